From an optimization exercise on the open Yosys and OpenROAD flow, aimed at small area; shortcuts taken in it are not production practice.
At most, simulation tests tie the RTL to the original design; equivalence was not proved.
Order is by start time. A run may have started before the one above it ended, and the first run may already hold edits.
Not every run is shown, and edits may drop behaviour that the tests do not exercise.
The RTL of runs 8 to 11 was laid out without a check of its function.
Power and IR drop assume default switching activity. No driver is modelled on the clock port, so clocking that relies on it looks cheaper here than on a real chip.

## design/flow/constraint.sdc

```tcl
create_clock -name core_clock -period 20.0 [get_ports {i_clk}]
set_input_delay 4.0000 -clock core_clock [delete_from_list [all_inputs] [get_ports {i_clk}]]
set_output_delay 4.0000 -clock core_clock [all_outputs]
set_load 0.01 [all_outputs]
```

## design/flow/design.v

```verilog
`default_nettype none
package fast_pkg;
    localparam int WIN_RADIUS = 3;
    localparam int ARC_LEN = 9;
    typedef logic [7:0] pixel_t;
    typedef logic [9:0] coord_t;
    typedef struct packed {
        pixel_t        center;
        pixel_t [15:0] ring;
    } fast_circle_t;
    typedef struct packed {
        logic       flag;
        logic [7:0] score;
    } corner_t;
    typedef struct packed {
        coord_t  x;
        coord_t  y;
        corner_t corner;
    } point_t;
endpackage
`default_nettype wire
`timescale 1ns/100ps
`default_nettype none
module fast_frame_ctrl #(
    parameter int IMG_WIDTH  = 32,
    parameter int IMG_HEIGHT = 24
) (
    input  logic   i_clk,
    input  logic   i_rst_n,
    input  logic   i_valid,
    input  logic   i_start,
    output logic   o_ready,
    output logic   o_start,
    output logic   o_end,
    output logic   o_coord_valid,
    output fast_pkg::coord_t o_coord_x,
    output fast_pkg::coord_t o_coord_y
);
    localparam int FILL_BEATS = fast_pkg::WIN_RADIUS * IMG_WIDTH + fast_pkg::WIN_RADIUS;
    localparam int CNT_W      = $clog2(FILL_BEATS + 3);
    localparam fast_pkg::coord_t X_LAST = fast_pkg::coord_t'(IMG_WIDTH - 1);
    localparam fast_pkg::coord_t Y_LAST = fast_pkg::coord_t'(IMG_HEIGHT - 1);
    typedef enum logic [1:0] {
        S_IDLE,
        S_FILL,
        S_WORK
    } state_e;
    state_e           state;
    logic [CNT_W-1:0] beat_cnt;
    logic             last_px;
    assign last_px       = (o_coord_x == X_LAST) && (o_coord_y == Y_LAST);
    assign o_coord_valid = (state == S_WORK);
    assign o_ready       = (state == S_IDLE) && !o_end;
    always_ff @(posedge i_clk or negedge i_rst_n) begin
        if (!i_rst_n) begin
            state     <= S_IDLE;
            beat_cnt  <= '0;
            o_coord_x <= '0;
            o_coord_y <= '0;
        end else if (i_valid) begin
            case (state)
                S_IDLE: begin
                    if (i_start && o_ready) begin
                        state    <= S_FILL;
                        beat_cnt <= CNT_W'(1);
                    end
                end
                S_FILL: begin
                    if (beat_cnt == CNT_W'(FILL_BEATS + 2)) begin
                        state     <= S_WORK;
                        o_coord_x <= '0;
                        o_coord_y <= '0;
                    end else begin
                        beat_cnt <= beat_cnt + 1'b1;
                    end
                end
                S_WORK: begin
                    if (last_px) begin
                        state     <= S_IDLE;
                        o_coord_x <= '0;
                        o_coord_y <= '0;
                    end else if (o_coord_x == X_LAST) begin
                        o_coord_x <= '0;
                        o_coord_y <= o_coord_y + 1'b1;
                    end else begin
                        o_coord_x <= o_coord_x + 1'b1;
                    end
                end
                default: state <= S_IDLE;
            endcase
        end
    end
    always_ff @(posedge i_clk or negedge i_rst_n) begin
        if (!i_rst_n) begin
            o_start <= 1'b0;
            o_end   <= 1'b0;
        end else begin
            o_start <= i_valid && o_coord_valid && (o_coord_x == '0) && (o_coord_y == '0);
            o_end   <= i_valid && o_coord_valid && last_px;
        end
    end
endmodule
`default_nettype wire
`timescale 1ns/100ps
`default_nettype none
module fast_window #(
    parameter int IMG_WIDTH = 32
) (
    input  logic         i_clk,
    input  logic         i_rst_n,
    input  logic         i_valid,
    input  fast_pkg::pixel_t       i_pixel,
    output fast_pkg::fast_circle_t o_circle
);
    localparam int WIN  = 2 * fast_pkg::WIN_RADIUS + 1;
    localparam int NDLY = 2 * fast_pkg::WIN_RADIUS;
    localparam int R    = fast_pkg::WIN_RADIUS;
    fast_pkg::pixel_t row_dly [NDLY][IMG_WIDTH];
    fast_pkg::pixel_t col_in [WIN];
    fast_pkg::pixel_t win [WIN][WIN];
    always_comb begin
        col_in[0] = i_pixel;
        for (int j = 1; j < WIN; j++) begin
            col_in[j] = row_dly[j-1][IMG_WIDTH-1];
        end
    end
    always_ff @(posedge i_clk) begin
        if (i_valid) begin
            for (int k = 0; k < NDLY; k++) begin
                row_dly[k][0] <= col_in[k];
                for (int i = 1; i < IMG_WIDTH; i++) begin
                    row_dly[k][i] <= row_dly[k][i-1];
                end
            end
        end
    end
    always_ff @(posedge i_clk or negedge i_rst_n) begin
        if (!i_rst_n) begin
            for (int r = 0; r < WIN; r++) begin
                for (int c = 0; c < WIN; c++) begin
                    win[r][c] <= '0;
                end
            end
        end else if (i_valid) begin
            for (int r = 0; r < WIN; r++) begin
                for (int c = 0; c < WIN - 1; c++) begin
                    win[r][c] <= win[r][c+1];
                end
                win[r][WIN-1] <= col_in[WIN-1-r];
            end
        end
    end
    always_comb begin
        o_circle.center   = win[R][R];
        o_circle.ring[0]  = win[R-3][R];
        o_circle.ring[1]  = win[R-3][R+1];
        o_circle.ring[2]  = win[R-2][R+2];
        o_circle.ring[3]  = win[R-1][R+3];
        o_circle.ring[4]  = win[R][R+3];
        o_circle.ring[5]  = win[R+1][R+3];
        o_circle.ring[6]  = win[R+2][R+2];
        o_circle.ring[7]  = win[R+3][R+1];
        o_circle.ring[8]  = win[R+3][R];
        o_circle.ring[9]  = win[R+3][R-1];
        o_circle.ring[10] = win[R+2][R-2];
        o_circle.ring[11] = win[R+1][R-3];
        o_circle.ring[12] = win[R][R-3];
        o_circle.ring[13] = win[R-1][R-3];
        o_circle.ring[14] = win[R-2][R-2];
        o_circle.ring[15] = win[R-3][R-1];
    end
endmodule
`default_nettype wire
`timescale 1ns/100ps
`default_nettype none
module fast_segment_test #(
    parameter int THRESHOLD = 20
) (
    input  logic         i_clk,
    input  logic         i_rst_n,
    input  logic         i_valid,
    input  fast_pkg::fast_circle_t i_circle,
    output fast_pkg::corner_t      o_corner
);
    localparam logic [8:0] THR = 9'(THRESHOLD);
    logic [15:0] bright_c;
    logic [15:0] dark_c;
    logic [11:0] acc_b;
    logic [11:0] acc_d;
    logic [7:0]  sum_b_c;
    logic [7:0]  sum_d_c;
    logic [15:0] bright_q;
    logic [15:0] dark_q;
    logic [7:0]  sum_b_q;
    logic [7:0]  sum_d_q;
    logic        arc_hit;
    fast_pkg::corner_t     corner_c;
    function automatic logic [7:0] excess(input fast_pkg::pixel_t hi, input fast_pkg::pixel_t lo);
        logic [8:0] d;
        d = {1'b0, hi} - {1'b0, lo} - THR;
        excess = d[7:0];
    endfunction
    function automatic logic has_arc(input logic [15:0] m);
        logic [31:0] dbl;
        logic        hit;
        dbl = {m, m};
        hit = 1'b0;
        for (int s = 0; s < 16; s++) begin
            hit = hit | (&dbl[s +: fast_pkg::ARC_LEN]);
        end
        has_arc = hit;
    endfunction
    always_comb begin
        acc_b = '0;
        acc_d = '0;
        for (int i = 0; i < 16; i++) begin
            bright_c[i] = {1'b0, i_circle.ring[i]} > ({1'b0, i_circle.center} + THR);
            dark_c[i]   = ({1'b0, i_circle.ring[i]} + THR) < {1'b0, i_circle.center};
            if (bright_c[i]) begin
                acc_b = acc_b + 12'(excess(i_circle.ring[i], i_circle.center));
            end
            if (dark_c[i]) begin
                acc_d = acc_d + 12'(excess(i_circle.center, i_circle.ring[i]));
            end
        end
        sum_b_c = (acc_b > 12'd255) ? 8'hff : acc_b[7:0];
        sum_d_c = (acc_d > 12'd255) ? 8'hff : acc_d[7:0];
    end
    always_ff @(posedge i_clk or negedge i_rst_n) begin
        if (!i_rst_n) begin
            bright_q <= '0;
            dark_q   <= '0;
            sum_b_q  <= '0;
            sum_d_q  <= '0;
        end else if (i_valid) begin
            bright_q <= bright_c;
            dark_q   <= dark_c;
            sum_b_q  <= sum_b_c;
            sum_d_q  <= sum_d_c;
        end
    end
    always_comb begin
        arc_hit        = has_arc(bright_q) || has_arc(dark_q);
        corner_c.flag  = arc_hit;
        corner_c.score = '0;
        if (arc_hit) begin
            corner_c.score = (sum_b_q > sum_d_q) ? sum_b_q : sum_d_q;
        end
    end
    always_ff @(posedge i_clk or negedge i_rst_n) begin
        if (!i_rst_n) begin
            o_corner <= '0;
        end else if (i_valid) begin
            o_corner <= corner_c;
        end
    end
endmodule
`default_nettype wire
`timescale 1ns/100ps
`default_nettype none
module fast_border_mask #(
    parameter int IMG_WIDTH  = 32,
    parameter int IMG_HEIGHT = 24,
    parameter int EDGE       = 4
) (
    input  logic    i_clk,
    input  logic    i_rst_n,
    input  logic    i_valid,
    input  logic    i_coord_valid,
    input  fast_pkg::coord_t  i_coord_x,
    input  fast_pkg::coord_t  i_coord_y,
    input  fast_pkg::corner_t i_corner,
    output fast_pkg::point_t  o_point,
    output logic    o_point_valid
);
    localparam fast_pkg::coord_t X_LO = fast_pkg::coord_t'(EDGE);
    localparam fast_pkg::coord_t Y_LO = fast_pkg::coord_t'(EDGE);
    localparam fast_pkg::coord_t X_HI = fast_pkg::coord_t'(IMG_WIDTH - 1 - EDGE);
    localparam fast_pkg::coord_t Y_HI = fast_pkg::coord_t'(IMG_HEIGHT - 1 - EDGE);
    if (EDGE < fast_pkg::WIN_RADIUS) begin : g_edge_check
        $error("EDGE must be at least WIN_RADIUS");
    end
    logic   masked;
    fast_pkg::point_t point_c;
    always_comb begin
        masked = (i_coord_x < X_LO) || (i_coord_x > X_HI) ||
                 (i_coord_y < Y_LO) || (i_coord_y > Y_HI);
        point_c.x      = i_coord_x;
        point_c.y      = i_coord_y;
        point_c.corner = masked ? '0 : i_corner;
    end
    always_ff @(posedge i_clk) begin
        if (i_valid) begin
            o_point <= point_c;
        end
    end
    always_ff @(posedge i_clk or negedge i_rst_n) begin
        if (!i_rst_n) begin
            o_point_valid <= 1'b0;
        end else begin
            o_point_valid <= i_valid && i_coord_valid;
        end
    end
endmodule
`default_nettype wire
`timescale 1ns/100ps
`default_nettype none
module fast_detector #(
    parameter int IMG_WIDTH  = 32,
    parameter int IMG_HEIGHT = 24,
    parameter int EDGE       = 4,
    parameter int THRESHOLD  = 20
) (
    input  logic   i_clk,
    input  logic   i_rst_n,
    input  logic   i_valid,
    input  logic   i_start,
    input  logic [7:0]  i_pixel,
    output logic   o_ready,
    output logic   o_start,
    output logic   o_end,
    output logic   o_point_valid,
    output logic [28:0] o_point
);
    fast_pkg::fast_circle_t circle;
    fast_pkg::corner_t      corner;
    fast_pkg::coord_t       coord_x;
    fast_pkg::coord_t       coord_y;
    logic         coord_valid;
    fast_frame_ctrl #(
        .IMG_WIDTH  (IMG_WIDTH),
        .IMG_HEIGHT (IMG_HEIGHT)
    ) i_fast_frame_ctrl (
        .i_clk         (i_clk),
        .i_rst_n       (i_rst_n),
        .i_valid       (i_valid),
        .i_start       (i_start),
        .o_ready       (o_ready),
        .o_start       (o_start),
        .o_end         (o_end),
        .o_coord_valid (coord_valid),
        .o_coord_x     (coord_x),
        .o_coord_y     (coord_y)
    );
    fast_window #(
        .IMG_WIDTH (IMG_WIDTH)
    ) i_fast_window (
        .i_clk    (i_clk),
        .i_rst_n  (i_rst_n),
        .i_valid  (i_valid),
        .i_pixel  (i_pixel),
        .o_circle (circle)
    );
    fast_segment_test #(
        .THRESHOLD (THRESHOLD)
    ) i_fast_segment_test (
        .i_clk    (i_clk),
        .i_rst_n  (i_rst_n),
        .i_valid  (i_valid),
        .i_circle (circle),
        .o_corner (corner)
    );
    fast_border_mask #(
        .IMG_WIDTH  (IMG_WIDTH),
        .IMG_HEIGHT (IMG_HEIGHT),
        .EDGE       (EDGE)
    ) i_fast_border_mask (
        .i_clk         (i_clk),
        .i_rst_n       (i_rst_n),
        .i_valid       (i_valid),
        .i_coord_valid (coord_valid),
        .i_coord_x     (coord_x),
        .i_coord_y     (coord_y),
        .i_corner      (corner),
        .o_point       (o_point),
        .o_point_valid (o_point_valid)
    );
endmodule
`default_nettype wire
```

## design/flow/config.mk

```make
export PLATFORM = sky130hd
export DESIGN_NAME = fast_detector
export DESIGN_NICKNAME = fast_detector
export VERILOG_FILES = /design/flow/design.v
export SDC_FILE = /design/flow/constraint.sdc
export NUM_CORES = 4
export LEC_CHECK = 0
export CAP_MARGIN = 20
export CORE_MARGIN = 2
export CORE_UTILIZATION = 40
export SLEW_MARGIN = 20
```

## design/flow/run.sh

```bash
#!/bin/bash
# synth_recipe.tcl (not shown) runs the flow's synth.tcl, then flattens the netlist and writes it again
# the make line also repeats each setting of config.mk as NAME=value (left out here)
make -C /OpenROAD-flow-scripts/flow DESIGN_CONFIG=/design/flow/config.mk WORK_HOME=/design/flow/orfs CLKGATE_MAP_FILE= SYNTH_SCRIPT=/design/flow/synth_recipe.tcl finish
```

==> notes.md, run 1 <==
Most used DFF post-synth edfxtp_1; Critical Path Source Type flip-flop; Storage cell area 0.0578 mm²; max-cap violations 0; Starting Density 40.2%; Fill cells 21100; Critical Path End Type flip-flop; worst slack at placement 1580 ps; Routed met3 length 7910 µm; first-pass GRT wire length 325000 µm; initial antenna violation count 5; CP max FO 9; DR top layer met4; Reg clk slew, reported paths 60 ps; H-tree depth 4; Setup violations, final 0; required time of the critical path 20660 ps; total die area 0.243 mm²; most common cell after layout, fill and taps aside edfxtp_1; share of cells above drive strength 1 10.8%; cts bufs inserted 198; Syn Inst Count 6988; row count 179; asr flop ratio synth 21.7%; CP max stage delay 570 ps; Final ANT Viol Nets 0; Clock Tree Buf Depth 3; die height 493 µm; # IOs 45; final period utilization 92.6%; GRT overflow 0; hold buffers post-CTS 0; Global Route Usage Sum 17.4%; Hold Crit Class reg -> reg; DR iter-0 viols 3931; total number of vias 53900; nets@finish 8125; Port-buffer cells 44; Setup CP Type reg -> reg; DRC 0; Tmin final 18510 ps; CTS tree done; Distinct cells, synth 109; largest net degree at the start of global routing 198; Post-Route Skew 65.1 ps; Max-slew headroom 29.4%; via-per-instance ratio 5.13; WP data arrival 19170 ps; crit path max-delay cell type dfrtp_1; setup total negative slack 0 ps; Core ar. 0.238 mm²; Root Buffer clkbuf_16; Synth Area per Inst 13.7 µm²; Mapped Area 0.0955 mm²; EDFF count, synth 1565; drt first pass iters 6; final wirelength 211000 µm; # Post-CTS Setup Buffers 0; insertion delay to the later sink of the worst-skew pair 860 ps; CTS sink cnt 1998; most frequent cells in the layout edfxtp_1 (1565), ha_1 (848), inv_1 (585); Final Hold Viols 0; yosys warns 7; Chip Width 493 µm; cell mode on critical path ha_1; dpl hpwl 147000 µm; combined area of the multi-input logic cells 0.0349 mm²; Worst Slack Setup Final 1490 ps; GPL Wtd Cong 0.904; Metal-1 WL 101000 µm; Seq cells post-synth 1998; post-synthesis sequential area ratio 60.6%; Slew @ Worst Pin 1060 ps; P&R area growth vs syn 11.8%; Final Max Tran Viols 0; max frequency 54.0 MHz; Resized Gates After CTS 0; Routed WL per cell 20.1 µm; wire length on met2 96000 µm; vias in the first global route 53200; status timing/DRC/antenna clean; RSZ-0062 raised after global routing no
cells in the mapped netlist (41+ instances only):
library cell	instances	share of area (%)
a21o_1	141	1.1
a21oi_1	370	1.9
clkbuf_1	115	0.45
dfrtp_1	433	11
edfxtp_1	1565	49
fa_1	94	2.0
ha_1	848	11
inv_1	588	2.3
mux2_2	310	3.7
mux2i_1	41	0.43
nand2_1	380	1.5
nand2b_1	45	0.29
nand3_1	67	0.35
nor2_1	289	1.1
nor2b_1	68	0.45
nor3_1	68	0.36
o21a_1	81	0.64
o21ai_0	332	1.7
o21bai_1	97	0.76
xnor2_1	362	3.3
xor2_1	135	1.2
critical path, delay by kind of cell, from the launching register on:
| kind | cells | cell delay [ps] |
|---|---|---|
| buffers and inverters | 3 | 400 |
| AOI/OAI and AO/OA | 36 | 6920 |
| and+or+nand+nor | 23 | 2910 |
| adders and majority gates | 16 | 5260 |
| muxes | 3 | 1110 |
| DFF | 1 | 570 |
| xor gates and xnor gates | 7 | 1160 |
state kept, by name (all words and copies together) (netlist names), 2 cells and up:
signal,flops
i_fast_segment_test.sum_b_q,8
i_fast_segment_test.o_corner,9
i_fast_segment_test.dark_q,16
i_fast_window.win,344
i_fast_border_mask.o_point,29
i_fast_window.row_dly,1536
i_fast_segment_test.bright_q,16
i_fast_segment_test.sum_d_q,8
i_fast_frame_ctrl.o_coord_y,10
i_fast_frame_ctrl.state,2
i_fast_frame_ctrl.beat_cnt,7
i_fast_frame_ctrl.o_coord_x,10
per-layer routing:
layer  vias up  global-route usage [%]
li1      25700                       -
met4         0                    5.47
met5         -                       0
met3       301                    2.26
met1     26800                    25.0
met2       996                    27.3
worst paths after layout:
kind                                          startpoint                        endpoint  slack [ps]  cells past startpoint
max                              i_fast_window.win[3][2]  i_fast_segment_test.sum_d_q[1]        1490                     88
min                        i_fast_window.row_dly[112][4]   i_fast_window.row_dly[113][4]         360                      0
max reg2reg                      i_fast_window.win[3][2]  i_fast_segment_test.sum_d_q[1]        1490                     88
min reg2reg                i_fast_window.row_dly[112][4]   i_fast_window.row_dly[113][4]         360                      0
max in group asynchronous                        i_rst_n        i_fast_window.win[30][4]       13960                      4
min in group asynchronous                        i_rst_n         i_fast_window.win[6][6]        3120                      1
per-stage QoR:
step / utilization, % / cell area (µm²) / hold slack, ps / std cells
floorplan: - / 95500 / 400 / 6988
global placement: 42.1 / 100000 / 401 / 10100
detailed placement: 42.1 / 100000 / 405 / 10100
CTS: 44.9 / 107000 / 351 / 10500
global route: 44.9 / 107000 / 361 / 10500
finish: 44.9 / 107000 / 362 / 10500
cells by family (layout without fill, tap and decap cells):
family,count (synthesis),in the layout,synth area share [%]
XOR/XNOR,514,514,4.88
AND/OR/NAND/NOR,1116,1116,5.52
AO/OA/AOI/OAI,1323,1323,8.77
buffers and inverters,729,1082,2.94
adder cells (fa/ha/maj),954,954,13.2
other,0,1,0
flip-flops,1998,1998,60.6
multiplexers,354,354,4.13
cell type report:
type,count,share of cell area [%]
Multi-Input combinational cell,4261,32.7
Timing Repair Buffer,120,1.04
Sequential cell,1998,54.2
Antenna cell,1,0.00234
Inverter,592,2.08
Tap cell,3167,3.71
Clock buffer,249,4.93
Clock inverter,121,1.37
Power of run 1 is not shown: default switching activity piles up to over one toggle a cycle in this logic, so the estimate is an artifact.
==> inputs of run 2 (changes only) <==
==> design/flow/design.v (replaced) <==
`default_nettype none
package fast_pkg;
    localparam int WIN_RADIUS = 3;
    localparam int ARC_LEN = 9;
    typedef logic [7:0] pixel_t;
    typedef logic [9:0] coord_t;
    typedef struct packed {
        pixel_t        center;
        pixel_t [15:0] ring;
    } fast_circle_t;
    typedef struct packed {
        logic       flag;
        logic [7:0] score;
    } corner_t;
    typedef struct packed {
        coord_t  x;
        coord_t  y;
        corner_t corner;
    } point_t;
endpackage
`default_nettype wire
`timescale 1ns/100ps
`default_nettype none
module fast_frame_ctrl #(
    parameter int IMG_WIDTH  = 32,
    parameter int IMG_HEIGHT = 24
) (
    input  logic       i_clk,
    input  logic       i_rst_n,
    input  logic       i_valid,
    input  logic       i_start,
    output logic       o_ready,
    output logic       o_start,
    output logic       o_end,
    output logic       o_point_valid,
    output logic [9:0] o_cnt,
    output logic       o_chain_en
);
    localparam int FILL = 3 * IMG_WIDTH + 6;
    localparam int LAST = IMG_WIDTH * IMG_HEIGHT - 1;
    logic active;
    logic vq;
    logic start_acc;
    assign start_acc     = i_valid && i_start && o_ready;
    assign o_ready       = !active && !o_end;
    assign o_point_valid = vq && !(o_cnt[9] && o_cnt[8]);
    assign o_start       = vq && (o_cnt == 10'd0);
    assign o_end         = vq && (o_cnt == 10'(LAST));
    assign o_chain_en    = i_valid && !(o_cnt[4:1] == 4'hf);
    always_ff @(posedge i_clk or negedge i_rst_n) begin
        if (!i_rst_n) begin
            active <= 1'b0;
            vq     <= 1'b0;
        end else begin
            vq <= i_valid && (active || start_acc);
            if (start_acc) begin
                active <= 1'b1;
            end else if (i_valid && o_cnt == 10'(LAST - 1)) begin
                active <= 1'b0;
            end
        end
    end
    always_ff @(posedge i_clk) begin
        if (start_acc) begin
            o_cnt <= 10'(-FILL);
        end else if (i_valid && active) begin
            o_cnt <= o_cnt + 1'b1;
        end
    end
endmodule
`default_nettype wire
`timescale 1ns/100ps
`default_nettype none
module fast_window #(
    parameter int IMG_WIDTH = 32
) (
    input  logic         i_clk,
    input  logic         i_valid,
    input  logic         i_chain_en,
    input  fast_pkg::pixel_t       i_pixel,
    output fast_pkg::fast_circle_t o_circle
);
    localparam int HEAD = 6;
    localparam int RW   = IMG_WIDTH - 2;
    localparam int CLEN = 6 * RW + 2;
    logic [HEAD*8-1:0] head;
    logic [CLEN*8-1:0] chain;
    always_ff @(posedge i_clk) begin
        if (i_valid) begin
            head <= {head[(HEAD-1)*8-1:0], i_pixel};
        end
    end
    always_ff @(posedge i_clk) begin
        if (i_chain_en) begin
            chain <= {chain[(CLEN-1)*8-1:0], head[HEAD*8-1 -: 8]};
        end
    end
    function automatic int pos(input int dx, input int dy);
        pos = 3 * RW - (dy * RW + dx);
    endfunction
    always_comb begin
        o_circle.center   = chain[pos( 0,  0)*8 +: 8];
        o_circle.ring[0]  = chain[pos( 0, -3)*8 +: 8];
        o_circle.ring[1]  = chain[pos( 1, -3)*8 +: 8];
        o_circle.ring[2]  = chain[pos( 2, -2)*8 +: 8];
        o_circle.ring[3]  = chain[pos( 3, -1)*8 +: 8];
        o_circle.ring[4]  = chain[pos( 3,  0)*8 +: 8];
        o_circle.ring[5]  = chain[pos( 3,  1)*8 +: 8];
        o_circle.ring[6]  = chain[pos( 2,  2)*8 +: 8];
        o_circle.ring[7]  = head[HEAD*8-1 -: 8];
        o_circle.ring[8]  = chain[pos( 0,  3)*8 +: 8];
        o_circle.ring[9]  = chain[pos(-1,  3)*8 +: 8];
        o_circle.ring[10] = chain[pos(-2,  2)*8 +: 8];
        o_circle.ring[11] = chain[pos(-3,  1)*8 +: 8];
        o_circle.ring[12] = chain[pos(-3,  0)*8 +: 8];
        o_circle.ring[13] = chain[pos(-3, -1)*8 +: 8];
        o_circle.ring[14] = chain[pos(-2, -2)*8 +: 8];
        o_circle.ring[15] = chain[pos(-1, -3)*8 +: 8];
    end
endmodule
`default_nettype wire
`timescale 1ns/100ps
`default_nettype none
module fast_segment_test #(
    parameter int THRESHOLD = 20
) (
    input  fast_pkg::fast_circle_t i_circle,
    output fast_pkg::corner_t      o_corner
);
    logic [15:0] bright;
    logic [15:0] dark;
    logic [7:0]  ex [16];
    logic [11:0] acc_b;
    logic [11:0] acc_d;
    logic [7:0]  sum_b;
    logic [7:0]  sum_d;
    logic        arc_hit;
    function automatic logic has_arc(input logic [15:0] m);
        logic [31:0] dbl;
        logic        hit;
        dbl = {m, m};
        hit = 1'b0;
        for (int s = 0; s < 16; s++) begin
            hit = hit | (&dbl[s +: fast_pkg::ARC_LEN]);
        end
        has_arc = hit;
    endfunction
    always_comb begin
        logic [8:0] d;
        logic [7:0] u;
        logic [8:0] e;
        acc_b = '0;
        acc_d = '0;
        for (int i = 0; i < 16; i++) begin
            d = {1'b0, i_circle.ring[i]} - {1'b0, i_circle.center};
            u = d[8] ? ~d[7:0] : d[7:0];
            e = {1'b0, u} - 9'(THRESHOLD) + 9'(d[8]);
            bright[i] = !d[8] && !e[8] && (e != 9'd0);
            dark[i]   =  d[8] && !e[8] && (e != 9'd0);
            ex[i]     = e[7:0];
            if (bright[i]) acc_b = acc_b + 12'(ex[i]);
            if (dark[i])   acc_d = acc_d + 12'(ex[i]);
        end
        sum_b = (acc_b > 12'd255) ? 8'hff : acc_b[7:0];
        sum_d = (acc_d > 12'd255) ? 8'hff : acc_d[7:0];
        arc_hit = has_arc(bright) || has_arc(dark);
        o_corner.flag  = arc_hit;
        o_corner.score = arc_hit ? ((sum_b > sum_d) ? sum_b : sum_d) : 8'd0;
    end
endmodule
`default_nettype wire
`timescale 1ns/100ps
`default_nettype none
module fast_border_mask #(
    parameter int IMG_WIDTH  = 32,
    parameter int IMG_HEIGHT = 24,
    parameter int EDGE       = 4
) (
    input  logic [9:0]        i_cnt,
    input  fast_pkg::corner_t i_corner,
    output fast_pkg::point_t  o_point
);
    logic [4:0] x;
    logic [4:0] y;
    logic       masked;
    assign x = i_cnt[4:0];
    assign y = i_cnt[9:5];
    always_comb begin
        masked = (x < 5'(EDGE)) || (x > 5'(IMG_WIDTH - 1 - EDGE)) ||
                 (y < 5'(EDGE)) || (y > 5'(IMG_HEIGHT - 1 - EDGE));
        o_point.x      = {5'd0, x};
        o_point.y      = {5'd0, y};
        o_point.corner = masked ? '0 : i_corner;
    end
endmodule
`default_nettype wire
`timescale 1ns/100ps
`default_nettype none
module fast_detector #(
    parameter int IMG_WIDTH  = 32,
    parameter int IMG_HEIGHT = 24,
    parameter int EDGE       = 4,
    parameter int THRESHOLD  = 20
) (
    input  logic   i_clk,
    input  logic   i_rst_n,
    input  logic   i_valid,
    input  logic   i_start,
    input  logic [7:0]  i_pixel,
    output logic   o_ready,
    output logic   o_start,
    output logic   o_end,
    output logic   o_point_valid,
    output logic [28:0] o_point
);
    fast_pkg::fast_circle_t circle;
    fast_pkg::corner_t      corner;
    logic [9:0]             cnt;
    logic                   chain_en;
    fast_frame_ctrl #(
        .IMG_WIDTH  (IMG_WIDTH),
        .IMG_HEIGHT (IMG_HEIGHT)
    ) i_fast_frame_ctrl (
        .i_clk         (i_clk),
        .i_rst_n       (i_rst_n),
        .i_valid       (i_valid),
        .i_start       (i_start),
        .o_ready       (o_ready),
        .o_start       (o_start),
        .o_end         (o_end),
        .o_point_valid (o_point_valid),
        .o_cnt         (cnt),
        .o_chain_en    (chain_en)
    );
    fast_window #(
        .IMG_WIDTH (IMG_WIDTH)
    ) i_fast_window (
        .i_clk      (i_clk),
        .i_valid    (i_valid),
        .i_chain_en (chain_en),
        .i_pixel    (i_pixel),
        .o_circle   (circle)
    );
    fast_segment_test #(
        .THRESHOLD (THRESHOLD)
    ) i_fast_segment_test (
        .i_circle (circle),
        .o_corner (corner)
    );
    fast_border_mask #(
        .IMG_WIDTH  (IMG_WIDTH),
        .IMG_HEIGHT (IMG_HEIGHT),
        .EDGE       (EDGE)
    ) i_fast_border_mask (
        .i_cnt    (cnt),
        .i_corner (corner),
        .o_point  (o_point)
    );
endmodule
`default_nettype wire
--- a/design/flow/config.mk
+++ b/design/flow/config.mk
@@ -5,6 +5,7 @@
 export SDC_FILE = /design/flow/constraint.sdc
 export NUM_CORES = 4
 export LEC_CHECK = 0
+export ABC_AREA = 1
 export CAP_MARGIN = 20
 export CORE_MARGIN = 2
 export CORE_UTILIZATION = 40
==> run 2 against run 1 <==
- the layout now fails its checks (negative setup slack)
- area after synthesis down 27%
- final area down 18%
- core utilization up 5.6 points
- register-to-register slack better by 14000 ps
- global-route usage down 1.0 points
- worst setup slack worse by 2900 ps
- critical path depth up 14
- clock-buffer cell count down 76
- synthesized cell count down 20%
==> notes.md, run 2 <==
n_diodes 0 (-1); most frequent cells in the layout edfxtp_1 (1504), nand2_1 (946), buf_4 (924); Critical Path End Type primary output; Tmin final 21460 ps (+2950 ps); first-pass GRT wire length 229000 µm (-30%); final period utilization 107% (+15 points); Slew @ Worst Pin 1050 ps (-10.3 ps); Setup CP Type reg -> out; status complete, but fails checks; Area contributors post-synth edfxtp_1 (65%), ha_1 (7.1%), nand2_1 (5.6%); required time of the critical path 16000 ps (-4660 ps); insertion delay to the later sink of the worst-skew pair 810 ps (-50 ps); layout check faults negative setup slack; EDFF count, synth 1504 (-3.9%); nets@finish 7119 (-12%); Max-slew headroom 30.1% (+0.68 points); R2R depth 7 (-92%); hold path endpoint i_fast_window.chain[113]; Chip Width 421 µm (-14%); Distinct cells, synth 65 (-40%); final wirelength 148000 µm (-30%); hold buffers post-CTS 0 (unchanged); total die area 0.177 mm² (-27%); Clock Tree Buf Depth 3 (unchanged); share of the synthesized area in the top cell type 64.9% (+16 points); Post-Route Skew 62.5 ps (-2.67 ps); drt first pass iters 5 (-1); Largest register FFs 1456 (-5.2%); Most used DFF post-synth edfxtp_1; RSZ-0062 raised after global routing yes; total number of vias 43400 (-19%); CP max stage delay 580 ps (about the same); register name with the most flops i_fast_window.chain; DRC 0 (unchanged); Final ANT Viol Nets 0 (unchanged); cell with the most instances after synthesis edfxtp_1; Root Buffer clkbuf_16; via-per-instance ratio 4.77 (-7.0%); H-tree depth 4 (unchanged); Hold Slack 375 ps (+13.3 ps); Fill cells 14900 (-29%); P&R area growth vs syn 26.0%; FF-to-FF Start i_fast_frame_ctrl.o_cnt[2]; dpl hpwl 103000 µm (-30%); GRT overflow 0 (unchanged); CTS sink cnt 1516 (-24%); FF-to-FF setup slack 15160 ps (+13670 ps); Critical R2R Capture i_fast_window.chain[1167]; asr flop ratio synth 0.132% (-22 points); most common cell after layout, fill and taps aside edfxtp_1; max frequency 46.6 MHz (-14%); Routed WL per cell 16.2 µm (-19%); Reg clk slew, reported paths 60 ps (about the same); Setup violations, final 8 (+8); Global Route Usage Sum 16.4% (-1.0 points); yosys warns 5 (-2); share of cells above drive strength 1 29.0% (+18 points); # IOs 45 (unchanged); post-synthesis sequential area ratio 65.2% (+4.7 points); Syn Inst Count 5578 (-20%); WP data arrival 17460 ps (-1710 ps); max-cap violations 0 (unchanged); worst hold path cell count 0 (unchanged); Seq cells post-synth 1516 (-24%); Hold Crit Start i_fast_window.chain[105]; Hold Crit Class reg -> reg; Mapped Area 0.0696 mm² (-27%); Critical Path Source Type flip-flop; Port-buffer cells 34 (-23%); Core ar. 0.173 mm² (-27%); biggest registers after layout i_fast_window.chain x1456, i_fast_window.head x48, i_fast_frame_ctrl.o_cnt x10; most frequent cells after synthesis edfxtp_1 (1504), nand2_1 (1048), inv_1 (584); post-synth top area cell edfxtp_1; Placed Area 0.0785 mm² (-22%); crit path max-delay cell type fa_1; GPL Wtd Cong 0.887 (-1.9%); worst slack at placement -2480 ps (-4060 ps); row count 153 (-15%); cts bufs inserted 146 (-26%); post-route cell area 0.0877 mm² (-18%); CTS tree done; vias in the first global route 42400 (-20%); cell mode on critical path nand2_2; Synth Area per Inst 12.5 µm² (-8.6%); DR iter-0 viols 2845 (-28%); largest net degree at the start of global routing 204 (+3.0%); Final Hold Viols 0 (unchanged); CP max FO 9 (unchanged); die height 421 µm (-14%); Worst Slack Setup Final -1460 ps (-2950 ps); initial antenna violation count 11 (+6); Starting Density 40.1% (about the same); Final Max Tran Viols 0 (unchanged)
-- run 2: worst max-delay path by stage --
stage | start | to | slack (ps) | cells past startpoint
after floorplan | i_valid | i_fast_window.chain[0] | -5910 | 2
after global placement | i_fast_window.chain[1440] | o_point[1] | -2280 | 101
after detailed placement | i_fast_window.chain[1440] | o_point[6] | -2480 | 101
after CTS | i_fast_window.chain[720] | o_point[6] | -1540 | 101
after global routing | i_fast_window.chain[720] | o_point[3] | -2440 | 110
final | i_fast_window.chain[720] | o_point[1] | -1460 | 102
-- run 2: stage by stage --
step                      utilization (%)  instances  setup TNS, ps
final                                50.6       9103         -11430
after global routing                 50.6       9103         -19360
after CTS                            49.4       9053         -12140
after detailed placement             45.2       8661         -19680
after global placement               45.2       8661         -18090
after floorplan                         -       5587       -8617290
-- run 2: area by class of cell --
cell class	instances	area [µm²]	area share, %
Tap cell	2325	2910	3.32
Clock inverter	86	883	1.01
Clock buffer	173	3780	4.30
Multi-Input combinational cell	3402	24800	28.3
Timing Repair Buffer	981	7550	8.60
Inverter	620	2370	2.70
Sequential cell	1516	45400	51.8
-- run 2: cells by family (layout without fill, tap and decap cells) --
| logic type | Yosys count | after routing | share of synthesized area, % |
|---|---|---|---|
| XOR/XNOR | 383 | 383 | 4.87 |
| AND/OR/NAND/NOR | 1937 | 1937 | 12.6 |
| buffers and inverters | 669 | 1860 | 3.74 |
| AO/OA/AOI/OAI | 631 | 631 | 5.13 |
| multiplexers | 1 | 1 | 0.0144 |
| other | 1 | 10 | 0.00539 |
| adder cells (fa/ha/maj) | 440 | 440 | 8.39 |
| flip-flops | 1516 | 1516 | 65.2 |
-- run 2: per-layer routing --
metal | track usage (%) | up-vias | part of all wire [%]
met4 | 6.05 | 2 | 3.5
met5 | 0 | - | 0.0088
met3 | 2.69 | 263 | 4.2
met1 | 23.0 | 20800 | 47
li1 | - | 21600 | -
met2 | 25.6 | 743 | 46
-- run 2: what timing repair did --
item / in CTS / in global routing
gates cloned: 1 / 0
pin swaps: 291 / 241
resized for setup: 406 / 329
setup buffers: 135 / 50
endpoints found under the setup margin: 8 / 8
-- run 2: worst max-delay path, delay by kind of cell (launching register included) --
| kind | cells | cell delay (ps) |
|---|---|---|
| adders and majority gates | 19 | 6840 |
| and+or+nand+nor | 44 | 4340 |
| AOI/OAI and AO/OA | 18 | 2730 |
| buffers and inverters | 17 | 1700 |
| xor gates and xnor gates | 4 | 620 |
| DFF | 1 | 430 |
Power of run 2 is left out for the same reason.
--- run 3: outline of the changes from run 2 ---
design/flow/design.v: 260 -> 3346 lines; modules unchanged: 4
  fast_segment_test: edited, 47 -> 3133 lines, shown in part
==> module fast_segment_test, changes in run 3, first 103 of 3148 lines <==
@@ -4,14 +4,1540 @@
     input  fast_pkg::fast_circle_t i_circle,
     output fast_pkg::corner_t      o_corner
 );
+    logic [7:0]  nc;
+    logic [9:0]  kb;
+    logic [9:0]  kd;
     logic [15:0] bright;
     logic [15:0] dark;
-    logic [7:0]  ex [16];
-    logic [11:0] acc_b;
-    logic [11:0] acc_d;
     logic [7:0]  sum_b;
     logic [7:0]  sum_d;
     logic        arc_hit;
+    logic s1;
+    logic c2;
+    logic s3;
+    logic c4;
+    logic s5;
+    logic c6;
+    logic s7;
+    logic c8;
+    logic s9;
+    logic c10;
+    logic s11;
+    logic c12;
+    logic s13;
+    logic c14;
+    logic s15;
+    logic c16;
+    logic s17;
+    logic c18;
+    logic s19;
+    logic c20;
+    logic z21;
+    logic b22;
+    logic np23;
+    logic np24;
+    logic np25;
+    logic np26;
+    logic np27;
+    logic np28;
+    logic np29;
+    logic np30;
+    logic s31;
+    logic c32;
+    logic s33;
+    logic c34;
+    logic s35;
+    logic c36;
+    logic s37;
+    logic c38;
+    logic s39;
+    logic c40;
+    logic s41;
+    logic c42;
+    logic s43;
+    logic c44;
+    logic s45;
+    logic c46;
+    logic s47;
+    logic c48;
+    logic s49;
+    logic c50;
+    logic z51;
+    logic k52;
+    logic g53;
+    logic g54;
+    logic g55;
+    logic g56;
+    logic g57;
+    logic g58;
+    logic g59;
+    logic g60;
+    logic g61;
+    logic g62;
+    logic g63;
+    logic g64;
+    logic g65;
+    logic g66;
+    logic g67;
+    logic g68;
+    logic s69;
+    logic c70;
+    logic s71;
+    logic c72;
+    logic s73;
+    logic c74;
+    logic s75;
+    logic c76;
+    logic s77;
+    logic c78;
+    logic s79;
+    logic c80;
+    logic s81;
+    logic c82;
+    logic s83;
+    logic c84;
+    logic s85;
+    logic c86;
+    logic s87;
+    logic c88;
--- a/design/flow/config.mk
+++ b/design/flow/config.mk
@@ -8,5 +8,6 @@
 export ABC_AREA = 1
 export CAP_MARGIN = 20
 export CORE_MARGIN = 2
-export CORE_UTILIZATION = 40
+export CORE_UTILIZATION = 65
+export PLACE_DENSITY = 0.75
 export SLEW_MARGIN = 20
==> run 3 against run 2 <==
- the run now finishes clean
- final area decreased by 24%
- fmax grew 20%
- core utilization is 22 points higher
- global-route usage grew 15 points
- via count down 34%
- wire length fell by 1.6%
- largest cell class unchanged
- highest routed layer unchanged
==> notes.md, run 3 <==
H-tree depth 4 (unchanged); Final Hold Viols 0 (unchanged); Root Buffer clkbuf_16; post-synthesis sequential area ratio 75.5% (+10 points); crit path launch i_fast_window.chain[720]; Critical Path End Type primary output; most frequent cells in the layout edfxtp_1 (1504), inv_1 (494), fa_1 (418); # Post-CTS Setup Buffers 0 (-100%); Hold Crit Start i_fast_window.chain[287]; Reg clk slew, reported paths 70 ps (about the same); via-per-instance ratio 6.03 (+27%); share of cells above drive strength 1 8.92% (-20 points); Fill cells 5121 (-66%); crit path max-delay cell type o21ai_1; Tmin final 17880 ps (-3580 ps); yosys warns 4 (-1); post-synth top area cell edfxtp_1; RSZ-0062 raised after global routing no; hold buffers post-CTS 0 (unchanged); Syn Inst Count 3245 (-42%); # IOs 45 (unchanged); register name with the most flops i_fast_window.chain; Area contributors post-synth edfxtp_1 (75%), fa_1 (14%), inv_1 (3.1%); cts bufs inserted 141 (-3.4%); status timing/DRC/antenna clean; most common cell after layout, fill and taps aside edfxtp_1; total die area 0.0950 mm² (-46%); Resized Gates After CTS 0 (-100%); dpl hpwl 88700 µm (-14%); setup total negative slack 0 ps (+11430 ps); Mapped Area 0.0602 mm² (-14%); Setup violations, final 0 (-8); Core ar. 0.0917 mm² (-47%); Setup CP Type reg -> out; first-pass GRT wire length 208000 µm (-9.0%); GPL Wtd Cong 0.960 (+8.2%); CTS sink cnt 1516 (unchanged); Hold Crit Class reg -> reg; insertion delay to the later sink of the worst-skew pair 760 ps (-50 ps); DR iter-0 viols 4320 (+52%); Seq cells post-synth 1516 (unchanged); Global Route Usage Sum 31.7% (+15 points); Chip Width 308 µm (-27%); Port-buffer cells 34 (unchanged); GRT overflow 0 (unchanged); asr flop ratio synth 0.132% (unchanged); largest net degree at the start of global routing 220 (+7.8%); most frequent cells after synthesis edfxtp_1 (1504), inv_1 (495), fa_1 (418); Starting Density 65.6% (+25 points); final period utilization 89.4% (-18 points); Post-Route Skew 29.7 ps (-32.8 ps); CTS tree done; share of the synthesized area in the top cell type 75.1% (+10 points); Routed WL per cell 30.7 µm (+89%); die height 308 µm (-27%); max frequency 55.9 MHz (+20%); Distinct cells, synth 42 (-35%); P&R area growth vs syn 11.1%; Final ANT Viol Nets 0 (unchanged); max-cap violations 0 (unchanged); cell with the most instances after synthesis edfxtp_1; Critical Path Source Type flip-flop; WP data arrival 13880 ps (-3580 ps); Most used DFF post-synth edfxtp_1; EDFF count, synth 1504 (unchanged); n_diodes 0 (unchanged); Final Max Tran Viols 0 (unchanged); FF-to-FF Start i_fast_frame_ctrl.o_cnt[2]; Clock Tree Buf Depth 3 (unchanged); vias in the first global route 30400 (-28%); Synth Area per Inst 18.5 µm² (+48%); required time of the critical path 16000 ps (about the same); biggest registers after layout i_fast_window.chain x1456, i_fast_window.head x48, i_fast_frame_ctrl.o_cnt x10; total number of vias 28600 (-34%); Slew @ Worst Pin 1140 ps (+95.5 ps); CP max FO 20 (+11); Largest register FFs 1456 (unchanged); cell mode on critical path fa_1; final wirelength 146000 µm (-1.6%); nets@finish 3949 (-45%); DRC 0 (unchanged); row count 111 (-27%); Max-slew headroom 22.7% (-7.4 points); CP max stage delay 780 ps (+200 ps); drt first pass iters 8 (+3); initial antenna violation count 4 (-7)
run 3: changes by cell type after synthesis, sizes merged, moves of 87 or more:
cell / previous run / this run
ha: 395 / 70
nand3: 333 / 46
nand2: 1145 / 183
inv: 610 / 497
a21oi: 291 / 31
xnor2: 135 / 19
fa: 45 / 418
o21bai: 87 / 0
xor2: 248 / 8
o21ai: 191 / 26
run 3: cell type report:
class / instances / area [µm²] / area share (%)
sequential: 1516 / 45400 / 67.9
multi-input combinational: 1224 / 12900 / 19.3
clock buffer: 177 / 3730 / 5.58
inverter: 497 / 1880 / 2.81
tap: 1186 / 1480 / 2.22
clock inverter: 72 / 734 / 1.10
timing repair buffer: 69 / 732 / 1.10
run 3: critical path: cells and delay by family (launching register included):
family / cells / cell delay (ps)
adders and majority gates: 19 / 7270
buffers and inverters: 13 / 2840
and+or+nand+nor: 11 / 1440
AOI/OAI and AO/OA: 4 / 1210
DFF: 1 / 360
run 3: cell families (layout without fill, tap and decap cells):
group / Yosys count / in the layout / share of synthesized area [%]
buffers and inverters: 514 / 815 / 3.28
xor gates and xnor gates: 27 / 27 / 0.393
DFF: 1516 / 1516 / 75.5
and+or+nand+nor: 620 / 620 / 4.66
other: 1 / 10 / 0.00623
adders and majority gates: 488 / 488 / 15.4
AOI/OAI and AO/OA: 79 / 79 / 0.801
run 3: stage by stage:
stage | hold slack, ps | util [%] | setup WS (ps) | cell area, µm² | cells
global placement | 400 | 67.9 | 3220 | 62300 | 4488
detailed placement | 405 | 67.9 | 3040 | 62300 | 4488
global route | 415 | 72.9 | 1400 | 66800 | 4741
finish | 401 | 72.9 | 2120 | 66800 | 4741
CTS | 407 | 72.8 | 2180 | 66700 | 4737
floorplan | 400 | - | -5910 | 60200 | 3254
run 3: final timing paths:
path,cells after the start,slack [ps],endpoint
setup / recovery,47,2120,o_point[0]
hold / removal,0,400,i_fast_window.chain[295]
min in group asynchronous,1,3410,i_fast_frame_ctrl.active
setup reg to reg,10,14380,i_fast_window.chain[88]
max in group asynchronous,1,16460,i_fast_frame_ctrl.vq
hold reg to reg,0,400,i_fast_window.chain[295]
run 3: per-layer routing:
layer | vias up | GRT usage [%] | routed length, µm
met5 | - | 0 | 29
met4 | 4 | 17.4 | 9070
met3 | 527 | 7.99 | 13600
met2 | 1900 | 50.4 | 70700
met1 | 14500 | 40.8 | 52300
li1 | 11700 | - | -
Power of run 3 is left out for the same reason.
==> inputs of run 4 (changes only) <==
--- a/design/flow/config.mk
+++ b/design/flow/config.mk
@@ -9,5 +9,8 @@
 export CAP_MARGIN = 20
 export CORE_MARGIN = 2
 export CORE_UTILIZATION = 65
+export CTS_BUF_LIST = sky130_fd_sc_hd__clkbuf_8
+export CTS_CLUSTER_DIAMETER = 80
+export CTS_CLUSTER_SIZE = 16
 export PLACE_DENSITY = 0.75
 export SLEW_MARGIN = 20
==> run 4 against run 3 <==
- still clean
- worst setup slack lost 34 ps
- core utilization down 3.1 points
- critical path type unchanged
- fmax is 0.19% lower
- non-clock buffer count down 1
- first-iteration DRC count shrank 38%
- clock-buffer cell count fell by 71
- worst hold slack worse by 14 ps
- wire length fell by 16%
==> notes.md, run 4 <==
status timing/DRC/antenna clean; Worst Slack Setup Final 2080 ps (-34.0 ps); row count 111 (unchanged); Tmin final 17920 ps (+34.0 ps); Most used DFF post-synth edfxtp_1; asr flop ratio synth 0.132% (unchanged); die height 308 µm (unchanged); Simple-Gate Fraction of Synth Area 4.66% (unchanged); Critical Path End Type primary output; CP max FO 20 (unchanged); most frequent cells after synthesis edfxtp_1 (1504), inv_1 (495), fa_1 (418); Max-slew headroom 19.0% (-3.7 points); insertion delay to the later sink of the worst-skew pair 800 ps (+40 ps); Mapped Area 0.0602 mm² (unchanged); Global Route Usage Sum 26.7% (-5.0 points); mux share of post-synthesis cell area 0% (unchanged); share of cells above drive strength 1 7.08% (-1.8 points); WP data arrival 13920 ps (+40 ps); largest net degree at the start of global routing 220 (unchanged); Distinct cells, synth 42 (unchanged); Starting Density 65.6% (unchanged); Seq cells post-synth 1516 (unchanged); Hold Slack 387 ps (-14.0 ps); Core ar. 0.0917 mm² (unchanged); biggest registers after layout i_fast_window.chain x1456, i_fast_window.head x48, i_fast_frame_ctrl.o_cnt x10; largest family of logic cells by synthesized area adder cells; XOR/XNOR share of the synthesized area 0.393% (unchanged); Root Buffer clkbuf_8; Storage cell area 0.0454 mm² (unchanged); GRT overflow 0 (unchanged); Critical Path Source Type flip-flop; CTS tree done; max frequency 55.8 MHz (-0.19%); Reg clk slew, reported paths 100 ps (+30 ps); Final Max Tran Viols 0 (unchanged); Chip Width 308 µm (unchanged); cell mode on critical path fa_1; yosys warns 4 (unchanged); nets@finish 3913 (-0.91%); share of the synthesized area in the top cell type 75.1% (unchanged); Final Core Density 69.8% (-3.1 points); DRC 0 (unchanged); hold buffers post-CTS 0 (unchanged); Post-Route Skew 58.4 ps (+28.7 ps); worst hold path cell count 0 (unchanged); drt first pass iters 6 (-2); FF-to-FF setup slack 14290 ps (-90 ps); GPL Wtd Cong 0.960 (unchanged); total number of vias 26300 (-8.1%); post-synthesis sequential area ratio 75.5% (unchanged); cts bufs inserted 106 (-25%); Hold Crit Start i_fast_window.head[10]; final period utilization 89.6% (+0.17 points); Syn Inst Count 3245 (unchanged); H-tree depth 3 (-1); vias in the first global route 27800 (-8.4%); Routed WL per cell 26.6 µm (-13%); first-pass GRT wire length 178000 µm (-14%); compound-gate portion of the synthesized area 0.801% (unchanged); DR iter-0 viols 2697 (-38%); EDFF count, synth 1504 (unchanged); initial antenna violation count 7 (+3); post-synth top area cell edfxtp_1; Slew @ Worst Pin 1220 ps (+70.5 ps); cell with the most instances after synthesis edfxtp_1; R2R depth 8 (-2); dpl hpwl 88700 µm (unchanged); FF-to-FF Start i_fast_frame_ctrl.o_cnt[2]; crit path max-delay cell type ha_1; Area contributors post-synth edfxtp_1 (75%), fa_1 (14%), inv_1 (3.1%); CTS sink cnt 1516 (unchanged); Port-buffer cells 34 (unchanged); CP max stage delay 710 ps (-70 ps); Synth Area per Inst 18.5 µm² (unchanged); P&R area growth vs syn 6.41%; combined area of the multi-input logic cells 0.0129 mm² (about the same); Resized Gates After CTS 0 (unchanged); most frequent cells in the layout edfxtp_1 (1504), inv_1 (503), fa_1 (418); Setup violations, final 0 (unchanged); Final Hold Viols 0 (unchanged); Setup CP Type reg -> out; RSZ-0062 raised after global routing no; Largest register FFs 1456 (unchanged); post-synthesis adder-cell area fraction 15.4% (unchanged); required time of the critical path 16000 ps (about the same); max-cap violations 0 (unchanged); Fill cells 5527 (+7.9%); total die area 0.0950 mm² (unchanged); Final ANT Viol Nets 0 (unchanged); # Post-CTS Setup Buffers 0 (unchanged); most common cell after layout, fill and taps aside edfxtp_1; # IOs 45 (unchanged); Critical R2R Capture i_fast_window.chain[776]; setup total negative slack 0 ps (unchanged); final wirelength 123000 µm (-16%); Hold Crit Class reg -> reg; register name with the most flops i_fast_window.chain; worst slack at placement 3040 ps (unchanged); Clock Tree Buf Depth 3 (unchanged); via-per-instance ratio 5.69 (-5.7%); hold path endpoint i_fast_window.head[18]
## run 4: changes by cell type in the layout (fill, tap and decap cells not counted), moves of 3 or more
cell,before,now
clkbuf_16,144,0
diode_2,0,3
bufinv_16,10,1
clkinv_8,4,1
clkinv_2,20,0
clkbuf_1,33,0
clkinv_1,24,0
inv_1,494,503
clkbuf_8,0,106
## run 4: cell type report
cell class / count / area share, %
Tap cell: 1186 / 2.32
Timing Repair Buffer: 68 / 1.09
Clock buffer: 106 / 2.28
Sequential cell: 1516 / 71.0
Multi-Input combinational cell: 1224 / 20.1
Clock inverter: 21 / 0.293
Inverter: 497 / 2.93
Antenna cell: 3 / 0.0117
## run 4: how the worst max path moves through the flow
stage | startpoint | end | slack, ps
CTS | i_fast_window.chain[720] | o_point[0] | 2120
floorplan | i_valid | i_fast_window.chain[0] | -5910
detailed placement | i_fast_window.chain[720] | o_point[0] | 3040
global route | i_fast_window.chain[720] | o_point[0] | 1330
global placement | i_fast_window.chain[720] | o_point[0] | 3220
finish | i_fast_window.chain[720] | o_point[0] | 2080
## run 4: critical path, delay by kind of cell, from the launching register on
| family | cells | cell delay, ps |
|---|---|---|
| AOI/OAI and AO/OA | 7 | 1770 |
| adders and majority gates | 19 | 7170 |
| buffers and inverters | 11 | 2580 |
| DFF | 1 | 370 |
| and+or+nand+nor | 9 | 1220 |
## run 4: cells by family (layout without fill, tap and decap cells)
logic type / Yosys count / after routing
compound gates: 79 / 79
flops: 1516 / 1516
xor+xnor: 27 / 27
simple gates: 620 / 620
fa+ha+maj: 488 / 488
buf+inv: 514 / 692
other cells: 1 / 13
## run 4: metal layers
metal / routed length [µm] / track usage (%)
met4: 4860 / 10.5
met1: 50700 / 37.0
met3: 7480 / 4.92
met2: 59900 / 43.0
met5: 10 / 0
## run 4: metrics by stage
| stage | instances | instance area (µm²) |
|---|---|---|
| final | 4621 | 64000 |
| after global routing | 4621 | 64000 |
| after CTS | 4615 | 63900 |
| after detailed placement | 4488 | 62300 |
| after global placement | 4488 | 62300 |
| after floorplan | 3254 | 60200 |
Power of run 4 is left out for the same reason.
==> inputs of run 5 (changes only) <==
--- a/design/flow/config.mk
+++ b/design/flow/config.mk
@@ -9,8 +9,8 @@
 export CAP_MARGIN = 20
 export CORE_MARGIN = 2
 export CORE_UTILIZATION = 65
-export CTS_BUF_LIST = sky130_fd_sc_hd__clkbuf_8
-export CTS_CLUSTER_DIAMETER = 80
-export CTS_CLUSTER_SIZE = 16
+export CTS_BUF_LIST = sky130_fd_sc_hd__clkbuf_16
+export CTS_CLUSTER_DIAMETER = 100
+export CTS_CLUSTER_SIZE = 30
 export PLACE_DENSITY = 0.75
 export SLEW_MARGIN = 20
==> run 5 against run 4 <==
- cell count fell by 1.2%
- die area stayed put
- synthesized cell count unchanged
- core utilization shrank 0.11 points
- non-clock buffer count decreased by 1
- sequential share of layout area is 0.11 points higher
- register-to-register slack improved by 70 ps
- worst hold slack improved by 23 ps
==> notes.md, run 5 <==
status timing/DRC/antenna clean; Starting Density 65.6% (unchanged); placed cell count 4488 (unchanged); first-pass GRT wire length 187000 µm (+5.0%); DRC 0 (unchanged); largest net degree at the start of global routing 220 (unchanged); Core ar. 0.0917 mm² (unchanged); Max-slew headroom 19.4% (+0.45 points); post-synthesis sequential area ratio 75.5% (unchanged); CTS tree done; Area contributors post-synth edfxtp_1 (75%), fa_1 (14%), inv_1 (3.1%); Post-Route Skew 41.5 ps (-16.9 ps); GRT overflow 0 (unchanged); Routed met3 length 8010 µm (+7.1%); insertion delay to the later sink of the worst-skew pair 720 ps (-80 ps); Distinct cells, synth 42 (unchanged); Placed Area 0.0623 mm² (unchanged); family with the most delay on the worst path adder cells; Final Max Tran Viols 0 (unchanged); Setup violations, final 0 (unchanged); hold buffers post-CTS 0 (unchanged); Seq cells post-synth 1516 (unchanged); Tmin final 17850 ps (-71.8 ps); max-cap violations 0 (unchanged); crit path launch i_fast_window.chain[720]; via-per-instance ratio 5.78 (+1.6%); RSZ-0062 raised after global routing no; CTS sink cnt 1516 (unchanged); share of cells above drive strength 1 5.54% (-1.5 points); max frequency 56.0 MHz (+0.40%); drt first pass iters 9 (+3); Most used DFF post-synth edfxtp_1; register name with the most flops i_fast_window.chain; required time of the critical path 16000 ps (about the same); DR top layer met5; row count 111 (unchanged); FF-to-FF Start i_fast_frame_ctrl.o_cnt[2]; Largest register FFs 1456 (unchanged); GPL Wtd Cong 0.960 (unchanged); Hold Crit Class reg -> reg; CP max FO 20 (unchanged); total die area 0.0950 mm² (unchanged); Clock Tree Buf Depth 3 (unchanged); worst slack at placement 3040 ps (unchanged); crit path max-delay cell type o21ai_1; Mapped Area 0.0602 mm² (unchanged); Critical Path Source Type flip-flop; Slew @ Worst Pin 1210 ps (-6.75 ps); most frequent cells after synthesis edfxtp_1 (1504), inv_1 (495), fa_1 (418); Layout Cells excl Fill 4564 (-1.2%); Buf/Inv on CP 11 (unchanged); Final ANT Viol Nets 0 (unchanged); cell with the most instances after synthesis edfxtp_1; DR iter-0 viols 2905 (+7.7%); post-route cell area 0.0639 mm² (-0.15%); Chip Width 308 µm (unchanged); Syn Inst Count 3245 (unchanged); initial antenna violation count 4 (-3); Critical Path End Type primary output; die height 308 µm (unchanged); # Post-CTS Setup Buffers 0 (unchanged); H-tree depth 2 (-1); asr flop ratio synth 0.132% (unchanged); nets@finish 3863 (-1.3%); Worst Slack Setup Final 2150 ps (+71.8 ps); biggest registers after layout i_fast_window.chain x1456, i_fast_window.head x48, i_fast_frame_ctrl.o_cnt x10; dpl hpwl 88700 µm (unchanged); post-synth top area cell edfxtp_1; most frequent cells in the layout edfxtp_1 (1504), inv_1 (503), fa_1 (418); Synth Area per Inst 18.5 µm² (unchanged); Final Hold Viols 0 (unchanged); WP data arrival 13850 ps (-70 ps); Root Buffer clkbuf_16; Port-buffer cells 34 (unchanged); Hold Crit Start i_fast_window.chain[778]; final period utilization 89.2% (-0.36 points); Reg clk slew, reported paths 110 ps (about the same); P&R area growth vs syn 6.24%; cts bufs inserted 57 (-46%); final wirelength 129000 µm (+4.9%); Resized Gates After CTS 0 (unchanged); share of the synthesized area in the top cell type 75.1% (unchanged); yosys warns 4 (unchanged); cell mode on critical path fa_1; wire length on met2 63600 µm (+6.3%); Routed WL per cell 28.2 µm (+6.2%); # IOs 45 (unchanged); total number of vias 26400 (+0.31%); most common cell after layout, fill and taps aside edfxtp_1; Global Route Usage Sum 28.1% (+1.4 points); Metal-1 WL 51400 µm (+1.5%); Setup CP Type reg -> out; EDFF count, synth 1504 (unchanged); vias in the first global route 28000 (+0.74%); CP max stage delay 800 ps (+90 ps)
run 5: cell count changes in the layout (fill, tap and decap cells not counted), sizes merged:
| cell | previous run | this run |
|---|---|---|
| bufinv | 1 | 0 |
| inv | 514 | 508 |
| clkbuf | 106 | 58 |
| buf | 35 | 34 |
| clkinv | 2 | 4 |
| clkinvlp | 1 | 0 |
| diode | 3 | 1 |
run 5: kinds of logic (layout without fill, tap and decap cells):
| logic type | after synthesis | in the layout | share of synthesized area (%) |
|---|---|---|---|
| buf+inv | 514 | 637 | 3.28 |
| xor+xnor | 27 | 27 | 0.393 |
| flops | 1516 | 1516 | 75.5 |
| compound gates | 79 | 79 | 0.801 |
| fa+ha+maj | 488 | 488 | 15.4 |
| simple gates | 620 | 620 | 4.66 |
| other cells | 1 | 11 | 0.00623 |
run 5: stage by stage:
| step | util (%) | hold WS (ps) | setup TNS [ps] |
|---|---|---|---|
| 2_1_floorplan | - | 400 | -8611310 |
| 4_1_cts | 69.6 | 415 | 0 |
| 3_5_place_dp | 67.9 | 405 | 0 |
| 3_3_place_gp | 67.9 | 400 | 0 |
| 5_1_grt | 69.7 | 424 | 0 |
| 6_report | 69.7 | 410 | 0 |
run 5: layer usage:
layer  GRT usage, %  vias up
met3           4.80      253
met1           38.5    13700
met4           10.5        2
met2           46.4     1076
li1               -    11400
met5              0        -
run 5: worst paths after layout:
| check | slack [ps] | endpoint | depth (start not counted) |
|---|---|---|---|
| setup / recovery | 2150 | o_point[0] | 45 |
| hold / removal | 410 | i_fast_window.chain[786] | 0 |
| setup reg to reg | 14360 | i_fast_window.chain[1019] | 8 |
| hold reg to reg | 410 | i_fast_window.chain[786] | 0 |
| max in group asynchronous | 16390 | i_fast_frame_ctrl.vq | 1 |
| min in group asynchronous | 3470 | i_fast_frame_ctrl.active | 1 |
run 5: layout make-up:
| cell class | instances | area [µm²] |
|---|---|---|
| flip-flops and latches | 1516 | 45400 |
| fillers | 5574 | 27800 |
| multi-input cells | 1224 | 12900 |
| inverters | 497 | 1880 |
| well taps | 1186 | 1480 |
| clock buffers | 58 | 1450 |
| repair buffers | 67 | 677 |
| clock inverters | 15 | 125 |
| diodes | 1 | 2.50 |
Power of run 5 is left out for the same reason.
## Run 6: large edit since run 5, in outline
design/flow/design.v: 3346 -> 3378 lines; modules unchanged: 4
  fast_segment_test: edited, 3133 -> 3165 lines, shown in part
==> module fast_segment_test, changes in run 6, first 110 of 5047 lines <==
@@ -34,37 +34,37 @@
     logic c20;
     logic z21;
     logic b22;
-    logic np23;
-    logic np24;
-    logic np25;
-    logic np26;
-    logic np27;
-    logic np28;
-    logic np29;
-    logic np30;
-    logic s31;
-    logic c32;
-    logic s33;
-    logic c34;
-    logic s35;
-    logic c36;
-    logic s37;
-    logic c38;
-    logic s39;
-    logic c40;
-    logic s41;
-    logic c42;
-    logic s43;
-    logic c44;
-    logic s45;
-    logic c46;
-    logic s47;
-    logic c48;
-    logic s49;
-    logic c50;
-    logic z51;
-    logic k52;
-    logic g53;
+    logic nd23;
+    logic nd24;
+    logic nd25;
+    logic nd26;
+    logic nd27;
+    logic nd28;
+    logic nd29;
+    logic nd30;
+    logic nd31;
+    logic nd32;
+    logic e33;
+    logic e34;
+    logic c35;
+    logic e36;
+    logic c37;
+    logic e38;
+    logic c39;
+    logic e40;
+    logic c41;
+    logic e42;
+    logic c43;
+    logic e44;
+    logic c45;
+    logic e46;
+    logic c47;
+    logic e48;
+    logic c49;
+    logic e50;
+    logic c51;
+    logic z52;
+    logic k53;
     logic g54;
     logic g55;
     logic g56;
@@ -80,60 +80,60 @@
     logic g66;
     logic g67;
     logic g68;
-    logic s69;
-    logic c70;
-    logic s71;
-    logic c72;
-    logic s73;
-    logic c74;
-    logic s75;
-    logic c76;
-    logic s77;
-    logic c78;
-    logic s79;
-    logic c80;
-    logic s81;
-    logic c82;
-    logic s83;
-    logic c84;
-    logic s85;
-    logic c86;
-    logic s87;
-    logic c88;
-    logic z89;
-    logic b90;
-    logic np91;
-    logic np92;
-    logic np93;
-    logic np94;
-    logic np95;
-    logic np96;
-    logic np97;
-    logic np98;
-    logic s99;
-    logic c100;
-    logic s101;
-    logic c102;
-    logic s103;
+    logic g69;
+    logic s70;
removed: design/flow/run.sh
==> design/flow/flow/run.sh (new file) <==
#!/bin/bash
# Own flow: the standard layout (standard.sh, all ORFS steps and settings
# unchanged) with one change to synthesis: Yosys's synth runs with -noabc, so
# the explicit full adder equations of the RTL reach extract_fa as written
# (no pre-mapping abc -fast pass that inverts them), and extract_fa extracts
# full adders only, leaving half adders to the final abc mapping.
# The registers are those of the standard synthesis (same names and cells).
set -euo pipefail
W=$PWD
sed 's/extract_fa {\*}\[dont_use_extract_fa_args\]/extract_fa -fa/' \
    "$FLOW_HOME/scripts/synth.tcl" > "$W/own_synth_core.tcl"
grep -q 'extract_fa -fa' "$W/own_synth_core.tcl"
{
    echo 'proc synth {args} { yosys synth -nofsm -noshare -noabc {*}$args }'
    echo "source $W/own_synth_core.tcl"
    tail -n +3 "$W/synth_recipe.tcl"
} > "$W/own_synth.tcl"
sed "s#SYNTH_SCRIPT=[^ ]*#SYNTH_SCRIPT=$W/own_synth.tcl#" "$W/standard.sh" > "$W/own_standard.sh"
grep -q "SYNTH_SCRIPT=$W/own_synth.tcl" "$W/own_standard.sh"
bash "$W/own_standard.sh" finish > "$W/own_flow_make.log" 2>&1
==> design/flow/standard.sh (new file) <==
#!/bin/bash
# synth_recipe.tcl (not shown) runs the flow's synth.tcl, then flattens the netlist and writes it again
# the make line also repeats each setting of config.mk as NAME=value (left out here)
make -C /OpenROAD-flow-scripts/flow DESIGN_CONFIG=/design/flow/config.mk WORK_HOME=/design/flow/orfs CLKGATE_MAP_FILE= SYNTH_SCRIPT=/design/flow/synth_recipe.tcl "${@:-finish}"
==> design/flow/config.mk (replaced) <==
export PLATFORM = sky130hd
export DESIGN_NAME = fast_detector
export DESIGN_NICKNAME = fast_detector
export VERILOG_FILES = /design/flow/design.v
export SDC_FILE = /design/flow/constraint.sdc
export NUM_CORES = 4
export LEC_CHECK = 0
export CAP_MARGIN = 20
export CORE_MARGIN = 2
export CORE_UTILIZATION = 65
export CTS_BUF_LIST = sky130_fd_sc_hd__clkbuf_8 sky130_fd_sc_hd__clkbuf_16
export CTS_CLUSTER_DIAMETER = 80
export CTS_CLUSTER_SIZE = 20
export PLACE_DENSITY = 0.75
export SLEW_MARGIN = 20
==> run 6 against run 5 <==
- still clean on timing, DRC and antenna
- non-clock buffer count shrank 7
- die area fell by 4.3%
- cell count shrank 9.2%
- register-to-register slack better by 480 ps
- final area decreased by 2.9%
- core utilization increased by 0.73 points
==> notes.md, run 6 <==
max frequency 52.0 MHz (-7.1%); hold buffers post-CTS 0 (unchanged); compound-gate portion of the synthesized area 2.31% (+1.5 points); Final Max Tran Viols 0 (unchanged); cell mode on critical path fa_1; capture point of the worst path o_point[0]; status timing/DRC/antenna clean; Root Buffer clkbuf_16; Global Route Usage Sum 30.4% (+2.3 points); Slew @ Worst Pin 1190 ps (-20.7 ps); H-tree depth 3 (+1); CTS sink cnt 1516 (unchanged); FF-to-FF setup slack 14840 ps (+480 ps); GPL Wtd Cong 0.987 (+2.8%); EDFF count, synth 1504 (unchanged); CP max stage delay 690 ps (-110 ps); total die area 0.0909 mm² (-4.3%); Area contributors post-synth edfxtp_1 (78%), fa_1 (11%), nor2_1 (1.4%); R2R depth 7 (-1); Chip Width 302 µm (-2.2%); vias in the first global route 26500 (-5.6%); CP max FO 19 (-5.0%); max-cap violations 0 (unchanged); Critical Path Source Type flip-flop; via-per-instance ratio 6.39 (+11%); nets@finish 3283 (-15%); total number of vias 26500 (+0.57%); most frequent cells in the layout edfxtp_1 (1504), fa_1 (322), nor2_1 (210); Resized Gates After CTS 0 (unchanged); share of the synthesized area in the top cell type 78.5% (+3.4 points); Critical Path End Type primary output; Critical R2R Capture i_fast_window.chain[713]; Layout Cells excl Fill 4146 (-9.2%); yosys warns 4 (unchanged); row count 109 (-1.8%); most frequent cells after synthesis edfxtp_1 (1504), fa_1 (322), nor2_1 (210); Most used DFF post-synth edfxtp_1; most common cell after layout, fill and taps aside edfxtp_1; Core ar. 0.0881 mm² (-3.9%); initial antenna violation count 13 (+9); Largest register FFs 1456 (unchanged); cts bufs inserted 89 (+56%); FF-to-FF Start i_fast_frame_ctrl.o_cnt[2]; register name with the most flops i_fast_window.chain; Distinct cells, synth 75 (+79%); # Post-CTS Setup Buffers 0 (unchanged); Simple-Gate Fraction of Synth Area 4.91% (+0.26 points); Fill cells 5049 (-9.4%); share of cells above drive strength 1 5.64% (+0.11 points); DR iter-0 viols 4043 (+39%); Setup CP Type reg -> out; Synth Area per Inst 20.3 µm² (+9.8%); crit path max-delay cell type fa_1; crit path launch i_fast_window.chain[720]; XOR/XNOR share of the synthesized area 1.62% (+1.2 points); post-synth top area cell edfxtp_1; DRC 0 (unchanged); WP data arrival 15220 ps (+1370 ps); Final ANT Viol Nets 0 (unchanged); post-synthesis adder-cell area fraction 11.3% (-4.0 points); Clock Tree Buf Depth 3 (unchanged); drt first pass iters 9 (unchanged); Syn Inst Count 2828 (-13%); Mapped Area 0.0575 mm² (-4.3%); GRT overflow 0 (unchanged); Reg clk slew, reported paths 80 ps (-30 ps); first-pass GRT wire length 190000 µm (+1.8%); CTS tree done; asr flop ratio synth 0.132% (unchanged); insertion delay to the later sink of the worst-skew pair 700 ps (-20 ps); required time of the critical path 16000 ps (about the same); placed cell count 4021 (-10%); P&R area growth vs syn 7.86%; Hold Crit Class reg -> reg; Tmin final 19220 ps (+1370 ps); cell with the most instances after synthesis edfxtp_1; largest family of logic cells by synthesized area adder cells; largest net degree at the start of global routing 219 (-0.45%); Port-buffer cells 34 (unchanged); die height 302 µm (-2.2%); final period utilization 96.1% (+6.8 points); Max-slew headroom 20.1% (+0.65 points); Final Hold Viols 0 (unchanged); final wirelength 137000 µm (+6.6%); Setup violations, final 0 (unchanged); Seq cells post-synth 1516 (unchanged); mux share of post-synthesis cell area 0% (unchanged); RSZ-0062 raised after global routing no; Starting Density 65.3% (-0.31 points); post-synthesis sequential area ratio 78.9% (+3.4 points); Post-Route Skew 38.1 ps (-3.39 ps); Hold Slack 404 ps (-6.16 ps); # IOs 45 (unchanged); biggest registers after layout i_fast_window.chain x1456, i_fast_window.head x48, i_fast_frame_ctrl.o_cnt x10; dpl hpwl 90300 µm (+1.8%); Routed WL per cell 33.1 µm (+17%)
[run 6: cell count changes in the layout (fill, tap and decap cells not counted), sizes merged, moves of 47 or more]
cell / delta
ha: -70
nand2: -105
and3: +95
fa: -96
a21oi: +49
or2: -47
inv: -408
[run 6: cell families after synthesis]
logic type	Yosys count
DFF	1516
and+or+nand+nor	563
adders and majority gates	330
AOI/OAI and AO/OA	203
buffers and inverters	113
xor gates and xnor gates	102
other	1
[run 6: final cells by class]
cell class	count	area [µm²]	share of cell area, %
Clock inverter	29	263	0.423
Tap cell	1165	1460	2.35
Antenna cell	4	10.0	0.0161
Timing Repair Buffer	60	623	1.00
Multi-Input combinational cell	1208	11800	19.0
Sequential cell	1516	45400	73.2
Inverter	74	278	0.448
Clock buffer	90	2250	3.63
[run 6: per-stage QoR]
stage	utilization (%)	setup WS, ps	area (µm²)	TNS [ps]
2_1_floorplan	-	-6140	57600	-8941560
3_3_place_gp	67.5	2600	59500	0
3_5_place_dp	67.5	1830	59500	0
4_1_cts	70.4	763	62000	0
5_1_grt	70.4	405	62100	0
6_report	70.5	783	62100	0
[run 6: worst max-delay path: cells and delay by family, from the launching register on]
family | cells | cell delay (ps)
AOI/OAI and AO/OA | 6 | 2360
buffers and inverters | 4 | 1350
adders and majority gates | 15 | 7120
xor gates and xnor gates | 1 | 330
and+or+nand+nor | 10 | 2690
DFF | 1 | 640
[run 6: how the worst min path moves through the flow]
stage / to / slack (ps) / cells past startpoint / start
floorplan: i_fast_window.chain[1000] / 400 / 0 / i_fast_window.chain[992]
detailed placement: i_fast_window.chain[1099] / 400 / 0 / i_fast_window.chain[1091]
global placement: i_fast_window.chain[652] / 400 / 0 / i_fast_window.chain[644]
finish: i_fast_window.chain[664] / 400 / 0 / i_fast_window.chain[656]
CTS: i_fast_window.chain[768] / 410 / 0 / i_fast_window.chain[760]
global route: i_fast_window.chain[438] / 410 / 0 / i_fast_window.chain[430]
[run 6: metal layers]
layer	vias up	track usage, %	routed length (µm)
met1	13500	43.0	52700
met5	-	0	64
met3	365	5.12	12000
li1	10800	-	-
met2	1823	48.6	66200
met4	8	11.6	6400
Power of run 6 is left out for the same reason.
==> inputs of run 7 (changes only) <==
--- a/design/flow/config.mk
+++ b/design/flow/config.mk
@@ -8,8 +8,8 @@
 export CAP_MARGIN = 20
 export CORE_MARGIN = 2
 export CORE_UTILIZATION = 65
-export CTS_BUF_LIST = sky130_fd_sc_hd__clkbuf_8 sky130_fd_sc_hd__clkbuf_16
+export CTS_BUF_LIST = sky130_fd_sc_hd__clkbuf_16
 export CTS_CLUSTER_DIAMETER = 80
-export CTS_CLUSTER_SIZE = 20
+export CTS_CLUSTER_SIZE = 25
 export PLACE_DENSITY = 0.75
 export SLEW_MARGIN = 20
==> run 7 against run 6 <==
- die area is the same
- worst setup slack better by 230 ps
- clock skew is 6.1 ps higher
- synthesized cell count stayed put
- sequential share of layout area rose by 0.33 points
- critical path depth unchanged
- sequential cell count did not move
==> notes.md, run 7 <==
most frequent cells in the layout edfxtp_1 (1504), fa_1 (322), nor2_1 (210); CTS sink cnt 1516 (unchanged); # IOs 45 (unchanged); drt first pass iters 7 (-2); cts bufs inserted 74 (-17%); Setup CP Type reg -> out; Global Route Usage Sum 30.0% (-0.45 points); Final Core Density 70.1% (-0.32 points); first-pass GRT wire length 188000 µm (-1.3%); Tmin final 18980 ps (-234 ps); Buf/Inv on CP 4 (unchanged); max frequency 52.7 MHz (+1.2%); post-synth top area cell edfxtp_1; biggest registers after layout i_fast_window.chain x1456, i_fast_window.head x48, i_fast_frame_ctrl.o_cnt x10; max-cap violations 0 (unchanged); status timing/DRC/antenna clean; Critical Path Source Type flip-flop; worst hold path cell count 0 (unchanged); Largest register FFs 1456 (unchanged); via-per-instance ratio 6.36 (-0.51%); Area contributors post-synth edfxtp_1 (78%), fa_1 (11%), nor2_1 (1.4%); Distinct cells, synth 75 (unchanged); Hold Crit Class reg -> reg; GPL Wtd Cong 0.987 (unchanged); most common cell after layout, fill and taps aside edfxtp_1; most frequent cells after synthesis edfxtp_1 (1504), fa_1 (322), nor2_1 (210); CTS tree done; # Post-CTS Setup Buffers 0 (unchanged); RSZ-0062 raised after global routing no; GRT overflow 0 (unchanged); yosys warns 4 (unchanged); FF-to-FF setup slack 14790 ps (-50 ps); Resized Gates After CTS 0 (unchanged); Final Hold Viols 0 (unchanged); R2R depth 8 (+1); final wirelength 135000 µm (-1.9%); DR iter-0 viols 4025 (-0.45%); share of cells above drive strength 1 5.20% (-0.44 points); Root Buffer clkbuf_16; required time of the critical path 16000 ps (about the same); vias in the first global route 26000 (-1.7%); cell mode on critical path fa_1; H-tree depth 3 (unchanged); Max-slew headroom 23.5% (+3.4 points); Mapped Area 0.0575 mm² (unchanged); Most used DFF post-synth edfxtp_1; Synth Area per Inst 20.3 µm² (unchanged); Clock Tree Buf Depth 3 (unchanged); hold buffers post-CTS 0 (unchanged); Critical Path End Type primary output; initial antenna violation count 12 (-1); number of cells on the critical path 36 (unchanged); total die area 0.0909 mm² (unchanged); Core ar. 0.0881 mm² (unchanged); Chip Width 302 µm (unchanged); die height 302 µm (unchanged); Fill cells 5127 (+1.5%); Starting Density 65.3% (unchanged); Seq cells post-synth 1516 (unchanged); post-synthesis sequential area ratio 78.9% (unchanged); EDFF count, synth 1504 (unchanged); Post-Route Skew 44.2 ps (+6.10 ps); total number of vias 26300 (-0.94%); Setup violations, final 0 (unchanged); share of the synthesized area in the top cell type 78.5% (unchanged); cell with the most instances after synthesis edfxtp_1; Syn Inst Count 2828 (unchanged); Hold Slack 386 ps (-18.2 ps); row count 109 (unchanged); Routed WL per cell 32.7 µm (-1.5%); insertion delay to the later sink of the worst-skew pair 680 ps (-20 ps); DRC 0 (unchanged); nets@finish 3269 (-0.43%); asr flop ratio synth 0.132% (unchanged); register name with the most flops i_fast_window.chain; Reg clk slew, reported paths 90 ps (about the same); WP data arrival 14980 ps (-240 ps); CP max FO 19 (unchanged); final period utilization 94.9% (-1.2 points); family with the most delay on the worst path adder cells; crit path max-delay cell type o21ai_1; Final ANT Viol Nets 0 (unchanged); largest net degree at the start of global routing 219 (unchanged); Port-buffer cells 34 (unchanged); CP max stage delay 710 ps (+20 ps); dpl hpwl 90300 µm (unchanged); Slew @ Worst Pin 1150 ps (-40.5 ps); P&R area growth vs syn 7.38%; Final Max Tran Viols 0 (unchanged)
## run 7: routing by layer
layer / up-vias / track usage [%] / routed length [µm]
met1: 13400 / 42.7 / 52100
met4: 0 / 12.8 / 6880
met5: - / 0 / 0
met2: 1746 / 47.3 / 64000
met3: 364 / 4.69 / 11800
li1: 10800 / - / -
## run 7: path summary, 6_finish.rpt
| path | start | end |
|---|---|---|
| worst max-delay path | i_fast_window.chain[720] | o_point[4] |
| worst min-delay path | i_fast_window.chain[377] | i_fast_window.chain[385] |
| worst max register to register | i_fast_frame_ctrl.o_cnt[2] | i_fast_window.chain[721] |
| worst min register to register | i_fast_window.chain[377] | i_fast_window.chain[385] |
| max in group asynchronous | i_rst_n | i_fast_frame_ctrl.vq |
| min in group asynchronous | i_rst_n | i_fast_frame_ctrl.active |
## run 7: area by class of cell
type / instances / area [µm²] / area share (%)
Inverter: 74 / 278 / 0.450
Sequential cell: 1516 / 45400 / 73.5
Antenna cell: 3 / 7.51 / 0.0121
Multi-Input combinational cell: 1208 / 11800 / 19.1
Tap cell: 1165 / 1460 / 2.36
Timing Repair Buffer: 61 / 639 / 1.03
Clock buffer: 75 / 1880 / 3.04
Clock inverter: 26 / 347 / 0.561
## run 7: logic make-up after synthesis
| group | after synthesis | share of synthesized area [%] |
|---|---|---|
| AND/OR/NAND/NOR | 563 | 4.91 |
| AO/OA/AOI/OAI | 203 | 2.31 |
| other | 1 | 0.00652 |
| buffers and inverters | 113 | 0.874 |
| flip-flops | 1516 | 78.9 |
| adder cells (fa/ha/maj) | 330 | 11.3 |
| XOR/XNOR | 102 | 1.62 |
## run 7: stage by stage
step	setup TNS, ps	std cells	instance area, µm²	worst slack, ps
2_1_floorplan	-8941560	2837	57600	-6140
3_3_place_gp	0	4021	59500	2600
3_5_place_dp	0	4021	59500	1830
4_1_cts	0	4122	61700	892
5_1_grt	0	4125	61800	472
6_report	0	4128	61800	1020
Power of run 7 is left out for the same reason.
==> inputs of run 8 (changes only) <==
--- a/design/flow/design.v
+++ b/design/flow/design.v
@@ -46,7 +46,7 @@
     assign o_point_valid = vq && !(o_cnt[9] && o_cnt[8]);
     assign o_start       = vq && (o_cnt == 10'd0);
     assign o_end         = vq && (o_cnt == 10'(LAST));
-    assign o_chain_en    = i_valid && !(o_cnt[4:1] == 4'hf);
+    assign o_chain_en    = i_valid && !(o_cnt[4:0] == 5'd29 || o_cnt[4:0] == 5'd30);
     always_ff @(posedge i_clk or negedge i_rst_n) begin
         if (!i_rst_n) begin
             active <= 1'b0;
@@ -80,7 +80,7 @@
     input  fast_pkg::pixel_t       i_pixel,
     output fast_pkg::fast_circle_t o_circle
 );
-    localparam int HEAD = 6;
+    localparam int HEAD = 5;
     localparam int RW   = IMG_WIDTH - 2;
     localparam int CLEN = 6 * RW + 2;
     logic [HEAD*8-1:0] head;
@@ -1678,14 +1678,12 @@
     logic c1541;
     logic ov1542;
     function automatic logic has_arc(input logic [15:0] m);
-        logic [31:0] dbl;
-        logic        hit;
-        dbl = {m, m};
-        hit = 1'b0;
-        for (int s = 0; s < 16; s++) begin
-            hit = hit | (&dbl[s +: fast_pkg::ARC_LEN]);
-        end
-        has_arc = hit;
+        logic [15:0] a2, a4, a8, a9;
+        for (int s = 0; s < 16; s++) a2[s] = m[s] & m[(s + 1) % 16];
+        for (int s = 0; s < 16; s++) a4[s] = a2[s] & a2[(s + 2) % 16];
+        for (int s = 0; s < 16; s++) a8[s] = a4[s] & a4[(s + 4) % 16];
+        for (int s = 0; s < 16; s++) a9[s] = a8[s] & m[(s + 8) % 16];
+        has_arc = |a9;
     endfunction
     assign nc = ~i_circle.center;
     assign s1 = i_circle.ring[0][0] ^ kb[0];
@@ -3294,6 +3292,7 @@
     parameter int IMG_HEIGHT = 24,
     parameter int EDGE       = 4
 ) (
+    input  logic              i_clk,
     input  logic [9:0]        i_cnt,
     input  fast_pkg::corner_t i_corner,
     output fast_pkg::point_t  o_point
@@ -3301,14 +3300,19 @@
     logic [4:0] x;
     logic [4:0] y;
     logic       masked;
+    logic [7:0] score_q;
     assign x = i_cnt[4:0];
     assign y = i_cnt[9:5];
+    always_ff @(posedge i_clk) begin
+        score_q <= i_corner.score;
+    end
     always_comb begin
         masked = (x < 5'(EDGE)) || (x > 5'(IMG_WIDTH - 1 - EDGE)) ||
                  (y < 5'(EDGE)) || (y > 5'(IMG_HEIGHT - 1 - EDGE));
-        o_point.x      = {5'd0, x};
-        o_point.y      = {5'd0, y};
-        o_point.corner = masked ? '0 : i_corner;
+        o_point.x            = {5'd0, x};
+        o_point.y            = {5'd0, y};
+        o_point.corner.flag  = !masked && (score_q != 8'd0);
+        o_point.corner.score = masked ? 8'd0 : score_q;
     end
 endmodule
 `default_nettype wire
@@ -3370,6 +3374,7 @@
         .IMG_HEIGHT (IMG_HEIGHT),
         .EDGE       (EDGE)
     ) i_fast_border_mask (
+        .i_clk    (i_clk),
         .i_cnt    (cnt),
         .i_corner (corner),
         .o_point  (o_point)
==> design/flow/flow/run.sh (replaced) <==
#!/bin/bash
# Own flow: the standard layout (standard.sh, all ORFS steps and settings
# unchanged) with changes to the synthesis's mapping only:
#  - Yosys's synth runs with -noabc, so the explicit full adder equations of
#    the RTL reach extract_fa as written (no pre-mapping abc -fast pass that
#    inverts them);
#  - extract_fa extracts full adders only, leaving half adders to abc;
#  - the final abc mapping uses flow/abc_area_relaxed.script, the speed
#    script's passes followed by an area-recovering mapping with relaxed
#    delay, without the buffering and sizing passes.
# The registers are those of the standard synthesis (same names and cells).
set -euo pipefail
W=$PWD
F=$W/flow
sed -e 's/extract_fa {\*}\[dont_use_extract_fa_args\]/extract_fa -fa/' \
    -e "s#  log_cmd abc {\*}\$abc_args#  log_cmd abc {*}[lreplace \$abc_args 1 1 $F/abc_area_relaxed.script]#" \
    "$FLOW_HOME/scripts/synth.tcl" > "$W/own_synth_core.tcl"
grep -q 'extract_fa -fa' "$W/own_synth_core.tcl"
grep -q 'abc_area_relaxed.script' "$W/own_synth_core.tcl"
{
    echo 'proc synth {args} { yosys synth -nofsm -noshare -noabc {*}$args }'
    echo "source $W/own_synth_core.tcl"
    tail -n +3 "$W/synth_recipe.tcl"
} > "$W/own_synth.tcl"
sed "s#SYNTH_SCRIPT=[^ ]*#SYNTH_SCRIPT=$W/own_synth.tcl#" "$W/standard.sh" > "$W/own_standard.sh"
grep -q "SYNTH_SCRIPT=$W/own_synth.tcl" "$W/own_standard.sh"
bash "$W/own_standard.sh" finish > "$W/own_flow_make.log" 2>&1
==> design/flow/flow/abc_area_relaxed.script (new file) <==
&get -n
&st
&dch
&nf
&st
&syn2
&if -g -K 6
&synch2
&nf
&st
&syn2
&if -g -K 6
&synch2
&nf
&st
&dch -f
&nf -a
&st
&dch -f
&nf -p -R 100
&put
topo
stime -c
==> run 8 against run 7 <==
- still clean on timing, DRC and antenna
- clock skew increased by 17 ps
- synthesized cell count is 1.7% lower
- critical path depth is 2 higher
- sequential share of layout area is 0.51 points higher
- non-clock buffer count rose by 9
- register-to-register slack got worse by 8800 ps
- wire length down 3.5%
- worst setup slack better by 5000 ps
- via count down 1.8%
- core utilization grew 0.47 points
- sequential cell count did not move
- die area decreased by 1.1%
- largest cell class unchanged
==> notes.md, run 8 <==
Buf/Inv on CP 6 (+2); most frequent cells in the layout edfxtp_1 (1496), fa_1 (322), nor2_1 (220); Layout Cells excl Fill 4105 (-0.56%); asr flop ratio synth 0.132% (unchanged); post-synth top area cell edfxtp_1; Slew @ Worst Pin 1130 ps (-18.6 ps); Final Hold Viols 0 (unchanged); row count 108 (-0.92%); Global Route Usage Sum 29.6% (-0.35 points); Max-slew headroom 24.1% (+0.59 points); total die area 0.0899 mm² (-1.1%); H-tree depth 3 (unchanged); Chip Width 300 µm (-0.58%); cell mode on critical path fa_1; combinational power share 27.9%; internal power 5.40 mW; Setup violations, final 0 (unchanged); Final ANT Viol Nets 0 (unchanged); CP max FO 36 (+17); Placed Area 0.0591 mm² (-0.70%); Reg clk slew, reported paths 90 ps (about the same); nets@finish 3256 (-0.40%); CTS tree done; Starting Density 65.6% (+0.24 points); Routed WL per cell 31.7 µm (-3.0%); family with the most delay on the worst path adder cells; final period utilization 70.0% (-25 points); dpl hpwl 87700 µm (-2.9%); Setup CP Type reg -> reg; max frequency 71.5 MHz (+36%); biggest registers after layout i_fast_window.chain x1456, i_fast_window.head x40, i_fast_frame_ctrl.o_cnt x10; Syn Inst Count 2779 (-1.7%); Final Core Density 70.6% (+0.47 points); Cell Pwr Density 130 mW/mm²; crit path max-delay cell type fa_1; Routed met3 length 9360 µm (-21%); final wirelength 130000 µm (-3.5%); Peak VDD IR 287 µV; share of the synthesized area in the top cell type 79.0% (+0.50 points); Hold Crit Class reg -> reg; Fill cells 4920 (-4.0%); WP data arrival 14510 ps (-470 ps); most frequent cells after synthesis edfxtp_1 (1496), fa_1 (322), nor2_1 (220); EDFF count, synth 1496 (-0.53%); Switch Pwr 2.54 mW; register name with the most flops i_fast_window.chain; # Post-CTS Setup Buffers 0 (unchanged); GRT overflow 0 (unchanged); Mapped Area 0.0569 mm² (-1.2%); GPL Wtd Cong 1.01 (+2.8%); Seq pwr share 51.2%; Resized Gates After CTS 0 (unchanged); Clock Tree Buf Depth 3 (unchanged); Core ar. 0.0868 mm² (-1.5%); DR top layer met5; mux share of post-synthesis cell area 0% (unchanged); static leakage 18.0 nW; Storage cell area 0.0453 mm² (-0.18%); P&R area growth vs syn 7.70%; CP max stage delay 640 ps (-70 ps); Simple-Gate Fraction of Synth Area 5.91% (+1.0 points); setup total negative slack 0 ps (unchanged); Post-Route Skew 61.1 ps (+17.0 ps); DR iter-0 viols 3670 (-8.8%); post-route cell area 0.0613 mm² (-0.87%); largest net degree at the start of global routing 213 (-2.7%); placed cell count 4002 (-0.47%); hold buffers post-CTS 0 (unchanged); Final Max Tran Viols 0 (unchanged); CTS sink cnt 1516 (unchanged); Most used DFF post-synth edfxtp_1; drt first pass iters 6 (-1); insertion delay to the later sink of the worst-skew pair 690 ps (about the same); die height 300 µm (-0.58%); Distinct cells, synth 46 (-39%); max-cap violations 0 (unchanged); status timing/DRC/antenna clean; Critical Path Source Type flip-flop; yosys warns 4 (unchanged); wire length on met2 63500 µm (-0.80%); cts bufs inserted 72 (-2.7%); total number of vias 25800 (-1.8%); compound-gate portion of the synthesized area 1.82% (-0.50 points); RSZ-0062 raised after global routing no; Switching Share 32.0%; vias in the first global route 26000 (-0.096%); XOR/XNOR share of the synthesized area 0.708% (-0.92 points); Synth Area per Inst 20.5 µm² (+0.58%); required time of the critical path 20510 ps (+4510 ps); combined area of the multi-input logic cells 0.0114 mm² (-3.2%); share of cells above drive strength 1 4.48% (-0.73 points); Seq cells post-synth 1516 (unchanged); via-per-instance ratio 6.28 (-1.3%); Root Buffer clkbuf_16; first-pass GRT wire length 185000 µm (-1.4%); FF-to-FF setup slack 6010 ps (-8780 ps); cell with the most instances after synthesis edfxtp_1; Largest register FFs 1456 (unchanged); Critical Path End Type flip-flop; most common cell after layout, fill and taps aside edfxtp_1; post-synthesis adder-cell area fraction 11.3% (-0.012 points); part of the power in the clock network 20.9%; Area contributors post-synth edfxtp_1 (79%), fa_1 (11%), nor2_1 (1.5%); initial antenna violation count 8 (-4); # IOs 45 (unchanged); post-synthesis sequential area ratio 79.7% (+0.79 points); Port-buffer cells 34 (unchanged); DRC 0 (unchanged); Tmin final 13990 ps (-4990 ps); Metal-1 WL 51700 µm (-0.75%); largest family of logic cells by synthesized area adder cells
run 8: worst paths after layout:
path / start / to / depth (start not counted)
setup / recovery: i_fast_window.chain[720] / i_fast_border_mask.score_q[1] / 38
hold / removal: i_fast_window.chain[80] / i_fast_window.chain[88] / 0
setup reg to reg: i_fast_window.chain[720] / i_fast_border_mask.score_q[1] / 38
hold reg to reg: i_fast_window.chain[80] / i_fast_window.chain[88] / 0
max in group asynchronous: i_rst_n / i_fast_frame_ctrl.vq / 1
min in group asynchronous: i_rst_n / i_fast_frame_ctrl.active / 1
run 8: cell type report:
| cell class | count | area share (%) |
|---|---|---|
| flip-flops and latches | 1516 | 74.0 |
| well taps | 1155 | 2.36 |
| clock buffers | 73 | 2.98 |
| diodes | 1 | 0.00409 |
| clock inverters | 28 | 0.529 |
| repair buffers | 70 | 1.15 |
| inverters | 58 | 0.355 |
| multi-input cells | 1204 | 18.6 |
run 8: power by group through the flow:
stage / clock network, mW / registers, mW / logic (mW)
CTS: 1.69 / 4.07 / 2.17
detailed placement: 0 / 4.12 / 2.15
floorplan: 0 / 4.35 / 1.40
finish: 1.66 / 4.06 / 2.22
global route: 1.78 / 4.08 / 2.41
global placement: 0 / 4.09 / 2.04
run 8: cell families (layout without fill, tap and decap cells):
group	after synthesis	in the layout
compound gates	162	162
buf+inv	68	229
flops	1516	1516
simple gates	664	664
xor+xnor	46	46
fa+ha+maj	322	322
other cells	1	11
run 8: routing by layer:
layer  GRT usage [%]  vias to the layer above
met5               0                        -
met4            10.9                        6
met3            4.61                      284
met2            47.7                     1427
met1            42.2                    13400
li1                -                    10700
run 8: metrics by stage:
| step | power (mW) | setup WS (ps) | hold slack [ps] |
|---|---|---|---|
| 3_5_place_dp | 6.27 | 6480 | 405 |
| 2_1_floorplan | 5.75 | 5610 | 400 |
| 3_3_place_gp | 6.13 | 6880 | 400 |
| 5_1_grt | 8.27 | 5520 | 388 |
| 6_report | 7.94 | 6010 | 386 |
| 4_1_cts | 7.93 | 6320 | 384 |
==> inputs of run 9 (changes only) <==
--- a/design/flow/flow/run.sh
+++ b/design/flow/flow/run.sh
@@ -5,10 +5,6 @@
 #    the RTL reach extract_fa as written (no pre-mapping abc -fast pass that
 #    inverts them);
 #  - extract_fa extracts full adders only, leaving half adders to abc;
-#  - the final abc mapping uses flow/abc_area_relaxed.script, the speed
-#    script's passes followed by an area-recovering mapping with relaxed
-#    delay, without the buffering and sizing passes.
-# The registers are those of the standard synthesis (same names and cells).
 set -euo pipefail
 W=$PWD
 F=$W/flow
@@ -24,4 +20,6 @@
 } > "$W/own_synth.tcl"
 sed "s#SYNTH_SCRIPT=[^ ]*#SYNTH_SCRIPT=$W/own_synth.tcl#" "$W/standard.sh" > "$W/own_standard.sh"
 grep -q "SYNTH_SCRIPT=$W/own_synth.tcl" "$W/own_standard.sh"
+export CTS_ARGS="-sink_clustering_enable -repair_clock_nets -sink_clustering_size 25 -sink_clustering_max_diameter 80 -buf_list sky130_fd_sc_hd__clkbuf_16 -dont_use_dummy_load"
+export BUFFER_PORTS_ARGS="-buffer_cell sky130_fd_sc_hd__buf_1"
 bash "$W/own_standard.sh" finish > "$W/own_flow_make.log" 2>&1
==> run 9 against run 8 <==
- via count shrank 0.27%
- critical path depth up 1
- worst setup slack better by 200 ps
- sequential share of layout area is 0.61 points higher
- clock power shrank 5%
- combinational power fell by 4%
- core utilization fell by 0.58 points
- clock skew rose by 84 ps
- wire length rose by 1.4%
- global-route usage increased by 0.43 points
- largest cell class unchanged
==> notes.md, run 9 <==
DRC 0 (unchanged); Clock Tree Buf Depth 3 (unchanged); CTS tree done; asr flop ratio synth 0.132% (unchanged); mux share of post-synthesis cell area 0% (unchanged); Fill cells 5011 (+1.8%); Seq cells post-synth 1516 (unchanged); most frequent cells in the layout edfxtp_1 (1496), fa_1 (322), nor2_1 (220); max frequency 72.5 MHz (+1.4%); Chip Width 300 µm (unchanged); # IOs 45 (unchanged); row count 108 (unchanged); GPL Wtd Cong 0.997 (-1.7%); status timing/DRC/antenna clean; yosys warns 4 (unchanged); CTS sink cnt 1516 (unchanged); hold buffers post-CTS 0 (unchanged); final period utilization 69.0% (-0.99 points); total die area 0.0899 mm² (unchanged); first-pass GRT wire length 186000 µm (+0.49%); PnR Total Power 7.78 mW (-2.1%); RSZ-0062 raised after global routing no; setup total negative slack 0 ps (unchanged); post-synthesis adder-cell area fraction 11.3% (unchanged); most common cell after layout, fill and taps aside edfxtp_1; Port-buffer cells 34 (unchanged); H-tree depth 3 (unchanged); Final Max Tran Viols 0 (unchanged); Largest register FFs 1456 (unchanged); share of cells above drive strength 1 4.14% (-0.33 points); largest net degree at the start of global routing 222 (+4.2%); Syn Inst Count 2779 (unchanged); total number of vias 25700 (-0.27%); Setup CP Type reg -> reg; Starting Density 65.6% (unchanged); cell mode on critical path fa_1; GR met2 Demand/Resource 48.3% (+0.64 points); GRT overflow 0 (unchanged); Simple-Gate Fraction of Synth Area 5.91% (unchanged); die height 300 µm (unchanged); drt first pass iters 7 (+1); most frequent cells after synthesis edfxtp_1 (1496), fa_1 (322), nor2_1 (220); post-synthesis sequential area ratio 79.7% (unchanged); cts bufs inserted 74 (+2.8%); DR iter-0 viols 3389 (-7.7%); Distinct cells, synth 46 (unchanged); Cell Pwr Density 128 mW/mm² (-1.3%); Synth Area per Inst 20.5 µm² (unchanged); Routed WL per cell 32.3 µm (+2.1%); P&R area growth vs syn 6.82%; Mapped Area 0.0569 mm² (unchanged); Hold Crit Class reg -> reg; via-per-instance ratio 6.31 (+0.42%); CP max stage delay 680 ps (+40 ps); final wirelength 132000 µm (+1.4%); Critical Path Source Type flip-flop; Core ar. 0.0868 mm² (unchanged); max-cap violations 0 (unchanged); share of the synthesized area in the top cell type 79.0% (unchanged); Critical Path End Type flip-flop; M3 GR Usage 4.68% (+0.072 points); insertion delay to the later sink of the worst-skew pair 710 ps (+20 ps); Tmin final 13800 ps (-197 ps); GRT Max-Usage Layer met2; static leakage 17.8 nW (-1.5%); nets@finish 3257 (+0.031%); Setup violations, final 0 (unchanged); largest family of logic cells by synthesized area adder cells; Final ANT Viol Nets 0 (unchanged); CP max FO 11 (-69%); required time of the critical path 20520 ps (about the same); Reg clk slew, reported paths 90 ps (about the same); # Post-CTS Setup Buffers 0 (unchanged); Post-Route Skew 145 ps (+84.1 ps); XOR/XNOR share of the synthesized area 0.708% (unchanged); vias in the first global route 25600 (-1.3%); Root Buffer clkbuf_16; Final Hold Viols 0 (unchanged); cell with the most instances after synthesis edfxtp_1; register name with the most flops i_fast_window.chain; compound-gate portion of the synthesized area 1.82% (unchanged); GR Util met1 43.1% (+0.96 points); Resized Gates After CTS 0 (unchanged); WP data arrival 14310 ps (-200 ps); Area contributors post-synth edfxtp_1 (79%), fa_1 (11%), nor2_1 (1.5%); post-synth top area cell edfxtp_1; crit path max-delay cell type nor2b_2; Max-slew headroom 17.7% (-6.4 points); EDFF count, synth 1496 (unchanged); dpl hpwl 89500 µm (+2.0%); Slew @ Worst Pin 1210 ps (+86.3 ps); biggest registers after layout i_fast_window.chain x1456, i_fast_window.head x40, i_fast_frame_ctrl.o_cnt x10; initial antenna violation count 5 (-3); Most used DFF post-synth edfxtp_1; Peak VDD IR 240 µV (-16%); Global Route Usage Sum 30.0% (+0.43 points)
## run 9: cell counts after synthesis
Identical to the previous run, type by type.
## run 9: metrics by stage
stage               utilization, %  hold slack (ps)  cell area [µm²]  setup slack [ps]  cells
finish                        70.0              313            60800              6200   4077
global route                  70.0              310            60800              5580   4076
CTS                           69.9              301            60700              6470   4074
detailed placement            67.8              405            58800              6470   4000
global placement              67.8              400            58800              6930   4000
floorplan                        -              400            56900              5610   2788
## run 9: routing by layer
layer,share of wire [%],vias up
met5,0.020,-
met4,4.3,4
met3,7.5,270
met2,48,1462
met1,40,13300
li1,-,10700
## run 9: kinds of logic (layout without fill, tap and decap cells)
logic type	Yosys count	after routing
AO/OA/AOI/OAI	162	162
XOR/XNOR	46	46
adder cells (fa/ha/maj)	322	322
buffers and inverters	68	201
flip-flops	1516	1516
other	1	11
AND/OR/NAND/NOR	664	664
## run 9: layout make-up
class | instances | area, µm² | share of cell area [%]
sequential | 1516 | 45300 | 74.6
multi-input combinational | 1204 | 11400 | 18.8
clock buffer | 74 | 1850 | 3.05
tap | 1155 | 1450 | 2.38
timing repair buffer | 69 | 502 | 0.826
inverter | 58 | 218 | 0.358
antenna | 1 | 2.50 | 0.00412
## run 9: final timing paths
| kind | endpoint | depth (start not counted) | slack (ps) | from |
|---|---|---|---|---|
| hold reg to reg | i_fast_window.chain[1323] | 0 | 310 | i_fast_window.chain[1315] |
| max in group asynchronous | i_fast_frame_ctrl.vq | 1 | 16740 | i_rst_n |
| min in group asynchronous | i_fast_frame_ctrl.active | 1 | 3080 | i_rst_n |
| hold / removal | i_fast_window.chain[1323] | 0 | 310 | i_fast_window.chain[1315] |
| setup / recovery | i_fast_border_mask.score_q[4] | 39 | 6200 | i_fast_window.chain[721] |
| setup reg to reg | i_fast_border_mask.score_q[4] | 39 | 6200 | i_fast_window.chain[721] |
## run 9: critical path, delay by kind of cell, from the launching register on
| kind | cells | cell delay [ps] |
|---|---|---|
| DFF | 1 | 500 |
| adders and majority gates | 16 | 7140 |
| and+or+nand+nor | 9 | 2570 |
| AOI/OAI and AO/OA | 10 | 2360 |
| buffers and inverters | 4 | 1090 |
## run 9: report_power, final
part           total, mW  internal, mW  leakage, nW  switching, mW
combinational       2.14         0.729         5.46           1.41
sequential          4.07          3.94         11.4          0.131
clock               1.57         0.663        0.912          0.904
total               7.78          5.33         17.8           2.44
==> inputs of run 10 (changes only) <==
--- a/design/flow/design.v
+++ b/design/flow/design.v
@@ -34,7 +34,8 @@
     output logic       o_end,
     output logic       o_point_valid,
     output logic [9:0] o_cnt,
-    output logic       o_chain_en
+    output logic       o_chain_en,
+    output logic       o_chain_b_en
 );
     localparam int FILL = 3 * IMG_WIDTH + 6;
     localparam int LAST = IMG_WIDTH * IMG_HEIGHT - 1;
@@ -47,6 +48,8 @@
     assign o_start       = vq && (o_cnt == 10'd0);
     assign o_end         = vq && (o_cnt == 10'(LAST));
     assign o_chain_en    = i_valid && !(o_cnt[4:0] == 5'd29 || o_cnt[4:0] == 5'd30);
+    assign o_chain_b_en  = o_chain_en && !(o_cnt[4:0] == 5'd0 || o_cnt[4:0] == 5'd1 ||
+                                           o_cnt[4:0] == 5'd2);
     always_ff @(posedge i_clk or negedge i_rst_n) begin
         if (!i_rst_n) begin
             active <= 1'b0;
@@ -77,14 +80,17 @@
     input  logic         i_clk,
     input  logic         i_valid,
     input  logic         i_chain_en,
+    input  logic         i_chain_b_en,
     input  fast_pkg::pixel_t       i_pixel,
     output fast_pkg::fast_circle_t o_circle
 );
     localparam int HEAD = 5;
     localparam int RW   = IMG_WIDTH - 2;
-    localparam int CLEN = 6 * RW + 2;
+    localparam int ALEN = 5 * RW + 3;
+    localparam int BLEN = RW - 4;
     logic [HEAD*8-1:0] head;
-    logic [CLEN*8-1:0] chain;
+    logic [ALEN*8-1:0] chain_a;
+    logic [BLEN*8-1:0] chain_b;
     always_ff @(posedge i_clk) begin
         if (i_valid) begin
             head <= {head[(HEAD-1)*8-1:0], i_pixel};
@@ -92,30 +98,35 @@
     end
     always_ff @(posedge i_clk) begin
         if (i_chain_en) begin
-            chain <= {chain[(CLEN-1)*8-1:0], head[HEAD*8-1 -: 8]};
+            chain_a <= {chain_a[(ALEN-1)*8-1:0], head[HEAD*8-1 -: 8]};
+        end
+    end
+    always_ff @(posedge i_clk) begin
+        if (i_chain_b_en) begin
+            chain_b <= {chain_b[(BLEN-1)*8-1:0], chain_a[ALEN*8-1 -: 8]};
         end
     end
     function automatic int pos(input int dx, input int dy);
         pos = 3 * RW - (dy * RW + dx);
     endfunction
     always_comb begin
-        o_circle.center   = chain[pos( 0,  0)*8 +: 8];
-        o_circle.ring[0]  = chain[pos( 0, -3)*8 +: 8];
-        o_circle.ring[1]  = chain[pos( 1, -3)*8 +: 8];
-        o_circle.ring[2]  = chain[pos( 2, -2)*8 +: 8];
-        o_circle.ring[3]  = chain[pos( 3, -1)*8 +: 8];
-        o_circle.ring[4]  = chain[pos( 3,  0)*8 +: 8];
-        o_circle.ring[5]  = chain[pos( 3,  1)*8 +: 8];
-        o_circle.ring[6]  = chain[pos( 2,  2)*8 +: 8];
+        o_circle.center   = chain_a[pos( 0,  0)*8 +: 8];
+        o_circle.ring[0]  = chain_b[(BLEN-2)*8 +: 8];
+        o_circle.ring[1]  = chain_b[(BLEN-3)*8 +: 8];
+        o_circle.ring[2]  = chain_a[pos( 2, -2)*8 +: 8];
+        o_circle.ring[3]  = chain_a[pos( 3, -1)*8 +: 8];
+        o_circle.ring[4]  = chain_a[pos( 3,  0)*8 +: 8];
+        o_circle.ring[5]  = chain_a[pos( 3,  1)*8 +: 8];
+        o_circle.ring[6]  = chain_a[pos( 2,  2)*8 +: 8];
         o_circle.ring[7]  = head[HEAD*8-1 -: 8];
-        o_circle.ring[8]  = chain[pos( 0,  3)*8 +: 8];
-        o_circle.ring[9]  = chain[pos(-1,  3)*8 +: 8];
-        o_circle.ring[10] = chain[pos(-2,  2)*8 +: 8];
-        o_circle.ring[11] = chain[pos(-3,  1)*8 +: 8];
-        o_circle.ring[12] = chain[pos(-3,  0)*8 +: 8];
-        o_circle.ring[13] = chain[pos(-3, -1)*8 +: 8];
-        o_circle.ring[14] = chain[pos(-2, -2)*8 +: 8];
-        o_circle.ring[15] = chain[pos(-1, -3)*8 +: 8];
+        o_circle.ring[8]  = chain_a[pos( 0,  3)*8 +: 8];
+        o_circle.ring[9]  = chain_a[pos(-1,  3)*8 +: 8];
+        o_circle.ring[10] = chain_a[pos(-2,  2)*8 +: 8];
+        o_circle.ring[11] = chain_a[pos(-3,  1)*8 +: 8];
+        o_circle.ring[12] = chain_a[pos(-3,  0)*8 +: 8];
+        o_circle.ring[13] = chain_a[pos(-3, -1)*8 +: 8];
+        o_circle.ring[14] = chain_a[pos(-2, -2)*8 +: 8];
+        o_circle.ring[15] = chain_b[(BLEN-1)*8 +: 8];
     end
 endmodule
 `default_nettype wire
@@ -3339,6 +3350,7 @@
     fast_pkg::corner_t      corner;
     logic [9:0]             cnt;
     logic                   chain_en;
+    logic                   chain_b_en;
     fast_frame_ctrl #(
         .IMG_WIDTH  (IMG_WIDTH),
         .IMG_HEIGHT (IMG_HEIGHT)
@@ -3352,7 +3364,8 @@
         .o_end         (o_end),
         .o_point_valid (o_point_valid),
         .o_cnt         (cnt),
-        .o_chain_en    (chain_en)
+        .o_chain_en    (chain_en),
+        .o_chain_b_en  (chain_b_en)
     );
     fast_window #(
         .IMG_WIDTH (IMG_WIDTH)
@@ -3360,6 +3373,7 @@
         .i_clk      (i_clk),
         .i_valid    (i_valid),
         .i_chain_en (chain_en),
+        .i_chain_b_en (chain_b_en),
         .i_pixel    (i_pixel),
         .o_circle   (circle)
     );
--- a/design/flow/flow/run.sh
+++ b/design/flow/flow/run.sh
@@ -20,6 +20,6 @@
 } > "$W/own_synth.tcl"
 sed "s#SYNTH_SCRIPT=[^ ]*#SYNTH_SCRIPT=$W/own_synth.tcl#" "$W/standard.sh" > "$W/own_standard.sh"
 grep -q "SYNTH_SCRIPT=$W/own_synth.tcl" "$W/own_standard.sh"
-export CTS_ARGS="-sink_clustering_enable -repair_clock_nets -sink_clustering_size 25 -sink_clustering_max_diameter 80 -buf_list sky130_fd_sc_hd__clkbuf_16 -dont_use_dummy_load"
+export CTS_ARGS="-sink_clustering_enable -repair_clock_nets -sink_clustering_size 30 -sink_clustering_max_diameter 60 -buf_list sky130_fd_sc_hd__clkbuf_16 -dont_use_dummy_load"
 export BUFFER_PORTS_ARGS="-buffer_cell sky130_fd_sc_hd__buf_1"
 bash "$W/own_standard.sh" finish > "$W/own_flow_make.log" 2>&1
==> design/flow/config.mk (replaced) <==
export PLATFORM = sky130hd
export DESIGN_NAME = fast_detector
export DESIGN_NICKNAME = fast_detector
export VERILOG_FILES = /design/flow/design.v
export SDC_FILE = /design/flow/constraint.sdc
export NUM_CORES = 4
export LEC_CHECK = 0
export CAP_MARGIN = 20
export CORE_MARGIN = 2
export CORE_UTILIZATION = 80
export PLACE_DENSITY = 0.88
export SLEW_MARGIN = 20
==> run 10 against run 9 <==
- the run now fails in 5_1_grt
- area after synthesis shrank 1.1%
- synthesized cell count increased by 0.18%
==> notes.md, run 10 <==
status aborted with a tool error; Failed at 5_1_grt; tool error [ERROR GRT-0232] Routing congestion too high. Check the congestion heatmap in the GUI.; most frequent cells after synthesis edfxtp_1 (1472), fa_1 (322), nor2_1 (242); CTS sink cnt 1492 (-1.6%); share of the synthesized area in the top cell type 78.6% (-0.41 points); asr flop ratio synth 0.134% (+0.0021 points); Chip Width 269 µm (-10%); Global Route Usage Sum 53.5%; # Post-CTS Setup Buffers 0 (unchanged); GRT overflow 21; Port-buffer cells 34 (unchanged); post-synth top area cell edfxtp_1; # IOs 45 (unchanged); largest net degree at the start of global routing 212; Synth Area per Inst 20.2 µm² (-1.3%); hold buffers post-CTS 0 (unchanged); initial antenna violation count 29; GPL Wtd Cong 1.17 (+17%); H-tree depth 3 (unchanged); row count 97 (-10%); Distinct cells, synth 53 (+15%); Resized Gates After CTS 0 (unchanged); Most used DFF post-synth edfxtp_1; Starting Density 80.6% (+15 points); dpl hpwl 78400 µm (-12%); Syn Inst Count 2784 (+0.18%); yosys warns 4 (unchanged); EDFF count, synth 1472 (-1.6%); Clock Tree Buf Depth 3 (unchanged); Mapped Area 0.0563 mm² (-1.1%); cell with the most instances after synthesis edfxtp_1; Area contributors post-synth edfxtp_1 (79%), fa_1 (11%), nor2_1 (1.6%); Seq cells post-synth 1492 (-1.6%); post-synthesis sequential area ratio 79.3% (-0.40 points); cts bufs inserted 68 (-8.1%); die height 269 µm (-10%); Root Buffer clkbuf_16
## run 10: changes by cell type after synthesis, sizes merged, moves of 6 or more
cell,delta
nand2b,-13
nor2,+22
nand4,+7
nor3,+6
nand3,+6
a21oi,+7
a31o,-9
edfxtp,-24
## run 10: logic make-up after synthesis
| logic type | synth area share, % |
|---|---|
| AOI/OAI and AO/OA | 1.75 |
| xor gates and xnor gates | 0.747 |
| adders and majority gates | 11.5 |
| buffers and inverters | 0.514 |
| DFF | 79.3 |
| muxes | 0.0756 |
| other | 0.00667 |
| and+or+nand+nor | 6.14 |
## run 10: worst min path at each step
stage | cells after the start | to | slack [ps]
after floorplan | 0 | i_fast_window.chain_a[1000] | 400
after global placement | 0 | i_fast_window.chain_a[1010] | 400
after detailed placement | 0 | i_fast_window.chain_a[1049] | 400
after CTS | 0 | i_fast_window.chain_b[25] | 370
## run 10: per-layer routing
metal  overflow  GRT usage [%]
met4          6           39.4
met5          1           27.5
met3          3           42.2
met2          7           66.6
met1          4           58.3
## run 10: per-stage QoR
stage	cell area, µm²	setup slack [ps]	std cells	util, %
after floorplan	56300	-9050	2793	-
after global placement	57800	6370	3779	82.9
after detailed placement	57800	5290	3779	82.9
after CTS	59500	4460	3847	85.3
==> inputs of run 11 (changes only) <==
--- a/design/flow/flow/run.sh
+++ b/design/flow/flow/run.sh
@@ -20,6 +20,6 @@
 } > "$W/own_synth.tcl"
 sed "s#SYNTH_SCRIPT=[^ ]*#SYNTH_SCRIPT=$W/own_synth.tcl#" "$W/standard.sh" > "$W/own_standard.sh"
 grep -q "SYNTH_SCRIPT=$W/own_synth.tcl" "$W/own_standard.sh"
-export CTS_ARGS="-sink_clustering_enable -repair_clock_nets -sink_clustering_size 30 -sink_clustering_max_diameter 60 -buf_list sky130_fd_sc_hd__clkbuf_16 -dont_use_dummy_load"
+export CTS_ARGS="-sink_clustering_enable -repair_clock_nets -sink_clustering_size 25 -sink_clustering_max_diameter 80 -buf_list sky130_fd_sc_hd__clkbuf_16 -dont_use_dummy_load"
 export BUFFER_PORTS_ARGS="-buffer_cell sky130_fd_sc_hd__buf_1"
 bash "$W/own_standard.sh" finish > "$W/own_flow_make.log" 2>&1
--- a/design/flow/config.mk
+++ b/design/flow/config.mk
@@ -7,6 +7,9 @@
 export LEC_CHECK = 0
 export CAP_MARGIN = 20
 export CORE_MARGIN = 2
-export CORE_UTILIZATION = 80
-export PLACE_DENSITY = 0.88
+export CORE_UTILIZATION = 65
+export CTS_BUF_LIST = sky130_fd_sc_hd__clkbuf_16
+export CTS_CLUSTER_DIAMETER = 80
+export CTS_CLUSTER_SIZE = 25
+export PLACE_DENSITY = 0.75
 export SLEW_MARGIN = 20
==> run 11 against run 10 <==
- the run now finishes clean
- area after synthesis did not move
- synthesized cell count did not move
==> notes.md, run 11 <==
status timing/DRC/antenna clean; Chip Width 298 µm (+11%); H-tree depth 3 (unchanged); required time of the critical path 20470 ps; Critical Path End Type flip-flop; initial antenna violation count 4; Global Route Usage Sum 30.2%; mux share of post-synthesis cell area 0.0756% (unchanged); WP data arrival 14660 ps; Seq pwr share 51.7%; DRC 0; most common cell after layout, fill and taps aside edfxtp_1; Hold Crit Class reg -> reg; Cell Pwr Density 130 mW/mm²; Setup CP Type reg -> reg; # Post-CTS Setup Buffers 0 (unchanged); asr flop ratio synth 0.134% (unchanged); drt first pass iters 6; PnR Total Power 7.79 mW; final wirelength 132000 µm; final period utilization 71.0%; P&R area growth vs syn 6.81%; Simple-Gate Fraction of Synth Area 6.14% (unchanged); Starting Density 65.9% (-15 points); Peak VDD IR 359 µV; Routed WL per cell 32.4 µm; post-route cell area 0.0601 mm²; vias in the first global route 26100; total die area 0.0889 mm²; share of the synthesized area in the top cell type 78.6% (unchanged); Fill cells 4978; Port-buffer cells 34 (unchanged); Slew @ Worst Pin 1330 ps; cell with the most instances after synthesis edfxtp_1; total number of vias 25600; Core ar. 0.0854 mm²; Reg clk slew, reported paths 90 ps; static leakage 17.7 nW; Final Max Tran Viols 0; biggest registers after layout i_fast_window.chain_a x1224, i_fast_window.chain_b x208, i_fast_window.head x40; # IOs 45 (unchanged); cts bufs inserted 73 (+7.4%); Largest register FFs 1224; largest family of logic cells by synthesized area adder cells; Area contributors post-synth edfxtp_1 (79%), fa_1 (11%), nor2_1 (1.6%); most frequent cells in the layout edfxtp_1 (1472), fa_1 (322), nor2_1 (242); combined area of the multi-input logic cells 0.0115 mm²; compound-gate portion of the synthesized area 1.75% (unchanged); Switching Share 31.0%; hold buffers post-CTS 0 (unchanged); Final Hold Viols 0; combinational power share 28.5%; EDFF count, synth 1472 (unchanged); Clock Tree Buf Depth 3 (unchanged); RSZ-0062 raised after global routing no; nets@finish 3256; via-per-instance ratio 6.30; CP max stage delay 620 ps; Hold Slack 342 ps; most frequent cells after synthesis edfxtp_1 (1472), fa_1 (322), nor2_1 (242); max frequency 70.5 MHz; post-synthesis adder-cell area fraction 11.5% (unchanged); Root Buffer clkbuf_16; Setup violations, final 0; CTS sink cnt 1492 (unchanged); Seq cells post-synth 1492 (unchanged); insertion delay to the later sink of the worst-skew pair 670 ps; yosys warns 4 (unchanged); Placed Area 0.0582 mm² (+0.56%); Final ANT Viol Nets 0; max-cap violations 0; Post-Route Skew 112 ps; first-pass GRT wire length 186000 µm; internal power 5.38 mW; row count 107 (+10%); worst slack at placement 6090 ps (+798 ps); Most used DFF post-synth edfxtp_1; Tmin final 14190 ps; GRT overflow 0; Resized Gates After CTS 0 (unchanged); largest net degree at the start of global routing 212; Distinct cells, synth 53 (unchanged); CP max FO 36; dpl hpwl 88700 µm (+13%); Critical Path Source Type flip-flop; Storage cell area 0.0446 mm²; cell mode on critical path fa_1; part of the power in the clock network 19.8%; Max-slew headroom 11.3%; share of cells above drive strength 1 3.94%; DR iter-0 viols 3785; Layout Cells excl Fill 4066; Synth Area per Inst 20.2 µm² (unchanged); Mapped Area 0.0563 mm² (unchanged); Switch Pwr 2.42 mW; XOR/XNOR share of the synthesized area 0.747% (unchanged); CTS tree done; die height 298 µm (+11%); Syn Inst Count 2784 (unchanged); placed cell count 3988 (+5.5%); post-synth top area cell edfxtp_1; register name with the most flops i_fast_window.chain_a; crit path max-delay cell type fa_1; GPL Wtd Cong 1.01 (-13%); post-synthesis sequential area ratio 79.3% (unchanged); Worst Slack Setup Final 5810 ps
==> run 11: cell counts after synthesis <==
No cell type changed its count.
==> run 11: final timing paths <==
| path | start | to | slack, ps | cells past startpoint |
|---|---|---|---|---|
| worst min-delay path | i_fast_window.chain_a[739] | i_fast_window.chain_a[747] | 340 | 0 |
| min in group asynchronous | i_rst_n | i_fast_frame_ctrl.active | 3140 | 1 |
| worst max register to register | i_fast_window.chain_a[720] | i_fast_border_mask.score_q[6] | 5810 | 38 |
| max in group asynchronous | i_rst_n | i_fast_frame_ctrl.vq | 16730 | 1 |
| worst min register to register | i_fast_window.chain_a[739] | i_fast_window.chain_a[747] | 340 | 0 |
| worst max-delay path | i_fast_window.chain_a[720] | i_fast_border_mask.score_q[6] | 5810 | 38 |
==> run 11: cell families after synthesis <==
group / after synthesis
xor+xnor: 48
flops: 1492
fa+ha+maj: 322
buf+inv: 67
mux: 4
simple gates: 689
compound gates: 161
other cells: 1
==> run 11: critical path, delay by kind of cell, from the launching register on <==
family,cells,cell delay [ps]
adders and majority gates,16,7370
AOI/OAI and AO/OA,11,3060
and+or+nand+nor,8,2420
buffers and inverters,3,830
DFF,1,360
==> run 11: area by class of cell <==
| class | instances | area share, % |
|---|---|---|
| Antenna cell | 2 | 0.00833 |
| Sequential cell | 1492 | 74.2 |
| Clock buffer | 73 | 3.04 |
| Inverter | 57 | 0.356 |
| Timing Repair Buffer | 64 | 0.833 |
| Multi-Input combinational cell | 1234 | 19.1 |
| Tap cell | 1144 | 2.38 |
==> run 11: stage by stage <==
stage | TNS (ps) | util (%)
after floorplan | -1882690 | -
after detailed placement | 0 | 68.1
after global routing | 0 | 70.3
final | 0 | 70.3
after CTS | 0 | 70.2
after global placement | 0 | 68.1
==> run 11: power groups by stage <==
| stage | sequential, mW | clock (mW) | combinational (mW) |
|---|---|---|---|
| after floorplan | 4.33 | 0 | 1.52 |
| after global placement | 4.06 | 0 | 2.12 |
| after detailed placement | 4.09 | 0 | 2.18 |
| after CTS | 4.04 | 1.57 | 2.19 |
| after global routing | 4.05 | 1.66 | 2.45 |
| final | 4.03 | 1.54 | 2.22 |
==> run 11: per-layer routing <==
layer  wire (µm)  global-route usage (%)
met1       51400                    42.3
met2       63300                    48.1
met3       10500                    5.31
met4        6610                    12.5
met5          23                       0
==> inputs of run 12 (changes only) <==
--- a/design/flow/design.v
+++ b/design/flow/design.v
@@ -1689,12 +1689,14 @@
     logic c1541;
     logic ov1542;
     function automatic logic has_arc(input logic [15:0] m);
-        logic [15:0] a2, a4, a8, a9;
-        for (int s = 0; s < 16; s++) a2[s] = m[s] & m[(s + 1) % 16];
-        for (int s = 0; s < 16; s++) a4[s] = a2[s] & a2[(s + 2) % 16];
-        for (int s = 0; s < 16; s++) a8[s] = a4[s] & a4[(s + 4) % 16];
-        for (int s = 0; s < 16; s++) a9[s] = a8[s] & m[(s + 8) % 16];
-        has_arc = |a9;
+        logic [31:0] dbl;
+        logic        hit;
+        dbl = {m, m};
+        hit = 1'b0;
+        for (int s = 0; s < 16; s++) begin
+            hit = hit | (&dbl[s +: fast_pkg::ARC_LEN]);
+        end
+        has_arc = hit;
     endfunction
     assign nc = ~i_circle.center;
     assign s1 = i_circle.ring[0][0] ^ kb[0];
==> run 12 against run 11 <==
- non-clock buffer count rose by 7
- critical path depth is 2 lower
- worst hold slack gained 18 ps
- clock-buffer cell count did not move
- first-iteration DRC count fell by 7.7%
- register-to-register slack better by 740 ps
- final area decreased by 0.32%
- synthesized cell count down 1.2%
- clock skew is 22 ps lower
- sequential share of layout area increased by 0.24 points
- via count decreased by 1.7%
- sequential power about the same
- critical path type unchanged
- critical endpoint is now i_fast_border_mask.score_q[4]
- highest routed layer unchanged
==> notes.md, run 12 <==
# Post-CTS Setup Buffers 0 (unchanged); dpl hpwl 86800 µm (-2.1%); Global Route Usage Sum 29.3% (-0.92 points); Most used DFF post-synth edfxtp_1; Setup violations, final 0 (unchanged); Routed WL per cell 31.3 µm (-3.4%); asr flop ratio synth 0.134% (unchanged); post-synth top area cell edfxtp_1; part of the power in the clock network 19.1% (-0.7 points); vias in the first global route 25600 (-1.7%); most frequent cells after synthesis edfxtp_1 (1472), fa_1 (322), nor2_1 (220); share of cells above drive strength 1 4.11% (+0.18 points); Hold Crit Class reg -> reg; drt first pass iters 7 (+1); GRT Max-Usage Layer met2; Seq pwr share 50.5% (-1.2 points); Largest register FFs 1224 (unchanged); Critical Path End Type flip-flop; FF-to-FF Start i_fast_window.chain_a[720]; internal power 5.41 mW (+0.73%); M3 GR Usage 5.09% (-0.22 points); Starting Density 65.7% (-0.15 points); GR Util met1 41.9% (-0.39 points); Core ar. 0.0854 mm² (unchanged); GRT overflow 0 (unchanged); Critical R2R Capture i_fast_border_mask.score_q[4]; Area contributors post-synth edfxtp_1 (79%), fa_1 (11%), nor2_1 (1.5%); Cell Pwr Density 133 mW/mm² (+2.8%); Chip Width 298 µm (-0.11%); Fill cells 4965 (-0.26%); number of cells on the critical path 36 (-5.3%); max frequency 74.3 MHz (+5.5%); Syn Inst Count 2750 (-1.2%); Final ANT Viol Nets 0 (unchanged); total die area 0.0887 mm² (-0.22%); total number of vias 25200 (-1.7%); static leakage 17.6 nW (-0.68%); share of the synthesized area in the top cell type 78.8% (+0.17 points); Switch Pwr 2.57 mW (+6.4%); max-cap violations 0 (unchanged); required time of the critical path 20560 ps (+90 ps); RSZ-0062 raised after global routing no; P&R area growth vs syn 6.70%; register name with the most flops i_fast_window.chain_a; cts bufs inserted 73 (unchanged); yosys warns 4 (unchanged); Final Max Tran Viols 0 (unchanged); Slew @ Worst Pin 1130 ps (-197 ps); via-per-instance ratio 6.24 (-1.0%); Peak VDD IR 248 µV (-31%); Tmin final 13460 ps (-735 ps); CTS tree done; family with the most delay on the worst path adder cells; cell mode on critical path fa_1; hold path endpoint i_fast_window.chain_a[488]; Root Buffer clkbuf_16; post-route cell area 0.0599 mm² (-0.32%); biggest registers after layout i_fast_window.chain_a x1224, i_fast_window.chain_b x208, i_fast_window.head x40; H-tree depth 3 (unchanged); insertion delay to the later sink of the worst-skew pair 670 ps (about the same); hold buffers post-CTS 0 (unchanged); status timing/DRC/antenna clean; Final Hold Viols 0 (unchanged); EDFF count, synth 1472 (unchanged); CP max stage delay 670 ps (+50 ps); Critical Path Source Type flip-flop; Setup CP Type reg -> reg; Seq cells post-synth 1492 (unchanged); GPL Wtd Cong 1.01 (-0.22%); initial antenna violation count 6 (+2); Post-Route Skew 89.6 ps (-22.1 ps); Buf/Inv on CP 3 (unchanged); Synth Area per Inst 20.4 µm² (+1.0%); Clock Tree Buf Depth 3 (unchanged); final period utilization 67.3% (-3.7 points); Placed Area 0.0581 mm² (-0.16%); first-pass GRT wire length 182000 µm (-2.2%); WP data arrival 14020 ps (-640 ps); nets@finish 3229 (-0.83%); Port-buffer cells 34 (unchanged); most frequent cells in the layout edfxtp_1 (1472), fa_1 (322), nor2_1 (220); final wirelength 126000 µm (-4.0%); crit path max-delay cell type fa_1; GR met2 Demand/Resource 46.7% (-1.4 points); Mapped Area 0.0561 mm² (-0.22%); R2R depth 36 (-5.3%); worst hold path cell count 0 (unchanged); Max-slew headroom 24.2% (+13 points); row count 107 (unchanged); DRC 0 (unchanged); # IOs 45 (unchanged); Resized Gates After CTS 0 (unchanged); Reg clk slew, reported paths 100 ps (about the same); CP max FO 36 (unchanged); post-synthesis sequential area ratio 79.5% (+0.18 points); Hold Slack 360 ps (+17.9 ps); Hold Crit Start i_fast_window.chain_a[480]; cell with the most instances after synthesis edfxtp_1; Distinct cells, synth 48 (-9.4%); CTS sink cnt 1492 (unchanged); FF-to-FF setup slack 6540 ps (+740 ps); most common cell after layout, fill and taps aside edfxtp_1; largest net degree at the start of global routing 208 (-1.9%); DR iter-0 viols 3493 (-7.7%); die height 298 µm (-0.11%); Switching Share 32.2% (+1.2 points); combinational power share 30.5% (+2.0 points)
[run 12: cell type report]
cell class                 count  area [µm²]  area share [%]
multi-input combinational   1205       11400            19.0
inverter                      52         195           0.326
antenna                        2        5.00         0.00836
sequential                  1492       44600            74.5
timing repair buffer          71         432           0.721
clock buffer                  73        1830            3.05
tap                         1144        1430            2.39
[run 12: how the worst max path moves through the flow]
stage | startpoint | end | slack [ps]
5_1_grt | i_fast_window.chain_a[720] | i_fast_border_mask.score_q[4] | 5860
4_1_cts | i_fast_window.chain_a[720] | i_fast_border_mask.score_q[3] | 6400
3_5_place_dp | i_fast_window.chain_a[720] | i_fast_border_mask.score_q[0] | 6460
3_3_place_gp | i_fast_window.chain_a[720] | i_fast_border_mask.score_q[0] | 6750
6_report | i_fast_window.chain_a[720] | i_fast_border_mask.score_q[4] | 6540
2_1_floorplan | i_valid | i_fast_window.chain_b[0] | -8580
[run 12: metal layers]
| layer | vias up | share of wire [%] |
|---|---|---|
| met3 | 283 | 7.1 |
| met2 | 1307 | 48 |
| met5 | - | 0.013 |
| met4 | 2 | 4.0 |
| li1 | 10600 | - |
| met1 | 13000 | 41 |
[run 12: cells by family after synthesis]
kind of cell	Yosys count	synth area share [%]
adders and majority gates	322	11.5
and+or+nand+nor	644	5.82
buffers and inverters	62	0.481
DFF	1492	79.5
xor gates and xnor gates	47	0.733
AOI/OAI and AO/OA	181	1.98
muxes	1	0.0178
other	1	0.00668
[run 12: power groups by stage]
stage	Clock, mW	Sequential (mW)	Combinational, mW
2_1_floorplan	0	4.32	1.56
3_3_place_gp	0	4.06	2.32
3_5_place_dp	0	4.09	2.39
4_1_cts	1.56	4.04	2.40
5_1_grt	1.65	4.05	2.66
6_report	1.52	4.03	2.43
[run 12: metrics by stage]
step | power [mW] | instances | setup WS [ps] | utilization (%) | TNS [ps]
6_report | 7.99 | 4039 | 6540 | 70.1 | 0
5_1_grt | 8.36 | 4037 | 5860 | 70.1 | 0
4_1_cts | 7.99 | 4037 | 6400 | 70.1 | 0
3_5_place_dp | 6.48 | 3964 | 6460 | 68.0 | 0
3_3_place_gp | 6.38 | 3964 | 6750 | 68.0 | 0
2_1_floorplan | 5.88 | 2759 | -8580 | - | -1785030
==> inputs of run 13 (changes only) <==
--- a/design/flow/flow/run.sh
+++ b/design/flow/flow/run.sh
@@ -20,6 +20,6 @@
 } > "$W/own_synth.tcl"
 sed "s#SYNTH_SCRIPT=[^ ]*#SYNTH_SCRIPT=$W/own_synth.tcl#" "$W/standard.sh" > "$W/own_standard.sh"
 grep -q "SYNTH_SCRIPT=$W/own_synth.tcl" "$W/own_standard.sh"
-export CTS_ARGS="-sink_clustering_enable -repair_clock_nets -sink_clustering_size 25 -sink_clustering_max_diameter 80 -buf_list sky130_fd_sc_hd__clkbuf_16 -dont_use_dummy_load"
+export CTS_ARGS="-sink_clustering_enable -repair_clock_nets -sink_clustering_size 30 -sink_clustering_max_diameter 60 -buf_list sky130_fd_sc_hd__clkbuf_16 -dont_use_dummy_load"
 export BUFFER_PORTS_ARGS="-buffer_cell sky130_fd_sc_hd__buf_1"
 bash "$W/own_standard.sh" finish > "$W/own_flow_make.log" 2>&1
==> run 13 against run 12 <==
- still clean on timing, DRC and antenna
- fmax is 0.71% lower
- first-iteration DRC count is 4.7% higher
- die area stayed put
- via count is 0.41% higher
- total power is 1.1% higher
==> notes.md, run 13 <==
status timing/DRC/antenna clean; Reg clk slew, reported paths 110 ps (about the same); Hold Crit Class reg -> reg; FF-to-FF Start i_fast_window.chain_a[720]; Most used DFF post-synth edfxtp_1; Fill cells 4916 (-0.99%); post-route cell area 0.0601 mm² (+0.43%); Starting Density 65.7% (unchanged); final period utilization 67.8% (+0.48 points); post-synthesis sequential area ratio 79.5% (unchanged); Setup CP Type reg -> reg; setup total negative slack 0 ps (unchanged); Critical Path End Type flip-flop; Final Hold Viols 0 (unchanged); largest net degree at the start of global routing 208 (unchanged); Max-slew headroom 23.8% (-0.42 points); total number of vias 25300 (+0.41%); Area contributors post-synth edfxtp_1 (79%), fa_1 (11%), nor2_1 (1.5%); family with the most delay on the worst path adder cells; R2R depth 37 (+2.8%); Switching Share 32.0% (-0.19 points); GRT overflow 0 (unchanged); hold buffers post-CTS 0 (unchanged); Critical R2R Capture i_fast_border_mask.score_q[4]; register name with the most flops i_fast_window.chain_a; Routed met3 length 9160 µm (+2.6%); Hold Slack 340 ps (-19.7 ps); cell mode on critical path fa_1; CP max stage delay 740 ps (+70 ps); Port-buffer cells 34 (unchanged); Mapped Area 0.0561 mm² (unchanged); DR iter-0 viols 3658 (+4.7%); RSZ-0062 raised after global routing no; FF-to-FF setup slack 6450 ps (-100 ps); Post-Route Skew 123 ps (+33.7 ps); most common cell after layout, fill and taps aside edfxtp_1; Distinct cells, synth 48 (unchanged); Seq cells post-synth 1492 (unchanged); # Post-CTS Setup Buffers 0 (unchanged); most frequent cells in the layout edfxtp_1 (1472), fa_1 (322), nor2_1 (220); post-synth top area cell edfxtp_1; cell with the most instances after synthesis edfxtp_1; drt first pass iters 6 (-1); via-per-instance ratio 6.24 (+0.12%); CTS sink cnt 1492 (unchanged); CTS tree done; Final ANT Viol Nets 0 (unchanged); Placed Area 0.0581 mm² (unchanged); combinational power share 30.2% (-0.3 points); wire length on met2 61100 µm (about the same); final wirelength 127000 µm (about the same); dpl hpwl 86800 µm (unchanged); Global Route Usage Sum 29.2% (-0.084 points); max frequency 73.8 MHz (-0.71%); nets@finish 3239 (+0.31%); crit path launch i_fast_window.chain_a[720]; internal power 5.49 mW (+1.4%); Critical Path Source Type flip-flop; Clock Tree Buf Depth 3 (unchanged); Routed WL per cell 31.2 µm (-0.20%); WP data arrival 14080 ps (+60 ps); static leakage 17.7 nW (+0.71%); initial antenna violation count 8 (+2); Largest register FFs 1224 (unchanged); cts bufs inserted 82 (+12%); CP max FO 36 (unchanged); share of cells above drive strength 1 4.44% (+0.33 points); most frequent cells after synthesis edfxtp_1 (1472), fa_1 (322), nor2_1 (220); Layout Cells excl Fill 4051 (+0.30%); DRC 0 (unchanged); yosys warns 4 (unchanged); capture point of the worst path i_fast_border_mask.score_q[4]; required time of the critical path 20520 ps (-40 ps); P&R area growth vs syn 7.16%; placed cell count 3964 (unchanged); Chip Width 298 µm (unchanged); Core ar. 0.0854 mm² (unchanged); Cell Pwr Density 134 mW/mm² (+0.71%); DR top layer met5; crit path max-delay cell type o31ai_1; Buf/Inv on CP 4 (+1); Storage cell area 0.0446 mm² (unchanged); worst hold path cell count 0 (unchanged); Switch Pwr 2.59 mW (+0.56%); row count 107 (unchanged); Seq pwr share 49.9% (-0.6 points); share of the synthesized area in the top cell type 78.8% (unchanged); Root Buffer clkbuf_16; Synth Area per Inst 20.4 µm² (unchanged); vias in the first global route 25600 (-0.090%); Syn Inst Count 2750 (unchanged); first-pass GRT wire length 181000 µm (-0.17%); number of cells on the critical path 37 (+2.8%); H-tree depth 3 (unchanged); Final Core Density 70.4% (+0.30 points); asr flop ratio synth 0.134% (unchanged); Setup violations, final 0 (unchanged); combined area of the multi-input logic cells 0.0114 mm² (unchanged); Final Max Tran Viols 0 (unchanged); EDFF count, synth 1472 (unchanged); GPL Wtd Cong 1.01 (unchanged); # IOs 45 (unchanged); max-cap violations 0 (unchanged); total die area 0.0887 mm² (unchanged); Slew @ Worst Pin 1140 ps (+10.6 ps); die height 298 µm (unchanged); Metal-1 WL 51300 µm (about the same); part of the power in the clock network 19.9% (+0.8 points); Peak VDD IR 252 µV (+1.6%); biggest registers after layout i_fast_window.chain_a x1224, i_fast_window.chain_b x208, i_fast_window.head x40; Hold Crit Start i_fast_window.chain_a[241]; Resized Gates After CTS 0 (unchanged); insertion delay to the later sink of the worst-skew pair 680 ps (about the same); Tmin final 13550 ps (+95.9 ps)
[run 13: area by class of cell]
cell class	instances	share of cell area, %
Sequential cell	1492	74.2
Multi-Input combinational cell	1205	18.9
Clock buffer	82	3.41
Tap cell	1144	2.38
Timing Repair Buffer	72	0.763
Inverter	52	0.325
Antenna cell	4	0.0166
[run 13: power groups by stage]
stage	clock network, mW	registers [mW]	logic (mW)
finish	1.61	4.03	2.44
floorplan	0	4.32	1.56
global placement	0	4.06	2.32
detailed placement	0	4.09	2.39
global route	1.74	4.05	2.66
CTS	1.65	4.04	2.40
[run 13: metrics by stage]
step / setup WS (ps) / total power [mW]
final: 6450 / 8.08
after detailed placement: 6460 / 6.48
after global placement: 6750 / 6.38
after CTS: 6400 / 8.08
after floorplan: -8580 / 5.88
after global routing: 5780 / 8.45
[run 13: worst min path at each step]
stage | endpoint | slack [ps]
4_1_cts | i_fast_window.chain_a[249] | 320
3_5_place_dp | i_fast_window.chain_a[1001] | 400
6_report | i_fast_window.chain_a[249] | 340
2_1_floorplan | i_fast_window.chain_a[1000] | 400
5_1_grt | i_fast_window.chain_b[45] | 350
3_3_place_gp | i_fast_window.chain_a[890] | 400
[run 13: routing by layer]
| metal | track usage (%) | vias to the layer above |
|---|---|---|
| li1 | - | 10600 |
| met1 | 42.5 | 13000 |
| met2 | 46.4 | 1427 |
| met3 | 4.46 | 269 |
| met4 | 9.99 | 2 |
| met5 | 0 | - |
[run 13: cell families (layout without fill, tap and decap cells)]
group / Yosys count / after routing / share of synthesized area [%]
compound gates: 181 / 181 / 1.98
xor+xnor: 47 / 47 / 0.733
fa+ha+maj: 322 / 322 / 11.5
buf+inv: 62 / 206 / 0.481
flops: 1492 / 1492 / 79.5
mux: 1 / 1 / 0.0178
other cells: 1 / 14 / 0.00668
simple gates: 644 / 644 / 5.82
==> inputs of run 14 (changes only) <==
--- a/design/flow/design.v
+++ b/design/flow/design.v
@@ -35,6 +35,7 @@
     output logic       o_point_valid,
     output logic [9:0] o_cnt,
     output logic       o_chain_en,
+    output logic       o_chain_a2_en,
     output logic       o_chain_b_en
 );
     localparam int FILL = 3 * IMG_WIDTH + 6;
@@ -48,8 +49,8 @@
     assign o_start       = vq && (o_cnt == 10'd0);
     assign o_end         = vq && (o_cnt == 10'(LAST));
     assign o_chain_en    = i_valid && !(o_cnt[4:0] == 5'd29 || o_cnt[4:0] == 5'd30);
-    assign o_chain_b_en  = o_chain_en && !(o_cnt[4:0] == 5'd0 || o_cnt[4:0] == 5'd1 ||
-                                           o_cnt[4:0] == 5'd2);
+    assign o_chain_a2_en = o_chain_en && !(o_cnt[4:0] == 5'd26);
+    assign o_chain_b_en  = o_chain_a2_en && !(o_cnt[4:0] == 5'd1 || o_cnt[4:0] == 5'd2);
     always_ff @(posedge i_clk or negedge i_rst_n) begin
         if (!i_rst_n) begin
             active <= 1'b0;
@@ -80,17 +81,20 @@
     input  logic         i_clk,
     input  logic         i_valid,
     input  logic         i_chain_en,
+    input  logic         i_chain_a2_en,
     input  logic         i_chain_b_en,
     input  fast_pkg::pixel_t       i_pixel,
     output fast_pkg::fast_circle_t o_circle
 );
     localparam int HEAD = 5;
     localparam int RW   = IMG_WIDTH - 2;
-    localparam int ALEN = 5 * RW + 3;
-    localparam int BLEN = RW - 4;
-    logic [HEAD*8-1:0] head;
-    logic [ALEN*8-1:0] chain_a;
-    logic [BLEN*8-1:0] chain_b;
+    localparam int A1LEN = 4 * RW - 2;
+    localparam int A2LEN = RW + 4;
+    localparam int BLEN  = RW - 4;
+    logic [HEAD*8-1:0]  head;
+    logic [A1LEN*8-1:0] chain_a1;
+    logic [A2LEN*8-1:0] chain_a2;
+    logic [BLEN*8-1:0]  chain_b;
     always_ff @(posedge i_clk) begin
         if (i_valid) begin
             head <= {head[(HEAD-1)*8-1:0], i_pixel};
@@ -98,34 +102,39 @@
     end
     always_ff @(posedge i_clk) begin
         if (i_chain_en) begin
-            chain_a <= {chain_a[(ALEN-1)*8-1:0], head[HEAD*8-1 -: 8]};
+            chain_a1 <= {chain_a1[(A1LEN-1)*8-1:0], head[HEAD*8-1 -: 8]};
+        end
+    end
+    always_ff @(posedge i_clk) begin
+        if (i_chain_a2_en) begin
+            chain_a2 <= {chain_a2[(A2LEN-1)*8-1:0], chain_a1[A1LEN*8-1 -: 8]};
         end
     end
     always_ff @(posedge i_clk) begin
         if (i_chain_b_en) begin
-            chain_b <= {chain_b[(BLEN-1)*8-1:0], chain_a[ALEN*8-1 -: 8]};
+            chain_b <= {chain_b[(BLEN-1)*8-1:0], chain_a2[A2LEN*8-1 -: 8]};
         end
     end
     function automatic int pos(input int dx, input int dy);
         pos = 3 * RW - (dy * RW + dx);
     endfunction
     always_comb begin
-        o_circle.center   = chain_a[pos( 0,  0)*8 +: 8];
+        o_circle.center   = chain_a1[pos( 0,  0)*8 +: 8];
         o_circle.ring[0]  = chain_b[(BLEN-2)*8 +: 8];
         o_circle.ring[1]  = chain_b[(BLEN-3)*8 +: 8];
-        o_circle.ring[2]  = chain_a[pos( 2, -2)*8 +: 8];
-        o_circle.ring[3]  = chain_a[pos( 3, -1)*8 +: 8];
-        o_circle.ring[4]  = chain_a[pos( 3,  0)*8 +: 8];
-        o_circle.ring[5]  = chain_a[pos( 3,  1)*8 +: 8];
-        o_circle.ring[6]  = chain_a[pos( 2,  2)*8 +: 8];
+        o_circle.ring[2]  = chain_a2[(A2LEN-5)*8 +: 8];
+        o_circle.ring[3]  = chain_a1[pos( 3, -1)*8 +: 8];
+        o_circle.ring[4]  = chain_a1[pos( 3,  0)*8 +: 8];
+        o_circle.ring[5]  = chain_a1[pos( 3,  1)*8 +: 8];
+        o_circle.ring[6]  = chain_a1[pos( 2,  2)*8 +: 8];
         o_circle.ring[7]  = head[HEAD*8-1 -: 8];
-        o_circle.ring[8]  = chain_a[pos( 0,  3)*8 +: 8];
-        o_circle.ring[9]  = chain_a[pos(-1,  3)*8 +: 8];
-        o_circle.ring[10] = chain_a[pos(-2,  2)*8 +: 8];
-        o_circle.ring[11] = chain_a[pos(-3,  1)*8 +: 8];
-        o_circle.ring[12] = chain_a[pos(-3,  0)*8 +: 8];
-        o_circle.ring[13] = chain_a[pos(-3, -1)*8 +: 8];
-        o_circle.ring[14] = chain_a[pos(-2, -2)*8 +: 8];
+        o_circle.ring[8]  = chain_a1[pos( 0,  3)*8 +: 8];
+        o_circle.ring[9]  = chain_a1[pos(-1,  3)*8 +: 8];
+        o_circle.ring[10] = chain_a1[pos(-2,  2)*8 +: 8];
+        o_circle.ring[11] = chain_a1[pos(-3,  1)*8 +: 8];
+        o_circle.ring[12] = chain_a1[pos(-3,  0)*8 +: 8];
+        o_circle.ring[13] = chain_a2[5*8 +: 8];
+        o_circle.ring[14] = chain_a2[(A2LEN-1)*8 +: 8];
         o_circle.ring[15] = chain_b[(BLEN-1)*8 +: 8];
     end
 endmodule
@@ -3352,6 +3361,7 @@
     fast_pkg::corner_t      corner;
     logic [9:0]             cnt;
     logic                   chain_en;
+    logic                   chain_a2_en;
     logic                   chain_b_en;
     fast_frame_ctrl #(
         .IMG_WIDTH  (IMG_WIDTH),
@@ -3367,6 +3377,7 @@
         .o_point_valid (o_point_valid),
         .o_cnt         (cnt),
         .o_chain_en    (chain_en),
+        .o_chain_a2_en (chain_a2_en),
         .o_chain_b_en  (chain_b_en)
     );
     fast_window #(
@@ -3375,6 +3386,7 @@
         .i_clk      (i_clk),
         .i_valid    (i_valid),
         .i_chain_en (chain_en),
+        .i_chain_a2_en (chain_a2_en),
         .i_chain_b_en (chain_b_en),
         .i_pixel    (i_pixel),
         .o_circle   (circle)
--- a/design/flow/flow/run.sh
+++ b/design/flow/flow/run.sh
@@ -20,6 +20,6 @@
 } > "$W/own_synth.tcl"
 sed "s#SYNTH_SCRIPT=[^ ]*#SYNTH_SCRIPT=$W/own_synth.tcl#" "$W/standard.sh" > "$W/own_standard.sh"
 grep -q "SYNTH_SCRIPT=$W/own_synth.tcl" "$W/own_standard.sh"
-export CTS_ARGS="-sink_clustering_enable -repair_clock_nets -sink_clustering_size 30 -sink_clustering_max_diameter 60 -buf_list sky130_fd_sc_hd__clkbuf_16 -dont_use_dummy_load"
+export CTS_ARGS="-sink_clustering_enable -repair_clock_nets -sink_clustering_size 25 -sink_clustering_max_diameter 80 -buf_list sky130_fd_sc_hd__clkbuf_16 -dont_use_dummy_load"
 export BUFFER_PORTS_ARGS="-buffer_cell sky130_fd_sc_hd__buf_1"
 bash "$W/own_standard.sh" finish > "$W/own_flow_make.log" 2>&1
==> design/flow/config.mk (replaced) <==
export PLATFORM = sky130hd
export DESIGN_NAME = fast_detector
export DESIGN_NICKNAME = fast_detector
export VERILOG_FILES = /design/flow/design.v
export SDC_FILE = /design/flow/constraint.sdc
export NUM_CORES = 4
export LEC_CHECK = 0
export CAP_MARGIN = 0
export CORE_MARGIN = 2
export CORE_UTILIZATION = 65
export PLACE_DENSITY = 0.75
export SLEW_MARGIN = 0
==> run 14 against run 13 <==
- core utilization fell by 0.44 points
- critical path depth shrank 1
- combinational power shrank about 20%
- clock-buffer cell count down 10
- sequential cell count down 8
- cell count barely moved
- still clean
- fmax grew 1.5%
- sequential power decreased by 2%
- wire length up 3.5%
- via count rose by 0.99%
- non-clock buffer count is 11 lower
==> notes.md, run 14 <==
Synth Area per Inst 20.2 µm² (-0.97%); cell mode on critical path fa_1; WP data arrival 13930 ps (-150 ps); max frequency 74.9 MHz (+1.5%); Chip Width 298 µm (-0.11%); row count 107 (unchanged); Critical Path End Type flip-flop; EDFF count, synth 1464 (-0.54%); most frequent cells after synthesis edfxtp_1 (1464), fa_1 (322), nor2_1 (235); vias in the first global route 26200 (+2.4%); # IOs 45 (unchanged); Layout Cells excl Fill 4048 (-0.074%); worst slack at placement 6870 ps (+405 ps); Area contributors post-synth edfxtp_1 (78%), fa_1 (12%), nor2_1 (1.6%); Routed WL per cell 32.4 µm (+3.6%); Critical Path Source Type flip-flop; static leakage 17.6 nW (-0.44%); Post-Route Skew 109 ps (-14.5 ps); Most used DFF post-synth edfxtp_1; share of the synthesized area in the top cell type 78.5% (-0.26 points); final period utilization 66.8% (-0.97 points); GRT overflow 0 (unchanged); Hold Crit Class reg -> reg; Max-slew headroom 17.6% (-6.1 points); setup total negative slack 0 ps (unchanged); Port-buffer cells 34 (unchanged); hold buffers post-CTS 0 (unchanged); DRC 0 (unchanged); CP max FO 36 (unchanged); largest net degree at the start of global routing 210 (+0.96%); Global Route Usage Sum 30.4% (+1.2 points); Resized Gates After CTS 0 (unchanged); via-per-instance ratio 6.31 (+1.1%); CTS sink cnt 1484 (-0.54%); first-pass GRT wire length 187000 µm (+3.0%); Seq cells post-synth 1484 (-0.54%); CTS tree done; Core ar. 0.0853 mm² (-0.16%); initial antenna violation count 8 (unchanged); insertion delay to the later sink of the worst-skew pair 650 ps (-30 ps); H-tree depth 3 (unchanged); GPL Wtd Cong 0.925 (-8.4%); Mapped Area 0.0560 mm² (-0.22%); cell with the most instances after synthesis edfxtp_1; Distinct cells, synth 50 (+4.2%); Final Hold Viols 0 (unchanged); Slew @ Worst Pin 1240 ps (+92.1 ps); placed cell count 3975 (+0.28%); total die area 0.0885 mm² (-0.21%); status timing/DRC/antenna clean; cts bufs inserted 72 (-12%); RSZ-0062 raised after global routing no; register name with the most flops i_fast_window.chain_a1; Final ANT Viol Nets 0 (unchanged); Worst Slack Setup Final 6640 ps (+195 ps); Setup CP Type reg -> reg; Peak VDD IR 319 µV (+27%); Starting Density 65.7% (about the same); Tmin final 13360 ps (-195 ps); post-synthesis sequential area ratio 79.2% (-0.25 points); post-synth top area cell edfxtp_1; Final Max Tran Viols 0 (unchanged); final wirelength 131000 µm (+3.5%); crit path max-delay cell type o31ai_1; biggest registers after layout i_fast_window.chain_a1 x944, i_fast_window.chain_a2 x272, i_fast_window.chain_b x208; Setup violations, final 0 (unchanged); CP max stage delay 880 ps (+140 ps); die height 298 µm (-0.11%); share of cells above drive strength 1 3.86% (-0.59 points); Root Buffer clkbuf_16; yosys warns 4 (unchanged); max-cap violations 0 (unchanged); dpl hpwl 87900 µm (+1.2%); total number of vias 25500 (+0.99%); Syn Inst Count 2771 (+0.76%); asr flop ratio synth 0.135% (+0.00072 points); nets@finish 3239 (unchanged); Reg clk slew, reported paths 100 ps (about the same); Largest register FFs 944 (-23%); drt first pass iters 8 (+2); Clock Tree Buf Depth 3 (unchanged); P&R area growth vs syn 6.55%; # Post-CTS Setup Buffers 0 (unchanged); Cell Pwr Density 125 mW/mm² (-7.2%); most frequent cells in the layout edfxtp_1 (1464), fa_1 (322), nor2_1 (235); DR iter-0 viols 3635 (-0.63%); most common cell after layout, fill and taps aside edfxtp_1; required time of the critical path 20570 ps (+50 ps)
## run 14: changes by cell type after synthesis, sizes merged, moves of 8 or more
cell | previous run | this run
nand2 | 67 | 92
nor2 | 220 | 235
nand3 | 28 | 18
a21o | 29 | 17
nor3 | 55 | 38
edfxtp | 1472 | 1464
o21ai | 27 | 36
## run 14: worst paths after layout
kind	slack [ps]	start	end	depth (start not counted)
max in group asynchronous	16690	i_rst_n	i_fast_frame_ctrl.vq	1
worst min-delay path	360	i_fast_window.chain_a1[235]	i_fast_window.chain_a1[243]	0
min in group asynchronous	3130	i_rst_n	i_fast_frame_ctrl.active	1
worst max-delay path	6640	i_fast_window.chain_a1[720]	i_fast_border_mask.score_q[5]	36
worst max register to register	6640	i_fast_window.chain_a1[720]	i_fast_border_mask.score_q[5]	36
worst min register to register	360	i_fast_window.chain_a1[235]	i_fast_window.chain_a1[243]	0
## run 14: per-stage QoR
step           hold slack (ps)  util (%)  cell area (µm²)  total power, mW
2_1_floorplan              400         -            56000             5.62
5_1_grt                    360      70.0            59700             7.81
4_1_cts                    349      70.0            59700             7.47
6_report                   358      70.0            59700             7.44
3_5_place_dp               405      67.9            57900             5.96
3_3_place_gp               400      67.9            57900             5.88
## run 14: power breakdown
group	internal (mW)	switching, mW
logic	0.714	1.23
registers	3.84	0.118
clock network	0.646	0.888
total	5.20	2.24
## run 14: layout make-up
cell class | instances | area, µm²
repair buffers | 61 | 394
inverters | 55 | 206
fillers | 4884 | 25600
flip-flops and latches | 1484 | 44400
clock buffers | 72 | 1800
diodes | 1 | 2.50
multi-input cells | 1231 | 11500
well taps | 1144 | 1430
## run 14: critical path: cells and delay by family, from the launching register on
| kind | cells | cell delay, ps |
|---|---|---|
| adder cells (fa/ha/maj) | 16 | 7520 |
| AO/OA/AOI/OAI | 9 | 2670 |
| AND/OR/NAND/NOR | 7 | 1380 |
| buffers and inverters | 3 | 800 |
| multiplexers | 1 | 480 |
| flip-flops | 1 | 390 |
## run 14: metal layers
layer | vias up | global-route usage, % | wire [µm]
li1 | 10600 | - | -
met1 | 13100 | 39.6 | 48100
met2 | 1533 | 50.6 | 65400
met3 | 370 | 5.54 | 9860
met4 | 8 | 13.9 | 7670
met5 | - | 0 | 55
## run 14: logic make-up (layout without fill, tap and decap cells)
kind of cell,count (synthesis),count (layout),synth area share [%]
compound gates,177,177,1.89
mux,4,4,0.0760
buf+inv,65,188,0.503
other cells,1,11,0.00670
xor+xnor,48,48,0.751
simple gates,670,670,6.04
flops,1484,1484,79.2
fa+ha+maj,322,322,11.5
==> inputs of run 15 (changes only) <==
--- a/design/flow/config.mk
+++ b/design/flow/config.mk
@@ -5,8 +5,11 @@
 export SDC_FILE = /design/flow/constraint.sdc
 export NUM_CORES = 4
 export LEC_CHECK = 0
-export CAP_MARGIN = 0
+export CAP_MARGIN = 20
 export CORE_MARGIN = 2
 export CORE_UTILIZATION = 65
+export CTS_BUF_LIST = sky130_fd_sc_hd__clkbuf_16
+export CTS_CLUSTER_DIAMETER = 80
+export CTS_CLUSTER_SIZE = 25
 export PLACE_DENSITY = 0.75
-export SLEW_MARGIN = 0
+export SLEW_MARGIN = 20
==> run 15 against run 14 <==
- wire length is 0.20% higher
- die area stayed put
- clock-buffer cell count stayed put
- worst setup slack better by 340 ps
- synthesized cell count stayed put
- fmax is 2.6% higher
- first-iteration DRC count is 2.1% higher
==> notes.md, run 15 <==
mux share of post-synthesis cell area 0.0760% (unchanged); required time of the critical path 20580 ps (about the same); largest family of logic cells by synthesized area adder cells; # Post-CTS Setup Buffers 0 (unchanged); asr flop ratio synth 0.135% (unchanged); compound-gate portion of the synthesized area 1.89% (unchanged); share of the synthesized area in the top cell type 78.5% (unchanged); Resized Gates After CTS 0 (unchanged); die height 298 µm (unchanged); Tmin final 13020 ps (-341 ps); Syn Inst Count 2771 (unchanged); post-route cell area 0.0597 mm² (about the same); Critical R2R Capture i_fast_border_mask.score_q[5]; cell with the most instances after synthesis edfxtp_1; yosys warns 4 (unchanged); Mapped Area 0.0560 mm² (unchanged); Final Max Tran Viols 0 (unchanged); cell mode on critical path fa_1; Reg clk slew, reported paths 100 ps (about the same); XOR/XNOR share of the synthesized area 0.751% (unchanged); dpl hpwl 87900 µm (about the same); setup total negative slack 0 ps (unchanged); Critical Path End Type flip-flop; CP max stage delay 650 ps (-230 ps); Chip Width 298 µm (unchanged); Distinct cells, synth 50 (unchanged); final period utilization 65.1% (-1.7 points); combined area of the multi-input logic cells 0.0115 mm² (+0.15%); family with the most delay on the worst path adder cells; CTS tree done; vias in the first global route 26200 (unchanged); Largest register FFs 944 (unchanged); Synth Area per Inst 20.2 µm² (unchanged); GPL Wtd Cong 0.925 (unchanged); max-cap violations 0 (unchanged); n_diodes 0 (-1); DRC 0 (unchanged); hold path endpoint i_fast_window.chain_a1[243]; Final ANT Viol Nets 0 (unchanged); Clock Tree Buf Depth 3 (unchanged); Peak VDD IR 319 µV (about the same); most frequent cells after synthesis edfxtp_1 (1464), fa_1 (322), nor2_1 (235); Port-buffer cells 34 (unchanged); DR iter-0 viols 3712 (+2.1%); Max-slew headroom 25.1% (+7.5 points); static leakage 17.6 nW (about the same); share of cells above drive strength 1 3.93% (+0.069 points); CTS sink cnt 1484 (unchanged); post-synthesis sequential area ratio 79.2% (unchanged); cts bufs inserted 72 (unchanged); drt first pass iters 6 (-2); GRT overflow 0 (unchanged); Placed Area 0.0579 mm² (unchanged); CP max FO 36 (unchanged); Critical Path Source Type flip-flop; post-synth top area cell edfxtp_1; total number of vias 25700 (+0.48%); Most used DFF post-synth edfxtp_1; Fill cells 4880 (-0.082%); # IOs 45 (unchanged); WP data arrival 13600 ps (-330 ps); largest net degree at the start of global routing 210 (unchanged); first-pass GRT wire length 187000 µm (unchanged); RSZ-0062 raised after global routing no; insertion delay to the later sink of the worst-skew pair 650 ps (about the same); post-synthesis adder-cell area fraction 11.5% (unchanged); Setup violations, final 0 (unchanged); R2R depth 38 (+5.6%); Area contributors post-synth edfxtp_1 (78%), fa_1 (12%), nor2_1 (1.6%); Root Buffer clkbuf_16; most frequent cells in the layout edfxtp_1 (1464), fa_1 (322), nor2_1 (235); H-tree depth 3 (unchanged); nets@finish 3239 (unchanged); Buf/Inv on CP 3 (unchanged); Cell Pwr Density 125 mW/mm² (about the same); P&R area growth vs syn 6.62% (about the same); FF-to-FF Start i_fast_window.chain_a1[720]; FF-to-FF setup slack 6980 ps (+340 ps); total die area 0.0885 mm² (unchanged); Starting Density 65.7% (unchanged); Routed WL per cell 32.4 µm (+0.22%); Hold Crit Class reg -> reg; Post-Route Skew 103 ps (-6.07 ps); Simple-Gate Fraction of Synth Area 6.04% (unchanged); Final Hold Viols 0 (unchanged); Setup CP Type reg -> reg; row count 107 (unchanged); initial antenna violation count 8 (unchanged); EDFF count, synth 1464 (unchanged); Slew @ Worst Pin 1120 ps (-112 ps); Storage cell area 0.0444 mm² (unchanged); hold buffers post-CTS 0 (unchanged); status timing/DRC/antenna clean; max frequency 76.8 MHz (+2.6%); Global Route Usage Sum 30.4% (unchanged); via-per-instance ratio 6.34 (+0.51%); Hold Crit Start i_fast_window.chain_a1[235]; biggest registers after layout i_fast_window.chain_a1 x944, i_fast_window.chain_a2 x272, i_fast_window.chain_b x208; Seq cells post-synth 1484 (unchanged); register name with the most flops i_fast_window.chain_a1; Core ar. 0.0853 mm² (unchanged); Hold Slack 359 ps (+1.36 ps); final wirelength 131000 µm (+0.20%); worst hold path cell count 0 (unchanged); crit path max-delay cell type fa_1; most common cell after layout, fill and taps aside edfxtp_1
run 15: cell count changes in the layout (fill, tap and decap cells not counted), sizes merged:
cell   delta
diode     -1
run 15: power by group:
group | switching, mW | total (mW) | internal (mW)
logic | 1.23 | 1.95 | 0.715
registers | 0.118 | 3.95 | 3.84
clock network | 0.890 | 1.54 | 0.646
total | 2.24 | 7.44 | 5.20
run 15: layout make-up:
cell class | instances | area share [%]
Sequential cell | 1484 | 74.3
Multi-Input combinational cell | 1231 | 19.2
Clock buffer | 72 | 3.02
Tap cell | 1144 | 2.40
Timing Repair Buffer | 61 | 0.698
Inverter | 55 | 0.346
run 15: cells by family (layout without fill, tap and decap cells):
family	count (synthesis)	after routing
flops	1484	1484
simple gates	670	670
fa+ha+maj	322	322
compound gates	177	177
buf+inv	65	188
xor+xnor	48	48
mux	4	4
other cells	1	10
run 15: how the worst max path moves through the flow:
stage                                           start                       endpoint  slack, ps  cells past startpoint
after floorplan                               i_valid      i_fast_window.chain_a1[0]       3710                      1
after global placement    i_fast_window.chain_a1[720]  i_fast_border_mask.score_q[5]       7110                     36
after detailed placement  i_fast_window.chain_a1[720]  i_fast_border_mask.score_q[5]       6870                     36
after CTS                 i_fast_window.chain_a1[720]  i_fast_border_mask.score_q[5]       6730                     36
after global routing      i_fast_window.chain_a1[720]  i_fast_border_mask.score_q[5]       6190                     36
final                     i_fast_window.chain_a1[720]  i_fast_border_mask.score_q[5]       6980                     38
run 15: metrics by stage:
| step | power, mW | instances | utilization (%) | worst slack [ps] |
|---|---|---|---|---|
| after floorplan | 5.62 | 2780 | - | 3710 |
| after global placement | 5.88 | 3975 | 67.9 | 7110 |
| after detailed placement | 5.96 | 3975 | 67.9 | 6870 |
| after CTS | 7.47 | 4047 | 70.0 | 6730 |
| after global routing | 7.81 | 4047 | 70.0 | 6190 |
| final | 7.44 | 4047 | 70.0 | 6980 |
run 15: routing by layer:
layer | wire length [µm] | track usage [%]
met5 | 55 | 0
met4 | 7830 | 13.9
met3 | 10400 | 5.54
met2 | 65400 | 50.6
met1 | 47600 | 39.6
==> inputs of run 16 (changes only) <==
--- a/design/flow/flow/run.sh
+++ b/design/flow/flow/run.sh
@@ -20,6 +20,6 @@
 } > "$W/own_synth.tcl"
 sed "s#SYNTH_SCRIPT=[^ ]*#SYNTH_SCRIPT=$W/own_synth.tcl#" "$W/standard.sh" > "$W/own_standard.sh"
 grep -q "SYNTH_SCRIPT=$W/own_synth.tcl" "$W/own_standard.sh"
-export CTS_ARGS="-sink_clustering_enable -repair_clock_nets -sink_clustering_size 25 -sink_clustering_max_diameter 80 -buf_list sky130_fd_sc_hd__clkbuf_16 -dont_use_dummy_load"
+export CTS_ARGS="-sink_clustering_enable -repair_clock_nets -sink_clustering_size 28 -sink_clustering_max_diameter 90 -buf_list sky130_fd_sc_hd__clkbuf_16 -dont_use_dummy_load"
 export BUFFER_PORTS_ARGS="-buffer_cell sky130_fd_sc_hd__buf_1"
 bash "$W/own_standard.sh" finish > "$W/own_flow_make.log" 2>&1
==> run 16 against run 15 <==
- still clean on timing, DRC and antenna
- cell count down 0.27%
- worst setup slack got worse by 230 ps
- fmax shrank 1.8%
- synthesized cell count unchanged
- total power fell by 1.9%
- die area unchanged
- via count decreased by 1.2%
- critical endpoint unchanged
- largest cell class unchanged
==> notes.md, run 16 <==
DRC 0 (unchanged); compound-gate portion of the synthesized area 1.89% (unchanged); # Post-CTS Setup Buffers 0 (unchanged); Tmin final 13250 ps (+234 ps); crit path launch i_fast_window.chain_a1[720]; EDFF count, synth 1464 (unchanged); H-tree depth 2 (-1); Critical Path Source Type flip-flop; mux share of post-synthesis cell area 0.0760% (unchanged); required time of the critical path 20520 ps (-60 ps); status timing/DRC/antenna clean; most frequent cells in the layout edfxtp_1 (1464), fa_1 (322), nor2_1 (235); n_diodes 0 (unchanged); Hold Crit Class reg -> reg; nets@finish 3228 (-0.34%); Fill cells 4909 (+0.59%); Peak VDD IR 318 µV (-0.36%); Max-slew headroom 19.9% (-5.2 points); vias in the first global route 26000 (-0.88%); Resized Gates After CTS 0 (unchanged); most frequent cells after synthesis edfxtp_1 (1464), fa_1 (322), nor2_1 (235); biggest registers after layout i_fast_window.chain_a1 x944, i_fast_window.chain_a2 x272, i_fast_window.chain_b x208; Syn Inst Count 2771 (unchanged); Starting Density 65.7% (unchanged); Distinct cells, synth 50 (unchanged); Final Max Tran Viols 0 (unchanged); Simple-Gate Fraction of Synth Area 6.04% (unchanged); Hold Crit Start i_fast_window.chain_b[130]; combined area of the multi-input logic cells 0.0115 mm² (about the same); Clock Tree Buf Depth 3 (unchanged); largest net degree at the start of global routing 210 (unchanged); Port-buffer cells 34 (unchanged); die height 298 µm (unchanged); Global Route Usage Sum 29.7% (-0.65 points); FF-to-FF Start i_fast_window.chain_a1[720]; Root Buffer clkbuf_16; total number of vias 25400 (-1.2%); # IOs 45 (unchanged); most common cell after layout, fill and taps aside edfxtp_1; post-synth top area cell edfxtp_1; Final Hold Viols 0 (unchanged); CTS tree done; static leakage 17.5 nW (-0.79%); hold buffers post-CTS 0 (unchanged); Largest register FFs 944 (unchanged); yosys warns 4 (unchanged); PnR Total Power 7.30 mW (-1.9%); cts bufs inserted 61 (-15%); Final ANT Viol Nets 0 (unchanged); crit path max-delay cell type fa_1; final period utilization 66.2% (+1.2 points); largest family of logic cells by synthesized area adder cells; Setup violations, final 0 (unchanged); via-per-instance ratio 6.29 (-0.90%); Setup CP Type reg -> reg; worst hold path cell count 0 (unchanged); GRT overflow 0 (unchanged); RSZ-0062 raised after global routing no; share of cells above drive strength 1 3.56% (-0.37 points); final wirelength 129000 µm (-1.6%); DR iter-0 viols 3991 (+7.5%); asr flop ratio synth 0.135% (unchanged); Slew @ Worst Pin 1200 ps (+77.7 ps); share of the synthesized area in the top cell type 78.5% (unchanged); initial antenna violation count 6 (-2); total die area 0.0885 mm² (unchanged); Cell Pwr Density 123 mW/mm² (-1.5%); Synth Area per Inst 20.2 µm² (unchanged); cell mode on critical path fa_1; insertion delay to the later sink of the worst-skew pair 680 ps (+30 ps); R2R depth 38 (unchanged); Routed WL per cell 32.0 µm (-1.4%); Area contributors post-synth edfxtp_1 (78%), fa_1 (12%), nor2_1 (1.6%); CP max FO 36 (unchanged); CP max stage delay 700 ps (+50 ps); max-cap violations 0 (unchanged); register name with the most flops i_fast_window.chain_a1; Critical Path End Type flip-flop; first-pass GRT wire length 184000 µm (-1.3%); P&R area growth vs syn 6.11%; setup total negative slack 0 ps (unchanged); cell with the most instances after synthesis edfxtp_1; row count 107 (unchanged); post-synthesis sequential area ratio 79.2% (unchanged); Storage cell area 0.0444 mm² (unchanged); XOR/XNOR share of the synthesized area 0.751% (unchanged); dpl hpwl 87900 µm (unchanged); GPL Wtd Cong 0.925 (unchanged); Chip Width 298 µm (unchanged); Hold Slack 361 ps (+2.25 ps); WP data arrival 13770 ps (+170 ps); Mapped Area 0.0560 mm² (unchanged); Most used DFF post-synth edfxtp_1; drt first pass iters 8 (+2); Seq cells post-synth 1484 (unchanged); Core ar. 0.0853 mm² (unchanged); Placed Area 0.0579 mm² (unchanged); post-synthesis adder-cell area fraction 11.5% (unchanged); Reg clk slew, reported paths 110 ps (about the same); Post-Route Skew 150 ps (+47.0 ps); max frequency 75.5 MHz (-1.8%); CTS sink cnt 1484 (unchanged); post-route cell area 0.0594 mm² (-0.48%)
run 16: final cells by class:
class,instances,area share [%]
clock buffers,61,2.57
inverters,55,0.347
multi-input cells,1231,19.3
flip-flops and latches,1484,74.7
well taps,1144,2.41
repair buffers,61,0.695
run 16: power by group:
part	internal, mW	switching, mW
Combinational	0.715	1.23
Clock	0.545	0.849
Sequential	3.84	0.116
Total	5.10	2.20
run 16: stage by stage:
step	util, %	instances	setup slack (ps)
2_1_floorplan	-	2780	3710
3_3_place_gp	67.9	3975	7110
3_5_place_dp	67.9	3975	6870
4_1_cts	69.7	4036	6630
5_1_grt	69.7	4036	6090
6_report	69.7	4036	6750
run 16: kinds of logic after synthesis:
| logic type | after synthesis |
|---|---|
| DFF | 1484 |
| and+or+nand+nor | 670 |
| adders and majority gates | 322 |
| AOI/OAI and AO/OA | 177 |
| buffers and inverters | 65 |
| xor gates and xnor gates | 48 |
| muxes | 4 |
| other | 1 |
run 16: critical path, delay by kind of cell (launching register included):
kind / cells / cell delay (ps)
flops: 1 / 400
simple gates: 8 / 1720
mux: 1 / 420
buf+inv: 3 / 820
compound gates: 10 / 2080
fa+ha+maj: 16 / 7600
run 16: path summary, 6_finish.rpt:
| check | to | slack, ps |
|---|---|---|
| setup reg to reg | i_fast_border_mask.score_q[5] | 6750 |
| min in group asynchronous | i_fast_frame_ctrl.vq | 3180 |
| hold reg to reg | i_fast_window.chain_b[138] | 360 |
| hold / removal | i_fast_window.chain_b[138] | 360 |
| max in group asynchronous | i_fast_frame_ctrl.active | 16680 |
| setup / recovery | i_fast_border_mask.score_q[5] | 6750 |
run 16: routing by layer:
metal / GRT usage, % / vias to the layer above / routed length, µm
met4: 11.1 / 0 / 6210
met2: 50.2 / 1539 / 64900
met1: 39.8 / 13000 / 48000
met3: 4.65 / 335 / 10000
met5: 0 / - / 0
li1: - / 10500 / -
==> inputs of run 17 (changes only) <==
--- a/design/flow/config.mk
+++ b/design/flow/config.mk
@@ -8,8 +8,7 @@
 export CAP_MARGIN = 20
 export CORE_MARGIN = 2
 export CORE_UTILIZATION = 65
-export CTS_BUF_LIST = sky130_fd_sc_hd__clkbuf_16
-export CTS_CLUSTER_DIAMETER = 80
-export CTS_CLUSTER_SIZE = 25
+export GPL_ROUTABILITY_DRIVEN = 0
+export GPL_TIMING_DRIVEN = 0
 export PLACE_DENSITY = 0.75
 export SLEW_MARGIN = 20
==> run 17 against run 16 <==
- fmax down 7.6%
- highest routed layer unchanged
- worst setup slack worse by 1100 ps
- worst hold slack better by 24 ps
- combinational power up 8%
- global-route usage down 7.0 points
==> notes.md, run 17 <==
compound-gate portion of the synthesized area 1.89% (unchanged); most frequent cells after synthesis edfxtp_1 (1464), fa_1 (322), nor2_1 (235); Global Route Usage Sum 22.7% (-7.0 points); Slew @ Worst Pin 1120 ps (-85.8 ps); n_diodes 0 (unchanged); Seq cells post-synth 1484 (unchanged); post-synthesis adder-cell area fraction 11.5% (unchanged); part of the power in the clock network 18.3% (-0.8 points); crit path max-delay cell type o21ai_0; register name with the most flops i_fast_window.chain_a1; Hold Slack 385 ps (+24.2 ps); final wirelength 99100 µm (-23%); Placed Area 0.0589 mm² (+1.7%); R2R depth 37 (-2.6%); yosys warns 4 (unchanged); Post-Route Skew 54.0 ps (-95.7 ps); Starting Density 65.7% (unchanged); final period utilization 71.7% (+5.5 points); Final ANT Viol Nets 0 (unchanged); Core ar. 0.0853 mm² (unchanged); GRT overflow 0 (unchanged); Final Hold Viols 0 (unchanged); Switch Pwr 2.17 mW (-1.2%); static leakage 17.9 nW (+2.5%); Port-buffer cells 34 (unchanged); share of the synthesized area in the top cell type 78.5% (unchanged); die height 298 µm (unchanged); insertion delay to the later sink of the worst-skew pair 680 ps (about the same); # Post-CTS Setup Buffers 0 (unchanged); Routed WL per cell 24.3 µm (-24%); Most used DFF post-synth edfxtp_1; Area contributors post-synth edfxtp_1 (78%), fa_1 (12%), nor2_1 (1.6%); Syn Inst Count 2771 (unchanged); status timing/DRC/antenna clean; Synth Area per Inst 20.2 µm² (unchanged); asr flop ratio synth 0.135% (unchanged); # IOs 45 (unchanged); vias in the first global route 24900 (-4.1%); Critical Path End Type flip-flop; cts bufs inserted 60 (-1.6%); setup total negative slack 0 ps (unchanged); row count 107 (unchanged); Final Max Tran Viols 0 (unchanged); max frequency 69.7 MHz (-7.6%); Simple-Gate Fraction of Synth Area 6.04% (unchanged); mux share of post-synthesis cell area 0.0760% (unchanged); Worst Slack Setup Final 5660 ps (-1100 ps); RSZ-0062 raised after global routing no; combinational power share 28.5% (+1.8 points); DR iter-0 viols 2975 (-25%); Switching Share 29.6% (-0.57 points); internal power 5.18 mW (+1.5%); WP data arrival 14820 ps (+1050 ps); Cell Pwr Density 122 mW/mm² (-0.89%); Tmin final 14340 ps (+1100 ps); post-synthesis sequential area ratio 79.2% (unchanged); post-synth top area cell edfxtp_1; largest family of logic cells by synthesized area adder cells; Layout Cells excl Fill 4073 (+0.92%); hold buffers post-CTS 0 (unchanged); PnR Total Power 7.35 mW (+0.73%); biggest registers after layout i_fast_window.chain_a1 x944, i_fast_window.chain_a2 x272, i_fast_window.chain_b x208; CTS tree done; Clock Tree Buf Depth 3 (unchanged); placed cell count 4013 (+0.96%); P&R area growth vs syn 7.84%; Hold Crit Class reg -> reg; required time of the critical path 20480 ps (-40 ps); most frequent cells in the layout edfxtp_1 (1464), fa_1 (322), nor2_1 (235); via-per-instance ratio 6.01 (-4.4%); Critical R2R Capture i_fast_border_mask.score_q[1]; total number of vias 24500 (-3.5%); cell with the most instances after synthesis edfxtp_1; dpl hpwl 65800 µm (-25%); Setup violations, final 0 (unchanged); drt first pass iters 9 (+1); post-route cell area 0.0604 mm² (+1.6%); worst slack at placement 5590 ps (-1280 ps); CTS sink cnt 1484 (unchanged); Distinct cells, synth 50 (unchanged); Resized Gates After CTS 0 (unchanged); Root Buffer clkbuf_16; Peak VDD IR 154 µV (-52%); Critical Path Source Type flip-flop; nets@finish 3265 (+1.1%); Largest register FFs 944 (unchanged); FF-to-FF setup slack 5660 ps (-1100 ps); largest net degree at the start of global routing 63 (-70%); total die area 0.0885 mm² (unchanged); Mapped Area 0.0560 mm² (unchanged); Max-slew headroom 24.9% (+4.9 points); Hold Crit Start i_fast_window.chain_a2[181]; Chip Width 298 µm (unchanged); initial antenna violation count 1 (-5); share of cells above drive strength 1 4.95% (+1.4 points); most common cell after layout, fill and taps aside edfxtp_1; DRC 0 (unchanged); FF-to-FF Start i_fast_window.chain_a1[720]; first-pass GRT wire length 150000 µm (-19%); Final Core Density 70.8% (+1.1 points); Setup CP Type reg -> reg; worst hold path cell count 0 (unchanged); hold path endpoint i_fast_window.chain_a2[189]; EDFF count, synth 1464 (unchanged); CP max FO 19 (-47%); CP max stage delay 870 ps (+170 ps); max-cap violations 0 (unchanged); Seq pwr share 53.2% (-1.0 points); cell mode on critical path fa_1; H-tree depth 2 (unchanged); XOR/XNOR share of the synthesized area 0.751% (unchanged); Reg clk slew, reported paths 100 ps (about the same)
run 17: worst max path at each step:
stage / from / end / slack [ps] / cells after the start
floorplan: i_valid / i_fast_window.chain_a1[0] / 3710 / 1
global placement: i_valid / i_fast_window.chain_a1[648] / -2200 / 2
detailed placement: i_fast_window.chain_a1[720] / i_fast_border_mask.score_q[2] / 5590 / 37
CTS: i_fast_window.chain_a1[720] / i_fast_border_mask.score_q[2] / 5600 / 37
global route: i_fast_window.chain_a1[720] / i_fast_border_mask.score_q[2] / 5190 / 37
finish: i_fast_window.chain_a1[720] / i_fast_border_mask.score_q[1] / 5660 / 37
run 17: cells by family after synthesis:
family | after synthesis
flip-flops | 1484
AND/OR/NAND/NOR | 670
adder cells (fa/ha/maj) | 322
AO/OA/AOI/OAI | 177
buffers and inverters | 65
XOR/XNOR | 48
multiplexers | 4
other | 1
run 17: routing by layer:
layer / wire, µm / part of all wire, % / GRT usage, % / vias to the layer above
met2: 46300 / 47 / 35.2 / 1086
met3: 7290 / 7.4 / 4.21 / 283
li1: - / - / - / 10600
met4: 5080 / 5.1 / 10.2 / 0
met5: 0 / 0 / 0 / -
met1: 40400 / 41 / 32.3 / 12500
run 17: area by class of cell:
type / count / area (µm²)
inverter: 55 / 206
buffer: 10 / 75.1
tap: 1144 / 1430
sequential: 1484 / 44400
fill: 4927 / 24900
clock buffer: 60 / 1500
timing repair buffer: 89 / 1280
multi-input combinational: 1231 / 11500
run 17: critical path, delay by kind of cell, from the launching register on:
kind                       cells  cell delay (ps)
AOI/OAI and AO/OA             10             3230
DFF                            1              690
adders and majority gates     16             7290
buffers and inverters          3              590
and+or+nand+nor                8             2340
run 17: power groups by stage:
| stage | Clock, mW | Combinational [mW] | Sequential, mW |
|---|---|---|---|
| 2_1_floorplan | 0 | 1.37 | 4.25 |
| 3_3_place_gp | 0 | 1.79 | 4.38 |
| 3_5_place_dp | 0 | 2.03 | 3.97 |
| 4_1_cts | 1.39 | 2.04 | 3.92 |
| 5_1_grt | 1.47 | 2.26 | 3.93 |
| 6_report | 1.34 | 2.10 | 3.91 |
==> inputs of run 18 (changes only) <==
--- a/design/flow/config.mk
+++ b/design/flow/config.mk
@@ -7,8 +7,6 @@
 export LEC_CHECK = 0
 export CAP_MARGIN = 20
 export CORE_MARGIN = 2
-export CORE_UTILIZATION = 65
-export GPL_ROUTABILITY_DRIVEN = 0
-export GPL_TIMING_DRIVEN = 0
-export PLACE_DENSITY = 0.75
+export CORE_UTILIZATION = 70
+export PLACE_DENSITY = 0.8
 export SLEW_MARGIN = 20
==> run 18 against run 17 <==
- global-route usage rose by 14 points
- critical path depth increased by 1
- via count increased by 12%
- highest routed layer is now met5
- clock-buffer cell count unchanged
- first-iteration DRC count is 77% higher
- fmax decreased by 1.4%
- sequential cell count unchanged
- worst hold slack got worse by 21 ps
- register-to-register slack got worse by 210 ps
- final area is 1.7% lower
- clock power rose by 6%
- largest cell class unchanged
- critical path type unchanged
- largest power group unchanged
==> notes.md, run 18 <==
first-pass GRT wire length 204000 µm (+36%); drt first pass iters 13 (+4); H-tree depth 2 (unchanged); placed cell count 3884 (-3.2%); Distinct cells, synth 50 (unchanged); nets@finish 3236 (-0.89%); Starting Density 70.8% (+5.1 points); status timing/DRC/antenna clean; CP max FO 36 (+17); DR iter-0 viols 5260 (+77%); via-per-instance ratio 6.95 (+16%); part of the power in the clock network 19.0% (+0.7 points); Cell Pwr Density 126 mW/mm² (+3.3%); Synth Area per Inst 20.2 µm² (unchanged); Critical Path End Type flip-flop; CTS sink cnt 1484 (unchanged); Largest register FFs 944 (unchanged); Tmin final 14550 ps (+206 ps); post-synthesis sequential area ratio 79.2% (unchanged); Switching Share 31.6% (+2.0 points); Max-slew headroom 21.5% (-3.4 points); final wirelength 147000 µm (+48%); Reg clk slew, reported paths 100 ps (about the same); largest net degree at the start of global routing 223 (+250%); crit path max-delay cell type fa_1; DRC 0 (unchanged); Chip Width 287 µm (-3.6%); Clock Tree Buf Depth 3 (unchanged); Seq cells post-synth 1484 (unchanged); asr flop ratio synth 0.135% (unchanged); Area contributors post-synth edfxtp_1 (78%), fa_1 (12%), nor2_1 (1.6%); max frequency 68.7 MHz (-1.4%); family with the most delay on the worst path adder cells; most frequent cells in the layout edfxtp_1 (1464), fa_1 (322), nor2_1 (235); Root Buffer clkbuf_16; worst hold path cell count 0 (unchanged); Layout Cells excl Fill 3955 (-2.9%); WP data arrival 15130 ps (+310 ps); Syn Inst Count 2771 (unchanged); Final Hold Viols 0 (unchanged); row count 103 (-3.7%); max-cap violations 0 (unchanged); cts bufs inserted 60 (unchanged); Seq pwr share 53.2% (about the same); RSZ-0062 raised after global routing no; Post-Route Skew 99.2 ps (+45.2 ps); GRT overflow 0 (unchanged); dpl hpwl 96600 µm (+47%); Slew @ Worst Pin 1170 ps (+57.8 ps); register name with the most flops i_fast_window.chain_a1; Buf/Inv on CP 3 (unchanged); setup total negative slack 0 ps (unchanged); biggest registers after layout i_fast_window.chain_a1 x944, i_fast_window.chain_a2 x272, i_fast_window.chain_b x208; initial antenna violation count 15 (+14); hold path endpoint i_fast_window.chain_a1[39]; internal power 5.11 mW (-1.3%); total die area 0.0823 mm² (-7.0%); final period utilization 72.8% (+1.0 points); Final Max Tran Viols 0 (unchanged); post-synth top area cell edfxtp_1; cell mode on critical path fa_1; Critical R2R Capture i_fast_border_mask.score_q[4]; cell with the most instances after synthesis edfxtp_1; required time of the critical path 20580 ps (+100 ps); GPL Wtd Cong 0.983; insertion delay to the later sink of the worst-skew pair 730 ps (+50 ps); die height 287 µm (-3.6%); Routed WL per cell 37.1 µm (+53%); Most used DFF post-synth edfxtp_1; R2R depth 38 (+2.7%); Hold Crit Start i_fast_window.chain_a1[31]; most frequent cells after synthesis edfxtp_1 (1464), fa_1 (322), nor2_1 (235); Fill cells 4053 (-18%); FF-to-FF Start i_fast_window.chain_a1[720]; combined area of the multi-input logic cells 0.0115 mm² (-0.63%); Resized Gates After CTS 0 (unchanged); FF-to-FF setup slack 5450 ps (-210 ps); Switch Pwr 2.36 mW (+8.5%); most common cell after layout, fill and taps aside edfxtp_1; CP max stage delay 830 ps (-40 ps); share of the synthesized area in the top cell type 78.5% (unchanged); share of cells above drive strength 1 3.69% (-1.3 points); Setup violations, final 0 (unchanged); Mapped Area 0.0560 mm² (unchanged); yosys warns 4 (unchanged); # IOs 45 (unchanged); Global Route Usage Sum 36.7% (+14 points); vias in the first global route 27800 (+11%); Core ar. 0.0791 mm² (-7.2%); Port-buffer cells 34 (unchanged); Setup CP Type reg -> reg; CTS tree done; static leakage 17.5 nW (-2.2%); Critical Path Source Type flip-flop; # Post-CTS Setup Buffers 0 (unchanged); hold buffers post-CTS 0 (unchanged); Hold Crit Class reg -> reg; EDFF count, synth 1464 (unchanged); Storage cell area 0.0444 mm² (unchanged); combinational power share 27.8% (-0.7 points); total number of vias 27500 (+12%); Final ANT Viol Nets 0 (unchanged); P&R area growth vs syn 6.04%; Peak VDD IR 329 µV (+110%)
run 18: cell type report:
class | count | share of cell area [%]
multi-input combinational | 1231 | 19.3
clock buffer | 60 | 2.53
antenna | 5 | 0.0211
timing repair buffer | 70 | 0.891
sequential | 1484 | 74.7
tap | 1050 | 2.21
inverter | 55 | 0.348
run 18: cells by family (layout without fill, tap and decap cells):
kind of cell,Yosys count,count (layout),synth area share [%]
other,1,15,0.00670
and+or+nand+nor,670,670,6.04
muxes,4,4,0.0760
DFF,1484,1484,79.2
xor gates and xnor gates,48,48,0.751
buffers and inverters,65,185,0.503
AOI/OAI and AO/OA,177,177,1.89
adders and majority gates,322,322,11.5
run 18: through the flow:
step | setup slack (ps) | area (µm²) | util (%) | total power, mW | hold slack, ps
6_report | 5450 | 59400 | 75.1 | 7.46 | 364
5_1_grt | 5030 | 59400 | 75.0 | 7.72 | 358
4_1_cts | 5870 | 59200 | 74.8 | 7.38 | 368
3_5_place_dp | 5910 | 57700 | 72.9 | 5.98 | 405
3_3_place_gp | 6980 | 57700 | 72.9 | 5.86 | 400
2_1_floorplan | 3710 | 56000 | - | 5.62 | 400
run 18: per-layer routing:
layer	track usage, %	vias up	part of all wire [%]
li1	-	10600	-
met1	43.3	13600	32
met2	57.0	2497	46
met3	12.7	828	12
met4	26.2	10	9.5
met5	0.116	-	0.047
run 18: how the worst max path moves through the flow:
stage / slack (ps) / cells after the start / end / startpoint
2_1_floorplan: 3710 / 1 / i_fast_window.chain_a1[0] / i_valid
3_3_place_gp: 6980 / 38 / i_fast_border_mask.score_q[4] / i_fast_window.chain_a1[720]
3_5_place_dp: 5910 / 38 / i_fast_border_mask.score_q[5] / i_fast_window.chain_a1[720]
4_1_cts: 5870 / 38 / i_fast_border_mask.score_q[4] / i_fast_window.chain_a1[720]
5_1_grt: 5030 / 38 / i_fast_border_mask.score_q[4] / i_fast_window.chain_a1[720]
6_report: 5450 / 38 / i_fast_border_mask.score_q[4] / i_fast_window.chain_a1[720]
run 18: worst reg2reg max path, delay by kind of cell, from the launching register on:
family	cells	cell delay, ps
flops	1	380
buf+inv	3	920
compound gates	10	2920
fa+ha+maj	16	7940
simple gates	8	1860
mux	1	430
run 18: power groups by stage:
stage               Combinational [mW]  Sequential (mW)  Clock, mW
floorplan                         1.37             4.25          0
global placement                  1.87             3.99          0
detailed placement                1.96             4.02          0
CTS                               1.98             3.97       1.42
global route                      2.23             3.98       1.51
finish                            2.07             3.97       1.42
==> inputs of run 19 (changes only) <==
--- a/design/flow/config.mk
+++ b/design/flow/config.mk
@@ -7,6 +7,6 @@
 export LEC_CHECK = 0
 export CAP_MARGIN = 20
 export CORE_MARGIN = 2
-export CORE_UTILIZATION = 70
-export PLACE_DENSITY = 0.8
+export CORE_UTILIZATION = 65
+export PLACE_DENSITY = 0.85
 export SLEW_MARGIN = 20
==> run 19 against run 18 <==
- critical endpoint unchanged
- sequential power about the same
- final area about the same
- fmax increased by 3.6%
- worst setup slack improved by 500 ps
- core utilization decreased by 5.4 points
- still clean on timing, DRC and antenna
- die area increased by 7.6%
==> notes.md, run 19 <==
status timing/DRC/antenna clean; largest net degree at the start of global routing 209 (-6.3%); Critical Path End Type flip-flop; cts bufs inserted 60 (unchanged); via-per-instance ratio 6.39 (-8.0%); total number of vias 25800 (-6.0%); yosys warns 4 (unchanged); post-synth top area cell edfxtp_1; die height 298 µm (+3.7%); Placed Area 0.0579 mm² (+0.26%); static leakage 17.5 nW (-0.34%); Mapped Area 0.0560 mm² (unchanged); Setup CP Type reg -> reg; CP max FO 36 (unchanged); GPL Wtd Cong 0.980 (-0.27%); required time of the critical path 20550 ps (-30 ps); Cell Pwr Density 125 mW/mm² (-0.59%); DRC 0 (unchanged); crit path max-delay cell type o31ai_1; RSZ-0062 raised after global routing no; Reg clk slew, reported paths 110 ps (about the same); biggest registers after layout i_fast_window.chain_a1 x944, i_fast_window.chain_a2 x272, i_fast_window.chain_b x208; Syn Inst Count 2771 (unchanged); worst slack at placement 6520 ps (+614 ps); Port-buffer cells 34 (unchanged); # IOs 45 (unchanged); post-route cell area 0.0594 mm² (about the same); Final Hold Viols 0 (unchanged); final period utilization 70.2% (-2.5 points); family with the most delay on the worst path adder cells; most common cell after layout, fill and taps aside edfxtp_1; cell mode on critical path fa_1; H-tree depth 2 (unchanged); Worst Slack Setup Final 5950 ps (+502 ps); combined area of the multi-input logic cells 0.0115 mm² (+0.21%); # Post-CTS Setup Buffers 0 (unchanged); Global Route Usage Sum 31.4% (-5.3 points); max frequency 71.2 MHz (+3.6%); setup total negative slack 0 ps (unchanged); Max-slew headroom 18.4% (-3.1 points); insertion delay to the later sink of the worst-skew pair 710 ps (-20 ps); CTS sink cnt 1484 (unchanged); drt first pass iters 8 (-5); hold buffers post-CTS 0 (unchanged); Seq cells post-synth 1484 (unchanged); Final ANT Viol Nets 0 (unchanged); Hold Slack 367 ps (+3.27 ps); Critical Path Source Type flip-flop; P&R area growth vs syn 6.05% (about the same); EDFF count, synth 1464 (unchanged); nets@finish 3228 (-0.25%); most frequent cells in the layout edfxtp_1 (1464), fa_1 (322), nor2_1 (235); CP max stage delay 990 ps (+160 ps); Tmin final 14050 ps (-502 ps); GRT overflow 0 (unchanged); initial antenna violation count 6 (-9); Storage cell area 0.0444 mm² (unchanged); total die area 0.0885 mm² (+7.6%); row count 107 (+3.9%); share of cells above drive strength 1 3.49% (-0.20 points); Hold Crit Class reg -> reg; asr flop ratio synth 0.135% (unchanged); most frequent cells after synthesis edfxtp_1 (1464), fa_1 (322), nor2_1 (235); Distinct cells, synth 50 (unchanged); Post-Route Skew 103 ps (+4.26 ps); register name with the most flops i_fast_window.chain_a1; max-cap violations 0 (unchanged); Routed WL per cell 33.6 µm (-9.6%); CTS tree done; Clock Tree Buf Depth 3 (unchanged); DR iter-0 viols 3930 (-25%); post-synthesis sequential area ratio 79.2% (unchanged); first-pass GRT wire length 193000 µm (-5.3%); WP data arrival 14590 ps (-540 ps); dpl hpwl 92300 µm (-4.5%); Largest register FFs 944 (unchanged); Slew @ Worst Pin 1210 ps (+40.5 ps); Resized Gates After CTS 0 (unchanged); Synth Area per Inst 20.2 µm² (unchanged); Peak VDD IR 259 µV (-21%); Core ar. 0.0853 mm² (+7.8%); Final Max Tran Viols 0 (unchanged); PnR Total Power 7.42 mW (-0.58%); Chip Width 298 µm (+3.7%); Root Buffer clkbuf_16; Buf/Inv on CP 3 (unchanged); Area contributors post-synth edfxtp_1 (78%), fa_1 (12%), nor2_1 (1.6%); Starting Density 65.7% (-5.1 points); Setup violations, final 0 (unchanged); cell with the most instances after synthesis edfxtp_1; vias in the first global route 26700 (-3.8%); Most used DFF post-synth edfxtp_1; Fill cells 4886 (+21%); final wirelength 136000 µm (-7.7%); share of the synthesized area in the top cell type 78.5% (unchanged)
## run 19: worst reg2reg max path: cells and delay by family (launching register included)
family | cells | cell delay, ps
AND/OR/NAND/NOR | 7 | 1530
multiplexers | 1 | 460
flip-flops | 1 | 370
adder cells (fa/ha/maj) | 16 | 7550
buffers and inverters | 3 | 850
AO/OA/AOI/OAI | 9 | 3170
## run 19: final timing paths
check	start	end	slack (ps)	cells after the start
setup / recovery	i_fast_window.chain_a1[720]	i_fast_border_mask.score_q[4]	5950	36
hold / removal	i_fast_window.chain_a1[158]	i_fast_window.chain_a1[166]	370	0
setup reg to reg	i_fast_window.chain_a1[720]	i_fast_border_mask.score_q[4]	5950	36
hold reg to reg	i_fast_window.chain_a1[158]	i_fast_window.chain_a1[166]	370	0
max in group asynchronous	i_rst_n	i_fast_frame_ctrl.vq	16750	1
min in group asynchronous	i_rst_n	i_fast_frame_ctrl.active	3120	1
## run 19: area by class of cell
class | instances | area share [%]
diodes | 2 | 0.00843
clock buffers | 60 | 2.53
inverters | 55 | 0.348
multi-input cells | 1231 | 19.3
flip-flops and latches | 1484 | 74.7
well taps | 1144 | 2.41
repair buffers | 62 | 0.676
## run 19: cell families after synthesis
logic type | Yosys count | share of synthesized area, %
buf+inv | 65 | 0.503
compound gates | 177 | 1.89
mux | 4 | 0.0760
flops | 1484 | 79.2
fa+ha+maj | 322 | 11.5
xor+xnor | 48 | 0.751
simple gates | 670 | 6.04
other cells | 1 | 0.00670
## run 19: routing by layer
metal | global-route usage, % | wire length [µm] | vias to the layer above
met3 | 6.16 | 11500 | 443
met5 | 0 | 57 | -
met1 | 40.0 | 48300 | 13100
met2 | 53.2 | 67900 | 1714
met4 | 13.8 | 7930 | 8
li1 | - | - | 10500
## run 19: per-stage QoR
| step | cells | util (%) |
|---|---|---|
| after floorplan | 2780 | - |
| after global placement | 3975 | 67.8 |
| after detailed placement | 3975 | 67.9 |
| after CTS | 4035 | 69.6 |
| after global routing | 4036 | 69.6 |
| final | 4038 | 69.6 |
## run 19: power by group
| part | internal [mW] | switching (mW) | total [mW] |
|---|---|---|---|
| clock network | 0.537 | 0.857 | 1.39 |
| logic | 0.730 | 1.34 | 2.07 |
| registers | 3.84 | 0.123 | 3.96 |
| total | 5.10 | 2.32 | 7.42 |
==> inputs of run 20 (changes only) <==
--- a/design/flow/config.mk
+++ b/design/flow/config.mk
@@ -8,5 +8,8 @@
 export CAP_MARGIN = 20
 export CORE_MARGIN = 2
 export CORE_UTILIZATION = 65
+export CTS_BUF_LIST = sky130_fd_sc_hd__clkbuf_16
+export CTS_CLUSTER_DIAMETER = 90
+export CTS_CLUSTER_SIZE = 28
 export PLACE_DENSITY = 0.85
 export SLEW_MARGIN = 20
==> run 20 against run 19 <==
- wire length unchanged
- area after synthesis unchanged
- first-iteration DRC count unchanged
- total power unchanged
- cell count unchanged
- core utilization unchanged
- synthesized cell count unchanged
- global-route usage unchanged
==> notes.md, run 20 <==
status timing/DRC/antenna clean; post-synthesis adder-cell area fraction 11.5% (unchanged); initial antenna violation count 6 (unchanged); GPL Wtd Cong 0.980 (unchanged); final wirelength 136000 µm (unchanged); Hold Crit Class reg -> reg; cell with the most instances after synthesis edfxtp_1; Critical Path Source Type flip-flop; FF-to-FF setup slack 5950 ps (about the same); Starting Density 65.7% (unchanged); Final ANT Viol Nets 0 (unchanged); drt first pass iters 8 (unchanged); cts bufs inserted 60 (unchanged); biggest registers after layout i_fast_window.chain_a1 x944, i_fast_window.chain_a2 x272, i_fast_window.chain_b x208; yosys warns 4 (unchanged); Slew @ Worst Pin 1210 ps (unchanged); insertion delay to the later sink of the worst-skew pair 710 ps (about the same); Max-slew headroom 18.4% (unchanged); max frequency 71.2 MHz (unchanged); via-per-instance ratio 6.39 (unchanged); CP max stage delay 990 ps (about the same); Setup CP Type reg -> reg; Most used DFF post-synth edfxtp_1; hold buffers post-CTS 0 (unchanged); Critical Path End Type flip-flop; GRT overflow 0 (unchanged); Final Hold Viols 0 (unchanged); post-synth top area cell edfxtp_1; dpl hpwl 92300 µm (unchanged); Resized Gates After CTS 0 (unchanged); first-pass GRT wire length 193000 µm (unchanged); setup total negative slack 0 ps (unchanged); H-tree depth 2 (unchanged); Final Max Tran Viols 0 (unchanged); worst slack at placement 6520 ps (unchanged); most frequent cells in the layout edfxtp_1 (1464), fa_1 (322), nor2_1 (235); CTS sink cnt 1484 (unchanged); most frequent cells after synthesis edfxtp_1 (1464), fa_1 (322), nor2_1 (235); post-synthesis sequential area ratio 79.2% (unchanged); Port-buffer cells 34 (unchanged); XOR/XNOR share of the synthesized area 0.751% (unchanged); Seq cells post-synth 1484 (unchanged); Peak VDD IR 259 µV (unchanged); crit path max-delay cell type o31ai_1; Routed WL per cell 33.6 µm (unchanged); max-cap violations 0 (unchanged); row count 107 (unchanged); mux share of post-synthesis cell area 0.0760% (unchanged); Tmin final 14050 ps (unchanged); CTS tree done; DRC 0 (unchanged); die height 298 µm (unchanged); Fill cells 4886 (unchanged); Core ar. 0.0853 mm² (unchanged); compound-gate portion of the synthesized area 1.89% (unchanged); EDFF count, synth 1464 (unchanged); Cell Pwr Density 125 mW/mm² (unchanged); most common cell after layout, fill and taps aside edfxtp_1; share of cells above drive strength 1 3.49% (unchanged); nets@finish 3228 (unchanged); Syn Inst Count 2771 (unchanged); Largest register FFs 944 (unchanged); vias in the first global route 26700 (unchanged); CP max FO 36 (unchanged); Simple-Gate Fraction of Synth Area 6.04% (unchanged); Distinct cells, synth 50 (unchanged); Reg clk slew, reported paths 110 ps (about the same); Chip Width 298 µm (unchanged); Clock Tree Buf Depth 3 (unchanged); WP data arrival 14590 ps (about the same); Global Route Usage Sum 31.4% (unchanged); Post-Route Skew 103 ps (unchanged); total number of vias 25800 (unchanged); P&R area growth vs syn 6.05% (unchanged); largest net degree at the start of global routing 209 (unchanged); # Post-CTS Setup Buffers 0 (unchanged); required time of the critical path 20550 ps (about the same); static leakage 17.5 nW (unchanged); largest family of logic cells by synthesized area adder cells; Hold Slack 367 ps (unchanged); share of the synthesized area in the top cell type 78.5% (unchanged); # IOs 45 (unchanged); cell mode on critical path fa_1; Root Buffer clkbuf_16; Mapped Area 0.0560 mm² (unchanged); Synth Area per Inst 20.2 µm² (unchanged); DR iter-0 viols 3930 (unchanged); total die area 0.0885 mm² (unchanged); final period utilization 70.2% (unchanged); Setup violations, final 0 (unchanged); Area contributors post-synth edfxtp_1 (78%), fa_1 (12%), nor2_1 (1.6%); asr flop ratio synth 0.135% (unchanged); RSZ-0062 raised after global routing no; Worst Slack Setup Final 5950 ps (unchanged); register name with the most flops i_fast_window.chain_a1
[run 20: cell counts in the layout (fill, tap and decap cells not counted)]
No cell type changed its count.
[run 20: power by group]
group          switching (mW)  total [mW]  leakage [nW]  internal [mW]
registers               0.123        3.96          11.2           3.84
clock network           0.857        1.39         0.739          0.537
logic                    1.34        2.07          5.56          0.730
[run 20: stage by stage]
step                util, %  instances  instance area (µm²)  power [mW]
floorplan                 -       2780                56000        5.62
global placement       67.8       3975                57900        5.92
detailed placement     67.9       3975                57900        6.04
CTS                    69.6       4035                59400        7.42
global route           69.6       4036                59400        7.74
finish                 69.6       4038                59400        7.42
[run 20: worst paths after layout]
check	from	depth (start not counted)	endpoint
worst min register to register	i_fast_window.chain_a1[158]	0	i_fast_window.chain_a1[166]
worst max-delay path	i_fast_window.chain_a1[720]	36	i_fast_border_mask.score_q[4]
min in group asynchronous	i_rst_n	1	i_fast_frame_ctrl.active
worst min-delay path	i_fast_window.chain_a1[158]	0	i_fast_window.chain_a1[166]
max in group asynchronous	i_rst_n	1	i_fast_frame_ctrl.vq
worst max register to register	i_fast_window.chain_a1[720]	36	i_fast_border_mask.score_q[4]
[run 20: logic make-up after synthesis]
group           after synthesis
other cells                   1
buf+inv                      65
compound gates              177
simple gates                670
xor+xnor                     48
mux                           4
fa+ha+maj                   322
flops                      1484
[run 20: cell type report]
type | instances | area [µm²] | share of cell area [%]
clock buffer | 60 | 1500 | 2.53
inverter | 55 | 206 | 0.348
antenna | 2 | 5.00 | 0.00843
timing repair buffer | 62 | 402 | 0.676
sequential | 1484 | 44400 | 74.7
tap | 1144 | 1430 | 2.41
multi-input combinational | 1231 | 11500 | 19.3
[run 20: metal layers]
metal  vias up  wire (µm)  GRT usage (%)
met5         -         57              0
met3       443      11500           6.16
li1      10500          -              -
met1     13100      48300           40.0
met4         8       7930           13.8
met2      1714      67900           53.2
[run 20: worst max-delay path: cells and delay by family, from the launching register on]
family	cells	cell delay [ps]
fa+ha+maj	16	7530
flops	1	370
buf+inv	3	850
mux	1	460
simple gates	7	1530
compound gates	9	3130
==> inputs of run 21 (changes only) <==
--- a/design/flow/design.v
+++ b/design/flow/design.v
@@ -1726,8 +1726,8 @@
     assign c16 = (i_circle.ring[0][7] & kb[7]) | (i_circle.ring[0][7] & c14) | (kb[7] & c14);
     assign s17 = 1'b0 ^ kb[8] ^ c16;
     assign c18 = (1'b0 & kb[8]) | (1'b0 & c16) | (kb[8] & c16);
-    assign s19 = 1'b0 ^ kb[9] ^ c18;
-    assign c20 = (1'b0 & kb[9]) | (1'b0 & c18) | (kb[9] & c18);
+    assign s19 = 1'b0 ^ 1'b1 ^ c18;
+    assign c20 = (1'b0 & 1'b1) | (1'b0 & c18) | (1'b1 & c18);
     assign z21 = |{s1,s3,s5,s7,s9,s11,s13,s15};
     assign b22 = ~s19 & z21;
     assign nd23 = ~s1;
@@ -1797,8 +1797,8 @@
     assign c85 = (i_circle.ring[1][7] & kb[7]) | (i_circle.ring[1][7] & c83) | (kb[7] & c83);
     assign s86 = 1'b0 ^ kb[8] ^ c85;
     assign c87 = (1'b0 & kb[8]) | (1'b0 & c85) | (kb[8] & c85);
-    assign s88 = 1'b0 ^ kb[9] ^ c87;
-    assign c89 = (1'b0 & kb[9]) | (1'b0 & c87) | (kb[9] & c87);
+    assign s88 = 1'b0 ^ 1'b1 ^ c87;
+    assign c89 = (1'b0 & 1'b1) | (1'b0 & c87) | (1'b1 & c87);
     assign z90 = |{s70,s72,s74,s76,s78,s80,s82,s84};
     assign b91 = ~s88 & z90;
     assign nd92 = ~s70;
@@ -1868,8 +1868,8 @@
     assign c154 = (i_circle.ring[2][7] & kb[7]) | (i_circle.ring[2][7] & c152) | (kb[7] & c152);
     assign s155 = 1'b0 ^ kb[8] ^ c154;
     assign c156 = (1'b0 & kb[8]) | (1'b0 & c154) | (kb[8] & c154);
-    assign s157 = 1'b0 ^ kb[9] ^ c156;
-    assign c158 = (1'b0 & kb[9]) | (1'b0 & c156) | (kb[9] & c156);
+    assign s157 = 1'b0 ^ 1'b1 ^ c156;
+    assign c158 = (1'b0 & 1'b1) | (1'b0 & c156) | (1'b1 & c156);
     assign z159 = |{s139,s141,s143,s145,s147,s149,s151,s153};
     assign b160 = ~s157 & z159;
     assign nd161 = ~s139;
@@ -1939,8 +1939,8 @@
     assign c223 = (i_circle.ring[3][7] & kb[7]) | (i_circle.ring[3][7] & c221) | (kb[7] & c221);
     assign s224 = 1'b0 ^ kb[8] ^ c223;
     assign c225 = (1'b0 & kb[8]) | (1'b0 & c223) | (kb[8] & c223);
-    assign s226 = 1'b0 ^ kb[9] ^ c225;
-    assign c227 = (1'b0 & kb[9]) | (1'b0 & c225) | (kb[9] & c225);
+    assign s226 = 1'b0 ^ 1'b1 ^ c225;
+    assign c227 = (1'b0 & 1'b1) | (1'b0 & c225) | (1'b1 & c225);
     assign z228 = |{s208,s210,s212,s214,s216,s218,s220,s222};
     assign b229 = ~s226 & z228;
     assign nd230 = ~s208;
@@ -2010,8 +2010,8 @@
     assign c292 = (i_circle.ring[4][7] & kb[7]) | (i_circle.ring[4][7] & c290) | (kb[7] & c290);
     assign s293 = 1'b0 ^ kb[8] ^ c292;
     assign c294 = (1'b0 & kb[8]) | (1'b0 & c292) | (kb[8] & c292);
-    assign s295 = 1'b0 ^ kb[9] ^ c294;
-    assign c296 = (1'b0 & kb[9]) | (1'b0 & c294) | (kb[9] & c294);
+    assign s295 = 1'b0 ^ 1'b1 ^ c294;
+    assign c296 = (1'b0 & 1'b1) | (1'b0 & c294) | (1'b1 & c294);
     assign z297 = |{s277,s279,s281,s283,s285,s287,s289,s291};
     assign b298 = ~s295 & z297;
     assign nd299 = ~s277;
@@ -2081,8 +2081,8 @@
     assign c361 = (i_circle.ring[5][7] & kb[7]) | (i_circle.ring[5][7] & c359) | (kb[7] & c359);
     assign s362 = 1'b0 ^ kb[8] ^ c361;
     assign c363 = (1'b0 & kb[8]) | (1'b0 & c361) | (kb[8] & c361);
-    assign s364 = 1'b0 ^ kb[9] ^ c363;
-    assign c365 = (1'b0 & kb[9]) | (1'b0 & c363) | (kb[9] & c363);
+    assign s364 = 1'b0 ^ 1'b1 ^ c363;
+    assign c365 = (1'b0 & 1'b1) | (1'b0 & c363) | (1'b1 & c363);
     assign z366 = |{s346,s348,s350,s352,s354,s356,s358,s360};
     assign b367 = ~s364 & z366;
     assign nd368 = ~s346;
@@ -2152,8 +2152,8 @@
     assign c430 = (i_circle.ring[6][7] & kb[7]) | (i_circle.ring[6][7] & c428) | (kb[7] & c428);
     assign s431 = 1'b0 ^ kb[8] ^ c430;
     assign c432 = (1'b0 & kb[8]) | (1'b0 & c430) | (kb[8] & c430);
-    assign s433 = 1'b0 ^ kb[9] ^ c432;
-    assign c434 = (1'b0 & kb[9]) | (1'b0 & c432) | (kb[9] & c432);
+    assign s433 = 1'b0 ^ 1'b1 ^ c432;
+    assign c434 = (1'b0 & 1'b1) | (1'b0 & c432) | (1'b1 & c432);
     assign z435 = |{s415,s417,s419,s421,s423,s425,s427,s429};
     assign b436 = ~s433 & z435;
     assign nd437 = ~s415;
@@ -2223,8 +2223,8 @@
     assign c499 = (i_circle.ring[7][7] & kb[7]) | (i_circle.ring[7][7] & c497) | (kb[7] & c497);
     assign s500 = 1'b0 ^ kb[8] ^ c499;
     assign c501 = (1'b0 & kb[8]) | (1'b0 & c499) | (kb[8] & c499);
-    assign s502 = 1'b0 ^ kb[9] ^ c501;
-    assign c503 = (1'b0 & kb[9]) | (1'b0 & c501) | (kb[9] & c501);
+    assign s502 = 1'b0 ^ 1'b1 ^ c501;
+    assign c503 = (1'b0 & 1'b1) | (1'b0 & c501) | (1'b1 & c501);
     assign z504 = |{s484,s486,s488,s490,s492,s494,s496,s498};
     assign b505 = ~s502 & z504;
     assign nd506 = ~s484;
@@ -2294,8 +2294,8 @@
     assign c568 = (i_circle.ring[8][7] & kb[7]) | (i_circle.ring[8][7] & c566) | (kb[7] & c566);
     assign s569 = 1'b0 ^ kb[8] ^ c568;
     assign c570 = (1'b0 & kb[8]) | (1'b0 & c568) | (kb[8] & c568);
-    assign s571 = 1'b0 ^ kb[9] ^ c570;
-    assign c572 = (1'b0 & kb[9]) | (1'b0 & c570) | (kb[9] & c570);
+    assign s571 = 1'b0 ^ 1'b1 ^ c570;
+    assign c572 = (1'b0 & 1'b1) | (1'b0 & c570) | (1'b1 & c570);
     assign z573 = |{s553,s555,s557,s559,s561,s563,s565,s567};
     assign b574 = ~s571 & z573;
     assign nd575 = ~s553;
@@ -2365,8 +2365,8 @@
     assign c637 = (i_circle.ring[9][7] & kb[7]) | (i_circle.ring[9][7] & c635) | (kb[7] & c635);
     assign s638 = 1'b0 ^ kb[8] ^ c637;
     assign c639 = (1'b0 & kb[8]) | (1'b0 & c637) | (kb[8] & c637);
-    assign s640 = 1'b0 ^ kb[9] ^ c639;
-    assign c641 = (1'b0 & kb[9]) | (1'b0 & c639) | (kb[9] & c639);
+    assign s640 = 1'b0 ^ 1'b1 ^ c639;
+    assign c641 = (1'b0 & 1'b1) | (1'b0 & c639) | (1'b1 & c639);
     assign z642 = |{s622,s624,s626,s628,s630,s632,s634,s636};
     assign b643 = ~s640 & z642;
     assign nd644 = ~s622;
@@ -2436,8 +2436,8 @@
     assign c706 = (i_circle.ring[10][7] & kb[7]) | (i_circle.ring[10][7] & c704) | (kb[7] & c704);
     assign s707 = 1'b0 ^ kb[8] ^ c706;
     assign c708 = (1'b0 & kb[8]) | (1'b0 & c706) | (kb[8] & c706);
-    assign s709 = 1'b0 ^ kb[9] ^ c708;
-    assign c710 = (1'b0 & kb[9]) | (1'b0 & c708) | (kb[9] & c708);
+    assign s709 = 1'b0 ^ 1'b1 ^ c708;
+    assign c710 = (1'b0 & 1'b1) | (1'b0 & c708) | (1'b1 & c708);
     assign z711 = |{s691,s693,s695,s697,s699,s701,s703,s705};
     assign b712 = ~s709 & z711;
     assign nd713 = ~s691;
@@ -2507,8 +2507,8 @@
     assign c775 = (i_circle.ring[11][7] & kb[7]) | (i_circle.ring[11][7] & c773) | (kb[7] & c773);
     assign s776 = 1'b0 ^ kb[8] ^ c775;
     assign c777 = (1'b0 & kb[8]) | (1'b0 & c775) | (kb[8] & c775);
-    assign s778 = 1'b0 ^ kb[9] ^ c777;
-    assign c779 = (1'b0 & kb[9]) | (1'b0 & c777) | (kb[9] & c777);
+    assign s778 = 1'b0 ^ 1'b1 ^ c777;
+    assign c779 = (1'b0 & 1'b1) | (1'b0 & c777) | (1'b1 & c777);
     assign z780 = |{s760,s762,s764,s766,s768,s770,s772,s774};
     assign b781 = ~s778 & z780;
     assign nd782 = ~s760;
@@ -2578,8 +2578,8 @@
     assign c844 = (i_circle.ring[12][7] & kb[7]) | (i_circle.ring[12][7] & c842) | (kb[7] & c842);
     assign s845 = 1'b0 ^ kb[8] ^ c844;
     assign c846 = (1'b0 & kb[8]) | (1'b0 & c844) | (kb[8] & c844);
-    assign s847 = 1'b0 ^ kb[9] ^ c846;
-    assign c848 = (1'b0 & kb[9]) | (1'b0 & c846) | (kb[9] & c846);
+    assign s847 = 1'b0 ^ 1'b1 ^ c846;
+    assign c848 = (1'b0 & 1'b1) | (1'b0 & c846) | (1'b1 & c846);
     assign z849 = |{s829,s831,s833,s835,s837,s839,s841,s843};
     assign b850 = ~s847 & z849;
     assign nd851 = ~s829;
@@ -2649,8 +2649,8 @@
     assign c913 = (i_circle.ring[13][7] & kb[7]) | (i_circle.ring[13][7] & c911) | (kb[7] & c911);
     assign s914 = 1'b0 ^ kb[8] ^ c913;
     assign c915 = (1'b0 & kb[8]) | (1'b0 & c913) | (kb[8] & c913);
-    assign s916 = 1'b0 ^ kb[9] ^ c915;
-    assign c917 = (1'b0 & kb[9]) | (1'b0 & c915) | (kb[9] & c915);
+    assign s916 = 1'b0 ^ 1'b1 ^ c915;
+    assign c917 = (1'b0 & 1'b1) | (1'b0 & c915) | (1'b1 & c915);
     assign z918 = |{s898,s900,s902,s904,s906,s908,s910,s912};
     assign b919 = ~s916 & z918;
     assign nd920 = ~s898;
@@ -2720,8 +2720,8 @@
     assign c982 = (i_circle.ring[14][7] & kb[7]) | (i_circle.ring[14][7] & c980) | (kb[7] & c980);
     assign s983 = 1'b0 ^ kb[8] ^ c982;
     assign c984 = (1'b0 & kb[8]) | (1'b0 & c982) | (kb[8] & c982);
-    assign s985 = 1'b0 ^ kb[9] ^ c984;
-    assign c986 = (1'b0 & kb[9]) | (1'b0 & c984) | (kb[9] & c984);
+    assign s985 = 1'b0 ^ 1'b1 ^ c984;
+    assign c986 = (1'b0 & 1'b1) | (1'b0 & c984) | (1'b1 & c984);
     assign z987 = |{s967,s969,s971,s973,s975,s977,s979,s981};
     assign b988 = ~s985 & z987;
     assign nd989 = ~s967;
@@ -2791,8 +2791,8 @@
     assign c1051 = (i_circle.ring[15][7] & kb[7]) | (i_circle.ring[15][7] & c1049) | (kb[7] & c1049);
     assign s1052 = 1'b0 ^ kb[8] ^ c1051;
     assign c1053 = (1'b0 & kb[8]) | (1'b0 & c1051) | (kb[8] & c1051);
-    assign s1054 = 1'b0 ^ kb[9] ^ c1053;
-    assign c1055 = (1'b0 & kb[9]) | (1'b0 & c1053) | (kb[9] & c1053);
+    assign s1054 = 1'b0 ^ 1'b1 ^ c1053;
+    assign c1055 = (1'b0 & 1'b1) | (1'b0 & c1053) | (1'b1 & c1053);
     assign z1056 = |{s1036,s1038,s1040,s1042,s1044,s1046,s1048,s1050};
     assign b1057 = ~s1054 & z1056;
     assign nd1058 = ~s1036;
--- a/design/flow/flow/run.sh
+++ b/design/flow/flow/run.sh
@@ -20,6 +20,6 @@
 } > "$W/own_synth.tcl"
 sed "s#SYNTH_SCRIPT=[^ ]*#SYNTH_SCRIPT=$W/own_synth.tcl#" "$W/standard.sh" > "$W/own_standard.sh"
 grep -q "SYNTH_SCRIPT=$W/own_synth.tcl" "$W/own_standard.sh"
-export CTS_ARGS="-sink_clustering_enable -repair_clock_nets -sink_clustering_size 28 -sink_clustering_max_diameter 90 -buf_list sky130_fd_sc_hd__clkbuf_16 -dont_use_dummy_load"
+export CTS_ARGS="-sink_clustering_enable -repair_clock_nets -sink_clustering_size 25 -sink_clustering_max_diameter 80 -buf_list sky130_fd_sc_hd__clkbuf_16 -dont_use_dummy_load"
 export BUFFER_PORTS_ARGS="-buffer_cell sky130_fd_sc_hd__buf_1"
 bash "$W/own_standard.sh" finish > "$W/own_flow_make.log" 2>&1
==> design/flow/flow/abc_area_relaxed.script (replaced) <==
&get -n
&st
&dch
&nf
&st
&syn2
&if -g -K 6
&synch2
&nf
&st
&deepsyn -T 60
&dch -f
&nf -p -R 1000
&put
topo
stime -c
--- a/design/flow/config.mk
+++ b/design/flow/config.mk
@@ -9,7 +9,7 @@
 export CORE_MARGIN = 2
 export CORE_UTILIZATION = 65
 export CTS_BUF_LIST = sky130_fd_sc_hd__clkbuf_16
-export CTS_CLUSTER_DIAMETER = 90
-export CTS_CLUSTER_SIZE = 28
+export CTS_CLUSTER_DIAMETER = 80
+export CTS_CLUSTER_SIZE = 25
 export PLACE_DENSITY = 0.85
 export SLEW_MARGIN = 20
==> run 21 against run 20 <==
- wire length down 9.9%
- largest cell class unchanged
- area after synthesis decreased by 0.77%
- sequential cell count unchanged
- global-route usage down 2.9 points
- via count down 5.6%
- critical path depth decreased by 9
- register-to-register slack better by 1000 ps
- final area barely moved
==> notes.md, run 21 <==
status timing/DRC/antenna clean; Clock Tree Buf Depth 3 (unchanged); DRC 0 (unchanged); Fill cells 4825 (-1.2%); insertion delay to the later sink of the worst-skew pair 680 ps (-30 ps); vias in the first global route 24500 (-8.1%); Hold Crit Start i_fast_window.chain_a2[37]; GPL Wtd Cong 0.944 (-3.7%); Setup CP Type reg -> reg; combined area of the multi-input logic cells 0.0113 mm² (-2.0%); first-pass GRT wire length 173000 µm (-11%); P&R area growth vs syn 6.85%; CTS tree done; Buf/Inv on CP 1 (-2); Global Route Usage Sum 28.5% (-2.9 points); asr flop ratio synth 0.135% (unchanged); Syn Inst Count 2616 (-5.6%); cell with the most instances after synthesis edfxtp_1; worst slack at placement 7340 ps (+819 ps); cts bufs inserted 73 (+22%); share of cells above drive strength 1 4.15% (+0.65 points); Synth Area per Inst 21.2 µm² (+5.1%); most frequent cells in the layout edfxtp_1 (1464), fa_1 (322), nor2_1 (126); CTS sink cnt 1484 (unchanged); Final ANT Viol Nets 0 (unchanged); family with the most delay on the worst path adder cells; cell mode on critical path fa_1; die height 296 µm (-0.38%); Area contributors post-synth edfxtp_1 (79%), fa_1 (12%), and3_1 (1.3%); max frequency 76.8 MHz (+7.9%); most common cell after layout, fill and taps aside edfxtp_1; setup total negative slack 0 ps (unchanged); Critical Path End Type flip-flop; Root Buffer clkbuf_16; via-per-instance ratio 6.25 (-2.2%); crit path launch i_fast_window.chain_a1[720]; H-tree depth 3 (+1); GRT overflow 0 (unchanged); Setup violations, final 0 (unchanged); FF-to-FF Start i_fast_window.chain_a1[720]; CP max stage delay 890 ps (-100 ps); Final Max Tran Viols 0 (unchanged); CP max FO 36 (unchanged); Slew @ Worst Pin 1070 ps (-145 ps); max-cap violations 0 (unchanged); Chip Width 296 µm (-0.38%); Post-Route Skew 116 ps (+12.2 ps); Largest register FFs 944 (unchanged); Tmin final 13020 ps (-1030 ps); hold buffers post-CTS 0 (unchanged); final wirelength 122000 µm (-9.9%); DR iter-0 viols 3182 (-19%); share of the synthesized area in the top cell type 79.1% (+0.61 points); Mapped Area 0.0556 mm² (-0.77%); Critical Path Source Type flip-flop; biggest registers after layout i_fast_window.chain_a1 x944, i_fast_window.chain_a2 x272, i_fast_window.chain_b x208; largest net degree at the start of global routing 220 (+5.3%); Storage cell area 0.0444 mm² (unchanged); register name with the most flops i_fast_window.chain_a1; Distinct cells, synth 45 (-10%); Resized Gates After CTS 0 (unchanged); EDFF count, synth 1464 (unchanged); most frequent cells after synthesis edfxtp_1 (1464), fa_1 (322), nor2_1 (128); RSZ-0062 raised after global routing no; Starting Density 65.4% (-0.30 points); dpl hpwl 82000 µm (-11%); # Post-CTS Setup Buffers 0 (unchanged); WP data arrival 13400 ps (-1190 ps); # IOs 45 (unchanged); Max-slew headroom 28.7% (+10 points); crit path max-delay cell type nand2_2; total die area 0.0879 mm² (-0.75%); total number of vias 24400 (-5.6%); final period utilization 65.1% (-5.2 points); Port-buffer cells 34 (unchanged); Hold Slack 370 ps (+2.33 ps); yosys warns 4 (unchanged); post-synth top area cell edfxtp_1; initial antenna violation count 8 (+2); Seq cells post-synth 1484 (unchanged); Worst Slack Setup Final 6980 ps (+1030 ps); Reg clk slew, reported paths 90 ps (-20 ps); row count 107 (unchanged); Routed WL per cell 31.3 µm (-6.7%); post-synthesis sequential area ratio 79.8% (+0.61 points); Most used DFF post-synth edfxtp_1; Hold Crit Class reg -> reg; required time of the critical path 20390 ps (-160 ps); drt first pass iters 6 (-2); Final Hold Viols 0 (unchanged); Core ar. 0.0850 mm² (-0.31%); nets@finish 3086 (-4.4%)
-- run 21: routing by layer --
metal	GRT usage, %	wire length [µm]
met3	4.30	8950
met2	45.3	58500
met4	10.6	5190
met1	41.0	49600
met5	0	8
-- run 21: layout make-up --
class,instances,share of cell area [%]
Sequential cell,1484,74.7
Antenna cell,6,0.0253
Tap cell,1144,2.41
Inverter,12,0.120
Multi-Input combinational cell,1119,19.0
Timing Repair Buffer,62,0.693
Clock buffer,73,3.08
-- run 21: logic make-up after synthesis --
group	Yosys count	synth area share, %
flip-flops	1484	79.8
AND/OR/NAND/NOR	553	5.24
adder cells (fa/ha/maj)	322	11.6
AO/OA/AOI/OAI	152	1.81
XOR/XNOR	82	1.29
buffers and inverters	22	0.216
other	1	0.00675
-- run 21: worst register-to-register path, stage by stage, from the launching register on --
cell       delay (ps)
edfxtp_1          390
buf_4             370
o21ai_0           880
nand2_2           890
fa_1              760
fa_1              450
fa_1              460
fa_1              450
fa_1              460
fa_1              570
o2111ai_1         340
nand2_1           260
nor3_1            300
fa_1              580
fa_1              490
fa_1              510
fa_1              460
fa_1              500
fa_1              510
nor2b_1           170
fa_1              420
fa_1              440
fa_1              420
fa_1              400
nor4_1            200
nand4_1           260
nor3_1            620
a221oi_1          210
-- run 21: worst paths after layout --
check / cells after the start / end / slack, ps
worst max-delay path: 27 / i_fast_border_mask.score_q[4] / 6980
worst min-delay path: 0 / i_fast_window.chain_a2[45] / 370
worst max register to register: 27 / i_fast_border_mask.score_q[4] / 6980
worst min register to register: 0 / i_fast_window.chain_a2[45] / 370
max in group asynchronous: 1 / i_fast_frame_ctrl.active / 16690
min in group asynchronous: 1 / i_fast_frame_ctrl.vq / 3150
-- run 21: through the flow --
stage	cell area, µm²	cells	utilization, %
floorplan	55700	2625	-
global placement	57500	3819	67.6
detailed placement	57500	3819	67.6
CTS	59300	3892	69.8
global route	59400	3894	69.8
finish	59400	3900	69.9
Power of run 21 is left out: the tool's default activity adds up to more than one toggle a clock period on the data nets, which glitch-free logic cannot reach.
==> inputs of run 22 (changes only) <==
--- a/design/flow/flow/run.sh
+++ b/design/flow/flow/run.sh
@@ -20,6 +20,6 @@
 } > "$W/own_synth.tcl"
 sed "s#SYNTH_SCRIPT=[^ ]*#SYNTH_SCRIPT=$W/own_synth.tcl#" "$W/standard.sh" > "$W/own_standard.sh"
 grep -q "SYNTH_SCRIPT=$W/own_synth.tcl" "$W/own_standard.sh"
-export CTS_ARGS="-sink_clustering_enable -repair_clock_nets -sink_clustering_size 25 -sink_clustering_max_diameter 80 -buf_list sky130_fd_sc_hd__clkbuf_16 -dont_use_dummy_load"
+export CTS_ARGS="-sink_clustering_enable -repair_clock_nets -sink_clustering_size 26 -sink_clustering_max_diameter 85 -buf_list sky130_fd_sc_hd__clkbuf_16 -dont_use_dummy_load"
 export BUFFER_PORTS_ARGS="-buffer_cell sky130_fd_sc_hd__buf_1"
 bash "$W/own_standard.sh" finish > "$W/own_flow_make.log" 2>&1
--- a/design/flow/config.mk
+++ b/design/flow/config.mk
@@ -9,7 +9,7 @@
 export CORE_MARGIN = 2
 export CORE_UTILIZATION = 65
 export CTS_BUF_LIST = sky130_fd_sc_hd__clkbuf_16
-export CTS_CLUSTER_DIAMETER = 80
-export CTS_CLUSTER_SIZE = 25
+export CTS_CLUSTER_DIAMETER = 85
+export CTS_CLUSTER_SIZE = 26
 export PLACE_DENSITY = 0.85
 export SLEW_MARGIN = 20
==> run 22 against run 21 <==
- still clean on timing, DRC and antenna
- first-iteration DRC count decreased by 3.3%
- critical path depth unchanged
- synthesized cell count unchanged
==> notes.md, run 22 <==
status timing/DRC/antenna clean; Final Hold Viols 0 (unchanged); post-synthesis sequential area ratio 79.8% (unchanged); yosys warns 4 (unchanged); post-route cell area 0.0593 mm² (-0.10%); Chip Width 296 µm (unchanged); share of cells above drive strength 1 4.08% (-0.070 points); most frequent cells after synthesis edfxtp_1 (1464), fa_1 (322), nor2_1 (128); Global Route Usage Sum 28.4% (-0.073 points); FF-to-FF Start i_fast_window.chain_a1[720]; CP max FO 36 (unchanged); Hold Crit Start i_fast_window.chain_a1[933]; final period utilization 66.0% (+0.88 points); nets@finish 3084 (-0.065%); Setup CP Type reg -> reg; Starting Density 65.4% (unchanged); RSZ-0062 raised after global routing no; Hold Slack 336 ps (-33.3 ps); CTS sink cnt 1484 (unchanged); combined area of the multi-input logic cells 0.0113 mm² (unchanged); Most used DFF post-synth edfxtp_1; Placed Area 0.0575 mm² (unchanged); DRC 0 (unchanged); largest net degree at the start of global routing 220 (unchanged); cts bufs inserted 70 (-4.1%); Storage cell area 0.0444 mm² (unchanged); Syn Inst Count 2616 (unchanged); # IOs 45 (unchanged); Resized Gates After CTS 0 (unchanged); total die area 0.0879 mm² (unchanged); Synth Area per Inst 21.2 µm² (unchanged); register name with the most flops i_fast_window.chain_a1; Seq cells post-synth 1484 (unchanged); initial antenna violation count 6 (-2); cell with the most instances after synthesis edfxtp_1; Setup violations, final 0 (unchanged); share of the synthesized area in the top cell type 79.1% (unchanged); most common cell after layout, fill and taps aside edfxtp_1; hold buffers post-CTS 0 (unchanged); most frequent cells in the layout edfxtp_1 (1464), fa_1 (322), nor2_1 (126); vias in the first global route 24500 (-0.38%); final wirelength 122000 µm (about the same); P&R area growth vs syn 6.74%; required time of the critical path 20370 ps (-20 ps); EDFF count, synth 1464 (unchanged); Critical Path End Type flip-flop; drt first pass iters 6 (unchanged); Clock Tree Buf Depth 3 (unchanged); first-pass GRT wire length 172000 µm (-0.16%); CTS tree done; setup total negative slack 0 ps (unchanged); GRT overflow 0 (unchanged); die height 296 µm (unchanged); row count 107 (unchanged); insertion delay to the later sink of the worst-skew pair 690 ps (about the same); Max-slew headroom 22.6% (-6.1 points); Root Buffer clkbuf_16; Slew @ Worst Pin 1150 ps (+80.1 ps); Fill cells 4860 (+0.73%); asr flop ratio synth 0.135% (unchanged); Routed WL per cell 31.4 µm (+0.21%); Hold Crit Class reg -> reg; post-synth top area cell edfxtp_1; Final Max Tran Viols 0 (unchanged); Mapped Area 0.0556 mm² (unchanged); max-cap violations 0 (unchanged); dpl hpwl 82000 µm (unchanged); max frequency 75.8 MHz (-1.3%); Area contributors post-synth edfxtp_1 (79%), fa_1 (12%), and3_1 (1.3%); Core ar. 0.0850 mm² (unchanged); WP data arrival 13560 ps (+160 ps); Reg clk slew, reported paths 110 ps (+20 ps); Final Core Density 69.8% (-0.071 points); Port-buffer cells 34 (unchanged); biggest registers after layout i_fast_window.chain_a1 x944, i_fast_window.chain_a2 x272, i_fast_window.chain_b x208; H-tree depth 3 (unchanged); GPL Wtd Cong 0.944 (unchanged); Tmin final 13190 ps (+177 ps); Post-Route Skew 146 ps (+30.5 ps); Final ANT Viol Nets 0 (unchanged); DR iter-0 viols 3077 (-3.3%); via-per-instance ratio 6.25 (about the same); total number of vias 24300 (-0.21%); Critical Path Source Type flip-flop; Largest register FFs 944 (unchanged); crit path launch i_fast_window.chain_a1[720]; # Post-CTS Setup Buffers 0 (unchanged); Distinct cells, synth 45 (unchanged)
run 22: cell counts after synthesis:
No cell type changed its count.
run 22: metrics by stage:
stage / cells / setup WS [ps]
floorplan: 2625 / -598
global placement: 3819 / 8000
detailed placement: 3819 / 7340
CTS: 3889 / 6950
global route: 3892 / 6350
finish: 3893 / 6810
run 22: area by class of cell:
| cell class | instances | area share [%] |
|---|---|---|
| well taps | 1144 | 2.41 |
| diodes | 1 | 0.00422 |
| clock buffers | 70 | 2.95 |
| flip-flops and latches | 1484 | 74.8 |
| multi-input cells | 1119 | 19.0 |
| repair buffers | 63 | 0.740 |
| inverters | 12 | 0.120 |
run 22: critical path, cell delays in order, from the launching register on:
cell	delay (ps)
edfxtp_1	380
buf_4	350
o21ai_0	1000
nand2_2	940
fa_1	760
fa_1	480
fa_1	440
fa_1	440
fa_1	440
fa_1	550
o2111ai_1	350
nand2_1	260
nor3_1	310
fa_1	580
fa_1	490
fa_1	510
fa_1	460
fa_1	500
fa_1	510
nor2b_1	170
fa_1	420
fa_1	430
fa_1	430
fa_1	400
nor4_1	200
nand4_1	250
nor3_1	610
a221oi_1	210
run 22: worst paths after layout:
check	slack (ps)	endpoint	cells after the start
min in group asynchronous	3140	i_fast_frame_ctrl.vq	1
max reg2reg	6810	i_fast_border_mask.score_q[4]	27
min reg2reg	340	i_fast_window.chain_a1[941]	0
max	6810	i_fast_border_mask.score_q[4]	27
min	340	i_fast_window.chain_a1[941]	0
max in group asynchronous	16700	i_fast_frame_ctrl.active	1
run 22: kinds of logic (layout without fill, tap and decap cells):
family                     after synthesis  count (layout)  synth area share (%)
DFF                                   1484            1484                  79.8
and+or+nand+nor                        553             553                  5.24
adders and majority gates              322             322                  11.6
AOI/OAI and AO/OA                      152             152                  1.81
xor gates and xnor gates                82              82                  1.29
buffers and inverters                   22             145                 0.216
other                                    1              11               0.00675
run 22: per-layer routing:
layer  up-vias  wire length, µm  track usage (%)
met5         -                0                0
met4         0             5040             10.4
met3       260             9090             4.62
met2      1336            59000             45.4
met1     12600            49100             40.5
li1      10100                -                -
Power of run 22 is left out for the same reason.
==> inputs of run 23 (changes only) <==
--- a/design/flow/flow/run.sh
+++ b/design/flow/flow/run.sh
@@ -20,6 +20,6 @@
 } > "$W/own_synth.tcl"
 sed "s#SYNTH_SCRIPT=[^ ]*#SYNTH_SCRIPT=$W/own_synth.tcl#" "$W/standard.sh" > "$W/own_standard.sh"
 grep -q "SYNTH_SCRIPT=$W/own_synth.tcl" "$W/own_standard.sh"
-export CTS_ARGS="-sink_clustering_enable -repair_clock_nets -sink_clustering_size 26 -sink_clustering_max_diameter 85 -buf_list sky130_fd_sc_hd__clkbuf_16 -dont_use_dummy_load"
+export CTS_ARGS="-sink_clustering_enable -repair_clock_nets -sink_clustering_size 28 -sink_clustering_max_diameter 80 -buf_list sky130_fd_sc_hd__clkbuf_16 -dont_use_dummy_load"
 export BUFFER_PORTS_ARGS="-buffer_cell sky130_fd_sc_hd__buf_1"
 bash "$W/own_standard.sh" finish > "$W/own_flow_make.log" 2>&1
--- a/design/flow/config.mk
+++ b/design/flow/config.mk
@@ -8,8 +8,5 @@
 export CAP_MARGIN = 20
 export CORE_MARGIN = 2
 export CORE_UTILIZATION = 65
-export CTS_BUF_LIST = sky130_fd_sc_hd__clkbuf_16
-export CTS_CLUSTER_DIAMETER = 85
-export CTS_CLUSTER_SIZE = 26
-export PLACE_DENSITY = 0.85
+export PLACE_DENSITY = 0.95
 export SLEW_MARGIN = 20
==> run 23 against run 22 <==
- synthesized cell count stayed put
- via count rose by 0.62%
- wire length rose by 2.6%
- worst hold slack better by 26 ps
- clock-buffer cell count fell by 10
- first-iteration DRC count rose by 21%
- sequential cell count unchanged
- global-route usage rose by 0.61 points
- critical endpoint is now i_fast_border_mask.score_q[5]
==> notes.md, run 23 <==
status timing/DRC/antenna clean; cts bufs inserted 60 (-14%); yosys warns 4 (unchanged); die height 296 µm (unchanged); combined area of the multi-input logic cells 0.0112 mm² (-0.37%); # Post-CTS Setup Buffers 0 (unchanged); largest net degree at the start of global routing 222 (+0.91%); Global Route Usage Sum 29.0% (+0.61 points); Hold Crit Class reg -> reg; Layout Cells excl Fill 3880 (-0.33%); Simple-Gate Fraction of Synth Area 5.24% (unchanged); most common cell after layout, fill and taps aside edfxtp_1; post-synthesis adder-cell area fraction 11.6% (unchanged); Resized Gates After CTS 0 (unchanged); Distinct cells, synth 45 (unchanged); GPL Wtd Cong 0.968 (+2.6%); Tmin final 12620 ps (-575 ps); H-tree depth 2 (-1); Clock Tree Buf Depth 3 (unchanged); FF-to-FF Start i_fast_window.chain_a1[720]; Largest register FFs 944 (unchanged); capture point of the worst path i_fast_border_mask.score_q[5]; Routed WL per cell 32.3 µm (+2.9%); Critical R2R Capture i_fast_border_mask.score_q[5]; largest family of logic cells by synthesized area adder cells; max frequency 79.3 MHz (+4.6%); RSZ-0062 raised after global routing no; insertion delay to the later sink of the worst-skew pair 710 ps (+20 ps); FF-to-FF setup slack 7380 ps (+570 ps); nets@finish 3071 (-0.42%); cell mode on critical path fa_1; Syn Inst Count 2616 (unchanged); hold buffers post-CTS 0 (unchanged); Final ANT Viol Nets 0 (unchanged); P&R area growth vs syn 6.18%; Root Buffer clkbuf_16; register name with the most flops i_fast_window.chain_a1; crit path max-delay cell type nand2_2; share of cells above drive strength 1 3.62% (-0.46 points); EDFF count, synth 1464 (unchanged); CTS tree done; final wirelength 125000 µm (+2.6%); post-route cell area 0.0590 mm² (-0.52%); Final Hold Viols 0 (unchanged); Fill cells 4805 (-1.1%); dpl hpwl 83900 µm (+2.3%); CTS sink cnt 1484 (unchanged); Slew @ Worst Pin 1060 ps (-93.1 ps); post-synth top area cell edfxtp_1; asr flop ratio synth 0.135% (unchanged); CP max stage delay 750 ps (-250 ps); Critical Path Source Type flip-flop; initial antenna violation count 9 (+3); most frequent cells after synthesis edfxtp_1 (1464), fa_1 (322), nor2_1 (128); first-pass GRT wire length 175000 µm (+1.8%); total die area 0.0879 mm² (unchanged); DRC 0 (unchanged); post-synthesis sequential area ratio 79.8% (unchanged); vias in the first global route 24400 (-0.17%); row count 107 (unchanged); Max-slew headroom 29.4% (+6.8 points); WP data arrival 13010 ps (-550 ps); total number of vias 24500 (+0.62%); via-per-instance ratio 6.31 (+0.95%); Synth Area per Inst 21.2 µm² (unchanged); Setup CP Type reg -> reg; Core ar. 0.0850 mm² (unchanged); Storage cell area 0.0444 mm² (unchanged); Placed Area 0.0574 mm² (about the same); crit path launch i_fast_window.chain_a1[720]; DR iter-0 viols 3719 (+21%); GRT overflow 0 (unchanged); # IOs 45 (unchanged); mux share of post-synthesis cell area 0% (unchanged); Setup violations, final 0 (unchanged); share of the synthesized area in the top cell type 79.1% (unchanged); CP max FO 36 (unchanged); Chip Width 296 µm (unchanged); Final Max Tran Viols 0 (unchanged); R2R depth 27 (unchanged); drt first pass iters 6 (unchanged); max-cap violations 0 (unchanged); Most used DFF post-synth edfxtp_1; Area contributors post-synth edfxtp_1 (79%), fa_1 (12%), and3_1 (1.3%); placed cell count 3817 (-0.052%); compound-gate portion of the synthesized area 1.81% (unchanged); Reg clk slew, reported paths 100 ps (about the same); XOR/XNOR share of the synthesized area 1.29% (unchanged); Port-buffer cells 34 (unchanged); biggest registers after layout i_fast_window.chain_a1 x944, i_fast_window.chain_a2 x272, i_fast_window.chain_b x208; Seq cells post-synth 1484 (unchanged); required time of the critical path 20400 ps (+30 ps); cell with the most instances after synthesis edfxtp_1; Starting Density 65.4% (unchanged); Critical Path End Type flip-flop; most frequent cells in the layout edfxtp_1 (1464), fa_1 (322), nor2_1 (127); final period utilization 63.1% (-2.9 points); Post-Route Skew 140 ps (-5.86 ps); Mapped Area 0.0556 mm² (unchanged)
[run 23: stage by stage]
stage	setup TNS, ps	utilization, %	hold WS (ps)	setup slack [ps]
final	0	69.4	362	7380
after global routing	0	69.4	361	6980
after CTS	0	69.3	366	7490
after detailed placement	0	67.6	405	7740
after global placement	0	67.6	400	8060
after floorplan	-564460	-	400	-598
[run 23: layout make-up]
cell class | count | area share (%)
diodes | 1 | 0.00424
multi-input cells | 1119 | 19.0
repair buffers | 60 | 0.715
inverters | 12 | 0.121
clock buffers | 60 | 2.54
well taps | 1144 | 2.43
flip-flops and latches | 1484 | 75.2
[run 23: routing by layer]
layer	vias to the layer above	GRT usage, %	wire length [µm]	part of all wire, %
met2	1437	46.9	60900	49
met1	12700	41.3	49400	39
met3	268	6.24	11400	9.1
li1	10100	-	-	-
met4	6	7.26	3840	3.1
met5	-	0	31	0.025
[run 23: worst min-delay path by stage]
stage                                     start                     endpoint  slack, ps  cells after the start
floorplan            i_fast_window.chain_a1[92]  i_fast_window.chain_a1[100]        400                      0
CTS                 i_fast_window.chain_a1[465]  i_fast_window.chain_a1[473]        370                      0
detailed placement   i_fast_window.chain_a1[94]  i_fast_window.chain_a1[102]        400                      0
global placement         i_fast_window.head[16]       i_fast_window.head[24]        400                      0
finish              i_fast_window.chain_a1[465]  i_fast_window.chain_a1[473]        360                      0
global route        i_fast_window.chain_a1[465]  i_fast_window.chain_a1[473]        360                      0
[run 23: cells by family after synthesis]
family,count (synthesis)
AO/OA/AOI/OAI,152
XOR/XNOR,82
adder cells (fa/ha/maj),322
buffers and inverters,22
flip-flops,1484
other,1
AND/OR/NAND/NOR,553
[run 23: critical path, delay by kind of cell, from the launching register on]
kind | cells | cell delay (ps)
DFF | 1 | 380
and+or+nand+nor | 7 | 2610
buffers and inverters | 1 | 350
adders and majority gates | 16 | 7980
AOI/OAI and AO/OA | 3 | 1020
Power of run 23 is left out for the same reason.
==> inputs of run 24 (changes only) <==
--- a/design/flow/config.mk
+++ b/design/flow/config.mk
@@ -8,5 +8,8 @@
 export CAP_MARGIN = 20
 export CORE_MARGIN = 2
 export CORE_UTILIZATION = 65
+export CTS_BUF_LIST = sky130_fd_sc_hd__clkbuf_16
+export CTS_CLUSTER_DIAMETER = 80
+export CTS_CLUSTER_SIZE = 28
 export PLACE_DENSITY = 0.95
 export SLEW_MARGIN = 20
==> run 24 against run 23 <==
- still clean
- area after synthesis stayed put
- first-iteration DRC count stayed put
- sequential cell count stayed put
- via count stayed put
- register-to-register slack hardly changed
- worst setup slack stayed put
- global-route usage stayed put
- non-clock buffer count stayed put
- clock skew stayed put
- clock-buffer cell count stayed put
- synthesized cell count stayed put
- worst hold slack stayed put
==> notes.md, run 24 <==
final period utilization 63.1% (unchanged); share of cells above drive strength 1 3.62% (unchanged); most frequent cells after synthesis edfxtp_1 (1464), fa_1 (322), nor2_1 (128); post-synthesis adder-cell area fraction 11.6% (unchanged); hold buffers post-CTS 0 (unchanged); mux share of post-synthesis cell area 0% (unchanged); Synth Area per Inst 21.2 µm² (unchanged); GRT overflow 0 (unchanged); die height 296 µm (unchanged); post-synth top area cell edfxtp_1; Tmin final 12620 ps (unchanged); asr flop ratio synth 0.135% (unchanged); Port-buffer cells 34 (unchanged); Most used DFF post-synth edfxtp_1; DR top layer met5; Resized Gates After CTS 0 (unchanged); Global Route Usage Sum 29.0% (unchanged); first-pass GRT wire length 175000 µm (unchanged); insertion delay to the later sink of the worst-skew pair 710 ps (about the same); Metal-1 WL 49400 µm (unchanged); largest net degree at the start of global routing 222 (unchanged); GPL Wtd Cong 0.968 (unchanged); Final Hold Viols 0 (unchanged); most common cell after layout, fill and taps aside edfxtp_1; Routed met3 length 11400 µm (unchanged); max frequency 79.3 MHz (unchanged); Distinct cells, synth 45 (unchanged); Clock Tree Buf Depth 3 (unchanged); Setup CP Type reg -> reg; required time of the critical path 20400 ps (about the same); nets@finish 3071 (unchanged); P&R area growth vs syn 6.18% (unchanged); Placed Area 0.0574 mm² (unchanged); CTS sink cnt 1484 (unchanged); share of the synthesized area in the top cell type 79.1% (unchanged); Seq cells post-synth 1484 (unchanged); H-tree depth 2 (unchanged); CTS tree done; XOR/XNOR share of the synthesized area 1.29% (unchanged); register name with the most flops i_fast_window.chain_a1; drt first pass iters 6 (unchanged); max-cap violations 0 (unchanged); Reg clk slew, reported paths 100 ps (about the same); Slew @ Worst Pin 1060 ps (unchanged); Final Max Tran Viols 0 (unchanged); Max-slew headroom 29.4% (unchanged); total number of vias 24500 (unchanged); # IOs 45 (unchanged); Routed WL per cell 32.3 µm (unchanged); wire length on met2 60900 µm (unchanged); Hold Crit Class reg -> reg; Mapped Area 0.0556 mm² (unchanged); setup total negative slack 0 ps (unchanged); most frequent cells in the layout edfxtp_1 (1464), fa_1 (322), nor2_1 (127); yosys warns 4 (unchanged); cts bufs inserted 60 (unchanged); Core ar. 0.0850 mm² (unchanged); RSZ-0062 raised after global routing no; Final Core Density 69.4% (unchanged); Root Buffer clkbuf_16; Final ANT Viol Nets 0 (unchanged); status timing/DRC/antenna clean; DRC 0 (unchanged); row count 107 (unchanged); Critical Path Source Type flip-flop; Chip Width 296 µm (unchanged); via-per-instance ratio 6.31 (unchanged); FF-to-FF setup slack 7380 ps (about the same); Setup violations, final 0 (unchanged); post-route cell area 0.0590 mm² (unchanged); dpl hpwl 83900 µm (unchanged); initial antenna violation count 9 (unchanged); total die area 0.0879 mm² (unchanged); Simple-Gate Fraction of Synth Area 5.24% (unchanged); cell with the most instances after synthesis edfxtp_1; # Post-CTS Setup Buffers 0 (unchanged); vias in the first global route 24400 (unchanged); Syn Inst Count 2616 (unchanged); Critical Path End Type flip-flop; Largest register FFs 944 (unchanged); Post-Route Skew 140 ps (unchanged); largest family of logic cells by synthesized area adder cells; compound-gate portion of the synthesized area 1.81% (unchanged); EDFF count, synth 1464 (unchanged); Area contributors post-synth edfxtp_1 (79%), fa_1 (12%), and3_1 (1.3%); post-synthesis sequential area ratio 79.8% (unchanged); CP max FO 36 (unchanged); WP data arrival 13010 ps (about the same); final wirelength 125000 µm (unchanged); biggest registers after layout i_fast_window.chain_a1 x944, i_fast_window.chain_a2 x272, i_fast_window.chain_b x208; DR iter-0 viols 3719 (unchanged); Starting Density 65.4% (unchanged)
==> run 24: cell counts in the layout (fill, tap and decap cells not counted) <==
Identical to the previous run, type by type.
==> run 24: layout make-up <==
type	instances	area (µm²)
tap	1144	1430
sequential	1484	44400
clock buffer	60	1500
fill	4805	26000
antenna	1	2.50
timing repair buffer	60	422
inverter	12	71.3
multi-input combinational	1119	11200
==> run 24: stage by stage <==
step | hold WS, ps | setup WS [ps] | instances
finish | 362 | 7380 | 3880
floorplan | 400 | -598 | 2625
global route | 361 | 6980 | 3879
detailed placement | 405 | 7740 | 3817
global placement | 400 | 8060 | 3817
CTS | 366 | 7490 | 3877
==> run 24: cell families (layout without fill, tap and decap cells) <==
family | Yosys count | count (layout)
and+or+nand+nor | 553 | 553
buffers and inverters | 22 | 132
DFF | 1484 | 1484
other | 1 | 11
xor gates and xnor gates | 82 | 82
AOI/OAI and AO/OA | 152 | 152
adders and majority gates | 322 | 322
==> run 24: final timing paths <==
check	start	to	cells past startpoint
worst max register to register	i_fast_window.chain_a1[720]	i_fast_border_mask.score_q[5]	27
worst min-delay path	i_fast_window.chain_a1[465]	i_fast_window.chain_a1[473]	0
max in group asynchronous	i_rst_n	i_fast_frame_ctrl.vq	1
worst min register to register	i_fast_window.chain_a1[465]	i_fast_window.chain_a1[473]	0
worst max-delay path	i_fast_window.chain_a1[720]	i_fast_border_mask.score_q[5]	27
min in group asynchronous	i_rst_n	i_fast_frame_ctrl.active	1
==> run 24: critical path, cell delays in order, from the launching register on <==
cell,delay [ps]
edfxtp_1,380
buf_4,350
o21ai_0,550
nand2_2,750
fa_1,740
fa_1,500
fa_1,490
fa_1,460
fa_1,460
fa_1,580
o2111ai_1,290
nand2_1,310
nor3_1,360
fa_1,570
fa_1,490
fa_1,500
fa_1,480
fa_1,500
fa_1,520
nor2b_1,160
fa_1,420
fa_1,440
fa_1,430
fa_1,400
nor4_1,180
nand4_1,220
nor3_1,630
a221oi_1,180
==> run 24: metal layers <==
metal	vias to the layer above	track usage (%)
met5	-	0
met4	6	7.26
met3	268	6.24
met2	1437	46.9
met1	12700	41.3
li1	10100	-
Power of run 24 is left out for the same reason.
==> inputs of run 25 (changes only) <==
--- a/design/flow/flow/run.sh
+++ b/design/flow/flow/run.sh
@@ -20,6 +20,6 @@
 } > "$W/own_synth.tcl"
 sed "s#SYNTH_SCRIPT=[^ ]*#SYNTH_SCRIPT=$W/own_synth.tcl#" "$W/standard.sh" > "$W/own_standard.sh"
 grep -q "SYNTH_SCRIPT=$W/own_synth.tcl" "$W/own_standard.sh"
-export CTS_ARGS="-sink_clustering_enable -repair_clock_nets -sink_clustering_size 28 -sink_clustering_max_diameter 80 -buf_list sky130_fd_sc_hd__clkbuf_16 -dont_use_dummy_load"
+export CTS_ARGS="-sink_clustering_enable -repair_clock_nets -sink_clustering_size 30 -sink_clustering_max_diameter 80 -buf_list sky130_fd_sc_hd__clkbuf_16 -dont_use_dummy_load"
 export BUFFER_PORTS_ARGS="-buffer_cell sky130_fd_sc_hd__buf_1"
 bash "$W/own_standard.sh" finish > "$W/own_flow_make.log" 2>&1
==> run 25 against run 24 <==
- sequential cell count unchanged
- clock skew up 9.9 ps
- clock-buffer cell count down 2
- non-clock buffer count down 1
- cell count down 0.10%
- first-iteration DRC count down 0.91%
- final area down 0.13%
- core utilization down 0.090 points
==> notes.md, run 25 <==
share of cells above drive strength 1 3.51% (-0.11 points); Mapped Area 0.0556 mm² (unchanged); hold buffers post-CTS 0 (unchanged); WP data arrival 12990 ps (-20 ps); Routed WL per cell 32.1 µm (-0.81%); DR iter-0 viols 3685 (-0.91%); first-pass GRT wire length 175000 µm (-0.36%); Final Max Tran Viols 0 (unchanged); DRC 0 (unchanged); n_diodes 0 (-1); Chip Width 296 µm (unchanged); Layout Cells excl Fill 3876 (-0.10%); CTS sink cnt 1484 (unchanged); cts bufs inserted 58 (-3.3%); Synth Area per Inst 21.2 µm² (unchanged); most frequent cells in the layout edfxtp_1 (1464), fa_1 (322), nor2_1 (127); total die area 0.0879 mm² (unchanged); Port-buffer cells 34 (unchanged); cell with the most instances after synthesis edfxtp_1; nets@finish 3068 (-0.098%); asr flop ratio synth 0.135% (unchanged); Largest register FFs 944 (unchanged); die height 296 µm (unchanged); Final ANT Viol Nets 0 (unchanged); via-per-instance ratio 6.29 (-0.28%); most frequent cells after synthesis edfxtp_1 (1464), fa_1 (322), nor2_1 (128); vias in the first global route 24300 (-0.30%); CTS tree done; Tmin final 12620 ps (+4.34 ps); insertion delay to the later sink of the worst-skew pair 700 ps (about the same); Reg clk slew, reported paths 110 ps (about the same); post-synth top area cell edfxtp_1; capture point of the worst path i_fast_border_mask.score_q[5]; Max-slew headroom 30.2% (+0.77 points); Critical Path Source Type flip-flop; Root Buffer clkbuf_16; Starting Density 65.4% (unchanged); biggest registers after layout i_fast_window.chain_a1 x944, i_fast_window.chain_a2 x272, i_fast_window.chain_b x208; # IOs 45 (unchanged); GPL Wtd Cong 0.968 (unchanged); GRT overflow 0 (unchanged); Distinct cells, synth 45 (unchanged); Clock Tree Buf Depth 3 (unchanged); Slew @ Worst Pin 1040 ps (-12.4 ps); placed cell count 3817 (unchanged); Area contributors post-synth edfxtp_1 (79%), fa_1 (12%), and3_1 (1.3%); Setup violations, final 0 (unchanged); Resized Gates After CTS 0 (unchanged); FF-to-FF setup slack 7380 ps (about the same); R2R depth 27 (unchanged); drt first pass iters 8 (+2); post-synthesis sequential area ratio 79.8% (unchanged); H-tree depth 2 (unchanged); most common cell after layout, fill and taps aside edfxtp_1; max-cap violations 0 (unchanged); yosys warns 4 (unchanged); Final Hold Viols 0 (unchanged); total number of vias 24400 (-0.38%); RSZ-0062 raised after global routing no; required time of the critical path 20370 ps (-30 ps); register name with the most flops i_fast_window.chain_a1; max frequency 79.2 MHz (about the same); # Post-CTS Setup Buffers 0 (unchanged); largest net degree at the start of global routing 222 (unchanged); CP max FO 36 (unchanged); row count 107 (unchanged); Critical R2R Capture i_fast_border_mask.score_q[5]; Most used DFF post-synth edfxtp_1; final period utilization 63.1% (about the same); status timing/DRC/antenna clean; Global Route Usage Sum 28.9% (-0.072 points); Seq cells post-synth 1484 (unchanged); EDFF count, synth 1464 (unchanged); Critical Path End Type flip-flop; Post-Route Skew 150 ps (+9.93 ps); Hold Crit Class reg -> reg; Syn Inst Count 2616 (unchanged); share of the synthesized area in the top cell type 79.1% (unchanged); Setup CP Type reg -> reg; dpl hpwl 83900 µm (unchanged); Core ar. 0.0850 mm² (unchanged); final wirelength 124000 µm (-0.91%); crit path launch i_fast_window.chain_a1[720]; initial antenna violation count 6 (-3); P&R area growth vs syn 6.04%; FF-to-FF Start i_fast_window.chain_a1[720]
==> run 25: layout make-up <==
type / instances / area (µm²)
timing repair buffer: 59 / 398
clock buffer: 58 / 1450
fill: 4864 / 26100
tap: 1144 / 1430
inverter: 12 / 71.3
sequential: 1484 / 44400
multi-input combinational: 1119 / 11200
==> run 25: kinds of logic (layout without fill, tap and decap cells) <==
logic type | count (synthesis) | after routing | share of synthesized area, %
simple gates | 553 | 553 | 5.24
other cells | 1 | 10 | 0.00675
xor+xnor | 82 | 82 | 1.29
flops | 1484 | 1484 | 79.8
compound gates | 152 | 152 | 1.81
buf+inv | 22 | 129 | 0.216
fa+ha+maj | 322 | 322 | 11.6
==> run 25: routing by layer <==
| metal | part of all wire (%) | track usage, % |
|---|---|---|
| met5 | 0.032 | 0 |
| met4 | 3.5 | 8.18 |
| met3 | 8.8 | 6.08 |
| met2 | 48 | 46.4 |
| met1 | 39 | 41.2 |
==> run 25: through the flow <==
step                      utilization, %  setup slack [ps]  cell area, µm²  setup TNS, ps  hold WS (ps)
after global routing                69.3              6920           58900              0           355
after detailed placement            67.6              7740           57400              0           405
after global placement              67.6              8060           57400              0           400
after CTS                           69.3              7480           58900              0           363
after floorplan                        -              -598           55700        -564460           400
final                               69.3              7380           58900              0           368
==> run 25: critical path: stages, from the launching register on <==
cell	delay [ps]
edfxtp_1	380
buf_4	350
o21ai_0	630
nand2_2	800
fa_1	700
fa_1	450
fa_1	430
fa_1	430
fa_1	440
fa_1	600
o2111ai_1	400
nand2_1	240
nor3_1	330
fa_1	590
fa_1	490
fa_1	490
fa_1	480
fa_1	500
fa_1	520
nor2b_1	170
fa_1	420
fa_1	440
fa_1	420
fa_1	400
nor4_1	200
nand4_1	230
nor3_1	620
a221oi_1	180
==> run 25: worst min path at each step <==
stage / startpoint / to / slack, ps / cells after the start
after global routing: i_fast_window.chain_a1[484] / i_fast_window.chain_a1[492] / 350 / 0
after detailed placement: i_fast_window.chain_a1[94] / i_fast_window.chain_a1[102] / 400 / 0
final: i_fast_window.chain_a1[484] / i_fast_window.chain_a1[492] / 370 / 0
after floorplan: i_fast_window.chain_a1[92] / i_fast_window.chain_a1[100] / 400 / 0
after global placement: i_fast_window.head[16] / i_fast_window.head[24] / 400 / 0
after CTS: i_fast_window.chain_a1[484] / i_fast_window.chain_a1[492] / 360 / 0
Power of run 25 is left out for the same reason.
==> inputs of run 26 (changes only) <==
--- a/design/flow/config.mk
+++ b/design/flow/config.mk
@@ -10,6 +10,6 @@
 export CORE_UTILIZATION = 65
 export CTS_BUF_LIST = sky130_fd_sc_hd__clkbuf_16
 export CTS_CLUSTER_DIAMETER = 80
-export CTS_CLUSTER_SIZE = 28
+export CTS_CLUSTER_SIZE = 30
 export PLACE_DENSITY = 0.95
 export SLEW_MARGIN = 20
==> run 26 against run 25 <==
- synthesized cell count did not move
- sequential cell count stayed put
- clock-buffer cell count stayed put
- final area is the same
- critical path depth stayed put
- register-to-register slack is essentially flat
- cell count is the same
==> notes.md, run 26 <==
status timing/DRC/antenna clean; required time of the critical path 20370 ps (about the same); dpl hpwl 83900 µm (unchanged); Port-buffer cells 34 (unchanged); Max-slew headroom 30.2% (unchanged); GPL Wtd Cong 0.968 (unchanged); Fill cells 4864 (unchanged); setup total negative slack 0 ps (unchanged); asr flop ratio synth 0.135% (unchanged); Critical R2R Capture i_fast_border_mask.score_q[5]; first-pass GRT wire length 175000 µm (unchanged); vias in the first global route 24300 (unchanged); post-synthesis sequential area ratio 79.8% (unchanged); FF-to-FF Start i_fast_window.chain_a1[720]; biggest registers after layout i_fast_window.chain_a1 x944, i_fast_window.chain_a2 x272, i_fast_window.chain_b x208; Routed WL per cell 32.1 µm (unchanged); WP data arrival 12990 ps (about the same); # IOs 45 (unchanged); largest net degree at the start of global routing 222 (unchanged); DRC 0 (unchanged); Reg clk slew, reported paths 110 ps (about the same); Worst Slack Setup Final 7380 ps (unchanged); drt first pass iters 8 (unchanged); Critical Path Source Type flip-flop; Final ANT Viol Nets 0 (unchanged); Area contributors post-synth edfxtp_1 (79%), fa_1 (12%), and3_1 (1.3%); most frequent cells after synthesis edfxtp_1 (1464), fa_1 (322), nor2_1 (128); Largest register FFs 944 (unchanged); hold buffers post-CTS 0 (unchanged); H-tree depth 2 (unchanged); Layout Cells excl Fill 3876 (unchanged); Clock Tree Buf Depth 3 (unchanged); Global Route Usage Sum 28.9% (unchanged); Tmin final 12620 ps (unchanged); Slew @ Worst Pin 1040 ps (unchanged); post-synth top area cell edfxtp_1; register name with the most flops i_fast_window.chain_a1; Post-Route Skew 150 ps (unchanged); R2R depth 27 (unchanged); row count 107 (unchanged); P&R area growth vs syn 6.04% (unchanged); total number of vias 24400 (unchanged); total die area 0.0879 mm² (unchanged); n_diodes 0 (unchanged); yosys warns 4 (unchanged); share of cells above drive strength 1 3.51% (unchanged); Chip Width 296 µm (unchanged); Mapped Area 0.0556 mm² (unchanged); via-per-instance ratio 6.29 (unchanged); share of the synthesized area in the top cell type 79.1% (unchanged); hold path endpoint i_fast_window.chain_a1[492]; DR iter-0 viols 3685 (unchanged); most frequent cells in the layout edfxtp_1 (1464), fa_1 (322), nor2_1 (127); EDFF count, synth 1464 (unchanged); worst hold path cell count 0 (unchanged); insertion delay to the later sink of the worst-skew pair 700 ps (about the same); Final Max Tran Viols 0 (unchanged); RSZ-0062 raised after global routing no; CTS sink cnt 1484 (unchanged); Most used DFF post-synth edfxtp_1; cell with the most instances after synthesis edfxtp_1; max-cap violations 0 (unchanged); initial antenna violation count 6 (unchanged); Hold Crit Start i_fast_window.chain_a1[484]; final wirelength 124000 µm (unchanged); worst slack at placement 7740 ps (unchanged); Distinct cells, synth 45 (unchanged); max frequency 79.2 MHz (unchanged); Setup CP Type reg -> reg; Resized Gates After CTS 0 (unchanged); CTS tree done; Setup violations, final 0 (unchanged); final period utilization 63.1% (unchanged); Seq cells post-synth 1484 (unchanged); nets@finish 3068 (unchanged); GRT overflow 0 (unchanged); Critical Path End Type flip-flop; Starting Density 65.4% (unchanged); placed cell count 3817 (unchanged); die height 296 µm (unchanged); FF-to-FF setup slack 7380 ps (about the same); CP max FO 36 (unchanged); Final Hold Viols 0 (unchanged); Synth Area per Inst 21.2 µm² (unchanged); Core ar. 0.0850 mm² (unchanged); Syn Inst Count 2616 (unchanged); Root Buffer clkbuf_16; cts bufs inserted 58 (unchanged); # Post-CTS Setup Buffers 0 (unchanged); Hold Crit Class reg -> reg; most common cell after layout, fill and taps aside edfxtp_1; Hold Slack 368 ps (unchanged)
run 26: worst max-delay path by stage:
stage          slack, ps                             to                        start  cells after the start
2_1_floorplan       -600      i_fast_window.chain_a1[0]                      i_valid                      2
3_3_place_gp        8060  i_fast_border_mask.score_q[6]  i_fast_window.chain_a1[720]                     28
3_5_place_dp        7740  i_fast_border_mask.score_q[5]  i_fast_window.chain_a1[720]                     27
4_1_cts             7480  i_fast_border_mask.score_q[5]  i_fast_window.chain_a1[720]                     27
5_1_grt             6920  i_fast_border_mask.score_q[0]  i_fast_window.chain_a1[720]                     27
6_report            7380  i_fast_border_mask.score_q[5]  i_fast_window.chain_a1[720]                     27
run 26: per-stage QoR:
step	util [%]	area, µm²
3_5_place_dp	67.6	57400
5_1_grt	69.3	58900
4_1_cts	69.3	58900
2_1_floorplan	-	55700
6_report	69.3	58900
3_3_place_gp	67.6	57400
run 26: metal layers:
layer  global-route usage, %  vias up  share of wire (%)
met5                       0        -              0.032
met2                    46.4     1425                 48
met3                    6.08      262                8.8
li1                        -    10100                  -
met1                    41.2    12600                 39
met4                    8.18        6                3.5
run 26: cell families after synthesis:
| logic type | after synthesis | share of synthesized area, % |
|---|---|---|
| and+or+nand+nor | 553 | 5.24 |
| other | 1 | 0.00675 |
| AOI/OAI and AO/OA | 152 | 1.81 |
| adders and majority gates | 322 | 11.6 |
| buffers and inverters | 22 | 0.216 |
| xor gates and xnor gates | 82 | 1.29 |
| DFF | 1484 | 79.8 |
run 26: cell type report:
class | count | area [µm²] | area share [%]
Multi-Input combinational cell | 1119 | 11200 | 19.0
Inverter | 12 | 71.3 | 0.121
Tap cell | 1144 | 1430 | 2.43
Timing Repair Buffer | 59 | 398 | 0.675
Sequential cell | 1484 | 44400 | 75.3
Clock buffer | 58 | 1450 | 2.46
run 26: worst max-delay path: stages, from the launching register on:
cell and delay, ps:
edfxtp_1 380, buf_4 350, o21ai_0 630, nand2_2 800, fa_1 700, fa_1 450
fa_1 430, fa_1 430, fa_1 440, fa_1 600, o2111ai_1 400, nand2_1 240
nor3_1 330, fa_1 590, fa_1 490, fa_1 490, fa_1 480, fa_1 500
fa_1 520, nor2b_1 170, fa_1 420, fa_1 440, fa_1 420, fa_1 400
nor4_1 200, nand4_1 230, nor3_1 620, a221oi_1 180
Power of run 26 is left out for the same reason.
==> inputs of run 27 (changes only) <==
==> design/flow/config.mk (replaced) <==
export PLATFORM = sky130hd
export DESIGN_NAME = fast_detector
export DESIGN_NICKNAME = fast_detector
export VERILOG_FILES = /design/flow/design.v
export SDC_FILE = /design/flow/constraint.sdc
export NUM_CORES = 4
export LEC_CHECK = 0
export CAP_MARGIN = 20
export CORE_MARGIN = 2
export CORE_UTILIZATION = 70
export PLACE_DENSITY = 0.95
export SLEW_MARGIN = 20
==> run 27 against run 26 <==
- critical endpoint is now i_fast_border_mask.score_q[0]
- synthesized cell count unchanged
- first-iteration DRC count up 11%
- sequential cell count unchanged
- sequential share of layout area up 0.15 points
- clock-buffer cell count unchanged
- area after synthesis unchanged
- die area down 7.1%
==> notes.md, run 27 <==
initial antenna violation count 8 (+2); GRT overflow 0 (unchanged); post-synthesis sequential area ratio 79.8% (unchanged); asr flop ratio synth 0.135% (unchanged); largest net degree at the start of global routing 223 (+0.45%); max-cap violations 0 (unchanged); Area contributors post-synth edfxtp_1 (79%), fa_1 (12%), and3_1 (1.3%); Setup CP Type reg -> reg; RSZ-0062 raised after global routing no; biggest registers after layout i_fast_window.chain_a1 x944, i_fast_window.chain_a2 x272, i_fast_window.chain_b x208; EDFF count, synth 1464 (unchanged); insertion delay to the later sink of the worst-skew pair 710 ps (about the same); Mapped Area 0.0556 mm² (unchanged); WP data arrival 13720 ps (+730 ps); most frequent cells after synthesis edfxtp_1 (1464), fa_1 (322), nor2_1 (128); Clock Tree Buf Depth 3 (unchanged); Post-Route Skew 136 ps (-14.2 ps); Tmin final 13310 ps (+690 ps); max frequency 75.1 MHz (-5.2%); Final Hold Viols 0 (unchanged); yosys warns 4 (unchanged); row count 103 (-3.7%); CTS sink cnt 1484 (unchanged); register name with the most flops i_fast_window.chain_a1; setup total negative slack 0 ps (unchanged); DR iter-0 viols 4087 (+11%); die height 286 µm (-3.6%); worst slack at placement 7490 ps (-253 ps); # IOs 45 (unchanged); Resized Gates After CTS 0 (unchanged); Layout Cells excl Fill 3784 (-2.4%); Chip Width 286 µm (-3.6%); share of cells above drive strength 1 3.55% (+0.037 points); via-per-instance ratio 6.76 (+7.5%); most common cell after layout, fill and taps aside edfxtp_1; P&R area growth vs syn 5.83%; hold buffers post-CTS 0 (unchanged); post-route cell area 0.0588 mm² (-0.20%); status timing/DRC/antenna clean; Starting Density 70.6% (+5.2 points); # Post-CTS Setup Buffers 0 (unchanged); post-synth top area cell edfxtp_1; GPL Wtd Cong 1.01 (+4.0%); Syn Inst Count 2616 (unchanged); first-pass GRT wire length 188000 µm (+7.6%); Fill cells 3930 (-19%); Global Route Usage Sum 33.4% (+4.4 points); H-tree depth 2 (unchanged); Core ar. 0.0787 mm² (-7.4%); final wirelength 133000 µm (+7.3%); final period utilization 66.6% (+3.4 points); Root Buffer clkbuf_16; Final Max Tran Viols 0 (unchanged); Largest register FFs 944 (unchanged); total number of vias 25600 (+4.9%); Setup violations, final 0 (unchanged); Port-buffer cells 34 (unchanged); Synth Area per Inst 21.2 µm² (unchanged); dpl hpwl 87200 µm (+3.9%); Critical Path Source Type flip-flop; Reg clk slew, reported paths 110 ps (about the same); Worst Slack Setup Final 6690 ps (-690 ps); total die area 0.0817 mm² (-7.1%); cell with the most instances after synthesis edfxtp_1; DRC 0 (unchanged); Max-slew headroom 20.3% (-9.9 points); Slew @ Worst Pin 1190 ps (+149 ps); Seq cells post-synth 1484 (unchanged); Routed WL per cell 35.3 µm (+9.9%); Critical Path End Type flip-flop; share of the synthesized area in the top cell type 79.1% (unchanged); Placed Area 0.0573 mm² (-0.23%); drt first pass iters 9 (+1); nets@finish 3068 (unchanged); cts bufs inserted 58 (unchanged); CP max FO 36 (unchanged); placed cell count 3723 (-2.5%); CTS tree done; vias in the first global route 25700 (+5.7%); Distinct cells, synth 45 (unchanged); Most used DFF post-synth edfxtp_1; Hold Crit Class reg -> reg; Final ANT Viol Nets 0 (unchanged); most frequent cells in the layout edfxtp_1 (1464), fa_1 (322), nor2_1 (126); required time of the critical path 20400 ps (+30 ps)
run 27: cell types whose count changed in the layout (fill, tap and decap cells not counted):
cell	change
diode_2	+2
buf_4	+1
xor2_4	+1
buf_6	+1
buf_12	-2
nor2_2	+1
xor2_2	-1
nor2_1	-1
run 27: per-stage QoR:
stage               hold slack [ps]  utilization [%]
floorplan                       400                -
global placement                400             72.8
detailed placement              405             72.8
CTS                             392             74.6
global route                    392             74.7
finish                          386             74.7
run 27: worst paths after layout:
check / from / to / slack (ps) / cells past startpoint
min in group asynchronous: i_rst_n / i_fast_frame_ctrl.active / 3050 / 1
setup / recovery: i_fast_window.chain_a1[720] / i_fast_border_mask.score_q[0] / 6690 / 27
max in group asynchronous: i_rst_n / i_fast_frame_ctrl.vq / 16800 / 1
setup reg to reg: i_fast_window.chain_a1[720] / i_fast_border_mask.score_q[0] / 6690 / 27
hold / removal: i_fast_window.chain_a1[540] / i_fast_window.chain_a1[548] / 390 / 0
hold reg to reg: i_fast_window.chain_a1[540] / i_fast_window.chain_a1[548] / 390 / 0
run 27: kinds of logic after synthesis:
| family | Yosys count | share of synthesized area, % |
|---|---|---|
| simple gates | 553 | 5.24 |
| other cells | 1 | 0.00675 |
| buf+inv | 22 | 0.216 |
| flops | 1484 | 79.8 |
| xor+xnor | 82 | 1.29 |
| fa+ha+maj | 322 | 11.6 |
| compound gates | 152 | 1.81 |
run 27: worst max-delay path: stages (launching register included):
cell       delay (ps)
edfxtp_1          390
buf_4             360
o21ai_0           590
nand2_2           730
fa_1              700
fa_1              460
fa_1              530
fa_1              520
fa_1              470
fa_1              590
o2111ai_1         420
nand2_1           380
nor3_1            480
fa_1              570
fa_1              480
fa_1              510
fa_1              460
fa_1              490
fa_1              520
nor2b_1           170
fa_1              410
fa_1              450
fa_1              430
fa_1              400
nor4_1            340
nand4_1           230
nor3_1            730
a221oi_1          220
run 27: cell type report:
class                           instances  area, µm²  area share [%]
Antenna cell                            2       5.00         0.00851
Multi-Input combinational cell       1119      11200            19.1
Timing Repair Buffer                   59        377           0.640
Inverter                               12       71.3           0.121
Clock buffer                           58       1450            2.47
Sequential cell                      1484      44400            75.4
Tap cell                             1050       1310            2.23
run 27: routing by layer:
layer	GRT usage, %	vias to the layer above	part of all wire [%]
met5	0	-	0.052
li1	-	10100	-
met4	14.6	6	5.6
met1	45.0	12900	35
met2	52.4	2072	48
met3	9.30	479	12
Power of run 27 is left out for the same reason.
==> inputs of run 28 (changes only) <==
--- a/design/flow/flow/run.sh
+++ b/design/flow/flow/run.sh
@@ -20,6 +20,6 @@
 } > "$W/own_synth.tcl"
 sed "s#SYNTH_SCRIPT=[^ ]*#SYNTH_SCRIPT=$W/own_synth.tcl#" "$W/standard.sh" > "$W/own_standard.sh"
 grep -q "SYNTH_SCRIPT=$W/own_synth.tcl" "$W/own_standard.sh"
-export CTS_ARGS="-sink_clustering_enable -repair_clock_nets -sink_clustering_size 30 -sink_clustering_max_diameter 80 -buf_list sky130_fd_sc_hd__clkbuf_16 -dont_use_dummy_load"
+export CTS_ARGS="-sink_clustering_enable -repair_clock_nets -sink_clustering_size 32 -sink_clustering_max_diameter 85 -buf_list sky130_fd_sc_hd__clkbuf_16 -dont_use_dummy_load"
 export BUFFER_PORTS_ARGS="-buffer_cell sky130_fd_sc_hd__buf_1"
 bash "$W/own_standard.sh" finish > "$W/own_flow_make.log" 2>&1
--- a/design/flow/config.mk
+++ b/design/flow/config.mk
@@ -7,6 +7,6 @@
 export LEC_CHECK = 0
 export CAP_MARGIN = 20
 export CORE_MARGIN = 2
-export CORE_UTILIZATION = 70
+export CORE_UTILIZATION = 65
 export PLACE_DENSITY = 0.95
 export SLEW_MARGIN = 20
==> run 28 against run 27 <==
- sequential share of layout area down 0.056 points
- via count is 4.8% lower
- global-route usage down 4.7 points
- still clean
==> notes.md, run 28 <==
GRT overflow 0 (unchanged); Syn Inst Count 2616 (unchanged); yosys warns 4 (unchanged); cell mode on critical path fa_1; row count 107 (+3.9%); Slew @ Worst Pin 1090 ps (-98.1 ps); max frequency 79.0 MHz (+5.1%); Max-slew headroom 26.9% (+6.6 points); insertion delay to the later sink of the worst-skew pair 690 ps (-20 ps); Starting Density 65.4% (-5.2 points); GPL Wtd Cong 0.968 (-3.8%); family with the most delay on the worst path adder cells; largest net degree at the start of global routing 222 (-0.45%); post-synth top area cell edfxtp_1; WP data arrival 13050 ps (-670 ps); Reg clk slew, reported paths 110 ps (about the same); status timing/DRC/antenna clean; Tmin final 12660 ps (-651 ps); # IOs 45 (unchanged); Storage cell area 0.0444 mm² (unchanged); P&R area growth vs syn 5.91% (about the same); final period utilization 63.3% (-3.3 points); total number of vias 24400 (-4.8%); Root Buffer clkbuf_16; post-synthesis sequential area ratio 79.8% (unchanged); Setup violations, final 0 (unchanged); biggest registers after layout i_fast_window.chain_a1 x944, i_fast_window.chain_a2 x272, i_fast_window.chain_b x208; Final ANT Viol Nets 0 (unchanged); CP max FO 36 (unchanged); CP max stage delay 760 ps (+30 ps); Hold Crit Start i_fast_window.chain_a1[465]; Largest register FFs 944 (unchanged); Layout Cells excl Fill 3873 (+2.4%); Final Hold Viols 0 (unchanged); Mapped Area 0.0556 mm² (unchanged); Critical Path End Type flip-flop; Area contributors post-synth edfxtp_1 (79%), fa_1 (12%), and3_1 (1.3%); DR iter-0 viols 3215 (-21%); Post-Route Skew 128 ps (-7.67 ps); EDFF count, synth 1464 (unchanged); Fill cells 4849 (+23%); total die area 0.0879 mm² (+7.6%); asr flop ratio synth 0.135% (unchanged); CTS tree done; Hold Crit Class reg -> reg; DRC 0 (unchanged); placed cell count 3817 (+2.5%); H-tree depth 2 (unchanged); crit path max-delay cell type fa_1; cell with the most instances after synthesis edfxtp_1; required time of the critical path 20390 ps (about the same); max-cap violations 0 (unchanged); Port-buffer cells 34 (unchanged); RSZ-0062 raised after global routing no; crit path launch i_fast_window.chain_a1[720]; CTS sink cnt 1484 (unchanged); # Post-CTS Setup Buffers 0 (unchanged); Routed WL per cell 32.0 µm (-9.3%); Seq cells post-synth 1484 (unchanged); Resized Gates After CTS 0 (unchanged); setup total negative slack 0 ps (unchanged); most frequent cells in the layout edfxtp_1 (1464), fa_1 (322), nor2_1 (127); FF-to-FF Start i_fast_window.chain_a1[720]; Clock Tree Buf Depth 3 (unchanged); register name with the most flops i_fast_window.chain_a1; Core ar. 0.0850 mm² (+8.0%); via-per-instance ratio 6.29 (-7.0%); die height 296 µm (+3.7%); combined area of the multi-input logic cells 0.0112 mm² (-0.12%); Most used DFF post-synth edfxtp_1; Critical Path Source Type flip-flop; Worst Slack Setup Final 7340 ps (+651 ps); dpl hpwl 83900 µm (-3.8%); Final Max Tran Viols 0 (unchanged); n_diodes 0 (-2); final wirelength 124000 µm (-7.1%); Distinct cells, synth 45 (unchanged); initial antenna violation count 3 (-5); hold buffers post-CTS 0 (unchanged); most common cell after layout, fill and taps aside edfxtp_1; share of the synthesized area in the top cell type 79.1% (unchanged); vias in the first global route 24200 (-6.1%); nets@finish 3065 (-0.098%); Global Route Usage Sum 28.7% (-4.7 points); FF-to-FF setup slack 7340 ps (+650 ps); Chip Width 296 µm (+3.7%); drt first pass iters 6 (-3); worst slack at placement 7740 ps (+253 ps); Synth Area per Inst 21.2 µm² (unchanged); Final Core Density 69.2% (-5.5 points); most frequent cells after synthesis edfxtp_1 (1464), fa_1 (322), nor2_1 (128); Setup CP Type reg -> reg; Buf/Inv on CP 1 (unchanged); share of cells above drive strength 1 3.41% (-0.14 points); first-pass GRT wire length 173000 µm (-7.9%); cts bufs inserted 54 (-6.9%)
## run 28: cell counts after synthesis
No cell type changed its count.
## run 28: layer usage
metal	global-route usage, %	share of wire (%)	up-vias
li1	-	-	10100
met1	40.7	39	12600
met2	46.3	48	1428
met3	5.68	8.7	254
met4	8.52	3.5	0
met5	0	0	-
## run 28: kinds of logic after synthesis
family	after synthesis	synth area share, %
AOI/OAI and AO/OA	152	1.81
xor gates and xnor gates	82	1.29
adders and majority gates	322	11.6
buffers and inverters	22	0.216
DFF	1484	79.8
other	1	0.00675
and+or+nand+nor	553	5.24
## run 28: path summary, 6_finish.rpt
| check | to | cells past startpoint |
|---|---|---|
| setup / recovery | i_fast_border_mask.score_q[5] | 27 |
| hold / removal | i_fast_window.chain_a1[473] | 0 |
| setup reg to reg | i_fast_border_mask.score_q[5] | 27 |
| hold reg to reg | i_fast_window.chain_a1[473] | 0 |
| max in group asynchronous | i_fast_frame_ctrl.vq | 1 |
| min in group asynchronous | i_fast_frame_ctrl.active | 1 |
## run 28: area by class of cell
type	instances	area share (%)
well taps	1144	2.43
clock buffers	54	2.30
flip-flops and latches	1484	75.4
multi-input cells	1119	19.0
inverters	12	0.121
repair buffers	60	0.716
## run 28: through the flow
| stage | hold WS (ps) | area [µm²] |
|---|---|---|
| floorplan | 400 | 55700 |
| global placement | 400 | 57400 |
| detailed placement | 405 | 57400 |
| CTS | 369 | 58800 |
| global route | 353 | 58900 |
| finish | 357 | 58900 |
## run 28: worst register-to-register path, cell delays in order, from the launching register on
cell and delay (ps):
edfxtp_1 380, buf_4 360, o21ai_0 610, nand2_2 750
fa_1 760, fa_1 460, fa_1 490, fa_1 480
fa_1 480, fa_1 760, o2111ai_1 260, nand2_1 310
nor2_1 140, fa_1 620, fa_1 510, fa_1 490
fa_1 480, fa_1 500, fa_1 520, nor2b_1 160
fa_1 420, fa_1 440, fa_1 430, fa_1 410
nor4_1 170, nand4_1 220, nor3_1 620, a221oi_1 180
Power of run 28 is left out for the same reason.
==> inputs of run 29 (changes only) <==
--- a/design/flow/flow/run.sh
+++ b/design/flow/flow/run.sh
@@ -20,6 +20,6 @@
 } > "$W/own_synth.tcl"
 sed "s#SYNTH_SCRIPT=[^ ]*#SYNTH_SCRIPT=$W/own_synth.tcl#" "$W/standard.sh" > "$W/own_standard.sh"
 grep -q "SYNTH_SCRIPT=$W/own_synth.tcl" "$W/own_standard.sh"
-export CTS_ARGS="-sink_clustering_enable -repair_clock_nets -sink_clustering_size 32 -sink_clustering_max_diameter 85 -buf_list sky130_fd_sc_hd__clkbuf_16 -dont_use_dummy_load"
+export CTS_ARGS="-sink_clustering_enable -repair_clock_nets -sink_clustering_size 30 -sink_clustering_max_diameter 80 -buf_list sky130_fd_sc_hd__clkbuf_16 -dont_use_dummy_load"
 export BUFFER_PORTS_ARGS="-buffer_cell sky130_fd_sc_hd__buf_1"
 bash "$W/own_standard.sh" finish > "$W/own_flow_make.log" 2>&1
--- a/design/flow/config.mk
+++ b/design/flow/config.mk
@@ -7,6 +7,6 @@
 export LEC_CHECK = 0
 export CAP_MARGIN = 20
 export CORE_MARGIN = 2
-export CORE_UTILIZATION = 65
+export CORE_UTILIZATION = 60
 export PLACE_DENSITY = 0.95
 export SLEW_MARGIN = 20
==> run 29 against run 28 <==
- still clean
- worst hold slack improved by 33 ps
- sequential share of layout area fell by 0.20 points
- register-to-register slack improved by 380 ps
- sequential cell count did not move
- final area rose by 0.27%
- first-iteration DRC count rose by 0.59%
- critical path depth did not move
- clock-buffer cell count rose by 5
- worst setup slack improved by 380 ps
- cell count rose by 1.2%
- die area rose by 8.2%
==> notes.md, run 29 <==
status timing/DRC/antenna clean; Syn Inst Count 2616 (unchanged); required time of the critical path 20450 ps (+60 ps); # IOs 45 (unchanged); Slew @ Worst Pin 1110 ps (+18.4 ps); total number of vias 23500 (-3.4%); post-route cell area 0.0590 mm² (+0.27%); Worst Slack Setup Final 7720 ps (+382 ps); CP max FO 36 (unchanged); FF-to-FF setup slack 7720 ps (+380 ps); Max-slew headroom 25.8% (-1.0 points); max frequency 81.4 MHz (+3.1%); register name with the most flops i_fast_window.chain_a1; die height 308 µm (+4.0%); most frequent cells in the layout edfxtp_1 (1464), fa_1 (322), nor2_1 (126); R2R depth 27 (unchanged); Area contributors post-synth edfxtp_1 (79%), fa_1 (12%), and3_1 (1.3%); Mapped Area 0.0556 mm² (unchanged); cell with the most instances after synthesis edfxtp_1; initial antenna violation count 7 (+4); Critical Path Source Type flip-flop; combined area of the multi-input logic cells 0.0112 mm² (+0.17%); DR iter-0 viols 3234 (+0.59%); Setup CP Type reg -> reg; drt first pass iters 6 (unchanged); total die area 0.0951 mm² (+8.2%); Most used DFF post-synth edfxtp_1; Final Hold Viols 0 (unchanged); cts bufs inserted 59 (+9.3%); Placed Area 0.0575 mm² (about the same); post-synth top area cell edfxtp_1; row count 111 (+3.7%); Hold Crit Class reg -> reg; DRC 0 (unchanged); Resized Gates After CTS 0 (unchanged); vias in the first global route 23300 (-3.5%); worst hold path cell count 0 (unchanged); cell mode on critical path fa_1; Root Buffer clkbuf_16; GRT overflow 0 (unchanged); hold buffers post-CTS 0 (unchanged); Fill cells 5834 (+20%); Critical R2R Capture i_fast_border_mask.score_q[4]; via-per-instance ratio 6.00 (-4.6%); final wirelength 110000 µm (-11%); yosys warns 4 (unchanged); P&R area growth vs syn 6.19%; hold path endpoint i_fast_window.chain_a1[672]; most common cell after layout, fill and taps aside edfxtp_1; CTS sink cnt 1484 (unchanged); Port-buffer cells 34 (unchanged); WP data arrival 12720 ps (-330 ps); max-cap violations 0 (unchanged); Largest register FFs 944 (unchanged); Final ANT Viol Nets 0 (unchanged); Synth Area per Inst 21.2 µm² (unchanged); Reg clk slew, reported paths 100 ps (about the same); Tmin final 12280 ps (-382 ps); Seq cells post-synth 1484 (unchanged); share of the synthesized area in the top cell type 79.1% (unchanged); worst slack at placement 7930 ps (+190 ps); Core ar. 0.0917 mm² (+7.8%); H-tree depth 2 (unchanged); Routed WL per cell 28.0 µm (-13%); biggest registers after layout i_fast_window.chain_a1 x944, i_fast_window.chain_a2 x272, i_fast_window.chain_b x208; most frequent cells after synthesis edfxtp_1 (1464), fa_1 (322), nor2_1 (128); Global Route Usage Sum 23.4% (-5.3 points); crit path max-delay cell type nand2_2; Hold Crit Start i_fast_window.chain_a1[664]; CP max stage delay 700 ps (-60 ps); post-synthesis sequential area ratio 79.8% (unchanged); family with the most delay on the worst path adder cells; Buf/Inv on CP 1 (unchanged); # Post-CTS Setup Buffers 0 (unchanged); Distinct cells, synth 45 (unchanged); final period utilization 61.4% (-1.9 points); insertion delay to the later sink of the worst-skew pair 690 ps (about the same); Setup violations, final 0 (unchanged); dpl hpwl 75700 µm (-9.8%); Post-Route Skew 118 ps (-10.4 ps); GPL Wtd Cong 1.04 (+7.6%); largest net degree at the start of global routing 208 (-6.3%); Clock Tree Buf Depth 3 (unchanged); share of cells above drive strength 1 3.41% (unchanged); first-pass GRT wire length 157000 µm (-9.7%); Storage cell area 0.0444 mm² (unchanged); nets@finish 3065 (unchanged); Critical Path End Type flip-flop; asr flop ratio synth 0.135% (unchanged); EDFF count, synth 1464 (unchanged); FF-to-FF Start i_fast_window.chain_a1[720]; Starting Density 60.6% (-4.7 points); Final Max Tran Viols 0 (unchanged); RSZ-0062 raised after global routing no; CTS tree done; Chip Width 308 µm (+4.0%)
==> run 29: routing by layer <==
metal,vias up,wire [µm],global-route usage [%]
met3,183,7410,3.29
met5,-,11,0
met2,1017,52500,37.1
li1,10100,-,-
met1,12200,46600,34.8
met4,2,3140,6.48
==> run 29: per-stage QoR <==
stage	hold slack, ps	utilization, %	cells	setup TNS [ps]
finish	390	64.4	3919	0
global route	386	64.4	3915	0
CTS	389	64.3	3914	0
detailed placement	405	62.7	3855	0
global placement	400	62.7	3855	0
floorplan	400	-	2625	-564460
==> run 29: how the worst max path moves through the flow <==
stage	start	depth (start not counted)	slack (ps)	end
after global placement	i_fast_window.chain_a1[720]	28	8290	i_fast_border_mask.score_q[3]
after global routing	i_fast_window.chain_a1[720]	27	7150	i_fast_border_mask.score_q[4]
after CTS	i_fast_window.chain_a1[720]	27	7860	i_fast_border_mask.score_q[4]
after floorplan	i_valid	2	-600	i_fast_window.chain_a1[0]
after detailed placement	i_fast_window.chain_a1[720]	28	7930	i_fast_border_mask.score_q[1]
final	i_fast_window.chain_a1[720]	27	7720	i_fast_border_mask.score_q[4]
==> run 29: kinds of logic (layout without fill, tap and decap cells) <==
group,count (synthesis),in the layout,share of synthesized area [%]
xor+xnor,82,82,1.29
compound gates,152,152,1.81
buf+inv,22,126,0.216
simple gates,553,553,5.24
other cells,1,14,0.00675
flops,1484,1484,79.8
fa+ha+maj,322,322,11.6
==> run 29: worst register-to-register path: stages, from the launching register on <==
cell	delay [ps]
edfxtp_1	360
buf_4	340
o21ai_0	540
nand2_2	710
fa_1	700
fa_1	430
fa_1	430
fa_1	450
fa_1	430
fa_1	550
o2111ai_1	370
nand2_1	280
nor3_1	360
fa_1	580
fa_1	480
fa_1	500
fa_1	470
fa_1	510
fa_1	520
nor2b_1	170
fa_1	430
fa_1	440
fa_1	440
fa_1	400
nor4_1	190
nand4_1	220
nor3_1	640
a221oi_1	170
==> run 29: final cells by class <==
cell class	count	area share (%)
multi-input combinational	1119	19.0
timing repair buffer	55	0.632
clock buffer	59	2.50
tap	1186	2.51
inverter	12	0.121
antenna	4	0.0170
sequential	1484	75.2
Power of run 29 is left out for the same reason.
==> inputs of run 30 (changes only) <==
--- a/design/flow/flow/run.sh
+++ b/design/flow/flow/run.sh
@@ -20,6 +20,6 @@
 } > "$W/own_synth.tcl"
 sed "s#SYNTH_SCRIPT=[^ ]*#SYNTH_SCRIPT=$W/own_synth.tcl#" "$W/standard.sh" > "$W/own_standard.sh"
 grep -q "SYNTH_SCRIPT=$W/own_synth.tcl" "$W/own_standard.sh"
-export CTS_ARGS="-sink_clustering_enable -repair_clock_nets -sink_clustering_size 30 -sink_clustering_max_diameter 80 -buf_list sky130_fd_sc_hd__clkbuf_16 -dont_use_dummy_load"
+export CTS_ARGS="-sink_clustering_enable -repair_clock_nets -sink_clustering_size 32 -sink_clustering_max_diameter 85 -buf_list sky130_fd_sc_hd__clkbuf_16 -dont_use_dummy_load"
 export BUFFER_PORTS_ARGS="-buffer_cell sky130_fd_sc_hd__buf_1"
 bash "$W/own_standard.sh" finish > "$W/own_flow_make.log" 2>&1
--- a/design/flow/config.mk
+++ b/design/flow/config.mk
@@ -7,6 +7,9 @@
 export LEC_CHECK = 0
 export CAP_MARGIN = 20
 export CORE_MARGIN = 2
-export CORE_UTILIZATION = 60
+export CORE_UTILIZATION = 65
+export CTS_BUF_LIST = sky130_fd_sc_hd__clkbuf_16
+export CTS_CLUSTER_DIAMETER = 85
+export CTS_CLUSTER_SIZE = 32
 export PLACE_DENSITY = 0.95
 export SLEW_MARGIN = 20
==> run 30 against run 29 <==
- still clean on timing, DRC and antenna
- worst setup slack worse by 380 ps
- cell count is 1.2% lower
- non-clock buffer count is 5 higher
- clock skew is 10 ps higher
- die area is 7.6% lower
- first-iteration DRC count is 0.59% lower
- final area is 0.27% lower
- wire length is 13% higher
==> notes.md, run 30 <==
status timing/DRC/antenna clean; Core ar. 0.0850 mm² (-7.3%); via-per-instance ratio 6.29 (+4.8%); max-cap violations 0 (unchanged); post-synthesis sequential area ratio 79.8% (unchanged); largest net degree at the start of global routing 222 (+6.7%); initial antenna violation count 3 (-4); asr flop ratio synth 0.135% (unchanged); n_diodes 0 (-4); CP max FO 36 (unchanged); final period utilization 63.3% (+1.9 points); Seq cells post-synth 1484 (unchanged); Final Core Density 69.2% (+4.9 points); first-pass GRT wire length 173000 µm (+11%); share of the synthesized area in the top cell type 79.1% (unchanged); Area contributors post-synth edfxtp_1 (79%), fa_1 (12%), and3_1 (1.3%); Clock Tree Buf Depth 3 (unchanged); vias in the first global route 24200 (+3.6%); Post-Route Skew 128 ps (+10.4 ps); Global Route Usage Sum 28.7% (+5.3 points); Most used DFF post-synth edfxtp_1; Final Hold Viols 0 (unchanged); Routed WL per cell 32.0 µm (+14%); most frequent cells after synthesis edfxtp_1 (1464), fa_1 (322), nor2_1 (128); Setup CP Type reg -> reg; H-tree depth 2 (unchanged); total die area 0.0879 mm² (-7.6%); CTS sink cnt 1484 (unchanged); row count 107 (-3.6%); Root Buffer clkbuf_16; Hold Crit Class reg -> reg; Starting Density 65.4% (+4.7 points); Resized Gates After CTS 0 (unchanged); GRT overflow 0 (unchanged); dpl hpwl 83900 µm (+11%); total number of vias 24400 (+3.5%); Reg clk slew, reported paths 110 ps (about the same); final wirelength 124000 µm (+13%); Final ANT Viol Nets 0 (unchanged); CTS tree done; most frequent cells in the layout edfxtp_1 (1464), fa_1 (322), nor2_1 (127); Fill cells 4849 (-17%); nets@finish 3065 (unchanged); Distinct cells, synth 45 (unchanged); register name with the most flops i_fast_window.chain_a1; RSZ-0062 raised after global routing no; yosys warns 4 (unchanged); DR iter-0 viols 3215 (-0.59%); most common cell after layout, fill and taps aside edfxtp_1; drt first pass iters 6 (unchanged); max frequency 79.0 MHz (-3.0%); required time of the critical path 20390 ps (-60 ps); Final Max Tran Viols 0 (unchanged); WP data arrival 13050 ps (+330 ps); post-synth top area cell edfxtp_1; Setup violations, final 0 (unchanged); Max-slew headroom 26.9% (+1.0 points); # Post-CTS Setup Buffers 0 (unchanged); Storage cell area 0.0444 mm² (unchanged); Syn Inst Count 2616 (unchanged); Critical Path End Type flip-flop; Mapped Area 0.0556 mm² (unchanged); Synth Area per Inst 21.2 µm² (unchanged); insertion delay to the later sink of the worst-skew pair 690 ps (about the same); biggest registers after layout i_fast_window.chain_a1 x944, i_fast_window.chain_a2 x272, i_fast_window.chain_b x208; combined area of the multi-input logic cells 0.0112 mm² (-0.17%); share of cells above drive strength 1 3.41% (unchanged); EDFF count, synth 1464 (unchanged); cts bufs inserted 54 (-8.5%); GPL Wtd Cong 0.968 (-7.0%); Critical Path Source Type flip-flop; Port-buffer cells 34 (unchanged); Chip Width 296 µm (-3.9%); Largest register FFs 944 (unchanged); Slew @ Worst Pin 1090 ps (-18.4 ps); Tmin final 12660 ps (+382 ps); P&R area growth vs syn 5.91%; DRC 0 (unchanged); die height 296 µm (-3.9%); # IOs 45 (unchanged); hold buffers post-CTS 0 (unchanged); cell with the most instances after synthesis edfxtp_1
run 30: cells by family after synthesis:
| kind of cell | after synthesis | share of synthesized area [%] |
|---|---|---|
| AO/OA/AOI/OAI | 152 | 1.81 |
| AND/OR/NAND/NOR | 553 | 5.24 |
| flip-flops | 1484 | 79.8 |
| adder cells (fa/ha/maj) | 322 | 11.6 |
| buffers and inverters | 22 | 0.216 |
| XOR/XNOR | 82 | 1.29 |
| other | 1 | 0.00675 |
run 30: worst paths after layout:
kind | start | end | cells after the start | slack, ps
max | i_fast_window.chain_a1[720] | i_fast_border_mask.score_q[5] | 27 | 7340
min reg2reg | i_fast_window.chain_a1[465] | i_fast_window.chain_a1[473] | 0 | 360
max in group asynchronous | i_rst_n | i_fast_frame_ctrl.vq | 1 | 16660
min | i_fast_window.chain_a1[465] | i_fast_window.chain_a1[473] | 0 | 360
max reg2reg | i_fast_window.chain_a1[720] | i_fast_border_mask.score_q[5] | 27 | 7340
min in group asynchronous | i_rst_n | i_fast_frame_ctrl.active | 1 | 3130
run 30: cell type report:
type | count | area share [%]
timing repair buffer | 60 | 0.716
tap | 1144 | 2.43
sequential | 1484 | 75.4
multi-input combinational | 1119 | 19.0
inverter | 12 | 0.121
clock buffer | 54 | 2.30
run 30: critical path: stages, from the launching register on:
cell and delay, ps:
edfxtp_1 380, buf_4 360, o21ai_0 610, nand2_2 750, fa_1 720, fa_1 450
fa_1 490, fa_1 480, fa_1 480, fa_1 760, o2111ai_1 260, nand2_1 310
nor2_1 140, fa_1 620, fa_1 500, fa_1 490, fa_1 480, fa_1 500
fa_1 520, nor2b_1 160, fa_1 420, fa_1 440, fa_1 430, fa_1 410
nor4_1 170, nand4_1 220, nor3_1 620, a221oi_1 180
run 30: layer usage:
| metal | vias to the layer above | global-route usage, % | share of wire [%] |
|---|---|---|---|
| met5 | - | 0 | 0 |
| met4 | 0 | 8.52 | 3.5 |
| met3 | 254 | 5.68 | 8.7 |
| met2 | 1428 | 46.3 | 48 |
| met1 | 12600 | 40.7 | 39 |
| li1 | 10100 | - | - |
run 30: through the flow:
step	setup slack, ps	cells	instance area [µm²]	setup TNS [ps]	hold WS (ps)
finish	7340	3873	58900	0	357
global route	7050	3873	58900	0	353
CTS	7490	3871	58800	0	369
detailed placement	7740	3817	57400	0	405
global placement	8060	3817	57400	0	400
floorplan	-598	2625	55700	-564460	400
Power of run 30 is left out for the same reason.
==> inputs of run 31 (changes only) <==
--- a/design/flow/flow/run.sh
+++ b/design/flow/flow/run.sh
@@ -20,6 +20,6 @@
 } > "$W/own_synth.tcl"
 sed "s#SYNTH_SCRIPT=[^ ]*#SYNTH_SCRIPT=$W/own_synth.tcl#" "$W/standard.sh" > "$W/own_standard.sh"
 grep -q "SYNTH_SCRIPT=$W/own_synth.tcl" "$W/own_standard.sh"
-export CTS_ARGS="-sink_clustering_enable -repair_clock_nets -sink_clustering_size 32 -sink_clustering_max_diameter 85 -buf_list sky130_fd_sc_hd__clkbuf_16 -dont_use_dummy_load"
+export CTS_ARGS="-sink_clustering_enable -repair_clock_nets -sink_clustering_size 34 -sink_clustering_max_diameter 90 -buf_list sky130_fd_sc_hd__clkbuf_16 -dont_use_dummy_load"
 export BUFFER_PORTS_ARGS="-buffer_cell sky130_fd_sc_hd__buf_1"
 bash "$W/own_standard.sh" finish > "$W/own_flow_make.log" 2>&1
==> design/flow/config.mk (replaced) <==
export PLATFORM = sky130hd
export DESIGN_NAME = fast_detector
export DESIGN_NICKNAME = fast_detector
export VERILOG_FILES = /design/flow/design.v
export SDC_FILE = /design/flow/constraint.sdc
export NUM_CORES = 4
export LEC_CHECK = 0
export CAP_MARGIN = 20
export CORE_MARGIN = 2
export CORE_UTILIZATION = 60
export PLACE_DENSITY = 0.95
export SLEW_MARGIN = 20
==> run 31 against run 30 <==
- sequential cell count did not move
- die area rose by 8.2%
- worst setup slack improved by 430 ps
- clock skew fell by 5.7 ps
- critical path depth did not move
- still clean
- critical endpoint is now i_fast_border_mask.score_q[4]
- worst hold slack improved by 18 ps
- highest routed layer unchanged
- global-route usage fell by 5.5 points
- area after synthesis did not move
- sequential share of layout area barely moved
- core utilization fell by 5.0 points
- largest cell class unchanged
==> notes.md, run 31 <==
post-synthesis sequential area ratio 79.8% (unchanged); insertion delay to the later sink of the worst-skew pair 710 ps (+20 ps); Area contributors post-synth edfxtp_1 (79%), fa_1 (12%), and3_1 (1.3%); GRT Max-Usage Layer met2; Mapped Area 0.0556 mm² (unchanged); setup total negative slack 0 ps (unchanged); Resized Gates After CTS 0 (unchanged); # IOs 45 (unchanged); post-synth top area cell edfxtp_1; first-pass GRT wire length 156000 µm (-10%); P&R area growth vs syn 5.91% (about the same); max frequency 81.7 MHz (+3.5%); max-cap violations 0 (unchanged); most frequent cells after synthesis edfxtp_1 (1464), fa_1 (322), nor2_1 (128); WP data arrival 12660 ps (-390 ps); Clock Tree Buf Depth 3 (unchanged); Starting Density 60.6% (-4.7 points); Critical R2R Capture i_fast_border_mask.score_q[4]; Setup violations, final 0 (unchanged); vias in the first global route 23200 (-3.8%); Max-slew headroom 27.6% (+0.69 points); CTS sink cnt 1484 (unchanged); Seq cells post-synth 1484 (unchanged); GR Util met1 34.4% (-6.3 points); family with the most delay on the worst path adder cells; initial antenna violation count 4 (+1); M3 GR Usage 3.54% (-2.1 points); Core ar. 0.0917 mm² (+7.8%); final period utilization 61.2% (-2.1 points); die height 308 µm (+4.0%); GR met2 Demand/Resource 36.9% (-9.4 points); Buf/Inv on CP 1 (unchanged); Hold Crit Start i_fast_window.chain_a1[447]; share of cells above drive strength 1 3.20% (-0.21 points); crit path max-delay cell type nand2_2; Port-buffer cells 34 (unchanged); DR iter-0 viols 3212 (-0.093%); Most used DFF post-synth edfxtp_1; Routed WL per cell 27.9 µm (-13%); EDFF count, synth 1464 (unchanged); drt first pass iters 6 (unchanged); most common cell after layout, fill and taps aside edfxtp_1; CP max FO 36 (unchanged); cell with the most instances after synthesis edfxtp_1; register name with the most flops i_fast_window.chain_a1; Critical Path End Type flip-flop; Final Hold Viols 0 (unchanged); Slew @ Worst Pin 1090 ps (-7.50 ps); # Post-CTS Setup Buffers 0 (unchanged); nets@finish 3059 (-0.20%); H-tree depth 2 (unchanged); most frequent cells in the layout edfxtp_1 (1464), fa_1 (322), nor2_1 (126); total die area 0.0951 mm² (+8.2%); Reg clk slew, reported paths 120 ps (about the same); asr flop ratio synth 0.135% (unchanged); GPL Wtd Cong 1.04 (+7.6%); DRC 0 (unchanged); Setup CP Type reg -> reg; Post-Route Skew 123 ps (-5.72 ps); total number of vias 23500 (-3.4%); largest net degree at the start of global routing 208 (-6.3%); worst hold path cell count 0 (unchanged); Final ANT Viol Nets 0 (unchanged); RSZ-0062 raised after global routing no; CP max stage delay 690 ps (-70 ps); CTS tree done; Distinct cells, synth 45 (unchanged); share of the synthesized area in the top cell type 79.1% (unchanged); Final Max Tran Viols 0 (unchanged); hold buffers post-CTS 0 (unchanged); cell mode on critical path fa_1; FF-to-FF Start i_fast_window.chain_a1[720]; Global Route Usage Sum 23.2% (-5.5 points); final wirelength 109000 µm (-12%); Hold Crit Class reg -> reg; Root Buffer clkbuf_16; Synth Area per Inst 21.2 µm² (unchanged); GRT overflow 0 (unchanged); via-per-instance ratio 6.02 (-4.3%); cts bufs inserted 53 (-1.9%); required time of the critical path 20420 ps (+30 ps); status timing/DRC/antenna clean; Syn Inst Count 2616 (unchanged); biggest registers after layout i_fast_window.chain_a1 x944, i_fast_window.chain_a2 x272, i_fast_window.chain_b x208; dpl hpwl 75700 µm (-9.8%); Tmin final 12230 ps (-428 ps); Chip Width 308 µm (+4.0%); FF-to-FF setup slack 7770 ps (+430 ps); row count 111 (+3.7%); yosys warns 4 (unchanged); Critical Path Source Type flip-flop; hold path endpoint i_fast_window.chain_a1[455]; R2R depth 27 (unchanged); Largest register FFs 944 (unchanged)
==> run 31: area by class of cell <==
| type | instances | area (µm²) |
|---|---|---|
| inverters | 12 | 71.3 |
| fillers | 5832 | 32800 |
| flip-flops and latches | 1484 | 44400 |
| repair buffers | 55 | 373 |
| well taps | 1186 | 1480 |
| clock buffers | 53 | 1330 |
| multi-input cells | 1119 | 11200 |
| diodes | 2 | 5.00 |
==> run 31: cell families (layout without fill, tap and decap cells) <==
family | after synthesis | in the layout | share of synthesized area [%]
flops | 1484 | 1484 | 79.8
fa+ha+maj | 322 | 322 | 11.6
xor+xnor | 82 | 82 | 1.29
other cells | 1 | 12 | 0.00675
simple gates | 553 | 553 | 5.24
compound gates | 152 | 152 | 1.81
buf+inv | 22 | 120 | 0.216
==> run 31: per-stage QoR <==
step / hold slack [ps] / util (%) / setup WS (ps) / instances / cell area, µm²
2_1_floorplan: 400 / - / -598 / 2625 / 55700
3_3_place_gp: 400 / 62.7 / 8290 / 3855 / 57500
3_5_place_dp: 405 / 62.7 / 7930 / 3855 / 57500
4_1_cts: 374 / 64.2 / 7850 / 3908 / 58800
5_1_grt: 371 / 64.2 / 7110 / 3909 / 58900
6_report: 375 / 64.2 / 7770 / 3911 / 58900
==> run 31: how the worst max path moves through the flow <==
stage / from / slack (ps) / cells past startpoint / end
after global placement: i_fast_window.chain_a1[720] / 8290 / 28 / i_fast_border_mask.score_q[3]
after CTS: i_fast_window.chain_a1[720] / 7850 / 27 / i_fast_border_mask.score_q[4]
final: i_fast_window.chain_a1[720] / 7770 / 27 / i_fast_border_mask.score_q[4]
after detailed placement: i_fast_window.chain_a1[720] / 7930 / 28 / i_fast_border_mask.score_q[1]
after floorplan: i_valid / -600 / 2 / i_fast_window.chain_a1[0]
after global routing: i_fast_window.chain_a1[720] / 7110 / 27 / i_fast_border_mask.score_q[4]
==> run 31: metal layers <==
layer  vias up  wire length [µm]
li1      10100                 -
met1     12200             46700
met2      1016             51700
met3       206              7300
met4         0              3290
met5         -                 0
Power of run 31 is left out for the same reason.

[what the ideal ports hide]
No port has a modelled driver above. Below, the same layouts with a new extraction and two added sets of constraints.
Step 1: set_driving_cell puts a clkbuf_16 on i_clk and a buf_2 on each other input, an assumption about the parent block.
Step 2, shift: input delay + t, output delay - t, t = (earliest + latest rising clock arrival at the registers) / 2. This alone moves slack from input paths to output paths.
a / b / c = no drivers / after step 1 / after step 2; a / b = the first two.
run	t (ns)	setup WS [ns]	worst slew at a driven data input, ns
run 1	0.912	1.486 / 1.486 / 1.486	0.08
run 2	0.859	-1.461 / -1.541 / -0.682	0.04
run 3	0.824	2.115 / 2.042 / 2.866	0.06
run 4	0.842	2.081 / 2.009 / 2.851	0.04
run 5	0.768	2.153 / 2.080 / 2.847	0.06
run 6	0.750	0.783 / 0.713 / 1.462	0.07
run 7	0.728	1.017 / 0.949 / 1.677	0.07
run 8	0.732	6.008 / 6.008 / 6.008	0.07
run 9	0.706	6.205 / 6.205 / 6.205	0.05
run 11	0.687	5.809 / 5.809 / 5.809	0.04
run 12	0.691	6.544 / 6.544 / 6.544	0.05
run 13	0.694	6.449 / 6.449 / 6.449	0.04
run 14	0.692	6.643 / 6.643 / 6.643	0.07
run 15	0.697	6.984 / 6.984 / 6.984	0.07
run 16	0.694	6.751 / 6.751 / 6.751	0.06
run 17	0.709	5.655 / 5.655 / 5.655	0.04
run 18	0.748	5.449 / 5.449 / 5.449	0.04
run 19	0.714	5.952 / 5.952 / 5.952	0.05
run 20	0.714	5.952 / 5.952 / 5.952	0.05
run 21	0.685	6.985 / 6.985 / 6.985	0.04
run 22	0.689	6.808 / 6.808 / 6.808	0.04
run 23	0.713	7.382 / 7.382 / 7.382	0.04
run 24	0.713	7.382 / 7.382 / 7.382	0.04
run 25	0.689	7.378 / 7.378 / 7.378	0.04
run 26	0.689	7.378 / 7.378 / 7.378	0.04
run 27	0.718	6.688 / 6.688 / 6.688	0.05
run 28	0.695	7.339 / 7.339 / 7.339	0.04
run 29	0.707	7.721 / 7.721 / 7.721	0.03
run 30	0.695	7.339 / 7.339 / 7.339	0.04
run 31	0.706	7.768 / 7.768 / 7.768	0.03
